Source: an optimization exercise on an open RTL-to-GDS flow (aim: small area, a short achievable clock period and few clock cycles). Production flows keep margins and buffers that such runs may drop. In this exercise RTL edits were held to simulation tests only and were not proved equivalent to the original. The runs stand in the order in which they began. Some may have run side by side, so a run need not build on the results above it, and the first need not be the original design. Some runs may be left out. An edit can pass the tests and still lose a function that they never use.

==> design/flow/design.v <==
`timescale 1ns / 1ps
`default_nettype none
package h64mix_pkg;
   localparam logic [63:0] MIX_MUL   = 64'hc6a4a7935bd1e995;
   localparam int unsigned MIX_SHIFT = 47;
   localparam int unsigned WORD_W  = 64;
   localparam int unsigned BYTES_W = 4;
   localparam int unsigned LEN_W   = 31;
   localparam int unsigned SEED_W  = 32;
   localparam int unsigned ITEM_W  = WORD_W + 2 + 1 + LEN_W;
   localparam logic [BYTES_W-1:0] FULL_BYTES = 4'd8;
   typedef enum logic [1:0] {
      KIND_FULL,
      KIND_PART,
      KIND_EMPTY
   } word_kind_type;
   typedef struct packed {
      logic [WORD_W-1:0] word;
      word_kind_type     kind;
      logic              last;
      logic [LEN_W-1:0]  length;
   } work_item_type;
   typedef enum logic [3:0] {
      ST_IDLE,
      ST_INIT,
      ST_DISPATCH,
      ST_PM1,
      ST_PM2,
      ST_HMUL,
      ST_AV0,
      ST_AV1,
      ST_EMIT
   } back_state_type;
endpackage
`default_nettype wire
`timescale 1ns / 1ps
`default_nettype none
module h64mix_fifo #(
   parameter int unsigned Width = 8,
   parameter int unsigned Depth = 2
) (
   input  wire logic             clock,
   input  wire logic             reset,
   input  wire logic             push,
   input  wire logic [Width-1:0] push_data,
   input  wire logic             pop,
   output logic      [Width-1:0] head_data,
   output logic                  full,
   output logic                  empty
);
   localparam int unsigned PtrW = (Depth > 1) ? $clog2(Depth) : 1;
   localparam int unsigned CntW = $clog2(Depth + 1);
   logic [Width-1:0] mem_ff [Depth];
   logic [PtrW-1:0]  wr_ptr_ff, wr_ptr_in;
   logic [PtrW-1:0]  rd_ptr_ff, rd_ptr_in;
   logic [CntW-1:0]  count_ff, count_in;
   logic             do_push, do_pop;
   assign full      = (count_ff == CntW'(Depth));
   assign empty     = (count_ff == '0);
   assign head_data = mem_ff[rd_ptr_ff];
   assign do_push   = push && !full;
   assign do_pop    = pop && !empty;
   always_comb begin
      wr_ptr_in = wr_ptr_ff;
      rd_ptr_in = rd_ptr_ff;
      count_in  = count_ff;
      if (do_push) begin
         wr_ptr_in = (wr_ptr_ff == PtrW'(Depth - 1)) ? '0 : wr_ptr_ff + 1'b1;
      end
      if (do_pop) begin
         rd_ptr_in = (rd_ptr_ff == PtrW'(Depth - 1)) ? '0 : rd_ptr_ff + 1'b1;
      end
      if (do_push && !do_pop) begin
         count_in = count_ff + 1'b1;
      end else if (do_pop && !do_push) begin
         count_in = count_ff - 1'b1;
      end
   end
   always_ff @(posedge clock) begin
      if (reset) begin
         wr_ptr_ff <= '0;
         rd_ptr_ff <= '0;
         count_ff  <= '0;
      end else begin
         wr_ptr_ff <= wr_ptr_in;
         rd_ptr_ff <= rd_ptr_in;
         count_ff  <= count_in;
      end
   end
   always_ff @(posedge clock) begin
      if (do_push) begin
         mem_ff[wr_ptr_ff] <= push_data;
      end
   end
endmodule
`default_nettype wire
`timescale 1ns / 1ps
`default_nettype none
import h64mix_pkg::*;
module h64mix_front (
   input  wire logic                         req_valid,
   output logic                              req_stall,
   input  wire logic [63:0]                  req_key_word,
   input  wire logic [3:0]                   req_word_bytes,
   input  wire logic                         req_last_word,
   input  wire logic [30:0]                  req_total_length,
   input  wire logic                         queue_full,
   output logic                              queue_push,
   output h64mix_pkg::work_item_type         queue_item
);
   logic [BYTES_W-1:0] nbytes;
   logic [WORD_W-1:0]  masked;
   assign nbytes = (req_word_bytes > FULL_BYTES) ? FULL_BYTES : req_word_bytes;
   always_comb begin
      for (int i = 0; i < 8; i++) begin
         masked[i*8 +: 8] = (BYTES_W'(i) < nbytes) ? req_key_word[i*8 +: 8] : 8'h00;
      end
   end
   always_comb begin
      queue_item.word   = masked;
      queue_item.length = req_total_length;
      if (nbytes == FULL_BYTES) begin
         queue_item.kind = KIND_FULL;
      end else if (nbytes == '0) begin
         queue_item.kind = KIND_EMPTY;
      end else begin
         queue_item.kind = KIND_PART;
      end
      queue_item.last = req_last_word || (nbytes != FULL_BYTES);
   end
   assign req_stall  = queue_full;
   assign queue_push = req_valid && !queue_full;
endmodule
`default_nettype wire
`timescale 1ns / 1ps
`default_nettype none
import h64mix_pkg::*;
module h64mix_mul (
   input  wire logic        clock,
   input  wire logic        reset,
   input  wire logic        start,
   input  wire logic [63:0] operand,
   output logic             done,
   output logic [63:0]      product
);
   localparam logic [1:0] STEP_LOW  = 2'd0;
   localparam logic [1:0] STEP_MIDA = 2'd1;
   localparam logic [1:0] STEP_MIDB = 2'd2;
   logic [63:0] a_ff;
   logic [63:0] acc_ff, acc_in;
   logic [1:0]  step_ff, step_in;
   logic        busy_ff, busy_in;
   logic        done_ff, done_in;
   logic [31:0] mul_x, mul_y;
   logic [63:0] mul_p;
   assign mul_x = (step_ff == STEP_MIDB) ? a_ff[63:32] : a_ff[31:0];
   assign mul_y = (step_ff == STEP_MIDA) ? MIX_MUL[63:32] : MIX_MUL[31:0];
   assign mul_p = 64'(mul_x) * 64'(mul_y);
   always_comb begin
      acc_in  = acc_ff;
      step_in = step_ff;
      busy_in = busy_ff;
      done_in = 1'b0;
      if (start) begin
         busy_in = 1'b1;
         step_in = STEP_LOW;
      end else if (busy_ff) begin
         case (step_ff)
            STEP_LOW: begin
               acc_in  = mul_p;
               step_in = STEP_MIDA;
            end
            STEP_MIDA: begin
               acc_in[63:32] = acc_ff[63:32] + mul_p[31:0];
               step_in       = STEP_MIDB;
            end
            STEP_MIDB: begin
               acc_in[63:32] = acc_ff[63:32] + mul_p[31:0];
               busy_in       = 1'b0;
               done_in       = 1'b1;
            end
            default: begin
               busy_in = 1'b0;
            end
         endcase
      end
   end
   always_ff @(posedge clock) begin
      if (reset) begin
         busy_ff <= 1'b0;
         done_ff <= 1'b0;
         step_ff <= STEP_LOW;
      end else begin
         busy_ff <= busy_in;
         done_ff <= done_in;
         step_ff <= step_in;
      end
   end
   always_ff @(posedge clock) begin
      acc_ff <= acc_in;
      if (start) begin
         a_ff <= operand;
      end
   end
   assign done    = done_ff;
   assign product = acc_ff;
endmodule
`default_nettype wire
`timescale 1ns / 1ps
`default_nettype none
import h64mix_pkg::*;
module h64mix_back (
   input  wire logic                         clock,
   input  wire logic                         reset,
   input  wire logic                         csr_valid,
   output logic                              csr_ready,
   input  wire logic [31:0]                  csr_hash_seed,
   input  wire logic                         queue_empty,
   input  h64mix_pkg::work_item_type         queue_head,
   output logic                              queue_pop,
   output logic                              rsp_valid,
   input  wire logic                         rsp_stall,
   output logic [63:0]                       rsp_hash_value
);
   h64mix_pkg::back_state_type state_ff;
   h64mix_pkg::back_state_type state_in;
   h64mix_pkg::work_item_type  cur_ff;
   h64mix_pkg::work_item_type  cur_in;
   logic [63:0]    hash_ff, hash_in;
   logic           at_start_ff, at_start_in;
   logic [31:0]    seed_ff;
   logic           rsp_valid_ff, rsp_valid_in;
   logic [63:0]    rsp_hash_ff, rsp_hash_in;
   logic           mul_start, mul_done;
   logic [63:0]    mul_a, mul_p;
   logic           out_free;
   h64mix_mul u_mul (
      .clock   (clock),
      .reset   (reset),
      .start   (mul_start),
      .operand (mul_a),
      .done    (mul_done),
      .product (mul_p)
   );
   assign out_free  = !rsp_valid_ff || !rsp_stall;
   assign csr_ready = 1'b1;
   always_comb begin
      state_in = state_ff;
      case (state_ff)
         ST_IDLE: begin
            if (!queue_empty) begin
               state_in = at_start_ff ? ST_INIT : ST_DISPATCH;
            end
         end
         ST_INIT: begin
            if (mul_done) begin
               state_in = ST_DISPATCH;
            end
         end
         ST_DISPATCH: begin
            case (cur_ff.kind)
               KIND_FULL: state_in = ST_PM1;
               KIND_PART: state_in = ST_HMUL;
               default:   state_in = ST_AV0;
            endcase
         end
         ST_PM1: begin
            if (mul_done) begin
               state_in = ST_PM2;
            end
         end
         ST_PM2: begin
            if (mul_done) begin
               state_in = ST_HMUL;
            end
         end
         ST_HMUL: begin
            if (mul_done) begin
               state_in = cur_ff.last ? ST_AV0 : ST_IDLE;
            end
         end
         ST_AV0: begin
            state_in = ST_AV1;
         end
         ST_AV1: begin
            if (mul_done) begin
               state_in = ST_EMIT;
            end
         end
         ST_EMIT: begin
            if (out_free) begin
               state_in = ST_IDLE;
            end
         end
         default: begin
            state_in = ST_IDLE;
         end
      endcase
   end
   always_comb begin
      cur_in       = cur_ff;
      hash_in      = hash_ff;
      at_start_in  = at_start_ff;
      queue_pop    = 1'b0;
      mul_start    = 1'b0;
      mul_a        = '0;
      rsp_valid_in = rsp_valid_ff && rsp_stall;
      rsp_hash_in  = rsp_hash_ff;
      case (state_ff)
         ST_IDLE: begin
            if (!queue_empty) begin
               queue_pop = 1'b1;
               cur_in    = queue_head;
               if (at_start_ff) begin
                  mul_start = 1'b1;
                  mul_a     = 64'(queue_head.length);
               end
            end
         end
         ST_INIT: begin
            if (mul_done) begin
               hash_in = 64'(seed_ff) ^ mul_p;
            end
         end
         ST_DISPATCH: begin
            case (cur_ff.kind)
               KIND_FULL: begin
                  mul_start = 1'b1;
                  mul_a     = cur_ff.word;
               end
               KIND_PART: begin
                  mul_start = 1'b1;
                  mul_a     = hash_ff ^ cur_ff.word;
               end
               default: begin
               end
            endcase
         end
         ST_PM1: begin
            if (mul_done) begin
               mul_start = 1'b1;
               mul_a     = mul_p ^ (mul_p >> MIX_SHIFT);
            end
         end
         ST_PM2: begin
            if (mul_done) begin
               mul_start = 1'b1;
               mul_a     = hash_ff ^ mul_p;
            end
         end
         ST_HMUL: begin
            if (mul_done) begin
               hash_in     = mul_p;
               at_start_in = 1'b0;
            end
         end
         ST_AV0: begin
            mul_start = 1'b1;
            mul_a     = hash_ff ^ (hash_ff >> MIX_SHIFT);
         end
         ST_AV1: begin
            if (mul_done) begin
               hash_in = mul_p ^ (mul_p >> MIX_SHIFT);
            end
         end
         ST_EMIT: begin
            if (out_free) begin
               rsp_valid_in = 1'b1;
               rsp_hash_in  = hash_ff;
               hash_in      = '0;
               at_start_in  = 1'b1;
            end
         end
         default: begin
         end
      endcase
   end
   always_ff @(posedge clock) begin
      if (reset) begin
         state_ff     <= ST_IDLE;
         at_start_ff  <= 1'b1;
         hash_ff      <= '0;
         seed_ff      <= '0;
         rsp_valid_ff <= 1'b0;
      end else begin
         state_ff     <= state_in;
         at_start_ff  <= at_start_in;
         hash_ff      <= hash_in;
         rsp_valid_ff <= rsp_valid_in;
         if (csr_valid && csr_ready) begin
            seed_ff <= csr_hash_seed;
         end
      end
   end
   always_ff @(posedge clock) begin
      cur_ff      <= cur_in;
      rsp_hash_ff <= rsp_hash_in;
   end
   assign rsp_valid      = rsp_valid_ff;
   assign rsp_hash_value = rsp_hash_ff;
endmodule
`default_nettype wire
`timescale 1ns / 1ps
`default_nettype none
import h64mix_pkg::*;
module hash64_multiply_mix_64bit_words_top #(
   parameter int unsigned QueueDepth = 2
) (
   input  wire logic        clock,
   input  wire logic        reset,
   input  wire logic        req_valid,
   output logic             req_stall,
   input  wire logic [63:0] req_key_word,
   input  wire logic [3:0]  req_word_bytes,
   input  wire logic        req_last_word,
   input  wire logic [30:0] req_total_length,
   output logic             rsp_valid,
   input  wire logic        rsp_stall,
   output logic [63:0]      rsp_hash_value,
   input  wire logic        csr_valid,
   output logic             csr_ready,
   input  wire logic [31:0] csr_hash_seed
);
   h64mix_pkg::work_item_type push_item;
   h64mix_pkg::work_item_type head_item;
   logic          q_push, q_pop, q_full, q_empty;
   h64mix_front u_front (
      .req_valid        (req_valid),
      .req_stall        (req_stall),
      .req_key_word     (req_key_word),
      .req_word_bytes   (req_word_bytes),
      .req_last_word    (req_last_word),
      .req_total_length (req_total_length),
      .queue_full       (q_full),
      .queue_push       (q_push),
      .queue_item       (push_item)
   );
   h64mix_fifo #(
      .Width (ITEM_W),
      .Depth (QueueDepth)
   ) u_queue (
      .clock     (clock),
      .reset     (reset),
      .push      (q_push),
      .push_data (push_item),
      .pop       (q_pop),
      .head_data (head_item),
      .full      (q_full),
      .empty     (q_empty)
   );
   h64mix_back u_back (
      .clock          (clock),
      .reset          (reset),
      .csr_valid      (csr_valid),
      .csr_ready      (csr_ready),
      .csr_hash_seed  (csr_hash_seed),
      .queue_empty    (q_empty),
      .queue_head     (head_item),
      .queue_pop      (q_pop),
      .rsp_valid      (rsp_valid),
      .rsp_stall      (rsp_stall),
      .rsp_hash_value (rsp_hash_value)
   );
endmodule
`default_nettype wire
==> design/flow/run.sh <==
#!/bin/bash
# synth_recipe.tcl (not shown) runs the flow's synth.tcl, then flattens the netlist and writes it again
# the make line also repeats each setting of config.mk as NAME=value (left out here)
make -C /OpenROAD-flow-scripts/flow DESIGN_CONFIG=/design/flow/config.mk WORK_HOME=/design/flow/orfs CLKGATE_MAP_FILE= SYNTH_SCRIPT=/design/flow/synth_recipe.tcl finish
==> design/flow/config.mk <==
export PLATFORM = sky130hd
export DESIGN_NAME = hash64_multiply_mix_64bit_words_top
export DESIGN_NICKNAME = hash64_multiply_mix_64bit_words_top
export VERILOG_FILES = /design/flow/design.v
export SDC_FILE = /design/flow/constraint.sdc
export NUM_CORES = 4
export LEC_CHECK = 0
export CAP_MARGIN = 20
export CORE_MARGIN = 2
export CORE_UTILIZATION = 40
export SLEW_MARGIN = 20
==> design/flow/constraint.sdc <==
create_clock -name core_clock -period 12.0 [get_ports {clock}]
set_input_delay 2.4000 -clock core_clock [delete_from_list [all_inputs] [get_ports {clock}]]
set_output_delay 2.4000 -clock core_clock [all_outputs]
set_load 0.01 [all_outputs]
==> summary.txt, run 1 <==
Setup path:
- The cell repeated most along the worst path is sky130_fd_sc_hd__inv_1.
- Tracing the worst setup path back leads to its startpoint at u_back.u_mul.step_ff[0].
- Data on the critical path arrives at its endpoint at 11.27 ns.
- In this run the critical register-to-register path is launched from u_back.u_mul.step_ff[0].
- For the worst setup path, the data required time is 12.36 ns.
- The delay contributed by the slowest stage of the critical path is 0.67 ns.
- STA classifies the critical path startpoint as a flip-flop.
- The worst setup path is of the reg -> reg kind.
- The most critical setup path has its endpoint at u_back.u_mul.acc_ff[62].
- The worst setup path is captured at a flip-flop.
- The logic depth of the worst setup path including buffers is 38.
- Setup slack on the worst reg-to-reg path comes out at 1.08 ns.
- The worst register-to-register path has a depth of 38.
- The maximum net fanout on the critical path is 13.
- Among all stages on the critical path, the largest delay is contributed by sky130_fd_sc_hd__mux2i_1.
- The number of buffer and inverter stages on the critical path is 9.
- The dominant delay contributor by cell family on the critical path is adder cells.
- The endpoint of the most critical register-to-register path is u_back.u_mul.acc_ff[62].

Die:
- After floorplanning, the core was sized to cover 0.1238 mm².
- The floorplan has 129 rows.
- The die width is 357.1 µm.
- The overall die height is 357.1 µm.
- The die covers 0.1275 mm².
- The top-level I/O count is 204.
- For this configuration, the core starts out at a cell density of 0.4029.

Clock tree:
- After clock tree synthesis, the clock-pin slew on the worst setup and hold paths is 0.07 ns.
- The number of CTS-inserted buffers is 56.
- The number of buffers on the longest clock path is 3.
- TritonCTS built the clock tree.
- The number of clock sinks is 566.
- After clock tree synthesis, the flow added hold-fix buffers numbering 0.
- The clock network latency to the later pin of the worst-skew pair is 0.63 ns.
- The CTS H-tree depth is 2.
- The clock root buffer master is sky130_fd_sc_hd__clkbuf_16.
- The count of instances resized after the clock tree is built is 0.
- The number of setup buffers added after CTS is 0.

Logic synthesis:
- The synthesized design contains 566 register bits.
- The number of standard cells after synthesis is 4577.
- The portion of synthesized area spent on multiplexers is 0.03522.
- The simple-gate portion of the synthesized area is 0.07465.
- The mean instance size in the synthesized netlist is 10.90 µm².
- For this run, asynchronously set or reset flops after synthesis account for 0.
- After synthesis, the largest family of logic cells by area is adder cells.
- During synthesis, Yosys emitted a total of 4 warnings.
- Of the synthesized area, sequential elements account for 0.3185.
- The adder-cell share of the synthesized area is 0.3569.
- The synthesized-area fraction occupied by ao, oa, aoi and oai cells came to 0.1062.
- The synthesized design contains 455 enable-type register cells.
- The netlist area before placement is 0.04988 mm².
- In this run, distinct cell masters in the synthesized netlist total 74.
- The most used flip-flop cell after synthesis is sky130_fd_sc_hd__edfxtp_1.
- Of the total synthesized cell area, the portion taken by XOR and XNOR cells is 0.03547.

Drt:
- The number of DRC violations after detailed routing is 0.
- In the routed layout, each cell is associated on average with a via count of 5.407.
- The remaining number of nets flagged by the antenna check after routing is 0.
- The first-pass iteration count of the detailed router is 5.
- The total routed wirelength is 160.7 mm.
- The routed length per placed instance is 25.02 µm.
- The DRC marker count from the first detailed-route iteration is 2945.
- The final route contains 34730 vias.

Job:
- The number of max-cap violations is 0.

Cells and area:
- In the final design database the tool counted 5929 nets.
- The growth of design area from synthesis to finish is 12.06%.
- The most frequent standard cell in the layout excluding fill and tap cells is sky130_fd_sc_hd__inv_1.
- The number of diodes is 0.
- The fraction of layout cells with a size suffix above 1 is 0.06374.
- In the layout the commonest cells are 773 x sky130_fd_sc_hd__inv_1, 615 x sky130_fd_sc_hd__fa_1, 455 x sky130_fd_sc_hd__edfxtp_1, 436 x sky130_fd_sc_hd__ha_1, 282 x sky130_fd_sc_hd__nand2_1.

GRT:
- Entering global routing, the biggest net connects 111 pins.
- Across every metal layer, demand over resource in global routing totals 0.2549.
- The via count of the first global-routing pass is 36090.
- The total overflow left after global routing is 0.
- The first global-routing pass estimated 240.2 mm of wire.
- The initial antenna violation count is 2.

STA:
- The transition time at the pin with the least slew margin is 1.121 ns.
- The hold violation total from the final report came to 0.
- The relative max-transition margin is 0.2528.
- The maximum clock skew at final layout is 0.01737 ns.
- Setup repair after global routing left no endpoint under its margin.
- The minimum clock period after layout is 10.92 ns.
- The setup TNS is 0 ns.
- The count of final max-slew check failures is 0.
- The share of the clock period used by the worst path after layout is 0.9097.
- Setup violations remaining at the end of the flow were counted as 0.
- Hold is met by 0.4888 ns.
- The highest attainable clock frequency is 91.60 MHz.

Worst hold path:
- The path class of the tightest hold or removal check is reg -> reg.
- Along the worst hold path, the cell count comes to 2.

Outcome:
- The flow ran to the end and the layout has no timing, DRC or antenna violations.

Placed design:
- The routability-driven placement congestion ratio is 0.9895.
- In this run the tool buffered the top-level ports with 202 buffer cells.
- The half-perimeter wire length after placement is 130.0 mm.
-- layout make-up --
type | count | area, µm²
Fill cell | 11490 | 67900
Multi-Input combinational cell | 3055 | 30470
Sequential cell | 566 | 15890
Inverter | 778 | 2920
Timing Repair Buffer | 281 | 2608
Tap cell | 1637 | 2048
Clock buffer | 78 | 1587
Clock inverter | 27 | 377.9
-- per-layer routing --
| layer | global-route usage | vias up | part of all wire |
|---|---|---|---|
| li1 | - | 15740 | - |
| met1 | 0.3523 | 17660 | 0.43 |
| met2 | 0.4219 | 1146 | 0.48 |
| met3 | 0.03536 | 179 | 0.061 |
| met4 | 0.06639 | 0 | 0.029 |
| met5 | 0 | - | 0 |
-- per-stage QoR --
| stage | setup slack, ns | cells | area (µm²) | utilization |
|---|---|---|---|---|
| detailed placement | 1.168 | 6317 | 53930 | 0.4357 |
| global route | 0.4747 | 6422 | 55900 | 0.4515 |
| CTS | 1.106 | 6422 | 55900 | 0.4515 |
| global placement | 1.227 | 6317 | 53930 | 0.4356 |
| floorplan | 1.370 | 4580 | 49890 | - |
| finish | 1.083 | 6422 | 55900 | 0.4515 |
-- kinds of logic (layout without fill, tap and decap cells) --
| group | after synthesis | count (layout) |
|---|---|---|
| and+or+nand+nor | 821 | 821 |
| other | 2 | 5 |
| AOI/OAI and AO/OA | 807 | 807 |
| adders and majority gates | 1054 | 1054 |
| DFF | 566 | 566 |
| xor gates and xnor gates | 202 | 202 |
| buffers and inverters | 959 | 1164 |
| muxes | 166 | 166 |
-- synthesized netlist by cell type (8+ instances only) --
| master | instances | area (µm²) |
|---|---|---|
| sky130_fd_sc_hd__or3_1 | 9 | 56.30 |
| sky130_fd_sc_hd__nand4_1 | 20 | 125.1 |
| sky130_fd_sc_hd__nand3_1 | 76 | 380.4 |
| sky130_fd_sc_hd__xor2_1 | 113 | 989.7 |
| sky130_fd_sc_hd__xnor2_1 | 89 | 779.5 |
| sky130_fd_sc_hd__edfxtp_1 | 455 | 13660 |
| sky130_fd_sc_hd__a21o_1 | 95 | 713.2 |
| sky130_fd_sc_hd__o21a_1 | 14 | 105.1 |
| sky130_fd_sc_hd__o21ai_1 | 11 | 55.05 |
| sky130_fd_sc_hd__dfxtp_1 | 111 | 2222 |
| sky130_fd_sc_hd__and2_1 | 36 | 225.2 |
| sky130_fd_sc_hd__o21ai_0 | 175 | 875.8 |
| sky130_fd_sc_hd__a32oi_1 | 15 | 131.4 |
| sky130_fd_sc_hd__o221a_2 | 19 | 214.0 |
| sky130_fd_sc_hd__nand2_1 | 285 | 1070 |
| sky130_fd_sc_hd__o31ai_1 | 8 | 60.06 |
| sky130_fd_sc_hd__and3_1 | 16 | 100.1 |
| sky130_fd_sc_hd__clkbuf_1 | 152 | 570.6 |
| sky130_fd_sc_hd__o22ai_1 | 34 | 212.7 |
| sky130_fd_sc_hd__a31oi_1 | 18 | 112.6 |
| sky130_fd_sc_hd__a221o_1 | 15 | 150.1 |
| sky130_fd_sc_hd__or2_2 | 13 | 81.33 |
| sky130_fd_sc_hd__nand2b_1 | 16 | 100.1 |
| sky130_fd_sc_hd__o221ai_1 | 32 | 280.3 |
| sky130_fd_sc_hd__nor2_1 | 231 | 867.1 |
| sky130_fd_sc_hd__a21oi_1 | 217 | 1086 |
| sky130_fd_sc_hd__fa_1 | 615 | 12310 |
| sky130_fd_sc_hd__inv_1 | 774 | 2905 |
| sky130_fd_sc_hd__buf_1 | 11 | 41.29 |
| sky130_fd_sc_hd__nor3_1 | 45 | 225.2 |
| sky130_fd_sc_hd__a311oi_1 | 20 | 175.2 |
| sky130_fd_sc_hd__a211oi_1 | 20 | 150.1 |
| sky130_fd_sc_hd__a221oi_1 | 19 | 166.4 |
| sky130_fd_sc_hd__a22oi_1 | 34 | 255.2 |
| sky130_fd_sc_hd__buf_2 | 12 | 60.06 |
| sky130_fd_sc_hd__nor2b_1 | 58 | 362.9 |
| sky130_fd_sc_hd__mux2_2 | 76 | 855.8 |
| sky130_fd_sc_hd__o21bai_1 | 18 | 135.1 |
| sky130_fd_sc_hd__mux2i_1 | 90 | 900.9 |
| sky130_fd_sc_hd__ha_1 | 439 | 5493 |
-- worst min path at each step --
stage	to	start
6_report	u_back.u_mul.done_ff	u_back.u_mul.busy_ff
5_1_grt	u_back.seed_ff[22]	u_back.seed_ff[22]
4_1_cts	u_back.u_mul.done_ff	u_back.u_mul.busy_ff
3_5_place_dp	u_back.u_mul.done_ff	u_back.u_mul.busy_ff
3_3_place_gp	u_back.seed_ff[22]	u_back.seed_ff[22]
2_1_floorplan	u_back.u_mul.done_ff	u_back.u_mul.busy_ff
-- worst min-delay path: cells and delay by family, from the launching register on --
family / cells / cell delay (ns)
AND/OR/NAND/NOR: 2 / 0.11
flip-flops: 1 / 0.33
-- state kept, by name, summed over array words and instances, names as in the netlist, 2 cells and up, named ones only --
name and count:
u_back.state_ff 4, u_back.hash_ff 64, u_back.seed_ff 32, u_back.u_mul.step_ff 2, u_back.cur_ff 67, u_back.rsp_hash_ff 64
u_queue.mem_ff 196, u_queue.count_ff 2, u_back.u_mul.a_ff 64, u_back.u_mul.acc_ff 64
Testbench counts, summed over its fixed seeds: cycles 112,572.
Power of run 1 is not shown: default switching activity piles up to over one toggle a cycle in this logic, so the estimate is an artifact.
==> run 2: too many edits to list; what changed since run 1 <==
design/flow/design.v: 465 -> 1609 lines; modules unchanged: 0
  h64mix_mul: edited, 70 -> 1423 lines, shown in part
  hash64_multiply_mix_64bit_words_top: edited, 59 -> 180 lines
  removed: h64mix_fifo, h64mix_front, h64mix_back
  code outside the modules changed too, not shown
==> module h64mix_mul as of run 2, first 42 of 1423 lines <==
module h64mix_mul (
   input  wire logic [63:0] operand,
   output logic      [63:0] product
);
   wire [63:0] x = operand;
   wire [63:0] p;
   assign product = p;
   wire c1 = x[50] ^ x[48];
   wire c2 = x[50] & x[48];
   wire c3 = x[51] ^ x[49] ^ x[47];
   wire c4 = (x[51] & x[49]) | (x[51] & x[47]) | (x[49] & x[47]);
   wire c5 = x[52] ^ x[50] ^ x[48];
   wire c6 = (x[52] & x[50]) | (x[52] & x[48]) | (x[50] & x[48]);
   wire c7 = x[53] ^ x[51] ^ x[49];
   wire c8 = (x[53] & x[51]) | (x[53] & x[49]) | (x[51] & x[49]);
   wire c9 = x[44] ^ x[42];
   wire c10 = x[44] & x[42];
   wire c11 = x[54] ^ x[52] ^ x[50];
   wire c12 = (x[54] & x[52]) | (x[54] & x[50]) | (x[52] & x[50]);
   wire c13 = x[45] ^ x[43] ^ x[37];
   wire c14 = (x[45] & x[43]) | (x[45] & x[37]) | (x[43] & x[37]);
   wire c15 = x[55] ^ x[53] ^ x[51];
   wire c16 = (x[55] & x[53]) | (x[55] & x[51]) | (x[53] & x[51]);
   wire c17 = x[46] ^ x[44] ^ x[38];
   wire c18 = (x[46] & x[44]) | (x[46] & x[38]) | (x[44] & x[38]);
   wire c19 = x[35] ^ x[21];
   wire c20 = x[35] & x[21];
   wire c21 = x[56] ^ x[54] ^ x[52];
   wire c22 = (x[56] & x[54]) | (x[56] & x[52]) | (x[54] & x[52]);
   wire c23 = x[47] ^ x[45] ^ x[39];
   wire c24 = (x[47] & x[45]) | (x[47] & x[39]) | (x[45] & x[39]);
   wire c25 = x[36] ^ x[22] ^ x[20];
   wire c26 = (x[36] & x[22]) | (x[36] & x[20]) | (x[22] & x[20]);
   wire c27 = ~(x[57] ^ x[55]);
   wire c28 = x[57] | x[55];
   wire c29 = x[53] ^ x[48] ^ x[46];
   wire c30 = (x[53] & x[48]) | (x[53] & x[46]) | (x[48] & x[46]);
   wire c31 = x[40] ^ x[37] ^ x[23];
   wire c32 = (x[40] & x[37]) | (x[40] & x[23]) | (x[37] & x[23]);
   wire c33 = x[21] ^ x[14] ^ x[12];
   wire c34 = (x[21] & x[14]) | (x[21] & x[12]) | (x[14] & x[12]);
   wire c35 = x[58] ^ x[56] ^ x[54];
==> module hash64_multiply_mix_64bit_words_top as of run 2 <==
module hash64_multiply_mix_64bit_words_top (
   input  wire logic        clock,
   input  wire logic        reset,
   input  wire logic        req_valid,
   output logic             req_stall,
   input  wire logic [63:0] req_key_word,
   input  wire logic [3:0]  req_word_bytes,
   input  wire logic        req_last_word,
   input  wire logic [30:0] req_total_length,
   output logic             rsp_valid,
   input  wire logic        rsp_stall,
   output logic [63:0]      rsp_hash_value,
   input  wire logic        csr_valid,
   output logic             csr_ready,
   input  wire logic [31:0] csr_hash_seed
);
   localparam logic [2:0] ST_IDLE = 3'd0;   
   localparam logic [2:0] ST_WAIT = 3'd1;   
   localparam logic [2:0] ST_A    = 3'd2;   
   localparam logic [2:0] ST_B    = 3'd3;   
   localparam logic [2:0] ST_I    = 3'd4;   
   localparam logic [2:0] ST_C    = 3'd5;   
   localparam logic [2:0] ST_F    = 3'd6;   
   logic [2:0]  st_ff;
   logic        first_ff;    
   logic        last_ff;     
   logic        empty_ff;    
   logic [63:0] x_ff;
   logic [63:0] hash_ff;
   logic [30:0] len_ff;
   logic [31:0] seed_ff;
   logic        rsp_valid_ff;
   logic [63:0] rsp_hash_ff;
   logic [63:0] p;
   h64mix_mul u_mul (
      .operand (x_ff),
      .product (p)
   );
   logic [3:0]  nb;
   logic [63:0] mw;
   logic        w_full, w_empty, w_ends;
   assign nb      = (req_word_bytes > 4'd8) ? 4'd8 : req_word_bytes;
   assign w_full  = (nb == 4'd8);
   assign w_empty = (nb == 4'd0);
   assign w_ends  = req_last_word || !w_full;
   always_comb begin
      for (int i = 0; i < 8; i++) begin
         mw[i*8 +: 8] = (4'(i) < nb) ? req_key_word[i*8 +: 8] : 8'h00;
      end
   end
   function automatic logic [63:0] mix(input logic [63:0] v);
      mix = v ^ (v >> 47);
   endfunction
   logic can_take;
   logic take;
   always_comb begin
      case (st_ff)
         ST_IDLE, ST_WAIT: can_take = 1'b1;
         ST_C:             can_take = !last_ff;
         ST_F:             can_take = !rsp_valid_ff;
         default:          can_take = 1'b0;
      endcase
   end
   assign req_stall = !can_take;
   assign take      = req_valid && can_take;
   logic [63:0] h_cur;
   assign h_cur = (st_ff == ST_C) ? p : hash_ff;
   logic [2:0]  st_in;
   logic        first_in, last_in, empty_in;
   logic [63:0] x_in, hash_in;
   logic [30:0] len_in;
   logic        produce;
   always_comb begin
      st_in    = st_ff;
      first_in = first_ff;
      last_in  = last_ff;
      empty_in = empty_ff;
      x_in     = x_ff;
      hash_in  = hash_ff;
      len_in   = len_ff;
      produce  = 1'b0;
      case (st_ff)
         ST_A: begin
            x_in  = mix(p);
            st_in = ST_B;
         end
         ST_B: begin
            if (first_ff) begin
               hash_in = p;
               x_in    = 64'(len_ff);
               st_in   = ST_I;
            end else begin
               x_in  = hash_ff ^ p;
               st_in = ST_C;
            end
         end
         ST_I: begin
            if (empty_ff) begin
               x_in  = mix(64'(seed_ff) ^ p);
               st_in = ST_F;
            end else begin
               x_in  = 64'(seed_ff) ^ p ^ hash_ff;
               st_in = ST_C;
            end
         end
         ST_C: begin
            hash_in = p;
            if (last_ff) begin
               x_in  = mix(p);
               st_in = ST_F;
            end else begin
               st_in = ST_WAIT;
            end
         end
         ST_F: begin
            if (!rsp_valid_ff) begin
               produce = 1'b1;
               st_in   = ST_IDLE;
            end
         end
         default: begin
         end
      endcase
      if (take) begin
         last_in = w_ends;
         if (st_ff == ST_IDLE || st_ff == ST_F) begin
            first_in = 1'b1;
            empty_in = w_empty;
            if (w_full) begin
               x_in   = mw;
               len_in = req_total_length;
               st_in  = ST_A;
            end else begin
               x_in    = 64'(req_total_length);
               hash_in = mw;
               st_in   = ST_I;
            end
         end else begin
            first_in = 1'b0;
            if (w_full) begin
               x_in  = mw;
               st_in = ST_A;
            end else if (w_empty) begin
               x_in  = mix(h_cur);
               st_in = ST_F;
            end else begin
               x_in  = h_cur ^ mw;
               st_in = ST_C;
            end
         end
      end
   end
   always_ff @(posedge clock) begin
      if (reset) begin
         st_ff        <= ST_IDLE;
         seed_ff      <= '0;
         rsp_valid_ff <= 1'b0;
      end else begin
         st_ff        <= st_in;
         rsp_valid_ff <= produce || (rsp_valid_ff && rsp_stall);
         if (csr_valid) begin
            seed_ff <= csr_hash_seed;
         end
      end
   end
   always_ff @(posedge clock) begin
      first_ff <= first_in;
      last_ff  <= last_in;
      empty_ff <= empty_in;
      x_ff     <= x_in;
      hash_ff  <= hash_in;
      len_ff   <= len_in;
      if (produce) begin
         rsp_hash_ff <= mix(p);
      end
   end
   assign csr_ready      = 1'b1;
   assign rsp_valid      = rsp_valid_ff;
   assign rsp_hash_value = rsp_hash_ff;
endmodule
==> run 2 against run 1 <==
  * Global-route usage rose by 5.3 points
  * Utilization rose by 0.55 points
  * Critical path depth fell by 14
  * Non-clock buffer count rose by 4
  * Hold slack improved by 0.015 ns
  * Sequential cell count fell by 304
  * Setup slack improved by 2.0 ns
  * Maximum frequency rose by 22%
  * Routed wire length fell by 15%
  * First-iteration DRC count rose by 6.3%
  * Via count fell by 19%
==> summary.txt, run 2 <==
Drt:
- In this run, the number of DRC markers left after iteration 0 of detailed routing was 3132.
- Dividing the detail-routed wire length by the instance count gives 27.28 µm.
- The first detailed-routing pass ran for 6 iterations.
- For this run, design rule violations remaining after detail routing come to 0.
- Across all layers, the routed design uses 28210 vias.
- The remaining number of nets flagged by the antenna check after routing is 0.
- The via density per instance is 5.642.
- The routed design has 136.4 mm of wire.

Clock tree:
- After clock tree synthesis, the clock-pin slew on the worst setup and hold paths is 0.06 ns.
- The count of hold-fix buffers inserted at cts is 0.
- The number of buffers on the longest clock path is 3.
- After clock tree synthesis, the setup repair step added 0 buffers.
- The CTS tree is built.
- Once the clock tree was built, the resizer swapped 0 gates to a different size.
- The later pin in the worst-skew pair is clocked with a latency of 0.59 ns.
- CTS placed an instance of sky130_fd_sc_hd__clkbuf_16 at the clock tree root.
- The clock drives 262 sinks.
- The CTS H-tree depth is 2.
- TritonCTS created 35 clock buffers.

Logic synthesis:
- The most numerous cell in the Yosys netlist is sky130_fd_sc_hd__inv_1.
- Counting flops with an async set or reset pin after synthesis yields a share of 0.
- The number of distinct library cells after synthesis is 86.
- Synthesis produced a netlist whose cell count is 3653.
- For this run, the number of Yosys warnings is 1.
- The number of synthesized register bits is 262.
- The sequential area share after synthesis is 0.1967.
- A synthesized cell averages 9.558 µm².
- The number of enable-type register cells in the synthesized netlist is 162.
- The netlist area before placement is 0.03491 mm².
- Sorting the synthesized cells by area gives the leading types as sky130_fd_sc_hd__fa_1 37%, sky130_fd_sc_hd__edfxtp_1 14%, sky130_fd_sc_hd__inv_1 7.9%, sky130_fd_sc_hd__dfxtp_1 5.7%, sky130_fd_sc_hd__a21oi_1 3.8%.
- In the synthesized netlist, the cells that appear most often are 734 x sky130_fd_sc_hd__inv_1, 646 x sky130_fd_sc_hd__fa_1, 293 x sky130_fd_sc_hd__nand2_1, 267 x sky130_fd_sc_hd__a21oi_1, 200 x sky130_fd_sc_hd__nor2_1.
- The most used flip-flop cell after synthesis is sky130_fd_sc_hd__edfxtp_1.
- The area share of the largest cell type after synthesis is 0.3704.
- The library cell occupying the most area in the post-synthesis netlist is sky130_fd_sc_hd__fa_1.

Die:
- Row generation in the floorplan step produced 108 rows.
- The initial utilization of the core area, before any placement, comes to 0.4031.
- The die width is 299.4 µm.
- The die covers 0.08967 mm².
- The region available for standard cell placement spans 0.08662 mm².
- Pin placement for this block handled 204 I/O pins.
- The overall die height is 299.4 µm.

GRT:
- The met2 layer usage reported by global route is 0.4730.
- For met1 alone, demand over resource in global routing was 0.4128.
- The layer with the highest usage after global routing is met2.
- In the global route stage, met3 resource usage came out at 0.08611.
- For this run, the total global-route usage over all layers was measured as 0.3075.
- The final global-route overflow total is 0.
- The via count of the first global-routing pass is 28670.
- The pin count of the biggest net entering global routing is 72.
- The first global-routing pass estimated 199.4 mm of wire.
- The initial antenna violation count is 2.

Setup path:
- On the worst path, the slowest cell contributes a delay of 0.83 ns.
- Walking the worst path, the cells encountered are buf_4 -> inv_1 -> fa_1 -> fa_1 -> inv_1 -> fa_1 -> inv_1 -> fa_1 -> fa_1 -> inv_1 -> fa_1 -> ha_1 -> a211oi_1 -> o211ai_1 -> a211oi_1 -> nor2_1 -> o31ai_2 -> o21ai_0 -> xor2_1 -> mux2i_1 -> xnor2_1 -> nor2_1 -> a211oi_1 -> a21oi_1.
- The worst setup path is captured at a flip-flop.
- The number of buffer and inverter stages on the critical path is 5.
- The cell repeated most along the worst path is sky130_fd_sc_hd__fa_1.
- The kind of start point of the critical path is a flip-flop.
- The maximum net fanout on the critical path is 12.
- The worst setup path is of the reg -> reg kind.
- The path depth of the worst reg2reg path is 24.
- The endpoint required time on the critical path is 12.26 ns.
- On the critical path the largest part of the delay comes from adder cells.
- Counting buffers and inverters, the worst setup path is 24 cells deep.
- The slowest stage of the critical path belongs to the cell sky130_fd_sc_hd__xor2_1.
- Data on the critical path arrives at its endpoint at 9.22 ns.

STA:
- Setup repair after global routing left no endpoint under its margin.
- Setup violations remaining at the end of the flow were counted as 0.
- The setup TNS is 0 ns.
- The hold violation total from the final report came to 0.
- For this run, the top clock speed supported by timing is 111.6 MHz.
- In this run the tightest slew margin relative to its limit is 0.2715.
- The clock arrives with 0.05040 ns of skew.
- The minimum clock period after layout is 8.960 ns.
- The count of final max-slew check failures was 0.
- At the pin with the least slew margin, the transition time is 1.085 ns.
- In the finished design, the share of the clock period the worst path needs comes to 0.7467.

Cells and area:
- The most frequent standard cell in the layout excluding fill and tap cells is sky130_fd_sc_hd__inv_1.
- The area of the multi-input gates is 0.02473 mm².
- The final layout contains 4688 nets.
- Leaving out fill and tap cells, the most frequent cells in the layout are 733 x sky130_fd_sc_hd__inv_1, 646 x sky130_fd_sc_hd__fa_1, 290 x sky130_fd_sc_hd__nand2_1, 267 x sky130_fd_sc_hd__a21oi_1, 200 x sky130_fd_sc_hd__clkdlybuf4s50_1.
- The fraction of layout cells with a size suffix above 1 is 0.04683.
- The storage element area is 0.006867 mm².
- The growth of design area from synthesis to finish is 13.39%.
- The filler cell count in the final layout is 8336.
- In the final layout, the registers with the most flip-flops are hash_ff: 64 flops, rsp_hash_ff: 64 flops, x_ff: 64 flops.

Outcome:
- The flow ran to the end and the layout has no timing, DRC or antenna violations.

Worst hold path:
- The worst hold path was traced through 2 stages.
- The worst hold path belongs to the class reg -> reg.

Job:
- Across the run, the number of max-cap violations was 0.

Placed design:
- The wire-length estimate of the detail-placed layout is 105.2 mm.
- The count of input and output buffers is 202.
- The routability-driven placement congestion ratio is 1.006.
-- run 2: tightest hold or removal path, cell delays in order (launching register included) --
cell and delay [ns]:
sky130_fd_sc_hd__dfxtp_1 0.33, sky130_fd_sc_hd__nand2_1 0.06, sky130_fd_sc_hd__a21oi_1 0.06
-- run 2: area by class of cell --
class	instances	area share
Inverter	738	0.06997
Antenna cell	1	0.00006321
Tap cell	1155	0.03650
Clock inverter	17	0.004551
Clock buffer	46	0.02421
Timing Repair Buffer	285	0.06662
Multi-Input combinational cell	2496	0.6246
Sequential cell	262	0.1734
-- run 2: routing by layer --
layer | vias to the layer above | share of wire
met5 | - | 0.00019
met4 | 4 | 0.044
met3 | 300 | 0.11
met2 | 1642 | 0.45
met1 | 14140 | 0.40
li1 | 12130 | -
-- run 2: per-stage QoR --
step / util / area, µm² / hold WS (ns) / setup slack [ns] / cells
after floorplan: - / 34910 / 0.4548 / 3.078 / 3653
after global placement: 0.4439 / 38450 / 0.4765 / 3.236 / 4936
after detailed placement: 0.4439 / 38450 / 0.4800 / 3.185 / 4936
after CTS: 0.4570 / 39590 / 0.4985 / 3.127 / 4999
after global routing: 0.4570 / 39590 / 0.5290 / 2.631 / 4999
final: 0.4571 / 39590 / 0.5041 / 3.040 / 5000
-- run 2: cell families after synthesis --
family | count (synthesis) | share of synthesized area
mux | 93 | 0.02688
buf+inv | 895 | 0.09661
compound gates | 767 | 0.1381
fa+ha+maj | 733 | 0.4016
simple gates | 711 | 0.09106
xor+xnor | 191 | 0.04899
other cells | 1 | 0.0001074
flops | 262 | 0.1967
-- run 2: worst paths after layout --
path | startpoint | to | slack (ns)
worst min register to register | hash_ff[57] | hash_ff[57] | 0.50
worst max register to register | x_ff[7] | x_ff[11] | 3.04
worst max-delay path | x_ff[7] | x_ff[11] | 3.04
worst min-delay path | hash_ff[57] | hash_ff[57] | 0.50
Testbench counts for the RTL of run 2, summed over its fixed seeds: cycles 23,609.
Power of run 2 is left out for the same reason.
==> inputs of run 3 (changes only) <==
==> design/flow/design.v (replaced) <==
`timescale 1ns / 1ps
`default_nettype none
module h64mix_mul (
   input  wire logic [63:0] operand,
   output logic      [63:0] product
);
   wire c1 = operand[50] ^ operand[48];
   wire c2 = operand[50] & operand[48];
   wire c3, c4;
   h64mix_fa u_c3 (.a(operand[51]), .b(operand[49]), .c(operand[47]), .s(c3), .co(c4));
   wire c5, c6;
   h64mix_fa u_c5 (.a(operand[52]), .b(operand[50]), .c(operand[48]), .s(c5), .co(c6));
   wire c7, c8;
   h64mix_fa u_c7 (.a(operand[53]), .b(operand[51]), .c(operand[49]), .s(c7), .co(c8));
   wire c9 = operand[44] ^ operand[42];
   wire c10 = operand[44] & operand[42];
   wire c11, c12;
   h64mix_fa u_c11 (.a(operand[54]), .b(operand[52]), .c(operand[50]), .s(c11), .co(c12));
   wire c13, c14;
   h64mix_fa u_c13 (.a(operand[45]), .b(operand[43]), .c(operand[37]), .s(c13), .co(c14));
   wire c15, c16;
   h64mix_fa u_c15 (.a(operand[55]), .b(operand[53]), .c(operand[51]), .s(c15), .co(c16));
   wire c17, c18;
   h64mix_fa u_c17 (.a(operand[46]), .b(operand[44]), .c(operand[38]), .s(c17), .co(c18));
   wire c19 = operand[35] ^ operand[21];
   wire c20 = operand[35] & operand[21];
   wire c21, c22;
   h64mix_fa u_c21 (.a(operand[56]), .b(operand[54]), .c(operand[52]), .s(c21), .co(c22));
   wire c23, c24;
   h64mix_fa u_c23 (.a(operand[47]), .b(operand[45]), .c(operand[39]), .s(c23), .co(c24));
   wire c25, c26;
   h64mix_fa u_c25 (.a(operand[36]), .b(operand[22]), .c(operand[20]), .s(c25), .co(c26));
   wire c27 = ~(operand[57] ^ operand[55]);
   wire c28 = operand[57] | operand[55];
   wire c29, c30;
   h64mix_fa u_c29 (.a(operand[53]), .b(operand[48]), .c(operand[46]), .s(c29), .co(c30));
   wire c31, c32;
   h64mix_fa u_c31 (.a(operand[40]), .b(operand[37]), .c(operand[23]), .s(c31), .co(c32));
   wire c33, c34;
   h64mix_fa u_c33 (.a(operand[21]), .b(operand[14]), .c(operand[12]), .s(c33), .co(c34));
   wire c35, c36;
   h64mix_fa u_c35 (.a(operand[58]), .b(operand[56]), .c(operand[54]), .s(c35), .co(c36));
   wire c37, c38;
   h64mix_fa u_c37 (.a(operand[49]), .b(operand[47]), .c(operand[41]), .s(c37), .co(c38));
   wire c39, c40;
   h64mix_fa u_c39 (.a(operand[38]), .b(operand[24]), .c(operand[22]), .s(c39), .co(c40));
   wire c41, c42;
   h64mix_fa u_c41 (.a(operand[15]), .b(operand[13]), .c(operand[11]), .s(c41), .co(c42));
   wire c43, c44;
   h64mix_fa u_c43 (.a(operand[59]), .b(operand[57]), .c(operand[55]), .s(c43), .co(c44));
   wire c45, c46;
   h64mix_fa u_c45 (.a(operand[50]), .b(operand[48]), .c(operand[42]), .s(c45), .co(c46));
   wire c47, c48;
   h64mix_fa u_c47 (.a(operand[39]), .b(operand[25]), .c(operand[23]), .s(c47), .co(c48));
   wire c49, c50;
   h64mix_fa u_c49 (.a(operand[16]), .b(operand[14]), .c(operand[12]), .s(c49), .co(c50));
   wire c51 = operand[9] ^ operand[6];
   wire c52 = operand[9] & operand[6];
   wire c53, c54;
   h64mix_fa u_c53 (.a(operand[60]), .b(operand[58]), .c(operand[56]), .s(c53), .co(c54));
   wire c55, c56;
   h64mix_fa u_c55 (.a(operand[51]), .b(operand[49]), .c(operand[43]), .s(c55), .co(c56));
   wire c57, c58;
   h64mix_fa u_c57 (.a(operand[40]), .b(operand[26]), .c(operand[24]), .s(c57), .co(c58));
   wire c59, c60;
   h64mix_fa u_c59 (.a(operand[17]), .b(operand[15]), .c(operand[13]), .s(c59), .co(c60));
   wire c61, c62;
   h64mix_fa u_c61 (.a(operand[10]), .b(operand[7]), .c(operand[5]), .s(c61), .co(c62));
   wire c63, c64;
   h64mix_fa u_c63 (.a(operand[61]), .b(operand[59]), .c(operand[57]), .s(c63), .co(c64));
   wire c65, c66;
   h64mix_fa u_c65 (.a(operand[52]), .b(operand[50]), .c(operand[44]), .s(c65), .co(c66));
   wire c67, c68;
   h64mix_fa u_c67 (.a(operand[41]), .b(operand[27]), .c(operand[25]), .s(c67), .co(c68));
   wire c69, c70;
   h64mix_fa u_c69 (.a(operand[18]), .b(operand[16]), .c(operand[14]), .s(c69), .co(c70));
   wire c71, c72;
   h64mix_fa u_c71 (.a(operand[11]), .b(operand[8]), .c(operand[6]), .s(c71), .co(c72));
   wire c73 = ~(operand[62] ^ operand[60]);
   wire c74 = operand[62] | operand[60];
   wire c75, c76;
   h64mix_fa u_c75 (.a(operand[58]), .b(operand[53]), .c(operand[51]), .s(c75), .co(c76));
   wire c77, c78;
   h64mix_fa u_c77 (.a(operand[45]), .b(operand[42]), .c(operand[28]), .s(c77), .co(c78));
   wire c79, c80;
   h64mix_fa u_c79 (.a(operand[26]), .b(operand[19]), .c(operand[17]), .s(c79), .co(c80));
   wire c81, c82;
   h64mix_fa u_c81 (.a(operand[15]), .b(operand[12]), .c(operand[9]), .s(c81), .co(c82));
   wire c83, c84;
   h64mix_fa u_c83 (.a(operand[55]), .b(operand[49]), .c(operand[40]), .s(c83), .co(c84));
   wire c85, c86;
   h64mix_fa u_c85 (.a(operand[63]), .b(operand[61]), .c(operand[59]), .s(c85), .co(c86));
   wire c87, c88;
   h64mix_fa u_c87 (.a(operand[54]), .b(operand[52]), .c(operand[46]), .s(c87), .co(c88));
   wire c89, c90;
   h64mix_fa u_c89 (.a(operand[43]), .b(operand[29]), .c(operand[27]), .s(c89), .co(c90));
   wire c91, c92;
   h64mix_fa u_c91 (.a(operand[20]), .b(operand[18]), .c(operand[16]), .s(c91), .co(c92));
   wire c93, c94;
   h64mix_fa u_c93 (.a(operand[13]), .b(operand[10]), .c(operand[8]), .s(c93), .co(c94));
   wire c95, c96;
   h64mix_fa u_c95 (.a(operand[56]), .b(operand[50]), .c(operand[41]), .s(c95), .co(c96));
   wire c97 = ~(operand[31] ^ operand[29]);
   wire c98 = operand[31] | operand[29];
   wire c99 = operand[32] ^ operand[30];
   wire c100 = operand[32] & operand[30];
   wire c101 = operand[33] ^ operand[31];
   wire c102 = operand[33] & operand[31];
   wire c103, c104;
   h64mix_fa u_c103 (.a(operand[34]), .b(operand[32]), .c(operand[30]), .s(c103), .co(c104));
   wire c105, c106;
   h64mix_fa u_c105 (.a(operand[35]), .b(operand[33]), .c(operand[31]), .s(c105), .co(c106));
   wire c107, c108;
   h64mix_fa u_c107 (.a(operand[36]), .b(operand[34]), .c(operand[32]), .s(c107), .co(c108));
   wire c109 = operand[27] ^ operand[25];
   wire c110 = operand[27] & operand[25];
   wire c111, c112;
   h64mix_fa u_c111 (.a(operand[37]), .b(operand[35]), .c(operand[33]), .s(c111), .co(c112));
   wire c113, c114;
   h64mix_fa u_c113 (.a(operand[28]), .b(operand[26]), .c(operand[20]), .s(c113), .co(c114));
   wire c115, c116;
   h64mix_fa u_c115 (.a(operand[38]), .b(operand[36]), .c(operand[34]), .s(c115), .co(c116));
   wire c117, c118;
   h64mix_fa u_c117 (.a(operand[29]), .b(operand[27]), .c(operand[21]), .s(c117), .co(c118));
   wire c119 = ~(operand[39] ^ operand[37]);
   wire c120 = operand[39] | operand[37];
   wire c121, c122;
   h64mix_fa u_c121 (.a(operand[35]), .b(operand[30]), .c(operand[28]), .s(c121), .co(c122));
   wire c123, c124;
   h64mix_fa u_c123 (.a(operand[22]), .b(operand[19]), .c(operand[5]), .s(c123), .co(c124));
   wire c125, c126;
   h64mix_fa u_c125 (.a(operand[40]), .b(operand[38]), .c(operand[36]), .s(c125), .co(c126));
   wire c127, c128;
   h64mix_fa u_c127 (.a(operand[31]), .b(operand[29]), .c(operand[23]), .s(c127), .co(c128));
   wire c129, c130;
   h64mix_fa u_c129 (.a(operand[20]), .b(operand[6]), .c(operand[4]), .s(c129), .co(c130));
   wire c131, c132;
   h64mix_fa u_c131 (.a(operand[41]), .b(operand[39]), .c(operand[37]), .s(c131), .co(c132));
   wire c133, c134;
   h64mix_fa u_c133 (.a(operand[32]), .b(operand[30]), .c(operand[24]), .s(c133), .co(c134));
   wire c135, c136;
   h64mix_fa u_c135 (.a(operand[21]), .b(operand[7]), .c(operand[5]), .s(c135), .co(c136));
   wire c137, c138;
   h64mix_fa u_c137 (.a(operand[42]), .b(operand[40]), .c(operand[38]), .s(c137), .co(c138));
   wire c139, c140;
   h64mix_fa u_c139 (.a(operand[33]), .b(operand[31]), .c(operand[25]), .s(c139), .co(c140));
   wire c141, c142;
   h64mix_fa u_c141 (.a(operand[22]), .b(operand[8]), .c(operand[6]), .s(c141), .co(c142));
   wire c143, c144;
   h64mix_fa u_c143 (.a(operand[43]), .b(operand[41]), .c(operand[39]), .s(c143), .co(c144));
   wire c145, c146;
   h64mix_fa u_c145 (.a(operand[34]), .b(operand[32]), .c(operand[26]), .s(c145), .co(c146));
   wire c147, c148;
   h64mix_fa u_c147 (.a(operand[23]), .b(operand[9]), .c(operand[7]), .s(c147), .co(c148));
   wire c149 = operand[36] ^ operand[30];
   wire c150 = ~operand[36] & ~operand[30];
   wire c151, c152;
   h64mix_fa u_c151 (.a(operand[44]), .b(operand[42]), .c(operand[40]), .s(c151), .co(c152));
   wire c153, c154;
   h64mix_fa u_c153 (.a(operand[35]), .b(operand[33]), .c(operand[27]), .s(c153), .co(c154));
   wire c155, c156;
   h64mix_fa u_c155 (.a(operand[24]), .b(operand[10]), .c(operand[8]), .s(c155), .co(c156));
   wire c157, c158;
   h64mix_fa u_c157 (.a(operand[37]), .b(operand[31]), .c(operand[22]), .s(c157), .co(c158));
   wire c159, c160;
   h64mix_fa u_c159 (.a(operand[45]), .b(operand[43]), .c(operand[41]), .s(c159), .co(c160));
   wire c161, c162;
   h64mix_fa u_c161 (.a(operand[36]), .b(operand[34]), .c(operand[28]), .s(c161), .co(c162));
   wire c163, c164;
   h64mix_fa u_c163 (.a(operand[25]), .b(operand[11]), .c(operand[9]), .s(c163), .co(c164));
   wire c165, c166;
   h64mix_fa u_c165 (.a(operand[38]), .b(operand[32]), .c(operand[23]), .s(c165), .co(c166));
   wire c167 = operand[2] ^ operand[0];
   wire c168 = operand[2] & operand[0];
   wire c169, c170;
   h64mix_fa u_c169 (.a(operand[46]), .b(operand[44]), .c(operand[42]), .s(c169), .co(c170));
   wire c171, c172;
   h64mix_fa u_c171 (.a(operand[37]), .b(operand[35]), .c(operand[29]), .s(c171), .co(c172));
   wire c173, c174;
   h64mix_fa u_c173 (.a(operand[26]), .b(operand[12]), .c(operand[10]), .s(c173), .co(c174));
   wire c175, c176;
   h64mix_fa u_c175 (.a(operand[39]), .b(operand[33]), .c(operand[24]), .s(c175), .co(c176));
   wire c177, c178;
   h64mix_fa u_c177 (.a(operand[20]), .b(operand[17]), .c(operand[15]), .s(c177), .co(c178));
   wire c179, c180;
   h64mix_fa u_c179 (.a(operand[47]), .b(operand[45]), .c(operand[43]), .s(c179), .co(c180));
   wire c181, c182;
   h64mix_fa u_c181 (.a(operand[38]), .b(operand[36]), .c(operand[30]), .s(c181), .co(c182));
   wire c183, c184;
   h64mix_fa u_c183 (.a(operand[27]), .b(operand[13]), .c(operand[11]), .s(c183), .co(c184));
   wire c185, c186;
   h64mix_fa u_c185 (.a(operand[4]), .b(operand[2]), .c(operand[0]), .s(c185), .co(c186));
   wire c187, c188;
   h64mix_fa u_c187 (.a(operand[40]), .b(operand[34]), .c(operand[25]), .s(c187), .co(c188));
   wire c189 = operand[21] ^ operand[18];
   wire c190 = ~operand[21] & ~operand[18];
   wire c191, c192;
   h64mix_fa u_c191 (.a(operand[48]), .b(operand[46]), .c(operand[44]), .s(c191), .co(c192));
   wire c193, c194;
   h64mix_fa u_c193 (.a(operand[39]), .b(operand[37]), .c(operand[31]), .s(c193), .co(c194));
   wire c195, c196;
   h64mix_fa u_c195 (.a(operand[28]), .b(operand[14]), .c(operand[12]), .s(c195), .co(c196));
   wire c197, c198;
   h64mix_fa u_c197 (.a(operand[5]), .b(operand[3]), .c(operand[1]), .s(c197), .co(c198));
   wire c199, c200;
   h64mix_fa u_c199 (.a(operand[41]), .b(operand[35]), .c(operand[26]), .s(c199), .co(c200));
   wire c201, c202;
   h64mix_fa u_c201 (.a(operand[22]), .b(operand[19]), .c(operand[17]), .s(c201), .co(c202));
   wire c203, c204;
   h64mix_fa u_c203 (.a(operand[49]), .b(operand[47]), .c(operand[45]), .s(c203), .co(c204));
   wire c205, c206;
   h64mix_fa u_c205 (.a(operand[40]), .b(operand[38]), .c(operand[32]), .s(c205), .co(c206));
   wire c207, c208;
   h64mix_fa u_c207 (.a(operand[29]), .b(operand[15]), .c(operand[13]), .s(c207), .co(c208));
   wire c209, c210;
   h64mix_fa u_c209 (.a(operand[6]), .b(operand[4]), .c(operand[2]), .s(c209), .co(c210));
   wire c211, c212;
   h64mix_fa u_c211 (.a(operand[42]), .b(operand[36]), .c(operand[27]), .s(c211), .co(c212));
   wire c213, c214;
   h64mix_fa u_c213 (.a(operand[23]), .b(operand[20]), .c(operand[18]), .s(c213), .co(c214));
   wire c215, c216;
   h64mix_fa u_c215 (.a(operand[46]), .b(operand[41]), .c(operand[39]), .s(c215), .co(c216));
   wire c217, c218;
   h64mix_fa u_c217 (.a(operand[33]), .b(operand[30]), .c(operand[16]), .s(c217), .co(c218));
   wire c219, c220;
   h64mix_fa u_c219 (.a(operand[14]), .b(operand[7]), .c(operand[5]), .s(c219), .co(c220));
   wire c221, c222;
   h64mix_fa u_c221 (.a(operand[3]), .b(operand[0]), .c(c1), .s(c221), .co(c222));
   wire c223, c224;
   h64mix_fa u_c223 (.a(operand[43]), .b(operand[37]), .c(operand[28]), .s(c223), .co(c224));
   wire c225, c226;
   h64mix_fa u_c225 (.a(operand[24]), .b(operand[21]), .c(operand[19]), .s(c225), .co(c226));
   wire c227, c228;
   h64mix_fa u_c227 (.a(operand[42]), .b(operand[40]), .c(operand[34]), .s(c227), .co(c228));
   wire c229, c230;
   h64mix_fa u_c229 (.a(operand[31]), .b(operand[17]), .c(operand[15]), .s(c229), .co(c230));
   wire c231, c232;
   h64mix_fa u_c231 (.a(operand[8]), .b(operand[6]), .c(operand[4]), .s(c231), .co(c232));
   wire c233, c234;
   h64mix_fa u_c233 (.a(operand[1]), .b(c3), .c(c2), .s(c233), .co(c234));
   wire c235, c236;
   h64mix_fa u_c235 (.a(operand[44]), .b(operand[38]), .c(operand[29]), .s(c235), .co(c236));
   wire c237, c238;
   h64mix_fa u_c237 (.a(operand[25]), .b(operand[22]), .c(operand[20]), .s(c237), .co(c238));
   wire c239, c240;
   h64mix_fa u_c239 (.a(operand[43]), .b(operand[41]), .c(operand[35]), .s(c239), .co(c240));
   wire c241, c242;
   h64mix_fa u_c241 (.a(operand[32]), .b(operand[18]), .c(operand[16]), .s(c241), .co(c242));
   wire c243, c244;
   h64mix_fa u_c243 (.a(operand[9]), .b(operand[7]), .c(operand[5]), .s(c243), .co(c244));
   wire c245, c246;
   h64mix_fa u_c245 (.a(operand[2]), .b(c5), .c(c4), .s(c245), .co(c246));
   wire c247, c248;
   h64mix_fa u_c247 (.a(operand[45]), .b(operand[39]), .c(operand[30]), .s(c247), .co(c248));
   wire c249, c250;
   h64mix_fa u_c249 (.a(operand[26]), .b(operand[23]), .c(operand[21]), .s(c249), .co(c250));
   wire c251, c252;
   h64mix_fa u_c251 (.a(operand[36]), .b(operand[33]), .c(operand[19]), .s(c251), .co(c252));
   wire c253, c254;
   h64mix_fa u_c253 (.a(operand[17]), .b(operand[10]), .c(operand[8]), .s(c253), .co(c254));
   wire c255, c256;
   h64mix_fa u_c255 (.a(operand[6]), .b(operand[3]), .c(operand[0]), .s(c255), .co(c256));
   wire c257, c258;
   h64mix_fa u_c257 (.a(c7), .b(c9), .c(c6), .s(c257), .co(c258));
   wire c259, c260;
   h64mix_fa u_c259 (.a(operand[46]), .b(operand[40]), .c(operand[31]), .s(c259), .co(c260));
   wire c261, c262;
   h64mix_fa u_c261 (.a(operand[27]), .b(operand[24]), .c(operand[22]), .s(c261), .co(c262));
   wire c263, c264;
   h64mix_fa u_c263 (.a(operand[34]), .b(operand[20]), .c(operand[18]), .s(c263), .co(c264));
   wire c265, c266;
   h64mix_fa u_c265 (.a(operand[11]), .b(operand[9]), .c(operand[7]), .s(c265), .co(c266));
   wire c267, c268;
   h64mix_fa u_c267 (.a(operand[4]), .b(operand[1]), .c(c11), .s(c267), .co(c268));
   wire c269, c270;
   h64mix_fa u_c269 (.a(c13), .b(c8), .c(c10), .s(c269), .co(c270));
   wire c271, c272;
   h64mix_fa u_c271 (.a(operand[47]), .b(operand[41]), .c(operand[32]), .s(c271), .co(c272));
   wire c273, c274;
   h64mix_fa u_c273 (.a(operand[28]), .b(operand[25]), .c(operand[23]), .s(c273), .co(c274));
   wire c275, c276;
   h64mix_fa u_c275 (.a(operand[19]), .b(operand[12]), .c(operand[10]), .s(c275), .co(c276));
   wire c277, c278;
   h64mix_fa u_c277 (.a(operand[8]), .b(operand[5]), .c(operand[2]), .s(c277), .co(c278));
   wire c279, c280;
   h64mix_fa u_c279 (.a(operand[0]), .b(c15), .c(c17), .s(c279), .co(c280));
   wire c281, c282;
   h64mix_fa u_c281 (.a(c19), .b(c12), .c(c14), .s(c281), .co(c282));
   wire c283, c284;
   h64mix_fa u_c283 (.a(operand[48]), .b(operand[42]), .c(operand[33]), .s(c283), .co(c284));
   wire c285, c286;
   h64mix_fa u_c285 (.a(operand[29]), .b(operand[26]), .c(operand[24]), .s(c285), .co(c286));
   wire c287, c288;
   h64mix_fa u_c287 (.a(operand[13]), .b(operand[11]), .c(operand[9]), .s(c287), .co(c288));
   wire c289, c290;
   h64mix_fa u_c289 (.a(operand[6]), .b(operand[3]), .c(operand[1]), .s(c289), .co(c290));
   wire c291, c292;
   h64mix_fa u_c291 (.a(c21), .b(c23), .c(c25), .s(c291), .co(c292));
   wire c293, c294;
   h64mix_fa u_c293 (.a(c16), .b(c18), .c(c20), .s(c293), .co(c294));
   wire c295, c296;
   h64mix_fa u_c295 (.a(operand[49]), .b(operand[43]), .c(operand[34]), .s(c295), .co(c296));
   wire c297, c298;
   h64mix_fa u_c297 (.a(operand[30]), .b(operand[27]), .c(operand[25]), .s(c297), .co(c298));
   wire c299, c300;
   h64mix_fa u_c299 (.a(operand[10]), .b(operand[7]), .c(operand[4]), .s(c299), .co(c300));
   wire c301, c302;
   h64mix_fa u_c301 (.a(operand[2]), .b(c27), .c(c29), .s(c301), .co(c302));
   wire c303, c304;
   h64mix_fa u_c303 (.a(c31), .b(c33), .c(c22), .s(c303), .co(c304));
   wire c305, c306;
   h64mix_fa u_c305 (.a(operand[50]), .b(operand[44]), .c(operand[35]), .s(c305), .co(c306));
   wire c307, c308;
   h64mix_fa u_c307 (.a(operand[31]), .b(operand[28]), .c(operand[26]), .s(c307), .co(c308));
   wire c309, c310;
   h64mix_fa u_c309 (.a(c24), .b(c26), .c(~operand[18]), .s(c309), .co(c310));
   wire c311, c312;
   h64mix_fa u_c311 (.a(operand[8]), .b(operand[5]), .c(operand[3]), .s(c311), .co(c312));
   wire c313, c314;
   h64mix_fa u_c313 (.a(c35), .b(c37), .c(c39), .s(c313), .co(c314));
   wire c315, c316;
   h64mix_fa u_c315 (.a(c41), .b(c28), .c(c30), .s(c315), .co(c316));
   wire c317, c318;
   h64mix_fa u_c317 (.a(operand[51]), .b(operand[45]), .c(operand[36]), .s(c317), .co(c318));
   wire c319, c320;
   h64mix_fa u_c319 (.a(operand[32]), .b(operand[29]), .c(operand[27]), .s(c319), .co(c320));
   wire c321, c322;
   h64mix_fa u_c321 (.a(c32), .b(c34), .c(~operand[19]), .s(c321), .co(c322));
   wire c323, c324;
   h64mix_fa u_c323 (.a(operand[4]), .b(operand[0]), .c(c43), .s(c323), .co(c324));
   wire c325, c326;
   h64mix_fa u_c325 (.a(c45), .b(c47), .c(c49), .s(c325), .co(c326));
   wire c327, c328;
   h64mix_fa u_c327 (.a(c51), .b(c36), .c(c38), .s(c327), .co(c328));
   wire c329, c330;
   h64mix_fa u_c329 (.a(operand[52]), .b(operand[46]), .c(operand[37]), .s(c329), .co(c330));
   wire c331, c332;
   h64mix_fa u_c331 (.a(operand[33]), .b(operand[30]), .c(operand[28]), .s(c331), .co(c332));
   wire c333, c334;
   h64mix_fa u_c333 (.a(c40), .b(c42), .c(~operand[20]), .s(c333), .co(c334));
   wire c335, c336;
   h64mix_fa u_c335 (.a(operand[1]), .b(c53), .c(c55), .s(c335), .co(c336));
   wire c337, c338;
   h64mix_fa u_c337 (.a(c57), .b(c59), .c(c61), .s(c337), .co(c338));
   wire c339, c340;
   h64mix_fa u_c339 (.a(c44), .b(c46), .c(c48), .s(c339), .co(c340));
   wire c341, c342;
   h64mix_fa u_c341 (.a(operand[53]), .b(operand[47]), .c(operand[38]), .s(c341), .co(c342));
   wire c343, c344;
   h64mix_fa u_c343 (.a(operand[34]), .b(operand[31]), .c(operand[29]), .s(c343), .co(c344));
   wire c345, c346;
   h64mix_fa u_c345 (.a(c50), .b(c52), .c(~operand[21]), .s(c345), .co(c346));
   wire c347, c348;
   h64mix_fa u_c347 (.a(operand[2]), .b(c63), .c(c65), .s(c347), .co(c348));
   wire c349, c350;
   h64mix_fa u_c349 (.a(c67), .b(c69), .c(c71), .s(c349), .co(c350));
   wire c351, c352;
   h64mix_fa u_c351 (.a(c54), .b(c56), .c(c58), .s(c351), .co(c352));
   wire c353, c354;
   h64mix_fa u_c353 (.a(operand[54]), .b(operand[48]), .c(operand[39]), .s(c353), .co(c354));
   wire c355, c356;
   h64mix_fa u_c355 (.a(operand[35]), .b(operand[32]), .c(operand[30]), .s(c355), .co(c356));
   wire c357, c358;
   h64mix_fa u_c357 (.a(c60), .b(c62), .c(~operand[22]), .s(c357), .co(c358));
   wire c359, c360;
   h64mix_fa u_c359 (.a(operand[7]), .b(operand[3]), .c(c73), .s(c359), .co(c360));
   wire c361, c362;
   h64mix_fa u_c361 (.a(c75), .b(c77), .c(c79), .s(c361), .co(c362));
   wire c363, c364;
   h64mix_fa u_c363 (.a(c81), .b(c64), .c(c66), .s(c363), .co(c364));
   wire c365, c366;
   h64mix_fa u_c365 (.a(c68), .b(c70), .c(c72), .s(c365), .co(c366));
   wire c367, c368;
   h64mix_fa u_c367 (.a(operand[36]), .b(operand[33]), .c(operand[31]), .s(c367), .co(c368));
   wire c369, c370;
   h64mix_fa u_c369 (.a(operand[23]), .b(operand[5]), .c(operand[0]), .s(c369), .co(c370));
   wire c371, c372;
   h64mix_fa u_c371 (.a(operand[4]), .b(c85), .c(c87), .s(c371), .co(c372));
   wire c373, c374;
   h64mix_fa u_c373 (.a(c89), .b(c91), .c(c93), .s(c373), .co(c374));
   wire c375, c376;
   h64mix_fa u_c375 (.a(c74), .b(c76), .c(c78), .s(c375), .co(c376));
   wire c377, c378;
   h64mix_fa u_c377 (.a(operand[37]), .b(operand[34]), .c(operand[32]), .s(c377), .co(c378));
   wire c379, c380;
   h64mix_fa u_c379 (.a(operand[24]), .b(operand[6]), .c(operand[1]), .s(c379), .co(c380));
   wire c381, c382;
   h64mix_fa u_c381 (.a(c80), .b(c82), .c(~c95), .s(c381), .co(c382));
   wire c383 = ~(operand[22] ^ operand[20]);
   wire c384 = operand[22] | operand[20];
   wire c385, c386;
   h64mix_fa u_c385 (.a(operand[23]), .b(operand[21]), .c(operand[19]), .s(c385), .co(c386));
   wire c387, c388;
   h64mix_fa u_c387 (.a(operand[24]), .b(operand[22]), .c(operand[20]), .s(c387), .co(c388));
   wire c389, c390;
   h64mix_fa u_c389 (.a(operand[25]), .b(operand[23]), .c(operand[21]), .s(c389), .co(c390));
   wire c391 = ~(operand[26] ^ operand[24]);
   wire c392 = operand[26] | operand[24];
   wire c393, c394;
   h64mix_fa u_c393 (.a(operand[22]), .b(operand[17]), .c(operand[15]), .s(c393), .co(c394));
   wire c395, c396;
   h64mix_fa u_c395 (.a(operand[27]), .b(operand[25]), .c(operand[23]), .s(c395), .co(c396));
   wire c397, c398;
   h64mix_fa u_c397 (.a(operand[18]), .b(operand[16]), .c(operand[10]), .s(c397), .co(c398));
   wire c399, c400;
   h64mix_fa u_c399 (.a(operand[28]), .b(operand[26]), .c(operand[24]), .s(c399), .co(c400));
   wire c401, c402;
   h64mix_fa u_c401 (.a(operand[19]), .b(operand[17]), .c(operand[11]), .s(c401), .co(c402));
   wire c403 = ~(operand[29] ^ operand[27]);
   wire c404 = operand[29] | operand[27];
   wire c405, c406;
   h64mix_fa u_c405 (.a(operand[25]), .b(operand[20]), .c(operand[18]), .s(c405), .co(c406));
   wire c407, c408;
   h64mix_fa u_c407 (.a(operand[22]), .b(operand[16]), .c(operand[7]), .s(c407), .co(c408));
   wire c409, c410;
   h64mix_fa u_c409 (.a(operand[30]), .b(operand[28]), .c(operand[26]), .s(c409), .co(c410));
   wire c411, c412;
   h64mix_fa u_c411 (.a(operand[21]), .b(operand[19]), .c(operand[13]), .s(c411), .co(c412));
   wire c413, c414;
   h64mix_fa u_c413 (.a(operand[23]), .b(operand[17]), .c(operand[8]), .s(c413), .co(c414));
   wire c415, c416;
   h64mix_fa u_c415 (.a(operand[27]), .b(operand[22]), .c(operand[20]), .s(c415), .co(c416));
   wire c417, c418;
   h64mix_fa u_c417 (.a(operand[14]), .b(operand[11]), .c(c97), .s(c417), .co(c418));
   wire c419, c420;
   h64mix_fa u_c419 (.a(operand[24]), .b(operand[18]), .c(operand[9]), .s(c419), .co(c420));
   wire c421, c422;
   h64mix_fa u_c421 (.a(operand[28]), .b(operand[23]), .c(operand[21]), .s(c421), .co(c422));
   wire c423, c424;
   h64mix_fa u_c423 (.a(operand[15]), .b(operand[12]), .c(c99), .s(c423), .co(c424));
   wire c425, c426;
   h64mix_fa u_c425 (.a(operand[25]), .b(operand[19]), .c(operand[10]), .s(c425), .co(c426));
   wire c427 = operand[6] ^ operand[3];
   wire c428 = ~operand[6] & ~operand[3];
   wire c429, c430;
   h64mix_fa u_c429 (.a(operand[29]), .b(operand[24]), .c(operand[22]), .s(c429), .co(c430));
   wire c431, c432;
   h64mix_fa u_c431 (.a(operand[16]), .b(operand[13]), .c(c101), .s(c431), .co(c432));
   wire c433, c434;
   h64mix_fa u_c433 (.a(operand[26]), .b(operand[20]), .c(operand[11]), .s(c433), .co(c434));
   wire c435, c436;
   h64mix_fa u_c435 (.a(operand[7]), .b(operand[4]), .c(operand[2]), .s(c435), .co(c436));
   wire c437, c438;
   h64mix_fa u_c437 (.a(operand[25]), .b(operand[23]), .c(operand[17]), .s(c437), .co(c438));
   wire c439, c440;
   h64mix_fa u_c439 (.a(operand[14]), .b(operand[0]), .c(c103), .s(c439), .co(c440));
   wire c441, c442;
   h64mix_fa u_c441 (.a(operand[27]), .b(operand[21]), .c(operand[12]), .s(c441), .co(c442));
   wire c443, c444;
   h64mix_fa u_c443 (.a(operand[8]), .b(operand[5]), .c(operand[3]), .s(c443), .co(c444));
   wire c445, c446;
   h64mix_fa u_c445 (.a(operand[26]), .b(operand[24]), .c(operand[18]), .s(c445), .co(c446));
   wire c447, c448;
   h64mix_fa u_c447 (.a(operand[15]), .b(operand[1]), .c(c105), .s(c447), .co(c448));
   wire c449, c450;
   h64mix_fa u_c449 (.a(operand[28]), .b(operand[22]), .c(operand[13]), .s(c449), .co(c450));
   wire c451, c452;
   h64mix_fa u_c451 (.a(operand[9]), .b(operand[6]), .c(operand[4]), .s(c451), .co(c452));
   wire c453, c454;
   h64mix_fa u_c453 (.a(operand[19]), .b(operand[16]), .c(operand[2]), .s(c453), .co(c454));
   wire c455, c456;
   h64mix_fa u_c455 (.a(operand[0]), .b(c107), .c(c109), .s(c455), .co(c456));
   wire c457, c458;
   h64mix_fa u_c457 (.a(operand[29]), .b(operand[23]), .c(operand[14]), .s(c457), .co(c458));
   wire c459, c460;
   h64mix_fa u_c459 (.a(operand[10]), .b(operand[7]), .c(operand[5]), .s(c459), .co(c460));
   wire c461, c462;
   h64mix_fa u_c461 (.a(operand[17]), .b(operand[3]), .c(operand[1]), .s(c461), .co(c462));
   wire c463, c464;
   h64mix_fa u_c463 (.a(c111), .b(c113), .c(c108), .s(c463), .co(c464));
   wire c465, c466;
   h64mix_fa u_c465 (.a(operand[30]), .b(operand[24]), .c(operand[15]), .s(c465), .co(c466));
   wire c467, c468;
   h64mix_fa u_c467 (.a(operand[11]), .b(operand[8]), .c(operand[6]), .s(c467), .co(c468));
   wire c469, c470;
   h64mix_fa u_c469 (.a(operand[18]), .b(operand[4]), .c(operand[2]), .s(c469), .co(c470));
   wire c471, c472;
   h64mix_fa u_c471 (.a(c115), .b(c117), .c(c112), .s(c471), .co(c472));
   wire c473, c474;
   h64mix_fa u_c473 (.a(operand[31]), .b(operand[25]), .c(operand[16]), .s(c473), .co(c474));
   wire c475, c476;
   h64mix_fa u_c475 (.a(operand[12]), .b(operand[9]), .c(operand[7]), .s(c475), .co(c476));
   wire c477, c478;
   h64mix_fa u_c477 (.a(operand[3]), .b(c119), .c(c121), .s(c477), .co(c478));
   wire c479, c480;
   h64mix_fa u_c479 (.a(c123), .b(c116), .c(c118), .s(c479), .co(c480));
   wire c481, c482;
   h64mix_fa u_c481 (.a(operand[32]), .b(operand[26]), .c(operand[17]), .s(c481), .co(c482));
   wire c483, c484;
   h64mix_fa u_c483 (.a(operand[13]), .b(operand[10]), .c(operand[8]), .s(c483), .co(c484));
   wire c485, c486;
   h64mix_fa u_c485 (.a(c125), .b(c127), .c(c129), .s(c485), .co(c486));
   wire c487, c488;
   h64mix_fa u_c487 (.a(c120), .b(c122), .c(c124), .s(c487), .co(c488));
   wire c489, c490;
   h64mix_fa u_c489 (.a(operand[33]), .b(operand[27]), .c(operand[18]), .s(c489), .co(c490));
   wire c491, c492;
   h64mix_fa u_c491 (.a(operand[14]), .b(operand[11]), .c(operand[9]), .s(c491), .co(c492));
   wire c493, c494;
   h64mix_fa u_c493 (.a(c131), .b(c133), .c(c135), .s(c493), .co(c494));
   wire c495, c496;
   h64mix_fa u_c495 (.a(c126), .b(c128), .c(c130), .s(c495), .co(c496));
   wire c497, c498;
   h64mix_fa u_c497 (.a(operand[34]), .b(operand[28]), .c(operand[19]), .s(c497), .co(c498));
   wire c499, c500;
   h64mix_fa u_c499 (.a(operand[15]), .b(operand[12]), .c(operand[10]), .s(c499), .co(c500));
   wire c501, c502;
   h64mix_fa u_c501 (.a(c137), .b(c139), .c(c141), .s(c501), .co(c502));
   wire c503, c504;
   h64mix_fa u_c503 (.a(c132), .b(c134), .c(c136), .s(c503), .co(c504));
   wire c505, c506;
   h64mix_fa u_c505 (.a(operand[35]), .b(operand[29]), .c(operand[20]), .s(c505), .co(c506));
   wire c507, c508;
   h64mix_fa u_c507 (.a(operand[16]), .b(operand[13]), .c(operand[11]), .s(c507), .co(c508));
   wire c509, c510;
   h64mix_fa u_c509 (.a(operand[0]), .b(c143), .c(c145), .s(c509), .co(c510));
   wire c511, c512;
   h64mix_fa u_c511 (.a(c147), .b(c149), .c(c138), .s(c511), .co(c512));
   wire c513, c514;
   h64mix_fa u_c513 (.a(operand[21]), .b(operand[17]), .c(operand[14]), .s(c513), .co(c514));
   wire c515, c516;
   h64mix_fa u_c515 (.a(c140), .b(c142), .c(~operand[12]), .s(c515), .co(c516));
   wire c517, c518;
   h64mix_fa u_c517 (.a(operand[1]), .b(c151), .c(c153), .s(c517), .co(c518));
   wire c519, c520;
   h64mix_fa u_c519 (.a(c155), .b(c144), .c(c146), .s(c519), .co(c520));
   wire c521, c522;
   h64mix_fa u_c521 (.a(operand[18]), .b(operand[15]), .c(operand[13]), .s(c521), .co(c522));
   wire c523, c524;
   h64mix_fa u_c523 (.a(c148), .b(c150), .c(~operand[5]), .s(c523), .co(c524));
   wire c525, c526;
   h64mix_fa u_c525 (.a(c159), .b(c161), .c(c163), .s(c525), .co(c526));
   wire c527, c528;
   h64mix_fa u_c527 (.a(c167), .b(c152), .c(c154), .s(c527), .co(c528));
   wire c529, c530;
   h64mix_fa u_c529 (.a(operand[19]), .b(operand[16]), .c(operand[14]), .s(c529), .co(c530));
   wire c531, c532;
   h64mix_fa u_c531 (.a(operand[6]), .b(c165), .c(c158), .s(c531), .co(c532));
   wire c533, c534;
   h64mix_fa u_c533 (.a(operand[3]), .b(operand[1]), .c(c169), .s(c533), .co(c534));
   wire c535, c536;
   h64mix_fa u_c535 (.a(c171), .b(c173), .c(c160), .s(c535), .co(c536));
   wire c537, c538;
   h64mix_fa u_c537 (.a(c162), .b(c164), .c(c168), .s(c537), .co(c538));
   wire c539, c540;
   h64mix_fa u_c539 (.a(operand[7]), .b(c175), .c(c177), .s(c539), .co(c540));
   wire c541, c542;
   h64mix_fa u_c541 (.a(c179), .b(c181), .c(c183), .s(c541), .co(c542));
   wire c543, c544;
   h64mix_fa u_c543 (.a(c185), .b(c189), .c(c170), .s(c543), .co(c544));
   wire c545, c546;
   h64mix_fa u_c545 (.a(operand[16]), .b(operand[8]), .c(c187), .s(c545), .co(c546));
   wire c547, c548;
   h64mix_fa u_c547 (.a(c172), .b(c174), .c(~c176), .s(c547), .co(c548));
   wire c549, c550;
   h64mix_fa u_c549 (.a(c191), .b(c193), .c(c195), .s(c549), .co(c550));
   wire c551, c552;
   h64mix_fa u_c551 (.a(c197), .b(c180), .c(c182), .s(c551), .co(c552));
   wire c553, c554;
   h64mix_fa u_c553 (.a(c184), .b(c186), .c(c190), .s(c553), .co(c554));
   wire c555, c556;
   h64mix_fa u_c555 (.a(operand[9]), .b(c199), .c(c201), .s(c555), .co(c556));
   wire c557, c558;
   h64mix_fa u_c557 (.a(c203), .b(c205), .c(c207), .s(c557), .co(c558));
   wire c559, c560;
   h64mix_fa u_c559 (.a(c209), .b(c192), .c(c194), .s(c559), .co(c560));
   wire c561, c562;
   h64mix_fa u_c561 (.a(operand[10]), .b(c211), .c(c213), .s(c561), .co(c562));
   wire c563, c564;
   h64mix_fa u_c563 (.a(c196), .b(c198), .c(~c200), .s(c563), .co(c564));
   wire c565, c566;
   h64mix_fa u_c565 (.a(c215), .b(c217), .c(c219), .s(c565), .co(c566));
   wire c567, c568;
   h64mix_fa u_c567 (.a(c221), .b(c204), .c(c206), .s(c567), .co(c568));
   wire c569, c570;
   h64mix_fa u_c569 (.a(operand[11]), .b(c223), .c(c225), .s(c569), .co(c570));
   wire c571, c572;
   h64mix_fa u_c571 (.a(c208), .b(c210), .c(~c212), .s(c571), .co(c572));
   wire c573, c574;
   h64mix_fa u_c573 (.a(c227), .b(c229), .c(c231), .s(c573), .co(c574));
   wire c575, c576;
   h64mix_fa u_c575 (.a(c233), .b(c216), .c(c218), .s(c575), .co(c576));
   wire c577, c578;
   h64mix_fa u_c577 (.a(operand[12]), .b(c235), .c(c237), .s(c577), .co(c578));
   wire c579, c580;
   h64mix_fa u_c579 (.a(c220), .b(c222), .c(~c224), .s(c579), .co(c580));
   wire c581, c582;
   h64mix_fa u_c581 (.a(c239), .b(c241), .c(c243), .s(c581), .co(c582));
   wire c583, c584;
   h64mix_fa u_c583 (.a(c245), .b(c228), .c(c230), .s(c583), .co(c584));
   wire c585, c586;
   h64mix_fa u_c585 (.a(operand[13]), .b(c247), .c(c249), .s(c585), .co(c586));
   wire c587, c588;
   h64mix_fa u_c587 (.a(c232), .b(c234), .c(~c236), .s(c587), .co(c588));
   wire c589, c590;
   h64mix_fa u_c589 (.a(c251), .b(c253), .c(c255), .s(c589), .co(c590));
   wire c591, c592;
   h64mix_fa u_c591 (.a(c257), .b(c240), .c(c242), .s(c591), .co(c592));
   wire c593, c594;
   h64mix_fa u_c593 (.a(operand[14]), .b(c259), .c(c261), .s(c593), .co(c594));
   wire c595, c596;
   h64mix_fa u_c595 (.a(c244), .b(c246), .c(~c248), .s(c595), .co(c596));
   wire c597, c598;
   h64mix_fa u_c597 (.a(c263), .b(c265), .c(c267), .s(c597), .co(c598));
   wire c599, c600;
   h64mix_fa u_c599 (.a(c269), .b(c252), .c(c254), .s(c599), .co(c600));
   wire c601, c602;
   h64mix_fa u_c601 (.a(operand[15]), .b(c271), .c(c273), .s(c601), .co(c602));
   wire c603, c604;
   h64mix_fa u_c603 (.a(c256), .b(c258), .c(~c260), .s(c603), .co(c604));
   wire c605, c606;
   h64mix_fa u_c605 (.a(c275), .b(c277), .c(c279), .s(c605), .co(c606));
   wire c607, c608;
   h64mix_fa u_c607 (.a(c281), .b(c264), .c(c266), .s(c607), .co(c608));
   wire c609, c610;
   h64mix_fa u_c609 (.a(operand[16]), .b(c283), .c(c285), .s(c609), .co(c610));
   wire c611, c612;
   h64mix_fa u_c611 (.a(c268), .b(c270), .c(~c272), .s(c611), .co(c612));
   wire c613, c614;
   h64mix_fa u_c613 (.a(c287), .b(c289), .c(c291), .s(c613), .co(c614));
   wire c615, c616;
   h64mix_fa u_c615 (.a(c293), .b(c276), .c(c278), .s(c615), .co(c616));
   wire c617, c618;
   h64mix_fa u_c617 (.a(operand[17]), .b(c295), .c(c297), .s(c617), .co(c618));
   wire c619, c620;
   h64mix_fa u_c619 (.a(c280), .b(c282), .c(~c284), .s(c619), .co(c620));
   wire c621, c622;
   h64mix_fa u_c621 (.a(c299), .b(c301), .c(c303), .s(c621), .co(c622));
   wire c623, c624;
   h64mix_fa u_c623 (.a(c309), .b(c288), .c(c290), .s(c623), .co(c624));
   wire c625, c626;
   h64mix_fa u_c625 (.a(operand[0]), .b(c305), .c(c307), .s(c625), .co(c626));
   wire c627, c628;
   h64mix_fa u_c627 (.a(c292), .b(c294), .c(~c296), .s(c627), .co(c628));
   wire c629, c630;
   h64mix_fa u_c629 (.a(c311), .b(c313), .c(c315), .s(c629), .co(c630));
   wire c631, c632;
   h64mix_fa u_c631 (.a(c321), .b(c300), .c(c302), .s(c631), .co(c632));
   wire c633, c634;
   h64mix_fa u_c633 (.a(operand[1]), .b(c317), .c(c319), .s(c633), .co(c634));
   wire c635, c636;
   h64mix_fa u_c635 (.a(c304), .b(c310), .c(~c306), .s(c635), .co(c636));
   wire c637, c638;
   h64mix_fa u_c637 (.a(c323), .b(c325), .c(c327), .s(c637), .co(c638));
   wire c639, c640;
   h64mix_fa u_c639 (.a(c333), .b(c312), .c(c314), .s(c639), .co(c640));
   wire c641, c642;
   h64mix_fa u_c641 (.a(operand[2]), .b(c329), .c(c331), .s(c641), .co(c642));
   wire c643, c644;
   h64mix_fa u_c643 (.a(c316), .b(c322), .c(~c318), .s(c643), .co(c644));
   wire c645, c646;
   h64mix_fa u_c645 (.a(c335), .b(c337), .c(c339), .s(c645), .co(c646));
   wire c647, c648;
   h64mix_fa u_c647 (.a(c345), .b(c324), .c(c326), .s(c647), .co(c648));
   wire c649, c650;
   h64mix_fa u_c649 (.a(operand[3]), .b(c341), .c(c343), .s(c649), .co(c650));
   wire c651, c652;
   h64mix_fa u_c651 (.a(c328), .b(c334), .c(~c330), .s(c651), .co(c652));
   wire c653, c654;
   h64mix_fa u_c653 (.a(c347), .b(c349), .c(c351), .s(c653), .co(c654));
   wire c655, c656;
   h64mix_fa u_c655 (.a(c357), .b(c336), .c(c338), .s(c655), .co(c656));
   wire c657, c658;
   h64mix_fa u_c657 (.a(operand[4]), .b(c353), .c(c355), .s(c657), .co(c658));
   wire c659, c660;
   h64mix_fa u_c659 (.a(c340), .b(c346), .c(~c342), .s(c659), .co(c660));
   wire c661, c662;
   h64mix_fa u_c661 (.a(c359), .b(c361), .c(c363), .s(c661), .co(c662));
   wire c663, c664;
   h64mix_fa u_c663 (.a(c365), .b(c348), .c(c350), .s(c663), .co(c664));
   wire c665, c666;
   h64mix_fa u_c665 (.a(c83), .b(c367), .c(c369), .s(c665), .co(c666));
   wire c667, c668;
   h64mix_fa u_c667 (.a(c352), .b(c358), .c(~c354), .s(c667), .co(c668));
   wire c669, c670;
   h64mix_fa u_c669 (.a(c371), .b(c373), .c(c375), .s(c669), .co(c670));
   wire c671, c672;
   h64mix_fa u_c671 (.a(c381), .b(c360), .c(c362), .s(c671), .co(c672));
   wire c673, c674;
   h64mix_fa u_c673 (.a(c84), .b(c377), .c(c379), .s(c673), .co(c674));
   wire c675, c676;
   h64mix_fa u_c675 (.a(c364), .b(c366), .c(~c368), .s(c675), .co(c676));
   wire c677 = ~(operand[13] ^ operand[11]);
   wire c678 = operand[13] | operand[11];
   wire c679, c680;
   h64mix_fa u_c679 (.a(operand[14]), .b(operand[12]), .c(operand[10]), .s(c679), .co(c680));
   wire c681, c682;
   h64mix_fa u_c681 (.a(operand[15]), .b(operand[13]), .c(operand[11]), .s(c681), .co(c682));
   wire c683, c684;
   h64mix_fa u_c683 (.a(operand[16]), .b(operand[14]), .c(operand[12]), .s(c683), .co(c684));
   wire c685, c686;
   h64mix_fa u_c685 (.a(operand[17]), .b(operand[15]), .c(operand[13]), .s(c685), .co(c686));
   wire c687 = operand[8] ^ operand[6];
   wire c688 = operand[8] & operand[6];
   wire c689, c690;
   h64mix_fa u_c689 (.a(operand[18]), .b(operand[16]), .c(operand[14]), .s(c689), .co(c690));
   wire c691, c692;
   h64mix_fa u_c691 (.a(operand[9]), .b(operand[7]), .c(operand[1]), .s(c691), .co(c692));
   wire c693, c694;
   h64mix_fa u_c693 (.a(operand[19]), .b(operand[17]), .c(operand[15]), .s(c693), .co(c694));
   wire c695, c696;
   h64mix_fa u_c695 (.a(operand[10]), .b(operand[8]), .c(operand[2]), .s(c695), .co(c696));
   wire c697, c698;
   h64mix_fa u_c697 (.a(operand[20]), .b(operand[18]), .c(operand[16]), .s(c697), .co(c698));
   wire c699, c700;
   h64mix_fa u_c699 (.a(operand[11]), .b(operand[9]), .c(operand[3]), .s(c699), .co(c700));
   wire c701 = operand[13] ^ operand[7];
   wire c702 = ~operand[13] & ~operand[7];
   wire c703, c704;
   h64mix_fa u_c703 (.a(operand[21]), .b(operand[19]), .c(operand[17]), .s(c703), .co(c704));
   wire c705, c706;
   h64mix_fa u_c705 (.a(operand[12]), .b(operand[10]), .c(operand[4]), .s(c705), .co(c706));
   wire c707, c708;
   h64mix_fa u_c707 (.a(operand[14]), .b(operand[8]), .c(~operand[1]), .s(c707), .co(c708));
   wire c709, c710;
   h64mix_fa u_c709 (.a(operand[18]), .b(operand[13]), .c(operand[11]), .s(c709), .co(c710));
   wire c711, c712;
   h64mix_fa u_c711 (.a(operand[5]), .b(operand[2]), .c(c383), .s(c711), .co(c712));
   wire c713, c714;
   h64mix_fa u_c713 (.a(operand[15]), .b(operand[9]), .c(operand[0]), .s(c713), .co(c714));
   wire c715, c716;
   h64mix_fa u_c715 (.a(operand[14]), .b(operand[12]), .c(operand[6]), .s(c715), .co(c716));
   wire c717, c718;
   h64mix_fa u_c717 (.a(operand[3]), .b(c385), .c(c384), .s(c717), .co(c718));
   wire c719, c720;
   h64mix_fa u_c719 (.a(operand[16]), .b(operand[10]), .c(operand[1]), .s(c719), .co(c720));
   wire c721, c722;
   h64mix_fa u_c721 (.a(operand[15]), .b(operand[13]), .c(operand[7]), .s(c721), .co(c722));
   wire c723, c724;
   h64mix_fa u_c723 (.a(operand[4]), .b(c387), .c(c386), .s(c723), .co(c724));
   wire c725, c726;
   h64mix_fa u_c725 (.a(operand[17]), .b(operand[11]), .c(operand[2]), .s(c725), .co(c726));
   wire c727, c728;
   h64mix_fa u_c727 (.a(operand[16]), .b(operand[14]), .c(operand[8]), .s(c727), .co(c728));
   wire c729, c730;
   h64mix_fa u_c729 (.a(operand[5]), .b(c389), .c(c388), .s(c729), .co(c730));
   wire c731, c732;
   h64mix_fa u_c731 (.a(operand[18]), .b(operand[12]), .c(operand[3]), .s(c731), .co(c732));
   wire c733, c734;
   h64mix_fa u_c733 (.a(operand[9]), .b(operand[6]), .c(c391), .s(c733), .co(c734));
   wire c735, c736;
   h64mix_fa u_c735 (.a(operand[19]), .b(operand[13]), .c(operand[4]), .s(c735), .co(c736));
   wire c737, c738;
   h64mix_fa u_c737 (.a(c393), .b(c390), .c(~operand[0]), .s(c737), .co(c738));
   wire c739, c740;
   h64mix_fa u_c739 (.a(operand[7]), .b(c395), .c(c397), .s(c739), .co(c740));
   wire c741, c742;
   h64mix_fa u_c741 (.a(operand[20]), .b(operand[14]), .c(operand[5]), .s(c741), .co(c742));
   wire c743, c744;
   h64mix_fa u_c743 (.a(c392), .b(c394), .c(~operand[1]), .s(c743), .co(c744));
   wire c745, c746;
   h64mix_fa u_c745 (.a(operand[8]), .b(c399), .c(c401), .s(c745), .co(c746));
   wire c747, c748;
   h64mix_fa u_c747 (.a(operand[21]), .b(operand[15]), .c(operand[6]), .s(c747), .co(c748));
   wire c749, c750;
   h64mix_fa u_c749 (.a(c396), .b(c398), .c(~operand[2]), .s(c749), .co(c750));
   wire c751, c752;
   h64mix_fa u_c751 (.a(operand[12]), .b(operand[9]), .c(c403), .s(c751), .co(c752));
   wire c753, c754;
   h64mix_fa u_c753 (.a(c405), .b(c400), .c(c402), .s(c753), .co(c754));
   wire c755, c756;
   h64mix_fa u_c755 (.a(operand[3]), .b(operand[0]), .c(c407), .s(c755), .co(c756));
   wire c757, c758;
   h64mix_fa u_c757 (.a(operand[10]), .b(c409), .c(c411), .s(c757), .co(c758));
   wire c759, c760;
   h64mix_fa u_c759 (.a(operand[4]), .b(operand[1]), .c(c413), .s(c759), .co(c760));
   wire c761, c762;
   h64mix_fa u_c761 (.a(c404), .b(c406), .c(~c408), .s(c761), .co(c762));
   wire c763, c764;
   h64mix_fa u_c763 (.a(c415), .b(c417), .c(c410), .s(c763), .co(c764));
   wire c765, c766;
   h64mix_fa u_c765 (.a(operand[5]), .b(operand[2]), .c(operand[0]), .s(c765), .co(c766));
   wire c767, c768;
   h64mix_fa u_c767 (.a(c419), .b(c414), .c(~c412), .s(c767), .co(c768));
   wire c769, c770;
   h64mix_fa u_c769 (.a(c98), .b(c421), .c(c423), .s(c769), .co(c770));
   wire c771, c772;
   h64mix_fa u_c771 (.a(c427), .b(c416), .c(c418), .s(c771), .co(c772));
   wire c773, c774;
   h64mix_fa u_c773 (.a(operand[1]), .b(c425), .c(c420), .s(c773), .co(c774));
   wire c775, c776;
   h64mix_fa u_c775 (.a(c100), .b(c429), .c(c431), .s(c775), .co(c776));
   wire c777, c778;
   h64mix_fa u_c777 (.a(c422), .b(c424), .c(c428), .s(c777), .co(c778));
   wire c779, c780;
   h64mix_fa u_c779 (.a(c433), .b(c435), .c(c426), .s(c779), .co(c780));
   wire c781, c782;
   h64mix_fa u_c781 (.a(c102), .b(c437), .c(c439), .s(c781), .co(c782));
   wire c783, c784;
   h64mix_fa u_c783 (.a(c441), .b(c443), .c(c434), .s(c783), .co(c784));
   wire c785, c786;
   h64mix_fa u_c785 (.a(c430), .b(c432), .c(~c436), .s(c785), .co(c786));
   wire c787, c788;
   h64mix_fa u_c787 (.a(c104), .b(c445), .c(c447), .s(c787), .co(c788));
   wire c789, c790;
   h64mix_fa u_c789 (.a(c449), .b(c451), .c(c442), .s(c789), .co(c790));
   wire c791, c792;
   h64mix_fa u_c791 (.a(c438), .b(c440), .c(~c444), .s(c791), .co(c792));
   wire c793, c794;
   h64mix_fa u_c793 (.a(c106), .b(c453), .c(c455), .s(c793), .co(c794));
   wire c795, c796;
   h64mix_fa u_c795 (.a(c457), .b(c459), .c(c450), .s(c795), .co(c796));
   wire c797, c798;
   h64mix_fa u_c797 (.a(c446), .b(c448), .c(~c452), .s(c797), .co(c798));
   wire c799, c800;
   h64mix_fa u_c799 (.a(c110), .b(c461), .c(c463), .s(c799), .co(c800));
   wire c801, c802;
   h64mix_fa u_c801 (.a(c465), .b(c467), .c(c458), .s(c801), .co(c802));
   wire c803, c804;
   h64mix_fa u_c803 (.a(c454), .b(c456), .c(~c460), .s(c803), .co(c804));
   wire c805, c806;
   h64mix_fa u_c805 (.a(c114), .b(c469), .c(c471), .s(c805), .co(c806));
   wire c807, c808;
   h64mix_fa u_c807 (.a(c473), .b(c475), .c(c466), .s(c807), .co(c808));
   wire c809, c810;
   h64mix_fa u_c809 (.a(c462), .b(c464), .c(~c468), .s(c809), .co(c810));
   wire c811, c812;
   h64mix_fa u_c811 (.a(c477), .b(c479), .c(c470), .s(c811), .co(c812));
   wire c813, c814;
   h64mix_fa u_c813 (.a(operand[0]), .b(c481), .c(c483), .s(c813), .co(c814));
   wire c815, c816;
   h64mix_fa u_c815 (.a(c474), .b(c476), .c(~c472), .s(c815), .co(c816));
   wire c817, c818;
   h64mix_fa u_c817 (.a(c485), .b(c487), .c(c478), .s(c817), .co(c818));
   wire c819, c820;
   h64mix_fa u_c819 (.a(operand[1]), .b(c489), .c(c491), .s(c819), .co(c820));
   wire c821, c822;
   h64mix_fa u_c821 (.a(c482), .b(c484), .c(~c480), .s(c821), .co(c822));
   wire c823, c824;
   h64mix_fa u_c823 (.a(c493), .b(c495), .c(c486), .s(c823), .co(c824));
   wire c825, c826;
   h64mix_fa u_c825 (.a(operand[2]), .b(c497), .c(c499), .s(c825), .co(c826));
   wire c827, c828;
   h64mix_fa u_c827 (.a(c490), .b(c492), .c(~c488), .s(c827), .co(c828));
   wire c829, c830;
   h64mix_fa u_c829 (.a(c501), .b(c503), .c(c494), .s(c829), .co(c830));
   wire c831, c832;
   h64mix_fa u_c831 (.a(operand[3]), .b(c505), .c(c507), .s(c831), .co(c832));
   wire c833, c834;
   h64mix_fa u_c833 (.a(c498), .b(c500), .c(~c496), .s(c833), .co(c834));
   wire c835, c836;
   h64mix_fa u_c835 (.a(c509), .b(c511), .c(c515), .s(c835), .co(c836));
   wire c837, c838;
   h64mix_fa u_c837 (.a(operand[4]), .b(c513), .c(c506), .s(c837), .co(c838));
   wire c839, c840;
   h64mix_fa u_c839 (.a(c502), .b(c504), .c(~c508), .s(c839), .co(c840));
   wire c841, c842;
   h64mix_fa u_c841 (.a(c517), .b(c519), .c(c523), .s(c841), .co(c842));
   wire c843, c844;
   h64mix_fa u_c843 (.a(c510), .b(c512), .c(c516), .s(c843), .co(c844));
   wire c845, c846;
   h64mix_fa u_c845 (.a(c157), .b(c521), .c(c514), .s(c845), .co(c846));
   wire c847, c848;
   h64mix_fa u_c847 (.a(c156), .b(c525), .c(c527), .s(c847), .co(c848));
   wire c849, c850;
   h64mix_fa u_c849 (.a(c518), .b(c520), .c(c524), .s(c849), .co(c850));
   wire c851, c852;
   h64mix_fa u_c851 (.a(c529), .b(c531), .c(c522), .s(c851), .co(c852));
   wire c853, c854;
   h64mix_fa u_c853 (.a(c533), .b(c535), .c(c537), .s(c853), .co(c854));
   wire c855, c856;
   h64mix_fa u_c855 (.a(c166), .b(c539), .c(c530), .s(c855), .co(c856));
   wire c857, c858;
   h64mix_fa u_c857 (.a(c526), .b(c528), .c(~c532), .s(c857), .co(c858));
   wire c859, c860;
   h64mix_fa u_c859 (.a(c541), .b(c543), .c(c547), .s(c859), .co(c860));
   wire c861, c862;
   h64mix_fa u_c861 (.a(c534), .b(c536), .c(c538), .s(c861), .co(c862));
   wire c863, c864;
   h64mix_fa u_c863 (.a(c178), .b(c545), .c(c540), .s(c863), .co(c864));
   wire c865, c866;
   h64mix_fa u_c865 (.a(c549), .b(c551), .c(c553), .s(c865), .co(c866));
   wire c867, c868;
   h64mix_fa u_c867 (.a(c542), .b(c544), .c(c548), .s(c867), .co(c868));
   wire c869, c870;
   h64mix_fa u_c869 (.a(c188), .b(c555), .c(c546), .s(c869), .co(c870));
   wire c871, c872;
   h64mix_fa u_c871 (.a(c557), .b(c559), .c(c563), .s(c871), .co(c872));
   wire c873, c874;
   h64mix_fa u_c873 (.a(c550), .b(c552), .c(c554), .s(c873), .co(c874));
   wire c875, c876;
   h64mix_fa u_c875 (.a(c202), .b(c561), .c(c556), .s(c875), .co(c876));
   wire c877, c878;
   h64mix_fa u_c877 (.a(c565), .b(c567), .c(c571), .s(c877), .co(c878));
   wire c879, c880;
   h64mix_fa u_c879 (.a(c558), .b(c560), .c(c564), .s(c879), .co(c880));
   wire c881, c882;
   h64mix_fa u_c881 (.a(c214), .b(c569), .c(c562), .s(c881), .co(c882));
   wire c883, c884;
   h64mix_fa u_c883 (.a(c573), .b(c575), .c(c579), .s(c883), .co(c884));
   wire c885, c886;
   h64mix_fa u_c885 (.a(c566), .b(c568), .c(c572), .s(c885), .co(c886));
   wire c887, c888;
   h64mix_fa u_c887 (.a(c226), .b(c577), .c(c570), .s(c887), .co(c888));
   wire c889, c890;
   h64mix_fa u_c889 (.a(c581), .b(c583), .c(c587), .s(c889), .co(c890));
   wire c891, c892;
   h64mix_fa u_c891 (.a(c574), .b(c576), .c(c580), .s(c891), .co(c892));
   wire c893, c894;
   h64mix_fa u_c893 (.a(c238), .b(c585), .c(c578), .s(c893), .co(c894));
   wire c895, c896;
   h64mix_fa u_c895 (.a(c589), .b(c591), .c(c595), .s(c895), .co(c896));
   wire c897, c898;
   h64mix_fa u_c897 (.a(c582), .b(c584), .c(c588), .s(c897), .co(c898));
   wire c899, c900;
   h64mix_fa u_c899 (.a(c250), .b(c593), .c(c586), .s(c899), .co(c900));
   wire c901, c902;
   h64mix_fa u_c901 (.a(c597), .b(c599), .c(c603), .s(c901), .co(c902));
   wire c903, c904;
   h64mix_fa u_c903 (.a(c590), .b(c592), .c(c596), .s(c903), .co(c904));
   wire c905, c906;
   h64mix_fa u_c905 (.a(c262), .b(c601), .c(c594), .s(c905), .co(c906));
   wire c907, c908;
   h64mix_fa u_c907 (.a(c605), .b(c607), .c(c611), .s(c907), .co(c908));
   wire c909, c910;
   h64mix_fa u_c909 (.a(c598), .b(c600), .c(c604), .s(c909), .co(c910));
   wire c911, c912;
   h64mix_fa u_c911 (.a(c274), .b(c609), .c(c602), .s(c911), .co(c912));
   wire c913, c914;
   h64mix_fa u_c913 (.a(c613), .b(c615), .c(c619), .s(c913), .co(c914));
   wire c915, c916;
   h64mix_fa u_c915 (.a(c606), .b(c608), .c(c612), .s(c915), .co(c916));
   wire c917, c918;
   h64mix_fa u_c917 (.a(c286), .b(c617), .c(c610), .s(c917), .co(c918));
   wire c919, c920;
   h64mix_fa u_c919 (.a(c621), .b(c623), .c(c627), .s(c919), .co(c920));
   wire c921, c922;
   h64mix_fa u_c921 (.a(c614), .b(c616), .c(c620), .s(c921), .co(c922));
   wire c923, c924;
   h64mix_fa u_c923 (.a(c298), .b(c625), .c(c618), .s(c923), .co(c924));
   wire c925, c926;
   h64mix_fa u_c925 (.a(c629), .b(c631), .c(c635), .s(c925), .co(c926));
   wire c927, c928;
   h64mix_fa u_c927 (.a(c622), .b(c624), .c(c628), .s(c927), .co(c928));
   wire c929, c930;
   h64mix_fa u_c929 (.a(c308), .b(c633), .c(c626), .s(c929), .co(c930));
   wire c931, c932;
   h64mix_fa u_c931 (.a(c637), .b(c639), .c(c643), .s(c931), .co(c932));
   wire c933, c934;
   h64mix_fa u_c933 (.a(c630), .b(c632), .c(c636), .s(c933), .co(c934));
   wire c935, c936;
   h64mix_fa u_c935 (.a(c320), .b(c641), .c(c634), .s(c935), .co(c936));
   wire c937, c938;
   h64mix_fa u_c937 (.a(c645), .b(c647), .c(c651), .s(c937), .co(c938));
   wire c939, c940;
   h64mix_fa u_c939 (.a(c638), .b(c640), .c(c644), .s(c939), .co(c940));
   wire c941, c942;
   h64mix_fa u_c941 (.a(c332), .b(c649), .c(c642), .s(c941), .co(c942));
   wire c943, c944;
   h64mix_fa u_c943 (.a(c653), .b(c655), .c(c659), .s(c943), .co(c944));
   wire c945, c946;
   h64mix_fa u_c945 (.a(c646), .b(c648), .c(c652), .s(c945), .co(c946));
   wire c947, c948;
   h64mix_fa u_c947 (.a(c344), .b(c657), .c(c650), .s(c947), .co(c948));
   wire c949, c950;
   h64mix_fa u_c949 (.a(c661), .b(c663), .c(c667), .s(c949), .co(c950));
   wire c951, c952;
   h64mix_fa u_c951 (.a(c654), .b(c656), .c(c660), .s(c951), .co(c952));
   wire c953, c954;
   h64mix_fa u_c953 (.a(c356), .b(c665), .c(c658), .s(c953), .co(c954));
   wire c955, c956;
   h64mix_fa u_c955 (.a(c669), .b(c671), .c(c675), .s(c955), .co(c956));
   wire c957, c958;
   h64mix_fa u_c957 (.a(c662), .b(c664), .c(c668), .s(c957), .co(c958));
   wire c959, c960;
   h64mix_fa u_c959 (.a(c370), .b(c673), .c(c666), .s(c959), .co(c960));
   wire c961 = ~(operand[7] ^ operand[5]);
   wire c962 = operand[7] | operand[5];
   wire c963 = operand[8] ^ operand[6];
   wire c964 = operand[8] & operand[6];
   wire c965, c966;
   h64mix_fa u_c965 (.a(operand[9]), .b(operand[7]), .c(operand[5]), .s(c965), .co(c966));
   wire c967, c968;
   h64mix_fa u_c967 (.a(operand[10]), .b(operand[8]), .c(operand[6]), .s(c967), .co(c968));
   wire c969, c970;
   h64mix_fa u_c969 (.a(operand[11]), .b(operand[9]), .c(operand[7]), .s(c969), .co(c970));
   wire c971 = operand[2] ^ operand[0];
   wire c972 = operand[2] & operand[0];
   wire c973, c974;
   h64mix_fa u_c973 (.a(operand[12]), .b(operand[10]), .c(operand[8]), .s(c973), .co(c974));
   wire c975, c976;
   h64mix_fa u_c975 (.a(operand[3]), .b(operand[1]), .c(~operand[5]), .s(c975), .co(c976));
   wire c977, c978;
   h64mix_fa u_c977 (.a(operand[9]), .b(operand[4]), .c(operand[2]), .s(c977), .co(c978));
   wire c979, c980;
   h64mix_fa u_c979 (.a(operand[6]), .b(operand[0]), .c(~c677), .s(c979), .co(c980));
   wire c981, c982;
   h64mix_fa u_c981 (.a(operand[5]), .b(operand[3]), .c(c679), .s(c981), .co(c982));
   wire c983, c984;
   h64mix_fa u_c983 (.a(operand[7]), .b(operand[1]), .c(~c678), .s(c983), .co(c984));
   wire c985, c986;
   h64mix_fa u_c985 (.a(operand[6]), .b(operand[4]), .c(c681), .s(c985), .co(c986));
   wire c987, c988;
   h64mix_fa u_c987 (.a(operand[8]), .b(operand[2]), .c(~c680), .s(c987), .co(c988));
   wire c989, c990;
   h64mix_fa u_c989 (.a(operand[7]), .b(operand[5]), .c(c683), .s(c989), .co(c990));
   wire c991, c992;
   h64mix_fa u_c991 (.a(operand[9]), .b(operand[3]), .c(~c682), .s(c991), .co(c992));
   wire c993, c994;
   h64mix_fa u_c993 (.a(operand[0]), .b(c685), .c(c687), .s(c993), .co(c994));
   wire c995, c996;
   h64mix_fa u_c995 (.a(operand[10]), .b(operand[4]), .c(~c684), .s(c995), .co(c996));
   wire c997, c998;
   h64mix_fa u_c997 (.a(c689), .b(c691), .c(c686), .s(c997), .co(c998));
   wire c999, c1000;
   h64mix_fa u_c999 (.a(operand[11]), .b(operand[5]), .c(~c688), .s(c999), .co(c1000));
   wire c1001, c1002;
   h64mix_fa u_c1001 (.a(c693), .b(c695), .c(c690), .s(c1001), .co(c1002));
   wire c1003, c1004;
   h64mix_fa u_c1003 (.a(operand[12]), .b(operand[6]), .c(~c692), .s(c1003), .co(c1004));
   wire c1005, c1006;
   h64mix_fa u_c1005 (.a(operand[0]), .b(c697), .c(c699), .s(c1005), .co(c1006));
   wire c1007, c1008;
   h64mix_fa u_c1007 (.a(c701), .b(c694), .c(c696), .s(c1007), .co(c1008));
   wire c1009, c1010;
   h64mix_fa u_c1009 (.a(c703), .b(c705), .c(c698), .s(c1009), .co(c1010));
   wire c1011, c1012;
   h64mix_fa u_c1011 (.a(c700), .b(c702), .c(~c707), .s(c1011), .co(c1012));
   wire c1013, c1014;
   h64mix_fa u_c1013 (.a(c709), .b(c711), .c(c704), .s(c1013), .co(c1014));
   wire c1015, c1016;
   h64mix_fa u_c1015 (.a(c713), .b(c708), .c(~c706), .s(c1015), .co(c1016));
   wire c1017, c1018;
   h64mix_fa u_c1017 (.a(c715), .b(c717), .c(c710), .s(c1017), .co(c1018));
   wire c1019, c1020;
   h64mix_fa u_c1019 (.a(c719), .b(c714), .c(~c712), .s(c1019), .co(c1020));
   wire c1021, c1022;
   h64mix_fa u_c1021 (.a(c721), .b(c723), .c(c716), .s(c1021), .co(c1022));
   wire c1023, c1024;
   h64mix_fa u_c1023 (.a(c725), .b(c720), .c(~c718), .s(c1023), .co(c1024));
   wire c1025, c1026;
   h64mix_fa u_c1025 (.a(c727), .b(c729), .c(c722), .s(c1025), .co(c1026));
   wire c1027, c1028;
   h64mix_fa u_c1027 (.a(c731), .b(c726), .c(~c724), .s(c1027), .co(c1028));
   wire c1029, c1030;
   h64mix_fa u_c1029 (.a(c733), .b(c737), .c(c728), .s(c1029), .co(c1030));
   wire c1031, c1032;
   h64mix_fa u_c1031 (.a(c735), .b(c732), .c(~c730), .s(c1031), .co(c1032));
   wire c1033, c1034;
   h64mix_fa u_c1033 (.a(c739), .b(c743), .c(c734), .s(c1033), .co(c1034));
   wire c1035, c1036;
   h64mix_fa u_c1035 (.a(c741), .b(c736), .c(~c738), .s(c1035), .co(c1036));
   wire c1037, c1038;
   h64mix_fa u_c1037 (.a(c745), .b(c749), .c(c740), .s(c1037), .co(c1038));
   wire c1039, c1040;
   h64mix_fa u_c1039 (.a(c747), .b(c742), .c(~c744), .s(c1039), .co(c1040));
   wire c1041, c1042;
   h64mix_fa u_c1041 (.a(c751), .b(c753), .c(c746), .s(c1041), .co(c1042));
   wire c1043, c1044;
   h64mix_fa u_c1043 (.a(c755), .b(c748), .c(~c750), .s(c1043), .co(c1044));
   wire c1045, c1046;
   h64mix_fa u_c1045 (.a(c757), .b(c761), .c(c752), .s(c1045), .co(c1046));
   wire c1047, c1048;
   h64mix_fa u_c1047 (.a(c759), .b(c756), .c(~c754), .s(c1047), .co(c1048));
   wire c1049, c1050;
   h64mix_fa u_c1049 (.a(c763), .b(c758), .c(c762), .s(c1049), .co(c1050));
   wire c1051, c1052;
   h64mix_fa u_c1051 (.a(c765), .b(c767), .c(c760), .s(c1051), .co(c1052));
   wire c1053, c1054;
   h64mix_fa u_c1053 (.a(c769), .b(c771), .c(c764), .s(c1053), .co(c1054));
   wire c1055, c1056;
   h64mix_fa u_c1055 (.a(c773), .b(c766), .c(c768), .s(c1055), .co(c1056));
   wire c1057, c1058;
   h64mix_fa u_c1057 (.a(c775), .b(c777), .c(c770), .s(c1057), .co(c1058));
   wire c1059, c1060;
   h64mix_fa u_c1059 (.a(c779), .b(c774), .c(~c772), .s(c1059), .co(c1060));
   wire c1061, c1062;
   h64mix_fa u_c1061 (.a(c781), .b(c785), .c(c776), .s(c1061), .co(c1062));
   wire c1063, c1064;
   h64mix_fa u_c1063 (.a(c783), .b(c780), .c(~c778), .s(c1063), .co(c1064));
   wire c1065, c1066;
   h64mix_fa u_c1065 (.a(c787), .b(c791), .c(c782), .s(c1065), .co(c1066));
   wire c1067, c1068;
   h64mix_fa u_c1067 (.a(c789), .b(c784), .c(~c786), .s(c1067), .co(c1068));
   wire c1069, c1070;
   h64mix_fa u_c1069 (.a(c793), .b(c797), .c(c788), .s(c1069), .co(c1070));
   wire c1071, c1072;
   h64mix_fa u_c1071 (.a(c795), .b(c790), .c(~c792), .s(c1071), .co(c1072));
   wire c1073, c1074;
   h64mix_fa u_c1073 (.a(c799), .b(c803), .c(c794), .s(c1073), .co(c1074));
   wire c1075, c1076;
   h64mix_fa u_c1075 (.a(c801), .b(c796), .c(~c798), .s(c1075), .co(c1076));
   wire c1077, c1078;
   h64mix_fa u_c1077 (.a(c805), .b(c809), .c(c800), .s(c1077), .co(c1078));
   wire c1079, c1080;
   h64mix_fa u_c1079 (.a(c807), .b(c802), .c(~c804), .s(c1079), .co(c1080));
   wire c1081, c1082;
   h64mix_fa u_c1081 (.a(c811), .b(c806), .c(c810), .s(c1081), .co(c1082));
   wire c1083, c1084;
   h64mix_fa u_c1083 (.a(c813), .b(c815), .c(c808), .s(c1083), .co(c1084));
   wire c1085, c1086;
   h64mix_fa u_c1085 (.a(c819), .b(c821), .c(c814), .s(c1085), .co(c1086));
   wire c1087, c1088;
   h64mix_fa u_c1087 (.a(c817), .b(c812), .c(~c816), .s(c1087), .co(c1088));
   wire c1089, c1090;
   h64mix_fa u_c1089 (.a(c825), .b(c827), .c(c820), .s(c1089), .co(c1090));
   wire c1091, c1092;
   h64mix_fa u_c1091 (.a(c823), .b(c818), .c(~c822), .s(c1091), .co(c1092));
   wire c1093, c1094;
   h64mix_fa u_c1093 (.a(c831), .b(c833), .c(c826), .s(c1093), .co(c1094));
   wire c1095, c1096;
   h64mix_fa u_c1095 (.a(c829), .b(c824), .c(~c828), .s(c1095), .co(c1096));
   wire c1097, c1098;
   h64mix_fa u_c1097 (.a(c835), .b(c839), .c(c830), .s(c1097), .co(c1098));
   wire c1099, c1100;
   h64mix_fa u_c1099 (.a(c837), .b(c832), .c(c834), .s(c1099), .co(c1100));
   wire c1101, c1102;
   h64mix_fa u_c1101 (.a(c841), .b(c843), .c(c836), .s(c1101), .co(c1102));
   wire c1103, c1104;
   h64mix_fa u_c1103 (.a(c845), .b(c838), .c(~c840), .s(c1103), .co(c1104));
   wire c1105, c1106;
   h64mix_fa u_c1105 (.a(c847), .b(c849), .c(c842), .s(c1105), .co(c1106));
   wire c1107, c1108;
   h64mix_fa u_c1107 (.a(c851), .b(c846), .c(~c844), .s(c1107), .co(c1108));
   wire c1109, c1110;
   h64mix_fa u_c1109 (.a(c853), .b(c857), .c(c848), .s(c1109), .co(c1110));
   wire c1111, c1112;
   h64mix_fa u_c1111 (.a(c855), .b(c852), .c(~c850), .s(c1111), .co(c1112));
   wire c1113, c1114;
   h64mix_fa u_c1113 (.a(c859), .b(c861), .c(c854), .s(c1113), .co(c1114));
   wire c1115, c1116;
   h64mix_fa u_c1115 (.a(c863), .b(c856), .c(~c858), .s(c1115), .co(c1116));
   wire c1117, c1118;
   h64mix_fa u_c1117 (.a(c865), .b(c867), .c(c860), .s(c1117), .co(c1118));
   wire c1119, c1120;
   h64mix_fa u_c1119 (.a(c869), .b(c864), .c(~c862), .s(c1119), .co(c1120));
   wire c1121, c1122;
   h64mix_fa u_c1121 (.a(c871), .b(c873), .c(c866), .s(c1121), .co(c1122));
   wire c1123, c1124;
   h64mix_fa u_c1123 (.a(c875), .b(c870), .c(~c868), .s(c1123), .co(c1124));
   wire c1125, c1126;
   h64mix_fa u_c1125 (.a(c877), .b(c879), .c(c872), .s(c1125), .co(c1126));
   wire c1127, c1128;
   h64mix_fa u_c1127 (.a(c881), .b(c876), .c(~c874), .s(c1127), .co(c1128));
   wire c1129, c1130;
   h64mix_fa u_c1129 (.a(c883), .b(c885), .c(c878), .s(c1129), .co(c1130));
   wire c1131, c1132;
   h64mix_fa u_c1131 (.a(c887), .b(c882), .c(~c880), .s(c1131), .co(c1132));
   wire c1133, c1134;
   h64mix_fa u_c1133 (.a(c889), .b(c891), .c(c884), .s(c1133), .co(c1134));
   wire c1135, c1136;
   h64mix_fa u_c1135 (.a(c893), .b(c888), .c(~c886), .s(c1135), .co(c1136));
   wire c1137, c1138;
   h64mix_fa u_c1137 (.a(c895), .b(c897), .c(c890), .s(c1137), .co(c1138));
   wire c1139, c1140;
   h64mix_fa u_c1139 (.a(c899), .b(c894), .c(~c892), .s(c1139), .co(c1140));
   wire c1141, c1142;
   h64mix_fa u_c1141 (.a(c901), .b(c903), .c(c896), .s(c1141), .co(c1142));
   wire c1143, c1144;
   h64mix_fa u_c1143 (.a(c905), .b(c900), .c(~c898), .s(c1143), .co(c1144));
   wire c1145, c1146;
   h64mix_fa u_c1145 (.a(c907), .b(c909), .c(c902), .s(c1145), .co(c1146));
   wire c1147, c1148;
   h64mix_fa u_c1147 (.a(c911), .b(c906), .c(~c904), .s(c1147), .co(c1148));
   wire c1149, c1150;
   h64mix_fa u_c1149 (.a(c913), .b(c915), .c(c908), .s(c1149), .co(c1150));
   wire c1151, c1152;
   h64mix_fa u_c1151 (.a(c917), .b(c912), .c(~c910), .s(c1151), .co(c1152));
   wire c1153, c1154;
   h64mix_fa u_c1153 (.a(c919), .b(c921), .c(c914), .s(c1153), .co(c1154));
   wire c1155, c1156;
   h64mix_fa u_c1155 (.a(c923), .b(c918), .c(~c916), .s(c1155), .co(c1156));
   wire c1157, c1158;
   h64mix_fa u_c1157 (.a(c925), .b(c927), .c(c920), .s(c1157), .co(c1158));
   wire c1159, c1160;
   h64mix_fa u_c1159 (.a(c929), .b(c924), .c(~c922), .s(c1159), .co(c1160));
   wire c1161, c1162;
   h64mix_fa u_c1161 (.a(c931), .b(c933), .c(c926), .s(c1161), .co(c1162));
   wire c1163, c1164;
   h64mix_fa u_c1163 (.a(c935), .b(c930), .c(~c928), .s(c1163), .co(c1164));
   wire c1165, c1166;
   h64mix_fa u_c1165 (.a(c937), .b(c939), .c(c932), .s(c1165), .co(c1166));
   wire c1167, c1168;
   h64mix_fa u_c1167 (.a(c941), .b(c936), .c(~c934), .s(c1167), .co(c1168));
   wire c1169, c1170;
   h64mix_fa u_c1169 (.a(c943), .b(c945), .c(c938), .s(c1169), .co(c1170));
   wire c1171, c1172;
   h64mix_fa u_c1171 (.a(c947), .b(c942), .c(~c940), .s(c1171), .co(c1172));
   wire c1173, c1174;
   h64mix_fa u_c1173 (.a(c949), .b(c951), .c(c944), .s(c1173), .co(c1174));
   wire c1175, c1176;
   h64mix_fa u_c1175 (.a(c953), .b(c948), .c(~c946), .s(c1175), .co(c1176));
   wire c1177, c1178;
   h64mix_fa u_c1177 (.a(c955), .b(c957), .c(c950), .s(c1177), .co(c1178));
   wire c1179, c1180;
   h64mix_fa u_c1179 (.a(c959), .b(c954), .c(~c952), .s(c1179), .co(c1180));
   wire c1181 = operand[4] ^ c963;
   wire c1182 = operand[4] & c963;
   wire c1183, c1184;
   h64mix_fa u_c1183 (.a(operand[0]), .b(c965), .c(c964), .s(c1183), .co(c1184));
   wire c1185, c1186;
   h64mix_fa u_c1185 (.a(operand[1]), .b(c967), .c(c966), .s(c1185), .co(c1186));
   wire c1187, c1188;
   h64mix_fa u_c1187 (.a(c969), .b(c971), .c(c968), .s(c1187), .co(c1188));
   wire c1189, c1190;
   h64mix_fa u_c1189 (.a(c973), .b(c975), .c(c970), .s(c1189), .co(c1190));
   wire c1191, c1192;
   h64mix_fa u_c1191 (.a(c977), .b(c974), .c(c976), .s(c1191), .co(c1192));
   wire c1193, c1194;
   h64mix_fa u_c1193 (.a(c981), .b(c978), .c(~c983), .s(c1193), .co(c1194));
   wire c1195, c1196;
   h64mix_fa u_c1195 (.a(c985), .b(c982), .c(~c987), .s(c1195), .co(c1196));
   wire c1197, c1198;
   h64mix_fa u_c1197 (.a(c989), .b(c986), .c(~c991), .s(c1197), .co(c1198));
   wire c1199, c1200;
   h64mix_fa u_c1199 (.a(c993), .b(c990), .c(~c995), .s(c1199), .co(c1200));
   wire c1201, c1202;
   h64mix_fa u_c1201 (.a(c997), .b(c994), .c(~c999), .s(c1201), .co(c1202));
   wire c1203, c1204;
   h64mix_fa u_c1203 (.a(c1001), .b(c998), .c(~c1003), .s(c1203), .co(c1204));
   wire c1205, c1206;
   h64mix_fa u_c1205 (.a(c1005), .b(c1007), .c(c1002), .s(c1205), .co(c1206));
   wire c1207, c1208;
   h64mix_fa u_c1207 (.a(c1009), .b(c1011), .c(c1006), .s(c1207), .co(c1208));
   wire c1209, c1210;
   h64mix_fa u_c1209 (.a(c1013), .b(c1010), .c(c1012), .s(c1209), .co(c1210));
   wire c1211, c1212;
   h64mix_fa u_c1211 (.a(c1017), .b(c1014), .c(~c1019), .s(c1211), .co(c1212));
   wire c1213, c1214;
   h64mix_fa u_c1213 (.a(c1021), .b(c1018), .c(~c1023), .s(c1213), .co(c1214));
   wire c1215, c1216;
   h64mix_fa u_c1215 (.a(c1025), .b(c1022), .c(~c1027), .s(c1215), .co(c1216));
   wire c1217, c1218;
   h64mix_fa u_c1217 (.a(c1029), .b(c1026), .c(~c1031), .s(c1217), .co(c1218));
   wire c1219, c1220;
   h64mix_fa u_c1219 (.a(c1033), .b(c1030), .c(~c1035), .s(c1219), .co(c1220));
   wire c1221, c1222;
   h64mix_fa u_c1221 (.a(c1037), .b(c1034), .c(~c1039), .s(c1221), .co(c1222));
   wire c1223, c1224;
   h64mix_fa u_c1223 (.a(c1041), .b(c1038), .c(~c1043), .s(c1223), .co(c1224));
   wire c1225, c1226;
   h64mix_fa u_c1225 (.a(c1045), .b(c1042), .c(~c1047), .s(c1225), .co(c1226));
   wire c1227, c1228;
   h64mix_fa u_c1227 (.a(c1049), .b(c1046), .c(~c1051), .s(c1227), .co(c1228));
   wire c1229, c1230;
   h64mix_fa u_c1229 (.a(c1053), .b(c1050), .c(~c1055), .s(c1229), .co(c1230));
   wire c1231, c1232;
   h64mix_fa u_c1231 (.a(c1057), .b(c1054), .c(~c1059), .s(c1231), .co(c1232));
   wire c1233, c1234;
   h64mix_fa u_c1233 (.a(c1061), .b(c1058), .c(~c1063), .s(c1233), .co(c1234));
   wire c1235, c1236;
   h64mix_fa u_c1235 (.a(c1065), .b(c1062), .c(~c1067), .s(c1235), .co(c1236));
   wire c1237, c1238;
   h64mix_fa u_c1237 (.a(c1069), .b(c1066), .c(~c1071), .s(c1237), .co(c1238));
   wire c1239, c1240;
   h64mix_fa u_c1239 (.a(c1073), .b(c1070), .c(~c1075), .s(c1239), .co(c1240));
   wire c1241, c1242;
   h64mix_fa u_c1241 (.a(c1077), .b(c1074), .c(~c1079), .s(c1241), .co(c1242));
   wire c1243, c1244;
   h64mix_fa u_c1243 (.a(c1081), .b(c1078), .c(~c1083), .s(c1243), .co(c1244));
   wire c1245, c1246;
   h64mix_fa u_c1245 (.a(c1087), .b(c1082), .c(~c1085), .s(c1245), .co(c1246));
   wire c1247, c1248;
   h64mix_fa u_c1247 (.a(c1091), .b(c1088), .c(~c1089), .s(c1247), .co(c1248));
   wire c1249, c1250;
   h64mix_fa u_c1249 (.a(c1095), .b(c1092), .c(~c1093), .s(c1249), .co(c1250));
   wire c1251, c1252;
   h64mix_fa u_c1251 (.a(c1097), .b(c1096), .c(~c1099), .s(c1251), .co(c1252));
   wire c1253, c1254;
   h64mix_fa u_c1253 (.a(c1101), .b(c1098), .c(~c1103), .s(c1253), .co(c1254));
   wire c1255, c1256;
   h64mix_fa u_c1255 (.a(c1105), .b(c1102), .c(~c1107), .s(c1255), .co(c1256));
   wire c1257, c1258;
   h64mix_fa u_c1257 (.a(c1109), .b(c1106), .c(~c1111), .s(c1257), .co(c1258));
   wire c1259, c1260;
   h64mix_fa u_c1259 (.a(c1113), .b(c1110), .c(~c1115), .s(c1259), .co(c1260));
   wire c1261, c1262;
   h64mix_fa u_c1261 (.a(c1117), .b(c1114), .c(~c1119), .s(c1261), .co(c1262));
   wire c1263, c1264;
   h64mix_fa u_c1263 (.a(c1121), .b(c1118), .c(~c1123), .s(c1263), .co(c1264));
   wire c1265, c1266;
   h64mix_fa u_c1265 (.a(c1125), .b(c1122), .c(~c1127), .s(c1265), .co(c1266));
   wire c1267, c1268;
   h64mix_fa u_c1267 (.a(c1129), .b(c1126), .c(~c1131), .s(c1267), .co(c1268));
   wire c1269, c1270;
   h64mix_fa u_c1269 (.a(c1133), .b(c1130), .c(~c1135), .s(c1269), .co(c1270));
   wire c1271, c1272;
   h64mix_fa u_c1271 (.a(c1137), .b(c1134), .c(~c1139), .s(c1271), .co(c1272));
   wire c1273, c1274;
   h64mix_fa u_c1273 (.a(c1141), .b(c1138), .c(~c1143), .s(c1273), .co(c1274));
   wire c1275, c1276;
   h64mix_fa u_c1275 (.a(c1145), .b(c1142), .c(~c1147), .s(c1275), .co(c1276));
   wire c1277, c1278;
   h64mix_fa u_c1277 (.a(c1149), .b(c1146), .c(~c1151), .s(c1277), .co(c1278));
   wire c1279, c1280;
   h64mix_fa u_c1279 (.a(c1153), .b(c1150), .c(~c1155), .s(c1279), .co(c1280));
   wire c1281, c1282;
   h64mix_fa u_c1281 (.a(c1157), .b(c1154), .c(~c1159), .s(c1281), .co(c1282));
   wire c1283, c1284;
   h64mix_fa u_c1283 (.a(c1161), .b(c1158), .c(~c1163), .s(c1283), .co(c1284));
   wire c1285, c1286;
   h64mix_fa u_c1285 (.a(c1165), .b(c1162), .c(~c1167), .s(c1285), .co(c1286));
   wire c1287, c1288;
   h64mix_fa u_c1287 (.a(c1169), .b(c1166), .c(~c1171), .s(c1287), .co(c1288));
   wire c1289, c1290;
   h64mix_fa u_c1289 (.a(c1173), .b(c1170), .c(~c1175), .s(c1289), .co(c1290));
   wire c1291, c1292;
   h64mix_fa u_c1291 (.a(c1177), .b(c1174), .c(~c1179), .s(c1291), .co(c1292));
   wire c1293 = operand[4] ^ operand[2];
   wire c1294 = operand[4] & operand[2];
   wire c1295, c1296;
   h64mix_fa u_c1295 (.a(operand[5]), .b(operand[3]), .c(operand[1]), .s(c1295), .co(c1296));
   wire c1297, c1298;
   h64mix_fa u_c1297 (.a(operand[6]), .b(operand[4]), .c(operand[2]), .s(c1297), .co(c1298));
   wire c1299, c1300;
   h64mix_fa u_c1299 (.a(operand[3]), .b(c961), .c(~operand[0]), .s(c1299), .co(c1300));
   wire c1301, c1302;
   h64mix_fa u_c1301 (.a(c962), .b(c1181), .c(~operand[1]), .s(c1301), .co(c1302));
   wire c1303, c1304;
   h64mix_fa u_c1303 (.a(c1183), .b(c1182), .c(~operand[2]), .s(c1303), .co(c1304));
   wire c1305, c1306;
   h64mix_fa u_c1305 (.a(c1185), .b(c1184), .c(~operand[3]), .s(c1305), .co(c1306));
   wire c1307, c1308;
   h64mix_fa u_c1307 (.a(c1187), .b(c1186), .c(~operand[4]), .s(c1307), .co(c1308));
   wire c1309, c1310;
   h64mix_fa u_c1309 (.a(c972), .b(c1189), .c(c1188), .s(c1309), .co(c1310));
   wire c1311, c1312;
   h64mix_fa u_c1311 (.a(c1191), .b(c1190), .c(~c979), .s(c1311), .co(c1312));
   wire c1313, c1314;
   h64mix_fa u_c1313 (.a(c1193), .b(c1192), .c(~c980), .s(c1313), .co(c1314));
   wire c1315, c1316;
   h64mix_fa u_c1315 (.a(c1195), .b(c1194), .c(~c984), .s(c1315), .co(c1316));
   wire c1317, c1318;
   h64mix_fa u_c1317 (.a(c1197), .b(c1196), .c(~c988), .s(c1317), .co(c1318));
   wire c1319, c1320;
   h64mix_fa u_c1319 (.a(c1199), .b(c1198), .c(~c992), .s(c1319), .co(c1320));
   wire c1321, c1322;
   h64mix_fa u_c1321 (.a(c1201), .b(c1200), .c(~c996), .s(c1321), .co(c1322));
   wire c1323, c1324;
   h64mix_fa u_c1323 (.a(c1203), .b(c1202), .c(~c1000), .s(c1323), .co(c1324));
   wire c1325, c1326;
   h64mix_fa u_c1325 (.a(c1205), .b(c1204), .c(~c1004), .s(c1325), .co(c1326));
   wire c1327, c1328;
   h64mix_fa u_c1327 (.a(c1008), .b(c1207), .c(c1206), .s(c1327), .co(c1328));
   wire c1329, c1330;
   h64mix_fa u_c1329 (.a(c1209), .b(c1208), .c(~c1015), .s(c1329), .co(c1330));
   wire c1331, c1332;
   h64mix_fa u_c1331 (.a(c1211), .b(c1210), .c(~c1016), .s(c1331), .co(c1332));
   wire c1333, c1334;
   h64mix_fa u_c1333 (.a(c1213), .b(c1212), .c(~c1020), .s(c1333), .co(c1334));
   wire c1335, c1336;
   h64mix_fa u_c1335 (.a(c1215), .b(c1214), .c(~c1024), .s(c1335), .co(c1336));
   wire c1337, c1338;
   h64mix_fa u_c1337 (.a(c1217), .b(c1216), .c(~c1028), .s(c1337), .co(c1338));
   wire c1339, c1340;
   h64mix_fa u_c1339 (.a(c1219), .b(c1218), .c(~c1032), .s(c1339), .co(c1340));
   wire c1341, c1342;
   h64mix_fa u_c1341 (.a(c1221), .b(c1220), .c(~c1036), .s(c1341), .co(c1342));
   wire c1343, c1344;
   h64mix_fa u_c1343 (.a(c1223), .b(c1222), .c(~c1040), .s(c1343), .co(c1344));
   wire c1345, c1346;
   h64mix_fa u_c1345 (.a(c1225), .b(c1224), .c(~c1044), .s(c1345), .co(c1346));
   wire c1347, c1348;
   h64mix_fa u_c1347 (.a(c1227), .b(c1226), .c(~c1048), .s(c1347), .co(c1348));
   wire c1349, c1350;
   h64mix_fa u_c1349 (.a(c1229), .b(c1228), .c(~c1052), .s(c1349), .co(c1350));
   wire c1351, c1352;
   h64mix_fa u_c1351 (.a(c1231), .b(c1230), .c(~c1056), .s(c1351), .co(c1352));
   wire c1353, c1354;
   h64mix_fa u_c1353 (.a(c1233), .b(c1232), .c(~c1060), .s(c1353), .co(c1354));
   wire c1355, c1356;
   h64mix_fa u_c1355 (.a(c1235), .b(c1234), .c(~c1064), .s(c1355), .co(c1356));
   wire c1357, c1358;
   h64mix_fa u_c1357 (.a(c1237), .b(c1236), .c(~c1068), .s(c1357), .co(c1358));
   wire c1359, c1360;
   h64mix_fa u_c1359 (.a(c1239), .b(c1238), .c(~c1072), .s(c1359), .co(c1360));
   wire c1361, c1362;
   h64mix_fa u_c1361 (.a(c1241), .b(c1240), .c(~c1076), .s(c1361), .co(c1362));
   wire c1363, c1364;
   h64mix_fa u_c1363 (.a(c1243), .b(c1242), .c(~c1080), .s(c1363), .co(c1364));
   wire c1365, c1366;
   h64mix_fa u_c1365 (.a(c1245), .b(c1244), .c(~c1084), .s(c1365), .co(c1366));
   wire c1367, c1368;
   h64mix_fa u_c1367 (.a(c1247), .b(c1246), .c(~c1086), .s(c1367), .co(c1368));
   wire c1369, c1370;
   h64mix_fa u_c1369 (.a(c1249), .b(c1248), .c(~c1090), .s(c1369), .co(c1370));
   wire c1371, c1372;
   h64mix_fa u_c1371 (.a(c1251), .b(c1250), .c(~c1094), .s(c1371), .co(c1372));
   wire c1373, c1374;
   h64mix_fa u_c1373 (.a(c1253), .b(c1252), .c(~c1100), .s(c1373), .co(c1374));
   wire c1375, c1376;
   h64mix_fa u_c1375 (.a(c1255), .b(c1254), .c(~c1104), .s(c1375), .co(c1376));
   wire c1377, c1378;
   h64mix_fa u_c1377 (.a(c1257), .b(c1256), .c(~c1108), .s(c1377), .co(c1378));
   wire c1379, c1380;
   h64mix_fa u_c1379 (.a(c1259), .b(c1258), .c(~c1112), .s(c1379), .co(c1380));
   wire c1381, c1382;
   h64mix_fa u_c1381 (.a(c1261), .b(c1260), .c(~c1116), .s(c1381), .co(c1382));
   wire c1383, c1384;
   h64mix_fa u_c1383 (.a(c1263), .b(c1262), .c(~c1120), .s(c1383), .co(c1384));
   wire c1385, c1386;
   h64mix_fa u_c1385 (.a(c1265), .b(c1264), .c(~c1124), .s(c1385), .co(c1386));
   wire c1387, c1388;
   h64mix_fa u_c1387 (.a(c1267), .b(c1266), .c(~c1128), .s(c1387), .co(c1388));
   wire c1389, c1390;
   h64mix_fa u_c1389 (.a(c1269), .b(c1268), .c(~c1132), .s(c1389), .co(c1390));
   wire c1391, c1392;
   h64mix_fa u_c1391 (.a(c1271), .b(c1270), .c(~c1136), .s(c1391), .co(c1392));
   wire c1393, c1394;
   h64mix_fa u_c1393 (.a(c1273), .b(c1272), .c(~c1140), .s(c1393), .co(c1394));
   wire c1395, c1396;
   h64mix_fa u_c1395 (.a(c1275), .b(c1274), .c(~c1144), .s(c1395), .co(c1396));
   wire c1397, c1398;
   h64mix_fa u_c1397 (.a(c1277), .b(c1276), .c(~c1148), .s(c1397), .co(c1398));
   wire c1399, c1400;
   h64mix_fa u_c1399 (.a(c1279), .b(c1278), .c(~c1152), .s(c1399), .co(c1400));
   wire c1401, c1402;
   h64mix_fa u_c1401 (.a(c1281), .b(c1280), .c(~c1156), .s(c1401), .co(c1402));
   wire c1403, c1404;
   h64mix_fa u_c1403 (.a(c1283), .b(c1282), .c(~c1160), .s(c1403), .co(c1404));
   wire c1405, c1406;
   h64mix_fa u_c1405 (.a(c1285), .b(c1284), .c(~c1164), .s(c1405), .co(c1406));
   wire c1407, c1408;
   h64mix_fa u_c1407 (.a(c1287), .b(c1286), .c(~c1168), .s(c1407), .co(c1408));
   wire c1409, c1410;
   h64mix_fa u_c1409 (.a(c1289), .b(c1288), .c(~c1172), .s(c1409), .co(c1410));
   wire c1411, c1412;
   h64mix_fa u_c1411 (.a(c1291), .b(c1290), .c(~c1176), .s(c1411), .co(c1412));
   wire [63:0] ra = {c1411, c1409, c1407, c1405, c1403, c1401, c1399, c1397, c1395, c1393, c1391, c1389, c1387, c1385, c1383, c1381, c1379, c1377, c1375, c1373, c1371, c1369, c1367, c1365, c1363, c1361, c1359, c1357, c1355, c1353, c1351, c1349, c1347, c1345, c1343, c1341, c1339, c1337, c1335, c1333, c1331, c1329, c1327, c1325, c1323, c1321, c1319, c1317, c1315, c1313, c1311, c1309, c1307, c1305, c1303, c1301, c1299, c1297, c1295, operand[0], operand[3], operand[2], operand[1], operand[0]};
   wire [63:0] rb = {c1410, c1408, c1406, c1404, c1402, c1400, c1398, c1396, c1394, c1392, c1390, c1388, c1386, c1384, c1382, c1380, c1378, c1376, c1374, c1372, c1370, c1368, c1366, c1364, c1362, c1360, c1358, c1356, c1354, c1352, c1350, c1348, c1346, c1344, c1342, c1340, c1338, c1336, c1334, c1332, c1330, c1328, c1326, c1324, c1322, c1320, c1318, c1316, c1314, c1312, c1310, c1308, c1306, c1304, c1302, c1300, c1298, c1296, c1294, c1293, operand[1], operand[0], 1'b0, 1'b0};
   assign product = ra + rb;
endmodule
module h64mix_fa (
   input  wire logic a,
   input  wire logic b,
   input  wire logic c,
   output logic      s,
   output logic      co
);
   assign s  = a ^ b ^ c;
   assign co = (a & b) | (a & c) | (b & c);
endmodule
`default_nettype wire
`timescale 1ns / 1ps
`default_nettype none
module hash64_multiply_mix_64bit_words_top (
   input  wire logic        clock,
   input  wire logic        reset,
   input  wire logic        req_valid,
   output logic             req_stall,
   input  wire logic [63:0] req_key_word,
   input  wire logic [3:0]  req_word_bytes,
   input  wire logic        req_last_word,
   input  wire logic [30:0] req_total_length,
   output logic             rsp_valid,
   input  wire logic        rsp_stall,
   output logic [63:0]      rsp_hash_value,
   input  wire logic        csr_valid,
   output logic             csr_ready,
   input  wire logic [31:0] csr_hash_seed
);
   localparam logic [2:0] ST_IDLE = 3'd0;   
   localparam logic [2:0] ST_WAIT = 3'd1;   
   localparam logic [2:0] ST_A    = 3'd2;   
   localparam logic [2:0] ST_B    = 3'd3;   
   localparam logic [2:0] ST_I    = 3'd4;   
   localparam logic [2:0] ST_C    = 3'd5;   
   localparam logic [2:0] ST_F    = 3'd6;   
   localparam logic [2:0] ST_WF   = 3'd7;   
   logic [2:0]  st_ff;
   logic        first_ff;    
   logic        last_ff;     
   logic        empty_ff;    
   logic [63:0] x_ff;
   logic [63:0] hash_ff;
   logic [30:0] len_ff;
   logic [31:0] seed_ff;
   logic        rsp_valid_ff;
   logic [63:0] rsp_hash_ff;
   logic [63:0] p;
   h64mix_mul u_mul (
      .operand (x_ff),
      .product (p)
   );
   logic [3:0]  nb;
   logic [63:0] mw;
   logic        w_full, w_empty, w_ends;
   assign nb      = (req_word_bytes > 4'd8) ? 4'd8 : req_word_bytes;
   assign w_full  = (nb == 4'd8);
   assign w_empty = (nb == 4'd0);
   assign w_ends  = req_last_word || !w_full;
   always_comb begin
      for (int i = 0; i < 8; i++) begin
         mw[i*8 +: 8] = (4'(i) < nb) ? req_key_word[i*8 +: 8] : 8'h00;
      end
   end
   logic out_ok;
   assign out_ok = !rsp_valid_ff || !rsp_stall;
   logic can_take;
   logic take;
   always_comb begin
      case (st_ff)
         ST_IDLE, ST_WAIT: can_take = 1'b1;
         ST_C:             can_take = !last_ff;
         ST_F:             can_take = 1'b1;
         default:          can_take = 1'b0;
      endcase
   end
   assign req_stall = !can_take;
   assign take      = req_valid && can_take;
   logic        sel_p, sel_h, sel_w, sel_s, sel_l, sel_mix, len_from_req;
   logic [2:0]  st_in;
   logic        first_in, last_in, empty_in;
   logic        hash_we, hash_from_word;
   logic        len_we;
   logic        produce;
   always_comb begin
      st_in          = st_ff;
      first_in       = first_ff;
      last_in        = last_ff;
      empty_in       = empty_ff;
      sel_p          = 1'b1;
      sel_h          = 1'b0;
      sel_w          = 1'b0;
      sel_s          = 1'b0;
      sel_l          = 1'b0;
      sel_mix        = 1'b1;
      len_from_req   = 1'b0;
      hash_we        = 1'b0;
      hash_from_word = 1'b0;
      len_we         = 1'b0;
      produce        = 1'b0;
      case (st_ff)
         ST_A: begin
            st_in = ST_B;
         end
         ST_B: begin
            if (first_ff) begin
               hash_we = 1'b1;
               sel_p   = 1'b0;
               sel_l   = 1'b1;
               sel_mix = 1'b0;
               st_in   = ST_I;
            end else begin
               sel_h   = 1'b1;
               sel_mix = 1'b0;
               st_in   = ST_C;
            end
         end
         ST_I: begin
            sel_s = 1'b1;
            if (empty_ff) begin
               if (out_ok) begin
                  st_in = ST_F;
               end else begin
                  hash_we = 1'b1;
                  st_in   = ST_WF;
               end
            end else begin
               sel_h   = 1'b1;
               sel_mix = 1'b0;
               st_in   = ST_C;
            end
         end
         ST_C: begin
            hash_we = 1'b1;
            if (last_ff) begin
               st_in = out_ok ? ST_F : ST_WF;
            end else begin
               st_in = ST_WAIT;
            end
         end
         ST_WF: begin
            sel_p = 1'b0;
            sel_h = 1'b1;
            if (out_ok) begin
               st_in = ST_F;
            end
         end
         ST_F: begin
            produce = 1'b1;
            st_in   = ST_IDLE;
         end
         default: begin
         end
      endcase
      if (take) begin
         last_in = w_ends;
         sel_w   = 1'b1;
         sel_s   = 1'b0;
         if (st_ff == ST_IDLE || st_ff == ST_F) begin
            first_in = 1'b1;
            empty_in = w_empty;
            sel_p    = 1'b0;
            sel_h    = 1'b0;
            sel_mix  = 1'b0;
            if (w_full) begin
               len_we = 1'b1;
               st_in  = ST_A;
            end else begin
               sel_w          = 1'b0;
               sel_l          = 1'b1;
               len_from_req   = 1'b1;
               hash_we        = 1'b1;
               hash_from_word = 1'b1;
               st_in          = ST_I;
            end
         end else begin
            first_in = 1'b0;
            sel_p    = (st_ff == ST_C);
            sel_h    = (st_ff != ST_C);
            sel_mix  = 1'b0;
            if (w_full) begin
               sel_p = 1'b0;
               sel_h = 1'b0;
               st_in = ST_A;
            end else if (w_empty) begin
               st_in = ST_WF;
            end else begin
               st_in = ST_C;
            end
         end
      end
   end
   logic [30:0] len_v;
   logic [63:0] y;
   logic [63:0] x_in;
   assign len_v = len_from_req ? req_total_length : len_ff;
   assign y     = (p & {64{sel_p}}) ^ (hash_ff & {64{sel_h}}) ^ (mw & {64{sel_w}})
                ^ (64'(seed_ff) & {64{sel_s}}) ^ (64'(len_v) & {64{sel_l}});
   assign x_in  = sel_mix ? (y ^ (y >> 47)) : y;
   always_ff @(posedge clock) begin
      if (reset) begin
         st_ff        <= ST_IDLE;
         seed_ff      <= '0;
         rsp_valid_ff <= 1'b0;
      end else begin
         st_ff        <= st_in;
         rsp_valid_ff <= produce || (rsp_valid_ff && rsp_stall);
         if (csr_valid) begin
            seed_ff <= csr_hash_seed;
         end
      end
   end
   always_ff @(posedge clock) begin
      first_ff <= first_in;
      last_ff  <= last_in;
      empty_ff <= empty_in;
      x_ff     <= x_in;
      if (hash_we) begin
         hash_ff <= hash_from_word ? mw : (p ^ (64'(seed_ff) & {64{st_ff == ST_I}}));
      end
      if (len_we) begin
         len_ff <= req_total_length;
      end
      if (produce) begin
         rsp_hash_ff <= p ^ (p >> 47);
      end
   end
   assign csr_ready      = 1'b1;
   assign rsp_valid      = rsp_valid_ff;
   assign rsp_hash_value = rsp_hash_ff;
endmodule
`default_nettype wire
--- a/design/flow/config.mk
+++ b/design/flow/config.mk
@@ -9,3 +9,4 @@
 export CORE_MARGIN = 2
 export CORE_UTILIZATION = 40
 export SLEW_MARGIN = 20
+export SYNTH_HIERARCHICAL = 1
==> run 3 against run 2 <==
  * Still clean on timing, DRC and antenna
  * Area after synthesis fell by 11%
  * Critical path depth fell by 6
  * Synthesized cell count shrank 29%
  * Sequential share of layout area rose by 2.0 points
  * Sequential cell count stayed put
  * Critical endpoint is now x_ff[8]
==> summary.txt, run 3 <==
Outcome:
- The flow ran to the end and the layout has no timing, DRC or antenna violations.

Setup path:
- The logic depth of the worst setup path including buffers is 18.
- The endpoint required time on the critical path is 12.41 ns.
- The path depth of the worst reg2reg path is 18.
- Along the worst path, the maximum fanout reaches 12.
- The dominant delay contributor by cell family on the critical path is adder cells.
- The number of buffer and inverter stages on the critical path is 0.
- Traced cell by cell, the critical path runs through fa_1 -> fa_1 -> fa_1 -> fa_1 -> fa_1 -> fa_1 -> ha_1 -> a21oi_1 -> o21ai_0 -> a2111oi_0 -> a31oi_1 -> o21bai_1 -> a41o_1 -> xnor2_1 -> nor3b_1 -> xnor2_1 -> nand2_1 -> xnor2_1.
- The highest-delay cell along the critical path is sky130_fd_sc_hd__dfxtp_1.
- Data on the critical path arrives at its endpoint at 8.98 ns.
- The category of the most critical setup path is reg -> reg.
- In this design, the stage delay of the slowest critical-path cell is 1.02 ns.
- The endpoint of the most critical register-to-register path is x_ff[8].
- The worst register-to-register path begins at x_ff[33].
- STA classifies the critical path endpoint as a flip-flop.
- The kind of start point of the critical path is a flip-flop.
- The slack of the worst reg-to-reg path is 3.43 ns.
- The cell repeated most along the worst path is sky130_fd_sc_hd__fa_1.

Die:
- The overall die height is 282.5 µm.
- The die width is 282.5 µm.
- The effective utilization at floorplan is 0.4025.
- The floorplan step defined a die boundary enclosing 0.07980 mm².
- The top-level I/O count is 204.
- The core region is 0.07708 mm².
- The initialized floorplan defines 102 standard-cell rows.

Clock tree:
- Clock latency on the worst-skew pair, taken at its later pin, is 0.58 ns.
- The number of buffers on the longest clock path is 3.
- The H-tree was split into 2 levels.
- The clock root buffer master is sky130_fd_sc_hd__clkbuf_16.
- After clock tree synthesis, the setup repair step added 0 buffers.
- The CTS tree is built.
- The count of instances resized after the clock tree is built is 0.
- The count of hold-fix buffers inserted at cts is 0.
- The number of CTS-inserted buffers is 35.
- The clock net in this run drives a total of 262 sinks.
- After clock tree synthesis, the clock-pin slew on the worst setup and hold paths is 0.05 ns.

Logic synthesis:
- The number of distinct library cells after synthesis is 81.
- Yosys attributes the largest share of cell area to sky130_fd_sc_hd__fa_1 44%, sky130_fd_sc_hd__edfxtp_1 16%, sky130_fd_sc_hd__dfxtp_1 6.5%, sky130_fd_sc_hd__xnor2_1 4.8%, sky130_fd_sc_hd__ha_1 3.4%.
- sky130_fd_sc_hd__fa_1 takes more of the synthesized area than any other cell.
- Ranked by instance count, the synthesized netlist is headed by 681 x sky130_fd_sc_hd__fa_1, 247 x sky130_fd_sc_hd__inv_1, 221 x sky130_fd_sc_hd__nand2_1, 171 x sky130_fd_sc_hd__xnor2_1, 162 x sky130_fd_sc_hd__edfxtp_1.
- Among all flip-flop cells after synthesis, the most frequent one is sky130_fd_sc_hd__edfxtp_1.
- After technology mapping, the gate count stands at 2610.
- Of the synthesized area, sequential elements account for 0.2213.
- For this run, asynchronously set or reset flops after synthesis account for 0.
- A synthesized cell averages 11.89 µm².
- Counting flops and latches in the post-synthesis netlist gives 262.
- Counting flops with a built-in enable in the synthesized netlist gives 162.
- The Yosys step of the flow raised 7 warnings.
- The cell area that synthesis handed to floorplanning was 0.03102 mm².
- In the post-synthesis netlist, the cell with the most instances is sky130_fd_sc_hd__fa_1.
- Of the post-synthesis cell area, the dominant cell type holds 0.4394.

Drt:
- Dividing the detail-routed wire length by the instance count gives 27.33 µm.
- The detail route stage leaves a number of antenna-violating nets equal to 0.
- Summing over every cut layer, the via total after detailed routing is 21800.
- The DRC marker count from the first detailed-route iteration is 1999.
- The first-pass iteration count of the detailed router is 5.
- After detailed routing, the total wire length is 105.5 mm.
- For this run, design rule violations remaining after detail routing come to 0.
- Using the TritonRoute via totals, the vias-per-cell ratio works out to 5.645.

STA:
- The worst path in the final design needs a cycle of 8.570 ns, including I/O delays and setup.
- Setup violations remaining at the end of the flow were counted as 0.
- Setup repair after global routing left no endpoint under its margin.
- The count of final max-slew check failures is 0.
- The highest attainable clock frequency is 116.7 MHz.
- The clock arrives with 0.02434 ns of skew.
- At the pin with the least slew margin, the transition time is 1.165 ns.
- The worst pin sits at a relative slew slack of 0.2230.
- The share of the clock period used by the worst path after layout is 0.7142.
- After routing, the total negative slack on setup checks comes to 0 ns.
- The hold violation total from the final report is 0.

Cells and area:
- The fraction of layout cells with a size suffix above 1 is 0.05495.
- The library cells used most frequently in the layout, excluding fill and tap cells, are 681 x sky130_fd_sc_hd__fa_1, 246 x sky130_fd_sc_hd__inv_1, 220 x sky130_fd_sc_hd__nand2_1, 201 x sky130_fd_sc_hd__clkdlybuf4s50_1, 171 x sky130_fd_sc_hd__xnor2_1.
- The most frequent standard cell in the layout excluding fill and tap cells is sky130_fd_sc_hd__fa_1.
- The largest registers in the layout are hash_ff: 64 flops, rsp_hash_ff: 64 flops, x_ff: 64 flops.
- The fraction of the core area covered by cells at the end of the flow is 0.4610.
- The growth of design area from synthesis to finish is 14.54%.
- In the final design database the tool counted 3696 nets.
- After filler insertion, the fill cell instance count of the layout stands at 7115.
- The final instance area is 0.03554 mm².

Placed design:
- Detailed placement finished with a half-perimeter wire length of 81.80 mm.
- At the end of routability-driven placement, the weighted congestion stood at 0.9569.
- The count of input and output buffers is 202.
- The total cell area at the placement stage is 0.03426 mm².

Worst hold path:
- The worst hold path terminates at seed_ff[29].
- The startpoint identified for the worst hold timing path is seed_ff[29].
- The hold path depth is 2.
- In this run the worst hold path is classified as reg -> reg.

GRT:
- The overall fraction of global-route tracks in use is 0.2715.
- Entering global routing, the biggest net connects 66 pins.
- The final global-route overflow total is 0.
- The via count of the first global-routing pass came to 23650.
- The first global-routing pass estimated 156.5 mm of wire.
- The initial antenna violation count is 5.

Job:
- The number of max-cap violations is 0.
## run 3: stage by stage
step                      hold WS [ns]  setup slack, ns  cells
final                           0.5147            3.430   3862
after global routing            0.5217            2.947   3861
after CTS                       0.5125            3.456   3861
after detailed placement        0.4891            3.477   3797
after global placement          0.4869            3.611   3796
after floorplan                 0.4602            5.062   2610
## run 3: logic make-up after synthesis
logic type                 share of synthesized area
adders and majority gates                     0.4733
and+or+nand+nor                              0.08611
buffers and inverters                        0.04820
other                                      0.0001209
AOI/OAI and AO/OA                            0.08417
xor gates and xnor gates                     0.07643
muxes                                        0.01032
DFF                                           0.2213
## run 3: area by class of cell
type                       count  area, µm²  area share
multi-input combinational   1991      22720      0.6393
sequential                   262       6870      0.1933
timing repair buffer         257       2450     0.06894
tap                         1040       1301     0.03662
clock buffer                  47       1003     0.02824
inverter                     247      928.4     0.02613
clock inverter                17      260.3    0.007324
antenna                        1      2.502  0.00007042
## run 3: worst max path at each step
stage / end / startpoint
finish: x_ff[8] / x_ff[33]
global route: x_ff[8] / x_ff[33]
CTS: x_ff[8] / x_ff[33]
detailed placement: x_ff[8] / x_ff[33]
global placement: x_ff[8] / x_ff[33]
floorplan: x_ff[15] / x_ff[14]
## run 3: per-module statistics from Yosys (local to each module, per instance)
module	copies in the design	cell area [µm²]
h64mix_mul	1	4900
hash64_multiply_mix_64bit_words_top	1	12510
h64mix_fa	680	20.02
## run 3: worst register-to-register path, delay by kind of cell, from the launching register on
family,cells,cell delay (ns)
AOI/OAI and AO/OA,6,2.12
xor gates and xnor gates,3,1.32
DFF,1,1.02
and+or+nand+nor,2,0.42
adders and majority gates,7,3.55
## run 3: routing by layer
metal,vias up,track usage,wire (µm)
met5,-,0,0
met4,0,0.08194,3532
met3,183,0.06038,8682
met2,1006,0.4406,49710
met1,11620,0.3648,43610
li1,8993,-,-
Testbench counts for the RTL of run 3, summed over its fixed seeds: cycles 23,636.
Power of run 3 is left out for the same reason.
==> inputs of run 4 (changes only) <==
--- a/design/flow/config.mk
+++ b/design/flow/config.mk
@@ -8,5 +8,6 @@
 export CAP_MARGIN = 20
 export CORE_MARGIN = 2
 export CORE_UTILIZATION = 40
+export SETUP_SLACK_MARGIN = 5
 export SLEW_MARGIN = 20
 export SYNTH_HIERARCHICAL = 1
==> run 4 against run 3 <==
  * Register-to-register slack gained 1.8 ns
  * Maximum frequency increased by 26%
  * Via count up 1.7%
  * Sequential share of layout area fell by 0.46 points
  * Setup slack better by 1.8 ns
  * Clock skew shrank 0.0022 ns
  * Synthesized cell count did not move
  * Hold slack is essentially flat
  * Largest cell class unchanged
==> summary.txt, run 4 <==
Cells and area:
- Leaving out fill and tap cells, the most frequent cell in the layout is sky130_fd_sc_hd__fa_1.
- The filler cell count in the final layout is 6996.
- The fraction of layout cells with a size suffix above 1 is 0.1047.
- The top cell types in the final layout, fill and taps aside, are 681 x sky130_fd_sc_hd__fa_1, 246 x sky130_fd_sc_hd__inv_1, 220 x sky130_fd_sc_hd__nand2_1, 201 x sky130_fd_sc_hd__clkdlybuf4s50_1, 162 x sky130_fd_sc_hd__edfxtp_1.
- The net count of the finished layout is 3760.
- Measured on the finished design, the core utilization comes to 0.4791.
- The growth of design area from synthesis to finish is 19.04%.
- With fillers left out, the area of the finished cells amounts to 0.03693 mm².
- In the final layout, the registers with the most flip-flops are hash_ff: 64 flops, rsp_hash_ff: 64 flops, x_ff: 64 flops.

Logic synthesis:
- The number of distinct library cells after synthesis is 81.
- Sorting the synthesized cells by how often they occur yields 681 x sky130_fd_sc_hd__fa_1, 247 x sky130_fd_sc_hd__inv_1, 221 x sky130_fd_sc_hd__nand2_1, 171 x sky130_fd_sc_hd__xnor2_1, 162 x sky130_fd_sc_hd__edfxtp_1.
- Each instance of the synthesized netlist takes up on average 11.89 µm².
- In the synthesized netlist the dominant register cell turns out to be sky130_fd_sc_hd__edfxtp_1.
- The cell area that synthesis handed to floorplanning was 0.03102 mm².
- In this run, synthesis produced a sequential element count of 262.
- The yosys synthesis warning count is 7.
- The number of standard cells after synthesis is 2610.
- Yosys mapped a number of flops with a built-in enable equal to 162.
- The share of the Yosys chip area taken by registers is 0.2213.
- The most numerous cell in the Yosys netlist is sky130_fd_sc_hd__fa_1.
- The share of async-settable or async-resettable flops after synthesis is 0.
- The biggest area contributor in the post-synthesis netlist is sky130_fd_sc_hd__fa_1.
- By area the synthesized netlist is led by sky130_fd_sc_hd__fa_1 44%, sky130_fd_sc_hd__edfxtp_1 16%, sky130_fd_sc_hd__dfxtp_1 6.5%, sky130_fd_sc_hd__xnor2_1 4.8%, sky130_fd_sc_hd__ha_1 3.4%.
- The area share of the largest cell type after synthesis is 0.4394.

GRT:
- The via count of the first global-routing pass is 23810.
- Entering global routing, the biggest net connects 66 pins.
- Global routing finished with a remaining overflow of 0.
- The first-pass GRT wire length is 157.1 mm.
- The initial antenna violation count came to 5.
- In the global route stage, overall resource usage came out at 0.2724.

Setup path:
- The kind of start point of the critical path is a flip-flop.
- The critical path goes through buf_12 -> fa_1 -> fa_1 -> fa_1 -> fa_1 -> fa_1 -> fa_1 -> ha_1 -> nand4_1 -> or4_1 -> o21bai_4 -> a41o_4 -> xnor2_4 -> nor3b_2 -> xnor2_1 -> nand2_1 -> xnor2_2.
- Among the stages of the critical path, the cell type that occurs most often is sky130_fd_sc_hd__fa_1.
- The highest-delay cell along the critical path is sky130_fd_sc_hd__or4_1.
- The endpoint required time on the critical path is 12.43 ns.
- The kind of cell with the highest combined delay along the critical path is adder cells.
- The category of the most critical setup path is reg -> reg.
- The data arrival at the endpoint of the critical path is 7.23 ns.
- The number of buffers and inverters on the critical path is 1.
- The delay contributed by the slowest stage of the critical path is 0.61 ns.
- The maximum net fanout on the critical path is 11.
- The critical path capture point type is a flip-flop.

Drt:
- The number of DRC violations after detailed routing is 0.
- In the detailed route, the total length drawn on met3 is 9.473 mm.
- The DRC marker count from the first detailed-route iteration is 1961.
- The first detailed-routing pass took 6 iterations.
- The detailed router used layers up to and including met5.
- Summed over all nets, wire length on met2 after detailed routing comes to 50.52 mm.
- The detailed router placed 22170 vias in this run.
- The total routed wirelength is 107.5 mm.
- In the final routing, the length of wire on met1 measures 43.21 mm.
- The remaining number of nets flagged by the antenna check after routing is 0.
- Using the TritonRoute via totals, the vias-per-cell ratio works out to 5.647.
- The routed length per placed instance is 27.39 µm.

Die:
- Row generation in the floorplan step produced 102 rows.
- The overall die height is 282.5 µm.
- In this run the horizontal extent of the chip is 282.5 µm.
- The effective utilization at floorplan is 0.4025.
- The area of the die is 0.07980 mm².
- The region available for standard cell placement spans 0.07708 mm².
- The top-level I/O count is 204.

STA:
- For the final database, setup skew stands at 0.02218 ns.
- The transition time at the pin with the least slew margin is 1.159 ns.
- The count of final max-slew check failures is 0.
- In the finished design, the share of the clock period the worst path needs comes to 0.5662.
- Setup violations remaining at the end of the flow were counted as 0.
- The highest attainable clock frequency is 147.2 MHz.
- The hold violation total from the final report came to 0.
- The relative max-transition margin is 0.2276.
- The smallest clock period supported by the final layout is computed as 6.794 ns.
- Setup repair after global routing could not meet its margin everywhere.
- The setup TNS is 0 ns.

Clock tree:
- The CTS H-tree depth is 2.
- The longest clock path from root to sink contains 3 buffers.
- Counting the buffers created by CTS gives 35.
- The number of clock sinks is 262.
- The clock root buffer master is sky130_fd_sc_hd__clkbuf_16.
- The clock-pin slew on the worst setup and hold paths is 0.06 ns.
- The CTS tree is built.
- The count of hold-fix buffers inserted at cts is 0.
- The clock network latency to the later pin of the worst-skew pair is 0.57 ns.

Placed design:
- After legalization and detailed placement, the total HPWL measured 81.80 mm.
- The total cell area at the placement stage is 0.03426 mm².
- The count of input and output buffers is 202.
- The congestion estimate from routability-driven global placement came to 0.9569.

Outcome:
- The run finished with no timing, DRC or antenna violations.

Job:
- Max-cap violations in this run came to 0.

Worst hold path:
- The worst min-delay path class is reg -> reg.
## run 4: cell count changes in the layout (fill, tap and decap cells not counted), sizes merged
cell and change:
buf +58, clkbuf +6
## run 4: stage by stage
stage | std cells | hold slack [ns] | worst slack [ns]
2_1_floorplan | 2610 | 0.4602 | 5.062
3_3_place_gp | 3796 | 0.4869 | 3.611
3_5_place_dp | 3797 | 0.4891 | 3.477
4_1_cts | 3865 | 0.5125 | 4.929
5_1_grt | 3925 | 0.5217 | 4.958
6_report | 3926 | 0.5147 | 5.206
## run 4: per-module statistics from Yosys (local to each module, per instance)
module,cells inside,cell area [µm²]
h64mix_fa,1,20.02
h64mix_mul,793,4900
hash64_multiply_mix_64bit_words_top,1137,12510
## run 4: tightest hold or removal path, stage by stage, from the launching register on
cell and delay, ns:
sky130_fd_sc_hd__dfxtp_1 0.34, sky130_fd_sc_hd__mux2i_1 0.07, sky130_fd_sc_hd__nor2_1 0.07
## run 4: final timing paths
kind,from,end,slack [ns],cells past startpoint
max,x_ff[5],x_ff[8],5.21,17
min,seed_ff[29],seed_ff[29],0.51,2
max reg2reg,x_ff[5],x_ff[8],5.21,17
min reg2reg,seed_ff[29],seed_ff[29],0.51,2
## run 4: what timing repair did
item | 4_1_cts | 5_1_grt
setup buffers | 4 | 55
resized for setup | 106 | 114
endpoints found under the hold margin | 0 | 0
setup endpoints to repair | 87 | 43
pin swaps | 4 | 9
gates cloned | 0 | 5
## run 4: metal layers
metal / global-route usage / vias up
li1: - / 9130
met1: 0.3640 / 11710
met2: 0.4449 / 1106
met3: 0.06129 / 217
met4: 0.08018 / 2
met5: 0 / -
## run 4: area by class of cell
cell class,instances,area (µm²),area share
diodes,1,2.502,0.00006776
repair buffers,321,3334,0.09029
well taps,1040,1301,0.03524
flip-flops and latches,262,6969,0.1887
inverters,247,928.4,0.02514
clock buffers,47,1003,0.02717
clock inverters,17,260.3,0.007047
multi-input cells,1991,23130,0.6263
## run 4: logic make-up (layout without fill, tap and decap cells)
kind of cell	count (synthesis)	count (layout)	synth area share
buffers and inverters	357	632	0.04820
AO/OA/AOI/OAI	384	384	0.08417
adder cells (fa/ha/maj)	765	765	0.4733
XOR/XNOR	257	257	0.07643
multiplexers	32	32	0.01032
flip-flops	262	262	0.2213
AND/OR/NAND/NOR	552	552	0.08611
other	1	2	0.0001209
Power of run 4 is left out for the same reason.
==> inputs of run 5 (changes only) <==
--- a/design/flow/design.v
+++ b/design/flow/design.v
@@ -2,7 +2,8 @@
 `default_nettype none
 module h64mix_mul (
    input  wire logic [63:0] operand,
-   output logic      [63:0] product
+   output logic      [63:0] sum_row,
+   output logic      [63:0] carry_row
 );
    wire c1 = operand[50] ^ operand[48];
    wire c2 = operand[50] & operand[48];
@@ -1416,9 +1417,8 @@
    h64mix_fa u_c1409 (.a(c1289), .b(c1288), .c(~c1172), .s(c1409), .co(c1410));
    wire c1411, c1412;
    h64mix_fa u_c1411 (.a(c1291), .b(c1290), .c(~c1176), .s(c1411), .co(c1412));
-   wire [63:0] ra = {c1411, c1409, c1407, c1405, c1403, c1401, c1399, c1397, c1395, c1393, c1391, c1389, c1387, c1385, c1383, c1381, c1379, c1377, c1375, c1373, c1371, c1369, c1367, c1365, c1363, c1361, c1359, c1357, c1355, c1353, c1351, c1349, c1347, c1345, c1343, c1341, c1339, c1337, c1335, c1333, c1331, c1329, c1327, c1325, c1323, c1321, c1319, c1317, c1315, c1313, c1311, c1309, c1307, c1305, c1303, c1301, c1299, c1297, c1295, operand[0], operand[3], operand[2], operand[1], operand[0]};
-   wire [63:0] rb = {c1410, c1408, c1406, c1404, c1402, c1400, c1398, c1396, c1394, c1392, c1390, c1388, c1386, c1384, c1382, c1380, c1378, c1376, c1374, c1372, c1370, c1368, c1366, c1364, c1362, c1360, c1358, c1356, c1354, c1352, c1350, c1348, c1346, c1344, c1342, c1340, c1338, c1336, c1334, c1332, c1330, c1328, c1326, c1324, c1322, c1320, c1318, c1316, c1314, c1312, c1310, c1308, c1306, c1304, c1302, c1300, c1298, c1296, c1294, c1293, operand[1], operand[0], 1'b0, 1'b0};
-   assign product = ra + rb;
+   assign sum_row = {c1411, c1409, c1407, c1405, c1403, c1401, c1399, c1397, c1395, c1393, c1391, c1389, c1387, c1385, c1383, c1381, c1379, c1377, c1375, c1373, c1371, c1369, c1367, c1365, c1363, c1361, c1359, c1357, c1355, c1353, c1351, c1349, c1347, c1345, c1343, c1341, c1339, c1337, c1335, c1333, c1331, c1329, c1327, c1325, c1323, c1321, c1319, c1317, c1315, c1313, c1311, c1309, c1307, c1305, c1303, c1301, c1299, c1297, c1295, operand[0], operand[3], operand[2], operand[1], operand[0]};
+   assign carry_row = {c1410, c1408, c1406, c1404, c1402, c1400, c1398, c1396, c1394, c1392, c1390, c1388, c1386, c1384, c1382, c1380, c1378, c1376, c1374, c1372, c1370, c1368, c1366, c1364, c1362, c1360, c1358, c1356, c1354, c1352, c1350, c1348, c1346, c1344, c1342, c1340, c1338, c1336, c1334, c1332, c1330, c1328, c1326, c1324, c1322, c1320, c1318, c1316, c1314, c1312, c1310, c1308, c1306, c1304, c1302, c1300, c1298, c1296, c1294, c1293, operand[1], operand[0], 1'b0, 1'b0};
 endmodule
 module h64mix_fa (
    input  wire logic a,
@@ -1449,201 +1449,330 @@
    output logic             csr_ready,
    input  wire logic [31:0] csr_hash_seed
 );
-   localparam logic [2:0] ST_IDLE = 3'd0;   
-   localparam logic [2:0] ST_WAIT = 3'd1;   
-   localparam logic [2:0] ST_A    = 3'd2;   
-   localparam logic [2:0] ST_B    = 3'd3;   
-   localparam logic [2:0] ST_I    = 3'd4;   
-   localparam logic [2:0] ST_C    = 3'd5;   
-   localparam logic [2:0] ST_F    = 3'd6;   
-   localparam logic [2:0] ST_WF   = 3'd7;   
-   logic [2:0]  st_ff;
-   logic        first_ff;    
-   logic        last_ff;     
-   logic        empty_ff;    
-   logic [63:0] x_ff;
-   logic [63:0] hash_ff;
+   localparam logic [2:0] OP_NONE = 3'd0;
+   localparam logic [2:0] OP_MIXP = 3'd1;   
+   localparam logic [2:0] OP_HP   = 3'd2;   
+   localparam logic [2:0] OP_LEN  = 3'd3;   
+   localparam logic [2:0] OP_SHP  = 3'd4;   
+   localparam logic [2:0] OP_MSP  = 3'd5;   
+   localparam int QN = 9;
+   logic        ib_v;
+   logic [63:0] ib_w;        
+   logic [30:0] ib_len;
+   logic        ib_full;     
+   logic        ib_empty;    
+   logic        ib_ends;     
+   logic [3:0]  nb;
+   logic [63:0] mw;
+   logic        take;
+   logic        ib_go;       
+   assign nb = (req_word_bytes > 4'd8) ? 4'd8 : req_word_bytes;
+   always_comb begin
+      for (int i = 0; i < 8; i++) begin
+         mw[i*8 +: 8] = (4'(i) < nb) ? req_key_word[i*8 +: 8] : 8'h00;
+      end
+   end
+   assign req_stall = ib_v && !ib_go;
+   assign take      = req_valid && !req_stall;
+   logic [2:0]  q_op  [QN];
+   logic        q_f   [QN];    
+   logic        q_hw  [QN];    
+   logic        x_f_ff, s_f_ff;
+   logic        key_open_ff;
+   logic signed [4:0] lc_ff;   
+   logic [63:0] x_ff, s_ff, c_ff, hash_ff, rsp_hash_ff;
    logic [30:0] len_ff;
    logic [31:0] seed_ff;
    logic        rsp_valid_ff;
-   logic [63:0] rsp_hash_ff;
-   logic [63:0] p;
+   logic [63:0] sum_row, carry_row, p;
    h64mix_mul u_mul (
-      .operand (x_ff),
-      .product (p)
+      .operand   (x_ff),
+      .sum_row   (sum_row),
+      .carry_row (carry_row)
    );
-   logic [3:0]  nb;
-   logic [63:0] mw;
-   logic        w_full, w_empty, w_ends;
-   assign nb      = (req_word_bytes > 4'd8) ? 4'd8 : req_word_bytes;
-   assign w_full  = (nb == 4'd8);
-   assign w_empty = (nb == 4'd0);
-   assign w_ends  = req_last_word || !w_full;
+   assign p = s_ff + c_ff;
+   logic [QN-1:0] q_busy, q_rdh, q_wrh;
+   logic          f_pending;
    always_comb begin
-      for (int i = 0; i < 8; i++) begin
-         mw[i*8 +: 8] = (4'(i) < nb) ? req_key_word[i*8 +: 8] : 8'h00;
+      for (int d = 0; d < QN; d++) begin
+         q_busy[d] = (q_op[d] != OP_NONE);
+         q_rdh[d]  = (q_op[d] == OP_HP) || (q_op[d] == OP_SHP);
+         q_wrh[d]  = q_hw[d];
       end
    end
-   logic out_ok;
-   assign out_ok = !rsp_valid_ff || !rsp_stall;
-   logic can_take;
-   logic take;
+   function automatic logic h_free(input logic [QN-1:0] rd, input logic [QN-1:0] wr, input int w);
+      h_free = 1'b1;
+      for (int d = 0; d < QN; d++) begin
+         if ((d > w) && rd[d]) h_free = 1'b0;
+         if ((d >= w) && wr[d]) h_free = 1'b0;
+      end
+   endfunction
    always_comb begin
-      case (st_ff)
-         ST_IDLE, ST_WAIT: can_take = 1'b1;
-         ST_C:             can_take = !last_ff;
-         ST_F:             can_take = 1'b1;
-         default:          can_take = 1'b0;
-      endcase
+      f_pending = x_f_ff || s_f_ff || rsp_valid_ff;
+      for (int d = 0; d < QN; d++) begin
+         if (q_f[d]) f_pending = 1'b1;
+      end
    end
-   assign req_stall = !can_take;
-   assign take      = req_valid && can_take;
-   logic        sel_p, sel_h, sel_w, sel_s, sel_l, sel_mix, len_from_req;
-   logic [2:0]  st_in;
-   logic        first_in, last_in, empty_in;
-   logic        hash_we, hash_from_word;
-   logic        len_we;
-   logic        produce;
+   logic        bk_ok;
+   logic [2:0]  bk_kind;      
+   localparam logic [2:0] BK_FULL   = 3'd0;   
+   localparam logic [2:0] BK_PDIR   = 3'd1;   
+   localparam logic [2:0] BK_PLATE  = 3'd2;   
+   localparam logic [2:0] BK_EDIR   = 3'd3;   
+   localparam logic [2:0] BK_ELATE  = 3'd4;   
+   localparam logic [2:0] BK_FIRSTF = 3'd5;   
+   localparam logic [2:0] BK_FIRSTP = 3'd6;   
+   localparam logic [2:0] BK_FIRSTE = 3'd7;   
+   logic [1:0]  fv;           
+   logic        f_ok;
+   logic        lc_le1, lc_ledm2, lc_m1_0, lc_ledm3;
+   logic [3:0]  lc2;          
+   assign f_ok     = !f_pending;
+   assign lc_le1   = (lc_ff <= 5'sd1);
+   assign lc_ledm2 = (lc_ff <= -5'sd2);
+   assign lc_ledm3 = (lc_ff <= -5'sd3);
+   assign lc_m1_0  = (lc_ff == -5'sd1) || (lc_ff == 5'sd0);
+   assign lc2      = (lc_ff == 5'sd0) ? 4'd2 : 4'd1;
    always_comb begin
-      st_in          = st_ff;
-      first_in       = first_ff;
-      last_in        = last_ff;
-      empty_in       = empty_ff;
-      sel_p          = 1'b1;
-      sel_h          = 1'b0;
-      sel_w          = 1'b0;
-      sel_s          = 1'b0;
-      sel_l          = 1'b0;
-      sel_mix        = 1'b1;
-      len_from_req   = 1'b0;
-      hash_we        = 1'b0;
-      hash_from_word = 1'b0;
-      len_we         = 1'b0;
-      produce        = 1'b0;
-      case (st_ff)
-         ST_A: begin
-            st_in = ST_B;
-         end
-         ST_B: begin
-            if (first_ff) begin
-               hash_we = 1'b1;
-               sel_p   = 1'b0;
-               sel_l   = 1'b1;
-               sel_mix = 1'b0;
-               st_in   = ST_I;
-            end else begin
-               sel_h   = 1'b1;
-               sel_mix = 1'b0;
-               st_in   = ST_C;
-            end
-         end
-         ST_I: begin
-            sel_s = 1'b1;
-            if (empty_ff) begin
-               if (out_ok) begin
-                  st_in = ST_F;
+      bk_ok   = 1'b0;
+      bk_kind = BK_FULL;
+      fv      = 2'd0;
+      if (ib_v) begin
+         if (key_open_ff) begin
+            if (ib_full) begin
+               bk_kind = BK_FULL;
+               bk_ok   = !q_busy[0] && !q_busy[2] && !q_busy[4] && lc_le1
+                         && (!ib_ends || (!q_busy[6] && f_ok));
+            end else if (!ib_empty) begin
+               if (lc_ledm2) begin
+                  bk_kind = BK_PDIR;
+                  bk_ok   = !q_busy[0] && !q_busy[2] && f_ok;
                end else begin
-                  hash_we = 1'b1;
-                  st_in   = ST_WF;
+                  bk_kind = BK_PLATE;
+                  bk_ok   = lc_m1_0 && !q_busy[lc2] && !q_busy[lc2 + 4'd2] && f_ok;
                end
             end else begin
-               sel_h   = 1'b1;
-               sel_mix = 1'b0;
-               st_in   = ST_C;
+               if (lc_ledm2) begin
+                  bk_kind = BK_EDIR;
+                  bk_ok   = !q_busy[0] && f_ok;
+               end else begin
+                  bk_kind = BK_ELATE;
+                  bk_ok   = lc_m1_0 && !q_busy[lc2] && f_ok;
+               end
             end
-         end
-         ST_C: begin
-            hash_we = 1'b1;
-            if (last_ff) begin
-               st_in = out_ok ? ST_F : ST_WF;
+         end else begin
+            if (ib_full) begin
+               bk_kind = BK_FIRSTF;
+               if (!ib_ends || f_ok) begin
+                  if (!q_busy[0] && !q_busy[1] && !q_busy[2] && !q_busy[4]
+                      && (!ib_ends || !q_busy[6]) && h_free(q_rdh, q_wrh, 3)) begin
+                     bk_ok = 1'b1;
+                     fv    = 2'd0;
+                  end else if (!q_busy[0] && !q_busy[2] && !q_busy[3] && !q_busy[5]
+                      && (!ib_ends || !q_busy[7]) && h_free(q_rdh, q_wrh, 4)) begin
+                     bk_ok = 1'b1;
+                     fv    = 2'd1;
+                  end else if (!q_busy[0] && !q_busy[2] && !q_busy[4] && !q_busy[6]
+                      && (!ib_ends || !q_busy[8]) && h_free(q_rdh, q_wrh, 4)) begin
+                     bk_ok = 1'b1;
+                     fv    = 2'd2;
+                  end
+               end
+            end else if (!ib_empty) begin
+               bk_kind = BK_FIRSTP;
+               bk_ok   = !q_busy[0] && !q_busy[2] && !q_busy[4] && f_ok && h_free(q_rdh, q_wrh, 0);
             end else begin
-               st_in = ST_WAIT;
+               bk_kind = BK_FIRSTE;
+               bk_ok   = !q_busy[0] && !q_busy[2] && f_ok;
             end
          end
-         ST_WF: begin
-            sel_p = 1'b0;
-            sel_h = 1'b1;
-            if (out_ok) begin
-               st_in = ST_F;
-            end
-         end
-         ST_F: begin
-            produce = 1'b1;
-            st_in   = ST_IDLE;
-         end
-         default: begin
-         end
+      end
+   end
+   assign ib_go = bk_ok;
+   logic [2:0]  nq_op [QN];
+   logic        nq_f  [QN];
+   logic        nq_hw [QN];
+   logic signed [4:0] lc_in;
+   logic        hw_now;           
+   logic        hw_word;          
+   logic        len_we;
+   logic        sel_p, sel_h, sel_w, sel_s, sel_l, sel_mix, len_from_ib, x_f_in;
+   always_comb begin
+      for (int d = 0; d < QN - 1; d++) begin
+         nq_op[d] = q_op[d+1];
+         nq_f[d]  = q_f[d+1];
+         nq_hw[d] = q_hw[d+1];
+      end
+      nq_op[QN-1] = OP_NONE;
+      nq_f[QN-1]  = 1'b0;
+      nq_hw[QN-1] = 1'b0;
+      hw_now  = q_hw[0];
+      hw_word = 1'b0;
+      len_we  = 1'b0;
+      lc_in   = (lc_ff > -5'sd3) ? lc_ff - 5'sd1 : lc_ff;
+      sel_p       = 1'b0;
+      sel_h       = 1'b0;
+      sel_w       = 1'b0;
+      sel_s       = 1'b0;
+      sel_l       = 1'b0;
+      sel_mix     = 1'b0;
+      len_from_ib = 1'b0;
+      x_f_in      = q_f[0];
+      case (q_op[0])
+         OP_MIXP: begin sel_p = 1'b1; sel_mix = 1'b1; end
+         OP_HP:   begin sel_p = 1'b1; sel_h = 1'b1; end
+         OP_LEN:  begin sel_l = 1'b1; end
+         OP_SHP:  begin sel_p = 1'b1; sel_h = 1'b1; sel_s = 1'b1; end
+         OP_MSP:  begin sel_p = 1'b1; sel_s = 1'b1; sel_mix = 1'b1; end
+         default: begin end
       endcase
-      if (take) begin
-         last_in = w_ends;
-         sel_w   = 1'b1;
-         sel_s   = 1'b0;
-         if (st_ff == ST_IDLE || st_ff == ST_F) begin
-            first_in = 1'b1;
-            empty_in = w_empty;
-            sel_p    = 1'b0;
-            sel_h    = 1'b0;
-            sel_mix  = 1'b0;
-            if (w_full) begin
+      if (bk_ok) begin
+         case (bk_kind)
+            BK_FULL: begin
+               sel_w = 1'b1;                                   
+               nq_op[1] = OP_MIXP;                             
+               nq_op[3] = OP_HP;                               
+               if (ib_ends) begin
+                  nq_op[5] = OP_MIXP; nq_f[5] = 1'b1;          
+               end else begin
+                  nq_hw[5] = 1'b1;                             
+               end
+               lc_in = 5'sd3;
+            end
+            BK_PDIR: begin
+               sel_w = 1'b1;
+               sel_p = (lc_ff == -5'sd2);
+               sel_h = (lc_ff != -5'sd2);
+               nq_op[1] = OP_MIXP; nq_f[1] = 1'b1;             
+               lc_in = -5'sd1;
+            end
+            BK_PLATE: begin
+               hw_word = 1'b1;
+               nq_op[lc2 - 4'd1] = OP_HP;
+               nq_hw[lc2 - 4'd1] = 1'b0;
+               nq_op[lc2 + 4'd1] = OP_MIXP; nq_f[lc2 + 4'd1] = 1'b1;
+               lc_in = 5'(lc2) - 5'sd1;
+            end
+            BK_EDIR: begin
+               sel_p   = (lc_ff == -5'sd2);
+               sel_h   = (lc_ff != -5'sd2);
+               sel_mix = 1'b1;
+               x_f_in  = 1'b1;
+            end
+            BK_ELATE: begin
+               nq_op[lc2 - 4'd1] = OP_MIXP; nq_f[lc2 - 4'd1] = 1'b1;
+               nq_hw[lc2 - 4'd1] = 1'b0;
+            end
+            BK_FIRSTF: begin
+               sel_w  = 1'b1;                                  
                len_we = 1'b1;
-               st_in  = ST_A;
-            end else begin
-               sel_w          = 1'b0;
-               sel_l          = 1'b1;
-               len_from_req   = 1'b1;
-               hash_we        = 1'b1;
-               hash_from_word = 1'b1;
-               st_in          = ST_I;
+               nq_op[1] = OP_MIXP;                             
+               case (fv)
+                  2'd0: begin
+                     nq_op[0] = OP_LEN;                        
+                     nq_hw[2] = 1'b1;                          
+                     nq_op[3] = OP_SHP;                        
+                     if (ib_ends) begin nq_op[5] = OP_MIXP; nq_f[5] = 1'b1; end
+                     else nq_hw[5] = 1'b1;
+                     lc_in = 5'sd3;
+                  end
+                  2'd1: begin
+                     nq_op[2] = OP_LEN;                        
+                     nq_hw[3] = 1'b1;                          
+                     nq_op[4] = OP_SHP;                        
+                     if (ib_ends) begin nq_op[6] = OP_MIXP; nq_f[6] = 1'b1; end
+                     else nq_hw[6] = 1'b1;
+                     lc_in = 5'sd4;
+                  end
+                  default: begin
+                     nq_op[3] = OP_LEN;                        
+                     nq_hw[3] = 1'b1;                          
+                     nq_op[5] = OP_SHP;                        
+                     if (ib_ends) begin nq_op[7] = OP_MIXP; nq_f[7] = 1'b1; end
+                     else nq_hw[7] = 1'b1;
+                     lc_in = 5'sd5;
+                  end
+               endcase
             end
-         end else begin
-            first_in = 1'b0;
-            sel_p    = (st_ff == ST_C);
-            sel_h    = (st_ff != ST_C);
-            sel_mix  = 1'b0;
-            if (w_full) begin
-               sel_p = 1'b0;
-               sel_h = 1'b0;
-               st_in = ST_A;
-            end else if (w_empty) begin
-               st_in = ST_WF;
-            end else begin
-               st_in = ST_C;
+            BK_FIRSTP: begin
+               sel_l       = 1'b1;                             
+               len_from_ib = 1'b1;
+               hw_word     = 1'b1;
+               nq_op[1] = OP_SHP;                              
+               nq_op[3] = OP_MIXP; nq_f[3] = 1'b1;             
+               lc_in = 5'sd1;
             end
-         end
+            default: begin  
+               sel_l       = 1'b1;                             
+               len_from_ib = 1'b1;
+               nq_op[1] = OP_MSP; nq_f[1] = 1'b1;              
+            end
+         endcase
       end
    end
    logic [30:0] len_v;
-   logic [63:0] y;
-   logic [63:0] x_in;
-   assign len_v = len_from_req ? req_total_length : len_ff;
-   assign y     = (p & {64{sel_p}}) ^ (hash_ff & {64{sel_h}}) ^ (mw & {64{sel_w}})
+   logic [63:0] y, x_in;
+   assign len_v = len_from_ib ? ib_len : len_ff;
+   assign y     = (p & {64{sel_p}}) ^ (hash_ff & {64{sel_h}}) ^ (ib_w & {64{sel_w}})
                 ^ (64'(seed_ff) & {64{sel_s}}) ^ (64'(len_v) & {64{sel_l}});
    assign x_in  = sel_mix ? (y ^ (y >> 47)) : y;
    always_ff @(posedge clock) begin
       if (reset) begin
-         st_ff        <= ST_IDLE;
-         seed_ff      <= '0;
+         ib_v         <= 1'b0;
+         key_open_ff  <= 1'b0;
+         lc_ff        <= -5'sd3;
+         x_f_ff       <= 1'b0;
+         s_f_ff       <= 1'b0;
          rsp_valid_ff <= 1'b0;
+         seed_ff      <= '0;
+         for (int d = 0; d < QN; d++) begin
+            q_op[d] <= OP_NONE;
+            q_f[d]  <= 1'b0;
+            q_hw[d] <= 1'b0;
+         end
       end else begin
-         st_ff        <= st_in;
-         rsp_valid_ff <= produce || (rsp_valid_ff && rsp_stall);
+         if (take) begin
+            ib_v <= 1'b1;
+         end else if (ib_go) begin
+            ib_v <= 1'b0;
+         end
+         if (ib_go) begin
+            key_open_ff <= !ib_ends;
+         end
+         lc_ff        <= lc_in;
+         x_f_ff       <= x_f_in;
+         s_f_ff       <= x_f_ff;
+         rsp_valid_ff <= s_f_ff || (rsp_valid_ff && rsp_stall);
          if (csr_valid) begin
             seed_ff <= csr_hash_seed;
          end
+         for (int d = 0; d < QN; d++) begin
+            q_op[d] <= nq_op[d];
+            q_f[d]  <= nq_f[d];
+            q_hw[d] <= nq_hw[d];
+         end
       end
    end
    always_ff @(posedge clock) begin
-      first_ff <= first_in;
-      last_ff  <= last_in;
-      empty_ff <= empty_in;
-      x_ff     <= x_in;
-      if (hash_we) begin
-         hash_ff <= hash_from_word ? mw : (p ^ (64'(seed_ff) & {64{st_ff == ST_I}}));
+      if (take) begin
+         ib_w     <= mw;
+         ib_len   <= req_total_length;
+         ib_full  <= (nb == 4'd8);
+         ib_empty <= (nb == 4'd0);
+         ib_ends  <= req_last_word || (nb != 4'd8);
+      end
+      x_ff  <= x_in;
+      s_ff  <= sum_row;
+      c_ff  <= carry_row;
+      if (hw_word) begin
+         hash_ff <= ib_w;
+      end else if (hw_now) begin
+         hash_ff <= p;
       end
       if (len_we) begin
-         len_ff <= req_total_length;
+         len_ff <= ib_len;
       end
-      if (produce) begin
+      if (s_f_ff) begin
          rsp_hash_ff <= p ^ (p >> 47);
       end
    end
==> run 5 against run 4 <==
  * Still clean on timing, DRC and antenna
  * Critical path depth fell by 10
  * Register-to-register slack improved by 1.8 ns
  * Critical path type is now reg -> out
  * First-iteration DRC count is 22% higher
  * Routed wire length is 11% higher
  * Global-route usage down 3.6 points
  * Setup slack improved by 0.39 ns
  * Non-clock buffer count shrank 47
==> summary.txt, run 5 <==
Clock tree:
- In this run the post-CTS setup repair buffer count came out at 0.
- In this run, post-CTS hold repair placed 0 buffers.
- TritonCTS built the clock tree.
- The tree is rooted in a sky130_fd_sc_hd__clkbuf_16.
- The clock network latency to the later pin of the worst-skew pair is 0.68 ns.
- The CTS H-tree depth is 2.
- After clock tree synthesis, the clock-pin slew on the worst setup and hold paths is 0.06 ns.
- Clock tree synthesis inserted a total of 59 buffers.
- Counting along the longest clock path gives a buffer depth of 3.
- The count of instances resized after the clock tree is built is 0.
- The number of clock sinks is 525.

Logic synthesis:
- The largest family of logic cells by synthesized area is adder cells.
- The most common cell in the synthesized netlist is sky130_fd_sc_hd__fa_1.
- The multiplexer fraction of the synthesized cell area is 0.01177.
- The share of async-settable or async-resettable flops after synthesis is 0.
- The synthesized design contains 525 register bits.
- The netlist area before placement is 0.03986 mm².
- Of the post-synthesis cell area, the dominant cell type holds 0.3420.
- The xor and xnor fraction of the mapped netlist area is 0.06247.
- After synthesis, the cell types taking the most area are sky130_fd_sc_hd__fa_1 34%, sky130_fd_sc_hd__edfxtp_1 19%, sky130_fd_sc_hd__dfxtp_1 13%, sky130_fd_sc_hd__nand2_1 4.7%, sky130_fd_sc_hd__xnor2_1 4.4%.
- The share of the Yosys chip area taken by registers is 0.3282.
- The number of enable-type register cells in the synthesized netlist is 257.
- The adder-cell share of the synthesized area is 0.3725.
- The number of distinct library cells after synthesis is 86.
- The library cell occupying the most area in the post-synthesis netlist is sky130_fd_sc_hd__fa_1.
- The commonest cells after synthesis are 681 x sky130_fd_sc_hd__fa_1, 494 x sky130_fd_sc_hd__nand2_1, 268 x sky130_fd_sc_hd__dfxtp_1, 257 x sky130_fd_sc_hd__edfxtp_1, 255 x sky130_fd_sc_hd__inv_1.
- The most instantiated flip-flop cell in the synthesis netlist is sky130_fd_sc_hd__dfxtp_1.
- Synthesis produced 3419 cells.
- The synthesized-area fraction occupied by ao, oa, aoi and oai cells was 0.06250.
- The yosys synthesis warning count is 13.
- Of the total synthesized cell area, the portion taken by AND, OR, NAND and NOR gates is 0.1028.
- Dividing the synthesized area by the synthesized cell count gives 11.66 µm².

Cells and area:
- The most frequent standard cell in the layout excluding fill and tap cells is sky130_fd_sc_hd__fa_1.
- The growth of design area from synthesis to finish is 12.45%.
- The net count of the finished layout is 4441.
- The fraction of layout cells with a size suffix above 1 is 0.06346.
- The library cells used most frequently in the layout, excluding fill and tap cells, are 681 x sky130_fd_sc_hd__fa_1, 493 x sky130_fd_sc_hd__nand2_1, 263 x sky130_fd_sc_hd__dfxtp_1, 257 x sky130_fd_sc_hd__edfxtp_1, 255 x sky130_fd_sc_hd__inv_1.

Die:
- The die width is 319.7 µm.
- The floorplan has 115 rows.
- The total area inside the core boundary comes to 0.09856 mm².
- The area of the die is 0.1022 mm².
- The top-level I/O count is 204.
- The effective utilization at floorplan is 0.4044.
- Measured along the y axis, the die boundary spans 319.7 µm.

Drt:
- The remaining number of nets flagged by the antenna check after routing is 0.
- The final layout contains routed wiring with a total length of 119.2 mm.
- The final route contains 25490 vias.
- The pre-antenna-repair detailed-routing pass consisted of 6 iterations.
- In the routed layout, each cell is associated on average with a via count of 5.240.
- After detailed routing, the average wire length per cell comes to 24.49 µm.
- In the routed design, unresolved DRC markers number 0.
- In this run, the number of DRC markers left after iteration 0 of detailed routing was 2392.

Setup path:
- The worst setup path endpoint is req_stall.
- The critical path starts at s_f_ff.
- The endpoint of the most critical register-to-register path is x_ff[12].
- The data arrival at the endpoint of the critical path is 4.00 ns.
- The slack of the worst reg-to-reg path is 7.01 ns.
- At the worst endpoint, the required time is 9.60 ns.
- The critical path capture point type is a primary output.
- By startpoint and endpoint, the worst setup path is classified as reg -> out.
- In this run the critical register-to-register path is launched from lc_ff[0].
- Along the worst path, the maximum fanout reaches 66.
- The path depth of the worst reg2reg path is 16.
- The worst setup path is launched from a flip-flop.

STA:
- The setup TNS is 0 ns.
- The highest attainable clock frequency is 156.3 MHz.
- The minimum clock period after layout is 6.400 ns.
- The hold violation total from the final report was 0.
- In the finished design, the share of the clock period the worst path needs comes to 0.5333.
- Setup repair after global routing left no endpoint under its margin.
- The transition time at the pin with the least slew margin is 1.150 ns.
- Headroom to the max-slew limit came out at 0.2305.
- Clock skew on the completed layout was measured at 0.04001 ns.
- Setup violations remaining at the end of the flow were counted as 0.
- The count of final max-slew check failures came to 0.

GRT:
- The via count of the first global-routing pass is 26850.
- The pin count of the biggest net entering global routing is 74.
- Global routing finished with a remaining overflow of 0.
- The first-pass GRT wire length is 175.5 mm.
- For this run, the total global-route usage over all layers was measured as 0.2361.
- The initial antenna violation count is 6.

Placed design:
- The half-perimeter wire length after placement is 87.36 mm.
- The congestion estimate from routability-driven global placement came to 0.9363.
- Buffers placed on the I/O ports in this run total 202.

Worst hold path:
- In this run the worst hold path is classified as reg -> reg.

Outcome:
- The flow ran to the end and the layout has no timing, DRC or antenna violations.

Job:
- The number of max-cap violations is 0.
==> run 5: per-module statistics from Yosys (local to each module, per instance) <==
module	flops+latches	area [µm²]
hash64_multiply_mix_64bit_words_top	525	24160
h64mix_mul	0	2088
h64mix_fa	0	20.02
==> run 5: per-layer routing <==
| metal | share of wire | vias up | GRT usage |
|---|---|---|---|
| met3 | 0.12 | 207 | 0.09328 |
| met5 | 0.0018 | - | 0.01135 |
| met4 | 0.030 | 8 | 0.06782 |
| li1 | - | 11160 | - |
| met1 | 0.41 | 12890 | 0.3143 |
| met2 | 0.44 | 1222 | 0.3552 |
==> run 5: stage by stage <==
step           instances  worst slack, ns  cell area [µm²]    util  hold WS [ns]
2_1_floorplan       3420            6.376            39860       -        0.4257
3_3_place_gp        4752            6.215            42670  0.4330        0.4357
3_5_place_dp        4752            6.218            42670  0.4330        0.4351
4_1_cts             4864            5.465            44790  0.4544        0.4478
5_1_grt             4864            5.311            44820  0.4547        0.4657
6_report            4865            5.600            44820  0.4547        0.4502
==> run 5: cell families after synthesis <==
family / Yosys count
AND/OR/NAND/NOR: 915
adder cells (fa/ha/maj): 778
flip-flops: 525
buffers and inverters: 484
AO/OA/AOI/OAI: 388
XOR/XNOR: 281
multiplexers: 46
other: 2
==> run 5: layout make-up <==
cell class / instances / area, µm²
fillers: 9039 / 53740
repair buffers: 274 / 2552
multi-input cells: 2411 / 24490
flip-flops and latches: 525 / 13090
clock inverters: 32 / 429.2
inverters: 255 / 957.2
diodes: 1 / 2.502
clock buffers: 80 / 1688
well taps: 1287 / 1610
==> run 5: worst min-delay path by stage <==
stage / from / end / slack, ns / cells past startpoint
CTS: ib_len[25] / len_ff[25] / 0.45 / 0
detailed placement: ib_len[25] / len_ff[25] / 0.44 / 0
global route: q_hw[2] / q_hw[1] / 0.47 / 2
floorplan: q_f[3] / q_f[2] / 0.43 / 2
finish: ib_len[25] / len_ff[25] / 0.45 / 0
global placement: q_hw[2] / q_hw[1] / 0.44 / 2
==> run 5: critical path, stage by stage, from the launching register on <==
cell,delay [ns]
sky130_fd_sc_hd__dfxtp_4,0.98
sky130_fd_sc_hd__nor4_1,0.24
sky130_fd_sc_hd__a31o_2,0.29
sky130_fd_sc_hd__nor3b_2,0.17
sky130_fd_sc_hd__a22oi_1,0.56
sky130_fd_sc_hd__a21oi_1,0.18
sky130_fd_sc_hd__nor2_1,0.29
sky130_fd_sc_hd__clkdlybuf4s50_1,0.60
Testbench counts for the RTL of run 5, summed over its fixed seeds: cycles 25,560.
Power of run 5 is left out for the same reason.
==> inputs of run 6 (changes only) <==
--- a/design/flow/design.v
+++ b/design/flow/design.v
@@ -2,8 +2,7 @@
 `default_nettype none
 module h64mix_mul (
    input  wire logic [63:0] operand,
-   output logic      [63:0] sum_row,
-   output logic      [63:0] carry_row
+   output logic      [63:0] product
 );
    wire c1 = operand[50] ^ operand[48];
    wire c2 = operand[50] & operand[48];
@@ -1417,8 +1416,9 @@
    h64mix_fa u_c1409 (.a(c1289), .b(c1288), .c(~c1172), .s(c1409), .co(c1410));
    wire c1411, c1412;
    h64mix_fa u_c1411 (.a(c1291), .b(c1290), .c(~c1176), .s(c1411), .co(c1412));
-   assign sum_row = {c1411, c1409, c1407, c1405, c1403, c1401, c1399, c1397, c1395, c1393, c1391, c1389, c1387, c1385, c1383, c1381, c1379, c1377, c1375, c1373, c1371, c1369, c1367, c1365, c1363, c1361, c1359, c1357, c1355, c1353, c1351, c1349, c1347, c1345, c1343, c1341, c1339, c1337, c1335, c1333, c1331, c1329, c1327, c1325, c1323, c1321, c1319, c1317, c1315, c1313, c1311, c1309, c1307, c1305, c1303, c1301, c1299, c1297, c1295, operand[0], operand[3], operand[2], operand[1], operand[0]};
-   assign carry_row = {c1410, c1408, c1406, c1404, c1402, c1400, c1398, c1396, c1394, c1392, c1390, c1388, c1386, c1384, c1382, c1380, c1378, c1376, c1374, c1372, c1370, c1368, c1366, c1364, c1362, c1360, c1358, c1356, c1354, c1352, c1350, c1348, c1346, c1344, c1342, c1340, c1338, c1336, c1334, c1332, c1330, c1328, c1326, c1324, c1322, c1320, c1318, c1316, c1314, c1312, c1310, c1308, c1306, c1304, c1302, c1300, c1298, c1296, c1294, c1293, operand[1], operand[0], 1'b0, 1'b0};
+   wire [63:0] ra = {c1411, c1409, c1407, c1405, c1403, c1401, c1399, c1397, c1395, c1393, c1391, c1389, c1387, c1385, c1383, c1381, c1379, c1377, c1375, c1373, c1371, c1369, c1367, c1365, c1363, c1361, c1359, c1357, c1355, c1353, c1351, c1349, c1347, c1345, c1343, c1341, c1339, c1337, c1335, c1333, c1331, c1329, c1327, c1325, c1323, c1321, c1319, c1317, c1315, c1313, c1311, c1309, c1307, c1305, c1303, c1301, c1299, c1297, c1295, operand[0], operand[3], operand[2], operand[1], operand[0]};
+   wire [63:0] rb = {c1410, c1408, c1406, c1404, c1402, c1400, c1398, c1396, c1394, c1392, c1390, c1388, c1386, c1384, c1382, c1380, c1378, c1376, c1374, c1372, c1370, c1368, c1366, c1364, c1362, c1360, c1358, c1356, c1354, c1352, c1350, c1348, c1346, c1344, c1342, c1340, c1338, c1336, c1334, c1332, c1330, c1328, c1326, c1324, c1322, c1320, c1318, c1316, c1314, c1312, c1310, c1308, c1306, c1304, c1302, c1300, c1298, c1296, c1294, c1293, operand[1], operand[0], 1'b0, 1'b0};
+   assign product = ra + rb;
 endmodule
 module h64mix_fa (
    input  wire logic a,
@@ -1449,330 +1449,184 @@
    output logic             csr_ready,
    input  wire logic [31:0] csr_hash_seed
 );
-   localparam logic [2:0] OP_NONE = 3'd0;
-   localparam logic [2:0] OP_MIXP = 3'd1;   
-   localparam logic [2:0] OP_HP   = 3'd2;   
-   localparam logic [2:0] OP_LEN  = 3'd3;   
-   localparam logic [2:0] OP_SHP  = 3'd4;   
-   localparam logic [2:0] OP_MSP  = 3'd5;   
-   localparam int QN = 9;
-   logic        ib_v;
-   logic [63:0] ib_w;        
-   logic [30:0] ib_len;
-   logic        ib_full;     
-   logic        ib_empty;    
-   logic        ib_ends;     
-   logic [3:0]  nb;
-   logic [63:0] mw;
-   logic        take;
-   logic        ib_go;       
-   assign nb = (req_word_bytes > 4'd8) ? 4'd8 : req_word_bytes;
-   always_comb begin
-      for (int i = 0; i < 8; i++) begin
-         mw[i*8 +: 8] = (4'(i) < nb) ? req_key_word[i*8 +: 8] : 8'h00;
-      end
-   end
-   assign req_stall = ib_v && !ib_go;
-   assign take      = req_valid && !req_stall;
-   logic [2:0]  q_op  [QN];
-   logic        q_f   [QN];    
-   logic        q_hw  [QN];    
-   logic        x_f_ff, s_f_ff;
-   logic        key_open_ff;
-   logic signed [4:0] lc_ff;   
-   logic [63:0] x_ff, s_ff, c_ff, hash_ff, rsp_hash_ff;
-   logic [30:0] len_ff;
+   localparam logic [3:0] ST_IDLE = 4'd0;   
+   localparam logic [3:0] ST_WAIT = 4'd1;   
+   localparam logic [3:0] ST_IA   = 4'd2;   
+   localparam logic [3:0] ST_I    = 4'd3;   
+   localparam logic [3:0] ST_A    = 4'd4;   
+   localparam logic [3:0] ST_B    = 4'd5;   
+   localparam logic [3:0] ST_C    = 4'd6;   
+   localparam logic [3:0] ST_F    = 4'd7;   
+   localparam logic [3:0] ST_WF   = 4'd8;   
+   logic [3:0]  st_ff;
+   logic        last_ff;     
+   logic        empty_ff;    
+   logic [63:0] x_ff;
+   logic [63:0] hash_ff;
    logic [31:0] seed_ff;
    logic        rsp_valid_ff;
-   logic [63:0] sum_row, carry_row, p;
+   logic [63:0] rsp_hash_ff;
+   logic [63:0] p;
    h64mix_mul u_mul (
-      .operand   (x_ff),
-      .sum_row   (sum_row),
-      .carry_row (carry_row)
+      .operand (x_ff),
+      .product (p)
    );
-   assign p = s_ff + c_ff;
-   logic [QN-1:0] q_busy, q_rdh, q_wrh;
-   logic          f_pending;
+   logic [3:0]  nb;
+   logic [63:0] mw;
+   logic        w_full, w_empty, w_ends;
+   assign nb      = (req_word_bytes > 4'd8) ? 4'd8 : req_word_bytes;
+   assign w_full  = (nb == 4'd8);
+   assign w_empty = (nb == 4'd0);
+   assign w_ends  = req_last_word || !w_full;
    always_comb begin
-      for (int d = 0; d < QN; d++) begin
-         q_busy[d] = (q_op[d] != OP_NONE);
-         q_rdh[d]  = (q_op[d] == OP_HP) || (q_op[d] == OP_SHP);
-         q_wrh[d]  = q_hw[d];
+      for (int i = 0; i < 8; i++) begin
+         mw[i*8 +: 8] = (4'(i) < nb) ? req_key_word[i*8 +: 8] : 8'h00;
       end
    end
-   function automatic logic h_free(input logic [QN-1:0] rd, input logic [QN-1:0] wr, input int w);
-      h_free = 1'b1;
-      for (int d = 0; d < QN; d++) begin
-         if ((d > w) && rd[d]) h_free = 1'b0;
-         if ((d >= w) && wr[d]) h_free = 1'b0;
-      end
-   endfunction
+   logic out_ok;
+   assign out_ok = !rsp_valid_ff || !rsp_stall;
+   logic can_take;
+   logic take;
    always_comb begin
-      f_pending = x_f_ff || s_f_ff || rsp_valid_ff;
-      for (int d = 0; d < QN; d++) begin
-         if (q_f[d]) f_pending = 1'b1;
-      end
+      case (st_ff)
+         ST_IDLE, ST_WAIT: can_take = 1'b1;
+         ST_C:             can_take = !last_ff;
+         ST_F:             can_take = 1'b1;
+         default:          can_take = 1'b0;
+      endcase
    end
-   logic        bk_ok;
-   logic [2:0]  bk_kind;      
-   localparam logic [2:0] BK_FULL   = 3'd0;   
-   localparam logic [2:0] BK_PDIR   = 3'd1;   
-   localparam logic [2:0] BK_PLATE  = 3'd2;   
-   localparam logic [2:0] BK_EDIR   = 3'd3;   
-   localparam logic [2:0] BK_ELATE  = 3'd4;   
-   localparam logic [2:0] BK_FIRSTF = 3'd5;   
-   localparam logic [2:0] BK_FIRSTP = 3'd6;   
-   localparam logic [2:0] BK_FIRSTE = 3'd7;   
-   logic [1:0]  fv;           
-   logic        f_ok;
-   logic        lc_le1, lc_ledm2, lc_m1_0, lc_ledm3;
-   logic [3:0]  lc2;          
-   assign f_ok     = !f_pending;
-   assign lc_le1   = (lc_ff <= 5'sd1);
-   assign lc_ledm2 = (lc_ff <= -5'sd2);
-   assign lc_ledm3 = (lc_ff <= -5'sd3);
-   assign lc_m1_0  = (lc_ff == -5'sd1) || (lc_ff == 5'sd0);
-   assign lc2      = (lc_ff == 5'sd0) ? 4'd2 : 4'd1;
+   assign req_stall = !can_take;
+   assign take      = req_valid && can_take;
+   logic        sel_p, sel_h, sel_w, sel_s, sel_l, sel_mix;
+   logic [3:0]  st_in;
+   logic        last_in, empty_in;
+   logic        hash_we, hash_from_word, sel_hs;
+   logic        produce;
    always_comb begin
-      bk_ok   = 1'b0;
-      bk_kind = BK_FULL;
-      fv      = 2'd0;
-      if (ib_v) begin
-         if (key_open_ff) begin
-            if (ib_full) begin
-               bk_kind = BK_FULL;
-               bk_ok   = !q_busy[0] && !q_busy[2] && !q_busy[4] && lc_le1
-                         && (!ib_ends || (!q_busy[6] && f_ok));
-            end else if (!ib_empty) begin
-               if (lc_ledm2) begin
-                  bk_kind = BK_PDIR;
-                  bk_ok   = !q_busy[0] && !q_busy[2] && f_ok;
+      st_in          = st_ff;
+      last_in        = last_ff;
+      empty_in       = empty_ff;
+      sel_p          = 1'b1;
+      sel_h          = 1'b0;
+      sel_w          = 1'b0;
+      sel_s          = 1'b0;
+      sel_l          = 1'b0;
+      sel_mix        = 1'b1;
+      hash_we        = 1'b0;
+      hash_from_word = 1'b0;
+      sel_hs         = 1'b0;
+      produce        = 1'b0;
+      case (st_ff)
+         ST_IA: begin
+            sel_p   = 1'b0;
+            sel_h   = 1'b1;
+            sel_mix = 1'b0;
+            hash_we = 1'b1;
+            sel_hs  = 1'b1;
+            st_in   = ST_A;
+         end
+         ST_A: begin
+            st_in = ST_B;
+         end
+         ST_B: begin
+            sel_h   = 1'b1;
+            sel_mix = 1'b0;
+            st_in   = ST_C;
+         end
+         ST_I: begin
+            sel_s = 1'b1;
+            sel_h = 1'b1;
+            if (empty_ff) begin
+               if (out_ok) begin
+                  st_in = ST_F;
                end else begin
-                  bk_kind = BK_PLATE;
-                  bk_ok   = lc_m1_0 && !q_busy[lc2] && !q_busy[lc2 + 4'd2] && f_ok;
+                  hash_we = 1'b1;
+                  sel_hs  = 1'b1;
+                  st_in   = ST_WF;
                end
             end else begin
-               if (lc_ledm2) begin
-                  bk_kind = BK_EDIR;
-                  bk_ok   = !q_busy[0] && f_ok;
-               end else begin
-                  bk_kind = BK_ELATE;
-                  bk_ok   = lc_m1_0 && !q_busy[lc2] && f_ok;
-               end
+               sel_mix = 1'b0;
+               st_in   = ST_C;
             end
-         end else begin
-            if (ib_full) begin
-               bk_kind = BK_FIRSTF;
-               if (!ib_ends || f_ok) begin
-                  if (!q_busy[0] && !q_busy[1] && !q_busy[2] && !q_busy[4]
-                      && (!ib_ends || !q_busy[6]) && h_free(q_rdh, q_wrh, 3)) begin
-                     bk_ok = 1'b1;
-                     fv    = 2'd0;
-                  end else if (!q_busy[0] && !q_busy[2] && !q_busy[3] && !q_busy[5]
-                      && (!ib_ends || !q_busy[7]) && h_free(q_rdh, q_wrh, 4)) begin
-                     bk_ok = 1'b1;
-                     fv    = 2'd1;
-                  end else if (!q_busy[0] && !q_busy[2] && !q_busy[4] && !q_busy[6]
-                      && (!ib_ends || !q_busy[8]) && h_free(q_rdh, q_wrh, 4)) begin
-                     bk_ok = 1'b1;
-                     fv    = 2'd2;
-                  end
-               end
-            end else if (!ib_empty) begin
-               bk_kind = BK_FIRSTP;
-               bk_ok   = !q_busy[0] && !q_busy[2] && !q_busy[4] && f_ok && h_free(q_rdh, q_wrh, 0);
+         end
+         ST_C: begin
+            hash_we = 1'b1;
+            if (last_ff) begin
+               st_in = out_ok ? ST_F : ST_WF;
             end else begin
-               bk_kind = BK_FIRSTE;
-               bk_ok   = !q_busy[0] && !q_busy[2] && f_ok;
+               st_in = ST_WAIT;
             end
          end
-      end
-   end
-   assign ib_go = bk_ok;
-   logic [2:0]  nq_op [QN];
-   logic        nq_f  [QN];
-   logic        nq_hw [QN];
-   logic signed [4:0] lc_in;
-   logic        hw_now;           
-   logic        hw_word;          
-   logic        len_we;
-   logic        sel_p, sel_h, sel_w, sel_s, sel_l, sel_mix, len_from_ib, x_f_in;
-   always_comb begin
-      for (int d = 0; d < QN - 1; d++) begin
-         nq_op[d] = q_op[d+1];
-         nq_f[d]  = q_f[d+1];
-         nq_hw[d] = q_hw[d+1];
-      end
-      nq_op[QN-1] = OP_NONE;
-      nq_f[QN-1]  = 1'b0;
-      nq_hw[QN-1] = 1'b0;
-      hw_now  = q_hw[0];
-      hw_word = 1'b0;
-      len_we  = 1'b0;
-      lc_in   = (lc_ff > -5'sd3) ? lc_ff - 5'sd1 : lc_ff;
-      sel_p       = 1'b0;
-      sel_h       = 1'b0;
-      sel_w       = 1'b0;
-      sel_s       = 1'b0;
-      sel_l       = 1'b0;
-      sel_mix     = 1'b0;
-      len_from_ib = 1'b0;
-      x_f_in      = q_f[0];
-      case (q_op[0])
-         OP_MIXP: begin sel_p = 1'b1; sel_mix = 1'b1; end
-         OP_HP:   begin sel_p = 1'b1; sel_h = 1'b1; end
-         OP_LEN:  begin sel_l = 1'b1; end
-         OP_SHP:  begin sel_p = 1'b1; sel_h = 1'b1; sel_s = 1'b1; end
-         OP_MSP:  begin sel_p = 1'b1; sel_s = 1'b1; sel_mix = 1'b1; end
-         default: begin end
-      endcase
-      if (bk_ok) begin
-         case (bk_kind)
-            BK_FULL: begin
-               sel_w = 1'b1;                                   
-               nq_op[1] = OP_MIXP;                             
-               nq_op[3] = OP_HP;                               
-               if (ib_ends) begin
-                  nq_op[5] = OP_MIXP; nq_f[5] = 1'b1;          
-               end else begin
-                  nq_hw[5] = 1'b1;                             
-               end
-               lc_in = 5'sd3;
-            end
-            BK_PDIR: begin
-               sel_w = 1'b1;
-               sel_p = (lc_ff == -5'sd2);
-               sel_h = (lc_ff != -5'sd2);
-               nq_op[1] = OP_MIXP; nq_f[1] = 1'b1;             
-               lc_in = -5'sd1;
-            end
-            BK_PLATE: begin
-               hw_word = 1'b1;
-               nq_op[lc2 - 4'd1] = OP_HP;
-               nq_hw[lc2 - 4'd1] = 1'b0;
-               nq_op[lc2 + 4'd1] = OP_MIXP; nq_f[lc2 + 4'd1] = 1'b1;
-               lc_in = 5'(lc2) - 5'sd1;
-            end
-            BK_EDIR: begin
-               sel_p   = (lc_ff == -5'sd2);
-               sel_h   = (lc_ff != -5'sd2);
-               sel_mix = 1'b1;
-               x_f_in  = 1'b1;
-            end
-            BK_ELATE: begin
-               nq_op[lc2 - 4'd1] = OP_MIXP; nq_f[lc2 - 4'd1] = 1'b1;
-               nq_hw[lc2 - 4'd1] = 1'b0;
+         ST_WF: begin
+            sel_p = 1'b0;
+            sel_h = 1'b1;
+            if (out_ok) begin
+               st_in = ST_F;
             end
-            BK_FIRSTF: begin
-               sel_w  = 1'b1;                                  
-               len_we = 1'b1;
-               nq_op[1] = OP_MIXP;                             
-               case (fv)
-                  2'd0: begin
-                     nq_op[0] = OP_LEN;                        
-                     nq_hw[2] = 1'b1;                          
-                     nq_op[3] = OP_SHP;                        
-                     if (ib_ends) begin nq_op[5] = OP_MIXP; nq_f[5] = 1'b1; end
-                     else nq_hw[5] = 1'b1;
-                     lc_in = 5'sd3;
-                  end
-                  2'd1: begin
-                     nq_op[2] = OP_LEN;                        
-                     nq_hw[3] = 1'b1;                          
-                     nq_op[4] = OP_SHP;                        
-                     if (ib_ends) begin nq_op[6] = OP_MIXP; nq_f[6] = 1'b1; end
-                     else nq_hw[6] = 1'b1;
-                     lc_in = 5'sd4;
-                  end
-                  default: begin
-                     nq_op[3] = OP_LEN;                        
-                     nq_hw[3] = 1'b1;                          
-                     nq_op[5] = OP_SHP;                        
-                     if (ib_ends) begin nq_op[7] = OP_MIXP; nq_f[7] = 1'b1; end
-                     else nq_hw[7] = 1'b1;
-                     lc_in = 5'sd5;
-                  end
-               endcase
-            end
-            BK_FIRSTP: begin
-               sel_l       = 1'b1;                             
-               len_from_ib = 1'b1;
-               hw_word     = 1'b1;
-               nq_op[1] = OP_SHP;                              
-               nq_op[3] = OP_MIXP; nq_f[3] = 1'b1;             
-               lc_in = 5'sd1;
-            end
-            default: begin  
-               sel_l       = 1'b1;                             
-               len_from_ib = 1'b1;
-               nq_op[1] = OP_MSP; nq_f[1] = 1'b1;              
+         end
+         ST_F: begin
+            produce = 1'b1;
+            st_in   = ST_IDLE;
+         end
+         default: begin
+         end
+      endcase
+      if (take) begin
+         last_in = w_ends;
+         sel_s   = 1'b0;
+         if (st_ff == ST_IDLE || st_ff == ST_F) begin
+            empty_in       = w_empty;
+            sel_p          = 1'b0;
+            sel_h          = 1'b0;
+            sel_l          = 1'b1;
+            sel_mix        = 1'b0;
+            hash_we        = 1'b1;
+            hash_from_word = 1'b1;
+            st_in          = w_full ? ST_IA : ST_I;
+         end else begin
+            sel_w    = 1'b1;
+            sel_p    = (st_ff == ST_C);
+            sel_h    = (st_ff != ST_C);
+            sel_mix  = 1'b0;
+            if (w_full) begin
+               sel_p = 1'b0;
+               sel_h = 1'b0;
+               st_in = ST_A;
+            end else if (w_empty) begin
+               sel_w = 1'b0;
+               st_in = ST_WF;
+            end else begin
+               st_in = ST_C;
             end
-         endcase
+         end
       end
    end
-   logic [30:0] len_v;
-   logic [63:0] y, x_in;
-   assign len_v = len_from_ib ? ib_len : len_ff;
-   assign y     = (p & {64{sel_p}}) ^ (hash_ff & {64{sel_h}}) ^ (ib_w & {64{sel_w}})
-                ^ (64'(seed_ff) & {64{sel_s}}) ^ (64'(len_v) & {64{sel_l}});
-   assign x_in  = sel_mix ? (y ^ (y >> 47)) : y;
+   logic [63:0] y;
+   logic [63:0] x_in;
+   assign y    = (p & {64{sel_p}}) ^ (hash_ff & {64{sel_h}}) ^ (mw & {64{sel_w}})
+               ^ (64'(seed_ff) & {64{sel_s}}) ^ (64'(req_total_length) & {64{sel_l}});
+   assign x_in = sel_mix ? (y ^ (y >> 47)) : y;
    always_ff @(posedge clock) begin
       if (reset) begin
-         ib_v         <= 1'b0;
-         key_open_ff  <= 1'b0;
-         lc_ff        <= -5'sd3;
-         x_f_ff       <= 1'b0;
-         s_f_ff       <= 1'b0;
-         rsp_valid_ff <= 1'b0;
+         st_ff        <= ST_IDLE;
          seed_ff      <= '0;
-         for (int d = 0; d < QN; d++) begin
-            q_op[d] <= OP_NONE;
-            q_f[d]  <= 1'b0;
-            q_hw[d] <= 1'b0;
-         end
+         rsp_valid_ff <= 1'b0;
       end else begin
-         if (take) begin
-            ib_v <= 1'b1;
-         end else if (ib_go) begin
-            ib_v <= 1'b0;
-         end
-         if (ib_go) begin
-            key_open_ff <= !ib_ends;
-         end
-         lc_ff        <= lc_in;
-         x_f_ff       <= x_f_in;
-         s_f_ff       <= x_f_ff;
-         rsp_valid_ff <= s_f_ff || (rsp_valid_ff && rsp_stall);
+         st_ff        <= st_in;
+         rsp_valid_ff <= produce || (rsp_valid_ff && rsp_stall);
          if (csr_valid) begin
             seed_ff <= csr_hash_seed;
          end
-         for (int d = 0; d < QN; d++) begin
-            q_op[d] <= nq_op[d];
-            q_f[d]  <= nq_f[d];
-            q_hw[d] <= nq_hw[d];
-         end
       end
    end
    always_ff @(posedge clock) begin
-      if (take) begin
-         ib_w     <= mw;
-         ib_len   <= req_total_length;
-         ib_full  <= (nb == 4'd8);
-         ib_empty <= (nb == 4'd0);
-         ib_ends  <= req_last_word || (nb != 4'd8);
-      end
-      x_ff  <= x_in;
-      s_ff  <= sum_row;
-      c_ff  <= carry_row;
-      if (hw_word) begin
-         hash_ff <= ib_w;
-      end else if (hw_now) begin
-         hash_ff <= p;
-      end
-      if (len_we) begin
-         len_ff <= ib_len;
+      last_ff  <= last_in;
+      empty_ff <= empty_in;
+      x_ff     <= x_in;
+      if (hash_we) begin
+         hash_ff <= hash_from_word ? mw : (p ^ (64'(seed_ff) & {64{sel_hs}}));
       end
-      if (s_f_ff) begin
+      if (produce) begin
          rsp_hash_ff <= p ^ (p >> 47);
       end
    end
==> run 6 against run 5 <==
  * Design area down 19%
  * Global-route usage increased by 4.6 points
  * Clock skew down 0.0097 ns
  * Routed wire length shrank 11%
  * Sequential cell count is 294 lower
  * Critical path type is now reg -> reg
==> summary.txt, run 6 <==
Outcome:
- The flow ran to the end and the layout has no timing, DRC or antenna violations.

Logic synthesis:
- The synthesized netlist occupies a cell area of 0.02943 mm².
- The library cell occupying the most area in the post-synthesis netlist is sky130_fd_sc_hd__fa_1.
- For this run, the register share of the synthesized area comes to 0.2013.
- Counting instances in the post-synthesis netlist gives the leading cell types as 681 x sky130_fd_sc_hd__fa_1, 310 x sky130_fd_sc_hd__nand2_1, 233 x sky130_fd_sc_hd__inv_1, 130 x sky130_fd_sc_hd__edfxtp_1, 112 x sky130_fd_sc_hd__xor2_1.
- sky130_fd_sc_hd__fa_1 is the most common cell in the netlist.
- In this run, synthesis produced a sequential element count of 231.
- The area share of the largest cell type after synthesis is 0.4632.
- The most instantiated flip-flop cell in the synthesis netlist is sky130_fd_sc_hd__edfxtp_1.
- Yosys printed 7 warnings.
- The number of enable-type register cells in the synthesized netlist is 130.
- The mean instance size in the synthesized netlist is 11.41 µm².
- By area the synthesized netlist is led by sky130_fd_sc_hd__fa_1 46%, sky130_fd_sc_hd__edfxtp_1 13%, sky130_fd_sc_hd__dfxtp_1 6.9%, sky130_fd_sc_hd__nand2_1 4.0%, sky130_fd_sc_hd__ha_1 3.6%.
- Of all flip-flops after synthesis, the portion carrying an async set or reset was 0.
- In the synthesized netlist, the number of instances is 2580.
- Counting distinct cell types in the post-synthesis netlist gives 79.

Cells and area:
- The filler cell count in the final layout is 6416.
- In the layout the commonest cells are 675 x sky130_fd_sc_hd__fa_1, 308 x sky130_fd_sc_hd__nand2_1, 232 x sky130_fd_sc_hd__inv_1, 201 x sky130_fd_sc_hd__clkdlybuf4s50_1, 146 x sky130_fd_sc_hd__buf_4.
- The most frequent standard cell in the layout excluding fill and tap cells is sky130_fd_sc_hd__fa_1.
- After the last flow step, the layout net total stands at 3810.
- The final cell count without fillers is 3892.
- The growth of design area from synthesis to finish is 22.59%.
- The fraction of the core area covered by cells at the end of the flow is 0.4946.
- The largest registers in the layout are hash_ff: 64 flops, rsp_hash_ff: 64 flops, x_ff: 64 flops.
- 0 antenna diodes ended up in the layout.
- The fraction of layout cells with a size suffix above 1 is 0.1360.

Setup path:
- The launch instance of the worst register-to-register path is x_ff[22].
- STA classifies the critical path startpoint as a flip-flop.
- For the worst setup path, the data required time is 12.49 ns.
- The critical path is of the reg -> reg type.
- The data arrival at the endpoint of the critical path is 7.40 ns.
- The maximum net fanout on the critical path is 10.
- The slack of the worst reg-to-reg path is 5.09 ns.
- For the worst flop-to-flop path, the logic depth is 21.
- STA classifies the critical path endpoint as a flip-flop.
- The endpoint of the most critical register-to-register path is x_ff[8].

Clock tree:
- The clock root buffer master is sky130_fd_sc_hd__clkbuf_16.
- The CTS H-tree depth is 1.
- The number of clock sinks is 231.
- For the worst-skew pair, the clock arrives at the later sink with an insertion delay of 0.65 ns.
- The number of CTS-inserted buffers is 31.
- In this run the deepest clock path goes through 3 buffers.
- The clock-pin slew on the worst setup and hold paths is 0.06 ns.
- TritonCTS built the clock tree.

Placed design:
- The half-perimeter wire length after placement is 78.53 mm.
- Counting tap cells, the placed design contains a total of 3698 instances.
- At the end of routability-driven placement, the weighted congestion stood at 0.9673.
- The worst setup slack before clock tree synthesis is 3.759 ns.
- Buffers placed on the I/O ports in this run total 202.

Die:
- The die width is 275.3 µm.
- For this configuration, the core starts out at a cell density of 0.4034.
- For this design the top-level I/O count stands at 204.
- The area of the die is 0.07577 mm².
- The core footprint is 0.07296 mm².
- The overall die height is 275.3 µm.
- After floorplanning, the core was divided into 99 placement rows.

Drt:
- The remaining number of nets flagged by the antenna check after routing is 0.
- Dividing the detail-routed wire length by the instance count gives 27.18 µm.
- The first detailed-routing pass took 6 iterations.
- The detailed router finished its first iteration with 1924 violations.
- The via total after detailed routing is 22120.
- After detailed routing, the number of remaining DRC violations is 0.
- The routed design has 105.8 mm of wire.
- The via density per instance is 5.683.

Job:
- The number of max-cap violations is 0.

GRT:
- The pin count of the biggest net entering global routing is 76.
- The overall fraction of global-route tracks in use is 0.2819.
- The via count of the first global-routing pass came to 23680.
- The total overflow left after global routing is 0.
- The initial antenna violation count is 1.
- The first-pass GRT wire length is 154.8 mm.

STA:
- The final setup violation count is 0.
- The maximum clock skew at final layout is 0.03027 ns.
- The routed design could run at a clock period as short as 6.907 ns.
- The share of the clock period used by the worst path after layout is 0.5756.
- The hold violation total from the final report is 0.
- Setup repair after global routing could not meet its margin everywhere.
- The count of final max-slew check failures was 0.
- Based on the critical path, the design can be clocked at up to 144.8 MHz.
- The relative max-transition margin is 0.2451.
- For the final routed database, the setup TNS stands at 0 ns.
- After layout, the worst setup slack is 5.093 ns.
- The transition time at the pin with the least slew margin is 1.124 ns.

Worst hold path:
- The worst hold endpoint is x_ff[32].
- In this run the most critical hold path is launched from hash_ff[32].
- The tightest min-delay check is of the reg -> reg type.
- The worst hold path was traced through 2 stages.
run 6: cell types whose count changed in the layout (fill, tap and decap cells not counted), moves of 34 or more:
cell / before / now
sky130_fd_sc_hd__nor2b_1: 74 / 9
sky130_fd_sc_hd__edfxtp_1: 257 / 130
sky130_fd_sc_hd__xnor2_1: 199 / 95
sky130_fd_sc_hd__nand2_1: 493 / 308
sky130_fd_sc_hd__buf_4: 72 / 146
sky130_fd_sc_hd__buf_12: 0 / 34
sky130_fd_sc_hd__nand3_1: 37 / 90
sky130_fd_sc_hd__dfxtp_1: 263 / 63
sky130_fd_sc_hd__nor2_1: 160 / 92
sky130_fd_sc_hd__ha_1: 97 / 58
run 6: critical path, cell delays in order (launching register included):
cell	delay, ns
sky130_fd_sc_hd__dfxtp_4	0.36
sky130_fd_sc_hd__buf_12	0.15
sky130_fd_sc_hd__fa_1	0.55
sky130_fd_sc_hd__fa_1	0.45
sky130_fd_sc_hd__fa_1	0.60
sky130_fd_sc_hd__fa_1	0.46
sky130_fd_sc_hd__fa_2	0.62
sky130_fd_sc_hd__fa_1	0.45
sky130_fd_sc_hd__ha_4	0.31
sky130_fd_sc_hd__nand4_1	0.13
sky130_fd_sc_hd__or4_4	0.59
sky130_fd_sc_hd__nor4_4	0.18
sky130_fd_sc_hd__o21ai_1	0.11
sky130_fd_sc_hd__a211o_1	0.38
sky130_fd_sc_hd__o211ai_4	0.15
sky130_fd_sc_hd__a41o_1	0.19
sky130_fd_sc_hd__a21oi_1	0.09
sky130_fd_sc_hd__xnor2_2	0.21
sky130_fd_sc_hd__buf_4	0.18
sky130_fd_sc_hd__a221o_1	0.32
sky130_fd_sc_hd__a21oi_2	0.16
sky130_fd_sc_hd__xnor2_1	0.09
run 6: metal layers:
metal,global-route usage,vias up,part of all wire
li1,-,9157,-
met4,0.09943,2,0.043
met1,0.3776,11460,0.39
met2,0.4512,1249,0.47
met3,0.06498,246,0.099
met5,0,-,0.00014
run 6: cells by family after synthesis:
| group | synth area share |
|---|---|
| AOI/OAI and AO/OA | 0.09191 |
| xor gates and xnor gates | 0.06457 |
| adders and majority gates | 0.4989 |
| buffers and inverters | 0.04587 |
| DFF | 0.2013 |
| muxes | 0.01156 |
| other | 0.0001274 |
| and+or+nand+nor | 0.08574 |
run 6: per-stage QoR:
step | hold slack [ns] | cell area, µm²
after floorplan | 0.4826 | 29450
after global placement | 0.5049 | 32680
after detailed placement | 0.5093 | 32710
after CTS | 0.5085 | 35010
after global routing | 0.5506 | 36080
final | 0.5067 | 36080
run 6: layout make-up:
| type | instances | area, µm² | share of cell area |
|---|---|---|---|
| Clock inverter | 24 | 254.0 | 0.007039 |
| Timing Repair Buffer | 397 | 4075 | 0.1129 |
| Clock buffer | 34 | 829.5 | 0.02299 |
| Tap cell | 959 | 1200 | 0.03325 |
| Inverter | 233 | 875.8 | 0.02427 |
| Sequential cell | 231 | 6038 | 0.1673 |
| Multi-Input combinational cell | 2014 | 22810 | 0.6322 |
run 6: repair_timing:
item / 4_1_cts / 5_1_grt
gates cloned: 2 / 3
gates resized for setup: 173 / 99
endpoints found under the hold margin: 0 / 0
setup buffers: 56 / 74
hold buffers: 0 / 0
setup endpoints to repair: 90 / 44
pin swaps: 10 / 43
run 6: how the worst max path moves through the flow:
stage          startpoint        to  slack, ns  cells after the start
4_1_cts          x_ff[53]  x_ff[15]       5.00                     19
3_5_place_dp     x_ff[35]   x_ff[9]       3.76                     21
6_report         x_ff[22]   x_ff[8]       5.09                     21
3_3_place_gp     x_ff[35]   x_ff[9]       3.69                     21
5_1_grt          x_ff[22]   x_ff[8]       4.86                     21
2_1_floorplan     x_ff[7]   x_ff[8]       5.00                     21
run 6: Yosys stat by module (local to each module, per instance):
module,flip-flops and latches,cells inside,area (µm²),times used
hash64_multiply_mix_64bit_words_top,231,1124,11080,1
h64mix_mul,0,776,4740,1
h64mix_fa,0,1,20.02,680
Testbench counts for the RTL of run 6, summed over its fixed seeds: cycles 23,636.
Power of run 6 is left out for the same reason.
==> inputs of run 7 (changes only) <==
--- a/design/flow/config.mk
+++ b/design/flow/config.mk
@@ -7,7 +7,7 @@
 export LEC_CHECK = 0
 export CAP_MARGIN = 20
 export CORE_MARGIN = 2
-export CORE_UTILIZATION = 40
+export CORE_UTILIZATION = 60
 export SETUP_SLACK_MARGIN = 5
 export SLEW_MARGIN = 20
 export SYNTH_HIERARCHICAL = 1
==> run 7 against run 6 <==
  * Die area shrank 33%
  * Clock skew shrank 0.012 ns
  * Maximum frequency grew 0.19%
  * Design area shrank 1.3%
  * Largest cell class unchanged
  * Synthesized cell count is the same
  * Sequential share of layout area grew 0.22 points
  * First-iteration DRC count grew 33%
  * Non-clock buffer count grew 23
  * Register-to-register slack is essentially flat
  * Final cell count shrank 8.1%
  * Routed wire length shrank 3.0%
==> summary.txt, run 7 <==
Outcome:
- The flow ran to the end and the layout has no timing, DRC or antenna violations.

Placed design:
- After legalization and detailed placement, the total HPWL measured 71.99 mm.
- The routability-driven placement congestion ratio is 0.9636.
- The number of cells after detailed placement is 3353.
- The count of input and output buffers is 202.

Worst hold path:
- The worst hold path begins at hash_ff[39].
- The worst min-delay path class is reg -> reg.

Logic synthesis:
- The yosys synthesis warning count is 7.
- Of the synthesized area, sequential elements account for 0.2013.
- A synthesized cell averages 11.41 µm².
- The cell area that synthesis handed to floorplanning was 0.02943 mm².
- The most instantiated flip-flop cell in the synthesis netlist is sky130_fd_sc_hd__edfxtp_1.
- The number of synthesized register bits is 231.
- The area share of the largest cell type after synthesis is 0.4632.
- After synthesis, the netlist uses 79 different library cells.
- The number of enable-type register cells in the synthesized netlist is 130.
- The most numerous cell in the Yosys netlist is sky130_fd_sc_hd__fa_1.
- Counting instances in the post-synthesis netlist gives the leading cell types as 681 x sky130_fd_sc_hd__fa_1, 310 x sky130_fd_sc_hd__nand2_1, 233 x sky130_fd_sc_hd__inv_1, 130 x sky130_fd_sc_hd__edfxtp_1, 112 x sky130_fd_sc_hd__xor2_1.
- The number of standard cells after synthesis is 2580.
- The largest total area in the synthesized netlist belongs to sky130_fd_sc_hd__fa_1.
- In the post-synthesis netlist, the biggest area contributors are sky130_fd_sc_hd__fa_1 46%, sky130_fd_sc_hd__edfxtp_1 13%, sky130_fd_sc_hd__dfxtp_1 6.9%, sky130_fd_sc_hd__nand2_1 4.0%, sky130_fd_sc_hd__ha_1 3.6%.
- The share of async-settable or async-resettable flops after synthesis is 0.

Cells and area:
- The growth of design area from synthesis to finish is 20.96%.
- The largest registers in the layout are hash_ff: 64 flops, rsp_hash_ff: 64 flops, x_ff: 64 flops.
- The filler cell count in the final layout is 3317.
- The library cell used most frequently in the layout, excluding fill and tap cells, is sky130_fd_sc_hd__fa_1.
- The storage element area is 0.006037 mm².
- The area of the multi-input gates is 0.02264 mm².
- The library cells used most frequently in the layout, excluding fill and tap cells, are 679 x sky130_fd_sc_hd__fa_1, 310 x sky130_fd_sc_hd__nand2_1, 232 x sky130_fd_sc_hd__inv_1, 201 x sky130_fd_sc_hd__clkdlybuf4s50_1, 164 x sky130_fd_sc_hd__buf_4.
- The count of cells in the finished layout, fillers not included, comes to 3575.
- In the final layout, the share of cells above drive strength 1 is 0.1301.
- The net count of the finished layout is 3831.

GRT:
- For met2 alone, demand over resource in global routing was 0.6041.
- The via count of the first global-routing pass is 23110.
- The final global-route overflow total is 0.
- The first-pass GRT wire length is 147.8 mm.
- met2 is the most crowded layer.
- Entering global routing, the biggest net connects 68 pins.
- In the global route stage, met1 resource usage came out at 0.5724.
- The overall fraction of global-route tracks in use is 0.4063.
- The initial antenna violation count is 2.
- The met3 global-route usage is 0.1171.

STA:
- The worst path in the final design needs a cycle of 6.894 ns, including I/O delays and setup.
- Setup repair after global routing could not meet its margin everywhere.
- The worst pin sits at a relative slew slack of 0.2742.
- Of the available clock period, the critical path in the final layout requires 0.5745.
- For the pin with the worst max-slew slack, the measured transition is 1.089 ns.
- The count of final max-slew check failures is 0.
- The highest attainable clock frequency is 145.1 MHz.
- The hold violation total from the final report is 0.
- The setup TNS is 0 ns.
- Setup violations remaining at the end of the flow were counted as 0.
- The maximum clock skew at final layout is 0.01796 ns.

Drt:
- The total routed wirelength is 102.6 mm.
- For this run, design rule violations remaining after detail routing come to 0.
- The DRC marker count from the first detailed-route iteration is 2559.
- In the routed layout, each cell is associated on average with a via count of 6.352.
- The remaining number of nets flagged by the antenna check after routing is 0.
- The via total after detailed routing is 22710.
- The first-pass iteration count of the detailed router is 5.
- The routed length per placed instance is 28.70 µm.

Die:
- In this run the core area contains 81 standard-cell rows.
- The overall die height is 225.5 µm.
- The floorplan step defined a die boundary enclosing 0.05084 mm².
- The core footprint is 0.04865 mm².
- The initial utilization of the core area, before any placement, comes to 0.6050.
- The die width is 225.5 µm.
- For this design the top-level I/O count stands at 204.

Setup path:
- STA classifies the critical path endpoint as a flip-flop.
- The maximum net fanout on the critical path is 7.
- Traced cell by cell, the critical path runs through fa_1 -> fa_1 -> fa_1 -> fa_1 -> fa_1 -> fa_1 -> fa_1 -> ha_2 -> a21o_1 -> a21o_1 -> a21oi_1 -> nor2b_1 -> o21ai_0 -> a21oi_1 -> a211oi_4 -> o21ai_2 -> xnor2_2 -> nand2_1 -> xnor2_2 -> a21oi_1 -> xor2_1.
- The worst setup path startpoint is x_ff[47].
- The kind of start point of the critical path is a flip-flop.
- Broken down by cell family, the worst path's largest delay share belongs to adder cells.
- The slowest stage of the critical path is the sky130_fd_sc_hd__fa_1 cell.
- Data on the critical path arrives at its endpoint at 7.35 ns.
- The most numerous cell type found on the critical path is sky130_fd_sc_hd__fa_1.
- By startpoint and endpoint, the worst setup path is classified as reg -> reg.
- The endpoint required time on the critical path is 12.46 ns.
- The number of buffer and inverter stages on the critical path is 0.
- The launch instance of the worst register-to-register path is x_ff[47].
- On the worst path, the slowest cell contributes a delay of 0.62 ns.

Clock tree:
- The number of hold buffers added after CTS was 0.
- The clock-pin slew on the worst setup and hold paths is 0.06 ns.
- The number of buffers on the longest clock path is 3.
- The clock root buffer master is sky130_fd_sc_hd__clkbuf_16.
- The number of CTS-inserted buffers is 29.
- Clock tree synthesis found a total of 231 sinks.
- The CTS H-tree depth is 1.
- The later pin in the worst-skew pair is clocked with a latency of 0.61 ns.
- TritonCTS built the clock tree.

Job:
- Max-cap violations in this run came to 0.
==> run 7: cell types whose count changed in the layout (fill, tap and decap cells not counted), moves of 5 or more <==
cell / change
sky130_fd_sc_hd__a21oi_1: +9
sky130_fd_sc_hd__a21oi_2: -7
sky130_fd_sc_hd__buf_12: +7
sky130_fd_sc_hd__buf_4: +18
sky130_fd_sc_hd__clkbuf_1: +5
sky130_fd_sc_hd__o21ai_0: +5
==> run 7: kinds of logic (layout without fill, tap and decap cells) <==
group	after synthesis	in the layout	synth area share
simple gates	580	580	0.08574
fa+ha+maj	765	765	0.4989
compound gates	417	417	0.09191
buf+inv	335	707	0.04587
flops	231	231	0.2013
mux	34	34	0.01156
other cells	1	2	0.0001274
xor+xnor	217	217	0.06457
==> run 7: area by class of cell <==
class | count | share of cell area
diodes | 1 | 0.00007029
clock buffers | 38 | 0.02218
clock inverters | 16 | 0.004112
inverters | 233 | 0.02460
multi-input cells | 2014 | 0.6360
flip-flops and latches | 231 | 0.1696
well taps | 622 | 0.02186
repair buffers | 420 | 0.1216
==> run 7: what timing repair did <==
item                                    4_1_cts  5_1_grt
cloned                                        1        6
pin swaps                                     2       30
resized for setup                           143       89
setup buffers                                27      133
endpoints found under the setup margin       87       35
==> run 7: path summary, 6_finish.rpt <==
kind | cells after the start | to | slack (ns)
setup reg to reg | 21 | x_ff[16] | 5.11
hold / removal | 2 | x_ff[39] | 0.52
setup / recovery | 21 | x_ff[16] | 5.11
hold reg to reg | 2 | x_ff[39] | 0.52
==> run 7: Yosys stat by module (local to each module, per instance) <==
module                               flops+latches  area [µm²]
h64mix_mul                                       0        4740
hash64_multiply_mix_64bit_words_top            231       11080
h64mix_fa                                        0       20.02
==> run 7: routing by layer <==
layer | routed length [µm] | vias up | part of all wire
li1 | - | 9200 | -
met5 | 9 | - | 0.000088
met1 | 38510 | 11570 | 0.38
met4 | 5466 | 2 | 0.053
met3 | 13370 | 318 | 0.13
met2 | 45240 | 1616 | 0.44
==> run 7: tightest hold or removal path, cell delays in order (launching register included) <==
cell	delay, ns
sky130_fd_sc_hd__edfxtp_1	0.32
sky130_fd_sc_hd__nand2_1	0.06
sky130_fd_sc_hd__xnor2_1	0.11
==> run 7: through the flow <==
step           worst slack, ns  hold WS [ns]  utilization  area, µm²
3_5_place_dp             4.113        0.5076       0.6622      32210
5_1_grt                  4.896        0.5465       0.7318      35600
3_3_place_gp             4.245        0.4980       0.6622      32210
4_1_cts                  4.941        0.5262       0.6993      34020
6_report                 5.106        0.5220       0.7319      35600
2_1_floorplan            5.001        0.4826            -      29450
Power of run 7 is left out for the same reason.
==> inputs of run 8 (changes only) <==
--- a/design/flow/design.v
+++ b/design/flow/design.v
@@ -1449,28 +1449,34 @@
    output logic             csr_ready,
    input  wire logic [31:0] csr_hash_seed
 );
-   localparam logic [3:0] ST_IDLE = 4'd0;   
-   localparam logic [3:0] ST_WAIT = 4'd1;   
-   localparam logic [3:0] ST_IA   = 4'd2;   
-   localparam logic [3:0] ST_I    = 4'd3;   
-   localparam logic [3:0] ST_A    = 4'd4;   
-   localparam logic [3:0] ST_B    = 4'd5;   
-   localparam logic [3:0] ST_C    = 4'd6;   
-   localparam logic [3:0] ST_F    = 4'd7;   
-   localparam logic [3:0] ST_WF   = 4'd8;   
-   logic [3:0]  st_ff;
-   logic        last_ff;     
-   logic        empty_ff;    
-   logic [63:0] x_ff;
-   logic [63:0] hash_ff;
+   localparam logic [1:0] TA_NONE = 2'd0;
+   localparam logic [1:0] TA_FULL = 2'd1;    
+   localparam logic [1:0] TA_PART = 2'd2;    
+   localparam logic [2:0] TB_NONE  = 3'd0;
+   localparam logic [2:0] TB_K2    = 3'd1;
+   localparam logic [2:0] TB_LFULL = 3'd2;   
+   localparam logic [2:0] TB_LPART = 3'd3;   
+   localparam logic [2:0] TB_LEMPT = 3'd4;   
+   localparam logic [1:0] TC_NONE = 2'd0;
+   localparam logic [1:0] TC_H    = 2'd1;    
+   localparam logic [1:0] TC_HEND = 2'd2;    
+   localparam logic [1:0] TC_RES  = 2'd3;    
+   logic [1:0]  ta_ff;
+   logic        ta_first_ff, ta_last_ff;
+   logic [2:0]  tb_ff;
+   logic        tb_first_ff, tb_last_ff;
+   logic [1:0]  tc_ff;
+   logic        key_open_ff;
+   logic [63:0] xa_ff, xb_ff, xc_ff, hash0_ff, rsp_hash_ff;
    logic [31:0] seed_ff;
    logic        rsp_valid_ff;
-   logic [63:0] rsp_hash_ff;
-   logic [63:0] p;
-   h64mix_mul u_mul (
-      .operand (x_ff),
-      .product (p)
-   );
+   logic [63:0] pa, pb, pc;
+   h64mix_mul u_mul_a (.operand (xa_ff), .product (pa));
+   h64mix_mul u_mul_b (.operand (xb_ff), .product (pb));
+   h64mix_mul u_mul_c (.operand (xc_ff), .product (pc));
+   function automatic logic [63:0] mix(input logic [63:0] v);
+      mix = v ^ (v >> 47);
+   endfunction
    logic [3:0]  nb;
    logic [63:0] mw;
    logic        w_full, w_empty, w_ends;
@@ -1483,151 +1489,117 @@
          mw[i*8 +: 8] = (4'(i) < nb) ? req_key_word[i*8 +: 8] : 8'h00;
       end
    end
-   logic out_ok;
-   assign out_ok = !rsp_valid_ff || !rsp_stall;
-   logic can_take;
-   logic take;
+   logic freeze;      
+   logic ok_full, ok_first_full, ok_later_short, ok_first_short, can_take, take;
+   assign freeze = (tc_ff == TC_RES) && rsp_valid_ff && rsp_stall;
+   assign ok_full        = 1'b1;
+   assign ok_first_full  = (ta_ff != TA_FULL);
+   assign ok_later_short = (ta_ff != TA_FULL);
+   assign ok_first_short = (ta_ff == TA_NONE) && (tb_ff != TB_K2) && (tb_ff != TB_LPART);
    always_comb begin
-      case (st_ff)
-         ST_IDLE, ST_WAIT: can_take = 1'b1;
-         ST_C:             can_take = !last_ff;
-         ST_F:             can_take = 1'b1;
-         default:          can_take = 1'b0;
-      endcase
+      if (w_full) begin
+         can_take = key_open_ff ? ok_full : ok_first_full;
+      end else begin
+         can_take = key_open_ff ? ok_later_short : ok_first_short;
+      end
+      can_take = can_take && !freeze;
    end
    assign req_stall = !can_take;
    assign take      = req_valid && can_take;
-   logic        sel_p, sel_h, sel_w, sel_s, sel_l, sel_mix;
-   logic [3:0]  st_in;
-   logic        last_in, empty_in;
-   logic        hash_we, hash_from_word, sel_hs;
-   logic        produce;
+   logic [1:0]  ta_in;
+   logic        ta_first_in, ta_last_in;
+   logic [2:0]  tb_in;
+   logic        tb_first_in, tb_last_in;
+   logic [1:0]  tc_in;
+   logic        key_open_in;
+   logic [63:0] xb_in, xc_in;
+   logic        hash0_we, produce;
+   logic        end_mark;    
+   assign end_mark = take && key_open_ff && w_empty;
    always_comb begin
-      st_in          = st_ff;
-      last_in        = last_ff;
-      empty_in       = empty_ff;
-      sel_p          = 1'b1;
-      sel_h          = 1'b0;
-      sel_w          = 1'b0;
-      sel_s          = 1'b0;
-      sel_l          = 1'b0;
-      sel_mix        = 1'b1;
-      hash_we        = 1'b0;
-      hash_from_word = 1'b0;
-      sel_hs         = 1'b0;
-      produce        = 1'b0;
-      case (st_ff)
-         ST_IA: begin
-            sel_p   = 1'b0;
-            sel_h   = 1'b1;
-            sel_mix = 1'b0;
-            hash_we = 1'b1;
-            sel_hs  = 1'b1;
-            st_in   = ST_A;
-         end
-         ST_A: begin
-            st_in = ST_B;
-         end
-         ST_B: begin
-            sel_h   = 1'b1;
-            sel_mix = 1'b0;
-            st_in   = ST_C;
-         end
-         ST_I: begin
-            sel_s = 1'b1;
-            sel_h = 1'b1;
-            if (empty_ff) begin
-               if (out_ok) begin
-                  st_in = ST_F;
-               end else begin
-                  hash_we = 1'b1;
-                  sel_hs  = 1'b1;
-                  st_in   = ST_WF;
-               end
-            end else begin
-               sel_mix = 1'b0;
-               st_in   = ST_C;
-            end
-         end
-         ST_C: begin
-            hash_we = 1'b1;
-            if (last_ff) begin
-               st_in = out_ok ? ST_F : ST_WF;
-            end else begin
-               st_in = ST_WAIT;
-            end
-         end
-         ST_WF: begin
-            sel_p = 1'b0;
-            sel_h = 1'b1;
-            if (out_ok) begin
-               st_in = ST_F;
-            end
-         end
-         ST_F: begin
-            produce = 1'b1;
-            st_in   = ST_IDLE;
-         end
-         default: begin
-         end
-      endcase
+      ta_in       = TA_NONE;
+      ta_first_in = !key_open_ff;
+      ta_last_in  = w_ends;
+      key_open_in = key_open_ff;
       if (take) begin
-         last_in = w_ends;
-         sel_s   = 1'b0;
-         if (st_ff == ST_IDLE || st_ff == ST_F) begin
-            empty_in       = w_empty;
-            sel_p          = 1'b0;
-            sel_h          = 1'b0;
-            sel_l          = 1'b1;
-            sel_mix        = 1'b0;
-            hash_we        = 1'b1;
-            hash_from_word = 1'b1;
-            st_in          = w_full ? ST_IA : ST_I;
-         end else begin
-            sel_w    = 1'b1;
-            sel_p    = (st_ff == ST_C);
-            sel_h    = (st_ff != ST_C);
-            sel_mix  = 1'b0;
-            if (w_full) begin
-               sel_p = 1'b0;
-               sel_h = 1'b0;
-               st_in = ST_A;
-            end else if (w_empty) begin
-               sel_w = 1'b0;
-               st_in = ST_WF;
-            end else begin
-               st_in = ST_C;
-            end
+         key_open_in = !w_ends;
+         if (w_full) begin
+            ta_in = TA_FULL;
+         end else if (key_open_ff && !w_empty) begin
+            ta_in = TA_PART;
          end
       end
+      tb_in       = TB_NONE;
+      tb_first_in = ta_first_ff;
+      tb_last_in  = ta_last_ff;
+      xb_in       = mix(pa);
+      if (ta_ff == TA_FULL) begin
+         tb_in = TB_K2;
+      end else if (take && !key_open_ff) begin
+         xb_in = 64'(req_total_length);
+         tb_in = w_full ? TB_LFULL : (w_empty ? TB_LEMPT : TB_LPART);
+      end
+      hash0_we = (tb_ff == TB_LFULL);
+      tc_in = tc_ff;
+      xc_in = xc_ff;
+      if (tb_ff == TB_K2) begin
+         xc_in = (tb_first_ff ? hash0_ff : pc) ^ pb;
+         tc_in = (tb_last_ff || end_mark) ? TC_HEND : TC_H;
+      end else if (tb_ff == TB_LPART) begin
+         xc_in = 64'(seed_ff) ^ pb ^ xa_ff;
+         tc_in = TC_HEND;
+      end else if (tb_ff == TB_LEMPT) begin
+         xc_in = mix(64'(seed_ff) ^ pb);
+         tc_in = TC_RES;
+      end else if (ta_ff == TA_PART) begin
+         xc_in = pc ^ xa_ff;
+         tc_in = TC_HEND;
+      end else if (tc_ff == TC_HEND) begin
+         xc_in = mix(pc);
+         tc_in = TC_RES;
+      end else if (tc_ff == TC_RES) begin
+         tc_in = TC_NONE;
+      end else if (end_mark) begin
+         tc_in = TC_HEND;
+      end
+      produce = (tc_ff == TC_RES);
    end
-   logic [63:0] y;
-   logic [63:0] x_in;
-   assign y    = (p & {64{sel_p}}) ^ (hash_ff & {64{sel_h}}) ^ (mw & {64{sel_w}})
-               ^ (64'(seed_ff) & {64{sel_s}}) ^ (64'(req_total_length) & {64{sel_l}});
-   assign x_in = sel_mix ? (y ^ (y >> 47)) : y;
    always_ff @(posedge clock) begin
       if (reset) begin
-         st_ff        <= ST_IDLE;
-         seed_ff      <= '0;
+         ta_ff        <= TA_NONE;
+         tb_ff        <= TB_NONE;
+         tc_ff        <= TC_NONE;
+         key_open_ff  <= 1'b0;
          rsp_valid_ff <= 1'b0;
+         seed_ff      <= '0;
       end else begin
-         st_ff        <= st_in;
-         rsp_valid_ff <= produce || (rsp_valid_ff && rsp_stall);
+         if (!freeze) begin
+            ta_ff        <= ta_in;
+            tb_ff        <= tb_in;
+            tc_ff        <= tc_in;
+            key_open_ff  <= key_open_in;
+            rsp_valid_ff <= produce || (rsp_valid_ff && rsp_stall);
+         end
          if (csr_valid) begin
             seed_ff <= csr_hash_seed;
          end
       end
    end
    always_ff @(posedge clock) begin
-      last_ff  <= last_in;
-      empty_ff <= empty_in;
-      x_ff     <= x_in;
-      if (hash_we) begin
-         hash_ff <= hash_from_word ? mw : (p ^ (64'(seed_ff) & {64{sel_hs}}));
-      end
-      if (produce) begin
-         rsp_hash_ff <= p ^ (p >> 47);
+      if (!freeze) begin
+         ta_first_ff <= ta_first_in;
+         ta_last_ff  <= ta_last_in;
+         tb_first_ff <= tb_first_in;
+         tb_last_ff  <= tb_last_in;
+         xa_ff       <= mw;
+         xb_ff       <= xb_in;
+         xc_ff       <= xc_in;
+         if (hash0_we) begin
+            hash0_ff <= 64'(seed_ff) ^ pb;
+         end
+         if (produce) begin
+            rsp_hash_ff <= mix(pc);
+         end
       end
    end
    assign csr_ready      = 1'b1;
--- a/design/flow/config.mk
+++ b/design/flow/config.mk
@@ -7,7 +7,7 @@
 export LEC_CHECK = 0
 export CAP_MARGIN = 20
 export CORE_MARGIN = 2
-export CORE_UTILIZATION = 60
+export CORE_UTILIZATION = 40
 export SETUP_SLACK_MARGIN = 5
 export SLEW_MARGIN = 20
 export SYNTH_HIERARCHICAL = 1
==> run 8 against run 7 <==
  * Register-to-register slack lost 0.06 ns
  * Design area up 140%
  * Maximum frequency down 0.84%
  * Clock skew increased by 0.056 ns
  * Via count is 120% higher
  * Sequential share of layout area decreased by 4.7 points
  * Global-route usage is 11 points lower
  * Highest routed layer unchanged
  * First-iteration DRC count is 94% higher
  * Synthesized cell count grew 120%
  * Setup slack got worse by 0.058 ns
  * Routed wire length rose to 2.6 times the previous value
  * Critical path depth is the same
==> summary.txt, run 8 <==
Drt:
- The DRC marker count from the first detailed-route iteration is 4963.
- Using the TritonRoute via totals, the vias-per-cell ratio works out to 5.809.
- The routed length per placed instance is 30.89 µm.
- After detailed routing, the number of remaining DRC violations is 0.
- The detailed router placed 51040 vias in this run.
- The pre-antenna-repair detailed-routing pass consisted of 6 iterations.
- After detailed routing, the total wire length is 271.4 mm.
- The count of nets left with antenna violations once routing finished came out at 0.

STA:
- The share of the clock period used by the worst path after layout is 0.5793.
- The relative max-transition margin is 0.1593.
- The hold violation total from the final report is 0.
- Based on the critical path, the design can be clocked at up to 143.8 MHz.
- Setup violations remaining at the end of the flow were counted as 0.
- The transition time at the pin with the least slew margin is 1.252 ns.
- The count of final max-slew check failures was 0.
- Setup repair after global routing could not meet its margin everywhere.
- Summed over all failing endpoints, the final setup total negative slack is 0 ns.
- The hold slack is 0.4236 ns.
- The minimum clock period after layout is 6.952 ns.
- The clock arrives with 0.07349 ns of skew.

Setup path:
- The worst setup path is of the reg -> reg kind.
- The data arrival at the endpoint of the critical path is 7.41 ns.
- STA classifies the critical path startpoint as a flip-flop.
- The maximum net fanout on the critical path is 6.
- The endpoint required time on the critical path is 12.46 ns.
- STA classifies the critical path endpoint as a flip-flop.

Cells and area:
- From synthesis to final layout, the design area changed by 17.78%.
- The net count of the finished layout is 8805.
- Of the cells placed in the final design, the portion with a size suffix greater than 1 is 0.1414.
- The library cells used most frequently in the layout, excluding fill and tap cells, are 2019 x sky130_fd_sc_hd__fa_1, 703 x sky130_fd_sc_hd__inv_1, 331 x sky130_fd_sc_hd__buf_4, 324 x sky130_fd_sc_hd__edfxtp_1, 223 x sky130_fd_sc_hd__a21oi_1.
- The final instance area is 0.08585 mm².
- The fraction of the core area covered by cells at the end of the flow is 0.4745.
- The most frequent standard cell in the layout excluding fill and tap cells is sky130_fd_sc_hd__fa_1.

Clock tree:
- The later pin in the worst-skew pair is clocked with a latency of 0.72 ns.
- No sink is reached through more buffers than the 3 on the longest clock path.
- In this run, post-CTS hold repair placed 0 buffers.
- The clock drives 365 sinks.
- The cell sitting at the root of the clock tree is a sky130_fd_sc_hd__clkbuf_16.
- In this run, CTS created clock tree buffers numbering 51.
- Clock-pin slew was measured on the worst setup and hold paths at 0.06 ns.
- TritonCTS built the clock tree.
- In this run the number of H-tree levels came out at 2.

Logic synthesis:
- The number of distinct library cells after synthesis is 74.
- The commonest cells after synthesis are 2043 x sky130_fd_sc_hd__fa_1, 710 x sky130_fd_sc_hd__inv_1, 324 x sky130_fd_sc_hd__edfxtp_1, 252 x sky130_fd_sc_hd__ha_1, 249 x sky130_fd_sc_hd__a21oi_1.
- Ranked by total cell area, the synthesized netlist is headed by sky130_fd_sc_hd__fa_1 56%, sky130_fd_sc_hd__edfxtp_1 13%, sky130_fd_sc_hd__ha_1 4.3%, sky130_fd_sc_hd__inv_1 3.7%, sky130_fd_sc_hd__xor2_1 2.1%.
- The most numerous cell in the Yosys netlist is sky130_fd_sc_hd__fa_1.
- The number of standard cells after synthesis is 5782.
- Averaged over all synthesized cells, the footprint is 12.61 µm².
- After synthesis, the share of flip-flops with an asynchronous set or reset is 0.
- Yosys mapped a number of flops with a built-in enable equal to 324.
- The Yosys step of the flow raised 7 warnings.
- The mapped netlist covers 0.07289 mm².
- In the synthesized netlist the dominant register cell turns out to be sky130_fd_sc_hd__edfxtp_1.
- Of the post-synthesis cell area, the dominant cell type holds 0.5611.
- The sequential area share after synthesis is 0.1447.
- The library cell occupying the most area in the post-synthesis netlist is sky130_fd_sc_hd__fa_1.
- After synthesis the netlist holds a flip-flop and latch count of 365.

Die:
- For this design the top-level I/O count stands at 204.
- The number of core rows is 156.
- The overall die height is 430.9 µm.
- The die covers 0.1856 mm².
- The die width is 430.9 µm.
- The core footprint is 0.1809 mm².
- For this configuration, the core starts out at a cell density of 0.4028.

Placed design:
- The routability-driven placement congestion ratio is 1.032.
- Input and output buffers added on the ports amount to 202.
- The half-perimeter wire length after placement is 202.1 mm.
- Once placement finished, the instance area stood at 0.07874 mm².

GRT:
- The via count of the first global-routing pass came to 56000.
- The overall fraction of global-route tracks in use is 0.2943.
- The initial antenna violation count is 12.
- The final global-route overflow total is 0.
- Entering global routing, the biggest net connects 86 pins.
- The first global-routing pass estimated 389.8 mm of wire.

Job:
- The tool flagged a number of max-cap violations equal to 0.

Outcome:
- The run finished with no timing, DRC or antenna violations.

Worst hold path:
- In this run the worst hold path is classified as reg -> reg.
==> run 8: final timing paths <==
check	startpoint	endpoint	slack [ns]	cells after the start
worst max-delay path	xc_ff[37]	xc_ff[63]	5.05	21
worst min-delay path	ta_last_ff	tb_last_ff	0.42	0
worst max register to register	xc_ff[37]	xc_ff[63]	5.05	21
worst min register to register	ta_last_ff	tb_last_ff	0.42	0
==> run 8: cell type report <==
type / count / area, µm²
Inverter: 710 / 2685
Tap cell: 2370 / 2965
Clock inverter: 33 / 422.9
Clock buffer: 61 / 1314
Antenna cell: 2 / 5.005
Timing Repair Buffer: 690 / 7099
Sequential cell: 365 / 10550
Multi-Input combinational cell: 4555 / 60800
Fill cell: 16090 / 95090
==> run 8: logic make-up (layout without fill, tap and decap cells) <==
logic type	count (synthesis)	count (layout)	share of synthesized area
buf+inv	862	1494	0.04604
compound gates	917	917	0.08317
xor+xnor	328	328	0.03941
fa+ha+maj	2295	2295	0.6044
flops	365	365	0.1447
other cells	1	3	0.00005145
simple gates	848	848	0.05888
mux	166	166	0.02329
==> run 8: repair_timing <==
action,4_1_cts,5_1_grt
endpoints found under the hold margin,0,0
setup buffers,151,147
pin swaps,26,125
cloned,0,6
endpoints found under the setup margin,115,71
resized for setup,253,351
==> run 8: worst max-delay path, stage by stage (launching register included) <==
cell and delay [ns]:
sky130_fd_sc_hd__edfxtp_1 0.51, sky130_fd_sc_hd__buf_4 0.19, sky130_fd_sc_hd__fa_1 0.51, sky130_fd_sc_hd__fa_1 0.46, sky130_fd_sc_hd__fa_1 0.51, sky130_fd_sc_hd__fa_1 0.55, sky130_fd_sc_hd__fa_1 0.45, sky130_fd_sc_hd__fa_1 0.59
sky130_fd_sc_hd__fa_2 0.49, sky130_fd_sc_hd__ha_4 0.34, sky130_fd_sc_hd__and3_4 0.24, sky130_fd_sc_hd__nand4_1 0.11, sky130_fd_sc_hd__buf_4 0.17, sky130_fd_sc_hd__nor4_4 0.37, sky130_fd_sc_hd__nand2_2 0.13, sky130_fd_sc_hd__o211ai_1 0.24
sky130_fd_sc_hd__xnor2_1 0.18, sky130_fd_sc_hd__buf_6 0.17, sky130_fd_sc_hd__mux2i_1 0.08, sky130_fd_sc_hd__o21ai_1 0.18, sky130_fd_sc_hd__a32o_1 0.19, sky130_fd_sc_hd__a21oi_1 0.05
==> run 8: Yosys stat by module (local to each module, per instance) <==
module / flip-flops and latches / copies in the design / area (µm²) / cells
h64mix_fa: 0 / 2040 / 20.02 / 1
hash64_multiply_mix_64bit_words_top: 365 / 1 / 17830 / 1402
h64mix_mul: 0 / 3 / 4738 / 780
==> run 8: stage by stage <==
step	worst slack, ns	cells
2_1_floorplan	5.041	5782
3_3_place_gp	3.656	8384
3_5_place_dp	4.004	8386
4_1_cts	4.931	8631
5_1_grt	4.855	8784
6_report	5.048	8786
==> run 8: routing by layer <==
| metal | track usage | share of wire |
|---|---|---|
| met3 | 0.06433 | 0.087 |
| met1 | 0.3687 | 0.37 |
| met5 | 0 | 0.00011 |
| met4 | 0.1895 | 0.081 |
| met2 | 0.4628 | 0.46 |
Testbench counts for the RTL of run 8, summed over its fixed seeds: cycles 9,120.
Power of run 8 is left out for the same reason.
==> inputs of run 9 (changes only) <==
--- a/design/flow/config.mk
+++ b/design/flow/config.mk
@@ -7,7 +7,7 @@
 export LEC_CHECK = 0
 export CAP_MARGIN = 20
 export CORE_MARGIN = 2
-export CORE_UTILIZATION = 40
+export CORE_UTILIZATION = 65
 export SETUP_SLACK_MARGIN = 5
 export SLEW_MARGIN = 20
 export SYNTH_HIERARCHICAL = 1
==> run 9 against run 8 <==
  * Still clean
  * Maximum frequency down 2.2%
  * Register-to-register slack got worse by 0.15 ns
  * First-iteration DRC count grew 25%
  * Area after synthesis did not move
  * Routed wire length fell by 2.1%
  * Non-clock buffer count down 6
  * Synthesized cell count did not move
  * Hold slack got worse by 0.0043 ns
  * Critical path depth decreased by 2
  * Design area is 1.2% lower
  * Sequential share of layout area grew 0.15 points
  * Count of clock-buffer cells in the layout is 7 lower
  * Critical path type unchanged
  * Critical endpoint unchanged
  * Largest cell class unchanged
==> summary.txt, run 9 <==
Outcome:
- The flow ran to the end and the layout has no timing, DRC or antenna violations.

Clock tree:
- The number of CTS-inserted buffers is 46.
- The clock root buffer master is sky130_fd_sc_hd__clkbuf_16.
- The clock drives 365 sinks.
- The H-tree generated during clock tree synthesis spans 2 levels.
- The clock-pin slew on the worst setup and hold paths is 0.07 ns.
- The number of buffers on the longest clock path is 3.
- At the later pin of the worst-skew pair, clock insertion delay measures 0.67 ns.
- TritonCTS built the clock tree.

Setup path:
- STA puts the critical path data required time at 12.39 ns.
- The category of the most critical setup path is reg -> reg.
- The maximum net fanout on the critical path is 17.
- The critical path goes through buf_8 -> fa_1 -> fa_1 -> fa_1 -> fa_1 -> fa_1 -> fa_1 -> fa_1 -> ha_4 -> buf_4 -> a21o_1 -> a21oi_4 -> o211ai_1 -> xnor2_1 -> buf_4 -> mux2i_1 -> o21ai_1 -> a32o_1 -> a21oi_1.
- STA classifies the critical path startpoint as a flip-flop.
- The data arrival at the endpoint of the critical path is 7.50 ns.
- In this design, the stage delay of the slowest critical-path cell is 0.64 ns.
- The slack of the worst reg-to-reg path is 4.89 ns.
- The cell repeated most along the worst path is sky130_fd_sc_hd__fa_1.
- STA classifies the critical path endpoint as a flip-flop.
- The highest-delay cell along the critical path is sky130_fd_sc_hd__fa_1.

Drt:
- Using the TritonRoute via totals, the vias-per-cell ratio works out to 6.706.
- After detailed routing, the average wire length per cell comes to 33.70 µm.
- The remaining number of nets flagged by the antenna check after routing is 0.
- The met1 wire length is 89.46 mm.
- The first-pass iteration count of the detailed router is 7.
- The total routed wirelength is 265.8 mm.
- In the routed design, unresolved DRC markers number 0.
- The detailed router used layers up to and including met5.
- The detailed-routed wire length on met3 is 35.88 mm.
- The via total after detailed routing is 52880.
- After detailed routing, the met2 layer carries 118.0 mm of wire.
- The first routing iteration left 6225 violations.

STA:
- The count of final max-slew check failures is 0.
- For the finished layout, the period the worst path requires is 7.106 ns.
- Setup repair after global routing could not meet its margin everywhere.
- The maximum clock skew at final layout is 0.04943 ns.
- The hold violation total from the final report is 0.
- Based on the critical path, the design can be clocked at up to 140.7 MHz.
- Setup violations remaining at the end of the flow were counted as 0.
- For the final routed database, the setup TNS stands at 0 ns.
- The worst pin sits at a relative slew slack of 0.1997.
- The transition time at the pin with the least slew margin is 1.192 ns.
- Dividing the final minimum period by the clock period gives 0.5921.

Die:
- 204 I/O pins were placed.
- The core footprint is 0.1110 mm².
- The die width is 338.9 µm.
- The effective utilization at floorplan is 0.6568.
- The number of core rows is 122.
- The die is 338.9 µm tall.
- The die covers 0.1148 mm².

GRT:
- The via count of the first global-routing pass came to 57120.
- The first-pass GRT wire length is 384.4 mm.
- In the global route stage, overall resource usage came out at 0.4722.
- The pin count of the biggest net entering global routing is 83.
- The initial antenna violation count came to 5.
- The final global-route overflow total is 0.

Logic synthesis:
- The most numerous cell in the Yosys netlist is sky130_fd_sc_hd__fa_1.
- The commonest cells after synthesis are 2043 x sky130_fd_sc_hd__fa_1, 710 x sky130_fd_sc_hd__inv_1, 324 x sky130_fd_sc_hd__edfxtp_1, 252 x sky130_fd_sc_hd__ha_1, 249 x sky130_fd_sc_hd__a21oi_1.
- The number of synthesized register bits is 365.
- Counting flops with an async set or reset pin after synthesis yields a share of 0.
- Of the post-synthesis cell area, the dominant cell type holds 0.5611.
- The cell count after synthesis came out at 5782.
- The netlist area before placement is 0.07289 mm².
- The sequential area share after synthesis is 0.1447.
- The library cell occupying the most area in the post-synthesis netlist is sky130_fd_sc_hd__fa_1.
- Sorting the synthesized cells by area gives the leading types as sky130_fd_sc_hd__fa_1 56%, sky130_fd_sc_hd__edfxtp_1 13%, sky130_fd_sc_hd__ha_1 4.3%, sky130_fd_sc_hd__inv_1 3.7%, sky130_fd_sc_hd__xor2_1 2.1%.
- The mean instance size in the synthesized netlist is 12.61 µm².
- For this run, the number of Yosys warnings is 7.
- The number of distinct library cells after synthesis is 74.
- Among all flip-flop cells after synthesis, the most frequent one is sky130_fd_sc_hd__edfxtp_1.
- The number of enable-type register cells in the synthesized netlist is 324.

Cells and area:
- In the layout the commonest cells are 2008 x sky130_fd_sc_hd__fa_1, 704 x sky130_fd_sc_hd__inv_1, 334 x sky130_fd_sc_hd__buf_4, 324 x sky130_fd_sc_hd__edfxtp_1, 217 x sky130_fd_sc_hd__a21oi_1.
- The most frequent standard cell in the layout excluding fill and tap cells is sky130_fd_sc_hd__fa_1.
- The net count of the finished layout is 8794.
- The filler cell count in the final layout is 7142.
- Of the cells placed in the final design, the portion with a size suffix greater than 1 is 0.1465.
- The growth of design area from synthesis to finish is 16.32%.

Placed design:
- The half-perimeter wire length after placement is 190.8 mm.
- The count of input and output buffers is 202.
- Routability-driven placement finished with a final weighted congestion of 1.041.

Worst hold path:
- The tightest min-delay check is of the reg -> reg type.

Job:
- Max-cap violations in this run came to 0.
[run 9: cell counts after synthesis]
Identical to the previous run, type by type.
[run 9: through the flow]
stage                     worst slack [ns]    util  cell area, µm²  hold WS [ns]  cells
after floorplan                      5.041       -           72940        0.4003   5782
after global placement               3.750  0.6971           77360        0.4027   7476
after detailed placement             3.950  0.6972           77370        0.4054   7476
after CTS                            4.910  0.7403           82150        0.4138   7760
after global routing                 4.803  0.7640           84780        0.4175   7884
final                                4.894  0.7640           84780        0.4193   7886
[run 9: final cells by class]
class	instances	area, µm²	area share
sequential	365	10550	0.1245
antenna	2	5.005	0.00005903
clock buffer	54	1252	0.01477
clock inverter	28	367.9	0.004339
tap	1488	1862	0.02196
inverter	710	2678	0.03158
multi-input combinational	4555	61090	0.7206
timing repair buffer	684	6973	0.08224
[run 9: path summary, 6_finish.rpt]
kind	start	end	depth (start not counted)
max	xc_ff[18]	xc_ff[63]	19
max reg2reg	xc_ff[18]	xc_ff[63]	19
min	ta_first_ff	tb_first_ff	0
min reg2reg	ta_first_ff	tb_first_ff	0
[run 9: critical path, delay by kind of cell (launching register included)]
kind | cells | cell delay, ns
adder cells (fa/ha/maj) | 8 | 4.14
AO/OA/AOI/OAI | 6 | 1.22
buffers and inverters | 3 | 0.63
flip-flops | 1 | 0.41
XOR/XNOR | 1 | 0.32
multiplexers | 1 | 0.09
[run 9: kinds of logic (layout without fill, tap and decap cells)]
family	Yosys count	count (layout)	share of synthesized area
adder cells (fa/ha/maj)	2295	2295	0.6044
buffers and inverters	862	1476	0.04604
multiplexers	166	166	0.02329
flip-flops	365	365	0.1447
other	1	3	0.00005145
AO/OA/AOI/OAI	917	917	0.08317
XOR/XNOR	328	328	0.03941
AND/OR/NAND/NOR	848	848	0.05888
[run 9: modules after synthesis, one instance, submodules excluded]
module | flip-flops and latches | times used
h64mix_mul | 0 | 3
hash64_multiply_mix_64bit_words_top | 365 | 1
h64mix_fa | 0 | 2040
[run 9: repair_timing]
item	in CTS	in global routing
gates cloned	2	3
hold buffers	0	0
setup buffers	200	121
pin swaps	54	180
endpoints found under the setup margin	115	84
gates resized for setup	289	392
[run 9: layer usage]
| layer | vias to the layer above | GRT usage |
|---|---|---|
| li1 | 20080 | - |
| met1 | 27570 | 0.6010 |
| met2 | 4117 | 0.6943 |
| met3 | 1109 | 0.1657 |
| met4 | 6 | 0.3051 |
| met5 | - | 0 |
Power of run 9 is left out for the same reason.
==> inputs of run 10 (changes only) <==
--- a/design/flow/config.mk
+++ b/design/flow/config.mk
@@ -5,6 +5,7 @@
 export SDC_FILE = /design/flow/constraint.sdc
 export NUM_CORES = 4
 export LEC_CHECK = 0
+export ABC_AREA = 1
 export CAP_MARGIN = 20
 export CORE_MARGIN = 2
 export CORE_UTILIZATION = 65
==> run 10 against run 9 <==
  * Non-clock buffer count fell by 150
  * Via count rose by 20%
  * Die area rose by 8.6%
  * Final cell count rose by 32%
  * Count of clock-buffer cells in the layout rose by 1
  * Largest cell class unchanged
  * Critical path depth rose by 7
  * Synthesized cell count rose by 42%
  * Global-route usage rose by 1.4 points
  * Sequential cell count did not move
  * First-iteration DRC count rose by 32%
  * Setup slack improved by 0.087 ns
  * Design area rose by 4.0%
==> summary.txt, run 10 <==
Logic synthesis:
- The area share of the largest cell type after synthesis is 0.5163.
- Of the synthesized area, sequential elements account for 0.1332.
- Yosys mapped a number of flops with a built-in enable equal to 324.
- During synthesis, Yosys emitted a total of 7 warnings.
- Yosys attributes the largest share of cell area to sky130_fd_sc_hd__fa_1 52%, sky130_fd_sc_hd__edfxtp_1 12%, sky130_fd_sc_hd__nand2_1 10%, sky130_fd_sc_hd__inv_1 7.5%, sky130_fd_sc_hd__ha_1 4.0%.
- The number of standard cells after synthesis is 8239.
- Counting flops with an async set or reset pin after synthesis yields a share of 0.
- A synthesized cell averages 9.615 µm².
- In this run, synthesis produced a sequential element count of 365.
- The most instantiated flip-flop cell in the synthesis netlist is sky130_fd_sc_hd__edfxtp_1.
- The netlist area before placement is 0.07922 mm².
- Yosys mapped the design onto 38 distinct sky130hd cell types.
- The most numerous cell in the Yosys netlist is sky130_fd_sc_hd__nand2_1.
- sky130_fd_sc_hd__fa_1 takes more of the synthesized area than any other cell.
- Sorting the synthesized cells by how often they occur yields 2172 x sky130_fd_sc_hd__nand2_1, 2043 x sky130_fd_sc_hd__fa_1, 1581 x sky130_fd_sc_hd__inv_1, 431 x sky130_fd_sc_hd__nor2_1, 324 x sky130_fd_sc_hd__edfxtp_1.

Die:
- After floorplanning, the core was divided into 128 placement rows.
- The initial utilization of the core area, before any placement, comes to 0.6525.
- 204 I/O pins were placed.
- The die is 353.1 µm tall.
- The core footprint is 0.1214 mm².
- The floorplan step defined a die boundary enclosing 0.1247 mm².
- The floorplan step set the die width to 353.1 µm.

Placed design:
- Port buffering added 202 buffers.
- The routability-driven placement congestion ratio is 1.067.
- The total cell area at the placement stage is 0.08398 mm².
- The half-perimeter wire length after placement is 227.9 mm.
- The number of cells after detailed placement is 10120.

Setup path:
- In this run the worst path has a maximum fanout of 5.
- The cell repeated most along the worst path is sky130_fd_sc_hd__nand2_1.
- At the worst endpoint, the arrival time is 7.51 ns.
- The category of the most critical setup path is reg -> reg.
- The slowest stage of the critical path belongs to the cell sky130_fd_sc_hd__fa_1.
- The kind of start point of the critical path is a flip-flop.
- The cell family contributing the most delay on the critical path is adder cells.
- The critical path contains buffers and inverters numbering 2 combined.
- The worst setup path is captured at a flip-flop.
- For this run, the slowest stage of the critical path takes 0.61 ns.
- The endpoint required time on the critical path is 12.49 ns.

STA:
- The hold violation total from the final report came to 0.
- The transition time at the pin with the least slew margin is 1.216 ns.
- Hold timing on the final database bottoms out at a slack of 0.4273 ns.
- The maximum clock skew at final layout is 0.03741 ns.
- Setup repair after global routing could not meet its margin everywhere.
- The share of the clock period used by the worst path after layout is 0.5849.
- The highest attainable clock frequency is 142.5 MHz.
- The minimum clock period after layout is 7.019 ns.
- The final setup violation count is 0.
- The count of final max-slew check failures is 0.
- Summed over all failing endpoints, the final setup total negative slack is 0 ns.
- The relative max-transition margin is 0.1891.

Cells and area:
- The most frequent standard cell in the layout excluding fill and tap cells is sky130_fd_sc_hd__nand2_1.
- The count of cells in the finished layout, fillers not included, comes to 10400.
- The net count of the finished layout is 11170.
- The filler cell count in the final layout is 9029.
- The final instance area is 0.08817 mm².
- The area of the multi-input gates is 0.06255 mm².
- Compared with the post-synthesis result, the final layout area differs by 11.30%.
- In the layout the commonest cells are 2138 x sky130_fd_sc_hd__nand2_1, 2037 x sky130_fd_sc_hd__fa_1, 1580 x sky130_fd_sc_hd__inv_1, 422 x sky130_fd_sc_hd__nor2_1, 324 x sky130_fd_sc_hd__edfxtp_1.
- The fraction of layout cells with a size suffix above 1 is 0.08867.
- The storage element area is 0.01055 mm².

Clock tree:
- The CTS H-tree depth is 2.
- Counting along the longest clock path gives a buffer depth of 3.
- TritonCTS created 46 clock buffers.
- The clock root buffer master is sky130_fd_sc_hd__clkbuf_16.
- The number of clock sinks is 365.
- The clock-pin slew on the worst setup and hold paths is 0.07 ns.
- TritonCTS built the clock tree.
- The count of hold-fix buffers inserted at cts is 0.
- The clock reaches the later pin of the worst-skew pair after 0.70 ns.

GRT:
- The initial antenna violation count is 7.
- The final global-route overflow total is 0.
- The first global-routing pass estimated 431.8 mm of wire.
- The via count of the first global-routing pass is 67120.
- The overall fraction of global-route tracks in use is 0.4861.
- The pin count of the biggest net entering global routing is 65.

Job:
- Across the run, the number of max-cap violations was 0.

Drt:
- The via density per instance is 6.092.
- After detailed routing, the average wire length per cell comes to 28.38 µm.
- The first-pass iteration count of the detailed router is 9.
- The total routed wirelength is 295.1 mm.
- The first routing iteration left 8238 violations.
- The remaining number of nets flagged by the antenna check after routing is 0.
- The via total after detailed routing is 63360.
- The number of DRC violations after detailed routing is 0.

Outcome:
- The flow ran to the end and the layout has no timing, DRC or antenna violations.

Worst hold path:
- The path class of the tightest hold or removal check is reg -> reg.
[run 10: routing by layer]
metal / global-route usage / up-vias / wire length [µm] / part of all wire
met5: 0 / - / 147 / 0.00050
met4: 0.3390 / 16 / 26640 / 0.090
met3: 0.1760 / 1381 / 42660 / 0.14
met2: 0.7024 / 5088 / 126200 / 0.43
met1: 0.6152 / 31340 / 99500 / 0.34
li1: - / 25530 / - / -
[run 10: logic make-up after synthesis]
family,after synthesis,share of synthesized area
AND/OR/NAND/NOR,3036,0.1581
adder cells (fa/ha/maj),2295,0.5561
buffers and inverters,1741,0.08349
AO/OA/AOI/OAI,460,0.03042
flip-flops,365,0.1332
XOR/XNOR,283,0.03129
multiplexers,58,0.007329
other,1,0.00004734
[run 10: per-stage QoR]
step	utilization	worst slack (ns)
6_report	0.7263	4.981
2_1_floorplan	-	5.348
5_1_grt	0.7263	4.750
4_1_cts	0.7183	4.920
3_3_place_gp	0.6918	3.938
3_5_place_dp	0.6918	3.974
[run 10: modules after synthesis (local to each module, per instance)]
module | copies in the design | area [µm²] | cells inside | flops+latches
h64mix_mul | 3 | 6833 | 1457 | 0
hash64_multiply_mix_64bit_words_top | 1 | 17880 | 1828 | 365
h64mix_fa | 2040 | 20.02 | 1 | 0
[run 10: worst paths after layout]
path	start	end	slack (ns)	depth (start not counted)
worst max-delay path	xc_ff[51]	xc_ff[9]	4.98	26
worst min-delay path	ta_first_ff	tb_first_ff	0.43	0
worst max register to register	xc_ff[51]	xc_ff[9]	4.98	26
worst min register to register	ta_first_ff	tb_first_ff	0.43	0
[run 10: layout make-up]
type                       instances  share of cell area
multi-input combinational       6133              0.7095
sequential                       365              0.1197
inverter                        1656             0.07050
timing repair buffer             534             0.05952
tap                             1625             0.02306
clock buffer                      55             0.01367
clock inverter                    31            0.004115
antenna                            1          0.00002838
[run 10: repair_timing]
item,4_1_cts,5_1_grt
setup endpoints to repair,41,65
setup buffers,161,29
gates cloned,0,1
gates resized for setup,46,201
pin swaps,1,15
Power of run 10 is left out for the same reason.
==> inputs of run 11 (changes only) <==
--- a/design/flow/design.v
+++ b/design/flow/design.v
@@ -1467,7 +1467,7 @@
    logic        tb_first_ff, tb_last_ff;
    logic [1:0]  tc_ff;
    logic        key_open_ff;
-   logic [63:0] xa_ff, xb_ff, xc_ff, hash0_ff, rsp_hash_ff;
+   logic [63:0] xa_ff, xb_ff, xc_ff, hash_ff;
    logic [31:0] seed_ff;
    logic        rsp_valid_ff;
    logic [63:0] pa, pb, pc;
@@ -1491,9 +1491,9 @@
    end
    logic freeze;      
    logic ok_full, ok_first_full, ok_later_short, ok_first_short, can_take, take;
-   assign freeze = (tc_ff == TC_RES) && rsp_valid_ff && rsp_stall;
+   assign freeze = ((tc_ff == TC_RES) || (tb_ff == TB_LFULL)) && rsp_valid_ff && rsp_stall;
    assign ok_full        = 1'b1;
-   assign ok_first_full  = (ta_ff != TA_FULL);
+   assign ok_first_full  = (ta_ff != TA_FULL) && (tc_ff != TC_HEND) && (tb_ff != TB_LEMPT);
    assign ok_later_short = (ta_ff != TA_FULL);
    assign ok_first_short = (ta_ff == TA_NONE) && (tb_ff != TB_K2) && (tb_ff != TB_LPART);
    always_comb begin
@@ -1513,7 +1513,7 @@
    logic [1:0]  tc_in;
    logic        key_open_in;
    logic [63:0] xb_in, xc_in;
-   logic        hash0_we, produce;
+   logic        produce;
    logic        end_mark;    
    assign end_mark = take && key_open_ff && w_empty;
    always_comb begin
@@ -1539,11 +1539,10 @@
          xb_in = 64'(req_total_length);
          tb_in = w_full ? TB_LFULL : (w_empty ? TB_LEMPT : TB_LPART);
       end
-      hash0_we = (tb_ff == TB_LFULL);
       tc_in = tc_ff;
       xc_in = xc_ff;
       if (tb_ff == TB_K2) begin
-         xc_in = (tb_first_ff ? hash0_ff : pc) ^ pb;
+         xc_in = (tb_first_ff ? hash_ff : pc) ^ pb;
          tc_in = (tb_last_ff || end_mark) ? TC_HEND : TC_H;
       end else if (tb_ff == TB_LPART) begin
          xc_in = 64'(seed_ff) ^ pb ^ xa_ff;
@@ -1594,16 +1593,15 @@
          xa_ff       <= mw;
          xb_ff       <= xb_in;
          xc_ff       <= xc_in;
-         if (hash0_we) begin
-            hash0_ff <= 64'(seed_ff) ^ pb;
-         end
          if (produce) begin
-            rsp_hash_ff <= mix(pc);
+            hash_ff <= mix(pc);
+         end else if (tb_ff == TB_LFULL) begin
+            hash_ff <= 64'(seed_ff) ^ pb;
          end
       end
    end
    assign csr_ready      = 1'b1;
    assign rsp_valid      = rsp_valid_ff;
-   assign rsp_hash_value = rsp_hash_ff;
+   assign rsp_hash_value = hash_ff;
 endmodule
 `default_nettype wire
--- a/design/flow/config.mk
+++ b/design/flow/config.mk
@@ -5,10 +5,9 @@
 export SDC_FILE = /design/flow/constraint.sdc
 export NUM_CORES = 4
 export LEC_CHECK = 0
-export ABC_AREA = 1
 export CAP_MARGIN = 20
 export CORE_MARGIN = 2
-export CORE_UTILIZATION = 65
+export CORE_UTILIZATION = 40
 export SETUP_SLACK_MARGIN = 5
 export SLEW_MARGIN = 20
 export SYNTH_HIERARCHICAL = 1
==> run 11 against run 10 <==
  * Synthesized cell count is 28% lower
  * Largest cell class unchanged
  * Still clean on timing, DRC and antenna
  * Sequential share of layout area decreased by 1.6 points
  * Setup slack lost 0.0032 ns
==> summary.txt, run 11 <==
Outcome:
- The run finished with no timing, DRC or antenna violations.

STA:
- At the pin with the least slew margin, the transition time is 1.279 ns.
- The hold violation total from the final report is 0.
- The highest attainable clock frequency is 142.4 MHz.
- The smallest clock period supported by the final layout is computed as 7.022 ns.
- Of the available clock period, the critical path in the final layout requires 0.5852.
- The count of final max-slew check failures came to 0.
- In this run the tightest slew margin relative to its limit is 0.1415.
- After layout, the worst setup slack is 4.978 ns.
- Setup violations remaining at the end of the flow were counted as 0.
- Setup repair after global routing could not meet its margin everywhere.
- The clock arrives with 0.03417 ns of skew.
- Summed over all failing endpoints, the final setup total negative slack is 0 ns.

GRT:
- Entering global routing, the biggest net connects 81 pins.
- For this run, the total global-route usage over all layers was measured as 0.2971.
- The via count of the first global-routing pass came to 54990.
- The initial antenna violation count is 4.
- The first global-routing pass estimated 384.5 mm of wire.
- After global routing the overflow that remains totals 0.

Placed design:
- The half-perimeter wire length after placement is 201.4 mm.
- After detailed placement, the total cell area comes to 0.07700 mm².
- The routability-driven placement congestion ratio is 0.9811.
- The worst setup slack before clock tree synthesis is 3.746 ns.
- The count of input and output buffers is 202.

Logic synthesis:
- In the post-synthesis netlist, the biggest area contributors are sky130_fd_sc_hd__fa_1 57%, sky130_fd_sc_hd__edfxtp_1 11%, sky130_fd_sc_hd__ha_1 4.4%, sky130_fd_sc_hd__inv_1 3.7%, sky130_fd_sc_hd__xnor2_1 3.1%.
- The synthesized-area fraction occupied by ao, oa, aoi and oai cells is 0.08485.
- The most numerous cell in the Yosys netlist is sky130_fd_sc_hd__fa_1.
- The simple-gate portion of the synthesized area is 0.06308.
- By count the netlist is led by 2043 x sky130_fd_sc_hd__fa_1, 704 x sky130_fd_sc_hd__inv_1, 387 x sky130_fd_sc_hd__nand2_1, 378 x sky130_fd_sc_hd__a21oi_1, 260 x sky130_fd_sc_hd__edfxtp_1.
- Of the post-synthesis cell area, the dominant cell type holds 0.5721.
- The mapped netlist covers 0.07149 mm².
- The sequential area share after synthesis is 0.1207.
- The share of async-settable or async-resettable flops after synthesis is 0.
- The mean instance size in the synthesized netlist is 12.09 µm².
- In the synthesized netlist, the number of instances is 5911.
- The number of enable-type register cells in the synthesized netlist is 260.
- The largest family of logic cells by synthesized area is adder cells.
- The yosys synthesis warning count is 7.
- The library cell occupying the most area in the post-synthesis netlist is sky130_fd_sc_hd__fa_1.
- The adder-cell share of the synthesized area is 0.6162.
- For this run, the leading register cell type out of synthesis is sky130_fd_sc_hd__edfxtp_1.
- The multiplexer fraction of the synthesized cell area is 0.01871.
- The number of distinct library cells after synthesis is 82.
- The xor and xnor fraction of the mapped netlist area is 0.04851.
- Synthesis inferred 301 register bits.

Cells and area:
- For this run, the post-layout net count is 8819.
- Measured on the finished design, the core utilization comes to 0.4684.
- The filler cell count in the final layout is 16220.
- The final instance area is 0.08340 mm².
- The growth of design area from synthesis to finish is 16.65%.
- In the final layout, the share of cells above drive strength 1 is 0.1261.
- Leaving out fill and tap cells, the most frequent cell in the layout is sky130_fd_sc_hd__fa_1.
- In the layout the commonest cells are 2020 x sky130_fd_sc_hd__fa_1, 703 x sky130_fd_sc_hd__inv_1, 385 x sky130_fd_sc_hd__nand2_1, 354 x sky130_fd_sc_hd__a21oi_1, 260 x sky130_fd_sc_hd__edfxtp_1.

Clock tree:
- The CTS tree is built.
- The count of hold-fix buffers inserted at cts is 0.
- The clock network latency to the later pin of the worst-skew pair is 0.66 ns.
- The tree is rooted in a sky130_fd_sc_hd__clkbuf_16.
- The number of buffers on the longest clock path is 3.
- The clock drives 301 sinks.
- Buffers inserted during clock tree synthesis total 42.
- After clock tree synthesis, the clock-pin slew on the worst setup and hold paths is 0.06 ns.
- The CTS H-tree depth is 2.

Setup path:
- The worst setup path endpoint is xc_ff[16].
- The path depth of the worst reg2reg path is 20.
- The launch instance of the worst register-to-register path is xc_ff[50].
- The category of the most critical setup path is reg -> reg.
- The endpoint of the most critical register-to-register path is xc_ff[16].
- In this run the worst path has a maximum fanout of 6.
- Across all register-to-register paths, the minimum setup slack is 4.98 ns.
- The endpoint required time on the critical path is 12.37 ns.
- The worst setup path startpoint is xc_ff[50].
- Data arrives at the worst endpoint at 7.40 ns.
- The worst setup path is captured at a flip-flop.
- The kind of start point of the critical path is a flip-flop.

Worst hold path:
- The min-delay analysis places its worst path in the category reg -> reg.
- Counting instances, the worst hold path has a depth of 0.

Drt:
- The number of DRC violations after detailed routing is 0.
- The remaining number of nets flagged by the antenna check after routing is 0.
- The met1 wire length is 100.0 mm.
- After detailed routing, the met2 layer carries 124.2 mm of wire.
- The via total after detailed routing is 50030.
- The first-pass iteration count of the detailed router is 6.
- The detailed router used layers up to and including met5.
- The routed length per placed instance is 30.41 µm.
- The total routed wirelength is 267.0 mm.
- The via density per instance is 5.701.
- The detailed-routed wire length on met3 is 21.98 mm.
- The DRC marker count from the first detailed-route iteration is 4499.

Die:
- The die width is 426.8 µm.
- In this run the core area contains 155 standard-cell rows.
- The overall die height is 426.8 µm.
- The area of the die is 0.1821 mm².
- The initial utilization of the core area, before any placement, comes to 0.4016.
- 204 I/O pins were placed.
- After floorplanning, the core was sized to cover 0.1780 mm².

Job:
- Max-cap violations in this run came to 0.
## run 11: changes by cell type in the layout (fill, tap and decap cells not counted), moves of 119 or more
cell	delta
sky130_fd_sc_hd__nor2_1	-260
sky130_fd_sc_hd__inv_1	-877
sky130_fd_sc_hd__nand3_1	-119
sky130_fd_sc_hd__a21oi_1	+179
sky130_fd_sc_hd__xnor2_1	+139
sky130_fd_sc_hd__nand2_1	-1753
## run 11: cell type report
| cell class | count | area, µm² | area share |
|---|---|---|---|
| Antenna cell | 1 | 2.502 | 0.00003001 |
| Inverter | 707 | 2658 | 0.03187 |
| Sequential cell | 301 | 8632 | 0.1035 |
| Multi-Input combinational cell | 4726 | 61280 | 0.7348 |
| Clock inverter | 21 | 276.5 | 0.003316 |
| Clock buffer | 57 | 1159 | 0.01389 |
| Tap cell | 2355 | 2947 | 0.03533 |
| Timing Repair Buffer | 609 | 6441 | 0.07723 |
## run 11: logic make-up (layout without fill, tap and decap cells)
group           after synthesis  count (layout)
compound gates              976             976
simple gates                931             931
other cells                   1               2
flops                       301             301
buf+inv                     884            1394
fa+ha+maj                  2295            2295
xor+xnor                    396             396
mux                         127             127
## run 11: Yosys stat by module, one instance, submodules excluded
module / cell area, µm² / flops+latches / times used
h64mix_fa: 20.02 / 0 / 2040
h64mix_mul: 4806 / 0 / 3
hash64_multiply_mix_64bit_words_top: 16230 / 301 / 1
## run 11: through the flow
| step | cells | hold slack, ns |
|---|---|---|
| detailed placement | 8451 | 0.4075 |
| finish | 8777 | 0.4090 |
| global route | 8776 | 0.4136 |
| global placement | 8451 | 0.4046 |
| floorplan | 5911 | 0.4003 |
| CTS | 8686 | 0.4028 |
## run 11: what timing repair did
item / CTS / global route
cloned: 3 / 4
setup buffers: 154 / 86
resized for setup: 241 / 339
setup endpoints to repair: 115 / 82
pin swaps: 20 / 121
## run 11: critical path: stages (launching register included)
cell and delay [ns]:
sky130_fd_sc_hd__edfxtp_1 0.39, sky130_fd_sc_hd__buf_4 0.17, sky130_fd_sc_hd__fa_1 0.53, sky130_fd_sc_hd__fa_1 0.46
sky130_fd_sc_hd__fa_1 0.58, sky130_fd_sc_hd__fa_1 0.46, sky130_fd_sc_hd__fa_1 0.59, sky130_fd_sc_hd__fa_1 0.45
sky130_fd_sc_hd__fa_1 0.60, sky130_fd_sc_hd__ha_4 0.25, sky130_fd_sc_hd__or2_2 0.28, sky130_fd_sc_hd__a31oi_1 0.23
sky130_fd_sc_hd__a21oi_2 0.11, sky130_fd_sc_hd__nor4b_4 0.47, sky130_fd_sc_hd__or4_4 0.22, sky130_fd_sc_hd__a21oi_1 0.06
sky130_fd_sc_hd__and3b_2 0.32, sky130_fd_sc_hd__mux2i_1 0.11, sky130_fd_sc_hd__xnor2_1 0.15, sky130_fd_sc_hd__a32oi_1 0.18
sky130_fd_sc_hd__o21ai_0 0.11
## run 11: worst min-delay path by stage
stage | start | end | slack, ns
floorplan | ta_first_ff | tb_first_ff | 0.40
global placement | ta_last_ff | tb_last_ff | 0.40
detailed placement | ta_first_ff | tb_first_ff | 0.41
CTS | ta_last_ff | tb_last_ff | 0.40
global route | ta_last_ff | tb_last_ff | 0.41
finish | ta_last_ff | tb_last_ff | 0.41
## run 11: per-layer routing
layer,track usage,vias up
met1,0.3774,26610
li1,-,20050
met4,0.1789,6
met5,0,-
met3,0.05694,687
met2,0.4726,2686
Testbench counts for the RTL of run 11, summed over its fixed seeds: cycles 9,166.
Power of run 11 is left out for the same reason.
==> inputs of run 12 (changes only) <==
==> design/flow/flow/run.sh (new file) <==
#!/bin/bash
set -euo pipefail
bash standard.sh SETUP_SLACK_MARGIN=6.5 finish > flow_make.log 2>&1
==> design/flow/standard.sh (new file) <==
#!/bin/bash
# synth_recipe.tcl (not shown) runs the flow's synth.tcl, then flattens the netlist and writes it again
# the make line also repeats each setting of config.mk as NAME=value (left out here)
make -C /OpenROAD-flow-scripts/flow DESIGN_CONFIG=/design/flow/config.mk WORK_HOME=/design/flow/orfs CLKGATE_MAP_FILE= SYNTH_SCRIPT=/design/flow/synth_recipe.tcl "${@:-finish}"
--- a/design/flow/config.mk
+++ b/design/flow/config.mk
@@ -8,6 +8,5 @@
 export CAP_MARGIN = 20
 export CORE_MARGIN = 2
 export CORE_UTILIZATION = 40
-export SETUP_SLACK_MARGIN = 5
 export SLEW_MARGIN = 20
 export SYNTH_HIERARCHICAL = 1
removed: design/flow/run.sh
==> run 12 against run 11 <==
  * Final cell count grew 6.6%
  * Critical path type unchanged
  * Critical endpoint is now xc_ff[63]
  * Area after synthesis stayed put
  * Via count increased by 7.3%
==> summary.txt, run 12 <==
Cells and area:
- The library cells used most frequently in the layout, excluding fill and tap cells, are 1922 x sky130_fd_sc_hd__fa_1, 681 x sky130_fd_sc_hd__inv_1, 613 x sky130_fd_sc_hd__buf_4, 331 x sky130_fd_sc_hd__nand2_1, 260 x sky130_fd_sc_hd__edfxtp_1.
- Of the cells placed in the final design, the portion with a size suffix greater than 1 is 0.2933.
- The library cell used most frequently in the layout, excluding fill and tap cells, is sky130_fd_sc_hd__fa_1.
- Compared with the post-synthesis result, the final layout area differs by 32.78%.
- At the end of the flow, the number of nets in the layout was 9403.

STA:
- The highest attainable clock frequency is 144.6 MHz.
- The hold violation total from the final report is 0.
- The share of the clock period used by the worst path after layout is 0.5763.
- For the final routed database, the setup TNS stands at 0 ns.
- Setup violations remaining at the end of the flow were counted as 0.
- The minimum clock period after layout is 6.916 ns.
- Setup repair after global routing could not meet its margin everywhere.
- The maximum clock skew at final layout is 0.09524 ns.
- Headroom to the max-slew limit came out at 0.2570.
- The count of final max-slew check failures is 0.
- The transition time at the pin with the least slew margin is 1.107 ns.

Drt:
- The number of DRC violations after detailed routing is 0.
- The routed length per placed instance is 30.84 µm.
- The first detailed-routing pass took 8 iterations.
- The detailed router finished its first iteration with 4841 violations.
- In this run the remaining antenna-violating nets after routing total 0.
- The via density per instance is 5.738.
- The total routed wirelength is 288.7 mm.
- For this block, the via count after detailed routing is 53710.

Logic synthesis:
- Summed over all instances, the cell type with the most area after synthesis is sky130_fd_sc_hd__fa_1.
- The mean instance size in the synthesized netlist is 12.09 µm².
- The most instantiated flip-flop cell in the synthesis netlist is sky130_fd_sc_hd__edfxtp_1.
- Of all flip-flops after synthesis, the portion carrying an async set or reset was 0.
- Yosys mapped a number of flops with a built-in enable equal to 260.
- For this run, the number of Yosys warnings is 7.
- The number of synthesized register bits is 301.
- The number of standard cells after synthesis is 5911.
- The commonest cells after synthesis are 2043 x sky130_fd_sc_hd__fa_1, 704 x sky130_fd_sc_hd__inv_1, 387 x sky130_fd_sc_hd__nand2_1, 378 x sky130_fd_sc_hd__a21oi_1, 260 x sky130_fd_sc_hd__edfxtp_1.
- The number of distinct library cells after synthesis is 82.
- By area the synthesized netlist is led by sky130_fd_sc_hd__fa_1 57%, sky130_fd_sc_hd__edfxtp_1 11%, sky130_fd_sc_hd__ha_1 4.4%, sky130_fd_sc_hd__inv_1 3.7%, sky130_fd_sc_hd__xnor2_1 3.1%.
- In this run the cell area of the synthesized design comes to 0.07149 mm².
- The most numerous cell in the Yosys netlist is sky130_fd_sc_hd__fa_1.
- The sequential area share after synthesis is 0.1207.
- The share of synthesized area in the top cell type comes to 0.5721.

Clock tree:
- The CTS H-tree depth is 2.
- In this run the deepest clock path goes through 3 buffers.
- TritonCTS built the clock tree.
- The tree is rooted in a sky130_fd_sc_hd__clkbuf_16.
- The number of clock sinks is 301.
- TritonCTS created 42 clock buffers.
- At the later pin of the worst-skew pair, clock insertion delay measures 0.72 ns.
- After clock tree synthesis, the clock-pin slew on the worst setup and hold paths is 0.08 ns.

Setup path:
- Data on the critical path is required at its endpoint by 12.44 ns.
- The category of the most critical setup path is reg -> reg.
- The endpoint identified for the worst register-to-register timing path is xc_ff[63].
- The startpoint identified for the worst register-to-register timing path is xc_ff[34].
- The slack of the worst reg-to-reg path is 5.08 ns.
- Walking the worst path, the cells encountered are buf_12 -> buf_12 -> fa_2 -> fa_1 -> fa_2 -> fa_1 -> fa_2 -> fa_1 -> ha_4 -> nand4_1 -> or3_1 -> a2bb2oi_1 -> a21oi_2 -> buf_6 -> nor4b_4 -> or4_4 -> a21oi_2 -> and3b_2 -> buf_4 -> xnor2_1 -> a211oi_2 -> a21oi_1.
- The data arrival at the endpoint of the critical path is 7.36 ns.
- Together, buffers and inverters on the worst path number 4.
- The highest-delay cell along the critical path is sky130_fd_sc_hd__fa_2.
- Among cell families on the critical path, the largest total delay comes from adder cells.
- For this run, the slowest stage of the critical path takes 0.57 ns.
- The worst setup path is launched from a flip-flop.
- The critical path capture point type is a flip-flop.
- The number of cells on the worst reg-to-reg path is 22.
- The maximum net fanout on the critical path is 4.

Die:
- The effective utilization at floorplan is 0.4016.
- The number of core rows is 155.
- The region available for standard cell placement spans 0.1780 mm².
- The die covers 0.1821 mm².
- The overall die height is 426.8 µm.
- 204 I/O pins were placed.
- In this run the horizontal extent of the chip is 426.8 µm.

Worst hold path:
- The worst hold endpoint is tb_first_ff.
- The worst min-delay path class is reg -> reg.
- The startpoint identified for the worst hold timing path is ta_first_ff.
- The worst hold path was traced through 0 stages.

Job:
- Max-cap violations in this run came to 0.

Placed design:
- The routability-driven placement congestion ratio is 1.002.
- During placement, the flow inserted port buffers numbering 202.
- The half-perimeter wire length after placement is 203.9 mm.

GRT:
- The initial antenna violation count is 5.
- The first-pass GRT wire length is 415.1 mm.
- The pin count of the biggest net entering global routing is 83.
- The via count of the first global-routing pass came to 60140.
- For this run the aggregate overflow at the end of global routing stands at 0.
- In the global route stage, overall resource usage came out at 0.3202.

Outcome:
- The run finished with no timing, DRC or antenna violations.
run 12: cell types whose count changed in the layout (fill, tap and decap cells not counted), sizes merged:
| cell | delta |
|---|---|
| clkbuf | -15 |
| buf | +592 |
| inv | -4 |
| bufbuf | +3 |
| clkinvlp | +5 |
| bufinv | +2 |
| clkinv | +3 |
| clkdlybuf4s50 | -3 |
run 12: layout make-up:
cell class,instances,area (µm²)
fill,14770,83110
multi-input combinational,4726,66610
timing repair buffer,1193,12560
sequential,301,8632
tap,2355,2947
inverter,707,2688
clock buffer,50,1101
clock inverter,27,384.1
antenna,1,2.502
run 12: logic make-up after synthesis:
logic type	after synthesis	synth area share
buf+inv	884	0.04792
mux	127	0.01871
compound gates	976	0.08485
fa+ha+maj	2295	0.6162
flops	301	0.1207
simple gates	931	0.06308
other cells	1	0.00005245
xor+xnor	396	0.04851
run 12: worst max path at each step:
stage,from,to,slack [ns],depth (start not counted)
2_1_floorplan,rsp_stall,req_stall,4.67,4
3_3_place_gp,xb_ff[43],xc_ff[15],4.34,21
3_5_place_dp,xb_ff[38],xc_ff[14],4.31,19
4_1_cts,xc_ff[45],xc_ff[63],5.15,21
5_1_grt,xc_ff[34],xc_ff[63],5.00,22
6_report,xc_ff[34],xc_ff[63],5.08,22
run 12: stage by stage:
step           setup WS (ns)  hold slack, ns  utilization  cells  cell area [µm²]
2_1_floorplan          4.665          0.4003            -   5911            74070
3_3_place_gp           4.345          0.4033       0.4432   8436            78900
3_5_place_dp           4.306          0.4061       0.4432   8436            78910
4_1_cts                5.151          0.4190       0.5159   9190            91850
5_1_grt                4.997          0.4190       0.5332   9359            94920
6_report               5.084          0.4187       0.5332   9360            94930
run 12: what timing repair did:
item                                     CTS  global route
resized for setup                       1102           363
pin swaps                                574           331
endpoints found under the hold margin      0             0
hold buffers                               0             0
gates cloned                              10             2
setup buffers                            667           167
endpoints found under the setup margin   182           170
run 12: per-module statistics from Yosys (local to each module, per instance):
module                               area (µm²)  copies in the design  cells inside
h64mix_fa                                 20.02                  2040             1
hash64_multiply_mix_64bit_words_top       16230                     1          1513
h64mix_mul                                 4806                     3           786
run 12: layer usage:
| layer | part of all wire | routed length (µm) | GRT usage |
|---|---|---|---|
| met5 | 0.000052 | 15 | 0 |
| met4 | 0.099 | 28570 | 0.2393 |
| met3 | 0.087 | 25090 | 0.07244 |
| met2 | 0.46 | 132300 | 0.5016 |
| met1 | 0.36 | 102700 | 0.3875 |
Power of run 12 is left out for the same reason.
==> inputs of run 13 (changes only) <==
--- a/design/flow/design.v
+++ b/design/flow/design.v
@@ -1514,6 +1514,15 @@
    logic        key_open_in;
    logic [63:0] xb_in, xc_in;
    logic        produce;
+   localparam logic [1:0] U_PC   = 2'd0;
+   localparam logic [1:0] U_HASH = 2'd1;
+   localparam logic [1:0] U_SPB  = 2'd2;    
+   localparam logic [1:0] V_PB   = 2'd0;
+   localparam logic [1:0] V_XA   = 2'd1;
+   localparam logic [1:0] V_NONE = 2'd2;
+   logic [1:0]  u_sel, v_sel;
+   logic        mix_c, xc_we;
+   logic [63:0] spb, u_c, v_c, y_c;
    logic        end_mark;    
    assign end_mark = take && key_open_ff && w_empty;
    always_comb begin
@@ -1539,30 +1548,45 @@
          xb_in = 64'(req_total_length);
          tb_in = w_full ? TB_LFULL : (w_empty ? TB_LEMPT : TB_LPART);
       end
-      tc_in = tc_ff;
-      xc_in = xc_ff;
+      tc_in  = tc_ff;
+      xc_we  = 1'b1;
+      u_sel  = U_PC;
+      v_sel  = V_PB;
+      mix_c  = 1'b0;
       if (tb_ff == TB_K2) begin
-         xc_in = (tb_first_ff ? hash_ff : pc) ^ pb;
+         u_sel = tb_first_ff ? U_HASH : U_PC;
          tc_in = (tb_last_ff || end_mark) ? TC_HEND : TC_H;
       end else if (tb_ff == TB_LPART) begin
-         xc_in = 64'(seed_ff) ^ pb ^ xa_ff;
+         u_sel = U_SPB;
+         v_sel = V_XA;
          tc_in = TC_HEND;
       end else if (tb_ff == TB_LEMPT) begin
-         xc_in = mix(64'(seed_ff) ^ pb);
+         u_sel = U_SPB;
+         v_sel = V_NONE;
+         mix_c = 1'b1;
          tc_in = TC_RES;
       end else if (ta_ff == TA_PART) begin
-         xc_in = pc ^ xa_ff;
+         v_sel = V_XA;
          tc_in = TC_HEND;
       end else if (tc_ff == TC_HEND) begin
-         xc_in = mix(pc);
+         v_sel = V_NONE;
+         mix_c = 1'b1;
          tc_in = TC_RES;
-      end else if (tc_ff == TC_RES) begin
-         tc_in = TC_NONE;
-      end else if (end_mark) begin
-         tc_in = TC_HEND;
+      end else begin
+         xc_we = 1'b0;
+         if (tc_ff == TC_RES) begin
+            tc_in = TC_NONE;
+         end else if (end_mark) begin
+            tc_in = TC_HEND;
+         end
       end
       produce = (tc_ff == TC_RES);
    end
+   assign spb   = 64'(seed_ff) ^ pb;
+   assign u_c   = (u_sel == U_PC) ? pc : ((u_sel == U_HASH) ? hash_ff : spb);
+   assign v_c   = (v_sel == V_PB) ? pb : ((v_sel == V_XA) ? xa_ff : 64'd0);
+   assign y_c   = u_c ^ v_c;
+   assign xc_in = mix_c ? mix(y_c) : y_c;
    always_ff @(posedge clock) begin
       if (reset) begin
          ta_ff        <= TA_NONE;
@@ -1592,11 +1616,13 @@
          tb_last_ff  <= tb_last_in;
          xa_ff       <= mw;
          xb_ff       <= xb_in;
-         xc_ff       <= xc_in;
+         if (xc_we) begin
+            xc_ff <= xc_in;
+         end
          if (produce) begin
             hash_ff <= mix(pc);
          end else if (tb_ff == TB_LFULL) begin
-            hash_ff <= 64'(seed_ff) ^ pb;
+            hash_ff <= spb;
          end
       end
    end
==> design/flow/run.sh (new file) <==
#!/bin/bash
# synth_recipe.tcl (not shown) runs the flow's synth.tcl, then flattens the netlist and writes it again
# the make line also repeats each setting of config.mk as NAME=value (left out here)
make -C /OpenROAD-flow-scripts/flow DESIGN_CONFIG=/design/flow/config.mk WORK_HOME=/design/flow/orfs CLKGATE_MAP_FILE= SYNTH_SCRIPT=/design/flow/synth_recipe.tcl finish
--- a/design/flow/config.mk
+++ b/design/flow/config.mk
@@ -8,5 +8,6 @@
 export CAP_MARGIN = 20
 export CORE_MARGIN = 2
 export CORE_UTILIZATION = 40
+export SETUP_SLACK_MARGIN = 5
 export SLEW_MARGIN = 20
 export SYNTH_HIERARCHICAL = 1
removed: design/flow/flow/run.sh
removed: design/flow/standard.sh
==> run 13 against run 12 <==
  * Design area is 12% lower
  * First-iteration DRC count rose by 14%
  * Count of clock-buffer cells in the layout down 2
  * Die area is 2.2% lower
  * Hold slack gained 0.0012 ns
  * Utilization fell by 5.3 points
  * Critical path depth shrank 1
  * Critical endpoint is now xc_ff[15]
  * Via count shrank 8.3%
  * Maximum frequency decreased by 4.6%
  * Sequential cell count unchanged
  * Clock skew decreased by 0.013 ns
  * Sequential share of layout area increased by 1.2 points
==> summary.txt, run 13 <==
Die:
- The die width is 422.1 µm.
- The top-level I/O count is 204.
- The core footprint is 0.1738 mm².
- The number of core rows is 153.
- The overall die height is 422.1 µm.
- The die covers 0.1782 mm².
- The effective utilization at floorplan is 0.4023.

Logic synthesis:
- The share of synthesized area in the top cell type comes to 0.5849.
- The sequential area share after synthesis is 0.1234.
- The netlist area before placement is 0.06993 mm².
- The most numerous cell in the Yosys netlist is sky130_fd_sc_hd__fa_1.
- In this run, synthesis produced a sequential element count of 301.
- sky130_fd_sc_hd__fa_1 takes more of the synthesized area than any other cell.
- The number of standard cells after synthesis is 5543.
- Yosys mapped the design onto 82 distinct sky130hd cell types.
- Counting flops with an async set or reset pin after synthesis yields a share of 0.
- By area the synthesized netlist is led by sky130_fd_sc_hd__fa_1 58%, sky130_fd_sc_hd__edfxtp_1 11%, sky130_fd_sc_hd__ha_1 4.5%, sky130_fd_sc_hd__inv_1 3.7%, sky130_fd_sc_hd__a21oi_1 2.0%.
- The number of enable-type register cells in the synthesized netlist is 260.
- Yosys printed 7 warnings.
- For this run, the leading register cell type out of synthesis is sky130_fd_sc_hd__edfxtp_1.
- The mean instance size in the synthesized netlist is 12.62 µm².
- The commonest cells after synthesis are 2043 x sky130_fd_sc_hd__fa_1, 690 x sky130_fd_sc_hd__inv_1, 281 x sky130_fd_sc_hd__a21oi_1, 260 x sky130_fd_sc_hd__edfxtp_1, 252 x sky130_fd_sc_hd__ha_1.

Clock tree:
- CTS built an H-tree with a depth of 2.
- CTS placed an instance of sky130_fd_sc_hd__clkbuf_16 at the clock tree root.
- The tree built by TritonCTS fans out to 301 sinks.
- The number of CTS-inserted buffers is 42.
- The number of buffers on the longest clock path is 3.
- Buffers inserted to repair hold after CTS numbered 0.
- The CTS tree is built.
- The clock-pin slew on the worst setup and hold paths is 0.06 ns.
- The clock network latency to the later pin of the worst-skew pair is 0.66 ns.

GRT:
- The initial antenna violation count is 8.
- The first-pass GRT wire length is 386.1 mm.
- The met2 layer usage reported by global route is 0.4878.
- For this run, global-route usage on met1 was measured as 0.3715.
- The layer with the highest usage after global routing is met2.
- The pin count of the biggest net entering global routing is 80.
- The via count of the first global-routing pass is 54600.
- For this run, the total global-route usage over all layers was measured as 0.3030.
- The final global-route overflow total is 0.
- For this run, global-route usage on met3 was measured as 0.06544.

Setup path:
- The worst setup path is captured at a flip-flop.
- The critical path in this run is classified as reg -> reg.
- On the critical path the largest part of the delay comes from adder cells.
- By instance count, the cell type seen most on the critical path is sky130_fd_sc_hd__fa_1.
- The maximum net fanout on the critical path is 8.
- The kind of start point of the critical path is a flip-flop.
- Traced cell by cell, the critical path runs through buf_12 -> buf_4 -> fa_1 -> fa_1 -> fa_2 -> fa_1 -> fa_2 -> fa_1 -> ha_4 -> a21o_1 -> a21o_1 -> a21oi_2 -> o21ai_1 -> a31oi_1 -> o21ai_0 -> a21o_4 -> a211o_4 -> a211oi_2 -> a31oi_2 -> a222oi_1 -> xor2_1.
- The critical path contains buffers and inverters numbering 2 combined.
- The delay contributed by the slowest stage of the critical path is 0.73 ns.
- For the worst setup path, the data required time is 12.37 ns.
- The data arrival at the endpoint of the critical path is 7.61 ns.
- Among all stages on the critical path, the largest delay is contributed by sky130_fd_sc_hd__a222oi_1.

STA:
- The count of final max-slew check failures is 0.
- The transition time at the pin with the least slew margin is 1.282 ns.
- Timing would allow up to 137.9 MHz.
- Adding up every negative setup slack in the final design gives 0 ns.
- The hold violation total from the final report is 0.
- The worst pin sits at a relative slew slack of 0.1392.
- The maximum clock skew at final layout is 0.08193 ns.
- The final setup violation count is 0.
- Dividing the final minimum period by the clock period gives 0.6041.
- Setup repair after global routing could not meet its margin everywhere.
- The worst path needs 7.249 ns of the cycle, external delays included.
- Hold timing on the final database bottoms out at a slack of 0.4199 ns.

Job:
- The number of max-cap violations is 0.

Placed design:
- The HPWL after detailed placement is 200.7 mm.
- The count of input and output buffers is 202.
- The routability-driven placement congestion ratio is 0.9838.

Drt:
- Once detail routing completed, the nets flagged for antenna violations numbered 0.
- Dividing the detail-routed wire length by the instance count gives 31.63 µm.
- The routed design has 267.7 mm of wire.
- The DRC marker count from the first detailed-route iteration is 5532.
- In the routed design, unresolved DRC markers number 0.
- The via density per instance is 5.818.
- The first TritonRoute pass finished after 9 iterations.
- The via total after detailed routing is 49250.

Outcome:
- The flow ran to the end and the layout has no timing, DRC or antenna violations.

Cells and area:
- The growth of design area from synthesis to finish is 19.39%.
- The most frequent standard cell in the layout excluding fill and tap cells is sky130_fd_sc_hd__fa_1.
- In the final layout, the share of cells above drive strength 1 is 0.1708.
- The filler cell count in the final layout is 15540.
- The library cells used most frequently in the layout, excluding fill and tap cells, are 1997 x sky130_fd_sc_hd__fa_1, 685 x sky130_fd_sc_hd__inv_1, 313 x sky130_fd_sc_hd__buf_4, 260 x sky130_fd_sc_hd__edfxtp_1, 232 x sky130_fd_sc_hd__a21oi_1.
- The net count of the finished layout is 8535.

Worst hold path:
- The worst min-delay path class is reg -> reg.
run 13: per-stage QoR:
step / worst slack (ns) / utilization / instance area, µm² / std cells
3_3_place_gp: 3.034 / 0.4338 / 75400 / 8052
3_5_place_dp: 3.096 / 0.4340 / 75440 / 8055
6_report: 4.751 / 0.4803 / 83480 / 8464
5_1_grt: 4.640 / 0.4802 / 83480 / 8461
2_1_floorplan: 5.000 / - / 70030 / 5543
4_1_cts: 4.804 / 0.4660 / 81000 / 8345
run 13: worst reg2reg max path: stages (launching register included):
cell                       delay [ns]
sky130_fd_sc_hd__edfxtp_1        0.46
sky130_fd_sc_hd__buf_12          0.19
sky130_fd_sc_hd__buf_4           0.16
sky130_fd_sc_hd__fa_1            0.52
sky130_fd_sc_hd__fa_1            0.53
sky130_fd_sc_hd__fa_2            0.40
sky130_fd_sc_hd__fa_1            0.60
sky130_fd_sc_hd__fa_2            0.48
sky130_fd_sc_hd__fa_1            0.60
sky130_fd_sc_hd__ha_4            0.26
sky130_fd_sc_hd__a21o_1          0.17
sky130_fd_sc_hd__a21o_1          0.18
sky130_fd_sc_hd__a21oi_2         0.19
sky130_fd_sc_hd__o21ai_1         0.12
sky130_fd_sc_hd__a31oi_1         0.25
sky130_fd_sc_hd__o21ai_0         0.16
sky130_fd_sc_hd__a21o_4          0.25
sky130_fd_sc_hd__a211o_4         0.38
sky130_fd_sc_hd__a211oi_2        0.18
sky130_fd_sc_hd__a31oi_2         0.08
sky130_fd_sc_hd__a222oi_1        0.73
sky130_fd_sc_hd__xor2_1          0.15
run 13: final timing paths:
path                                   from  depth (start not counted)  slack, ns           to
worst min-delay path            ta_first_ff                          0       0.42  tb_first_ff
worst min register to register  ta_first_ff                          0       0.42  tb_first_ff
worst max-delay path              xc_ff[10]                         21       4.75    xc_ff[15]
worst max register to register    xc_ff[10]                         21       4.75    xc_ff[15]
run 13: cells by family after synthesis:
kind of cell / count (synthesis) / share of synthesized area
other: 1 / 0.00005363
AO/OA/AOI/OAI: 847 / 0.08152
multiplexers: 131 / 0.02133
buffers and inverters: 864 / 0.04838
flip-flops: 301 / 0.1234
adder cells (fa/ha/maj): 2295 / 0.6300
AND/OR/NAND/NOR: 799 / 0.05715
XOR/XNOR: 305 / 0.03820
run 13: what timing repair did:
action	in CTS	in global routing
pin swaps	182	216
setup buffers	207	114
gates cloned	6	2
gates resized for setup	464	326
endpoints found under the setup margin	111	71
run 13: Yosys stat by module, one instance, submodules excluded:
module | cells inside | cell area [µm²] | copies in the design | flip-flops and latches
hash64_multiply_mix_64bit_words_top | 1157 | 14500 | 1 | 301
h64mix_mul | 782 | 4863 | 3 | 0
h64mix_fa | 1 | 20.02 | 2040 | 0
run 13: area by class of cell:
class | count | area, µm² | share of cell area
diodes | 3 | 7.507 | 0.00008992
clock buffers | 48 | 1095 | 0.01311
clock inverters | 29 | 357.8 | 0.004286
inverters | 692 | 2623 | 0.03141
multi-input cells | 4378 | 60620 | 0.7261
flip-flops and latches | 301 | 8628 | 0.1034
well taps | 2325 | 2909 | 0.03485
repair buffers | 688 | 7246 | 0.08679
run 13: per-layer routing:
| layer | part of all wire | up-vias |
|---|---|---|
| li1 | - | 19160 |
| met1 | 0.35 | 26280 |
| met5 | 0.00030 | - |
| met2 | 0.47 | 2944 |
| met3 | 0.090 | 849 |
| met4 | 0.083 | 8 |
Testbench counts for the RTL of run 13, summed over its fixed seeds: cycles 9,166.
Power of run 13 is left out for the same reason.
==> inputs of run 14 (changes only) <==
--- a/design/flow/config.mk
+++ b/design/flow/config.mk
@@ -5,9 +5,9 @@
 export SDC_FILE = /design/flow/constraint.sdc
 export NUM_CORES = 4
 export LEC_CHECK = 0
-export CAP_MARGIN = 20
+export CAP_MARGIN = 0
 export CORE_MARGIN = 2
 export CORE_UTILIZATION = 40
 export SETUP_SLACK_MARGIN = 5
-export SLEW_MARGIN = 20
+export SLEW_MARGIN = 0
 export SYNTH_HIERARCHICAL = 1
==> run 14 against run 13 <==
  * Still clean on timing, DRC and antenna
  * Critical path depth decreased by 2
  * Global-route usage fell by 0.16 points
  * Hold slack got worse by 0.0013 ns
  * Via count is 0.42% lower
  * Non-clock buffer count rose by 19
  * Register-to-register slack got worse by 0.04 ns
  * Utilization shrank 0.20 points
  * Area after synthesis did not move
  * Final cell count rose by 0.24%
  * Largest cell class unchanged
==> summary.txt, run 14 <==
STA:
- The count of final max-slew check failures is 0.
- Measured against its own limit, the worst slew margin works out to 0.03939.
- The highest attainable clock frequency is 137.1 MHz.
- The hold violation total from the final report is 0.
- The transition time at the pin with the least slew margin is 1.441 ns.
- The final setup violation count is 0.
- Between clock sinks in the finished design, the worst skew comes to 0.08643 ns.
- The share of the clock period used by the worst path after layout is 0.6077.
- The smallest clock period supported by the final layout is computed as 7.292 ns.
- Setup repair after global routing could not meet its margin everywhere.
- The setup TNS is 0 ns.

Clock tree:
- For the worst-skew pair, the clock arrives at the later sink with an insertion delay of 0.68 ns.
- The number of CTS-inserted buffers is 43.
- The number of buffers on the longest clock path is 3.
- The CTS H-tree depth is 2.
- The clock root buffer master is sky130_fd_sc_hd__clkbuf_16.
- The number of hold buffers added after CTS was 0.
- The CTS tree is built.
- Clock-pin slew was measured on the worst setup and hold paths at 0.06 ns.
- CTS saw 301 sinks.

Placed design:
- The count of input and output buffers is 202.
- The congestion estimate from routability-driven global placement came to 0.9838.
- The half-perimeter wire length after placement is 200.6 mm.

Drt:
- The detailed-routed wire length on met3 is 22.79 mm.
- In this run, the number of DRC markers left after iteration 0 of detailed routing was 5173.
- For this block, wires on met1 add up to 95.46 mm.
- The first-pass iteration count of the detailed router is 6.
- The via total after detailed routing is 49040.
- The routed length on met2 is 125.8 mm.
- The total routed wirelength is 265.8 mm.
- Dividing the detail-routed via count by the number of cells gives 5.780.
- The highest layer touched by signal routing is met5.
- After detailed routing, the average wire length per cell comes to 31.33 µm.
- The number of DRC violations after detailed routing is 0.
- The detail route stage leaves a number of antenna-violating nets equal to 0.

Job:
- The number of max-cap violations is 0.

Cells and area:
- The top cell types in the final layout, fill and taps aside, are 2001 x sky130_fd_sc_hd__fa_1, 687 x sky130_fd_sc_hd__inv_1, 347 x sky130_fd_sc_hd__buf_4, 260 x sky130_fd_sc_hd__edfxtp_1, 239 x sky130_fd_sc_hd__a21oi_1.
- The library cell used most frequently in the layout, excluding fill and tap cells, is sky130_fd_sc_hd__fa_1.
- The area growth from synthesis to layout is 18.89%.
- The fraction of layout cells with a size suffix above 1 is 0.1667.
- The final layout contains 8555 nets.
- The filler cells instantiated in the layout total 15660.

Outcome:
- The run finished with no timing, DRC or antenna violations.

Setup path:
- Data arrives at the worst endpoint at 7.69 ns.
- The worst setup path is captured at a flip-flop.
- By startpoint and endpoint, the worst setup path is classified as reg -> reg.
- Data on the critical path is required at its endpoint by 12.39 ns.
- The kind of start point of the critical path is a flip-flop.
- The maximum net fanout on the critical path is 9.

Worst hold path:
- The min-delay analysis places its worst path in the category reg -> reg.

Logic synthesis:
- The number of distinct library cells after synthesis is 82.
- Summing every instance area after synthesis gives 0.06993 mm².
- The synthesized design contains 301 register bits.
- By area the synthesized netlist is led by sky130_fd_sc_hd__fa_1 58%, sky130_fd_sc_hd__edfxtp_1 11%, sky130_fd_sc_hd__ha_1 4.5%, sky130_fd_sc_hd__inv_1 3.7%, sky130_fd_sc_hd__a21oi_1 2.0%.
- The synthesized design contains 260 enable-type register cells.
- The share of synthesized area in the top cell type comes to 0.5849.
- The mean instance size in the synthesized netlist is 12.62 µm².
- The sequential area share after synthesis is 0.1234.
- By count the netlist is led by 2043 x sky130_fd_sc_hd__fa_1, 690 x sky130_fd_sc_hd__inv_1, 281 x sky130_fd_sc_hd__a21oi_1, 260 x sky130_fd_sc_hd__edfxtp_1, 252 x sky130_fd_sc_hd__ha_1.
- The yosys synthesis warning count is 7.
- Of all cell types, the one taking the most synthesized area is sky130_fd_sc_hd__fa_1.
- In the synthesized netlist the async set-or-reset flop fraction comes to 0.
- The most instantiated flip-flop cell in the synthesis netlist is sky130_fd_sc_hd__edfxtp_1.
- sky130_fd_sc_hd__fa_1 is the most common cell in the netlist.
- In the synthesized netlist, the number of instances is 5543.

GRT:
- The first global-routing pass estimated 385.0 mm of wire.
- The initial antenna violation count is 8.
- The overall fraction of global-route tracks in use is 0.3014.
- The pin count of the biggest net entering global routing is 80.
- The via count of the first global-routing pass is 54380.
- Summed over all layers, the global routing overflow is 0.

Die:
- Row generation in the floorplan step produced 153 rows.
- The core region is 0.1738 mm².
- The die is 422.1 µm wide.
- The effective utilization at floorplan is 0.4023.
- The die is 422.1 µm tall.
- For this design the top-level I/O count stands at 204.
- The area of the die is 0.1782 mm².
run 14: cell counts after synthesis:
No cell type changed its count.
run 14: worst paths after layout:
kind / start / end / slack, ns / cells after the start
worst min register to register: ta_first_ff / tb_first_ff / 0.42 / 0
worst max-delay path: xc_ff[14] / xc_ff[15] / 4.71 / 19
worst min-delay path: ta_first_ff / tb_first_ff / 0.42 / 0
worst max register to register: xc_ff[14] / xc_ff[15] / 4.71 / 19
run 14: logic make-up (layout without fill, tap and decap cells):
group	Yosys count	after routing	synth area share
buffers and inverters	864	1477	0.04838
and+or+nand+nor	799	799	0.05715
muxes	131	131	0.02133
AOI/OAI and AO/OA	847	847	0.08152
other	1	4	0.00005363
adders and majority gates	2295	2295	0.6300
DFF	301	301	0.1234
xor gates and xnor gates	305	305	0.03820
run 14: layout make-up:
| cell class | instances | area [µm²] | area share |
|---|---|---|---|
| antenna | 3 | 7.507 | 0.00009030 |
| sequential | 301 | 8628 | 0.1038 |
| clock buffer | 52 | 1130 | 0.01359 |
| inverter | 692 | 2611 | 0.03141 |
| clock inverter | 26 | 222.7 | 0.002679 |
| tap | 2325 | 2909 | 0.03499 |
| multi-input combinational | 4378 | 60370 | 0.7261 |
| timing repair buffer | 707 | 7263 | 0.08736 |
run 14: metal layers:
metal | vias up | global-route usage
met5 | - | 0
li1 | 19190 | -
met1 | 26280 | 0.3717
met2 | 2765 | 0.4865
met3 | 787 | 0.06328
met4 | 10 | 0.1866
run 14: what timing repair did:
action | CTS | global route
setup buffers | 180 | 163
resized for setup | 384 | 353
setup endpoints to repair | 110 | 76
gates cloned | 5 | 2
pin swaps | 140 | 226
run 14: metrics by stage:
stage / cell area, µm² / hold slack, ns / setup WS (ns) / instances / utilization
2_1_floorplan: 70030 / 0.4003 / 5.000 / 5543 / -
5_1_grt: 83130 / 0.4385 / 4.582 / 8481 / 0.4783
3_5_place_dp: 75430 / 0.4066 / 3.115 / 8053 / 0.4339
6_report: 83140 / 0.4187 / 4.708 / 8484 / 0.4783
3_3_place_gp: 75400 / 0.4015 / 3.034 / 8052 / 0.4338
4_1_cts: 80290 / 0.4196 / 4.730 / 8316 / 0.4619
run 14: worst max-delay path, stage by stage (launching register included):
cell                       delay [ns]
sky130_fd_sc_hd__edfxtp_1        0.41
sky130_fd_sc_hd__buf_4           0.34
sky130_fd_sc_hd__fa_1            0.51
sky130_fd_sc_hd__fa_1            0.58
sky130_fd_sc_hd__fa_1            0.45
sky130_fd_sc_hd__fa_1            0.52
sky130_fd_sc_hd__fa_2            0.48
sky130_fd_sc_hd__fa_1            0.58
sky130_fd_sc_hd__fa_1            0.46
sky130_fd_sc_hd__ha_4            0.31
sky130_fd_sc_hd__and3_4          0.21
sky130_fd_sc_hd__nand2_2         0.07
sky130_fd_sc_hd__nor4_2          0.28
sky130_fd_sc_hd__a21o_1          0.29
sky130_fd_sc_hd__nor2_2          0.07
sky130_fd_sc_hd__a211o_4         0.35
sky130_fd_sc_hd__a211oi_2        0.18
sky130_fd_sc_hd__a31oi_2         0.07
sky130_fd_sc_hd__a222oi_1        0.72
sky130_fd_sc_hd__xor2_1          0.15
run 14: per-module statistics from Yosys, one instance, submodules excluded:
module                               times used  cells inside  flops+latches  area (µm²)
hash64_multiply_mix_64bit_words_top           1          1157            301       14500
h64mix_mul                                    3           782              0        4863
h64mix_fa                                  2040             1              0       20.02
Power of run 14 is left out for the same reason.
==> inputs of run 15 (changes only) <==
==> design/flow/design.v: back to that of run 11 <==
--- a/design/flow/config.mk
+++ b/design/flow/config.mk
@@ -5,9 +5,10 @@
 export SDC_FILE = /design/flow/constraint.sdc
 export NUM_CORES = 4
 export LEC_CHECK = 0
-export CAP_MARGIN = 0
+export CAP_MARGIN = 20
 export CORE_MARGIN = 2
 export CORE_UTILIZATION = 40
+export CTS_BUF_LIST = sky130_fd_sc_hd__clkbuf_8
 export SETUP_SLACK_MARGIN = 5
-export SLEW_MARGIN = 0
+export SLEW_MARGIN = 20
 export SYNTH_HIERARCHICAL = 1
==> run 15 against run 14 <==
  * Global-route usage decreased by 0.43 points
  * Largest cell class unchanged
  * Sequential cell count unchanged
  * Still clean
  * Critical path depth increased by 2
  * Highest routed layer is now met4
  * Synthesized cell count increased by 6.6%
  * Non-clock buffer count decreased by 70
  * Register-to-register slack improved by 0.30 ns
  * Die area increased by 2.2%
  * Hold slack improved by 0.0047 ns
  * Clock skew increased by 0.0044 ns
==> summary.txt, run 15 <==
Clock tree:
- The clock network latency to the later pin of the worst-skew pair is 0.84 ns.
- The clock root buffer master is sky130_fd_sc_hd__clkbuf_8.
- The number of clock sinks is 301.
- The clock passes through at most 3 buffers.
- The CTS H-tree depth is 2.
- TritonCTS built the clock tree.
- The count of hold-fix buffers inserted at cts is 0.
- The number of CTS-inserted buffers is 59.
- Clock-pin slew was measured on the worst setup and hold paths at 0.06 ns.

Setup path:
- The highest-delay cell along the critical path is sky130_fd_sc_hd__fa_1.
- The dominant delay contributor by cell family on the critical path is adder cells.
- In this run the worst setup path begins at xc_ff[29].
- The maximum net fanout on the critical path is 9.
- The cell repeated most along the worst path is sky130_fd_sc_hd__fa_1.
- The delay contributed by the slowest stage of the critical path is 0.60 ns.
- The number of buffers and inverters on the critical path is 2.
- The category of the most critical setup path is reg -> reg.
- The worst setup path is captured at a flip-flop.
- The kind of start point of the critical path is a flip-flop.
- The data arrival at the endpoint of the critical path is 7.56 ns.
- The signal on the critical path passes through buf_12 -> fa_1 -> fa_1 -> fa_1 -> fa_1 -> fa_1 -> fa_1 -> ha_4 -> nand4_1 -> nor2_1 -> and4b_2 -> o2111ai_4 -> nor4b_4 -> buf_4 -> or4_4 -> a21oi_2 -> and3b_2 -> mux2i_1 -> xnor2_1 -> a32oi_1 -> o21ai_0.
- STA puts the critical path data required time at 12.56 ns.
- The worst register-to-register path begins at xc_ff[29].

STA:
- For the final database, setup skew stands at 0.09083 ns.
- Headroom to the max-slew limit came out at 0.1626.
- Across all setup checks in the final design, the least slack found is 5.005 ns.
- Setup violations remaining at the end of the flow were counted as 0.
- Hold is met by 0.4234 ns.
- The count of final max-slew check failures was 0.
- In the finished design, the share of the clock period the worst path needs comes to 0.5830.
- At the pin with the least slew margin, the transition time is 1.252 ns.
- Setup repair after global routing could not meet its margin everywhere.
- Timing would allow up to 142.9 MHz.
- The hold violation total from the final report was 0.
- The minimum clock period after layout is 6.996 ns.
- The setup TNS is 0 ns.

Logic synthesis:
- The share of async-settable or async-resettable flops after synthesis is 0.
- Counting instances in the post-synthesis netlist gives the leading cell types as 2043 x sky130_fd_sc_hd__fa_1, 704 x sky130_fd_sc_hd__inv_1, 387 x sky130_fd_sc_hd__nand2_1, 378 x sky130_fd_sc_hd__a21oi_1, 260 x sky130_fd_sc_hd__edfxtp_1.
- In this run, distinct cell masters in the synthesized netlist total 82.
- The number of enable-type register cells in the synthesized netlist is 260.
- The sequential area share after synthesis is 0.1207.
- In the post-synthesis netlist, the biggest area contributors are sky130_fd_sc_hd__fa_1 57%, sky130_fd_sc_hd__edfxtp_1 11%, sky130_fd_sc_hd__ha_1 4.4%, sky130_fd_sc_hd__inv_1 3.7%, sky130_fd_sc_hd__xnor2_1 3.1%.
- Summing every instance area after synthesis gives 0.07149 mm².
- The number of synthesized register bits is 301.
- The mean instance size in the synthesized netlist is 12.09 µm².
- The library cell occupying the most area in the post-synthesis netlist is sky130_fd_sc_hd__fa_1.
- The area share of the largest cell type after synthesis is 0.5721.
- The most instantiated flip-flop cell in the synthesis netlist is sky130_fd_sc_hd__edfxtp_1.
- The most numerous cell in the Yosys netlist is sky130_fd_sc_hd__fa_1.
- The number of standard cells after synthesis is 5911.
- During synthesis, Yosys emitted a total of 7 warnings.

GRT:
- The overall fraction of global-route tracks in use is 0.2971.
- The pin count of the biggest net entering global routing is 81.
- The first-pass GRT wire length is 384.6 mm.
- The via count of the first global-routing pass was 55050.
- The final global-route overflow total is 0.
- The initial antenna violation count is 4.

Placed design:
- The half-perimeter wire length after placement is 201.4 mm.
- The worst setup slack before clock tree synthesis is 3.746 ns.
- The routability-driven placement congestion ratio is 0.9811.
- Input and output buffers added on the ports amount to 202.

Worst hold path:
- The worst min-delay path class is reg -> reg.
- The worst hold path begins at ta_last_ff.

Drt:
- Summed over all nets, wire length on met2 after detailed routing comes to 125.5 mm.
- The detailed-routed wire length on met3 is 21.96 mm.
- The remaining number of nets flagged by the antenna check after routing is 0.
- The total routed wirelength is 266.7 mm.
- The final route contains 49950 vias.
- For this run, design rule violations remaining after detail routing come to 0.
- The via density per instance is 5.653.
- After detailed routing, the wire length on met1 is 99.16 mm.
- The first-pass iteration count of the detailed router is 6.
- The routed length per placed instance is 30.18 µm.
- The uppermost signal routing layer after detailed routing is met4.
- In this run, the number of DRC markers left after iteration 0 of detailed routing was 4467.

Die:
- The top-level I/O count is 204.
- The effective utilization at floorplan is 0.4016.
- The floorplan step defined a die boundary enclosing 0.1821 mm².
- The number of core rows is 155.
- The die is 426.8 µm wide.
- The region available for standard cell placement spans 0.1780 mm².
- The overall die height is 426.8 µm.

Job:
- Max-cap violations in this run came to 0.

Outcome:
- The flow ran to the end and the layout has no timing, DRC or antenna violations.

Cells and area:
- Of the cells placed in the final design, the portion with a size suffix greater than 1 is 0.1323.
- The fraction of the core area covered by cells at the end of the flow is 0.4680.
- The most frequent standard cell in the layout excluding fill and tap cells is sky130_fd_sc_hd__fa_1.
- Compared with the post-synthesis result, the final layout area differs by 16.55%.
- The net count of the finished layout is 8864.
- The library cells used most frequently in the layout, excluding fill and tap cells, are 2019 x sky130_fd_sc_hd__fa_1, 717 x sky130_fd_sc_hd__inv_1, 386 x sky130_fd_sc_hd__nand2_1, 350 x sky130_fd_sc_hd__a21oi_1, 283 x sky130_fd_sc_hd__buf_4.
run 15: final cells by class:
cell class	instances	area, µm²
tap	2355	2947
fill	16260	94710
inverter	707	2658
sequential	301	8632
multi-input combinational	4726	61290
clock buffer	59	812.0
antenna	2	5.005
clock inverter	49	370.4
timing repair buffer	637	6611
run 15: worst reg2reg max path: stages, from the launching register on:
cell and delay (ns):
sky130_fd_sc_hd__edfxtp_1 0.41, sky130_fd_sc_hd__buf_12 0.17, sky130_fd_sc_hd__fa_1 0.50, sky130_fd_sc_hd__fa_1 0.60, sky130_fd_sc_hd__fa_1 0.46, sky130_fd_sc_hd__fa_1 0.57, sky130_fd_sc_hd__fa_1 0.44, sky130_fd_sc_hd__fa_1 0.54
sky130_fd_sc_hd__ha_4 0.33, sky130_fd_sc_hd__nand4_1 0.17, sky130_fd_sc_hd__nor2_1 0.21, sky130_fd_sc_hd__and4b_2 0.32, sky130_fd_sc_hd__o2111ai_4 0.18, sky130_fd_sc_hd__nor4b_4 0.19, sky130_fd_sc_hd__buf_4 0.18, sky130_fd_sc_hd__or4_4 0.50
sky130_fd_sc_hd__a21oi_2 0.12, sky130_fd_sc_hd__and3b_2 0.27, sky130_fd_sc_hd__mux2i_1 0.19, sky130_fd_sc_hd__xnor2_1 0.08, sky130_fd_sc_hd__a32oi_1 0.18, sky130_fd_sc_hd__o21ai_0 0.10
run 15: worst paths after layout:
| path | to | slack [ns] | depth (start not counted) |
|---|---|---|---|
| worst min register to register | tb_last_ff | 0.42 | 0 |
| worst min-delay path | tb_last_ff | 0.42 | 0 |
| worst max-delay path | xc_ff[16] | 5.00 | 21 |
| worst max register to register | xc_ff[16] | 5.00 | 21 |
run 15: cell families (layout without fill, tap and decap cells):
kind of cell / after synthesis / in the layout / share of synthesized area
buf+inv: 884 / 1452 / 0.04792
other cells: 1 / 3 / 0.00005245
simple gates: 931 / 931 / 0.06308
mux: 127 / 127 / 0.01871
compound gates: 976 / 976 / 0.08485
flops: 301 / 301 / 0.1207
fa+ha+maj: 2295 / 2295 / 0.6162
xor+xnor: 396 / 396 / 0.04851
run 15: per-stage QoR:
step | instance area, µm² | cells
2_1_floorplan | 71540 | 5911
3_3_place_gp | 77000 | 8451
3_5_place_dp | 77000 | 8451
4_1_cts | 80770 | 8714
5_1_grt | 83320 | 8835
6_report | 83320 | 8836
run 15: what timing repair did:
item,4_1_cts,5_1_grt
pin swaps,24,119
setup endpoints to repair,114,79
resized for setup,232,348
hold endpoints to repair,0,0
setup buffers,152,117
gates cloned,3,3
run 15: per-module statistics from Yosys (local to each module, per instance):
module	cells inside	flip-flops and latches	copies in the design	area (µm²)
h64mix_mul	786	0	3	4806
hash64_multiply_mix_64bit_words_top	1513	301	1	16230
h64mix_fa	1	0	2040	20.02
run 15: metal layers:
layer,track usage,vias up
met4,0.1767,0
li1,-,20130
met1,0.3761,26580
met5,0,-
met2,0.4741,2606
met3,0.05837,633
Testbench counts for the RTL of run 15, summed over its fixed seeds: cycles 9,166.
Power of run 15 is left out for the same reason.
==> inputs of run 16 (changes only) <==
--- a/design/flow/config.mk
+++ b/design/flow/config.mk
@@ -8,7 +8,7 @@
 export CAP_MARGIN = 20
 export CORE_MARGIN = 2
 export CORE_UTILIZATION = 40
-export CTS_BUF_LIST = sky130_fd_sc_hd__clkbuf_8
+export CTS_BUF_LIST = sky130_fd_sc_hd__clkbuf_4
 export SETUP_SLACK_MARGIN = 5
 export SLEW_MARGIN = 20
 export SYNTH_HIERARCHICAL = 1
==> run 16 against run 15 <==
  * Still clean
  * Die area unchanged
  * First-iteration DRC count increased by 1.1%
  * Maximum frequency increased by 0.34%
  * Global-route usage about the same
  * Utilization rose by 0.17 points
  * Hold slack got worse by 0.079 ns
  * Critical path depth unchanged
  * Critical endpoint unchanged
  * Largest cell class unchanged
==> summary.txt, run 16 <==
Logic synthesis:
- Each instance of the synthesized netlist takes up on average 12.09 µm².
- Yosys printed 7 warnings.
- The sequential area share after synthesis is 0.1207.
- The synthesized netlist contains 82 unique library cells.
- The most numerous cell in the Yosys netlist is sky130_fd_sc_hd__fa_1.
- The cell area that synthesis handed to floorplanning was 0.07149 mm².
- The commonest cells after synthesis are 2043 x sky130_fd_sc_hd__fa_1, 704 x sky130_fd_sc_hd__inv_1, 387 x sky130_fd_sc_hd__nand2_1, 378 x sky130_fd_sc_hd__a21oi_1, 260 x sky130_fd_sc_hd__edfxtp_1.
- Counting flops and latches in the post-synthesis netlist gives 301.
- Of all cell types, the one taking the most synthesized area is sky130_fd_sc_hd__fa_1.
- Counting flops with a built-in enable in the synthesized netlist gives 260.
- Synthesis handed over a netlist of 5911 instances.
- The share of async-settable or async-resettable flops after synthesis is 0.
- The area share of the largest cell type after synthesis is 0.5721.
- In the post-synthesis netlist, the biggest area contributors are sky130_fd_sc_hd__fa_1 57%, sky130_fd_sc_hd__edfxtp_1 11%, sky130_fd_sc_hd__ha_1 4.4%, sky130_fd_sc_hd__inv_1 3.7%, sky130_fd_sc_hd__xnor2_1 3.1%.
- The most instantiated flip-flop cell in the synthesis netlist is sky130_fd_sc_hd__edfxtp_1.

Die:
- The core footprint is 0.1780 mm².
- The die is 426.8 µm tall.
- In this run the core area contains 155 standard-cell rows.
- In this run the horizontal extent of the chip is 426.8 µm.
- The die covers 0.1821 mm².
- The top-level I/O count is 204.
- The initial utilization of the core area, before any placement, comes to 0.4016.

Drt:
- Summed over all layers, the routed wires come to 270.5 mm.
- Using the TritonRoute via totals, the vias-per-cell ratio works out to 5.665.
- The first-pass iteration count of the detailed router is 5.
- The DRC marker count from the first detailed-route iteration is 4518.
- The via total after detailed routing is 50630.
- The number of DRC violations after detailed routing is 0.
- The remaining number of nets flagged by the antenna check after routing is 0.
- Dividing the detail-routed wire length by the instance count gives 30.26 µm.

Clock tree:
- The count of hold-fix buffers inserted at cts is 0.
- The clock-pin slew on the worst setup and hold paths is 0.07 ns.
- The clock network latency to the later pin of the worst-skew pair is 1.14 ns.
- The clock root buffer master is sky130_fd_sc_hd__clkbuf_4.
- The CTS tree is built.
- The number of clock sinks is 301.
- The clock passes through at most 3 buffers.
- The CTS H-tree depth is 3.
- The number of CTS-inserted buffers is 91.

GRT:
- The met1 global-route usage is 0.3698.
- The initial antenna violation count is 8.
- The layer with the highest usage after global routing is met2.
- The overall fraction of global-route tracks in use is 0.2975.
- After global routing the overflow that remains totals 0.
- The via count of the first global-routing pass is 55410.
- The met2 layer usage reported by global route is 0.4696.
- The first global-routing pass estimated 384.7 mm of wire.
- The met3 global-route usage is 0.06756.
- Entering global routing, the biggest net connects 81 pins.

Cells and area:
- The filler cell count in the final layout is 16250.
- The fraction of layout cells with a size suffix above 1 is 0.1442.
- In the final layout, flip-flops and latches occupy 0.008632 mm².
- The final cell count without fillers is 8937.
- After the last flow step, the layout net total stands at 8933.
- The area of the multi-input gates is 0.06122 mm².
- The most frequent standard cell in the layout excluding fill and tap cells is sky130_fd_sc_hd__fa_1.
- The fraction of the core area covered by cells at the end of the flow is 0.4697.
- The growth of design area from synthesis to finish is 16.96%.
- The library cells used most frequently in the layout, excluding fill and tap cells, are 2017 x sky130_fd_sc_hd__fa_1, 703 x sky130_fd_sc_hd__inv_1, 385 x sky130_fd_sc_hd__nand2_1, 351 x sky130_fd_sc_hd__a21oi_1, 313 x sky130_fd_sc_hd__buf_4.

Setup path:
- Among the stages of the critical path, the cell type that occurs most often is sky130_fd_sc_hd__fa_1.
- The path depth of the worst reg2reg path is 21.
- The kind of cell with the highest combined delay along the critical path is adder cells.
- The endpoint of the most critical register-to-register path is xc_ff[16].
- The critical path is of the reg -> reg type.
- STA puts the critical path data arrival time at 7.82 ns.
- The number of buffer and inverter stages on the critical path is 2.
- The maximum net fanout on the critical path is 5.
- The launch instance of the worst register-to-register path is xc_ff[52].
- The critical path capture point type is a flip-flop.
- In this run the register-to-register setup slack is 5.03 ns.
- STA classifies the critical path startpoint as a flip-flop.
- Data on the critical path is required at its endpoint by 12.85 ns.
- For this design, the slowest cell found on the critical path is sky130_fd_sc_hd__fa_1.
- The largest single stage delay on the critical path is 0.58 ns.
- The signal on the critical path passes through buf_4 -> fa_1 -> fa_1 -> fa_1 -> fa_1 -> fa_1 -> fa_1 -> fa_2 -> ha_4 -> a21o_1 -> nor3_1 -> a21oi_4 -> nor4b_4 -> buf_4 -> or4_4 -> a21oi_2 -> and3b_2 -> mux2i_1 -> xnor2_1 -> a32oi_1 -> o21ai_1.

Placed design:
- Input and output buffers added on the ports amount to 202.
- The number of cells after detailed placement is 8451.
- The routability-driven placement congestion ratio is 0.9811.
- The worst setup slack before clock tree synthesis is 3.746 ns.
- After legalization and detailed placement, the total HPWL measured 201.4 mm.

Worst hold path:
- The path with the worst hold slack has its endpoint at tb_first_ff.
- The startpoint of the worst hold path is ta_first_ff.
- Counting instances, the worst hold path has a depth of 0.
- The worst hold path belongs to the class reg -> reg.

STA:
- The count of final max-slew check failures is 0.
- The hold violation total from the final report was 0.
- The worst path needs 6.972 ns of the cycle, external delays included.
- Clock skew on the completed layout was measured at 0.1262 ns.
- The setup TNS is 0 ns.
- The final worst setup slack is 5.028 ns.
- The final setup violation count is 0.
- Setup repair after global routing could not meet its margin everywhere.
- Timing would allow up to 143.4 MHz.
- The transition time at the pin with the least slew margin is 1.236 ns.
- The relative max-transition margin is 0.1735.
- The share of the clock period used by the worst path after layout is 0.5810.

Outcome:
- The flow ran to the end and the layout has no timing, DRC or antenna violations.

Job:
- The number of max-cap violations is 0.
## run 16: worst max-delay path by stage
stage,start,end,depth (start not counted)
floorplan,rsp_stall,req_stall,4
global placement,xc_ff[1],xc_ff[16],21
CTS,xb_ff[51],xc_ff[12],20
global route,xc_ff[52],xc_ff[16],21
detailed placement,xc_ff[1],xc_ff[16],21
finish,xc_ff[52],xc_ff[16],21
## run 16: worst reg2reg max path, stage by stage, from the launching register on
cell and delay (ns):
sky130_fd_sc_hd__edfxtp_1 0.44, sky130_fd_sc_hd__buf_4 0.19, sky130_fd_sc_hd__fa_1 0.53, sky130_fd_sc_hd__fa_1 0.43
sky130_fd_sc_hd__fa_1 0.50, sky130_fd_sc_hd__fa_1 0.58, sky130_fd_sc_hd__fa_1 0.44, sky130_fd_sc_hd__fa_1 0.57
sky130_fd_sc_hd__fa_2 0.47, sky130_fd_sc_hd__ha_4 0.30, sky130_fd_sc_hd__a21o_1 0.21, sky130_fd_sc_hd__nor3_1 0.11
sky130_fd_sc_hd__a21oi_4 0.22, sky130_fd_sc_hd__nor4b_4 0.07, sky130_fd_sc_hd__buf_4 0.18, sky130_fd_sc_hd__or4_4 0.49
sky130_fd_sc_hd__a21oi_2 0.12, sky130_fd_sc_hd__and3b_2 0.27, sky130_fd_sc_hd__mux2i_1 0.19, sky130_fd_sc_hd__xnor2_1 0.09
sky130_fd_sc_hd__a32oi_1 0.20, sky130_fd_sc_hd__o21ai_1 0.09
## run 16: final cells by class
class                   instances  area share
inverters                     707     0.03178
multi-input cells            4726      0.7321
repair buffers                674     0.08393
diodes                          8   0.0002394
clock buffers                 116     0.01041
well taps                    2355     0.03524
clock inverters                50    0.003023
flip-flops and latches        301      0.1032
## run 16: cells by family (layout without fill, tap and decap cells)
family,Yosys count,in the layout,synth area share
AO/OA/AOI/OAI,976,976,0.08485
XOR/XNOR,396,396,0.04851
adder cells (fa/ha/maj),2295,2295,0.6162
buffers and inverters,884,1547,0.04792
flip-flops,301,301,0.1207
multiplexers,127,127,0.01871
other,1,9,0.00005245
AND/OR/NAND/NOR,931,931,0.06308
## run 16: repair_timing
action / CTS / global route
setup buffers: 153 / 147
gates cloned: 2 / 10
resized for setup: 229 / 349
pin swaps: 21 / 166
setup endpoints to repair: 115 / 82
## run 16: metal layers
layer | up-vias | wire (µm)
met5 | - | 59
met4 | 8 | 20920
met3 | 681 | 23170
met2 | 2685 | 125600
met1 | 26930 | 100800
li1 | 20330 | -
## run 16: stage by stage
step / area [µm²] / hold slack, ns
after CTS: 80710 / 0.3655
final: 83620 / 0.3444
after detailed placement: 77000 / 0.4075
after global placement: 77000 / 0.4046
after global routing: 83610 / 0.3681
after floorplan: 71540 / 0.4003
## run 16: per-module statistics from Yosys, one instance, submodules excluded
module | cells inside | cell area [µm²] | flip-flops and latches | copies in the design
hash64_multiply_mix_64bit_words_top | 1513 | 16230 | 301 | 1
h64mix_mul | 786 | 4806 | 0 | 3
h64mix_fa | 1 | 20.02 | 0 | 2040
Power of run 16 is left out for the same reason.
==> inputs of run 17 (changes only) <==
--- a/design/flow/design.v
+++ b/design/flow/design.v
@@ -1418,7 +1418,393 @@
    h64mix_fa u_c1411 (.a(c1291), .b(c1290), .c(~c1176), .s(c1411), .co(c1412));
    wire [63:0] ra = {c1411, c1409, c1407, c1405, c1403, c1401, c1399, c1397, c1395, c1393, c1391, c1389, c1387, c1385, c1383, c1381, c1379, c1377, c1375, c1373, c1371, c1369, c1367, c1365, c1363, c1361, c1359, c1357, c1355, c1353, c1351, c1349, c1347, c1345, c1343, c1341, c1339, c1337, c1335, c1333, c1331, c1329, c1327, c1325, c1323, c1321, c1319, c1317, c1315, c1313, c1311, c1309, c1307, c1305, c1303, c1301, c1299, c1297, c1295, operand[0], operand[3], operand[2], operand[1], operand[0]};
    wire [63:0] rb = {c1410, c1408, c1406, c1404, c1402, c1400, c1398, c1396, c1394, c1392, c1390, c1388, c1386, c1384, c1382, c1380, c1378, c1376, c1374, c1372, c1370, c1368, c1366, c1364, c1362, c1360, c1358, c1356, c1354, c1352, c1350, c1348, c1346, c1344, c1342, c1340, c1338, c1336, c1334, c1332, c1330, c1328, c1326, c1324, c1322, c1320, c1318, c1316, c1314, c1312, c1310, c1308, c1306, c1304, c1302, c1300, c1298, c1296, c1294, c1293, operand[1], operand[0], 1'b0, 1'b0};
-   assign product = ra + rb;
+   wire [63:0] g0 = ra & rb;
+   wire [63:0] p0 = ra ^ rb;
+   wire pg1 = g0[1] | (p0[1] & g0[0]);
+   wire pg2 = g0[3] | (p0[3] & g0[2]);
+   wire pp2 = p0[3] & p0[2];
+   wire pg3 = g0[5] | (p0[5] & g0[4]);
+   wire pp3 = p0[5] & p0[4];
+   wire pg4 = g0[7] | (p0[7] & g0[6]);
+   wire pp4 = p0[7] & p0[6];
+   wire pg5 = g0[9] | (p0[9] & g0[8]);
+   wire pp5 = p0[9] & p0[8];
+   wire pg6 = g0[11] | (p0[11] & g0[10]);
+   wire pp6 = p0[11] & p0[10];
+   wire pg7 = g0[13] | (p0[13] & g0[12]);
+   wire pp7 = p0[13] & p0[12];
+   wire pg8 = g0[15] | (p0[15] & g0[14]);
+   wire pp8 = p0[15] & p0[14];
+   wire pg9 = g0[17] | (p0[17] & g0[16]);
+   wire pp9 = p0[17] & p0[16];
+   wire pg10 = g0[19] | (p0[19] & g0[18]);
+   wire pp10 = p0[19] & p0[18];
+   wire pg11 = g0[21] | (p0[21] & g0[20]);
+   wire pp11 = p0[21] & p0[20];
+   wire pg12 = g0[23] | (p0[23] & g0[22]);
+   wire pp12 = p0[23] & p0[22];
+   wire pg13 = g0[25] | (p0[25] & g0[24]);
+   wire pp13 = p0[25] & p0[24];
+   wire pg14 = g0[27] | (p0[27] & g0[26]);
+   wire pp14 = p0[27] & p0[26];
+   wire pg15 = g0[29] | (p0[29] & g0[28]);
+   wire pp15 = p0[29] & p0[28];
+   wire pg16 = g0[31] | (p0[31] & g0[30]);
+   wire pp16 = p0[31] & p0[30];
+   wire pg17 = g0[33] | (p0[33] & g0[32]);
+   wire pp17 = p0[33] & p0[32];
+   wire pg18 = g0[35] | (p0[35] & g0[34]);
+   wire pp18 = p0[35] & p0[34];
+   wire pg19 = g0[37] | (p0[37] & g0[36]);
+   wire pp19 = p0[37] & p0[36];
+   wire pg20 = g0[39] | (p0[39] & g0[38]);
+   wire pp20 = p0[39] & p0[38];
+   wire pg21 = g0[41] | (p0[41] & g0[40]);
+   wire pp21 = p0[41] & p0[40];
+   wire pg22 = g0[43] | (p0[43] & g0[42]);
+   wire pp22 = p0[43] & p0[42];
+   wire pg23 = g0[45] | (p0[45] & g0[44]);
+   wire pp23 = p0[45] & p0[44];
+   wire pg24 = g0[47] | (p0[47] & g0[46]);
+   wire pp24 = p0[47] & p0[46];
+   wire pg25 = g0[49] | (p0[49] & g0[48]);
+   wire pp25 = p0[49] & p0[48];
+   wire pg26 = g0[51] | (p0[51] & g0[50]);
+   wire pp26 = p0[51] & p0[50];
+   wire pg27 = g0[53] | (p0[53] & g0[52]);
+   wire pp27 = p0[53] & p0[52];
+   wire pg28 = g0[55] | (p0[55] & g0[54]);
+   wire pp28 = p0[55] & p0[54];
+   wire pg29 = g0[57] | (p0[57] & g0[56]);
+   wire pp29 = p0[57] & p0[56];
+   wire pg30 = g0[59] | (p0[59] & g0[58]);
+   wire pp30 = p0[59] & p0[58];
+   wire pg31 = g0[61] | (p0[61] & g0[60]);
+   wire pp31 = p0[61] & p0[60];
+   wire pg32 = g0[63] | (p0[63] & g0[62]);
+   wire pp32 = p0[63] & p0[62];
+   wire pg33 = g0[2] | (p0[2] & pg1);
+   wire pg34 = pg2 | (pp2 & pg1);
+   wire pg35 = g0[6] | (p0[6] & pg3);
+   wire pp35 = p0[6] & pp3;
+   wire pg36 = pg4 | (pp4 & pg3);
+   wire pp36 = pp4 & pp3;
+   wire pg37 = g0[10] | (p0[10] & pg5);
+   wire pp37 = p0[10] & pp5;
+   wire pg38 = pg6 | (pp6 & pg5);
+   wire pp38 = pp6 & pp5;
+   wire pg39 = g0[14] | (p0[14] & pg7);
+   wire pp39 = p0[14] & pp7;
+   wire pg40 = pg8 | (pp8 & pg7);
+   wire pp40 = pp8 & pp7;
+   wire pg41 = g0[18] | (p0[18] & pg9);
+   wire pp41 = p0[18] & pp9;
+   wire pg42 = pg10 | (pp10 & pg9);
+   wire pp42 = pp10 & pp9;
+   wire pg43 = g0[22] | (p0[22] & pg11);
+   wire pp43 = p0[22] & pp11;
+   wire pg44 = pg12 | (pp12 & pg11);
+   wire pp44 = pp12 & pp11;
+   wire pg45 = g0[26] | (p0[26] & pg13);
+   wire pp45 = p0[26] & pp13;
+   wire pg46 = pg14 | (pp14 & pg13);
+   wire pp46 = pp14 & pp13;
+   wire pg47 = g0[30] | (p0[30] & pg15);
+   wire pp47 = p0[30] & pp15;
+   wire pg48 = pg16 | (pp16 & pg15);
+   wire pp48 = pp16 & pp15;
+   wire pg49 = g0[34] | (p0[34] & pg17);
+   wire pp49 = p0[34] & pp17;
+   wire pg50 = pg18 | (pp18 & pg17);
+   wire pp50 = pp18 & pp17;
+   wire pg51 = g0[38] | (p0[38] & pg19);
+   wire pp51 = p0[38] & pp19;
+   wire pg52 = pg20 | (pp20 & pg19);
+   wire pp52 = pp20 & pp19;
+   wire pg53 = g0[42] | (p0[42] & pg21);
+   wire pp53 = p0[42] & pp21;
+   wire pg54 = pg22 | (pp22 & pg21);
+   wire pp54 = pp22 & pp21;
+   wire pg55 = g0[46] | (p0[46] & pg23);
+   wire pp55 = p0[46] & pp23;
+   wire pg56 = pg24 | (pp24 & pg23);
+   wire pp56 = pp24 & pp23;
+   wire pg57 = g0[50] | (p0[50] & pg25);
+   wire pp57 = p0[50] & pp25;
+   wire pg58 = pg26 | (pp26 & pg25);
+   wire pp58 = pp26 & pp25;
+   wire pg59 = g0[54] | (p0[54] & pg27);
+   wire pp59 = p0[54] & pp27;
+   wire pg60 = pg28 | (pp28 & pg27);
+   wire pp60 = pp28 & pp27;
+   wire pg61 = g0[58] | (p0[58] & pg29);
+   wire pp61 = p0[58] & pp29;
+   wire pg62 = pg30 | (pp30 & pg29);
+   wire pp62 = pp30 & pp29;
+   wire pg63 = g0[62] | (p0[62] & pg31);
+   wire pp63 = p0[62] & pp31;
+   wire pg64 = pg32 | (pp32 & pg31);
+   wire pp64 = pp32 & pp31;
+   wire pg65 = g0[4] | (p0[4] & pg34);
+   wire pg66 = pg3 | (pp3 & pg34);
+   wire pg67 = pg35 | (pp35 & pg34);
+   wire pg68 = pg36 | (pp36 & pg34);
+   wire pg69 = g0[12] | (p0[12] & pg38);
+   wire pp69 = p0[12] & pp38;
+   wire pg70 = pg7 | (pp7 & pg38);
+   wire pp70 = pp7 & pp38;
+   wire pg71 = pg39 | (pp39 & pg38);
+   wire pp71 = pp39 & pp38;
+   wire pg72 = pg40 | (pp40 & pg38);
+   wire pp72 = pp40 & pp38;
+   wire pg73 = g0[20] | (p0[20] & pg42);
+   wire pp73 = p0[20] & pp42;
+   wire pg74 = pg11 | (pp11 & pg42);
+   wire pp74 = pp11 & pp42;
+   wire pg75 = pg43 | (pp43 & pg42);
+   wire pp75 = pp43 & pp42;
+   wire pg76 = pg44 | (pp44 & pg42);
+   wire pp76 = pp44 & pp42;
+   wire pg77 = g0[28] | (p0[28] & pg46);
+   wire pp77 = p0[28] & pp46;
+   wire pg78 = pg15 | (pp15 & pg46);
+   wire pp78 = pp15 & pp46;
+   wire pg79 = pg47 | (pp47 & pg46);
+   wire pp79 = pp47 & pp46;
+   wire pg80 = pg48 | (pp48 & pg46);
+   wire pp80 = pp48 & pp46;
+   wire pg81 = g0[36] | (p0[36] & pg50);
+   wire pp81 = p0[36] & pp50;
+   wire pg82 = pg19 | (pp19 & pg50);
+   wire pp82 = pp19 & pp50;
+   wire pg83 = pg51 | (pp51 & pg50);
+   wire pp83 = pp51 & pp50;
+   wire pg84 = pg52 | (pp52 & pg50);
+   wire pp84 = pp52 & pp50;
+   wire pg85 = g0[44] | (p0[44] & pg54);
+   wire pp85 = p0[44] & pp54;
+   wire pg86 = pg23 | (pp23 & pg54);
+   wire pp86 = pp23 & pp54;
+   wire pg87 = pg55 | (pp55 & pg54);
+   wire pp87 = pp55 & pp54;
+   wire pg88 = pg56 | (pp56 & pg54);
+   wire pp88 = pp56 & pp54;
+   wire pg89 = g0[52] | (p0[52] & pg58);
+   wire pp89 = p0[52] & pp58;
+   wire pg90 = pg27 | (pp27 & pg58);
+   wire pp90 = pp27 & pp58;
+   wire pg91 = pg59 | (pp59 & pg58);
+   wire pp91 = pp59 & pp58;
+   wire pg92 = pg60 | (pp60 & pg58);
+   wire pp92 = pp60 & pp58;
+   wire pg93 = g0[60] | (p0[60] & pg62);
+   wire pp93 = p0[60] & pp62;
+   wire pg94 = pg31 | (pp31 & pg62);
+   wire pp94 = pp31 & pp62;
+   wire pg95 = pg63 | (pp63 & pg62);
+   wire pp95 = pp63 & pp62;
+   wire pg96 = pg64 | (pp64 & pg62);
+   wire pp96 = pp64 & pp62;
+   wire pg97 = g0[8] | (p0[8] & pg68);
+   wire pg98 = pg5 | (pp5 & pg68);
+   wire pg99 = pg37 | (pp37 & pg68);
+   wire pg100 = pg38 | (pp38 & pg68);
+   wire pg101 = pg69 | (pp69 & pg68);
+   wire pg102 = pg70 | (pp70 & pg68);
+   wire pg103 = pg71 | (pp71 & pg68);
+   wire pg104 = pg72 | (pp72 & pg68);
+   wire pg105 = g0[24] | (p0[24] & pg76);
+   wire pp105 = p0[24] & pp76;
+   wire pg106 = pg13 | (pp13 & pg76);
+   wire pp106 = pp13 & pp76;
+   wire pg107 = pg45 | (pp45 & pg76);
+   wire pp107 = pp45 & pp76;
+   wire pg108 = pg46 | (pp46 & pg76);
+   wire pp108 = pp46 & pp76;
+   wire pg109 = pg77 | (pp77 & pg76);
+   wire pp109 = pp77 & pp76;
+   wire pg110 = pg78 | (pp78 & pg76);
+   wire pp110 = pp78 & pp76;
+   wire pg111 = pg79 | (pp79 & pg76);
+   wire pp111 = pp79 & pp76;
+   wire pg112 = pg80 | (pp80 & pg76);
+   wire pp112 = pp80 & pp76;
+   wire pg113 = g0[40] | (p0[40] & pg84);
+   wire pp113 = p0[40] & pp84;
+   wire pg114 = pg21 | (pp21 & pg84);
+   wire pp114 = pp21 & pp84;
+   wire pg115 = pg53 | (pp53 & pg84);
+   wire pp115 = pp53 & pp84;
+   wire pg116 = pg54 | (pp54 & pg84);
+   wire pp116 = pp54 & pp84;
+   wire pg117 = pg85 | (pp85 & pg84);
+   wire pp117 = pp85 & pp84;
+   wire pg118 = pg86 | (pp86 & pg84);
+   wire pp118 = pp86 & pp84;
+   wire pg119 = pg87 | (pp87 & pg84);
+   wire pp119 = pp87 & pp84;
+   wire pg120 = pg88 | (pp88 & pg84);
+   wire pp120 = pp88 & pp84;
+   wire pg121 = g0[56] | (p0[56] & pg92);
+   wire pp121 = p0[56] & pp92;
+   wire pg122 = pg29 | (pp29 & pg92);
+   wire pp122 = pp29 & pp92;
+   wire pg123 = pg61 | (pp61 & pg92);
+   wire pp123 = pp61 & pp92;
+   wire pg124 = pg62 | (pp62 & pg92);
+   wire pp124 = pp62 & pp92;
+   wire pg125 = pg93 | (pp93 & pg92);
+   wire pp125 = pp93 & pp92;
+   wire pg126 = pg94 | (pp94 & pg92);
+   wire pp126 = pp94 & pp92;
+   wire pg127 = pg95 | (pp95 & pg92);
+   wire pp127 = pp95 & pp92;
+   wire pg128 = pg96 | (pp96 & pg92);
+   wire pp128 = pp96 & pp92;
+   wire pg129 = g0[16] | (p0[16] & pg104);
+   wire pg130 = pg9 | (pp9 & pg104);
+   wire pg131 = pg41 | (pp41 & pg104);
+   wire pg132 = pg42 | (pp42 & pg104);
+   wire pg133 = pg73 | (pp73 & pg104);
+   wire pg134 = pg74 | (pp74 & pg104);
+   wire pg135 = pg75 | (pp75 & pg104);
+   wire pg136 = pg76 | (pp76 & pg104);
+   wire pg137 = pg105 | (pp105 & pg104);
+   wire pg138 = pg106 | (pp106 & pg104);
+   wire pg139 = pg107 | (pp107 & pg104);
+   wire pg140 = pg108 | (pp108 & pg104);
+   wire pg141 = pg109 | (pp109 & pg104);
+   wire pg142 = pg110 | (pp110 & pg104);
+   wire pg143 = pg111 | (pp111 & pg104);
+   wire pg144 = pg112 | (pp112 & pg104);
+   wire pg145 = g0[48] | (p0[48] & pg120);
+   wire pp145 = p0[48] & pp120;
+   wire pg146 = pg25 | (pp25 & pg120);
+   wire pp146 = pp25 & pp120;
+   wire pg147 = pg57 | (pp57 & pg120);
+   wire pp147 = pp57 & pp120;
+   wire pg148 = pg58 | (pp58 & pg120);
+   wire pp148 = pp58 & pp120;
+   wire pg149 = pg89 | (pp89 & pg120);
+   wire pp149 = pp89 & pp120;
+   wire pg150 = pg90 | (pp90 & pg120);
+   wire pp150 = pp90 & pp120;
+   wire pg151 = pg91 | (pp91 & pg120);
+   wire pp151 = pp91 & pp120;
+   wire pg152 = pg92 | (pp92 & pg120);
+   wire pp152 = pp92 & pp120;
+   wire pg153 = pg121 | (pp121 & pg120);
+   wire pp153 = pp121 & pp120;
+   wire pg154 = pg122 | (pp122 & pg120);
+   wire pp154 = pp122 & pp120;
+   wire pg155 = pg123 | (pp123 & pg120);
+   wire pp155 = pp123 & pp120;
+   wire pg156 = pg124 | (pp124 & pg120);
+   wire pp156 = pp124 & pp120;
+   wire pg157 = pg125 | (pp125 & pg120);
+   wire pp157 = pp125 & pp120;
+   wire pg158 = pg126 | (pp126 & pg120);
+   wire pp158 = pp126 & pp120;
+   wire pg159 = pg127 | (pp127 & pg120);
+   wire pp159 = pp127 & pp120;
+   wire pg160 = pg128 | (pp128 & pg120);
+   wire pp160 = pp128 & pp120;
+   wire pg161 = g0[32] | (p0[32] & pg144);
+   wire pg162 = pg17 | (pp17 & pg144);
+   wire pg163 = pg49 | (pp49 & pg144);
+   wire pg164 = pg50 | (pp50 & pg144);
+   wire pg165 = pg81 | (pp81 & pg144);
+   wire pg166 = pg82 | (pp82 & pg144);
+   wire pg167 = pg83 | (pp83 & pg144);
+   wire pg168 = pg84 | (pp84 & pg144);
+   wire pg169 = pg113 | (pp113 & pg144);
+   wire pg170 = pg114 | (pp114 & pg144);
+   wire pg171 = pg115 | (pp115 & pg144);
+   wire pg172 = pg116 | (pp116 & pg144);
+   wire pg173 = pg117 | (pp117 & pg144);
+   wire pg174 = pg118 | (pp118 & pg144);
+   wire pg175 = pg119 | (pp119 & pg144);
+   wire pg176 = pg120 | (pp120 & pg144);
+   wire pg177 = pg145 | (pp145 & pg144);
+   wire pg178 = pg146 | (pp146 & pg144);
+   wire pg179 = pg147 | (pp147 & pg144);
+   wire pg180 = pg148 | (pp148 & pg144);
+   wire pg181 = pg149 | (pp149 & pg144);
+   wire pg182 = pg150 | (pp150 & pg144);
+   wire pg183 = pg151 | (pp151 & pg144);
+   wire pg184 = pg152 | (pp152 & pg144);
+   wire pg185 = pg153 | (pp153 & pg144);
+   wire pg186 = pg154 | (pp154 & pg144);
+   wire pg187 = pg155 | (pp155 & pg144);
+   wire pg188 = pg156 | (pp156 & pg144);
+   wire pg189 = pg157 | (pp157 & pg144);
+   wire pg190 = pg158 | (pp158 & pg144);
+   wire pg191 = pg159 | (pp159 & pg144);
+   wire pg192 = pg160 | (pp160 & pg144);
+   assign product[0] = p0[0];
+   assign product[1] = p0[1] ^ g0[0];
+   assign product[2] = p0[2] ^ pg1;
+   assign product[3] = p0[3] ^ pg33;
+   assign product[4] = p0[4] ^ pg34;
+   assign product[5] = p0[5] ^ pg65;
+   assign product[6] = p0[6] ^ pg66;
+   assign product[7] = p0[7] ^ pg67;
+   assign product[8] = p0[8] ^ pg68;
+   assign product[9] = p0[9] ^ pg97;
+   assign product[10] = p0[10] ^ pg98;
+   assign product[11] = p0[11] ^ pg99;
+   assign product[12] = p0[12] ^ pg100;
+   assign product[13] = p0[13] ^ pg101;
+   assign product[14] = p0[14] ^ pg102;
+   assign product[15] = p0[15] ^ pg103;
+   assign product[16] = p0[16] ^ pg104;
+   assign product[17] = p0[17] ^ pg129;
+   assign product[18] = p0[18] ^ pg130;
+   assign product[19] = p0[19] ^ pg131;
+   assign product[20] = p0[20] ^ pg132;
+   assign product[21] = p0[21] ^ pg133;
+   assign product[22] = p0[22] ^ pg134;
+   assign product[23] = p0[23] ^ pg135;
+   assign product[24] = p0[24] ^ pg136;
+   assign product[25] = p0[25] ^ pg137;
+   assign product[26] = p0[26] ^ pg138;
+   assign product[27] = p0[27] ^ pg139;
+   assign product[28] = p0[28] ^ pg140;
+   assign product[29] = p0[29] ^ pg141;
+   assign product[30] = p0[30] ^ pg142;
+   assign product[31] = p0[31] ^ pg143;
+   assign product[32] = p0[32] ^ pg144;
+   assign product[33] = p0[33] ^ pg161;
+   assign product[34] = p0[34] ^ pg162;
+   assign product[35] = p0[35] ^ pg163;
+   assign product[36] = p0[36] ^ pg164;
+   assign product[37] = p0[37] ^ pg165;
+   assign product[38] = p0[38] ^ pg166;
+   assign product[39] = p0[39] ^ pg167;
+   assign product[40] = p0[40] ^ pg168;
+   assign product[41] = p0[41] ^ pg169;
+   assign product[42] = p0[42] ^ pg170;
+   assign product[43] = p0[43] ^ pg171;
+   assign product[44] = p0[44] ^ pg172;
+   assign product[45] = p0[45] ^ pg173;
+   assign product[46] = p0[46] ^ pg174;
+   assign product[47] = p0[47] ^ pg175;
+   assign product[48] = p0[48] ^ pg176;
+   assign product[49] = p0[49] ^ pg177;
+   assign product[50] = p0[50] ^ pg178;
+   assign product[51] = p0[51] ^ pg179;
+   assign product[52] = p0[52] ^ pg180;
+   assign product[53] = p0[53] ^ pg181;
+   assign product[54] = p0[54] ^ pg182;
+   assign product[55] = p0[55] ^ pg183;
+   assign product[56] = p0[56] ^ pg184;
+   assign product[57] = p0[57] ^ pg185;
+   assign product[58] = p0[58] ^ pg186;
+   assign product[59] = p0[59] ^ pg187;
+   assign product[60] = p0[60] ^ pg188;
+   assign product[61] = p0[61] ^ pg189;
+   assign product[62] = p0[62] ^ pg190;
+   assign product[63] = p0[63] ^ pg191;
 endmodule
 module h64mix_fa (
    input  wire logic a,
--- a/design/flow/config.mk
+++ b/design/flow/config.mk
@@ -8,7 +8,6 @@
 export CAP_MARGIN = 20
 export CORE_MARGIN = 2
 export CORE_UTILIZATION = 40
-export CTS_BUF_LIST = sky130_fd_sc_hd__clkbuf_4
 export SETUP_SLACK_MARGIN = 5
 export SLEW_MARGIN = 20
 export SYNTH_HIERARCHICAL = 1
==> run 17 against run 16 <==
  * Die area down 4.1%
  * Design area down 4.1%
  * Maximum frequency up 0.97%
  * Critical path depth up 1
  * Largest cell class unchanged
==> summary.txt, run 17 <==
Setup path:
- The worst setup path is captured at a flip-flop.
- STA puts the critical path data required time at 12.39 ns.
- The data arrival at the endpoint of the critical path is 7.29 ns.
- The critical path starts at xc_ff[12].
- The maximum net fanout on the critical path is 6.
- The endpoint of the most critical register-to-register path is xc_ff[62].
- The launch instance of the worst register-to-register path is xc_ff[12].
- The category of the most critical setup path is reg -> reg.
- The kind of start point of the critical path is a flip-flop.
- The slack of the worst reg-to-reg path is 5.09 ns.
- The path depth of the worst reg2reg path is 22.

Clock tree:
- The CTS H-tree depth is 2.
- The clock net in this run drives a total of 301 sinks.
- For this design, the CTS-stage hold fixing added 0 buffers.
- The clock-pin slew on the worst setup and hold paths is 0.06 ns.
- Clock tree synthesis inserted a total of 45 buffers.
- The number of buffers on the longest clock path is 3.
- TritonCTS built the clock tree.
- The clock network latency to the later pin of the worst-skew pair is 0.69 ns.
- The root buffer cell chosen for the clock tree is sky130_fd_sc_hd__clkbuf_16.

Drt:
- In this run the top signal layer used is met4.
- The total routed wirelength is 236.9 mm.
- Summed over all nets, wire length on met3 after detailed routing comes to 20.43 mm.
- The remaining number of nets flagged by the antenna check after routing is 0.
- After detailed routing, the number of remaining DRC violations is 0.
- The via density per instance is 5.566.
- The detailed router finished its first iteration with 3882 violations.
- The first detailed-routing pass ran for 5 iterations.
- In the final routing, the length of wire on met1 measures 89.33 mm.
- The via total after detailed routing is 45380.
- The routed length on met2 is 110.9 mm.
- The routed length per placed instance is 29.05 µm.

Placed design:
- The half-perimeter wire length after placement is 176.8 mm.
- The total cell area at the placement stage is 0.07419 mm².
- Port buffering added 202 buffers.
- The routability-driven placement congestion ratio is 0.9883.

STA:
- The worst path needs 6.905 ns of the cycle, external delays included.
- The worst pin sits at a relative slew slack of 0.3070.
- The clock arrives with 0.09431 ns of skew.
- The hold violation total from the final report is 0.
- The count of final max-slew check failures is 0.
- The highest attainable clock frequency is 144.8 MHz.
- The setup TNS is 0 ns.
- Setup repair after global routing could not meet its margin everywhere.
- The share of the clock period used by the worst path after layout is 0.5754.
- The transition time at the pin with the least slew margin is 1.023 ns.
- The hold slack is 0.4310 ns.
- The final setup violation count is 0.

Cells and area:
- The storage element area is 0.008632 mm².
- Once layout is complete, the utilization of the core stands at 0.4721.
- The final instance area is 0.08019 mm².
- The fraction of layout cells with a size suffix above 1 is 0.1282.
- Summing all multi-input logic gate instances after layout gives 0.05786 mm².
- The filler cell count in the final layout is 14960.
- Leaving out fill and tap cells, the most frequent cells in the layout are 2044 x sky130_fd_sc_hd__fa_1, 740 x sky130_fd_sc_hd__inv_1, 291 x sky130_fd_sc_hd__buf_4, 275 x sky130_fd_sc_hd__nand2_1, 260 x sky130_fd_sc_hd__edfxtp_1.
- Compared with the post-synthesis result, the final layout area differs by 16.98%.
- In the final design database the tool counted 8339 nets.
- The library cell used most frequently in the layout, excluding fill and tap cells, is sky130_fd_sc_hd__fa_1.

Die:
- The effective utilization at floorplan is 0.4036.
- From left edge to right edge, the die measures 418.0 µm.
- The floorplan has 151 rows.
- From bottom edge to top edge, the die measures 418.0 µm.
- The die covers 0.1747 mm².
- The floorplan step defined a core boundary enclosing 0.1698 mm².
- Pin placement for this block handled 204 I/O pins.

Job:
- Across the run, the number of max-cap violations was 0.

Logic synthesis:
- The yosys synthesis warning count is 7.
- By area the synthesized netlist is led by sky130_fd_sc_hd__fa_1 60%, sky130_fd_sc_hd__edfxtp_1 11%, sky130_fd_sc_hd__ha_1 4.5%, sky130_fd_sc_hd__inv_1 4.1%, sky130_fd_sc_hd__xnor2_1 3.0%.
- The sequential area share after synthesis is 0.1259.
- The area share of the largest cell type after synthesis is 0.6002.
- After synthesis the cells add up to 0.06854 mm².
- Of all cell types, the one taking the most synthesized area is sky130_fd_sc_hd__fa_1.
- The most instantiated flip-flop cell in the synthesis netlist is sky130_fd_sc_hd__edfxtp_1.
- The mean instance size in the synthesized netlist is 12.90 µm².
- The number of distinct library cells after synthesis is 76.
- The share of async-settable or async-resettable flops after synthesis is 0.
- The number of standard cells after synthesis is 5314.
- The number of enable-type register cells in the synthesized netlist is 260.
- The most numerous cell in the Yosys netlist is sky130_fd_sc_hd__fa_1.
- Counting flops and latches in the post-synthesis netlist gives 301.
- In the synthesized netlist, the cells that appear most often are 2055 x sky130_fd_sc_hd__fa_1, 743 x sky130_fd_sc_hd__inv_1, 276 x sky130_fd_sc_hd__nand2_1, 260 x sky130_fd_sc_hd__edfxtp_1, 249 x sky130_fd_sc_hd__ha_1.

GRT:
- The initial antenna violation count is 5.
- The via count of the first global-routing pass is 50980.
- After global routing the overflow that remains totals 0.
- The first global-routing pass estimated 347.3 mm of wire.
- Entering global routing, the biggest net connects 74 pins.
- In the global route stage, overall resource usage came out at 0.2782.

Worst hold path:
- Along the worst hold path, the cell count comes to 0.
- The startpoint of the worst hold path is ta_first_ff.
- The path with the worst hold slack has its endpoint at tb_first_ff.
- The worst min-delay path class is reg -> reg.

Outcome:
- The run finished with no timing, DRC or antenna violations.
## run 17: changes by cell type in the layout (fill, tap and decap cells not counted), moves of 41 or more
| cell | delta |
|---|---|
| sky130_fd_sc_hd__clkbuf_4 | -116 |
| sky130_fd_sc_hd__clkbuf_16 | +41 |
| sky130_fd_sc_hd__nand2_1 | -110 |
| sky130_fd_sc_hd__o21ai_0 | -58 |
| sky130_fd_sc_hd__a21oi_1 | -158 |
| sky130_fd_sc_hd__nand4_1 | -42 |
## run 17: cell type report
cell class,count,area share
multi-input combinational,4165,0.7216
sequential,301,0.1077
timing repair buffer,639,0.08192
inverter,746,0.03497
tap,2218,0.03461
clock buffer,59,0.01560
clock inverter,24,0.003620
antenna,1,0.00003121
## run 17: how the worst max path moves through the flow
| stage | cells past startpoint | to | slack [ns] |
|---|---|---|---|
| 2_1_floorplan | 4 | req_stall | 4.67 |
| 3_3_place_gp | 18 | xc_ff[50] | 4.05 |
| 3_5_place_dp | 21 | xc_ff[47] | 4.15 |
| 4_1_cts | 21 | xc_ff[47] | 4.84 |
| 5_1_grt | 22 | xc_ff[62] | 4.89 |
| 6_report | 22 | xc_ff[62] | 5.09 |
## run 17: metal layers
metal	global-route usage	vias to the layer above
li1	-	18000
met4	0.1525	0
met5	0	-
met3	0.05850	507
met2	0.4424	2384
met1	0.3570	24490
## run 17: logic make-up (layout without fill, tap and decap cells)
| logic type | Yosys count | after routing | share of synthesized area |
|---|---|---|---|
| and+or+nand+nor | 670 | 670 | 0.04531 |
| xor gates and xnor gates | 369 | 369 | 0.04715 |
| other | 1 | 2 | 0.00005471 |
| DFF | 301 | 301 | 0.1259 |
| adders and majority gates | 2304 | 2304 | 0.6456 |
| buffers and inverters | 848 | 1468 | 0.04768 |
| AOI/OAI and AO/OA | 679 | 679 | 0.06659 |
| muxes | 142 | 142 | 0.02170 |
## run 17: critical path: stages, from the launching register on
cell and delay, ns:
sky130_fd_sc_hd__edfxtp_1 0.44, sky130_fd_sc_hd__buf_12 0.19, sky130_fd_sc_hd__fa_1 0.59, sky130_fd_sc_hd__fa_1 0.45, sky130_fd_sc_hd__fa_1 0.53, sky130_fd_sc_hd__fa_2 0.62
sky130_fd_sc_hd__fa_1 0.44, sky130_fd_sc_hd__fa_1 0.49, sky130_fd_sc_hd__fa_2 0.64, sky130_fd_sc_hd__ha_4 0.22, sky130_fd_sc_hd__a21o_1 0.16, sky130_fd_sc_hd__a21o_1 0.18
sky130_fd_sc_hd__a21oi_2 0.11, sky130_fd_sc_hd__o21a_1 0.17, sky130_fd_sc_hd__o22ai_2 0.09, sky130_fd_sc_hd__a211oi_2 0.26, sky130_fd_sc_hd__o21bai_1 0.15, sky130_fd_sc_hd__xor2_2 0.16
sky130_fd_sc_hd__buf_6 0.14, sky130_fd_sc_hd__mux2i_1 0.12, sky130_fd_sc_hd__o21ai_1 0.10, sky130_fd_sc_hd__a211oi_2 0.28, sky130_fd_sc_hd__nor2_1 0.06
## run 17: modules after synthesis, one instance, submodules excluded
module                               cell area [µm²]  times used  cells
hash64_multiply_mix_64bit_words_top            16230           1   1513
h64mix_mul                                      3824           3    587
h64mix_fa                                      20.02        2040      1
## run 17: repair_timing
item,in CTS,in global routing
resized for setup,200,232
pin swaps,16,91
endpoints found under the setup margin,116,77
setup buffers,132,144
gates cloned,0,4
## run 17: per-stage QoR
stage          worst slack [ns]  instances
6_report                  5.095       8153
5_1_grt                   4.885       8152
3_5_place_dp              4.151       7789
2_1_floorplan             4.665       5314
4_1_cts                   4.844       8004
3_3_place_gp              4.046       7789
Testbench counts for the RTL of run 17, summed over its fixed seeds: cycles 9,166.
Power of run 17 is left out for the same reason.
==> inputs of run 18 (changes only) <==
--- a/design/flow/design.v
+++ b/design/flow/design.v
@@ -1420,391 +1420,391 @@
    wire [63:0] rb = {c1410, c1408, c1406, c1404, c1402, c1400, c1398, c1396, c1394, c1392, c1390, c1388, c1386, c1384, c1382, c1380, c1378, c1376, c1374, c1372, c1370, c1368, c1366, c1364, c1362, c1360, c1358, c1356, c1354, c1352, c1350, c1348, c1346, c1344, c1342, c1340, c1338, c1336, c1334, c1332, c1330, c1328, c1326, c1324, c1322, c1320, c1318, c1316, c1314, c1312, c1310, c1308, c1306, c1304, c1302, c1300, c1298, c1296, c1294, c1293, operand[1], operand[0], 1'b0, 1'b0};
    wire [63:0] g0 = ra & rb;
    wire [63:0] p0 = ra ^ rb;
-   wire pg1 = g0[1] | (p0[1] & g0[0]);
-   wire pg2 = g0[3] | (p0[3] & g0[2]);
-   wire pp2 = p0[3] & p0[2];
-   wire pg3 = g0[5] | (p0[5] & g0[4]);
-   wire pp3 = p0[5] & p0[4];
-   wire pg4 = g0[7] | (p0[7] & g0[6]);
-   wire pp4 = p0[7] & p0[6];
-   wire pg5 = g0[9] | (p0[9] & g0[8]);
-   wire pp5 = p0[9] & p0[8];
-   wire pg6 = g0[11] | (p0[11] & g0[10]);
-   wire pp6 = p0[11] & p0[10];
-   wire pg7 = g0[13] | (p0[13] & g0[12]);
-   wire pp7 = p0[13] & p0[12];
-   wire pg8 = g0[15] | (p0[15] & g0[14]);
-   wire pp8 = p0[15] & p0[14];
-   wire pg9 = g0[17] | (p0[17] & g0[16]);
-   wire pp9 = p0[17] & p0[16];
-   wire pg10 = g0[19] | (p0[19] & g0[18]);
-   wire pp10 = p0[19] & p0[18];
-   wire pg11 = g0[21] | (p0[21] & g0[20]);
-   wire pp11 = p0[21] & p0[20];
-   wire pg12 = g0[23] | (p0[23] & g0[22]);
-   wire pp12 = p0[23] & p0[22];
-   wire pg13 = g0[25] | (p0[25] & g0[24]);
-   wire pp13 = p0[25] & p0[24];
-   wire pg14 = g0[27] | (p0[27] & g0[26]);
-   wire pp14 = p0[27] & p0[26];
-   wire pg15 = g0[29] | (p0[29] & g0[28]);
-   wire pp15 = p0[29] & p0[28];
-   wire pg16 = g0[31] | (p0[31] & g0[30]);
-   wire pp16 = p0[31] & p0[30];
-   wire pg17 = g0[33] | (p0[33] & g0[32]);
-   wire pp17 = p0[33] & p0[32];
-   wire pg18 = g0[35] | (p0[35] & g0[34]);
-   wire pp18 = p0[35] & p0[34];
-   wire pg19 = g0[37] | (p0[37] & g0[36]);
-   wire pp19 = p0[37] & p0[36];
-   wire pg20 = g0[39] | (p0[39] & g0[38]);
-   wire pp20 = p0[39] & p0[38];
-   wire pg21 = g0[41] | (p0[41] & g0[40]);
-   wire pp21 = p0[41] & p0[40];
-   wire pg22 = g0[43] | (p0[43] & g0[42]);
-   wire pp22 = p0[43] & p0[42];
-   wire pg23 = g0[45] | (p0[45] & g0[44]);
-   wire pp23 = p0[45] & p0[44];
-   wire pg24 = g0[47] | (p0[47] & g0[46]);
-   wire pp24 = p0[47] & p0[46];
-   wire pg25 = g0[49] | (p0[49] & g0[48]);
-   wire pp25 = p0[49] & p0[48];
-   wire pg26 = g0[51] | (p0[51] & g0[50]);
-   wire pp26 = p0[51] & p0[50];
-   wire pg27 = g0[53] | (p0[53] & g0[52]);
-   wire pp27 = p0[53] & p0[52];
-   wire pg28 = g0[55] | (p0[55] & g0[54]);
-   wire pp28 = p0[55] & p0[54];
-   wire pg29 = g0[57] | (p0[57] & g0[56]);
-   wire pp29 = p0[57] & p0[56];
-   wire pg30 = g0[59] | (p0[59] & g0[58]);
-   wire pp30 = p0[59] & p0[58];
-   wire pg31 = g0[61] | (p0[61] & g0[60]);
-   wire pp31 = p0[61] & p0[60];
-   wire pg32 = g0[63] | (p0[63] & g0[62]);
-   wire pp32 = p0[63] & p0[62];
-   wire pg33 = g0[2] | (p0[2] & pg1);
-   wire pg34 = pg2 | (pp2 & pg1);
-   wire pg35 = g0[6] | (p0[6] & pg3);
-   wire pp35 = p0[6] & pp3;
-   wire pg36 = pg4 | (pp4 & pg3);
-   wire pp36 = pp4 & pp3;
-   wire pg37 = g0[10] | (p0[10] & pg5);
-   wire pp37 = p0[10] & pp5;
-   wire pg38 = pg6 | (pp6 & pg5);
-   wire pp38 = pp6 & pp5;
-   wire pg39 = g0[14] | (p0[14] & pg7);
-   wire pp39 = p0[14] & pp7;
-   wire pg40 = pg8 | (pp8 & pg7);
-   wire pp40 = pp8 & pp7;
-   wire pg41 = g0[18] | (p0[18] & pg9);
-   wire pp41 = p0[18] & pp9;
-   wire pg42 = pg10 | (pp10 & pg9);
-   wire pp42 = pp10 & pp9;
-   wire pg43 = g0[22] | (p0[22] & pg11);
-   wire pp43 = p0[22] & pp11;
-   wire pg44 = pg12 | (pp12 & pg11);
-   wire pp44 = pp12 & pp11;
-   wire pg45 = g0[26] | (p0[26] & pg13);
-   wire pp45 = p0[26] & pp13;
-   wire pg46 = pg14 | (pp14 & pg13);
-   wire pp46 = pp14 & pp13;
-   wire pg47 = g0[30] | (p0[30] & pg15);
-   wire pp47 = p0[30] & pp15;
-   wire pg48 = pg16 | (pp16 & pg15);
-   wire pp48 = pp16 & pp15;
-   wire pg49 = g0[34] | (p0[34] & pg17);
-   wire pp49 = p0[34] & pp17;
-   wire pg50 = pg18 | (pp18 & pg17);
-   wire pp50 = pp18 & pp17;
-   wire pg51 = g0[38] | (p0[38] & pg19);
-   wire pp51 = p0[38] & pp19;
-   wire pg52 = pg20 | (pp20 & pg19);
-   wire pp52 = pp20 & pp19;
-   wire pg53 = g0[42] | (p0[42] & pg21);
-   wire pp53 = p0[42] & pp21;
-   wire pg54 = pg22 | (pp22 & pg21);
-   wire pp54 = pp22 & pp21;
-   wire pg55 = g0[46] | (p0[46] & pg23);
-   wire pp55 = p0[46] & pp23;
-   wire pg56 = pg24 | (pp24 & pg23);
-   wire pp56 = pp24 & pp23;
-   wire pg57 = g0[50] | (p0[50] & pg25);
-   wire pp57 = p0[50] & pp25;
-   wire pg58 = pg26 | (pp26 & pg25);
-   wire pp58 = pp26 & pp25;
-   wire pg59 = g0[54] | (p0[54] & pg27);
-   wire pp59 = p0[54] & pp27;
-   wire pg60 = pg28 | (pp28 & pg27);
-   wire pp60 = pp28 & pp27;
-   wire pg61 = g0[58] | (p0[58] & pg29);
-   wire pp61 = p0[58] & pp29;
-   wire pg62 = pg30 | (pp30 & pg29);
-   wire pp62 = pp30 & pp29;
-   wire pg63 = g0[62] | (p0[62] & pg31);
-   wire pp63 = p0[62] & pp31;
-   wire pg64 = pg32 | (pp32 & pg31);
-   wire pp64 = pp32 & pp31;
-   wire pg65 = g0[4] | (p0[4] & pg34);
-   wire pg66 = pg3 | (pp3 & pg34);
-   wire pg67 = pg35 | (pp35 & pg34);
-   wire pg68 = pg36 | (pp36 & pg34);
-   wire pg69 = g0[12] | (p0[12] & pg38);
-   wire pp69 = p0[12] & pp38;
-   wire pg70 = pg7 | (pp7 & pg38);
-   wire pp70 = pp7 & pp38;
-   wire pg71 = pg39 | (pp39 & pg38);
-   wire pp71 = pp39 & pp38;
-   wire pg72 = pg40 | (pp40 & pg38);
-   wire pp72 = pp40 & pp38;
-   wire pg73 = g0[20] | (p0[20] & pg42);
-   wire pp73 = p0[20] & pp42;
-   wire pg74 = pg11 | (pp11 & pg42);
-   wire pp74 = pp11 & pp42;
-   wire pg75 = pg43 | (pp43 & pg42);
-   wire pp75 = pp43 & pp42;
-   wire pg76 = pg44 | (pp44 & pg42);
-   wire pp76 = pp44 & pp42;
-   wire pg77 = g0[28] | (p0[28] & pg46);
-   wire pp77 = p0[28] & pp46;
-   wire pg78 = pg15 | (pp15 & pg46);
-   wire pp78 = pp15 & pp46;
-   wire pg79 = pg47 | (pp47 & pg46);
-   wire pp79 = pp47 & pp46;
-   wire pg80 = pg48 | (pp48 & pg46);
-   wire pp80 = pp48 & pp46;
-   wire pg81 = g0[36] | (p0[36] & pg50);
-   wire pp81 = p0[36] & pp50;
-   wire pg82 = pg19 | (pp19 & pg50);
-   wire pp82 = pp19 & pp50;
-   wire pg83 = pg51 | (pp51 & pg50);
-   wire pp83 = pp51 & pp50;
-   wire pg84 = pg52 | (pp52 & pg50);
-   wire pp84 = pp52 & pp50;
-   wire pg85 = g0[44] | (p0[44] & pg54);
-   wire pp85 = p0[44] & pp54;
-   wire pg86 = pg23 | (pp23 & pg54);
-   wire pp86 = pp23 & pp54;
-   wire pg87 = pg55 | (pp55 & pg54);
-   wire pp87 = pp55 & pp54;
-   wire pg88 = pg56 | (pp56 & pg54);
-   wire pp88 = pp56 & pp54;
-   wire pg89 = g0[52] | (p0[52] & pg58);
-   wire pp89 = p0[52] & pp58;
-   wire pg90 = pg27 | (pp27 & pg58);
-   wire pp90 = pp27 & pp58;
-   wire pg91 = pg59 | (pp59 & pg58);
-   wire pp91 = pp59 & pp58;
-   wire pg92 = pg60 | (pp60 & pg58);
-   wire pp92 = pp60 & pp58;
-   wire pg93 = g0[60] | (p0[60] & pg62);
-   wire pp93 = p0[60] & pp62;
-   wire pg94 = pg31 | (pp31 & pg62);
-   wire pp94 = pp31 & pp62;
-   wire pg95 = pg63 | (pp63 & pg62);
-   wire pp95 = pp63 & pp62;
-   wire pg96 = pg64 | (pp64 & pg62);
-   wire pp96 = pp64 & pp62;
-   wire pg97 = g0[8] | (p0[8] & pg68);
-   wire pg98 = pg5 | (pp5 & pg68);
-   wire pg99 = pg37 | (pp37 & pg68);
-   wire pg100 = pg38 | (pp38 & pg68);
-   wire pg101 = pg69 | (pp69 & pg68);
-   wire pg102 = pg70 | (pp70 & pg68);
-   wire pg103 = pg71 | (pp71 & pg68);
-   wire pg104 = pg72 | (pp72 & pg68);
-   wire pg105 = g0[24] | (p0[24] & pg76);
-   wire pp105 = p0[24] & pp76;
-   wire pg106 = pg13 | (pp13 & pg76);
-   wire pp106 = pp13 & pp76;
-   wire pg107 = pg45 | (pp45 & pg76);
-   wire pp107 = pp45 & pp76;
-   wire pg108 = pg46 | (pp46 & pg76);
-   wire pp108 = pp46 & pp76;
-   wire pg109 = pg77 | (pp77 & pg76);
-   wire pp109 = pp77 & pp76;
-   wire pg110 = pg78 | (pp78 & pg76);
-   wire pp110 = pp78 & pp76;
-   wire pg111 = pg79 | (pp79 & pg76);
-   wire pp111 = pp79 & pp76;
-   wire pg112 = pg80 | (pp80 & pg76);
-   wire pp112 = pp80 & pp76;
-   wire pg113 = g0[40] | (p0[40] & pg84);
-   wire pp113 = p0[40] & pp84;
-   wire pg114 = pg21 | (pp21 & pg84);
-   wire pp114 = pp21 & pp84;
-   wire pg115 = pg53 | (pp53 & pg84);
-   wire pp115 = pp53 & pp84;
-   wire pg116 = pg54 | (pp54 & pg84);
-   wire pp116 = pp54 & pp84;
-   wire pg117 = pg85 | (pp85 & pg84);
-   wire pp117 = pp85 & pp84;
-   wire pg118 = pg86 | (pp86 & pg84);
-   wire pp118 = pp86 & pp84;
-   wire pg119 = pg87 | (pp87 & pg84);
-   wire pp119 = pp87 & pp84;
-   wire pg120 = pg88 | (pp88 & pg84);
-   wire pp120 = pp88 & pp84;
-   wire pg121 = g0[56] | (p0[56] & pg92);
-   wire pp121 = p0[56] & pp92;
-   wire pg122 = pg29 | (pp29 & pg92);
-   wire pp122 = pp29 & pp92;
-   wire pg123 = pg61 | (pp61 & pg92);
-   wire pp123 = pp61 & pp92;
-   wire pg124 = pg62 | (pp62 & pg92);
-   wire pp124 = pp62 & pp92;
-   wire pg125 = pg93 | (pp93 & pg92);
-   wire pp125 = pp93 & pp92;
-   wire pg126 = pg94 | (pp94 & pg92);
-   wire pp126 = pp94 & pp92;
-   wire pg127 = pg95 | (pp95 & pg92);
-   wire pp127 = pp95 & pp92;
-   wire pg128 = pg96 | (pp96 & pg92);
-   wire pp128 = pp96 & pp92;
-   wire pg129 = g0[16] | (p0[16] & pg104);
-   wire pg130 = pg9 | (pp9 & pg104);
-   wire pg131 = pg41 | (pp41 & pg104);
-   wire pg132 = pg42 | (pp42 & pg104);
-   wire pg133 = pg73 | (pp73 & pg104);
-   wire pg134 = pg74 | (pp74 & pg104);
-   wire pg135 = pg75 | (pp75 & pg104);
-   wire pg136 = pg76 | (pp76 & pg104);
-   wire pg137 = pg105 | (pp105 & pg104);
-   wire pg138 = pg106 | (pp106 & pg104);
-   wire pg139 = pg107 | (pp107 & pg104);
-   wire pg140 = pg108 | (pp108 & pg104);
-   wire pg141 = pg109 | (pp109 & pg104);
-   wire pg142 = pg110 | (pp110 & pg104);
-   wire pg143 = pg111 | (pp111 & pg104);
-   wire pg144 = pg112 | (pp112 & pg104);
-   wire pg145 = g0[48] | (p0[48] & pg120);
-   wire pp145 = p0[48] & pp120;
-   wire pg146 = pg25 | (pp25 & pg120);
-   wire pp146 = pp25 & pp120;
-   wire pg147 = pg57 | (pp57 & pg120);
-   wire pp147 = pp57 & pp120;
-   wire pg148 = pg58 | (pp58 & pg120);
-   wire pp148 = pp58 & pp120;
-   wire pg149 = pg89 | (pp89 & pg120);
-   wire pp149 = pp89 & pp120;
-   wire pg150 = pg90 | (pp90 & pg120);
-   wire pp150 = pp90 & pp120;
-   wire pg151 = pg91 | (pp91 & pg120);
-   wire pp151 = pp91 & pp120;
-   wire pg152 = pg92 | (pp92 & pg120);
-   wire pp152 = pp92 & pp120;
-   wire pg153 = pg121 | (pp121 & pg120);
-   wire pp153 = pp121 & pp120;
-   wire pg154 = pg122 | (pp122 & pg120);
-   wire pp154 = pp122 & pp120;
-   wire pg155 = pg123 | (pp123 & pg120);
-   wire pp155 = pp123 & pp120;
-   wire pg156 = pg124 | (pp124 & pg120);
-   wire pp156 = pp124 & pp120;
-   wire pg157 = pg125 | (pp125 & pg120);
-   wire pp157 = pp125 & pp120;
-   wire pg158 = pg126 | (pp126 & pg120);
-   wire pp158 = pp126 & pp120;
-   wire pg159 = pg127 | (pp127 & pg120);
-   wire pp159 = pp127 & pp120;
-   wire pg160 = pg128 | (pp128 & pg120);
-   wire pp160 = pp128 & pp120;
-   wire pg161 = g0[32] | (p0[32] & pg144);
-   wire pg162 = pg17 | (pp17 & pg144);
-   wire pg163 = pg49 | (pp49 & pg144);
-   wire pg164 = pg50 | (pp50 & pg144);
-   wire pg165 = pg81 | (pp81 & pg144);
-   wire pg166 = pg82 | (pp82 & pg144);
-   wire pg167 = pg83 | (pp83 & pg144);
-   wire pg168 = pg84 | (pp84 & pg144);
-   wire pg169 = pg113 | (pp113 & pg144);
-   wire pg170 = pg114 | (pp114 & pg144);
-   wire pg171 = pg115 | (pp115 & pg144);
-   wire pg172 = pg116 | (pp116 & pg144);
-   wire pg173 = pg117 | (pp117 & pg144);
-   wire pg174 = pg118 | (pp118 & pg144);
-   wire pg175 = pg119 | (pp119 & pg144);
-   wire pg176 = pg120 | (pp120 & pg144);
-   wire pg177 = pg145 | (pp145 & pg144);
-   wire pg178 = pg146 | (pp146 & pg144);
-   wire pg179 = pg147 | (pp147 & pg144);
-   wire pg180 = pg148 | (pp148 & pg144);
-   wire pg181 = pg149 | (pp149 & pg144);
-   wire pg182 = pg150 | (pp150 & pg144);
-   wire pg183 = pg151 | (pp151 & pg144);
-   wire pg184 = pg152 | (pp152 & pg144);
-   wire pg185 = pg153 | (pp153 & pg144);
-   wire pg186 = pg154 | (pp154 & pg144);
-   wire pg187 = pg155 | (pp155 & pg144);
-   wire pg188 = pg156 | (pp156 & pg144);
-   wire pg189 = pg157 | (pp157 & pg144);
-   wire pg190 = pg158 | (pp158 & pg144);
-   wire pg191 = pg159 | (pp159 & pg144);
-   wire pg192 = pg160 | (pp160 & pg144);
+   wire pg1 = g0[63] | (p0[63] & g0[62]);
+   wire pp1 = p0[63] & p0[62];
+   wire pg2 = g0[61] | (p0[61] & g0[60]);
+   wire pp2 = p0[61] & p0[60];
+   wire pg3 = g0[59] | (p0[59] & g0[58]);
+   wire pp3 = p0[59] & p0[58];
+   wire pg4 = g0[57] | (p0[57] & g0[56]);
+   wire pp4 = p0[57] & p0[56];
+   wire pg5 = g0[55] | (p0[55] & g0[54]);
+   wire pp5 = p0[55] & p0[54];
+   wire pg6 = g0[53] | (p0[53] & g0[52]);
+   wire pp6 = p0[53] & p0[52];
+   wire pg7 = g0[51] | (p0[51] & g0[50]);
+   wire pp7 = p0[51] & p0[50];
+   wire pg8 = g0[49] | (p0[49] & g0[48]);
+   wire pp8 = p0[49] & p0[48];
+   wire pg9 = g0[47] | (p0[47] & g0[46]);
+   wire pp9 = p0[47] & p0[46];
+   wire pg10 = g0[45] | (p0[45] & g0[44]);
+   wire pp10 = p0[45] & p0[44];
+   wire pg11 = g0[43] | (p0[43] & g0[42]);
+   wire pp11 = p0[43] & p0[42];
+   wire pg12 = g0[41] | (p0[41] & g0[40]);
+   wire pp12 = p0[41] & p0[40];
+   wire pg13 = g0[39] | (p0[39] & g0[38]);
+   wire pp13 = p0[39] & p0[38];
+   wire pg14 = g0[37] | (p0[37] & g0[36]);
+   wire pp14 = p0[37] & p0[36];
+   wire pg15 = g0[35] | (p0[35] & g0[34]);
+   wire pp15 = p0[35] & p0[34];
+   wire pg16 = g0[33] | (p0[33] & g0[32]);
+   wire pp16 = p0[33] & p0[32];
+   wire pg17 = g0[31] | (p0[31] & g0[30]);
+   wire pp17 = p0[31] & p0[30];
+   wire pg18 = g0[29] | (p0[29] & g0[28]);
+   wire pp18 = p0[29] & p0[28];
+   wire pg19 = g0[27] | (p0[27] & g0[26]);
+   wire pp19 = p0[27] & p0[26];
+   wire pg20 = g0[25] | (p0[25] & g0[24]);
+   wire pp20 = p0[25] & p0[24];
+   wire pg21 = g0[23] | (p0[23] & g0[22]);
+   wire pp21 = p0[23] & p0[22];
+   wire pg22 = g0[21] | (p0[21] & g0[20]);
+   wire pp22 = p0[21] & p0[20];
+   wire pg23 = g0[19] | (p0[19] & g0[18]);
+   wire pp23 = p0[19] & p0[18];
+   wire pg24 = g0[17] | (p0[17] & g0[16]);
+   wire pp24 = p0[17] & p0[16];
+   wire pg25 = g0[15] | (p0[15] & g0[14]);
+   wire pp25 = p0[15] & p0[14];
+   wire pg26 = g0[13] | (p0[13] & g0[12]);
+   wire pp26 = p0[13] & p0[12];
+   wire pg27 = g0[11] | (p0[11] & g0[10]);
+   wire pp27 = p0[11] & p0[10];
+   wire pg28 = g0[9] | (p0[9] & g0[8]);
+   wire pp28 = p0[9] & p0[8];
+   wire pg29 = g0[7] | (p0[7] & g0[6]);
+   wire pp29 = p0[7] & p0[6];
+   wire pg30 = g0[5] | (p0[5] & g0[4]);
+   wire pp30 = p0[5] & p0[4];
+   wire pg31 = g0[3] | (p0[3] & g0[2]);
+   wire pp31 = p0[3] & p0[2];
+   wire pg32 = g0[1] | (p0[1] & g0[0]);
+   wire pg33 = pg1 | (pp1 & pg2);
+   wire pp33 = pp1 & pp2;
+   wire pg34 = pg2 | (pp2 & pg3);
+   wire pp34 = pp2 & pp3;
+   wire pg35 = pg3 | (pp3 & pg4);
+   wire pp35 = pp3 & pp4;
+   wire pg36 = pg4 | (pp4 & pg5);
+   wire pp36 = pp4 & pp5;
+   wire pg37 = pg5 | (pp5 & pg6);
+   wire pp37 = pp5 & pp6;
+   wire pg38 = pg6 | (pp6 & pg7);
+   wire pp38 = pp6 & pp7;
+   wire pg39 = pg7 | (pp7 & pg8);
+   wire pp39 = pp7 & pp8;
+   wire pg40 = pg8 | (pp8 & pg9);
+   wire pp40 = pp8 & pp9;
+   wire pg41 = pg9 | (pp9 & pg10);
+   wire pp41 = pp9 & pp10;
+   wire pg42 = pg10 | (pp10 & pg11);
+   wire pp42 = pp10 & pp11;
+   wire pg43 = pg11 | (pp11 & pg12);
+   wire pp43 = pp11 & pp12;
+   wire pg44 = pg12 | (pp12 & pg13);
+   wire pp44 = pp12 & pp13;
+   wire pg45 = pg13 | (pp13 & pg14);
+   wire pp45 = pp13 & pp14;
+   wire pg46 = pg14 | (pp14 & pg15);
+   wire pp46 = pp14 & pp15;
+   wire pg47 = pg15 | (pp15 & pg16);
+   wire pp47 = pp15 & pp16;
+   wire pg48 = pg16 | (pp16 & pg17);
+   wire pp48 = pp16 & pp17;
+   wire pg49 = pg17 | (pp17 & pg18);
+   wire pp49 = pp17 & pp18;
+   wire pg50 = pg18 | (pp18 & pg19);
+   wire pp50 = pp18 & pp19;
+   wire pg51 = pg19 | (pp19 & pg20);
+   wire pp51 = pp19 & pp20;
+   wire pg52 = pg20 | (pp20 & pg21);
+   wire pp52 = pp20 & pp21;
+   wire pg53 = pg21 | (pp21 & pg22);
+   wire pp53 = pp21 & pp22;
+   wire pg54 = pg22 | (pp22 & pg23);
+   wire pp54 = pp22 & pp23;
+   wire pg55 = pg23 | (pp23 & pg24);
+   wire pp55 = pp23 & pp24;
+   wire pg56 = pg24 | (pp24 & pg25);
+   wire pp56 = pp24 & pp25;
+   wire pg57 = pg25 | (pp25 & pg26);
+   wire pp57 = pp25 & pp26;
+   wire pg58 = pg26 | (pp26 & pg27);
+   wire pp58 = pp26 & pp27;
+   wire pg59 = pg27 | (pp27 & pg28);
+   wire pp59 = pp27 & pp28;
+   wire pg60 = pg28 | (pp28 & pg29);
+   wire pp60 = pp28 & pp29;
+   wire pg61 = pg29 | (pp29 & pg30);
+   wire pp61 = pp29 & pp30;
+   wire pg62 = pg30 | (pp30 & pg31);
+   wire pp62 = pp30 & pp31;
+   wire pg63 = pg31 | (pp31 & pg32);
+   wire pg64 = pg33 | (pp33 & pg35);
+   wire pp64 = pp33 & pp35;
+   wire pg65 = pg34 | (pp34 & pg36);
+   wire pp65 = pp34 & pp36;
+   wire pg66 = pg35 | (pp35 & pg37);
+   wire pp66 = pp35 & pp37;
+   wire pg67 = pg36 | (pp36 & pg38);
+   wire pp67 = pp36 & pp38;
+   wire pg68 = pg37 | (pp37 & pg39);
+   wire pp68 = pp37 & pp39;
+   wire pg69 = pg38 | (pp38 & pg40);
+   wire pp69 = pp38 & pp40;
+   wire pg70 = pg39 | (pp39 & pg41);
+   wire pp70 = pp39 & pp41;
+   wire pg71 = pg40 | (pp40 & pg42);
+   wire pp71 = pp40 & pp42;
+   wire pg72 = pg41 | (pp41 & pg43);
+   wire pp72 = pp41 & pp43;
+   wire pg73 = pg42 | (pp42 & pg44);
+   wire pp73 = pp42 & pp44;
+   wire pg74 = pg43 | (pp43 & pg45);
+   wire pp74 = pp43 & pp45;
+   wire pg75 = pg44 | (pp44 & pg46);
+   wire pp75 = pp44 & pp46;
+   wire pg76 = pg45 | (pp45 & pg47);
+   wire pp76 = pp45 & pp47;
+   wire pg77 = pg46 | (pp46 & pg48);
+   wire pp77 = pp46 & pp48;
+   wire pg78 = pg47 | (pp47 & pg49);
+   wire pp78 = pp47 & pp49;
+   wire pg79 = pg48 | (pp48 & pg50);
+   wire pp79 = pp48 & pp50;
+   wire pg80 = pg49 | (pp49 & pg51);
+   wire pp80 = pp49 & pp51;
+   wire pg81 = pg50 | (pp50 & pg52);
+   wire pp81 = pp50 & pp52;
+   wire pg82 = pg51 | (pp51 & pg53);
+   wire pp82 = pp51 & pp53;
+   wire pg83 = pg52 | (pp52 & pg54);
+   wire pp83 = pp52 & pp54;
+   wire pg84 = pg53 | (pp53 & pg55);
+   wire pp84 = pp53 & pp55;
+   wire pg85 = pg54 | (pp54 & pg56);
+   wire pp85 = pp54 & pp56;
+   wire pg86 = pg55 | (pp55 & pg57);
+   wire pp86 = pp55 & pp57;
+   wire pg87 = pg56 | (pp56 & pg58);
+   wire pp87 = pp56 & pp58;
+   wire pg88 = pg57 | (pp57 & pg59);
+   wire pp88 = pp57 & pp59;
+   wire pg89 = pg58 | (pp58 & pg60);
+   wire pp89 = pp58 & pp60;
+   wire pg90 = pg59 | (pp59 & pg61);
+   wire pp90 = pp59 & pp61;
+   wire pg91 = pg60 | (pp60 & pg62);
+   wire pp91 = pp60 & pp62;
+   wire pg92 = pg61 | (pp61 & pg63);
+   wire pg93 = pg62 | (pp62 & pg32);
+   wire pg94 = pg64 | (pp64 & pg68);
+   wire pp94 = pp64 & pp68;
+   wire pg95 = pg65 | (pp65 & pg69);
+   wire pp95 = pp65 & pp69;
+   wire pg96 = pg66 | (pp66 & pg70);
+   wire pp96 = pp66 & pp70;
+   wire pg97 = pg67 | (pp67 & pg71);
+   wire pp97 = pp67 & pp71;
+   wire pg98 = pg68 | (pp68 & pg72);
+   wire pp98 = pp68 & pp72;
+   wire pg99 = pg69 | (pp69 & pg73);
+   wire pp99 = pp69 & pp73;
+   wire pg100 = pg70 | (pp70 & pg74);
+   wire pp100 = pp70 & pp74;
+   wire pg101 = pg71 | (pp71 & pg75);
+   wire pp101 = pp71 & pp75;
+   wire pg102 = pg72 | (pp72 & pg76);
+   wire pp102 = pp72 & pp76;
+   wire pg103 = pg73 | (pp73 & pg77);
+   wire pp103 = pp73 & pp77;
+   wire pg104 = pg74 | (pp74 & pg78);
+   wire pp104 = pp74 & pp78;
+   wire pg105 = pg75 | (pp75 & pg79);
+   wire pp105 = pp75 & pp79;
+   wire pg106 = pg76 | (pp76 & pg80);
+   wire pp106 = pp76 & pp80;
+   wire pg107 = pg77 | (pp77 & pg81);
+   wire pp107 = pp77 & pp81;
+   wire pg108 = pg78 | (pp78 & pg82);
+   wire pp108 = pp78 & pp82;
+   wire pg109 = pg79 | (pp79 & pg83);
+   wire pp109 = pp79 & pp83;
+   wire pg110 = pg80 | (pp80 & pg84);
+   wire pp110 = pp80 & pp84;
+   wire pg111 = pg81 | (pp81 & pg85);
+   wire pp111 = pp81 & pp85;
+   wire pg112 = pg82 | (pp82 & pg86);
+   wire pp112 = pp82 & pp86;
+   wire pg113 = pg83 | (pp83 & pg87);
+   wire pp113 = pp83 & pp87;
+   wire pg114 = pg84 | (pp84 & pg88);
+   wire pp114 = pp84 & pp88;
+   wire pg115 = pg85 | (pp85 & pg89);
+   wire pp115 = pp85 & pp89;
+   wire pg116 = pg86 | (pp86 & pg90);
+   wire pp116 = pp86 & pp90;
+   wire pg117 = pg87 | (pp87 & pg91);
+   wire pp117 = pp87 & pp91;
+   wire pg118 = pg88 | (pp88 & pg92);
+   wire pg119 = pg89 | (pp89 & pg93);
+   wire pg120 = pg90 | (pp90 & pg63);
+   wire pg121 = pg91 | (pp91 & pg32);
+   wire pg122 = pg94 | (pp94 & pg102);
+   wire pp122 = pp94 & pp102;
+   wire pg123 = pg95 | (pp95 & pg103);
+   wire pp123 = pp95 & pp103;
+   wire pg124 = pg96 | (pp96 & pg104);
+   wire pp124 = pp96 & pp104;
+   wire pg125 = pg97 | (pp97 & pg105);
+   wire pp125 = pp97 & pp105;
+   wire pg126 = pg98 | (pp98 & pg106);
+   wire pp126 = pp98 & pp106;
+   wire pg127 = pg99 | (pp99 & pg107);
+   wire pp127 = pp99 & pp107;
+   wire pg128 = pg100 | (pp100 & pg108);
+   wire pp128 = pp100 & pp108;
+   wire pg129 = pg101 | (pp101 & pg109);
+   wire pp129 = pp101 & pp109;
+   wire pg130 = pg102 | (pp102 & pg110);
+   wire pp130 = pp102 & pp110;
+   wire pg131 = pg103 | (pp103 & pg111);
+   wire pp131 = pp103 & pp111;
+   wire pg132 = pg104 | (pp104 & pg112);
+   wire pp132 = pp104 & pp112;
+   wire pg133 = pg105 | (pp105 & pg113);
+   wire pp133 = pp105 & pp113;
+   wire pg134 = pg106 | (pp106 & pg114);
+   wire pp134 = pp106 & pp114;
+   wire pg135 = pg107 | (pp107 & pg115);
+   wire pp135 = pp107 & pp115;
+   wire pg136 = pg108 | (pp108 & pg116);
+   wire pp136 = pp108 & pp116;
+   wire pg137 = pg109 | (pp109 & pg117);
+   wire pp137 = pp109 & pp117;
+   wire pg138 = pg110 | (pp110 & pg118);
+   wire pg139 = pg111 | (pp111 & pg119);
+   wire pg140 = pg112 | (pp112 & pg120);
+   wire pg141 = pg113 | (pp113 & pg121);
+   wire pg142 = pg114 | (pp114 & pg92);
+   wire pg143 = pg115 | (pp115 & pg93);
+   wire pg144 = pg116 | (pp116 & pg63);
+   wire pg145 = pg117 | (pp117 & pg32);
+   wire pg146 = pg122 | (pp122 & pg138);
+   wire pg147 = pg123 | (pp123 & pg139);
+   wire pg148 = pg124 | (pp124 & pg140);
+   wire pg149 = pg125 | (pp125 & pg141);
+   wire pg150 = pg126 | (pp126 & pg142);
+   wire pg151 = pg127 | (pp127 & pg143);
+   wire pg152 = pg128 | (pp128 & pg144);
+   wire pg153 = pg129 | (pp129 & pg145);
+   wire pg154 = pg130 | (pp130 & pg118);
+   wire pg155 = pg131 | (pp131 & pg119);
+   wire pg156 = pg132 | (pp132 & pg120);
+   wire pg157 = pg133 | (pp133 & pg121);
+   wire pg158 = pg134 | (pp134 & pg92);
+   wire pg159 = pg135 | (pp135 & pg93);
+   wire pg160 = pg136 | (pp136 & pg63);
+   wire pg161 = pg137 | (pp137 & pg32);
+   wire pg162 = g0[2] | (p0[2] & pg32);
+   wire pg163 = g0[4] | (p0[4] & pg63);
+   wire pg164 = g0[6] | (p0[6] & pg93);
+   wire pg165 = g0[8] | (p0[8] & pg92);
+   wire pg166 = g0[10] | (p0[10] & pg121);
+   wire pg167 = g0[12] | (p0[12] & pg120);
+   wire pg168 = g0[14] | (p0[14] & pg119);
+   wire pg169 = g0[16] | (p0[16] & pg118);
+   wire pg170 = g0[18] | (p0[18] & pg145);
+   wire pg171 = g0[20] | (p0[20] & pg144);
+   wire pg172 = g0[22] | (p0[22] & pg143);
+   wire pg173 = g0[24] | (p0[24] & pg142);
+   wire pg174 = g0[26] | (p0[26] & pg141);
+   wire pg175 = g0[28] | (p0[28] & pg140);
+   wire pg176 = g0[30] | (p0[30] & pg139);
+   wire pg177 = g0[32] | (p0[32] & pg138);
+   wire pg178 = g0[34] | (p0[34] & pg161);
+   wire pg179 = g0[36] | (p0[36] & pg160);
+   wire pg180 = g0[38] | (p0[38] & pg159);
+   wire pg181 = g0[40] | (p0[40] & pg158);
+   wire pg182 = g0[42] | (p0[42] & pg157);
+   wire pg183 = g0[44] | (p0[44] & pg156);
+   wire pg184 = g0[46] | (p0[46] & pg155);
+   wire pg185 = g0[48] | (p0[48] & pg154);
+   wire pg186 = g0[50] | (p0[50] & pg153);
+   wire pg187 = g0[52] | (p0[52] & pg152);
+   wire pg188 = g0[54] | (p0[54] & pg151);
+   wire pg189 = g0[56] | (p0[56] & pg150);
+   wire pg190 = g0[58] | (p0[58] & pg149);
+   wire pg191 = g0[60] | (p0[60] & pg148);
+   wire pg192 = g0[62] | (p0[62] & pg147);
    assign product[0] = p0[0];
    assign product[1] = p0[1] ^ g0[0];
-   assign product[2] = p0[2] ^ pg1;
-   assign product[3] = p0[3] ^ pg33;
-   assign product[4] = p0[4] ^ pg34;
-   assign product[5] = p0[5] ^ pg65;
-   assign product[6] = p0[6] ^ pg66;
-   assign product[7] = p0[7] ^ pg67;
-   assign product[8] = p0[8] ^ pg68;
-   assign product[9] = p0[9] ^ pg97;
-   assign product[10] = p0[10] ^ pg98;
-   assign product[11] = p0[11] ^ pg99;
-   assign product[12] = p0[12] ^ pg100;
-   assign product[13] = p0[13] ^ pg101;
-   assign product[14] = p0[14] ^ pg102;
-   assign product[15] = p0[15] ^ pg103;
-   assign product[16] = p0[16] ^ pg104;
-   assign product[17] = p0[17] ^ pg129;
-   assign product[18] = p0[18] ^ pg130;
-   assign product[19] = p0[19] ^ pg131;
-   assign product[20] = p0[20] ^ pg132;
-   assign product[21] = p0[21] ^ pg133;
-   assign product[22] = p0[22] ^ pg134;
-   assign product[23] = p0[23] ^ pg135;
-   assign product[24] = p0[24] ^ pg136;
-   assign product[25] = p0[25] ^ pg137;
-   assign product[26] = p0[26] ^ pg138;
-   assign product[27] = p0[27] ^ pg139;
+   assign product[2] = p0[2] ^ pg32;
+   assign product[3] = p0[3] ^ pg162;
+   assign product[4] = p0[4] ^ pg63;
+   assign product[5] = p0[5] ^ pg163;
+   assign product[6] = p0[6] ^ pg93;
+   assign product[7] = p0[7] ^ pg164;
+   assign product[8] = p0[8] ^ pg92;
+   assign product[9] = p0[9] ^ pg165;
+   assign product[10] = p0[10] ^ pg121;
+   assign product[11] = p0[11] ^ pg166;
+   assign product[12] = p0[12] ^ pg120;
+   assign product[13] = p0[13] ^ pg167;
+   assign product[14] = p0[14] ^ pg119;
+   assign product[15] = p0[15] ^ pg168;
+   assign product[16] = p0[16] ^ pg118;
+   assign product[17] = p0[17] ^ pg169;
+   assign product[18] = p0[18] ^ pg145;
+   assign product[19] = p0[19] ^ pg170;
+   assign product[20] = p0[20] ^ pg144;
+   assign product[21] = p0[21] ^ pg171;
+   assign product[22] = p0[22] ^ pg143;
+   assign product[23] = p0[23] ^ pg172;
+   assign product[24] = p0[24] ^ pg142;
+   assign product[25] = p0[25] ^ pg173;
+   assign product[26] = p0[26] ^ pg141;
+   assign product[27] = p0[27] ^ pg174;
    assign product[28] = p0[28] ^ pg140;
-   assign product[29] = p0[29] ^ pg141;
-   assign product[30] = p0[30] ^ pg142;
-   assign product[31] = p0[31] ^ pg143;
-   assign product[32] = p0[32] ^ pg144;
-   assign product[33] = p0[33] ^ pg161;
-   assign product[34] = p0[34] ^ pg162;
-   assign product[35] = p0[35] ^ pg163;
-   assign product[36] = p0[36] ^ pg164;
-   assign product[37] = p0[37] ^ pg165;
-   assign product[38] = p0[38] ^ pg166;
-   assign product[39] = p0[39] ^ pg167;
-   assign product[40] = p0[40] ^ pg168;
-   assign product[41] = p0[41] ^ pg169;
-   assign product[42] = p0[42] ^ pg170;
-   assign product[43] = p0[43] ^ pg171;
-   assign product[44] = p0[44] ^ pg172;
-   assign product[45] = p0[45] ^ pg173;
-   assign product[46] = p0[46] ^ pg174;
-   assign product[47] = p0[47] ^ pg175;
-   assign product[48] = p0[48] ^ pg176;
-   assign product[49] = p0[49] ^ pg177;
-   assign product[50] = p0[50] ^ pg178;
-   assign product[51] = p0[51] ^ pg179;
-   assign product[52] = p0[52] ^ pg180;
-   assign product[53] = p0[53] ^ pg181;
-   assign product[54] = p0[54] ^ pg182;
-   assign product[55] = p0[55] ^ pg183;
-   assign product[56] = p0[56] ^ pg184;
-   assign product[57] = p0[57] ^ pg185;
-   assign product[58] = p0[58] ^ pg186;
-   assign product[59] = p0[59] ^ pg187;
-   assign product[60] = p0[60] ^ pg188;
-   assign product[61] = p0[61] ^ pg189;
-   assign product[62] = p0[62] ^ pg190;
-   assign product[63] = p0[63] ^ pg191;
+   assign product[29] = p0[29] ^ pg175;
+   assign product[30] = p0[30] ^ pg139;
+   assign product[31] = p0[31] ^ pg176;
+   assign product[32] = p0[32] ^ pg138;
+   assign product[33] = p0[33] ^ pg177;
+   assign product[34] = p0[34] ^ pg161;
+   assign product[35] = p0[35] ^ pg178;
+   assign product[36] = p0[36] ^ pg160;
+   assign product[37] = p0[37] ^ pg179;
+   assign product[38] = p0[38] ^ pg159;
+   assign product[39] = p0[39] ^ pg180;
+   assign product[40] = p0[40] ^ pg158;
+   assign product[41] = p0[41] ^ pg181;
+   assign product[42] = p0[42] ^ pg157;
+   assign product[43] = p0[43] ^ pg182;
+   assign product[44] = p0[44] ^ pg156;
+   assign product[45] = p0[45] ^ pg183;
+   assign product[46] = p0[46] ^ pg155;
+   assign product[47] = p0[47] ^ pg184;
+   assign product[48] = p0[48] ^ pg154;
+   assign product[49] = p0[49] ^ pg185;
+   assign product[50] = p0[50] ^ pg153;
+   assign product[51] = p0[51] ^ pg186;
+   assign product[52] = p0[52] ^ pg152;
+   assign product[53] = p0[53] ^ pg187;
+   assign product[54] = p0[54] ^ pg151;
+   assign product[55] = p0[55] ^ pg188;
+   assign product[56] = p0[56] ^ pg150;
+   assign product[57] = p0[57] ^ pg189;
+   assign product[58] = p0[58] ^ pg149;
+   assign product[59] = p0[59] ^ pg190;
+   assign product[60] = p0[60] ^ pg148;
+   assign product[61] = p0[61] ^ pg191;
+   assign product[62] = p0[62] ^ pg147;
+   assign product[63] = p0[63] ^ pg192;
 endmodule
 module h64mix_fa (
    input  wire logic a,
==> run 18 against run 17 <==
  * Sequential share of layout area decreased by 0.18 points
  * Via count grew 0.41%
  * Non-clock buffer count up 33
  * Largest cell class unchanged
  * Highest routed layer is now met5
==> summary.txt, run 18 <==
Logic synthesis:
- The share of synthesized area in the top cell type comes to 0.6207.
- Yosys mapped a number of flops with a built-in enable equal to 260.
- The adder-cell share of the synthesized area is 0.6654.
- The synthesized-area fraction occupied by ao, oa, aoi and oai cells is 0.05811.
- The number of distinct library cells after synthesis is 69.
- The sequential area share after synthesis is 0.1254.
- The Yosys step of the flow raised 7 warnings.
- The mean instance size in the synthesized netlist is 13.15 µm².
- Synthesis inferred 301 register bits.
- sky130_fd_sc_hd__fa_1 is the most common cell in the netlist.
- The number of standard cells after synthesis is 5233.
- The largest family of logic cells by synthesized area is adder cells.
- The library cell occupying the most area in the post-synthesis netlist is sky130_fd_sc_hd__fa_1.
- Counting instances in the post-synthesis netlist gives the leading cell types as 2133 x sky130_fd_sc_hd__fa_1, 752 x sky130_fd_sc_hd__inv_1, 297 x sky130_fd_sc_hd__nand2_1, 260 x sky130_fd_sc_hd__edfxtp_1, 246 x sky130_fd_sc_hd__ha_1.
- The xor and xnor fraction of the mapped netlist area is 0.04048.
- The multiplexer fraction of the synthesized cell area is 0.01944.
- By area the synthesized netlist is led by sky130_fd_sc_hd__fa_1 62%, sky130_fd_sc_hd__edfxtp_1 11%, sky130_fd_sc_hd__ha_1 4.5%, sky130_fd_sc_hd__inv_1 4.1%, sky130_fd_sc_hd__xnor2_1 2.2%.
- In the synthesized netlist the async set-or-reset flop fraction comes to 0.
- The simple-gate portion of the synthesized area is 0.04323.
- The netlist area before placement is 0.06880 mm².
- For this run, the leading register cell type out of synthesis is sky130_fd_sc_hd__edfxtp_1.

Drt:
- Summing over every cut layer, the via total after detailed routing is 45570.
- The total routed wirelength is 247.6 mm.
- The routed length per placed instance is 30.50 µm.
- The number of DRC violations after detailed routing is 0.
- Using the TritonRoute via totals, the vias-per-cell ratio works out to 5.615.
- The remaining number of nets flagged by the antenna check after routing is 0.
- The first-pass iteration count of the detailed router is 5.
- The DRC marker count from the first detailed-route iteration is 4533.

Cells and area:
- The storage element area is 0.008632 mm².
- The finished layout holds 8116 standard cells, fillers aside.
- The net count of the finished layout is 8363.
- Leaving out fill and tap cells, the most frequent cell in the layout is sky130_fd_sc_hd__fa_1.
- The fraction of layout cells with a size suffix above 1 is 0.1469.
- From synthesis to final layout, the design area changed by 18.50%.
- The filler cell count in the final layout is 15110.
- The finished cells cover 0.08152 mm².
- The area of the multi-input gates is 0.05883 mm².
- In the layout the commonest cells are 2073 x sky130_fd_sc_hd__fa_1, 749 x sky130_fd_sc_hd__inv_1, 295 x sky130_fd_sc_hd__buf_4, 291 x sky130_fd_sc_hd__nand2_1, 260 x sky130_fd_sc_hd__edfxtp_1.

Die:
- The core footprint is 0.1712 mm².
- The floorplan step set the die width to 418.7 µm.
- The number of core rows is 152.
- Pin placement for this block handled 204 I/O pins.
- The die covers 0.1753 mm².
- The effective utilization at floorplan is 0.4019.
- The die is 418.7 µm tall.

Setup path:
- The endpoint required time on the critical path is 12.52 ns.
- The launch instance of the worst register-to-register path is xc_ff[49].
- The slack of the worst reg-to-reg path is 4.67 ns.
- The worst setup path is of the reg -> reg kind.
- On the worst path, the slowest cell contributes a delay of 0.61 ns.
- The slowest stage of the critical path belongs to the cell sky130_fd_sc_hd__fa_1.
- Of all nets on the critical path, the largest fanout is 4.
- The path depth of the worst reg2reg path is 25.
- STA classifies the critical path startpoint as a flip-flop.
- The endpoint identified for the worst register-to-register timing path is xc_ff[57].
- The data arrival at the endpoint of the critical path is 7.85 ns.
- The cell repeated most along the worst path is sky130_fd_sc_hd__fa_1.
- The worst setup path is captured at a flip-flop.

STA:
- Setup repair after global routing could not meet its margin everywhere.
- The share of the clock period used by the worst path after layout is 0.6106.
- The hold violation total from the final report was 0.
- Subtracting the final worst setup slack from the clock period gives 7.327 ns.
- Headroom to the max-slew limit came out at 0.2496.
- The setup TNS is 0 ns.
- Setup violations remaining at the end of the flow were counted as 0.
- The count of final max-slew check failures is 0.
- The highest attainable clock frequency is 136.5 MHz.
- The transition time at the pin with the least slew margin is 1.126 ns.
- Clock skew on the completed layout was measured at 0.06369 ns.

Worst hold path:
- The startpoint identified for the worst hold timing path is ta_last_ff.
- The worst hold endpoint is tb_last_ff.
- The hold path depth is 0.
- The path class of the tightest hold or removal check is reg -> reg.

Outcome:
- The run finished with no timing, DRC or antenna violations.

Placed design:
- Input and output buffers added on the ports amount to 202.
- The half-perimeter wire length after placement is 184.4 mm.
- The placed instances occupy a cell area of 0.07455 mm².
- The number of cells after detailed placement is 7720.
- The congestion estimate from routability-driven global placement came to 0.9622.

GRT:
- For this run the aggregate overflow at the end of global routing stands at 0.
- In the global route stage, overall resource usage came out at 0.2891.
- The via count of the first global-routing pass is 50970.
- The initial antenna violation count is 3.
- Entering global routing, the biggest net connects 75 pins.
- The first global-routing pass estimated 358.5 mm of wire.

Clock tree:
- The number of CTS-inserted buffers is 42.
- TritonCTS built the clock tree.
- The clock network latency to the later pin of the worst-skew pair is 0.69 ns.
- The clock root buffer master is sky130_fd_sc_hd__clkbuf_16.
- The clock passes through at most 3 buffers.
- The CTS H-tree depth is 2.
- The number of clock sinks is 301.
- Clock-pin slew was measured on the worst setup and hold paths at 0.06 ns.

Job:
- The tool flagged a number of max-cap violations equal to 0.
-- run 18: cell types whose count changed in the layout (fill, tap and decap cells not counted), sizes merged, moves of 16 or more --
cell and change:
fa +78, o21bai -18, o311ai -18, xnor2 -57, nand2 +18, buf +40
clkbuf -16, nor3 -18, o21ai +24, nor2 -36, a21oi -27
-- run 18: layout make-up --
type | count | share of cell area
Multi-Input combinational cell | 4078 | 0.7216
Clock inverter | 25 | 0.003453
Inverter | 752 | 0.03476
Tap cell | 2233 | 0.03427
Antenna cell | 2 | 0.00006139
Clock buffer | 53 | 0.01414
Timing Repair Buffer | 672 | 0.08582
Sequential cell | 301 | 0.1059
-- run 18: cells by family after synthesis --
group | count (synthesis)
mux | 127
simple gates | 631
flops | 301
other cells | 1
fa+ha+maj | 2379
xor+xnor | 318
compound gates | 622
buf+inv | 854
-- run 18: worst max-delay path, delay by kind of cell (launching register included) --
kind / cells / cell delay [ns]
flops: 1 / 0.41
compound gates: 10 / 1.68
xor+xnor: 1 / 0.17
simple gates: 1 / 0.14
fa+ha+maj: 9 / 4.27
mux: 1 / 0.06
buf+inv: 3 / 0.43
-- run 18: through the flow --
step                hold slack, ns  utilization  setup slack, ns
global placement            0.4036       0.4355            3.526
detailed placement          0.4045       0.4355            3.599
CTS                         0.4187       0.4671            4.763
finish                      0.4194       0.4763            4.673
floorplan                   0.4003            -            4.665
global route                0.4210       0.4763            4.510
-- run 18: how the worst max path moves through the flow --
stage	from	endpoint	slack (ns)	cells past startpoint
detailed placement	xc_ff[4]	xc_ff[47]	3.60	21
global placement	xc_ff[0]	xc_ff[47]	3.53	21
finish	xc_ff[49]	xc_ff[57]	4.67	25
CTS	xc_ff[49]	xc_ff[57]	4.76	24
global route	xc_ff[49]	xc_ff[57]	4.51	25
floorplan	rsp_stall	req_stall	4.67	4
-- run 18: metal layers --
layer	up-vias	global-route usage	part of all wire
met5	-	0	0.00011
met4	4	0.1620	0.074
met3	633	0.05863	0.091
met2	2619	0.4521	0.46
li1	17690	-	-
met1	24630	0.3781	0.37
-- run 18: modules after synthesis, one instance, submodules excluded --
module                               cells  copies in the design  flip-flops and latches
hash64_multiply_mix_64bit_words_top   1513                     1                     301
h64mix_mul                             560                     3                       0
h64mix_fa                                1                  2040                       0
-- run 18: what timing repair did --
item | 4_1_cts | 5_1_grt
pin swaps | 117 | 132
setup buffers | 230 | 81
endpoints found under the setup margin | 141 | 98
gates cloned | 3 | 2
hold buffers | 0 | 0
resized for setup | 373 | 182
Testbench counts for the RTL of run 18, summed over its fixed seeds: cycles 9,166.
Power of run 18 is left out for the same reason.
==> inputs of run 19 (changes only) <==
--- a/design/flow/design.v
+++ b/design/flow/design.v
@@ -1420,391 +1420,247 @@
    wire [63:0] rb = {c1410, c1408, c1406, c1404, c1402, c1400, c1398, c1396, c1394, c1392, c1390, c1388, c1386, c1384, c1382, c1380, c1378, c1376, c1374, c1372, c1370, c1368, c1366, c1364, c1362, c1360, c1358, c1356, c1354, c1352, c1350, c1348, c1346, c1344, c1342, c1340, c1338, c1336, c1334, c1332, c1330, c1328, c1326, c1324, c1322, c1320, c1318, c1316, c1314, c1312, c1310, c1308, c1306, c1304, c1302, c1300, c1298, c1296, c1294, c1293, operand[1], operand[0], 1'b0, 1'b0};
    wire [63:0] g0 = ra & rb;
    wire [63:0] p0 = ra ^ rb;
-   wire pg1 = g0[63] | (p0[63] & g0[62]);
-   wire pp1 = p0[63] & p0[62];
-   wire pg2 = g0[61] | (p0[61] & g0[60]);
-   wire pp2 = p0[61] & p0[60];
-   wire pg3 = g0[59] | (p0[59] & g0[58]);
-   wire pp3 = p0[59] & p0[58];
-   wire pg4 = g0[57] | (p0[57] & g0[56]);
-   wire pp4 = p0[57] & p0[56];
-   wire pg5 = g0[55] | (p0[55] & g0[54]);
-   wire pp5 = p0[55] & p0[54];
-   wire pg6 = g0[53] | (p0[53] & g0[52]);
-   wire pp6 = p0[53] & p0[52];
-   wire pg7 = g0[51] | (p0[51] & g0[50]);
-   wire pp7 = p0[51] & p0[50];
-   wire pg8 = g0[49] | (p0[49] & g0[48]);
-   wire pp8 = p0[49] & p0[48];
-   wire pg9 = g0[47] | (p0[47] & g0[46]);
-   wire pp9 = p0[47] & p0[46];
-   wire pg10 = g0[45] | (p0[45] & g0[44]);
-   wire pp10 = p0[45] & p0[44];
-   wire pg11 = g0[43] | (p0[43] & g0[42]);
-   wire pp11 = p0[43] & p0[42];
-   wire pg12 = g0[41] | (p0[41] & g0[40]);
-   wire pp12 = p0[41] & p0[40];
-   wire pg13 = g0[39] | (p0[39] & g0[38]);
-   wire pp13 = p0[39] & p0[38];
-   wire pg14 = g0[37] | (p0[37] & g0[36]);
-   wire pp14 = p0[37] & p0[36];
-   wire pg15 = g0[35] | (p0[35] & g0[34]);
-   wire pp15 = p0[35] & p0[34];
-   wire pg16 = g0[33] | (p0[33] & g0[32]);
-   wire pp16 = p0[33] & p0[32];
-   wire pg17 = g0[31] | (p0[31] & g0[30]);
-   wire pp17 = p0[31] & p0[30];
-   wire pg18 = g0[29] | (p0[29] & g0[28]);
-   wire pp18 = p0[29] & p0[28];
-   wire pg19 = g0[27] | (p0[27] & g0[26]);
-   wire pp19 = p0[27] & p0[26];
-   wire pg20 = g0[25] | (p0[25] & g0[24]);
-   wire pp20 = p0[25] & p0[24];
-   wire pg21 = g0[23] | (p0[23] & g0[22]);
-   wire pp21 = p0[23] & p0[22];
-   wire pg22 = g0[21] | (p0[21] & g0[20]);
-   wire pp22 = p0[21] & p0[20];
-   wire pg23 = g0[19] | (p0[19] & g0[18]);
-   wire pp23 = p0[19] & p0[18];
-   wire pg24 = g0[17] | (p0[17] & g0[16]);
-   wire pp24 = p0[17] & p0[16];
-   wire pg25 = g0[15] | (p0[15] & g0[14]);
-   wire pp25 = p0[15] & p0[14];
-   wire pg26 = g0[13] | (p0[13] & g0[12]);
-   wire pp26 = p0[13] & p0[12];
-   wire pg27 = g0[11] | (p0[11] & g0[10]);
-   wire pp27 = p0[11] & p0[10];
-   wire pg28 = g0[9] | (p0[9] & g0[8]);
-   wire pp28 = p0[9] & p0[8];
-   wire pg29 = g0[7] | (p0[7] & g0[6]);
-   wire pp29 = p0[7] & p0[6];
-   wire pg30 = g0[5] | (p0[5] & g0[4]);
-   wire pp30 = p0[5] & p0[4];
-   wire pg31 = g0[3] | (p0[3] & g0[2]);
-   wire pp31 = p0[3] & p0[2];
-   wire pg32 = g0[1] | (p0[1] & g0[0]);
-   wire pg33 = pg1 | (pp1 & pg2);
-   wire pp33 = pp1 & pp2;
-   wire pg34 = pg2 | (pp2 & pg3);
-   wire pp34 = pp2 & pp3;
-   wire pg35 = pg3 | (pp3 & pg4);
-   wire pp35 = pp3 & pp4;
-   wire pg36 = pg4 | (pp4 & pg5);
-   wire pp36 = pp4 & pp5;
-   wire pg37 = pg5 | (pp5 & pg6);
-   wire pp37 = pp5 & pp6;
-   wire pg38 = pg6 | (pp6 & pg7);
-   wire pp38 = pp6 & pp7;
-   wire pg39 = pg7 | (pp7 & pg8);
-   wire pp39 = pp7 & pp8;
-   wire pg40 = pg8 | (pp8 & pg9);
-   wire pp40 = pp8 & pp9;
-   wire pg41 = pg9 | (pp9 & pg10);
-   wire pp41 = pp9 & pp10;
-   wire pg42 = pg10 | (pp10 & pg11);
-   wire pp42 = pp10 & pp11;
-   wire pg43 = pg11 | (pp11 & pg12);
-   wire pp43 = pp11 & pp12;
-   wire pg44 = pg12 | (pp12 & pg13);
-   wire pp44 = pp12 & pp13;
-   wire pg45 = pg13 | (pp13 & pg14);
-   wire pp45 = pp13 & pp14;
-   wire pg46 = pg14 | (pp14 & pg15);
-   wire pp46 = pp14 & pp15;
-   wire pg47 = pg15 | (pp15 & pg16);
-   wire pp47 = pp15 & pp16;
-   wire pg48 = pg16 | (pp16 & pg17);
-   wire pp48 = pp16 & pp17;
-   wire pg49 = pg17 | (pp17 & pg18);
-   wire pp49 = pp17 & pp18;
-   wire pg50 = pg18 | (pp18 & pg19);
-   wire pp50 = pp18 & pp19;
-   wire pg51 = pg19 | (pp19 & pg20);
-   wire pp51 = pp19 & pp20;
-   wire pg52 = pg20 | (pp20 & pg21);
-   wire pp52 = pp20 & pp21;
-   wire pg53 = pg21 | (pp21 & pg22);
-   wire pp53 = pp21 & pp22;
-   wire pg54 = pg22 | (pp22 & pg23);
-   wire pp54 = pp22 & pp23;
-   wire pg55 = pg23 | (pp23 & pg24);
-   wire pp55 = pp23 & pp24;
-   wire pg56 = pg24 | (pp24 & pg25);
-   wire pp56 = pp24 & pp25;
-   wire pg57 = pg25 | (pp25 & pg26);
-   wire pp57 = pp25 & pp26;
-   wire pg58 = pg26 | (pp26 & pg27);
-   wire pp58 = pp26 & pp27;
-   wire pg59 = pg27 | (pp27 & pg28);
-   wire pp59 = pp27 & pp28;
-   wire pg60 = pg28 | (pp28 & pg29);
-   wire pp60 = pp28 & pp29;
-   wire pg61 = pg29 | (pp29 & pg30);
-   wire pp61 = pp29 & pp30;
-   wire pg62 = pg30 | (pp30 & pg31);
-   wire pp62 = pp30 & pp31;
-   wire pg63 = pg31 | (pp31 & pg32);
-   wire pg64 = pg33 | (pp33 & pg35);
-   wire pp64 = pp33 & pp35;
-   wire pg65 = pg34 | (pp34 & pg36);
-   wire pp65 = pp34 & pp36;
-   wire pg66 = pg35 | (pp35 & pg37);
-   wire pp66 = pp35 & pp37;
-   wire pg67 = pg36 | (pp36 & pg38);
-   wire pp67 = pp36 & pp38;
-   wire pg68 = pg37 | (pp37 & pg39);
-   wire pp68 = pp37 & pp39;
-   wire pg69 = pg38 | (pp38 & pg40);
-   wire pp69 = pp38 & pp40;
-   wire pg70 = pg39 | (pp39 & pg41);
-   wire pp70 = pp39 & pp41;
-   wire pg71 = pg40 | (pp40 & pg42);
-   wire pp71 = pp40 & pp42;
-   wire pg72 = pg41 | (pp41 & pg43);
-   wire pp72 = pp41 & pp43;
-   wire pg73 = pg42 | (pp42 & pg44);
-   wire pp73 = pp42 & pp44;
-   wire pg74 = pg43 | (pp43 & pg45);
-   wire pp74 = pp43 & pp45;
-   wire pg75 = pg44 | (pp44 & pg46);
-   wire pp75 = pp44 & pp46;
-   wire pg76 = pg45 | (pp45 & pg47);
-   wire pp76 = pp45 & pp47;
-   wire pg77 = pg46 | (pp46 & pg48);
-   wire pp77 = pp46 & pp48;
-   wire pg78 = pg47 | (pp47 & pg49);
-   wire pp78 = pp47 & pp49;
-   wire pg79 = pg48 | (pp48 & pg50);
-   wire pp79 = pp48 & pp50;
-   wire pg80 = pg49 | (pp49 & pg51);
-   wire pp80 = pp49 & pp51;
-   wire pg81 = pg50 | (pp50 & pg52);
-   wire pp81 = pp50 & pp52;
-   wire pg82 = pg51 | (pp51 & pg53);
-   wire pp82 = pp51 & pp53;
-   wire pg83 = pg52 | (pp52 & pg54);
-   wire pp83 = pp52 & pp54;
-   wire pg84 = pg53 | (pp53 & pg55);
-   wire pp84 = pp53 & pp55;
-   wire pg85 = pg54 | (pp54 & pg56);
-   wire pp85 = pp54 & pp56;
-   wire pg86 = pg55 | (pp55 & pg57);
-   wire pp86 = pp55 & pp57;
-   wire pg87 = pg56 | (pp56 & pg58);
-   wire pp87 = pp56 & pp58;
-   wire pg88 = pg57 | (pp57 & pg59);
-   wire pp88 = pp57 & pp59;
-   wire pg89 = pg58 | (pp58 & pg60);
-   wire pp89 = pp58 & pp60;
-   wire pg90 = pg59 | (pp59 & pg61);
-   wire pp90 = pp59 & pp61;
-   wire pg91 = pg60 | (pp60 & pg62);
-   wire pp91 = pp60 & pp62;
-   wire pg92 = pg61 | (pp61 & pg63);
-   wire pg93 = pg62 | (pp62 & pg32);
-   wire pg94 = pg64 | (pp64 & pg68);
-   wire pp94 = pp64 & pp68;
-   wire pg95 = pg65 | (pp65 & pg69);
-   wire pp95 = pp65 & pp69;
-   wire pg96 = pg66 | (pp66 & pg70);
-   wire pp96 = pp66 & pp70;
-   wire pg97 = pg67 | (pp67 & pg71);
-   wire pp97 = pp67 & pp71;
-   wire pg98 = pg68 | (pp68 & pg72);
-   wire pp98 = pp68 & pp72;
-   wire pg99 = pg69 | (pp69 & pg73);
-   wire pp99 = pp69 & pp73;
-   wire pg100 = pg70 | (pp70 & pg74);
-   wire pp100 = pp70 & pp74;
-   wire pg101 = pg71 | (pp71 & pg75);
-   wire pp101 = pp71 & pp75;
-   wire pg102 = pg72 | (pp72 & pg76);
-   wire pp102 = pp72 & pp76;
-   wire pg103 = pg73 | (pp73 & pg77);
-   wire pp103 = pp73 & pp77;
-   wire pg104 = pg74 | (pp74 & pg78);
-   wire pp104 = pp74 & pp78;
-   wire pg105 = pg75 | (pp75 & pg79);
-   wire pp105 = pp75 & pp79;
-   wire pg106 = pg76 | (pp76 & pg80);
-   wire pp106 = pp76 & pp80;
-   wire pg107 = pg77 | (pp77 & pg81);
-   wire pp107 = pp77 & pp81;
-   wire pg108 = pg78 | (pp78 & pg82);
-   wire pp108 = pp78 & pp82;
-   wire pg109 = pg79 | (pp79 & pg83);
-   wire pp109 = pp79 & pp83;
-   wire pg110 = pg80 | (pp80 & pg84);
-   wire pp110 = pp80 & pp84;
-   wire pg111 = pg81 | (pp81 & pg85);
-   wire pp111 = pp81 & pp85;
-   wire pg112 = pg82 | (pp82 & pg86);
-   wire pp112 = pp82 & pp86;
-   wire pg113 = pg83 | (pp83 & pg87);
-   wire pp113 = pp83 & pp87;
-   wire pg114 = pg84 | (pp84 & pg88);
-   wire pp114 = pp84 & pp88;
-   wire pg115 = pg85 | (pp85 & pg89);
-   wire pp115 = pp85 & pp89;
-   wire pg116 = pg86 | (pp86 & pg90);
-   wire pp116 = pp86 & pp90;
-   wire pg117 = pg87 | (pp87 & pg91);
-   wire pp117 = pp87 & pp91;
-   wire pg118 = pg88 | (pp88 & pg92);
-   wire pg119 = pg89 | (pp89 & pg93);
-   wire pg120 = pg90 | (pp90 & pg63);
-   wire pg121 = pg91 | (pp91 & pg32);
-   wire pg122 = pg94 | (pp94 & pg102);
-   wire pp122 = pp94 & pp102;
-   wire pg123 = pg95 | (pp95 & pg103);
-   wire pp123 = pp95 & pp103;
-   wire pg124 = pg96 | (pp96 & pg104);
-   wire pp124 = pp96 & pp104;
-   wire pg125 = pg97 | (pp97 & pg105);
-   wire pp125 = pp97 & pp105;
-   wire pg126 = pg98 | (pp98 & pg106);
-   wire pp126 = pp98 & pp106;
-   wire pg127 = pg99 | (pp99 & pg107);
-   wire pp127 = pp99 & pp107;
-   wire pg128 = pg100 | (pp100 & pg108);
-   wire pp128 = pp100 & pp108;
-   wire pg129 = pg101 | (pp101 & pg109);
-   wire pp129 = pp101 & pp109;
-   wire pg130 = pg102 | (pp102 & pg110);
-   wire pp130 = pp102 & pp110;
-   wire pg131 = pg103 | (pp103 & pg111);
-   wire pp131 = pp103 & pp111;
-   wire pg132 = pg104 | (pp104 & pg112);
-   wire pp132 = pp104 & pp112;
-   wire pg133 = pg105 | (pp105 & pg113);
-   wire pp133 = pp105 & pp113;
-   wire pg134 = pg106 | (pp106 & pg114);
-   wire pp134 = pp106 & pp114;
-   wire pg135 = pg107 | (pp107 & pg115);
-   wire pp135 = pp107 & pp115;
-   wire pg136 = pg108 | (pp108 & pg116);
-   wire pp136 = pp108 & pp116;
-   wire pg137 = pg109 | (pp109 & pg117);
-   wire pp137 = pp109 & pp117;
-   wire pg138 = pg110 | (pp110 & pg118);
-   wire pg139 = pg111 | (pp111 & pg119);
-   wire pg140 = pg112 | (pp112 & pg120);
-   wire pg141 = pg113 | (pp113 & pg121);
-   wire pg142 = pg114 | (pp114 & pg92);
-   wire pg143 = pg115 | (pp115 & pg93);
-   wire pg144 = pg116 | (pp116 & pg63);
-   wire pg145 = pg117 | (pp117 & pg32);
-   wire pg146 = pg122 | (pp122 & pg138);
-   wire pg147 = pg123 | (pp123 & pg139);
-   wire pg148 = pg124 | (pp124 & pg140);
-   wire pg149 = pg125 | (pp125 & pg141);
-   wire pg150 = pg126 | (pp126 & pg142);
-   wire pg151 = pg127 | (pp127 & pg143);
-   wire pg152 = pg128 | (pp128 & pg144);
-   wire pg153 = pg129 | (pp129 & pg145);
-   wire pg154 = pg130 | (pp130 & pg118);
-   wire pg155 = pg131 | (pp131 & pg119);
-   wire pg156 = pg132 | (pp132 & pg120);
-   wire pg157 = pg133 | (pp133 & pg121);
-   wire pg158 = pg134 | (pp134 & pg92);
-   wire pg159 = pg135 | (pp135 & pg93);
-   wire pg160 = pg136 | (pp136 & pg63);
-   wire pg161 = pg137 | (pp137 & pg32);
-   wire pg162 = g0[2] | (p0[2] & pg32);
-   wire pg163 = g0[4] | (p0[4] & pg63);
-   wire pg164 = g0[6] | (p0[6] & pg93);
-   wire pg165 = g0[8] | (p0[8] & pg92);
-   wire pg166 = g0[10] | (p0[10] & pg121);
-   wire pg167 = g0[12] | (p0[12] & pg120);
-   wire pg168 = g0[14] | (p0[14] & pg119);
-   wire pg169 = g0[16] | (p0[16] & pg118);
-   wire pg170 = g0[18] | (p0[18] & pg145);
-   wire pg171 = g0[20] | (p0[20] & pg144);
-   wire pg172 = g0[22] | (p0[22] & pg143);
-   wire pg173 = g0[24] | (p0[24] & pg142);
-   wire pg174 = g0[26] | (p0[26] & pg141);
-   wire pg175 = g0[28] | (p0[28] & pg140);
-   wire pg176 = g0[30] | (p0[30] & pg139);
-   wire pg177 = g0[32] | (p0[32] & pg138);
-   wire pg178 = g0[34] | (p0[34] & pg161);
-   wire pg179 = g0[36] | (p0[36] & pg160);
-   wire pg180 = g0[38] | (p0[38] & pg159);
-   wire pg181 = g0[40] | (p0[40] & pg158);
-   wire pg182 = g0[42] | (p0[42] & pg157);
-   wire pg183 = g0[44] | (p0[44] & pg156);
-   wire pg184 = g0[46] | (p0[46] & pg155);
-   wire pg185 = g0[48] | (p0[48] & pg154);
-   wire pg186 = g0[50] | (p0[50] & pg153);
-   wire pg187 = g0[52] | (p0[52] & pg152);
-   wire pg188 = g0[54] | (p0[54] & pg151);
-   wire pg189 = g0[56] | (p0[56] & pg150);
-   wire pg190 = g0[58] | (p0[58] & pg149);
-   wire pg191 = g0[60] | (p0[60] & pg148);
-   wire pg192 = g0[62] | (p0[62] & pg147);
+   wire pg1 = g0[1] | (p0[1] & g0[0]);
+   wire pg2 = g0[3] | (p0[3] & g0[2]);
+   wire pp2 = p0[3] & p0[2];
+   wire pg3 = g0[5] | (p0[5] & g0[4]);
+   wire pp3 = p0[5] & p0[4];
+   wire pg4 = g0[7] | (p0[7] & g0[6]);
+   wire pp4 = p0[7] & p0[6];
+   wire pg5 = g0[9] | (p0[9] & g0[8]);
+   wire pp5 = p0[9] & p0[8];
+   wire pg6 = g0[11] | (p0[11] & g0[10]);
+   wire pp6 = p0[11] & p0[10];
+   wire pg7 = g0[13] | (p0[13] & g0[12]);
+   wire pp7 = p0[13] & p0[12];
+   wire pg8 = g0[15] | (p0[15] & g0[14]);
+   wire pp8 = p0[15] & p0[14];
+   wire pg9 = g0[17] | (p0[17] & g0[16]);
+   wire pp9 = p0[17] & p0[16];
+   wire pg10 = g0[19] | (p0[19] & g0[18]);
+   wire pp10 = p0[19] & p0[18];
+   wire pg11 = g0[21] | (p0[21] & g0[20]);
+   wire pp11 = p0[21] & p0[20];
+   wire pg12 = g0[23] | (p0[23] & g0[22]);
+   wire pp12 = p0[23] & p0[22];
+   wire pg13 = g0[25] | (p0[25] & g0[24]);
+   wire pp13 = p0[25] & p0[24];
+   wire pg14 = g0[27] | (p0[27] & g0[26]);
+   wire pp14 = p0[27] & p0[26];
+   wire pg15 = g0[29] | (p0[29] & g0[28]);
+   wire pp15 = p0[29] & p0[28];
+   wire pg16 = g0[31] | (p0[31] & g0[30]);
+   wire pp16 = p0[31] & p0[30];
+   wire pg17 = g0[33] | (p0[33] & g0[32]);
+   wire pp17 = p0[33] & p0[32];
+   wire pg18 = g0[35] | (p0[35] & g0[34]);
+   wire pp18 = p0[35] & p0[34];
+   wire pg19 = g0[37] | (p0[37] & g0[36]);
+   wire pp19 = p0[37] & p0[36];
+   wire pg20 = g0[39] | (p0[39] & g0[38]);
+   wire pp20 = p0[39] & p0[38];
+   wire pg21 = g0[41] | (p0[41] & g0[40]);
+   wire pp21 = p0[41] & p0[40];
+   wire pg22 = g0[43] | (p0[43] & g0[42]);
+   wire pp22 = p0[43] & p0[42];
+   wire pg23 = g0[45] | (p0[45] & g0[44]);
+   wire pp23 = p0[45] & p0[44];
+   wire pg24 = g0[47] | (p0[47] & g0[46]);
+   wire pp24 = p0[47] & p0[46];
+   wire pg25 = g0[49] | (p0[49] & g0[48]);
+   wire pp25 = p0[49] & p0[48];
+   wire pg26 = g0[51] | (p0[51] & g0[50]);
+   wire pp26 = p0[51] & p0[50];
+   wire pg27 = g0[53] | (p0[53] & g0[52]);
+   wire pp27 = p0[53] & p0[52];
+   wire pg28 = g0[55] | (p0[55] & g0[54]);
+   wire pp28 = p0[55] & p0[54];
+   wire pg29 = g0[57] | (p0[57] & g0[56]);
+   wire pp29 = p0[57] & p0[56];
+   wire pg30 = g0[59] | (p0[59] & g0[58]);
+   wire pp30 = p0[59] & p0[58];
+   wire pg31 = g0[61] | (p0[61] & g0[60]);
+   wire pp31 = p0[61] & p0[60];
+   wire pg32 = g0[63] | (p0[63] & g0[62]);
+   wire pp32 = p0[63] & p0[62];
+   wire pg33 = pg2 | (pp2 & pg1);
+   wire pg34 = pg4 | (pp4 & pg3);
+   wire pp34 = pp4 & pp3;
+   wire pg35 = pg6 | (pp6 & pg5);
+   wire pp35 = pp6 & pp5;
+   wire pg36 = pg8 | (pp8 & pg7);
+   wire pp36 = pp8 & pp7;
+   wire pg37 = pg10 | (pp10 & pg9);
+   wire pp37 = pp10 & pp9;
+   wire pg38 = pg12 | (pp12 & pg11);
+   wire pp38 = pp12 & pp11;
+   wire pg39 = pg14 | (pp14 & pg13);
+   wire pp39 = pp14 & pp13;
+   wire pg40 = pg16 | (pp16 & pg15);
+   wire pp40 = pp16 & pp15;
+   wire pg41 = pg18 | (pp18 & pg17);
+   wire pp41 = pp18 & pp17;
+   wire pg42 = pg20 | (pp20 & pg19);
+   wire pp42 = pp20 & pp19;
+   wire pg43 = pg22 | (pp22 & pg21);
+   wire pp43 = pp22 & pp21;
+   wire pg44 = pg24 | (pp24 & pg23);
+   wire pp44 = pp24 & pp23;
+   wire pg45 = pg26 | (pp26 & pg25);
+   wire pp45 = pp26 & pp25;
+   wire pg46 = pg28 | (pp28 & pg27);
+   wire pp46 = pp28 & pp27;
+   wire pg47 = pg30 | (pp30 & pg29);
+   wire pp47 = pp30 & pp29;
+   wire pg48 = pg32 | (pp32 & pg31);
+   wire pp48 = pp32 & pp31;
+   wire pg49 = pg34 | (pp34 & pg33);
+   wire pg50 = pg36 | (pp36 & pg35);
+   wire pp50 = pp36 & pp35;
+   wire pg51 = pg38 | (pp38 & pg37);
+   wire pp51 = pp38 & pp37;
+   wire pg52 = pg40 | (pp40 & pg39);
+   wire pp52 = pp40 & pp39;
+   wire pg53 = pg42 | (pp42 & pg41);
+   wire pp53 = pp42 & pp41;
+   wire pg54 = pg44 | (pp44 & pg43);
+   wire pp54 = pp44 & pp43;
+   wire pg55 = pg46 | (pp46 & pg45);
+   wire pp55 = pp46 & pp45;
+   wire pg56 = pg48 | (pp48 & pg47);
+   wire pp56 = pp48 & pp47;
+   wire pg57 = pg50 | (pp50 & pg49);
+   wire pg58 = pg52 | (pp52 & pg51);
+   wire pp58 = pp52 & pp51;
+   wire pg59 = pg54 | (pp54 & pg53);
+   wire pp59 = pp54 & pp53;
+   wire pg60 = pg56 | (pp56 & pg55);
+   wire pp60 = pp56 & pp55;
+   wire pg61 = pg58 | (pp58 & pg57);
+   wire pg62 = pg60 | (pp60 & pg59);
+   wire pp62 = pp60 & pp59;
+   wire pg63 = pg62 | (pp62 & pg61);
+   wire pg64 = pg59 | (pp59 & pg61);
+   wire pg65 = pg51 | (pp51 & pg57);
+   wire pg66 = pg53 | (pp53 & pg61);
+   wire pg67 = pg55 | (pp55 & pg64);
+   wire pg68 = pg35 | (pp35 & pg49);
+   wire pg69 = pg37 | (pp37 & pg57);
+   wire pg70 = pg39 | (pp39 & pg65);
+   wire pg71 = pg41 | (pp41 & pg61);
+   wire pg72 = pg43 | (pp43 & pg66);
+   wire pg73 = pg45 | (pp45 & pg64);
+   wire pg74 = pg47 | (pp47 & pg67);
+   wire pg75 = pg3 | (pp3 & pg33);
+   wire pg76 = pg5 | (pp5 & pg49);
+   wire pg77 = pg7 | (pp7 & pg68);
+   wire pg78 = pg9 | (pp9 & pg57);
+   wire pg79 = pg11 | (pp11 & pg69);
+   wire pg80 = pg13 | (pp13 & pg65);
+   wire pg81 = pg15 | (pp15 & pg70);
+   wire pg82 = pg17 | (pp17 & pg61);
+   wire pg83 = pg19 | (pp19 & pg71);
+   wire pg84 = pg21 | (pp21 & pg66);
+   wire pg85 = pg23 | (pp23 & pg72);
+   wire pg86 = pg25 | (pp25 & pg64);
+   wire pg87 = pg27 | (pp27 & pg73);
+   wire pg88 = pg29 | (pp29 & pg67);
+   wire pg89 = pg31 | (pp31 & pg74);
+   wire pg90 = g0[2] | (p0[2] & pg1);
+   wire pg91 = g0[4] | (p0[4] & pg33);
+   wire pg92 = g0[6] | (p0[6] & pg75);
+   wire pg93 = g0[8] | (p0[8] & pg49);
+   wire pg94 = g0[10] | (p0[10] & pg76);
+   wire pg95 = g0[12] | (p0[12] & pg68);
+   wire pg96 = g0[14] | (p0[14] & pg77);
+   wire pg97 = g0[16] | (p0[16] & pg57);
+   wire pg98 = g0[18] | (p0[18] & pg78);
+   wire pg99 = g0[20] | (p0[20] & pg69);
+   wire pg100 = g0[22] | (p0[22] & pg79);
+   wire pg101 = g0[24] | (p0[24] & pg65);
+   wire pg102 = g0[26] | (p0[26] & pg80);
+   wire pg103 = g0[28] | (p0[28] & pg70);
+   wire pg104 = g0[30] | (p0[30] & pg81);
+   wire pg105 = g0[32] | (p0[32] & pg61);
+   wire pg106 = g0[34] | (p0[34] & pg82);
+   wire pg107 = g0[36] | (p0[36] & pg71);
+   wire pg108 = g0[38] | (p0[38] & pg83);
+   wire pg109 = g0[40] | (p0[40] & pg66);
+   wire pg110 = g0[42] | (p0[42] & pg84);
+   wire pg111 = g0[44] | (p0[44] & pg72);
+   wire pg112 = g0[46] | (p0[46] & pg85);
+   wire pg113 = g0[48] | (p0[48] & pg64);
+   wire pg114 = g0[50] | (p0[50] & pg86);
+   wire pg115 = g0[52] | (p0[52] & pg73);
+   wire pg116 = g0[54] | (p0[54] & pg87);
+   wire pg117 = g0[56] | (p0[56] & pg67);
+   wire pg118 = g0[58] | (p0[58] & pg88);
+   wire pg119 = g0[60] | (p0[60] & pg74);
+   wire pg120 = g0[62] | (p0[62] & pg89);
    assign product[0] = p0[0];
    assign product[1] = p0[1] ^ g0[0];
-   assign product[2] = p0[2] ^ pg32;
-   assign product[3] = p0[3] ^ pg162;
-   assign product[4] = p0[4] ^ pg63;
-   assign product[5] = p0[5] ^ pg163;
-   assign product[6] = p0[6] ^ pg93;
-   assign product[7] = p0[7] ^ pg164;
-   assign product[8] = p0[8] ^ pg92;
-   assign product[9] = p0[9] ^ pg165;
-   assign product[10] = p0[10] ^ pg121;
-   assign product[11] = p0[11] ^ pg166;
-   assign product[12] = p0[12] ^ pg120;
-   assign product[13] = p0[13] ^ pg167;
-   assign product[14] = p0[14] ^ pg119;
-   assign product[15] = p0[15] ^ pg168;
-   assign product[16] = p0[16] ^ pg118;
-   assign product[17] = p0[17] ^ pg169;
-   assign product[18] = p0[18] ^ pg145;
-   assign product[19] = p0[19] ^ pg170;
-   assign product[20] = p0[20] ^ pg144;
-   assign product[21] = p0[21] ^ pg171;
-   assign product[22] = p0[22] ^ pg143;
-   assign product[23] = p0[23] ^ pg172;
-   assign product[24] = p0[24] ^ pg142;
-   assign product[25] = p0[25] ^ pg173;
-   assign product[26] = p0[26] ^ pg141;
-   assign product[27] = p0[27] ^ pg174;
-   assign product[28] = p0[28] ^ pg140;
-   assign product[29] = p0[29] ^ pg175;
-   assign product[30] = p0[30] ^ pg139;
-   assign product[31] = p0[31] ^ pg176;
-   assign product[32] = p0[32] ^ pg138;
-   assign product[33] = p0[33] ^ pg177;
-   assign product[34] = p0[34] ^ pg161;
-   assign product[35] = p0[35] ^ pg178;
-   assign product[36] = p0[36] ^ pg160;
-   assign product[37] = p0[37] ^ pg179;
-   assign product[38] = p0[38] ^ pg159;
-   assign product[39] = p0[39] ^ pg180;
-   assign product[40] = p0[40] ^ pg158;
-   assign product[41] = p0[41] ^ pg181;
-   assign product[42] = p0[42] ^ pg157;
-   assign product[43] = p0[43] ^ pg182;
-   assign product[44] = p0[44] ^ pg156;
-   assign product[45] = p0[45] ^ pg183;
-   assign product[46] = p0[46] ^ pg155;
-   assign product[47] = p0[47] ^ pg184;
-   assign product[48] = p0[48] ^ pg154;
-   assign product[49] = p0[49] ^ pg185;
-   assign product[50] = p0[50] ^ pg153;
-   assign product[51] = p0[51] ^ pg186;
-   assign product[52] = p0[52] ^ pg152;
-   assign product[53] = p0[53] ^ pg187;
-   assign product[54] = p0[54] ^ pg151;
-   assign product[55] = p0[55] ^ pg188;
-   assign product[56] = p0[56] ^ pg150;
-   assign product[57] = p0[57] ^ pg189;
-   assign product[58] = p0[58] ^ pg149;
-   assign product[59] = p0[59] ^ pg190;
-   assign product[60] = p0[60] ^ pg148;
-   assign product[61] = p0[61] ^ pg191;
-   assign product[62] = p0[62] ^ pg147;
-   assign product[63] = p0[63] ^ pg192;
+   assign product[2] = p0[2] ^ pg1;
+   assign product[3] = p0[3] ^ pg90;
+   assign product[4] = p0[4] ^ pg33;
+   assign product[5] = p0[5] ^ pg91;
+   assign product[6] = p0[6] ^ pg75;
+   assign product[7] = p0[7] ^ pg92;
+   assign product[8] = p0[8] ^ pg49;
+   assign product[9] = p0[9] ^ pg93;
+   assign product[10] = p0[10] ^ pg76;
+   assign product[11] = p0[11] ^ pg94;
+   assign product[12] = p0[12] ^ pg68;
+   assign product[13] = p0[13] ^ pg95;
+   assign product[14] = p0[14] ^ pg77;
+   assign product[15] = p0[15] ^ pg96;
+   assign product[16] = p0[16] ^ pg57;
+   assign product[17] = p0[17] ^ pg97;
+   assign product[18] = p0[18] ^ pg78;
+   assign product[19] = p0[19] ^ pg98;
+   assign product[20] = p0[20] ^ pg69;
+   assign product[21] = p0[21] ^ pg99;
+   assign product[22] = p0[22] ^ pg79;
+   assign product[23] = p0[23] ^ pg100;
+   assign product[24] = p0[24] ^ pg65;
+   assign product[25] = p0[25] ^ pg101;
+   assign product[26] = p0[26] ^ pg80;
+   assign product[27] = p0[27] ^ pg102;
+   assign product[28] = p0[28] ^ pg70;
+   assign product[29] = p0[29] ^ pg103;
+   assign product[30] = p0[30] ^ pg81;
+   assign product[31] = p0[31] ^ pg104;
+   assign product[32] = p0[32] ^ pg61;
+   assign product[33] = p0[33] ^ pg105;
+   assign product[34] = p0[34] ^ pg82;
+   assign product[35] = p0[35] ^ pg106;
+   assign product[36] = p0[36] ^ pg71;
+   assign product[37] = p0[37] ^ pg107;
+   assign product[38] = p0[38] ^ pg83;
+   assign product[39] = p0[39] ^ pg108;
+   assign product[40] = p0[40] ^ pg66;
+   assign product[41] = p0[41] ^ pg109;
+   assign product[42] = p0[42] ^ pg84;
+   assign product[43] = p0[43] ^ pg110;
+   assign product[44] = p0[44] ^ pg72;
+   assign product[45] = p0[45] ^ pg111;
+   assign product[46] = p0[46] ^ pg85;
+   assign product[47] = p0[47] ^ pg112;
+   assign product[48] = p0[48] ^ pg64;
+   assign product[49] = p0[49] ^ pg113;
+   assign product[50] = p0[50] ^ pg86;
+   assign product[51] = p0[51] ^ pg114;
+   assign product[52] = p0[52] ^ pg73;
+   assign product[53] = p0[53] ^ pg115;
+   assign product[54] = p0[54] ^ pg87;
+   assign product[55] = p0[55] ^ pg116;
+   assign product[56] = p0[56] ^ pg67;
+   assign product[57] = p0[57] ^ pg117;
+   assign product[58] = p0[58] ^ pg88;
+   assign product[59] = p0[59] ^ pg118;
+   assign product[60] = p0[60] ^ pg74;
+   assign product[61] = p0[61] ^ pg119;
+   assign product[62] = p0[62] ^ pg89;
+   assign product[63] = p0[63] ^ pg120;
 endmodule
 module h64mix_fa (
    input  wire logic a,
==> run 19 against run 18 <==
  * Hold slack gained 0.00073 ns
  * Die area shrank 0.91%
  * Non-clock buffer count grew 86
  * Setup slack lost 0.37 ns
==> summary.txt, run 19 <==
Outcome:
- The run finished with no timing, DRC or antenna violations.

Setup path:
- The kind of start point of the critical path is a flip-flop.
- The slowest stage of the critical path belongs to the cell sky130_fd_sc_hd__fa_1.
- The worst setup path is captured at a flip-flop.
- The cell that appears most often on the critical path is sky130_fd_sc_hd__fa_1.
- The kind of cell with the highest combined delay along the critical path is adder cells.
- The path depth of the worst reg2reg path is 28.
- The data arrival at the endpoint of the critical path is 8.06 ns.
- The maximum net fanout on the critical path is 4.
- The delay contributed by the slowest stage of the critical path is 0.61 ns.
- The logic depth of the worst setup path including buffers is 28.
- The number of buffers and inverters on the critical path is 6.
- The endpoint required time on the critical path is 12.36 ns.
- The category of the most critical setup path is reg -> reg.

Drt:
- Across all layers, the routed design uses 45420 vias.
- The routed length per placed instance is 30.22 µm.
- The total routed wirelength is 244.2 mm.
- The first-pass iteration count of the detailed router is 6.
- Using the TritonRoute via totals, the vias-per-cell ratio works out to 5.621.
- After detailed routing, the number of remaining DRC violations is 0.
- The DRC marker count from the first detailed-route iteration is 4486.
- In this run the remaining antenna-violating nets after routing total 0.

Logic synthesis:
- Counting instances in the post-synthesis netlist gives the leading cell types as 2133 x sky130_fd_sc_hd__fa_1, 722 x sky130_fd_sc_hd__inv_1, 282 x sky130_fd_sc_hd__nand2_1, 260 x sky130_fd_sc_hd__edfxtp_1, 246 x sky130_fd_sc_hd__ha_1.
- The library cell occupying the most area in the post-synthesis netlist is sky130_fd_sc_hd__fa_1.
- After synthesis, the mean cell area works out to 13.28 µm².
- The sequential area share after synthesis is 0.1266.
- Counting flops with a built-in enable in the synthesized netlist gives 260.
- In this run, synthesis produced a sequential element count of 301.
- The netlist area before placement is 0.06817 mm².
- The share of async-settable or async-resettable flops after synthesis is 0.
- After synthesis, the cell types taking the most area are sky130_fd_sc_hd__fa_1 63%, sky130_fd_sc_hd__edfxtp_1 11%, sky130_fd_sc_hd__ha_1 4.5%, sky130_fd_sc_hd__inv_1 4.0%, sky130_fd_sc_hd__xnor2_1 2.2%.
- The number of standard cells after synthesis is 5134.
- The most numerous cell in the Yosys netlist is sky130_fd_sc_hd__fa_1.
- The share of synthesized area in the top cell type comes to 0.6264.
- Yosys mapped the design onto 63 distinct sky130hd cell types.
- For this run, the number of Yosys warnings is 7.
- Among all flip-flop cells after synthesis, the most frequent one is sky130_fd_sc_hd__edfxtp_1.

Clock tree:
- The longest clock path from root to sink contains 3 buffers.
- The clock network latency to the later pin of the worst-skew pair is 0.65 ns.
- The clock root buffer master is sky130_fd_sc_hd__clkbuf_16.
- The clock-pin slew on the worst setup and hold paths is 0.06 ns.
- The clock tree synthesis step divided the H-tree into 2 levels.
- The count of hold-fix buffers inserted at cts is 0.
- CTS saw 301 sinks.
- TritonCTS built the clock tree.
- Clock tree synthesis inserted a total of 39 buffers.

STA:
- Counting I/O delays and the setup requirement, the final critical path takes 7.696 ns.
- The count of final max-slew check failures is 0.
- The setup TNS is 0 ns.
- Setup repair after global routing could not meet its margin everywhere.
- In this run the tightest slew margin relative to its limit is 0.2269.
- The final worst setup slack is 4.304 ns.
- The highest attainable clock frequency is 129.9 MHz.
- Between clock sinks in the finished design, the worst skew comes to 0.04607 ns.
- The share of the clock period used by the worst path after layout is 0.6413.
- The transition time at the pin with the least slew margin is 1.160 ns.
- The final setup violation count is 0.
- The hold violation total from the final report is 0.

GRT:
- The first-pass GRT wire length is 353.6 mm.
- The via count of the first global-routing pass was 50630.
- For this run, the total global-route usage over all layers was measured as 0.2859.
- After global routing, the most crowded layer is met2.
- The met3 global-route usage is 0.06473.
- The initial antenna violation count is 1.
- The pin count of the biggest net entering global routing is 74.
- For this run, global-route usage on met2 was measured as 0.4534.
- For this run, global-route usage on met1 was measured as 0.3615.
- The final global-route overflow total is 0.

Die:
- The top-level I/O count is 204.
- The total area inside the core boundary comes to 0.1693 mm².
- The floorplan has 151 rows.
- The initial utilization of the core area, before any placement, comes to 0.4027.
- Measured along the x axis, the die boundary spans 416.8 µm.
- The die covers 0.1737 mm².
- Measured along the y axis, the die boundary spans 416.8 µm.

Worst hold path:
- The worst hold path belongs to the class reg -> reg.
- Along the worst hold path, the cell count comes to 0.

Cells and area:
- The number of diodes is 0.
- The area of the multi-input gates is 0.05868 mm².
- The most frequent standard cell in the layout excluding fill and tap cells is sky130_fd_sc_hd__fa_1.
- For this run, the post-layout net count is 8347.
- The library cells used most frequently in the layout, excluding fill and tap cells, are 2052 x sky130_fd_sc_hd__fa_1, 713 x sky130_fd_sc_hd__inv_1, 328 x sky130_fd_sc_hd__buf_4, 266 x sky130_fd_sc_hd__nand2_1, 260 x sky130_fd_sc_hd__edfxtp_1.
- In the final layout, the share of cells above drive strength 1 is 0.1668.
- The filler cell count in the final layout is 14690.
- Once layout is complete, the utilization of the core stands at 0.4861.
- Across the whole layout, storage elements account for 0.008632 mm².
- The growth of design area from synthesis to finish is 20.73%.
- After the flow finishes, the layout carries non-filler instances totaling 8080.

Placed design:
- Including well taps, the total number of placed cells is 7604.
- Before CTS, the worst setup slack after placement is 3.493 ns.
- The count of input and output buffers is 202.
- The half-perimeter wire length after placement is 179.3 mm.
- The routability-driven placement congestion ratio is 0.9327.

Job:
- Max-cap violations in this run came to 0.
[run 19: what timing repair did]
item,4_1_cts,5_1_grt
pin swaps,229,216
setup buffers,307,92
gates cloned,3,2
gates resized for setup,480,230
setup endpoints to repair,146,112
hold endpoints to repair,0,0
[run 19: cell families after synthesis]
group | synth area share
other cells | 0.00005501
mux | 0.01962
simple gates | 0.04253
xor+xnor | 0.04086
flops | 0.1266
compound gates | 0.05215
buf+inv | 0.04662
fa+ha+maj | 0.6716
[run 19: layout make-up]
type,instances,area share
flip-flops and latches,301,0.1049
multi-input cells,4009,0.7131
well taps,2218,0.03372
inverters,722,0.03327
repair buffers,758,0.09851
clock inverters,17,0.002904
clock buffers,55,0.01359
[run 19: metal layers]
layer / share of wire / wire, µm
met1: 0.36 / 88820
met3: 0.094 / 22950
met5: 0.000053 / 13
met2: 0.47 / 114700
met4: 0.073 / 17720
[run 19: final timing paths]
path	start	endpoint	slack, ns
hold / removal	ta_last_ff	tb_last_ff	0.42
setup / recovery	xc_ff[28]	xc_ff[16]	4.30
hold reg to reg	ta_last_ff	tb_last_ff	0.42
setup reg to reg	xc_ff[28]	xc_ff[16]	4.30
[run 19: stage by stage]
step                hold slack [ns]  area, µm²
floorplan                    0.4003      68500
global placement             0.4027      74030
detailed placement           0.4066      74030
CTS                          0.4210      80510
global route                 0.4293      82290
finish                       0.4202      82290
[run 19: modules after synthesis (local to each module, per instance)]
| module | area [µm²] | times used |
|---|---|---|
| h64mix_fa | 20.02 | 2040 |
| hash64_multiply_mix_64bit_words_top | 16230 | 1 |
| h64mix_mul | 3697 | 3 |
Testbench counts for the RTL of run 19, summed over its fixed seeds: cycles 9,166.
Power of run 19 is left out for the same reason.
--- run 20: outline of the changes from run 19 ---
design/flow/design.v: 1849 -> 1993 lines; modules unchanged: 2
  h64mix_mul: edited, 1662 -> 1806 lines, shown in part
==> module h64mix_mul, changes in run 20, first 36 of 2046 lines <==
@@ -235,7 +235,7 @@
    wire c231, c232;
    h64mix_fa u_c231 (.a(operand[8]), .b(operand[6]), .c(operand[4]), .s(c231), .co(c232));
    wire c233, c234;
-   h64mix_fa u_c233 (.a(operand[1]), .b(c3), .c(c2), .s(c233), .co(c234));
+   h64mix_fa u_c233 (.a(operand[1]), .b(c2), .c(c3), .s(c233), .co(c234));
    wire c235, c236;
    h64mix_fa u_c235 (.a(operand[44]), .b(operand[38]), .c(operand[29]), .s(c235), .co(c236));
    wire c237, c238;
@@ -247,7 +247,7 @@
    wire c243, c244;
    h64mix_fa u_c243 (.a(operand[9]), .b(operand[7]), .c(operand[5]), .s(c243), .co(c244));
    wire c245, c246;
-   h64mix_fa u_c245 (.a(operand[2]), .b(c5), .c(c4), .s(c245), .co(c246));
+   h64mix_fa u_c245 (.a(operand[2]), .b(c4), .c(c5), .s(c245), .co(c246));
    wire c247, c248;
    h64mix_fa u_c247 (.a(operand[45]), .b(operand[39]), .c(operand[30]), .s(c247), .co(c248));
    wire c249, c250;
@@ -259,7 +259,7 @@
    wire c255, c256;
    h64mix_fa u_c255 (.a(operand[6]), .b(operand[3]), .c(operand[0]), .s(c255), .co(c256));
    wire c257, c258;
-   h64mix_fa u_c257 (.a(c7), .b(c9), .c(c6), .s(c257), .co(c258));
+   h64mix_fa u_c257 (.a(c9), .b(c6), .c(c7), .s(c257), .co(c258));
    wire c259, c260;
    h64mix_fa u_c259 (.a(operand[46]), .b(operand[40]), .c(operand[31]), .s(c259), .co(c260));
    wire c261, c262;
@@ -269,9 +269,9 @@
    wire c265, c266;
    h64mix_fa u_c265 (.a(operand[11]), .b(operand[9]), .c(operand[7]), .s(c265), .co(c266));
    wire c267, c268;
-   h64mix_fa u_c267 (.a(operand[4]), .b(operand[1]), .c(c11), .s(c267), .co(c268));
+   h64mix_fa u_c267 (.a(operand[4]), .b(operand[1]), .c(c10), .s(c267), .co(c268));
    wire c269, c270;
-   h64mix_fa u_c269 (.a(c13), .b(c8), .c(c10), .s(c269), .co(c270));
+   h64mix_fa u_c269 (.a(c8), .b(c11), .c(c13), .s(c269), .co(c270));
==> run 20 against run 19 <==
  * Count of clock-buffer cells in the layout down 4
  * Largest cell class unchanged
  * Synthesized cell count up 5.9%
  * Via count up 1.2%
  * Utilization down 2.4 points
  * Clock skew up 0.019 ns
  * Design area down 3.8%
  * Still clean on timing, DRC and antenna
  * Hold slack worse by 0.0012 ns
  * Area after synthesis up 1.2%
  * Sequential cell count unchanged
  * Final cell count up 2.3%
  * Routed wire length down 0.52%
  * Setup slack better by 0.79 ns
==> summary.txt, run 20 <==
Outcome:
- The run finished with no timing, DRC or antenna violations.

Setup path:
- The setup check on the worst reg-to-reg path leaves a slack of 5.10 ns.
- The category of the most critical setup path is reg -> reg.
- Data on the critical path is required at its endpoint by 12.38 ns.
- The worst setup path is captured at a flip-flop.
- The path depth of the worst reg2reg path is 22.
- The data arrival at the endpoint of the critical path is 7.28 ns.
- STA classifies the critical path startpoint as a flip-flop.
- The maximum net fanout on the critical path is 5.

Drt:
- For this block, the routed nets add up to 242.9 mm of wire.
- Dividing the detail-routed wire length by the instance count gives 29.38 µm.
- The DRC marker count from the first detailed-route iteration is 4503.
- After detailed routing, the number of vias per cell comes to 5.557.
- The count of nets left with antenna violations once routing finished came out at 0.
- The first-pass iteration count of the detailed router is 7.
- The detailed router placed 45950 vias in this run.
- For this run, design rule violations remaining after detail routing come to 0.

STA:
- The share of the clock period used by the worst path after layout is 0.5754.
- Setup repair after global routing could not meet its margin everywhere.
- The setup TNS is 0 ns.
- On the final layout, the worst clock skew is 0.06535 ns.
- The transition time at the pin with the least slew margin is 1.301 ns.
- The count of final max-slew check failures was 0.
- Measured against its own limit, the worst slew margin works out to 0.1265.
- Setup violations remaining at the end of the flow were counted as 0.
- Subtracting the final worst setup slack from the clock period gives 6.905 ns.
- The highest attainable clock frequency is 144.8 MHz.
- The hold violation total from the final report is 0.

Worst hold path:
- Counting instances, the worst hold path has a depth of 0.
- The worst min-delay path class is reg -> reg.

Logic synthesis:
- A synthesized cell averages 12.68 µm².
- For this run, the leading register cell type out of synthesis is sky130_fd_sc_hd__edfxtp_1.
- The share of async-settable or async-resettable flops after synthesis is 0.
- The netlist area before placement is 0.06895 mm².
- The number of distinct library cells after synthesis is 76.
- In the synthesized netlist, the cells that appear most often are 2055 x sky130_fd_sc_hd__fa_1, 719 x sky130_fd_sc_hd__inv_1, 291 x sky130_fd_sc_hd__nand2_1, 260 x sky130_fd_sc_hd__edfxtp_1, 249 x sky130_fd_sc_hd__ha_1.
- The largest total area in the synthesized netlist belongs to sky130_fd_sc_hd__fa_1.
- By area the synthesized netlist is led by sky130_fd_sc_hd__fa_1 60%, sky130_fd_sc_hd__edfxtp_1 11%, sky130_fd_sc_hd__ha_1 4.5%, sky130_fd_sc_hd__inv_1 3.9%, sky130_fd_sc_hd__xnor2_1 3.1%.
- In this run, synthesis produced a sequential element count of 301.
- Of the post-synthesis cell area, the dominant cell type holds 0.5966.
- During synthesis, Yosys emitted a total of 7 warnings.
- The most numerous cell in the Yosys netlist is sky130_fd_sc_hd__fa_1.
- Counting flops with a built-in enable in the synthesized netlist gives 260.
- The share of the Yosys chip area taken by registers is 0.1251.
- Counting every instance in the synthesized netlist gives 5437.

Placed design:
- The count of input and output buffers is 202.
- Detailed placement ended at an HPWL of 183.7 mm.
- The routability-driven placement congestion ratio is 0.9829.

GRT:
- For met1 alone, demand over resource in global routing was 0.3637.
- The pin count of the biggest net entering global routing is 81.
- Summed over all layers, the global routing overflow is 0.
- The met2 layer usage reported by global route is 0.4466.
- In this run the most used layer during global routing was met2.
- The initial antenna violation count is 5.
- The first global-routing pass estimated 354.3 mm of wire.
- For this run, the total global-route usage over all layers was measured as 0.2836.
- The via count of the first global-routing pass is 51240.
- For this run, global-route usage on met3 was measured as 0.06132.

Die:
- The floorplan step set the die height to 419.2 µm.
- The effective utilization at floorplan is 0.4024.
- 204 I/O pins were placed.
- The number of core rows is 152.
- The die is 419.2 µm wide.
- The die covers 0.1757 mm².
- The core region is 0.1714 mm².

Cells and area:
- The fraction of layout cells with a size suffix above 1 is 0.1011.
- In the final design database the tool counted 8365 nets.
- Counting the fill cells in the layout gives 15480.
- In the layout the commonest cells are 2055 x sky130_fd_sc_hd__fa_1, 717 x sky130_fd_sc_hd__inv_1, 289 x sky130_fd_sc_hd__nand2_1, 260 x sky130_fd_sc_hd__edfxtp_1, 240 x sky130_fd_sc_hd__buf_4.
- Compared with the post-synthesis result, the final layout area differs by 14.80%.
- The most frequent standard cell in the layout excluding fill and tap cells is sky130_fd_sc_hd__fa_1.

Clock tree:
- The clock-pin slew on the worst setup and hold paths is 0.07 ns.
- The number of clock buffers added by TritonCTS is 42.
- The CTS H-tree depth is 2.
- The CTS tree is built.
- No sink is reached through more buffers than the 3 on the longest clock path.
- The clock network latency to the later pin of the worst-skew pair is 0.65 ns.
- CTS saw 301 sinks.
- In this run the clock root is driven by a sky130_fd_sc_hd__clkbuf_16.

Job:
- Across the run, the number of max-cap violations was 0.
run 20: cell count changes in the layout (fill, tap and decap cells not counted), sizes merged, moves of 21 or more:
cell,change
buf,-203
nand3,+21
a21oi,+30
a31oi,+30
nor2,+72
xnor2,+75
nor3,+27
and3,+30
fa,-78
xor2,-45
run 20: stage by stage:
| step | instance area (µm²) | util | worst slack [ns] | hold slack [ns] | cells |
|---|---|---|---|---|---|
| 6_report | 79160 | 0.4620 | 5.095 | 0.4190 | 8269 |
| 3_3_place_gp | 74660 | 0.4357 | 3.808 | 0.4051 | 7996 |
| 2_1_floorplan | 68980 | - | 4.665 | 0.4003 | 5437 |
| 4_1_cts | 77690 | 0.4534 | 4.996 | 0.4183 | 8179 |
| 3_5_place_dp | 74660 | 0.4357 | 3.765 | 0.4045 | 7996 |
| 5_1_grt | 79150 | 0.4619 | 4.902 | 0.4425 | 8267 |
run 20: cell families (layout without fill, tap and decap cells):
logic type,count (synthesis),after routing,synth area share
AO/OA/AOI/OAI,697,697,0.06413
flip-flops,301,301,0.1251
other,1,3,0.00005438
buffers and inverters,833,1353,0.04669
AND/OR/NAND/NOR,817,817,0.05729
adder cells (fa/ha/maj),2304,2304,0.6418
XOR/XNOR,348,348,0.04420
multiplexers,136,136,0.02070
run 20: cell type report:
type	count	area, µm²	area share
Inverter	719	2706	0.03419
Multi-Input combinational cell	4303	57960	0.7322
Antenna cell	2	5.005	0.00006323
Sequential cell	301	8632	0.1090
Clock buffer	51	1146	0.01448
Clock inverter	26	299.0	0.003778
Tap cell	2310	2890	0.03651
Timing Repair Buffer	557	5520	0.06974
run 20: metal layers:
| metal | part of all wire | wire length [µm] |
|---|---|---|
| met1 | 0.37 | 90950 |
| met2 | 0.46 | 112900 |
| met3 | 0.089 | 21560 |
| met4 | 0.072 | 17500 |
| met5 | 0.000058 | 14 |
run 20: timing repair:
action                                  CTS  global route
gates cloned                              0             4
setup buffers                           106            84
pin swaps                                 5            36
endpoints found under the setup margin  106            64
endpoints found under the hold margin     0             0
hold buffers                              0             0
resized for setup                       142           161
run 20: worst max-delay path: stages, from the launching register on:
cell	delay [ns]
sky130_fd_sc_hd__edfxtp_1	0.48
sky130_fd_sc_hd__fa_1	0.60
sky130_fd_sc_hd__fa_1	0.43
sky130_fd_sc_hd__fa_1	0.47
sky130_fd_sc_hd__fa_1	0.52
sky130_fd_sc_hd__inv_1	0.07
sky130_fd_sc_hd__fa_1	0.36
sky130_fd_sc_hd__inv_1	0.07
sky130_fd_sc_hd__fa_1	0.43
sky130_fd_sc_hd__fa_1	0.48
sky130_fd_sc_hd__ha_1	0.43
sky130_fd_sc_hd__or2_2	0.35
sky130_fd_sc_hd__a21oi_2	0.22
sky130_fd_sc_hd__o31ai_4	0.13
sky130_fd_sc_hd__and3_1	0.21
sky130_fd_sc_hd__a31oi_2	0.26
sky130_fd_sc_hd__a21oi_1	0.11
sky130_fd_sc_hd__a311o_2	0.44
sky130_fd_sc_hd__mux2i_1	0.15
sky130_fd_sc_hd__nor2_1	0.07
sky130_fd_sc_hd__a21oi_2	0.15
sky130_fd_sc_hd__a211o_1	0.14
sky130_fd_sc_hd__a22oi_1	0.06
run 20: Yosys stat by module, one instance, submodules excluded:
module | cells inside | copies in the design
h64mix_fa | 1 | 2040
h64mix_mul | 628 | 3
hash64_multiply_mix_64bit_words_top | 1513 | 1
run 20: worst paths after layout:
kind                               endpoint        start
worst max register to register    xc_ff[61]    xc_ff[51]
worst min-delay path            tb_first_ff  ta_first_ff
worst min register to register  tb_first_ff  ta_first_ff
worst max-delay path              xc_ff[61]    xc_ff[51]
Testbench counts for the RTL of run 20, summed over its fixed seeds: cycles 9,166.
Power of run 20 is left out for the same reason.
==> run 21: too many edits to list; what changed since run 20 <==
design/flow/design.v: 1993 -> 1897 lines; modules unchanged: 2
  h64mix_mul: edited, 1806 -> 1710 lines, shown in part
==> module h64mix_mul, changes in run 21, first 36 of 2216 lines <==
@@ -235,7 +235,7 @@
    wire c231, c232;
    h64mix_fa u_c231 (.a(operand[8]), .b(operand[6]), .c(operand[4]), .s(c231), .co(c232));
    wire c233, c234;
-   h64mix_fa u_c233 (.a(operand[1]), .b(c2), .c(c3), .s(c233), .co(c234));
+   h64mix_fa u_c233 (.a(operand[1]), .b(c3), .c(c2), .s(c233), .co(c234));
    wire c235, c236;
    h64mix_fa u_c235 (.a(operand[44]), .b(operand[38]), .c(operand[29]), .s(c235), .co(c236));
    wire c237, c238;
@@ -247,7 +247,7 @@
    wire c243, c244;
    h64mix_fa u_c243 (.a(operand[9]), .b(operand[7]), .c(operand[5]), .s(c243), .co(c244));
    wire c245, c246;
-   h64mix_fa u_c245 (.a(operand[2]), .b(c4), .c(c5), .s(c245), .co(c246));
+   h64mix_fa u_c245 (.a(operand[2]), .b(c5), .c(c4), .s(c245), .co(c246));
    wire c247, c248;
    h64mix_fa u_c247 (.a(operand[45]), .b(operand[39]), .c(operand[30]), .s(c247), .co(c248));
    wire c249, c250;
@@ -259,7 +259,7 @@
    wire c255, c256;
    h64mix_fa u_c255 (.a(operand[6]), .b(operand[3]), .c(operand[0]), .s(c255), .co(c256));
    wire c257, c258;
-   h64mix_fa u_c257 (.a(c9), .b(c6), .c(c7), .s(c257), .co(c258));
+   h64mix_fa u_c257 (.a(c7), .b(c9), .c(c6), .s(c257), .co(c258));
    wire c259, c260;
    h64mix_fa u_c259 (.a(operand[46]), .b(operand[40]), .c(operand[31]), .s(c259), .co(c260));
    wire c261, c262;
@@ -269,9 +269,9 @@
    wire c265, c266;
    h64mix_fa u_c265 (.a(operand[11]), .b(operand[9]), .c(operand[7]), .s(c265), .co(c266));
    wire c267, c268;
-   h64mix_fa u_c267 (.a(operand[4]), .b(operand[1]), .c(c10), .s(c267), .co(c268));
+   h64mix_fa u_c267 (.a(operand[4]), .b(operand[1]), .c(c11), .s(c267), .co(c268));
    wire c269, c270;
-   h64mix_fa u_c269 (.a(c8), .b(c11), .c(c13), .s(c269), .co(c270));
+   h64mix_fa u_c269 (.a(c13), .b(c8), .c(c10), .s(c269), .co(c270));
==> run 21 against run 20 <==
  * Hold slack worse by 0.0011 ns
  * Highest routed layer unchanged
  * Count of clock-buffer cells in the layout down 2
  * Global-route usage up 0.52 points
  * Sequential share of layout area is 0.098 points lower
  * Area after synthesis fell by 1.4%
  * Clock skew up 0.0025 ns
  * Routed wire length is 1.0% higher
  * Via count decreased by 1.2%
  * Largest cell class unchanged
  * First-iteration DRC count up 5.6%
==> summary.txt, run 21 <==
Logic synthesis:
- sky130_fd_sc_hd__fa_1 is the most common cell in the netlist.
- Counting flops and latches in the post-synthesis netlist gives 301.
- The xor and xnor fraction of the mapped netlist area is 0.04857.
- The number of enable-type register cells in the synthesized netlist is 260.
- For this run, the leading register cell type out of synthesis is sky130_fd_sc_hd__edfxtp_1.
- A synthesized cell averages 12.92 µm².
- The share of async-settable or async-resettable flops after synthesis is 0.
- The synthesized-area fraction occupied by ao, oa, aoi and oai cells was 0.05566.
- The number of distinct library cells after synthesis is 68.
- Measured against the total synthesized area, the mux share comes to 0.01956.
- The largest family of logic cells by synthesized area is adder cells.
- Sorting the synthesized cells by area gives the leading types as sky130_fd_sc_hd__fa_1 61%, sky130_fd_sc_hd__edfxtp_1 11%, sky130_fd_sc_hd__ha_1 4.6%, sky130_fd_sc_hd__inv_1 4.0%, sky130_fd_sc_hd__xnor2_1 2.9%.
- The area share of the largest cell type after synthesis is 0.6069.
- The cell area that synthesis handed to floorplanning was 0.06798 mm².
- The adder-cell share of the synthesized area is 0.6528.
- The number of standard cells after synthesis is 5261.
- The yosys synthesis warning count is 7.
- The sequential area share after synthesis is 0.1269.
- By count the netlist is led by 2061 x sky130_fd_sc_hd__fa_1, 731 x sky130_fd_sc_hd__inv_1, 260 x sky130_fd_sc_hd__edfxtp_1, 251 x sky130_fd_sc_hd__nor2_1, 249 x sky130_fd_sc_hd__ha_1.
- The library cell occupying the most area in the post-synthesis netlist is sky130_fd_sc_hd__fa_1.
- The simple-gate portion of the synthesized area is 0.04898.

Worst hold path:
- Counting instances, the worst hold path has a depth of 0.
- The worst hold path belongs to the class reg -> reg.
- The worst hold path begins at ta_last_ff.

GRT:
- The via count of the first global-routing pass is 50330.
- The initial antenna violation count came to 8.
- The first global-routing pass estimated 355.3 mm of wire.
- Entering global routing, the biggest net connects 77 pins.
- For this run the aggregate overflow at the end of global routing stands at 0.
- For this run, the total global-route usage over all layers was measured as 0.2888.

Drt:
- Once detail routing completed, the nets flagged for antenna violations numbered 0.
- After detailed routing, the number of remaining DRC violations is 0.
- The via density per instance is 5.633.
- After the first detailed-routing iteration, the DRC count stood at 4754.
- Dividing the detail-routed wire length by the instance count gives 30.44 µm.
- The final layout contains routed wiring with a total length of 245.4 mm.
- The first detailed-routing pass took 7 iterations.
- The via total after detailed routing is 45420.

Setup path:
- The data arrival at the endpoint of the critical path is 7.43 ns.
- The critical path ends at xc_ff[15].
- The category of the most critical setup path is reg -> reg.
- The launch instance of the worst register-to-register path is xc_ff[7].
- The endpoint of the most critical register-to-register path is xc_ff[15].
- The worst register-to-register path has a depth of 22.
- The endpoint required time on the critical path is 12.31 ns.
- In this run the register-to-register setup slack is 4.88 ns.
- Tracing the worst setup path back leads to its startpoint at xc_ff[7].
- The worst setup path is captured at a flip-flop.
- The kind of start point of the critical path is a flip-flop.
- In this run the worst path has a maximum fanout of 11.

Outcome:
- The flow ran to the end and the layout has no timing, DRC or antenna violations.

Cells and area:
- The fraction of layout cells with a size suffix above 1 is 0.1335.
- Leaving out fill and tap cells, the most frequent cells in the layout are 2019 x sky130_fd_sc_hd__fa_1, 727 x sky130_fd_sc_hd__inv_1, 264 x sky130_fd_sc_hd__buf_4, 260 x sky130_fd_sc_hd__edfxtp_1, 241 x sky130_fd_sc_hd__nor2_1.
- Leaving out fill and tap cells, the most frequent cell in the layout is sky130_fd_sc_hd__fa_1.
- The growth of design area from synthesis to finish is 17.49%.
- The final layout contains 8259 nets.

Clock tree:
- The number of buffers on the longest clock path is 3.
- The CTS tree is built.
- The clock root buffer master is sky130_fd_sc_hd__clkbuf_16.
- For the worst-skew pair, the clock arrives at the later sink with an insertion delay of 0.66 ns.
- The clock-pin slew on the worst setup and hold paths is 0.06 ns.
- The number of CTS-inserted buffers is 39.
- The tree built by TritonCTS fans out to 301 sinks.
- In this run the number of H-tree levels came out at 2.

Die:
- The initial utilization of the core area, before any placement, comes to 0.4020.
- In this run the count of I/O pins placed on the die edge is 204.
- The number of core rows is 151.
- The overall die height is 416.3 µm.
- The area of the die is 0.1733 mm².
- From left edge to right edge, the die measures 416.3 µm.
- The core region is 0.1691 mm².

STA:
- Timing would allow up to 140.4 MHz.
- Setup repair after global routing could not meet its margin everywhere.
- The share of the clock period used by the worst path after layout is 0.5934.
- The relative max-transition margin is 0.2714.
- The worst path needs 7.121 ns of the cycle, external delays included.
- The count of final max-slew check failures is 0.
- The transition time at the pin with the least slew margin is 1.093 ns.
- Adding up every negative setup slack in the final design gives 0 ns.
- Setup violations remaining at the end of the flow were counted as 0.
- The hold violation total from the final report is 0.
- On the final layout, the worst clock skew is 0.06787 ns.

Placed design:
- At the end of routability-driven placement, the weighted congestion stood at 0.9822.
- The count of input and output buffers is 202.
- Summed over all nets, the half-perimeter wirelength after detailed placement is 179.7 mm.

Job:
- Across the run, the number of max-cap violations was 0.
[run 21: worst max-delay path, stage by stage (launching register included)]
cell	delay (ns)
sky130_fd_sc_hd__edfxtp_1	0.43
sky130_fd_sc_hd__buf_12	0.20
sky130_fd_sc_hd__fa_1	0.56
sky130_fd_sc_hd__fa_1	0.45
sky130_fd_sc_hd__fa_1	0.58
sky130_fd_sc_hd__fa_1	0.43
sky130_fd_sc_hd__fa_1	0.56
sky130_fd_sc_hd__fa_1	0.48
sky130_fd_sc_hd__ha_4	0.27
sky130_fd_sc_hd__a21o_1	0.18
sky130_fd_sc_hd__a21o_1	0.18
sky130_fd_sc_hd__a21oi_2	0.18
sky130_fd_sc_hd__o211ai_1	0.16
sky130_fd_sc_hd__a31oi_4	0.33
sky130_fd_sc_hd__a21bo_1	0.20
sky130_fd_sc_hd__a211oi_2	0.10
sky130_fd_sc_hd__or3_4	0.40
sky130_fd_sc_hd__a21o_1	0.22
sky130_fd_sc_hd__xor2_4	0.25
sky130_fd_sc_hd__mux2i_1	0.14
sky130_fd_sc_hd__xnor2_1	0.18
sky130_fd_sc_hd__a211oi_1	0.23
sky130_fd_sc_hd__a21oi_1	0.08
[run 21: routing by layer]
metal  part of all wire  GRT usage
met1               0.37     0.3725
met4              0.071     0.1590
met3              0.097    0.06369
met2               0.46     0.4549
met5            0.00027          0
[run 21: stage by stage]
step	setup WS (ns)	instances	instance area [µm²]	hold slack [ns]	util
2_1_floorplan	5.006	5261	68090	0.4003	-
3_3_place_gp	3.887	7733	73660	0.4035	0.4356
3_5_place_dp	3.877	7733	73660	0.4056	0.4356
4_1_cts	4.986	7987	78220	0.4202	0.4626
5_1_grt	4.734	8060	79860	0.4317	0.4723
6_report	4.879	8063	79870	0.4179	0.4724
[run 21: kinds of logic after synthesis]
logic type	Yosys count
AO/OA/AOI/OAI	593
XOR/XNOR	377
adder cells (fa/ha/maj)	2310
buffers and inverters	839
flip-flops	301
multiplexers	127
other	1
AND/OR/NAND/NOR	713
[run 21: worst min path at each step]
| stage | slack, ns | endpoint |
|---|---|---|
| after floorplan | 0.40 | tb_first_ff |
| after global placement | 0.40 | tb_last_ff |
| after detailed placement | 0.41 | tb_last_ff |
| after CTS | 0.42 | tb_last_ff |
| after global routing | 0.43 | tb_last_ff |
| final | 0.42 | tb_last_ff |
[run 21: repair_timing]
action,in CTS,in global routing
hold buffers,0,0
pin swaps,103,114
setup endpoints to repair,133,75
cloned,4,3
setup buffers,179,70
gates resized for setup,301,209
[run 21: layout make-up]
type / instances / area (µm²)
diodes: 3 / 7.507
multi-input cells: 4121 / 57890
flip-flops and latches: 301 / 8632
inverters: 731 / 2749
clock inverters: 22 / 262.8
clock buffers: 49 / 1033
repair buffers: 618 / 6521
fillers: 14850 / 89220
well taps: 2218 / 2775
[run 21: per-module statistics from Yosys, one instance, submodules excluded]
module | flip-flops and latches | area [µm²] | times used
h64mix_fa | 0 | 20.02 | 2040
h64mix_mul | 0 | 3592 | 3
hash64_multiply_mix_64bit_words_top | 301 | 16360 | 1
Testbench counts for the RTL of run 21, summed over its fixed seeds: cycles 9,166.
Power of run 21 is left out for the same reason.
==> run 22: too many edits to list; what changed since run 21 <==
design/flow/design.v: 1897 -> 2056 lines; modules unchanged: 1
  h64mix_mul: edited, 1710 -> 1871 lines, shown in part
  hash64_multiply_mix_64bit_words_top: edited, 171 -> 169 lines
==> module h64mix_mul, changes in run 22, first 40 of 2289 lines <==
@@ -1,6 +1,7 @@
 module h64mix_mul (
    input  wire logic [63:0] operand,
-   output logic      [63:0] product
+   output logic      [63:0] product,
+   output logic      [63:0] product_mixed
 );
    wire c1 = operand[50] ^ operand[48];
    wire c2 = operand[50] & operand[48];
@@ -235,7 +236,7 @@
    wire c231, c232;
    h64mix_fa u_c231 (.a(operand[8]), .b(operand[6]), .c(operand[4]), .s(c231), .co(c232));
    wire c233, c234;
-   h64mix_fa u_c233 (.a(operand[1]), .b(c3), .c(c2), .s(c233), .co(c234));
+   h64mix_fa u_c233 (.a(operand[1]), .b(c2), .c(c3), .s(c233), .co(c234));
    wire c235, c236;
    h64mix_fa u_c235 (.a(operand[44]), .b(operand[38]), .c(operand[29]), .s(c235), .co(c236));
    wire c237, c238;
@@ -247,7 +248,7 @@
    wire c243, c244;
    h64mix_fa u_c243 (.a(operand[9]), .b(operand[7]), .c(operand[5]), .s(c243), .co(c244));
    wire c245, c246;
-   h64mix_fa u_c245 (.a(operand[2]), .b(c5), .c(c4), .s(c245), .co(c246));
+   h64mix_fa u_c245 (.a(operand[2]), .b(c4), .c(c5), .s(c245), .co(c246));
    wire c247, c248;
    h64mix_fa u_c247 (.a(operand[45]), .b(operand[39]), .c(operand[30]), .s(c247), .co(c248));
    wire c249, c250;
@@ -259,7 +260,7 @@
    wire c255, c256;
    h64mix_fa u_c255 (.a(operand[6]), .b(operand[3]), .c(operand[0]), .s(c255), .co(c256));
    wire c257, c258;
-   h64mix_fa u_c257 (.a(c7), .b(c9), .c(c6), .s(c257), .co(c258));
+   h64mix_fa u_c257 (.a(c9), .b(c6), .c(c7), .s(c257), .co(c258));
    wire c259, c260;
    h64mix_fa u_c259 (.a(operand[46]), .b(operand[40]), .c(operand[31]), .s(c259), .co(c260));
    wire c261, c262;
@@ -269,9 +270,9 @@
    wire c265, c266;
    h64mix_fa u_c265 (.a(operand[11]), .b(operand[9]), .c(operand[7]), .s(c265), .co(c266));
    wire c267, c268;
==> module hash64_multiply_mix_64bit_words_top, changes in run 22 <==
@@ -35,13 +35,11 @@
    logic [63:0] xa_ff, xb_ff, xc_ff, hash_ff;
    logic [31:0] seed_ff;
    logic        rsp_valid_ff;
-   logic [63:0] pa, pb, pc;
-   h64mix_mul u_mul_a (.operand (xa_ff), .product (pa));
-   h64mix_mul u_mul_b (.operand (xb_ff), .product (pb));
-   h64mix_mul u_mul_c (.operand (xc_ff), .product (pc));
-   function automatic logic [63:0] mix(input logic [63:0] v);
-      mix = v ^ (v >> 47);
-   endfunction
+   logic [63:0] pa, pb, pc;             
+   logic [63:0] pa_m, pb_m, pc_m;       
+   h64mix_mul u_mul_a (.operand (xa_ff), .product (pa), .product_mixed (pa_m));
+   h64mix_mul u_mul_b (.operand (xb_ff), .product (pb), .product_mixed (pb_m));
+   h64mix_mul u_mul_c (.operand (xc_ff), .product (pc), .product_mixed (pc_m));
    logic [3:0]  nb;
    logic [63:0] mw;
    logic        w_full, w_empty, w_ends;
@@ -97,7 +95,7 @@
       tb_in       = TB_NONE;
       tb_first_in = ta_first_ff;
       tb_last_in  = ta_last_ff;
-      xb_in       = mix(pa);
+      xb_in       = pa_m;
       if (ta_ff == TA_FULL) begin
          tb_in = TB_K2;
       end else if (take && !key_open_ff) begin
@@ -113,13 +111,13 @@
          xc_in = 64'(seed_ff) ^ pb ^ xa_ff;
          tc_in = TC_HEND;
       end else if (tb_ff == TB_LEMPT) begin
-         xc_in = mix(64'(seed_ff) ^ pb);
+         xc_in = 64'(seed_ff) ^ pb_m;    
          tc_in = TC_RES;
       end else if (ta_ff == TA_PART) begin
          xc_in = pc ^ xa_ff;
          tc_in = TC_HEND;
       end else if (tc_ff == TC_HEND) begin
-         xc_in = mix(pc);
+         xc_in = pc_m;
          tc_in = TC_RES;
       end else if (tc_ff == TC_RES) begin
          tc_in = TC_NONE;
@@ -159,7 +157,7 @@
          xb_ff       <= xb_in;
          xc_ff       <= xc_in;
          if (produce) begin
-            hash_ff <= mix(pc);
+            hash_ff <= pc_m;
          end else if (tb_ff == TB_LFULL) begin
             hash_ff <= 64'(seed_ff) ^ pb;
          end
==> run 22 against run 21 <==
  * Still clean
  * First-iteration DRC count fell by 16%
  * Area after synthesis rose by 3.3%
  * Non-clock buffer count fell by 143
  * Global-route usage fell by 1.0 points
  * Sequential cell count did not move
  * Final cell count fell by 0.27%
  * Count of clock-buffer cells in the layout fell by 2
  * Hold slack improved by 0.017 ns
  * Setup slack improved by 0.15 ns
  * Sequential share of layout area rose by 0.19 points
  * Critical path depth fell by 16
  * Routed wire length fell by 0.92%
  * Largest cell class unchanged
==> summary.txt, run 22 <==
STA:
- Setup violations remaining at the end of the flow were counted as 0.
- The relative max-transition margin is 0.2360.
- The hold violation total from the final report is 0.
- The setup TNS is 0 ns.
- The minimum clock period after layout is 6.970 ns.
- The transition time at the pin with the least slew margin is 1.138 ns.
- Setup repair after global routing could not meet its margin everywhere.
- Derived from the worst setup path, the maximum achievable clock frequency is 143.5 MHz.
- For the final database, setup skew stands at 0.06468 ns.
- Of the available clock period, the critical path in the final layout requires 0.5808.
- The count of final max-slew check failures is 0.

Clock tree:
- The tree built by TritonCTS fans out to 301 sinks.
- The root buffer cell chosen for the clock tree is sky130_fd_sc_hd__clkbuf_16.
- Clock-pin slew was measured on the worst setup and hold paths at 0.07 ns.
- The number of CTS-inserted buffers is 39.
- The later pin in the worst-skew pair is clocked with a latency of 0.66 ns.
- The clock passes through at most 3 buffers.
- The clock tree synthesis step divided the H-tree into 2 levels.
- The CTS tree is built.

Drt:
- The total routed wirelength is 243.1 mm.
- In the routed design, unresolved DRC markers number 0.
- In the routed layout, each cell is associated on average with a via count of 5.579.
- The first detailed-routing pass ran for 5 iterations.
- The routed design uses 113.5 mm of met2 wire.
- For this block, wires on met1 add up to 89.78 mm.
- In this run the remaining antenna-violating nets after routing total 0.
- In the detailed route, the total length drawn on met3 is 22.66 mm.
- The uppermost signal routing layer after detailed routing is met5.
- The DRC marker count from the first detailed-route iteration is 4003.
- Summing over every cut layer, the via total after detailed routing is 44860.
- Dividing the detail-routed wire length by the instance count gives 30.24 µm.

Setup path:
- The path depth of the worst reg2reg path is 21.
- Setup slack on the worst reg-to-reg path comes out at 5.10 ns.
- The launch instance of the worst register-to-register path is xc_ff[51].
- The critical path capture point type is a primary output.
- Of all nets on the critical path, the largest fanout is 20.
- The data arrival at the endpoint of the critical path is 4.57 ns.
- The kind of start point of the critical path is a primary input.
- The endpoint of the most critical register-to-register path is xc_ff[11].
- Data on the critical path is required at its endpoint by 9.60 ns.
- The category of the most critical setup path is in -> out.

Placed design:
- After detailed placement, the total cell area comes to 0.07485 mm².
- The count of input and output buffers is 202.
- After legalization and detailed placement, the total HPWL measured 183.6 mm.
- Routability-driven placement finished with a final weighted congestion of 0.9534.

GRT:
- The first-pass GRT wire length is 355.0 mm.
- Summed over all layers, the global routing overflow is 0.
- The overall fraction of global-route tracks in use is 0.2786.
- The initial antenna violation count is 6.
- Entering global routing, the biggest net connects 85 pins.
- The via count of the first global-routing pass came to 50710.

Cells and area:
- The storage element area is 0.008632 mm².
- The finished cells cover 0.07849 mm².
- The most frequent standard cell in the layout excluding fill and tap cells is sky130_fd_sc_hd__fa_1.
- The fraction of the core area covered by cells at the end of the flow is 0.4506.
- The growth of design area from synthesis to finish is 11.76%.
- The filler cells instantiated in the layout total 15780.
- The net count of the finished layout is 8125.
- The top cell types in the final layout, fill and taps aside, are 2053 x sky130_fd_sc_hd__fa_1, 708 x sky130_fd_sc_hd__inv_1, 260 x sky130_fd_sc_hd__edfxtp_1, 233 x sky130_fd_sc_hd__ha_1, 220 x sky130_fd_sc_hd__xnor2_1.
- The fraction of layout cells with a size suffix above 1 is 0.09939.
- The area of the multi-input gates is 0.05812 mm².

Worst hold path:
- The worst hold path belongs to the class reg -> reg.
- The path with the worst hold slack has its endpoint at tb_last_ff.
- The hold path depth is 0.
- The startpoint identified for the worst hold timing path is ta_last_ff.

Logic synthesis:
- The netlist area before placement is 0.07023 mm².
- The mean instance size in the synthesized netlist is 12.98 µm².
- The yosys synthesis warning count is 7.
- The number of standard cells after synthesis is 5411.

Die:
- The die width is 423.0 µm.
- The die covers 0.1790 mm².
- The floorplan has 153 rows.
- The initial utilization of the core area, before any placement, comes to 0.4032.
- The overall die height is 423.0 µm.
- The core footprint is 0.1742 mm².
- For this design the top-level I/O count stands at 204.

Outcome:
- The flow ran to the end and the layout has no timing, DRC or antenna violations.

Job:
- The number of max-cap violations is 0.
-- run 22: final cells by class --
type | count | share of cell area
diodes | 1 | 0.00003188
clock buffers | 47 | 0.01336
clock inverters | 25 | 0.004097
inverters | 711 | 0.03406
multi-input cells | 4156 | 0.7404
flip-flops and latches | 301 | 0.1100
well taps | 2325 | 0.03706
repair buffers | 475 | 0.06102
-- run 22: worst max-delay path by stage --
stage | startpoint | end | depth (start not counted)
2_1_floorplan | xc_ff[3] | xc_ff[60] | 22
3_3_place_gp | xc_ff[6] | xc_ff[15] | 23
3_5_place_dp | xc_ff[6] | xc_ff[15] | 23
4_1_cts | xc_ff[51] | xc_ff[15] | 22
5_1_grt | xc_ff[51] | xc_ff[11] | 23
6_report | req_word_bytes[3] | req_stall | 6
-- run 22: metal layers --
metal	up-vias	global-route usage
met1	24260	0.3513
met2	2417	0.4387
met3	597	0.06900
li1	17570	-
met4	8	0.1594
met5	-	0
-- run 22: stage by stage --
step	std cells	hold WS, ns	setup WS, ns
2_1_floorplan	5411	0.4003	5.148
6_report	8041	0.4350	5.030
3_3_place_gp	7846	0.4038	4.237
4_1_cts	8002	0.4347	4.984
3_5_place_dp	7846	0.4217	4.153
5_1_grt	8040	0.4522	4.881
-- run 22: worst max-delay path, cell delays in order --
cell and delay [ns]:
sky130_fd_sc_hd__clkdlybuf4s50_1 0.46, sky130_fd_sc_hd__buf_4 0.31, sky130_fd_sc_hd__inv_1 0.12, sky130_fd_sc_hd__a311oi_4 0.40, sky130_fd_sc_hd__or3_1 0.27, sky130_fd_sc_hd__clkdlybuf4s50_1 0.59
-- run 22: what timing repair did --
action	in CTS	in global routing
hold endpoints to repair	0	0
hold buffers	0	0
setup endpoints to repair	88	71
cloned	0	1
setup buffers	84	37
pin swaps	1	23
resized for setup	65	228
Testbench counts for the RTL of run 22, summed over its fixed seeds: cycles 9,166.
Power of run 22 is left out for the same reason.
==> inputs of run 23 (changes only) <==
--- a/design/flow/config.mk
+++ b/design/flow/config.mk
@@ -8,6 +8,7 @@
 export CAP_MARGIN = 20
 export CORE_MARGIN = 2
 export CORE_UTILIZATION = 40
+export CTS_BUF_LIST = sky130_fd_sc_hd__clkbuf_8
 export SETUP_SLACK_MARGIN = 5
 export SLEW_MARGIN = 20
 export SYNTH_HIERARCHICAL = 1
==> run 23 against run 22 <==
  * Area after synthesis did not move
  * Global-route usage barely moved
  * Synthesized cell count did not move
  * Via count rose by 0.25%
  * Sequential cell count did not move
  * Final cell count rose by 0.52%
  * Count of clock-buffer cells in the layout rose by 18
  * Register-to-register slack got worse by 0.08 ns
  * Die area did not move
  * Critical endpoint is now xc_ff[56]
  * Highest routed layer unchanged
==> summary.txt, run 23 <==
Clock tree:
- Clock tree synthesis selected as its root buffer the cell sky130_fd_sc_hd__clkbuf_8.
- For this design, the sink count on the clock tree is 301.
- The clock network latency to the later pin of the worst-skew pair is 0.79 ns.
- After clock tree synthesis, the clock-pin slew on the worst setup and hold paths is 0.07 ns.
- The number of buffers on the longest clock path is 3.
- TritonCTS created 58 clock buffers.
- The CTS tree is built.
- The CTS H-tree depth is 2.
- Hold repair after CTS inserted 0 buffers.

Drt:
- The uppermost signal routing layer after detailed routing is met5.
- The via density per instance is 5.563.
- The first-pass iteration count of the detailed router is 5.
- After detailed routing, the met3 layer carries 23.05 mm of wire.
- The met1 wire length is 89.33 mm.
- The via total after detailed routing is 44970.
- The routed length on met2 is 114.0 mm.
- The routed length per placed instance is 30.06 µm.
- In the routed design, unresolved DRC markers number 0.
- The total routed wirelength is 242.9 mm.
- The remaining number of nets flagged by the antenna check after routing is 0.
- The DRC marker count from the first detailed-route iteration is 3921.

GRT:
- The initial antenna violation count was 4.
- Entering global routing, the biggest net connects 85 pins.
- For this run, the total global-route usage over all layers was measured as 0.2788.
- The final global-route overflow total is 0.
- The via count of the first global-routing pass is 50870.
- The first global-routing pass estimated 355.4 mm of wire.

Cells and area:
- The net count of the finished layout is 8142.
- The top cell types in the final layout, fill and taps aside, are 2052 x sky130_fd_sc_hd__fa_1, 728 x sky130_fd_sc_hd__inv_1, 260 x sky130_fd_sc_hd__edfxtp_1, 235 x sky130_fd_sc_hd__ha_1, 219 x sky130_fd_sc_hd__xnor2_1.
- The most frequent standard cell in the layout excluding fill and tap cells is sky130_fd_sc_hd__fa_1.
- From synthesis to final layout, the design area changed by 11.45%.
- For this run, the share of the core covered by cells in the final layout is 0.4494.
- Of the cells placed in the final design, the portion with a size suffix greater than 1 is 0.1021.

Die:
- The die width is 423.0 µm.
- The top-level I/O count is 204.
- The core footprint is 0.1742 mm².
- The area of the die is 0.1790 mm².
- The number of core rows is 153.
- The die is 423.0 µm tall.
- The effective utilization at floorplan is 0.4032.

Logic synthesis:
- Summing every instance area after synthesis gives 0.07023 mm².
- The cell count after synthesis came out at 5411.
- The yosys synthesis warning count is 7.
- The mean instance size in the synthesized netlist is 12.98 µm².

Worst hold path:
- The startpoint identified for the worst hold timing path is ta_last_ff.
- Along the worst hold path, the cell count comes to 0.
- The tightest min-delay check is of the reg -> reg type.

STA:
- At the pin with the least slew margin, the transition time is 1.146 ns.
- The minimum clock period after layout is 6.979 ns.
- For the final routed database, the setup TNS stands at 0 ns.
- Setup repair after global routing could not meet its margin everywhere.
- The hold violation total from the final report is 0.
- Setup violations remaining at the end of the flow were counted as 0.
- Setup slack closes at 5.021 ns.
- The maximum clock skew at final layout is 0.07126 ns.
- The count of final max-slew check failures is 0.
- The highest attainable clock frequency is 143.3 MHz.
- The tightest hold path in the finished design has a slack of 0.4370 ns.
- Of the available clock period, the critical path in the final layout requires 0.5816.
- The relative max-transition margin is 0.2306.

Setup path:
- The worst setup path endpoint is xc_ff[56].
- STA classifies the critical path startpoint as a flip-flop.
- The highest-delay cell along the critical path is sky130_fd_sc_hd__fa_1.
- The delay contributed by the slowest stage of the critical path is 0.63 ns.
- The slack of the worst reg-to-reg path is 5.02 ns.
- The setup path with the least slack is of type reg -> reg.
- The worst setup path startpoint is xc_ff[51].
- The path depth of the worst reg2reg path is 20.
- The cell repeated most along the worst path is sky130_fd_sc_hd__fa_1.
- The data arrival at the endpoint of the critical path is 7.44 ns.
- The endpoint of the most critical register-to-register path is xc_ff[56].
- The launch instance of the worst register-to-register path is xc_ff[51].
- Along the worst path, the maximum fanout reaches 5.
- The signal on the critical path passes through fa_1 -> fa_1 -> fa_1 -> fa_1 -> fa_1 -> fa_1 -> fa_1 -> ha_4 -> and3_1 -> nand3_1 -> o211ai_1 -> o31ai_4 -> buf_4 -> a21boi_4 -> nor2_1 -> xnor2_2 -> xnor2_1 -> a211oi_1 -> a211oi_1 -> a21oi_1.
- The endpoint required time on the critical path is 12.46 ns.
- The critical path capture point type is a flip-flop.

Placed design:
- The routability-driven placement congestion ratio is 0.9534.
- Detailed placement ended at an HPWL of 183.6 mm.
- The count of input and output buffers is 202.
- Timing analysis after detailed placement gives a worst setup slack of 4.153 ns.

Outcome:
- The run finished with no timing, DRC or antenna violations.

Job:
- The number of max-cap violations is 0.
==> run 23: layer usage <==
metal | GRT usage | up-vias
li1 | - | 17620
met1 | 0.3513 | 24250
met2 | 0.4443 | 2501
met3 | 0.06846 | 595
met4 | 0.1498 | 4
met5 | 0 | -
==> run 23: worst max-delay path: cells and delay by family, from the launching register on <==
kind / cells / cell delay [ns]
adder cells (fa/ha/maj): 8 / 3.82
XOR/XNOR: 2 / 0.58
AND/OR/NAND/NOR: 3 / 0.44
AO/OA/AOI/OAI: 6 / 1.10
buffers and inverters: 1 / 0.17
flip-flops: 1 / 0.55
==> run 23: per-stage QoR <==
step | std cells | area (µm²)
global route | 8081 | 78270
detailed placement | 7846 | 74850
floorplan | 5411 | 70230
finish | 8083 | 78280
CTS | 8043 | 77160
global placement | 7846 | 74840
==> run 23: layout make-up <==
class | instances | area, µm²
Timing Repair Buffer | 473 | 4795
Multi-Input combinational cell | 4156 | 58080
Sequential cell | 301 | 8632
Antenna cell | 7 | 17.52
Inverter | 711 | 2674
Clock inverter | 45 | 277.8
Tap cell | 2325 | 2909
Fill cell | 15820 | 95930
Clock buffer | 65 | 894.6
==> run 23: worst min-delay path by stage <==
stage	endpoint	slack, ns
finish	tb_last_ff	0.44
detailed placement	tb_last_ff	0.42
global route	tb_last_ff	0.45
global placement	tb_first_ff	0.40
CTS	tb_last_ff	0.42
floorplan	tb_first_ff	0.40
==> run 23: what timing repair did <==
action / 4_1_cts / 5_1_grt
setup buffers: 87 / 33
pin swaps: 2 / 18
setup endpoints to repair: 87 / 73
resized for setup: 70 / 217
Power of run 23 is left out for the same reason.
==> run 24: too many edits to list; what changed since run 23 <==
design/flow/design.v: 2056 -> 2060 lines; modules unchanged: 2
  h64mix_mul: edited, 1871 -> 1875 lines, shown in part
==> module h64mix_mul, changes in run 24, first 32 of 2162 lines <==
@@ -11,1412 +11,1416 @@
    h64mix_fa u_c5 (.a(operand[52]), .b(operand[50]), .c(operand[48]), .s(c5), .co(c6));
    wire c7, c8;
    h64mix_fa u_c7 (.a(operand[53]), .b(operand[51]), .c(operand[49]), .s(c7), .co(c8));
-   wire c9 = operand[44] ^ operand[42];
-   wire c10 = operand[44] & operand[42];
+   wire c9 = operand[46] ^ operand[45];
+   wire c10 = operand[46] & operand[45];
    wire c11, c12;
    h64mix_fa u_c11 (.a(operand[54]), .b(operand[52]), .c(operand[50]), .s(c11), .co(c12));
    wire c13, c14;
-   h64mix_fa u_c13 (.a(operand[45]), .b(operand[43]), .c(operand[37]), .s(c13), .co(c14));
+   h64mix_fa u_c13 (.a(operand[47]), .b(operand[46]), .c(operand[43]), .s(c13), .co(c14));
    wire c15, c16;
    h64mix_fa u_c15 (.a(operand[55]), .b(operand[53]), .c(operand[51]), .s(c15), .co(c16));
    wire c17, c18;
-   h64mix_fa u_c17 (.a(operand[46]), .b(operand[44]), .c(operand[38]), .s(c17), .co(c18));
-   wire c19 = operand[35] ^ operand[21];
-   wire c20 = operand[35] & operand[21];
+   h64mix_fa u_c17 (.a(operand[48]), .b(operand[47]), .c(operand[44]), .s(c17), .co(c18));
+   wire c19 = operand[38] ^ operand[35];
+   wire c20 = operand[38] & operand[35];
    wire c21, c22;
    h64mix_fa u_c21 (.a(operand[56]), .b(operand[54]), .c(operand[52]), .s(c21), .co(c22));
    wire c23, c24;
-   h64mix_fa u_c23 (.a(operand[47]), .b(operand[45]), .c(operand[39]), .s(c23), .co(c24));
+   h64mix_fa u_c23 (.a(operand[49]), .b(operand[48]), .c(operand[45]), .s(c23), .co(c24));
    wire c25, c26;
-   h64mix_fa u_c25 (.a(operand[36]), .b(operand[22]), .c(operand[20]), .s(c25), .co(c26));
-   wire c27 = ~(operand[57] ^ operand[55]);
-   wire c28 = operand[57] | operand[55];
+   h64mix_fa u_c25 (.a(operand[39]), .b(operand[36]), .c(operand[22]), .s(c25), .co(c26));
--- a/design/flow/config.mk
+++ b/design/flow/config.mk
@@ -8,7 +8,6 @@
 export CAP_MARGIN = 20
 export CORE_MARGIN = 2
 export CORE_UTILIZATION = 40
-export CTS_BUF_LIST = sky130_fd_sc_hd__clkbuf_8
 export SETUP_SLACK_MARGIN = 5
 export SLEW_MARGIN = 20
 export SYNTH_HIERARCHICAL = 1
==> run 24 against run 23 <==
  * Still clean
  * Register-to-register slack improved by 0.04 ns
  * Setup slack better by 0.037 ns
  * Sequential cell count is the same
  * Die area decreased by 0.87%
  * Synthesized cell count fell by 2.6%
  * Via count shrank 2.4%
  * Clock skew decreased by 0.014 ns
  * Non-clock buffer count increased by 42
  * Design area decreased by 0.80%
  * Highest routed layer unchanged
  * Final cell count shrank 1.7%
==> summary.txt, run 24 <==
Outcome:
- The run finished with no timing, DRC or antenna violations.

Worst hold path:
- The worst min-delay path class is reg -> reg.
- The worst hold path passes through 0 cells.
- The worst hold path begins at ta_first_ff.
- For hold timing, the worst endpoint is tb_first_ff.

Cells and area:
- Fill cells in the final layout number 15670.
- The library cell used most frequently in the layout, excluding fill and tap cells, is sky130_fd_sc_hd__fa_1.
- In the layout the commonest cells are 2057 x sky130_fd_sc_hd__fa_1, 566 x sky130_fd_sc_hd__inv_1, 260 x sky130_fd_sc_hd__edfxtp_1, 247 x sky130_fd_sc_hd__xnor2_1, 246 x sky130_fd_sc_hd__ha_1.
- Of the cells placed in the final design, the portion with a size suffix greater than 1 is 0.09952.
- The number of diodes is 0.
- The net count of the finished layout is 8037.
- The growth of design area from synthesis to finish is 11.55%.
- The fraction of the core area covered by cells at the end of the flow is 0.4477.

Drt:
- The number of DRC violations after detailed routing is 0.
- The remaining number of nets flagged by the antenna check after routing is 0.
- The total routed wirelength is 236.6 mm.
- The via total after detailed routing is 43900.
- The DRC marker count from the first detailed-route iteration is 3695.
- After detailed routing, the average wire length per cell comes to 29.79 µm.
- The via density per instance is 5.528.
- The first-pass iteration count of the detailed router is 6.

Clock tree:
- In this run the clock root is driven by a sky130_fd_sc_hd__clkbuf_16.
- Counting the buffers created by CTS gives 40.
- The count of hold-fix buffers inserted at cts is 0.
- The CTS H-tree depth is 2.
- The CTS tree is built.
- The clock passes through at most 3 buffers.
- Clock-pin slew was measured on the worst setup and hold paths at 0.06 ns.
- The clock network latency to the later pin of the worst-skew pair is 0.64 ns.
- Clock tree synthesis found a total of 301 sinks.

GRT:
- In the global route stage, met2 resource usage came out at 0.4363.
- In this run the most used layer during global routing was met2.
- For met1 alone, demand over resource in global routing was 0.3370.
- The pin count of the biggest net entering global routing is 79.
- The met3 global-route usage is 0.07078.
- The first global-routing pass estimated 346.9 mm of wire.
- The initial antenna violation count is 2.
- In the global route stage, overall resource usage came out at 0.2725.
- The via count of the first global-routing pass is 49790.
- The final global-route overflow total is 0.

STA:
- Setup repair after global routing could not meet its margin everywhere.
- The transition time at the pin with the least slew margin is 1.287 ns.
- The hold slack is 0.4388 ns.
- Setup violations remaining at the end of the flow were counted as 0.
- The count of final max-slew check failures is 0.
- The maximum clock skew at final layout is 0.05708 ns.
- The minimum clock period after layout is 6.942 ns.
- For the final routed database, the setup TNS stands at 0 ns.
- The hold violation total from the final report is 0.
- The highest attainable clock frequency is 144.0 MHz.
- The share of the clock period used by the worst path after layout is 0.5785.
- The relative max-transition margin is 0.1361.

Setup path:
- In this design, the stage delay of the slowest critical-path cell is 0.68 ns.
- The endpoint required time on the critical path is 9.60 ns.
- The worst setup path is launched from a primary input.
- The path depth of the worst reg2reg path is 22.
- The category of the most critical setup path is in -> out.
- Setup slack on the worst reg-to-reg path comes out at 5.06 ns.
- Of all nets on the critical path, the largest fanout is 12.
- The data arrival at the endpoint of the critical path is 4.54 ns.
- The highest-delay cell along the critical path is sky130_fd_sc_hd__a21oi_2.
- The endpoint of the most critical register-to-register path is xc_ff[62].
- The signal on the critical path passes through clkdlybuf4s50_1 -> nand2_1 -> a21oi_2 -> or3_1 -> clkdlybuf4s50_1.
- The critical path capture point type is a primary output.
- The dominant delay contributor by cell family on the critical path is buffers and inverters.
- By instance count, the cell type seen most on the critical path is sky130_fd_sc_hd__clkdlybuf4s50_1.
- In this run the critical register-to-register path is launched from xc_ff[50].
- The number of buffer and inverter stages on the critical path is 2.

Placed design:
- The routability-driven placement congestion ratio is 0.9277.
- The half-perimeter wire length after placement is 179.1 mm.
- Input and output buffers added on the ports amount to 202.

Die:
- The overall die height is 421.2 µm.
- The core footprint is 0.1734 mm².
- The initialized floorplan defines 153 standard-cell rows.
- The effective utilization at floorplan is 0.4014.
- The top-level I/O count is 204.
- The floorplan step set the die width to 421.2 µm.
- The area of the die is 0.1774 mm².

Logic synthesis:
- The yosys synthesis warning count is 7.
- The mean instance size in the synthesized netlist is 13.21 µm².
- The number of standard cells after synthesis is 5271.
- The synthesized netlist occupies a cell area of 0.06962 mm².

Job:
- The number of max-cap violations is 0.
run 24: stage by stage:
stage / cells / setup slack [ns] / area [µm²]
floorplan: 5271 / 5.457 / 69620
global placement: 7699 / 4.686 / 74170
detailed placement: 7699 / 4.585 / 74170
CTS: 7905 / 4.996 / 76920
global route: 7942 / 4.782 / 77650
finish: 7942 / 5.058 / 77650
run 24: routing by layer:
| metal | up-vias | wire length, µm |
|---|---|---|
| li1 | 17340 | - |
| met1 | 23790 | 87410 |
| met2 | 2222 | 111500 |
| met3 | 548 | 21090 |
| met4 | 2 | 16540 |
| met5 | - | 18 |
run 24: what timing repair did:
action	4_1_cts	5_1_grt
endpoints found under the hold margin	0	0
gates resized for setup	11	96
setup buffers	134	37
setup endpoints to repair	64	57
pin swaps	0	11
run 24: worst max path at each step:
stage               from         to  slack [ns]  cells past startpoint
3_3_place_gp   xc_ff[30]   xc_ff[7]        4.69                     22
3_5_place_dp   xc_ff[31]   xc_ff[7]        4.59                     20
2_1_floorplan   xc_ff[0]  xc_ff[51]        5.46                     20
5_1_grt        xc_ff[52]  xc_ff[62]        4.78                     22
4_1_cts         xc_ff[8]   xc_ff[7]        5.00                     21
6_report       rsp_stall  req_stall        5.06                      5
run 24: area by class of cell:
type | instances | area [µm²] | area share
clock buffers | 47 | 1049 | 0.01350
clock inverters | 25 | 239.0 | 0.003078
flip-flops and latches | 301 | 8632 | 0.1112
repair buffers | 515 | 4942 | 0.06365
inverters | 570 | 2152 | 0.02771
well taps | 2325 | 2909 | 0.03746
multi-input cells | 4159 | 57730 | 0.7434
Testbench counts for the RTL of run 24, summed over its fixed seeds: cycles 9,166.
Power of run 24 is left out for the same reason.

-- re-timing with driven ports --
Ports are ideal in the flow. The routed layouts listed here were re-timed in OpenROAD. Step 1 (the two cells are an assumption about what drives the block):
set clk [get_ports {clock}]
set_driving_cell -lib_cell sky130_fd_sc_hd__clkbuf_16 $clk
set_driving_cell -lib_cell sky130_fd_sc_hd__buf_2 [delete_from_list [all_inputs] $clk]
Step 2 adds t to the input delays and takes it off the output delays; t is the mean of the earliest and latest rising clock arrival at the registers after step 1. Input paths then give back, and output paths get back, about the clock's delay inside the block. Three values: ideal, step 1, step 2; two values: the first two.
run	t, ns	slack for setup (ns)	worst setup path at the end	slew at the worst register clock pin (ns)	cell pins on the clock port's net
run 1	0.681	1.083 / 1.083 / 1.083	register to register	0.07 / 0.07	1
run 2	0.627	3.040 / 3.040 / 3.040	register to register	0.08 / 0.08	1
run 3	0.631	3.430 / 3.430 / 3.430	register to register	0.06 / 0.06	1
run 4	0.628	5.206 / 5.206 / 5.206	register to register	0.06 / 0.06	1
run 5	0.728	5.600 / 5.529 / 6.258	register to output	0.07 / 0.07	1
run 6	0.694	5.093 / 5.093 / 5.093	register to register	0.07 / 0.07	1
run 7	0.657	5.106 / 5.106 / 5.106	register to register	0.07 / 0.07	1
run 8	0.765	5.048 / 5.048 / 5.048	register to register	0.07 / 0.07	1
run 9	0.726	4.894 / 4.894 / 4.894	register to register	0.07 / 0.07	1
run 10	0.759	4.981 / 4.981 / 4.981	register to register	0.07 / 0.07	1
run 11	0.719	4.978 / 4.978 / 4.978	register to register	0.08 / 0.08	1
run 12	0.756	5.084 / 5.084 / 5.084	register to register	0.08 / 0.08	1
run 13	0.699	4.751 / 4.751 / 4.751	register to register	0.07 / 0.07	1
run 14	0.722	4.708 / 4.708 / 4.708	register to register	0.07 / 0.07	1
run 15	0.872	5.005 / 5.005 / 5.005	register to register	0.07 / 0.07	1
run 16	1.147	5.028 / 5.028 / 5.028	register to register	0.08 / 0.08	1
run 17	0.727	5.095 / 5.095 / 5.095	register to register	0.08 / 0.08	1
run 18	0.730	4.673 / 4.673 / 4.673	register to register	0.07 / 0.07	1
run 19	0.704	4.304 / 4.304 / 4.304	register to register	0.08 / 0.08	1
run 20	0.692	5.095 / 5.095 / 5.095	register to register	0.07 / 0.07	1
run 21	0.695	4.879 / 4.879 / 4.879	register to register	0.07 / 0.07	1
run 22	0.702	5.030 / 5.006 / 5.006	input to output	0.07 / 0.07	1
run 23	0.830	5.021 / 5.021 / 5.021	register to register	0.09 / 0.09	1
run 24	0.688	5.058 / 5.027 / 5.027	input to output	0.07 / 0.07	1
After both steps setup and hold are still met in every run listed. The setup slack of run 24, which loses most, moves by -0.031 ns with the drivers and by -0.031 ns with both steps.
